Source: an optimization exercise on an open RTL-to-GDS flow (aim: small area, a short achievable clock period and few clock cycles per item). Production flows keep margins and buffers that such runs may drop.
RTL that was checked went through simulation tests only; none was proved equivalent to the original.
Runs are listed by start time; runs that overlapped did not see each other's results, and the first one shown may already differ from the original design.
Not every run is shown, and edits may drop behaviour that the tests do not exercise.
Function not checked in runs 2 to 8, 11 to 17, 24, 25 and 30: the RTL went through the layout flow alone.

<file path="flow/config.mk">
export PLATFORM = sky130hd
export DESIGN_NAME = ycbcr420_to_rgb_flip_core
export DESIGN_NICKNAME = ycbcr420_to_rgb_flip_core
export VERILOG_FILES = /design/flow/design.v
export SDC_FILE = /design/flow/constraint.sdc
export NUM_CORES = 4
export LEC_CHECK = 0
export CAP_MARGIN = 20
export CORE_MARGIN = 2
export CORE_UTILIZATION = 40
export SLEW_MARGIN = 20
</file>
<file path="flow/constraint.sdc">
create_clock -name core_clock -period 11.0 [get_ports {clk}]
set_input_delay 2.2000 -clock core_clock [delete_from_list [all_inputs] [get_ports {clk}]]
set_output_delay 2.2000 -clock core_clock [all_outputs]
set_load 0.01 [all_outputs]
</file>
<file path="flow/design.v">
package ycrgb_pkg;
	localparam int PROD_W = 27;
	localparam logic signed [PROD_W-1:0] C_CR_R = 27'sd104597;
	localparam logic signed [PROD_W-1:0] C_CB_G = 27'sd25674;
	localparam logic signed [PROD_W-1:0] C_CR_G = 27'sd53278;
	localparam logic signed [PROD_W-1:0] C_CB_B = 27'sd132201;
	localparam logic signed [PROD_W-1:0] C_Y    = 27'sd76309;
	localparam logic signed [8:0]        CHROMA_OFS = 9'sd128;
	localparam logic signed [8:0]        LUMA_OFS   = 9'sd16;
	localparam int FRAC_BITS = 16;
	localparam logic [1:0] REG_BLOCK_COLS = 2'd0;
	localparam logic [1:0] REG_BLOCK_ROWS = 2'd1;
	localparam logic [1:0] REG_ROW_STRIDE = 2'd2;
	localparam logic [10:0] RST_BLOCK_COLS = 11'd160;
	localparam logic [10:0] RST_BLOCK_ROWS = 11'd120;
	localparam logic [12:0] RST_ROW_STRIDE = 13'd960;
	localparam int CNT_LIMIT = 1024;
	typedef logic signed [9:0] chroma_term_t;
	typedef struct packed {
		logic [7:0] blue;
		logic [7:0] green;
		logic [7:0] red;
	} pixel_t;
	typedef struct packed {
		logic acc;    
		logic adv2;   
	} ctl_t;
endpackage
module ycrgb_addr
#(
	parameter int MAX_WIDTH  = 2048,
	parameter int MAX_HEIGHT = 2048
) (
	input  logic        clk,
	input  logic        arst_n,
	input  logic        wr_en,
	input  logic [1:0]  wr_index,
	input  logic [12:0] wr_data,
	input  logic [1:0]            ctl,
	output logic [23:0] off_up,
	output logic [23:0] off_lo,
	output logic        frame_end
);
	localparam int COL_HALF = MAX_WIDTH / 2;
	localparam int ROW_HALF = MAX_HEIGHT / 2;
	localparam int COL_LIM_I = (COL_HALF > ycrgb_pkg::CNT_LIMIT) ? ycrgb_pkg::CNT_LIMIT : ((COL_HALF < 1) ? 1 : COL_HALF);
	localparam int ROW_LIM_I = (ROW_HALF > ycrgb_pkg::CNT_LIMIT) ? ycrgb_pkg::CNT_LIMIT : ((ROW_HALF < 1) ? 1 : ROW_HALF);
	localparam logic [10:0] COL_LIM = 11'(COL_LIM_I);
	localparam logic [10:0] ROW_LIM = 11'(ROW_LIM_I);
	logic [10:0] block_cols_q;
	logic [10:0] block_rows_q;
	logic [12:0] row_stride_q;
	logic [9:0]  col_cnt_q;
	logic [9:0]  row_cnt_q;
	logic [10:0] cols;
	logic [10:0] rows;
	logic [9:0]  col_max;
	logic [9:0]  row_max;
	logic [9:0]  c_eff;
	logic [9:0]  r_eff;
	logic        last_col;
	logic        last_row;
	logic [23:0] prod_s1;
	logic [9:0]  col_s1;
	logic        done_s1;
	logic [23:0] c6;
	logic [23:0] up_d;
	logic [23:0] up_s2;
	logic [23:0] lo_s2;
	logic        done_s2;
	always_ff @(posedge clk or negedge arst_n) begin
		if (!arst_n) begin
			block_cols_q <= ycrgb_pkg::RST_BLOCK_COLS;
			block_rows_q <= ycrgb_pkg::RST_BLOCK_ROWS;
			row_stride_q <= ycrgb_pkg::RST_ROW_STRIDE;
		end else if (wr_en) begin
			case (wr_index)
				ycrgb_pkg::REG_BLOCK_COLS: block_cols_q <= wr_data[10:0];
				ycrgb_pkg::REG_BLOCK_ROWS: block_rows_q <= wr_data[10:0];
				ycrgb_pkg::REG_ROW_STRIDE: row_stride_q <= wr_data;
				default: ;
			endcase
		end
	end
	always_comb begin
		if (block_cols_q == 11'd0) begin
			cols = 11'd1;
		end else if (block_cols_q > COL_LIM) begin
			cols = COL_LIM;
		end else begin
			cols = block_cols_q;
		end
		if (block_rows_q == 11'd0) begin
			rows = 11'd1;
		end else if (block_rows_q > ROW_LIM) begin
			rows = ROW_LIM;
		end else begin
			rows = block_rows_q;
		end
	end
	assign col_max  = 10'(cols - 11'd1);
	assign row_max  = 10'(rows - 11'd1);
	assign c_eff    = (col_cnt_q > col_max) ? col_max : col_cnt_q;
	assign r_eff    = (row_cnt_q > row_max) ? row_max : row_cnt_q;
	assign last_col = (c_eff == col_max);
	assign last_row = (r_eff == row_max);
	always_ff @(posedge clk or negedge arst_n) begin
		if (!arst_n) begin
			col_cnt_q <= '0;
			row_cnt_q <= '0;
		end else if (ctl[1]) begin
			if (last_col) begin
				col_cnt_q <= '0;
				row_cnt_q <= last_row ? 10'd0 : r_eff + 10'd1;
			end else begin
				col_cnt_q <= c_eff + 10'd1;
				row_cnt_q <= r_eff;
			end
		end
	end
	always_ff @(posedge clk) begin
		if (ctl[1]) begin
			prod_s1 <= 24'(row_max - r_eff) * 24'({row_stride_q, 1'b0});
			col_s1  <= c_eff;
			done_s1 <= last_col && last_row;
		end
	end
	assign c6   = 24'({col_s1, 2'b00}) + 24'({col_s1, 1'b0});
	assign up_d = prod_s1 + c6;
	always_ff @(posedge clk) begin
		if (ctl[0]) begin
			up_s2   <= up_d;
			lo_s2   <= up_d + 24'(row_stride_q);
			done_s2 <= done_s1;
		end
	end
	assign off_up    = up_s2;
	assign off_lo    = lo_s2;
	assign frame_end = done_s2;
endmodule
module ycrgb_chroma
(
	input  logic         clk,
	input  logic [1:0]             ctl,
	input  logic [7:0]   chroma_blue,
	input  logic [7:0]   chroma_red,
	output logic signed [9:0]      term_r,
	output logic signed [9:0]      term_g,
	output logic signed [9:0]      term_b
);
	logic signed [8:0]        cb;
	logic signed [8:0]        cr;
	logic signed [ycrgb_pkg::PROD_W-1:0] pr_s1;
	logic signed [ycrgb_pkg::PROD_W-1:0] pg_s1;
	logic signed [ycrgb_pkg::PROD_W-1:0] pb_s1;
	logic signed [ycrgb_pkg::PROD_W-1:0] shr;
	logic signed [ycrgb_pkg::PROD_W-1:0] shg;
	logic signed [ycrgb_pkg::PROD_W-1:0] shb;
	assign cb = $signed({1'b0, chroma_blue}) - ycrgb_pkg::CHROMA_OFS;
	assign cr = $signed({1'b0, chroma_red}) - ycrgb_pkg::CHROMA_OFS;
	always_ff @(posedge clk) begin
		if (ctl[1]) begin
			pr_s1 <= ycrgb_pkg::PROD_W'(cr) * ycrgb_pkg::C_CR_R;
			pg_s1 <= ycrgb_pkg::PROD_W'(cb) * ycrgb_pkg::C_CB_G + ycrgb_pkg::PROD_W'(cr) * ycrgb_pkg::C_CR_G;
			pb_s1 <= ycrgb_pkg::PROD_W'(cb) * ycrgb_pkg::C_CB_B;
		end
	end
	assign shr = pr_s1 >>> ycrgb_pkg::FRAC_BITS;
	assign shg = pg_s1 >>> ycrgb_pkg::FRAC_BITS;
	assign shb = pb_s1 >>> ycrgb_pkg::FRAC_BITS;
	assign term_r = shr[9:0];
	assign term_g = shg[9:0];
	assign term_b = shb[9:0];
endmodule
module ycrgb_lane
(
	input  logic         clk,
	input  logic [1:0]             ctl,
	input  logic [7:0]   luma,
	input  logic signed [9:0]      term_r,
	input  logic signed [9:0]      term_g,
	input  logic signed [9:0]      term_b,
	output logic [23:0]            pix
);
	logic signed [8:0]        yd;
	logic signed [ycrgb_pkg::PROD_W-1:0] py_s1;
	logic signed [ycrgb_pkg::PROD_W-1:0] ysh;
	logic signed [9:0]        y;
	logic signed [10:0]       sr;
	logic signed [10:0]       sg;
	logic signed [10:0]       sb;
	logic [23:0]                         pix_s2;   
	function automatic logic [7:0] clamp8(input logic signed [10:0] v);
		logic [7:0] res;
		if (v < 0) begin
			res = 8'd0;
		end else if (v > 11'sd255) begin
			res = 8'd255;
		end else begin
			res = v[7:0];
		end
		clamp8 = res;
	endfunction
	assign yd = $signed({1'b0, luma}) - ycrgb_pkg::LUMA_OFS;
	always_ff @(posedge clk) begin
		if (ctl[1]) begin
			py_s1 <= ycrgb_pkg::PROD_W'(yd) * ycrgb_pkg::C_Y;
		end
	end
	assign ysh = py_s1 >>> ycrgb_pkg::FRAC_BITS;
	assign y   = ysh[9:0];
	assign sr  = 11'(y) + 11'(term_r);
	assign sg  = 11'(y) - 11'(term_g);
	assign sb  = 11'(y) + 11'(term_b);
	always_ff @(posedge clk) begin
		if (ctl[0]) begin
			pix_s2[7:0]   <= clamp8(sr);
			pix_s2[15:8]  <= clamp8(sg);
			pix_s2[23:16] <= clamp8(sb);
		end
	end
	assign pix = pix_s2;
endmodule
module ycbcr420_to_rgb_flip_core
#(
	parameter int MAX_WIDTH  = 2048,
	parameter int MAX_HEIGHT = 2048
) (
	input  logic        clk,
	input  logic        arst_n,
	input  logic        wr_en,
	input  logic [1:0]  wr_index,
	input  logic [12:0] wr_data,
	input  logic        s_tvalid,
	output logic        s_tready,
	input  logic [47:0] s_tdata,
	output logic        m_tvalid,
	input  logic        m_tready,
	output logic [71:0] m_tdata,
	output logic        m_tlast,
	output logic        m_tuser
);
	logic [1:0]   ctl;   
	logic         v1_q;
	logic         v2_q;
	logic         vo_q;
	logic         phase_q;
	logic         free1;
	logic         free2;
	logic         ld_out;
	logic signed [9:0] term_r;
	logic signed [9:0] term_g;
	logic signed [9:0] term_b;
	logic [23:0]  pix [4];
	logic [23:0]  pix_q [4];
	logic [23:0]  off_up;
	logic [23:0]  off_lo;
	logic         frame_end;
	logic [23:0]  off_up_q;
	logic [23:0]  off_lo_q;
	logic         done_q;
	assign ld_out   = v2_q && (!vo_q || (m_tready && phase_q));
	assign free2    = !v2_q || ld_out;
	assign free1    = !v1_q || free2;
	assign s_tready = free1;
	assign ctl[1]  = s_tvalid && free1;
	assign ctl[0]  = v1_q && free2;
	always_ff @(posedge clk or negedge arst_n) begin
		if (!arst_n) begin
			v1_q <= 1'b0;
			v2_q <= 1'b0;
		end else begin
			if (free1) begin
				v1_q <= s_tvalid;
			end
			if (free2) begin
				v2_q <= v1_q;
			end
		end
	end
	ycrgb_chroma u_chroma (
		.clk         (clk),
		.ctl         (ctl),
		.chroma_blue (s_tdata[39:32]),
		.chroma_red  (s_tdata[47:40]),
		.term_r      (term_r),
		.term_g      (term_g),
		.term_b      (term_b)
	);
	for (genvar k = 0; k < 4; k++) begin : g_lane
		ycrgb_lane u_lane (
			.clk    (clk),
			.ctl    (ctl),
			.luma   (s_tdata[8*k +: 8]),
			.term_r (term_r),
			.term_g (term_g),
			.term_b (term_b),
			.pix    (pix[k])
		);
	end
	ycrgb_addr #(
		.MAX_WIDTH  (MAX_WIDTH),
		.MAX_HEIGHT (MAX_HEIGHT)
	) u_addr (
		.clk       (clk),
		.arst_n    (arst_n),
		.wr_en     (wr_en),
		.wr_index  (wr_index),
		.wr_data   (wr_data),
		.ctl       (ctl),
		.off_up    (off_up),
		.off_lo    (off_lo),
		.frame_end (frame_end)
	);
	always_ff @(posedge clk or negedge arst_n) begin
		if (!arst_n) begin
			vo_q    <= 1'b0;
			phase_q <= 1'b0;
		end else if (ld_out) begin
			vo_q    <= 1'b1;
			phase_q <= 1'b0;
		end else if (vo_q && m_tready) begin
			if (phase_q) begin
				vo_q <= 1'b0;
			end
			phase_q <= !phase_q;
		end
	end
	always_ff @(posedge clk) begin
		if (ld_out) begin
			for (int k = 0; k < 4; k++) begin
				pix_q[k] <= pix[k];
			end
			off_up_q <= off_up;
			off_lo_q <= off_lo;
			done_q   <= frame_end;
		end
	end
	assign m_tvalid = vo_q;
	assign m_tlast  = phase_q;
	assign m_tuser  = phase_q && done_q;
	assign m_tdata  = phase_q ? {off_lo_q, pix_q[3], pix_q[2]}
	                          : {off_up_q, pix_q[1], pix_q[0]};
endmodule
</file>
<file path="flow/run.sh">
#!/bin/bash
# synth_recipe.tcl (not shown) runs the flow's synth.tcl, then flattens the netlist and writes it again
# the make line also repeats each setting of config.mk as NAME=value (left out here)
make -C /OpenROAD-flow-scripts/flow DESIGN_CONFIG=/design/flow/config.mk WORK_HOME=/design/flow/orfs CLKGATE_MAP_FILE= SYNTH_SCRIPT=/design/flow/synth_recipe.tcl finish
</file>
==> results of run 1 <==
through the flow:
stage          setup TNS [ns]  hold slack [ns]  utilization
6_report                    0            0.383        0.452
2_1_floorplan               0            0.400            -
5_1_grt                     0            0.401        0.452
3_5_place_dp           -0.189            0.405        0.436
3_3_place_gp                0            0.400        0.436
4_1_cts                     0            0.393        0.451
path summary, 6_finish.rpt:
path,endpoint,slack (ns),cells past startpoint
setup reg to reg,u_addr.prod_s1[23],0.57,48
setup / recovery,u_addr.prod_s1[23],0.57,48
hold / removal,pix_q[0][23],0.38,0
min in group asynchronous,u_addr.block_cols_q[3],1.79,2
max in group asynchronous,phase_q,8.56,2
hold reg to reg,pix_q[0][23],0.38,0
worst register-to-register path: cells and delay by family, from the launching register on:
family	cells	cell delay [ns]
AOI/OAI and AO/OA	19	3.49
and+or+nand+nor	7	1.24
DFF	1	0.41
muxes	1	0.19
buffers and inverters	8	0.53
adders and majority gates	11	4.00
xor gates and xnor gates	2	0.28
cell type report:
type                    count  area [µm²]
clock buffers              51        1230
well taps                1488        1860
inverters                 772        2900
clock inverters            41         459
flip-flops and latches    451       13300
multi-input cells        2973       28700
fillers                 10399       60800
repair buffers            187        1770
state kept, by name (all words and copies together) (netlist names), 11 cells and up:
name and count:
u_addr.prod_s1 23, off_lo_q 24, u_addr.up_s2 23, u_addr.lo_s2 24, u_addr.block_cols_q 11, g_lane.u_lane.py_s1 40, g_lane.u_lane.pix_s2 96, u_addr.block_rows_q 11
off_up_q 23, u_addr.row_stride_q 13, pix_q 96
layout by cell type, fill, tap and decap left out, types with 8 or more instances in the layout:
cell type,synthesis,routed
dfrtp_1,49,48
ha_1,829,828
fa_1,303,303
o31ai_1,12,12
a21oi_1,195,192
a31oi_1,24,22
or3_1,15,14
nand2b_1,36,36
o21bai_1,63,63
and2_1,56,55
a21boi_0,22,22
a21o_1,73,73
and3_1,22,22
edfxtp_1,392,392
xor2_1,75,75
clkbuf_16,0,49
mux2i_1,18,16
buf_4,0,42
a2111oi_0,13,13
nor3b_1,13,13
nand3_1,46,46
a211oi_1,12,10
nand2_1,213,213
o41ai_1,8,8
o21a_1,104,104
xnor2_1,197,195
nor2_1,164,163
inv_1,772,771
or2_2,11,11
nor2b_1,40,38
nor3_1,63,62
clkinv_2,0,9
nand4_1,11,11
mux2_2,106,106
dfstp_2,10,10
o21ai_0,109,105
clkdlybuf4s50_1,0,142
a31o_2,10,10
o22ai_1,9,9
what timing repair did:
action | in CTS | in global routing
endpoints found under the setup margin | 3 | 10
pin swaps | 0 | 5
gates resized for setup | 3 | 23
setup buffers | 0 | 2
kinds of logic after synthesis:
| logic type | count (synthesis) | synth area share |
|---|---|---|
| compound gates | 724 | 0.107 |
| fa+ha+maj | 1133 | 0.366 |
| buf+inv | 825 | 0.0693 |
| xor+xnor | 273 | 0.0535 |
| flops | 451 | 0.295 |
| mux | 125 | 0.0309 |
| simple gates | 718 | 0.0778 |
per-layer routing:
layer,track usage,wire length [µm],vias up
met1,0.239,46800,14329
met4,0.0408,2130,0
li1,-,-,14988
met2,0.278,43400,463
met5,0,0,-
met3,0.0192,3720,100
==> metrics.csv, run 1 <==
stage,metric,value,unit
status,status,timing/DRC/antenna clean,
logic_synthesis,top cell type by total area after synthesis,edfxtp_1,
placed_design,pre-CTS WS,-0.0973,ns
worst_setup_path,Worst Path Arrival,10.76,ns
worst_setup_path,max incr delay on CP,0.54,ns
routing,post-DR vias/cell,5.01,
clock_tree,root buffer cell,clkbuf_16,
clock_tree,# hold bufs at CTS,0,
layout,Final Non-Filler Cells,5963,
floorplan,Die Ht,339,µm
logic_synthesis,"FF+latch count, synth",451,
global_routing,initial antenna violation count,0,
worst_setup_path,Setup CP Type,reg -> reg,
floorplan,Die Width,339,µm
timing,RSZ-0062 raised after global routing,no,
worst_setup_path,reg2reg start,u_addr.block_rows_q[0],
clock_tree,clock slew at reported path FFs,0.07,ns
worst_setup_path,Worst Setup End Kind,flip-flop,
layout,nets,5634,
clock_tree,Num CTS Buffers,49,
worst_setup_path,critical path's top delay family,adder cells,
clock_tree,TritonCTS Sinks,451,
flow_run,MaxCap Viol Count,0,
global_routing,GR Util All Layers,0.169,
worst_setup_path,Startpoint Class,flip-flop,
routing,DR WL/cell,16.1,µm
clock_tree,worst skew pair latency,0.62,ns
worst_setup_path,CP required,11.33,ns
timing,worst-margin pin slew,1.02,ns
routing,DRT iter0 DRCs,1431,
floorplan,io pins,144,
worst_setup_path,CP dominant cell by count,inv_1,
logic_synthesis,sequential element share of the synthesized area,0.295,
placed_design,GP Congestion,0.863,
logic_synthesis,dominant cells by area after synthesis,"edfxtp_1 26%, ha_1 23%, fa_1 14%",
global_routing,largest net degree at the start of global routing,77,
timing,period utilization,0.948,
layout,Antenna diodes,0,
global_routing,grt ovf,0,
clock_tree,CTS Buffer Depth,3,
timing,final hold vios,0,
logic_synthesis,most used flip-flop cell after synthesis,edfxtp_1,
timing,final critical-path required period,10.43,ns
floorplan,die area,115000,µm²
worst_setup_path,CP bufs+invs,8,
logic_synthesis,Synth top area share,0.262,
timing,Max transition margin,0.318,
placed_design,dpl hpwl,78.7,mm
logic_synthesis,syn_nets,5449,
layout,post-route cell area,50200,µm²
timing,"Slew Viols, Final",0,
routing,first-pass iteration count of the detailed router,6,
placed_design,area post-placement,48300,µm²
timing,"Setup violations, final",0,
logic_synthesis,syn avg cell area,10.6,µm²
timing,Clock Skew,0.0384,ns
logic_synthesis,ys async rst share,0.131,
floorplan,Initial Util,0.405,
clock_tree,Max H-tree Level,2,
logic_synthesis,Netlist cell types,78,
layout,synth-to-layout area growth,11.7,%
hold_path,Hold Crit Class,reg -> reg,
routing,total number of vias,29880,
hold_path,Hold Startpoint,g_lane[0].u_lane.pix_s2[23],
global_routing,first-pass GRT wire length,158,mm
logic_synthesis,Post-synth EDFFs,392,
floorplan,Core ar.,111000,µm²
worst_setup_path,crit path from,u_addr.block_rows_q[0],
timing,worst setup margin,0.573,ns
routing,Routed WL,96.0,mm
clock_tree,CTS tree,done,
routing,Antenna Nets Post-Route,0,
layout,share of post-route cells with drive strength above 1,0.0679,
placed_design,Buffers on Ports,143,
global_routing,vias in the first global route,30488,
placed_design,DP Cell Count,5868,
timing,f_max,0.0959,GHz
logic_synthesis,Post-Syn Instances,4249,
logic_synthesis,synth warn,7,
worst_setup_path,worst-path fanout max,6,
worst_setup_path,"Slowest-stage cell, CP",fa_1,
logic_synthesis,Synth top cells by count,"829 x ha_1, 772 x inv_1, 392 x edfxtp_1",
floorplan,Row Count,122,
logic_synthesis,"Cell Area, Synth",44900,µm²
routing,Remaining DRCs,0,
logic_synthesis,"count leader, synth",ha_1,
Testbench counts, summed over its fixed seeds: cycles 19,224, items 9,600.
Power of run 1 is not shown: default switching activity piles up to over one toggle a cycle in this logic, so the estimate is an artifact.
==> run 2, diff against run 1 <==
==> flow/design.v (replaced) <==
package ycrgb_pkg;
	localparam logic [9:0]  RST_COL_MAX = 10'd159;   
	localparam logic [9:0]  RST_ROW_MAX = 10'd119;   
	localparam logic [12:0] RST_ROW_STRIDE = 13'd960;
endpackage
module ycrgb_chroma
(
	input  logic [7:0] cb,    
	input  logic [7:0] cr,    
	output logic [9:0] kr,
	output logic [8:0] kg,
	output logic [9:0] kb
);
	wire rw1 = cr[7] ^ cr[5];
	wire rw2 = cr[7] & cr[5];
	wire rw3 = cr[6] ^ cr[4];
	wire rw4 = cr[6] & cr[4];
	wire rw5 = ~cr[7] ^ cr[5] ^ ~cr[1];
	wire rw6 = (~cr[7] & cr[5]) | (~cr[7] & ~cr[1]) | (cr[5] & ~cr[1]);
	wire rw7 = cr[6] ^ ~cr[2] ^ cr[0];
	wire rw8 = (cr[6] & ~cr[2]) | (cr[6] & cr[0]) | (~cr[2] & cr[0]);
	wire rw9 = ~cr[7] ^ ~cr[3];
	wire rw10 = ~cr[7] & ~cr[3];
	wire rw11 = ~cr[4] ^ cr[2];
	wire rw12 = ~cr[4] & cr[2];
	wire rw13 = ~cr[5] ^ cr[3] ^ ~cr[1];
	wire rw14 = (~cr[5] & cr[3]) | (~cr[5] & ~cr[1]) | (cr[3] & ~cr[1]);
	wire rw15 = ~cr[6] ^ cr[4] ^ ~cr[2];
	wire rw16 = (~cr[6] & cr[4]) | (~cr[6] & ~cr[2]) | (cr[4] & ~cr[2]);
	wire rw17 = cr[7] ^ cr[5] ^ ~cr[3];
	wire rw18 = (cr[7] & cr[5]) | (cr[7] & ~cr[3]) | (cr[5] & ~cr[3]);
	wire rw19 = cr[6] ^ ~cr[4] ^ cr[2];
	wire rw20 = (cr[6] & ~cr[4]) | (cr[6] & cr[2]) | (~cr[4] & cr[2]);
	wire rw21 = ~cr[7] ^ ~cr[5] ^ cr[3];
	wire rw22 = (~cr[7] & ~cr[5]) | (~cr[7] & cr[3]) | (~cr[5] & cr[3]);
	wire rw23 = ~cr[4] ^ cr[2];
	wire rw24 = ~cr[4] & cr[2];
	wire rw25 = ~cr[5] ^ cr[3] ^ cr[1];
	wire rw26 = (~cr[5] & cr[3]) | (~cr[5] & cr[1]) | (cr[3] & cr[1]);
	wire rw27 = ~cr[6] ^ cr[4] ^ cr[2];
	wire rw28 = (~cr[6] & cr[4]) | (~cr[6] & cr[2]) | (cr[4] & cr[2]);
	wire rw29 = cr[3] ^ 1'b1 ^ rw1;
	wire rw30 = (cr[3] & 1'b1) | (cr[3] & rw1) | (1'b1 & rw1);
	wire rw31 = ~cr[0] ^ rw2 ^ rw3;
	wire rw32 = (~cr[0] & rw2) | (~cr[0] & rw3) | (rw2 & rw3);
	wire rw33 = 1'b1 ^ rw4 ^ rw5;
	wire rw34 = (1'b1 & rw4) | (1'b1 & rw5) | (rw4 & rw5);
	wire rw35 = 1'b1 ^ rw6 ^ rw7;
	wire rw36 = (1'b1 & rw6) | (1'b1 & rw7) | (rw6 & rw7);
	wire rw37 = cr[1] ^ rw8 ^ rw9;
	wire rw38 = (cr[1] & rw8) | (cr[1] & rw9) | (rw8 & rw9);
	wire rw39 = ~cr[0] ^ rw10 ^ rw11;
	wire rw40 = (~cr[0] & rw10) | (~cr[0] & rw11) | (rw10 & rw11);
	wire rw41 = 1'b1 ^ rw12 ^ rw13;
	wire rw42 = (1'b1 & rw12) | (1'b1 & rw13) | (rw12 & rw13);
	wire rw43 = cr[0] ^ rw14 ^ rw15;
	wire rw44 = (cr[0] & rw14) | (cr[0] & rw15) | (rw14 & rw15);
	wire rw45 = cr[1] ^ rw16 ^ rw17;
	wire rw46 = (cr[1] & rw16) | (cr[1] & rw17) | (rw16 & rw17);
	wire rw47 = 1'b1 ^ rw18 ^ rw19;
	wire rw48 = (1'b1 & rw18) | (1'b1 & rw19) | (rw18 & rw19);
	wire rw49 = 1'b1 ^ rw20 ^ rw21;
	wire rw50 = (1'b1 & rw20) | (1'b1 & rw21) | (rw20 & rw21);
	wire rw51 = ~cr[6] ^ cr[4] ^ rw22;
	wire rw52 = (~cr[6] & cr[4]) | (~cr[6] & rw22) | (cr[4] & rw22);
	wire rw53 = cr[7] ^ cr[5];
	wire rw54 = cr[7] & cr[5];
	wire rw55 = cr[6] ^ 1'b1;
	wire rw56 = cr[6] & 1'b1;
	wire [22:0] rw57 = {1'b1,~cr[7],rw54,rw52,rw50,rw48,rw46,rw44,rw42,rw40,rw38,rw36,rw34,rw32,rw30,rw28,rw26,rw24,cr[0],~cr[3],~cr[2],~cr[1],~cr[0]};
	wire [22:0] rw58 = {1'b0,rw56,rw55,rw53,rw51,rw49,rw47,rw45,rw43,rw41,rw39,rw37,rw35,rw33,rw31,rw29,rw27,rw25,rw23,cr[1],cr[0],1'b0,1'b1};
	wire [22:0] rw59 = rw57 + rw58;
	assign kr = {rw59[22],rw59[21],rw59[20],rw59[19],rw59[18],rw59[17],rw59[16],rw59[15],rw59[14],rw59[13]};
	wire gw1 = ~cb[6] ^ cb[3];
	wire gw2 = ~cb[6] & cb[3];
	wire gw3 = cb[7] ^ cb[4];
	wire gw4 = cb[7] & cb[4];
	wire gw5 = cb[5] ^ ~cb[3];
	wire gw6 = cb[5] & ~cb[3];
	wire gw7 = ~cb[4] ^ ~cb[2];
	wire gw8 = ~cb[4] & ~cb[2];
	wire gw9 = ~cb[5] ^ ~cb[3] ^ ~cb[0];
	wire gw10 = (~cb[5] & ~cb[3]) | (~cb[5] & ~cb[0]) | (~cb[3] & ~cb[0]);
	wire gw11 = cr[5] ^ ~cr[1];
	wire gw12 = cr[5] & ~cr[1];
	wire gw13 = ~cb[6] ^ ~cb[4] ^ ~cb[1];
	wire gw14 = (~cb[6] & ~cb[4]) | (~cb[6] & ~cb[1]) | (~cb[4] & ~cb[1]);
	wire gw15 = cr[6] ^ ~cr[2];
	wire gw16 = cr[6] & ~cr[2];
	wire gw17 = cb[7] ^ ~cb[5] ^ ~cb[2];
	wire gw18 = (cb[7] & ~cb[5]) | (cb[7] & ~cb[2]) | (~cb[5] & ~cb[2]);
	wire gw19 = ~cr[7] ^ ~cr[3];
	wire gw20 = ~cr[7] & ~cr[3];
	wire gw21 = ~cb[6] ^ ~cb[3] ^ ~cr[4];
	wire gw22 = (~cb[6] & ~cb[3]) | (~cb[6] & ~cr[4]) | (~cb[3] & ~cr[4]);
	wire gw23 = cb[7] ^ ~cb[4] ^ ~cb[0];
	wire gw24 = (cb[7] & ~cb[4]) | (cb[7] & ~cb[0]) | (~cb[4] & ~cb[0]);
	wire gw25 = ~cb[5] ^ ~cb[1];
	wire gw26 = ~cb[5] & ~cb[1];
	wire gw27 = ~cb[6] ^ ~cb[2] ^ cr[7];
	wire gw28 = (~cb[6] & ~cb[2]) | (~cb[6] & cr[7]) | (~cb[2] & cr[7]);
	wire gw29 = cb[7] ^ ~cb[3];
	wire gw30 = cb[7] & ~cb[3];
	wire gw31 = ~cb[4] ^ cb[1] ^ ~cr[2];
	wire gw32 = (~cb[4] & cb[1]) | (~cb[4] & ~cr[2]) | (cb[1] & ~cr[2]);
	wire gw33 = ~cb[5] ^ cb[2] ^ ~cb[0];
	wire gw34 = (~cb[5] & cb[2]) | (~cb[5] & ~cb[0]) | (cb[2] & ~cb[0]);
	wire gw35 = ~cb[1] ^ ~cr[4] ^ cr[2];
	wire gw36 = (~cb[1] & ~cr[4]) | (~cb[1] & cr[2]) | (~cr[4] & cr[2]);
	wire gw37 = ~cr[0] ^ 1'b1;
	wire gw38 = ~cr[0] & 1'b1;
	wire gw39 = ~cb[2] ^ ~cr[5] ^ cr[3];
	wire gw40 = (~cb[2] & ~cr[5]) | (~cb[2] & cr[3]) | (~cr[5] & cr[3]);
	wire gw41 = ~cr[1] ^ gw2 ^ gw3;
	wire gw42 = (~cr[1] & gw2) | (~cr[1] & gw3) | (gw2 & gw3);
	wire gw43 = ~cr[6] ^ cr[4] ^ ~cr[2];
	wire gw44 = (~cr[6] & cr[4]) | (~cr[6] & ~cr[2]) | (cr[4] & ~cr[2]);
	wire gw45 = 1'b1 ^ gw4 ^ gw5;
	wire gw46 = (1'b1 & gw4) | (1'b1 & gw5) | (gw4 & gw5);
	wire gw47 = cb[6] ^ ~cb[4] ^ cr[7];
	wire gw48 = (cb[6] & ~cb[4]) | (cb[6] & cr[7]) | (~cb[4] & cr[7]);
	wire gw49 = cr[5] ^ ~cr[3] ^ gw6;
	wire gw50 = (cr[5] & ~cr[3]) | (cr[5] & gw6) | (~cr[3] & gw6);
	wire gw51 = ~cb[7] ^ ~cb[5] ^ cr[6];
	wire gw52 = (~cb[7] & ~cb[5]) | (~cb[7] & cr[6]) | (~cb[5] & cr[6]);
	wire gw53 = ~cr[4] ^ 1'b1;
	wire gw54 = ~cr[4] & 1'b1;
	wire gw55 = ~cb[6] ^ ~cr[7] ^ ~cr[5];
	wire gw56 = (~cb[6] & ~cr[7]) | (~cb[6] & ~cr[5]) | (~cr[7] & ~cr[5]);
	wire gw57 = ~cb[2] ^ ~cb[0];
	wire gw58 = ~cb[2] & ~cb[0];
	wire gw59 = ~cb[3] ^ ~cb[1];
	wire gw60 = ~cb[3] & ~cb[1];
	wire gw61 = cr[4] ^ ~cr[0] ^ 1'b1;
	wire gw62 = (cr[4] & ~cr[0]) | (cr[4] & 1'b1) | (~cr[0] & 1'b1);
	wire gw63 = 1'b1 ^ gw8 ^ gw9;
	wire gw64 = (1'b1 & gw8) | (1'b1 & gw9) | (gw8 & gw9);
	wire gw65 = gw10 ^ gw12 ^ gw13;
	wire gw66 = (gw10 & gw12) | (gw10 & gw13) | (gw12 & gw13);
	wire gw67 = gw14 ^ gw16 ^ gw17;
	wire gw68 = (gw14 & gw16) | (gw14 & gw17) | (gw16 & gw17);
	wire gw69 = 1'b1 ^ gw18 ^ gw20;
	wire gw70 = (1'b1 & gw18) | (1'b1 & gw20) | (gw18 & gw20);
	wire gw71 = ~cr[5] ^ 1'b1 ^ gw22;
	wire gw72 = (~cr[5] & 1'b1) | (~cr[5] & gw22) | (1'b1 & gw22);
	wire gw73 = ~cr[6] ^ 1'b1 ^ gw24;
	wire gw74 = (~cr[6] & 1'b1) | (~cr[6] & gw24) | (1'b1 & gw24);
	wire gw75 = ~cr[0] ^ 1'b1 ^ gw26;
	wire gw76 = (~cr[0] & 1'b1) | (~cr[0] & gw26) | (1'b1 & gw26);
	wire gw77 = cb[0] ^ ~cr[1] ^ gw28;
	wire gw78 = (cb[0] & ~cr[1]) | (cb[0] & gw28) | (~cr[1] & gw28);
	wire gw79 = cr[0] ^ 1'b1 ^ gw30;
	wire gw80 = (cr[0] & 1'b1) | (cr[0] & gw30) | (1'b1 & gw30);
	wire gw81 = ~cr[3] ^ cr[1] ^ gw32;
	wire gw82 = (~cr[3] & cr[1]) | (~cr[3] & gw32) | (cr[1] & gw32);
	wire gw83 = gw1 ^ gw34 ^ gw35;
	wire gw84 = (gw1 & gw34) | (gw1 & gw35) | (gw34 & gw35);
	wire gw85 = gw36 ^ gw38 ^ gw39;
	wire gw86 = (gw36 & gw38) | (gw36 & gw39) | (gw38 & gw39);
	wire gw87 = gw40 ^ gw42 ^ gw43;
	wire gw88 = (gw40 & gw42) | (gw40 & gw43) | (gw42 & gw43);
	wire gw89 = gw44 ^ gw46 ^ gw47;
	wire gw90 = (gw44 & gw46) | (gw44 & gw47) | (gw46 & gw47);
	wire gw91 = gw48 ^ gw50 ^ gw51;
	wire gw92 = (gw48 & gw50) | (gw48 & gw51) | (gw50 & gw51);
	wire gw93 = 1'b1 ^ gw52 ^ gw54;
	wire gw94 = (1'b1 & gw52) | (1'b1 & gw54) | (gw52 & gw54);
	wire gw95 = cb[7] ^ ~cr[6] ^ 1'b1;
	wire gw96 = (cb[7] & ~cr[6]) | (cb[7] & 1'b1) | (~cr[6] & 1'b1);
	wire gw97 = cr[2] ^ 1'b1;
	wire gw98 = cr[2] & 1'b1;
	wire gw99 = cr[3] ^ gw58 ^ gw59;
	wire gw100 = (cr[3] & gw58) | (cr[3] & gw59) | (gw58 & gw59);
	wire gw101 = gw7 ^ gw60 ^ gw61;
	wire gw102 = (gw7 & gw60) | (gw7 & gw61) | (gw60 & gw61);
	wire gw103 = gw11 ^ gw62 ^ gw63;
	wire gw104 = (gw11 & gw62) | (gw11 & gw63) | (gw62 & gw63);
	wire gw105 = gw15 ^ gw64 ^ gw65;
	wire gw106 = (gw15 & gw64) | (gw15 & gw65) | (gw64 & gw65);
	wire gw107 = gw19 ^ gw66 ^ gw67;
	wire gw108 = (gw19 & gw66) | (gw19 & gw67) | (gw66 & gw67);
	wire gw109 = gw21 ^ gw68 ^ gw69;
	wire gw110 = (gw21 & gw68) | (gw21 & gw69) | (gw68 & gw69);
	wire gw111 = gw23 ^ gw70 ^ gw71;
	wire gw112 = (gw23 & gw70) | (gw23 & gw71) | (gw70 & gw71);
	wire gw113 = gw25 ^ gw72 ^ gw73;
	wire gw114 = (gw25 & gw72) | (gw25 & gw73) | (gw72 & gw73);
	wire gw115 = gw27 ^ gw74 ^ gw75;
	wire gw116 = (gw27 & gw74) | (gw27 & gw75) | (gw74 & gw75);
	wire gw117 = gw29 ^ gw76 ^ gw77;
	wire gw118 = (gw29 & gw76) | (gw29 & gw77) | (gw76 & gw77);
	wire gw119 = gw31 ^ gw78 ^ gw79;
	wire gw120 = (gw31 & gw78) | (gw31 & gw79) | (gw78 & gw79);
	wire gw121 = gw33 ^ gw80 ^ gw81;
	wire gw122 = (gw33 & gw80) | (gw33 & gw81) | (gw80 & gw81);
	wire gw123 = gw37 ^ gw82 ^ gw83;
	wire gw124 = (gw37 & gw82) | (gw37 & gw83) | (gw82 & gw83);
	wire gw125 = gw41 ^ gw84 ^ gw85;
	wire gw126 = (gw41 & gw84) | (gw41 & gw85) | (gw84 & gw85);
	wire gw127 = gw45 ^ gw86 ^ gw87;
	wire gw128 = (gw45 & gw86) | (gw45 & gw87) | (gw86 & gw87);
	wire gw129 = gw49 ^ gw88 ^ gw89;
	wire gw130 = (gw49 & gw88) | (gw49 & gw89) | (gw88 & gw89);
	wire gw131 = gw53 ^ gw90 ^ gw91;
	wire gw132 = (gw53 & gw90) | (gw53 & gw91) | (gw90 & gw91);
	wire gw133 = gw55 ^ gw92 ^ gw93;
	wire gw134 = (gw55 & gw92) | (gw55 & gw93) | (gw92 & gw93);
	wire gw135 = gw56 ^ gw94 ^ gw95;
	wire gw136 = (gw56 & gw94) | (gw56 & gw95) | (gw94 & gw95);
	wire gw137 = cr[7] ^ 1'b1 ^ gw96;
	wire gw138 = (cr[7] & 1'b1) | (cr[7] & gw96) | (1'b1 & gw96);
	wire [23:0] gw139 = {gw138,gw136,gw134,gw132,gw130,gw128,gw126,gw124,gw122,gw120,gw118,gw116,gw114,gw112,gw110,gw108,gw106,gw104,gw102,gw100,gw98,gw57,~cb[1],~cb[0]};
	wire [23:0] gw140 = {1'b0,gw137,gw135,gw133,gw131,gw129,gw127,gw125,gw123,gw121,gw119,gw117,gw115,gw113,gw111,gw109,gw107,gw105,gw103,gw101,gw99,gw97,cr[1],cr[0]};
	wire [23:0] gw141 = gw139 + gw140;
	assign kg = {gw141[23],gw141[22],gw141[21],gw141[20],gw141[19],gw141[18],gw141[17],gw141[16],gw141[15]};
	wire bw1 = ~cb[7] ^ ~cb[5];
	wire bw2 = ~cb[7] & ~cb[5];
	wire bw3 = ~cb[6] ^ cb[4];
	wire bw4 = ~cb[6] & cb[4];
	wire bw5 = cb[3] ^ cb[0];
	wire bw6 = cb[3] & cb[0];
	wire bw7 = cb[1] ^ 1'b1 ^ bw2;
	wire bw8 = (cb[1] & 1'b1) | (cb[1] & bw2) | (1'b1 & bw2);
	wire bw9 = cb[7] ^ cb[5] ^ cb[2];
	wire bw10 = (cb[7] & cb[5]) | (cb[7] & cb[2]) | (cb[5] & cb[2]);
	wire bw11 = cb[6] ^ cb[3];
	wire bw12 = cb[6] & cb[3];
	wire bw13 = cb[2] ^ ~cb[0];
	wire bw14 = cb[2] & ~cb[0];
	wire bw15 = cb[3] ^ ~cb[1];
	wire bw16 = cb[3] & ~cb[1];
	wire bw17 = cb[4] ^ ~cb[2] ^ cb[0];
	wire bw18 = (cb[4] & ~cb[2]) | (cb[4] & cb[0]) | (~cb[2] & cb[0]);
	wire bw19 = cb[5] ^ ~cb[3] ^ cb[1];
	wire bw20 = (cb[5] & ~cb[3]) | (cb[5] & cb[1]) | (~cb[3] & cb[1]);
	wire bw21 = cb[6] ^ ~cb[4] ^ cb[2];
	wire bw22 = (cb[6] & ~cb[4]) | (cb[6] & cb[2]) | (~cb[4] & cb[2]);
	wire bw23 = 1'b1 ^ bw1 ^ bw5;
	wire bw24 = (1'b1 & bw1) | (1'b1 & bw5) | (bw1 & bw5);
	wire bw25 = bw3 ^ bw6 ^ bw7;
	wire bw26 = (bw3 & bw6) | (bw3 & bw7) | (bw6 & bw7);
	wire bw27 = bw4 ^ bw8 ^ bw9;
	wire bw28 = (bw4 & bw8) | (bw4 & bw9) | (bw8 & bw9);
	wire bw29 = 1'b1 ^ bw10 ^ bw11;
	wire bw30 = (1'b1 & bw10) | (1'b1 & bw11) | (bw10 & bw11);
	wire bw31 = ~cb[7] ^ cb[4] ^ bw12;
	wire bw32 = (~cb[7] & cb[4]) | (~cb[7] & bw12) | (cb[4] & bw12);
	wire bw33 = cb[5] ^ 1'b1;
	wire bw34 = cb[5] & 1'b1;
	wire bw35 = ~cb[7] ^ cb[0];
	wire bw36 = ~cb[7] & cb[0];
	wire [22:0] bw37 = {1'b1,~cb[7],cb[6],cb[5],cb[4],cb[3],cb[2],cb[1],1'b1,cb[6],bw32,bw30,bw28,bw26,bw24,bw22,bw20,bw18,bw16,bw14,1'b1,cb[1],cb[0]};
	wire [22:0] bw38 = {1'b0,1'b0,1'b1,1'b1,1'b1,1'b0,1'b1,bw36,bw35,bw34,bw33,bw31,bw29,bw27,bw25,bw23,bw21,bw19,bw17,bw15,bw13,1'b0,1'b0};
	wire [22:0] bw39 = bw37 + bw38;
	assign kb = {bw39[22],bw39[21],bw39[20],bw39[19],bw39[18],bw39[17],bw39[16],bw39[15],bw39[14],bw39[13]};
endmodule
module ycrgb_luma
(
	input  logic [7:0] luma,
	output logic [8:0] yy
);
	wire w1 = luma[4] ^ luma[2];
	wire w2 = luma[4] & luma[2];
	wire w3 = luma[5] ^ luma[3] ^ luma[1];
	wire w4 = (luma[5] & luma[3]) | (luma[5] & luma[1]) | (luma[3] & luma[1]);
	wire w5 = luma[6] ^ luma[4];
	wire w6 = luma[6] & luma[4];
	wire w7 = luma[7] ^ luma[5] ^ luma[3];
	wire w8 = (luma[7] & luma[5]) | (luma[7] & luma[3]) | (luma[5] & luma[3]);
	wire w9 = luma[6] ^ luma[4];
	wire w10 = luma[6] & luma[4];
	wire w11 = luma[7] ^ luma[5];
	wire w12 = luma[7] & luma[5];
	wire w13 = luma[7] ^ luma[2];
	wire w14 = luma[7] & luma[2];
	wire w15 = luma[3] ^ luma[1];
	wire w16 = luma[3] & luma[1];
	wire w17 = luma[0] ^ 1'b1 ^ w1;
	wire w18 = (luma[0] & 1'b1) | (luma[0] & w1) | (1'b1 & w1);
	wire w19 = 1'b1 ^ w2 ^ w3;
	wire w20 = (1'b1 & w2) | (1'b1 & w3) | (w2 & w3);
	wire w21 = luma[2] ^ w4 ^ w5;
	wire w22 = (luma[2] & w4) | (luma[2] & w5) | (w4 & w5);
	wire w23 = luma[0] ^ w6 ^ w7;
	wire w24 = (luma[0] & w6) | (luma[0] & w7) | (w6 & w7);
	wire w25 = luma[1] ^ w8 ^ w9;
	wire w26 = (luma[1] & w8) | (luma[1] & w9) | (w8 & w9);
	wire w27 = luma[2] ^ w10 ^ w11;
	wire w28 = (luma[2] & w10) | (luma[2] & w11) | (w10 & w11);
	wire w29 = luma[6] ^ luma[3] ^ w12;
	wire w30 = (luma[6] & luma[3]) | (luma[6] & w12) | (luma[3] & w12);
	wire w31 = luma[7] ^ luma[4];
	wire w32 = luma[7] & luma[4];
	wire [20:0] w33 = {1'b0,luma[7],luma[6],luma[5],w30,w28,w26,w24,w22,w20,w18,w16,w14,luma[0],luma[6],luma[5],luma[4],luma[3],luma[2],luma[1],luma[0]};
	wire [20:0] w34 = {1'b0,1'b0,1'b0,w32,w31,w29,w27,w25,w23,w21,w19,w17,w15,w13,luma[1],luma[0],1'b0,1'b0,1'b0,1'b0,1'b0};
	wire [20:0] w35 = w33 + w34;
	assign yy = {w35[20],w35[19],w35[18],w35[17],w35[16],w35[15],w35[14],w35[13],w35[12]};
endmodule
module ycbcr420_to_rgb_flip_core
#(
	parameter int MAX_WIDTH  = 2048,
	parameter int MAX_HEIGHT = 2048
) (
	input  logic        clk,
	input  logic        arst_n,
	input  logic        wr_en,
	input  logic [1:0]  wr_index,
	input  logic [12:0] wr_data,
	input  logic        s_tvalid,
	output logic        s_tready,
	input  logic [47:0] s_tdata,
	output logic        m_tvalid,
	input  logic        m_tready,
	output logic [71:0] m_tdata,
	output logic        m_tlast,
	output logic        m_tuser
);
	function automatic logic [7:0] sat8(input logic signed [10:0] v);
		if (v[10]) begin
			sat8 = 8'd0;
		end else if (v[9] | v[8]) begin
			sat8 = 8'd255;
		end else begin
			sat8 = v[7:0];
		end
	endfunction
	logic        ph;        
	logic        v1;
	logic        ov;
	logic        olast;     
	logic        addr_ok;
	logic        adv;       
	logic        r1_free;
	logic        ld1;
	logic        ld_lo;
	assign adv      = v1 && (!ov || m_tready) && addr_ok;
	assign r1_free  = !v1 || adv;
	assign ld1      = s_tvalid && r1_free;
	assign s_tready = ph && r1_free;
	assign ld_lo    = adv && !olast;
	always_ff @(posedge clk or negedge arst_n) begin
		if (!arst_n) begin
			ph    <= 1'b0;
			v1    <= 1'b0;
			ov    <= 1'b0;
			olast <= 1'b1;
		end else begin
			if (ld1) begin
				ph <= !ph;
			end
			if (r1_free) begin
				v1 <= s_tvalid;
			end
			if (adv) begin
				ov    <= 1'b1;
				olast <= !olast;
			end else if (m_tready) begin
				ov    <= 1'b0;
			end
		end
	end
	logic [7:0] ya_q;
	logic [7:0] yb_q;
	logic [7:0] cb_q;
	logic [7:0] cr_q;
	always_ff @(posedge clk) begin
		if (ld1) begin
			ya_q <= ph ? s_tdata[23:16] : s_tdata[7:0];
			yb_q <= ph ? s_tdata[31:24] : s_tdata[15:8];
			cb_q <= s_tdata[39:32];
			cr_q <= s_tdata[47:40];
		end
	end
	logic [8:0]        yy_a;
	logic [8:0]        yy_b;
	logic signed [9:0] kr;
	logic signed [8:0] kg;
	logic signed [9:0] kb;
	ycrgb_luma u_luma_a (.luma(ya_q), .yy(yy_a));
	ycrgb_luma u_luma_b (.luma(yb_q), .yy(yy_b));
	ycrgb_chroma u_chroma (
		.cb (cb_q ^ 8'h80),
		.cr (cr_q ^ 8'h80),
		.kr (kr),
		.kg (kg),
		.kb (kb)
	);
	logic [9:0]  cm;        
	logic [9:0]  rm;        
	logic [12:0] stride;
	logic [9:0]  col;
	logic [9:0]  row;
	logic [23:0] base;      
	logic        bvalid;
	logic        bstart;
	logic [3:0]  bcnt;
	logic        lr_q;
	logic        st_q;
	logic [9:0]  wr_max;
	logic        last_col;
	logic        last_row;
	logic [9:0]  c_eff;
	logic [9:0]  r_eff;
	logic [9:0]  kmul;
	logic        kbit;
	logic [23:0] badd_a;
	logic [23:0] badd_b;
	logic [23:0] badd;
	logic        row_step;
	always_comb begin
		if (wr_data[10:0] == 11'd0) begin
			wr_max = 10'd0;
		end else if (wr_data[10]) begin
			wr_max = 10'd1023;
		end else begin
			wr_max = wr_data[9:0] - 10'd1;
		end
	end
	always_ff @(posedge clk or negedge arst_n) begin
		if (!arst_n) begin
			cm     <= ycrgb_pkg::RST_COL_MAX;
			rm     <= ycrgb_pkg::RST_ROW_MAX;
			stride <= ycrgb_pkg::RST_ROW_STRIDE;
		end else if (wr_en) begin
			case (wr_index)
				2'd0: cm     <= wr_max;
				2'd1: rm     <= wr_max;
				2'd2: stride <= wr_data;
				default: ;
			endcase
		end
	end
	assign last_col = (col >= cm);
	assign last_row = (row >= rm);
	assign c_eff    = last_col ? cm : col;
	assign r_eff    = last_row ? rm : row;
	assign row_step = ld_lo && last_col && !last_row;
	always_ff @(posedge clk or negedge arst_n) begin
		if (!arst_n) begin
			col <= '0;
			row <= '0;
		end else if (ld_lo) begin
			if (last_col) begin
				col <= '0;
				row <= last_row ? 10'd0 : row + 10'd1;
			end else begin
				col <= col + 10'd1;
				row <= r_eff;
			end
		end
	end
	assign kmul   = last_row ? rm : (rm - row);
	assign kbit   = kmul[bcnt];
	assign bstart = st_q || (wr_en && wr_index != 2'd3) || (last_row && !lr_q);
	assign badd_a = bvalid ? base : {base[22:0], 1'b0};
	assign badd_b = bvalid ? ~(24'({stride, 1'b0})) : (kbit ? 24'({stride, 1'b0}) : 24'd0);
	assign badd   = badd_a + badd_b + 24'(bvalid);
	always_ff @(posedge clk or negedge arst_n) begin
		if (!arst_n) begin
			bvalid <= 1'b0;
			bcnt   <= 4'd9;
			lr_q   <= 1'b0;
			st_q   <= 1'b1;
		end else begin
			st_q <= 1'b0;
			lr_q <= last_row;
			if (bstart) begin
				bvalid <= 1'b0;
				bcnt   <= 4'd9;
			end else if (!bvalid) begin
				if (bcnt == 4'd0) begin
					bvalid <= 1'b1;
				end
				bcnt <= bcnt - 4'd1;
			end
		end
	end
	always_ff @(posedge clk) begin
		if (bstart) begin
			base <= '0;
		end else if (!bvalid || row_step) begin
			base <= badd;
		end
	end
	assign addr_ok = olast ? (bvalid || last_row) : 1'b1;
	logic [47:0] opix;
	logic [23:0] ooff;
	logic        ouser;
	logic [23:0] up_off;
	assign up_off = (last_row ? 24'd0 : base) + 24'({c_eff, 2'b00}) + 24'({c_eff, 1'b0});
	always_ff @(posedge clk) begin
		if (adv) begin
			opix[7:0]   <= sat8(11'(yy_a) + 11'(kr));
			opix[15:8]  <= sat8(11'(yy_a) + 11'(kg));
			opix[23:16] <= sat8(11'(yy_a) + 11'(kb));
			opix[31:24] <= sat8(11'(yy_b) + 11'(kr));
			opix[39:32] <= sat8(11'(yy_b) + 11'(kg));
			opix[47:40] <= sat8(11'(yy_b) + 11'(kb));
			ooff        <= olast ? up_off : ooff + 24'(stride);
			ouser       <= !olast && last_col && last_row;
		end
	end
	assign m_tvalid = ov;
	assign m_tlast  = olast;
	assign m_tuser  = ouser;
	assign m_tdata  = {ooff, opix};
endmodule
==> run 2 against run 1 <==
Net effect: still clean; maximum frequency rose by 48%; global-route usage rose by 4.1 points; wire length fell by 45%; die area fell by 55%; worst hold slack improved by 0.10 ns; via count fell by 47%; critical path depth fell by 28; non-clock buffer count fell by 38; sequential cell count fell by 258; cell count fell by 51%; first-iteration DRC count fell by 37%; highest routed layer is now met5.
==> metrics.csv, run 2 <==
stage,metric,value,unit
status,status,timing/DRC/antenna clean,
layout,Antenna diodes,0,
logic_synthesis,"FF+latch count, synth",193,
placed_design,dpl hpwl,41.7,mm
timing,final hold vios,0,
layout,"commonest cells after routing, fill and taps aside","270 x ha_1, 240 x inv_1, 168 x a21oi_1",
layout,nets,2694,
global_routing,initial antenna violation count,1,
logic_synthesis,Post-synth EDFFs,105,
worst_setup_path,worst-path cell chain,"inv_1, fa_1, inv_1, fa_1, fa_1, inv_1, ha_1, nand3_1, o21ai_0, o21ai_0, nand3_1, xor2_1, ha_1, a21o_1, a21oi_1, o21ai_0, o41ai_1, a2bb2oi_1, o31ai_2, a21oi_1",
routing,post-DR vias/cell,5.42,
floorplan,Initial Util,0.405,
clock_tree,CTS Buffer Depth,2,
clock_tree,CTS tree,done,
timing,worst-margin pin slew,1.04,ns
clock_tree,clock slew at reported path FFs,0.09,ns
floorplan,Die Width,226,µm
global_routing,grt ovf,0,
worst_setup_path,critical path's top delay family,compound AO/OA/AOI/OAI gates,
timing,"Slew Viols, Final",0,
clock_tree,Setup Buffers After CTS,0,
timing,Setup TNS,0,ns
layout,biggest regs,"opix x48, base x24, ooff x24",
timing,final critical-path required period,7.07,ns
timing,Clock Skew,0.0169,ns
layout,"commonest non-fill, non-tap cell in the layout",ha_1,
logic_synthesis,Synth top cells by count,"270 x ha_1, 241 x inv_1, 168 x a21oi_1",
global_routing,vias in the first global route,15679,
logic_synthesis,syn_nets,2585,
worst_setup_path,max incr delay on CP,0.69,ns
logic_synthesis,Post-Syn Instances,2151,
worst_setup_path,Worst Path Arrival,7.29,ns
routing,Remaining DRCs,0,
logic_synthesis,top cell type by total area after synthesis,ha_1,
placed_design,GP Congestion,0.882,
worst_setup_path,"Slowest-stage cell, CP",edfxtp_1,
logic_synthesis,ys async rst share,0.332,
timing,"Setup violations, final",0,
timing,Max transition margin,0.308,
worst_setup_path,CP bufs+invs,3,
flow_run,MaxCap Viol Count,0,
timing,f_max,0.142,GHz
layout,Final Non-Filler Cells,2937,
routing,DR WL/cell,17.9,µm
timing,worst setup margin,3.93,ns
placed_design,Buffers on Ports,143,
worst_setup_path,Startpoint Class,flip-flop,
floorplan,Core ar.,48800,µm²
global_routing,GR Util All Layers,0.210,
layout,share of post-route cells with drive strength above 1,0.0695,
routing,Antenna Nets Post-Route,0,
logic_synthesis,"Cell Area, Synth",19800,µm²
logic_synthesis,synth warn,1,
placed_design,pre-CTS WS,3.93,ns
clock_tree,Max H-tree Level,4,
logic_synthesis,sequential element share of the synthesized area,0.266,
logic_synthesis,dominant cells by area after synthesis,"ha_1 17%, edfxtp_1 16%, fa_1 9.7%",
timing,period utilization,0.642,
layout,Reg with most FFs,opix,
logic_synthesis,"count leader, synth",ha_1,
clock_tree,TritonCTS Sinks,193,
routing,first-pass iteration count of the detailed router,5,
logic_synthesis,syn avg cell area,9.19,µm²
worst_setup_path,Setup CP Type,reg -> reg,
clock_tree,Num CTS Buffers,17,
logic_synthesis,Synth top area share,0.171,
worst_setup_path,CP required,11.22,ns
clock_tree,worst skew pair latency,0.51,ns
floorplan,Row Count,81,
worst_setup_path,worst-path fanout max,10,
layout,synth-to-layout area growth,13.2,%
global_routing,largest net degree at the start of global routing,73,
timing,RSZ-0062 raised after global routing,no,
routing,Routed WL,52.6,mm
clock_tree,# resized after CTS,0,
floorplan,die area,51200,µm²
clock_tree,# hold bufs at CTS,0,
routing,total number of vias,15907,
layout,Largest register FFs,48,
logic_synthesis,Netlist cell types,90,
placed_design,DP Cell Count,2905,
floorplan,Die Ht,226,µm
hold_path,Hold Crit Class,reg -> reg,
floorplan,io pins,144,
clock_tree,root buffer cell,clkbuf_16,
routing,DRT iter0 DRCs,907,
worst_setup_path,Worst Setup End Kind,flip-flop,
logic_synthesis,most used flip-flop cell after synthesis,edfxtp_1,
global_routing,first-pass GRT wire length,84.0,mm
run 2: cell count changes after synthesis, sizes merged, moves of 41 or more:
cell,previous run,this run
a21o,73,32
and2,56,10
edfxtp,392,105
fa,303,96
ha,829,270
inv,772,242
mux2,107,51
nand2,213,142
o21a,104,37
o21bai,63,12
xnor2,197,76
run 2: worst min-delay path: stages, from the launching register on:
cell and delay (ns):
dfxtp_1 0.34, nand2_1 0.06, a21oi_1 0.05
run 2: cells by family (layout without fill, tap and decap cells):
| family | after synthesis | count (layout) | share of synthesized area |
|---|---|---|---|
| AND/OR/NAND/NOR | 563 | 563 | 0.137 |
| AO/OA/AOI/OAI | 524 | 524 | 0.169 |
| adder cells (fa/ha/maj) | 366 | 366 | 0.268 |
| buffers and inverters | 302 | 424 | 0.0615 |
| flip-flops | 193 | 193 | 0.266 |
| XOR/XNOR | 141 | 141 | 0.0625 |
| multiplexers | 61 | 61 | 0.0348 |
| other | 1 | 1 | 0.000190 |
run 2: routing by layer:
layer | GRT usage | vias up | routed length [µm]
li1 | - | 7775 | -
met1 | 0.297 | 7632 | 25500
met2 | 0.329 | 441 | 23300
met3 | 0.0385 | 57 | 2810
met4 | 0.0613 | 2 | 1030
met5 | 0 | - | 16
run 2: cell type report:
class,instances,area (µm²)
fillers,4767,26500
multi-input cells,1656,13300
flip-flops and latches,193,5260
repair buffers,149,1470
inverters,243,912
well taps,664,831
clock buffers,17,425
clock inverters,15,163
run 2: metrics by stage:
stage / hold WS [ns] / instance area, µm² / utilization
global route: 0.506 / 22400 / 0.458
CTS: 0.485 / 22400 / 0.458
finish: 0.483 / 22400 / 0.458
floorplan: 0.447 / 19800 / -
detailed placement: 0.473 / 21800 / 0.446
global placement: 0.463 / 21800 / 0.446
run 2: final timing paths:
path	depth (start not counted)	from	slack, ns	endpoint
max in group asynchronous	2	arst_n	8.56	bvalid
max reg2reg	20	cb_q[5]	3.93	opix[34]
min in group asynchronous	2	arst_n	1.85	stride[12]
min	2	base[4]	0.48	base[4]
max	20	cb_q[5]	3.93	opix[34]
min reg2reg	2	base[4]	0.48	base[4]
Power of run 2 is left out for the same reason.
==> run 3, diff against run 2 <==
--- a/flow/design.v
+++ b/flow/design.v
@@ -326,6 +326,9 @@
 	endfunction
 	logic        ph;        
 	logic        v1;
+	logic        v2;
+	logic        ld2;
+	logic        r2_free;
 	logic        ov;
 	logic        olast;     
 	logic        addr_ok;
@@ -333,8 +336,10 @@
 	logic        r1_free;
 	logic        ld1;
 	logic        ld_lo;
-	assign adv      = v1 && (!ov || m_tready) && addr_ok;
-	assign r1_free  = !v1 || adv;
+	assign adv      = v2 && (!ov || m_tready) && addr_ok;
+	assign r2_free  = !v2 || adv;
+	assign ld2      = v1 && r2_free;
+	assign r1_free  = !v1 || ld2;
 	assign ld1      = s_tvalid && r1_free;
 	assign s_tready = ph && r1_free;
 	assign ld_lo    = adv && !olast;
@@ -342,6 +347,7 @@
 		if (!arst_n) begin
 			ph    <= 1'b0;
 			v1    <= 1'b0;
+			v2    <= 1'b0;
 			ov    <= 1'b0;
 			olast <= 1'b1;
 		end else begin
@@ -351,6 +357,9 @@
 			if (r1_free) begin
 				v1 <= s_tvalid;
 			end
+			if (r2_free) begin
+				v2 <= v1;
+			end
 			if (adv) begin
 				ov    <= 1'b1;
 				olast <= !olast;
@@ -385,6 +394,28 @@
 		.kg (kg),
 		.kb (kb)
 	);
+	logic [8:0]        yy_a_q;
+	logic [8:0]        yy_b_q;
+	logic signed [9:0] kr_q;
+	logic signed [8:0] kg_q;
+	logic signed [9:0] kb_q;
+	always_ff @(posedge clk) begin
+		if (ld2) begin
+			yy_a_q <= yy_a;
+			yy_b_q <= yy_b;
+			kr_q   <= kr;
+			kg_q   <= kg;
+			kb_q   <= kb;
+		end
+	end
+	function automatic logic [10:0] add11(input logic [10:0] a, input logic [10:0] b);
+		logic c;
+		c = 1'b0;
+		for (int i = 0; i < 11; i++) begin
+			add11[i] = a[i] ^ b[i] ^ c;
+			c        = (a[i] & b[i]) | (c & (a[i] ^ b[i]));
+		end
+	endfunction
 	logic [9:0]  cm;        
 	logic [9:0]  rm;        
 	logic [12:0] stride;
@@ -490,12 +521,12 @@
 	assign up_off = (last_row ? 24'd0 : base) + 24'({c_eff, 2'b00}) + 24'({c_eff, 1'b0});
 	always_ff @(posedge clk) begin
 		if (adv) begin
-			opix[7:0]   <= sat8(11'(yy_a) + 11'(kr));
-			opix[15:8]  <= sat8(11'(yy_a) + 11'(kg));
-			opix[23:16] <= sat8(11'(yy_a) + 11'(kb));
-			opix[31:24] <= sat8(11'(yy_b) + 11'(kr));
-			opix[39:32] <= sat8(11'(yy_b) + 11'(kg));
-			opix[47:40] <= sat8(11'(yy_b) + 11'(kb));
+			opix[7:0]   <= sat8(add11(11'(yy_a_q), 11'(kr_q)));
+			opix[15:8]  <= sat8(add11(11'(yy_a_q), 11'(kg_q)));
+			opix[23:16] <= sat8(add11(11'(yy_a_q), 11'(kb_q)));
+			opix[31:24] <= sat8(add11(11'(yy_b_q), 11'(kr_q)));
+			opix[39:32] <= sat8(add11(11'(yy_b_q), 11'(kg_q)));
+			opix[47:40] <= sat8(add11(11'(yy_b_q), 11'(kb_q)));
 			ooff        <= olast ? up_off : ooff + 24'(stride);
 			ouser       <= !olast && last_col && last_row;
 		end
==> run 3 against run 2 <==
Net effect: cell count down 2.5%; largest cell class unchanged; count of clock-buffer cells in the layout up 15; non-clock buffer count up 7; global-route usage down 1.2 points; maximum frequency up 13%; critical endpoint is now base[21].
==> metrics.csv, run 3 <==
stage,metric,value,unit
status,status,timing/DRC/antenna clean,
clock_tree,worst skew pair latency,0.59,ns
layout,"commonest non-fill, non-tap cell in the layout",inv_1,
layout,synth-to-layout area growth,15.4,%
placed_design,GP Congestion,0.853,
floorplan,Die Ht,229,µm
logic_synthesis,syn_nets,2483,
floorplan,Row Count,82,
timing,"Setup violations, final",0,
clock_tree,# hold bufs at CTS,0,
timing,period utilization,0.569,
logic_synthesis,Post-Syn Instances,2051,
worst_setup_path,Worst Path Arrival,6.75,ns
logic_synthesis,top cell type by total area after synthesis,edfxtp_1,
placed_design,dpl hpwl,39.8,mm
layout,share of post-route cells with drive strength above 1,0.0680,
logic_synthesis,"Cell Area, Synth",20200,µm²
routing,Routed WL,51.7,mm
logic_synthesis,dominant cells by area after synthesis,"edfxtp_1 23%, ha_1 14%, fa_1 14%",
routing,total number of vias,15051,
layout,nets,2603,
clock_tree,clock slew at reported path FFs,0.07,ns
logic_synthesis,"count leader, synth",inv_1,
global_routing,GR Util All Layers,0.198,
routing,Remaining DRCs,0,
worst_setup_path,Worst Setup End Kind,flip-flop,
placed_design,Buffers on Ports,143,
worst_setup_path,Setup CP Type,reg -> reg,
clock_tree,CTS Buffer Depth,3,
layout,Reg with most FFs,opix,
logic_synthesis,Post-synth EDFFs,152,
global_routing,grt ovf,0,
timing,worst-margin pin slew,0.951,ns
logic_synthesis,Synth top cells by count,"264 x inv_1, 226 x ha_1, 180 x nor2_1",
clock_tree,TritonCTS Sinks,241,
worst_setup_path,Startpoint Class,flip-flop,
floorplan,Core ar.,50100,µm²
logic_synthesis,Netlist cell types,78,
global_routing,vias in the first global route,15117,
layout,"commonest cells after routing, fill and taps aside","263 x inv_1, 226 x ha_1, 179 x nor2_1",
timing,Clock Skew,0.0191,ns
timing,f_max,0.160,GHz
hold_path,Hold Crit Class,reg -> reg,
floorplan,io pins,144,
timing,"Slew Viols, Final",0,
logic_synthesis,Adder-Cell Fraction of Synth Area,0.276,
logic_synthesis,mux cell area share after synthesis,0.0326,
logic_synthesis,xor/xnor cell area share of the yosys netlist,0.0498,
logic_synthesis,syn avg cell area,9.87,µm²
logic_synthesis,synth warn,1,
clock_tree,Num CTS Buffers,29,
layout,final core occ,0.466,
logic_synthesis,area share of and/or/nand/nor cells after synthesis,0.124,
logic_synthesis,largest family of logic cells by synthesized area,adder cells,
routing,DRT iter0 DRCs,835,
floorplan,Initial Util,0.404,
timing,final hold vios,0,
layout,Antenna diodes,0,
timing,Max transition margin,0.364,
layout,Largest register FFs,48,
timing,final critical-path required period,6.26,ns
timing,Setup TNS,0,ns
logic_synthesis,Synth top area share,0.226,
clock_tree,Setup Buffers After CTS,0,
logic_synthesis,most used flip-flop cell after synthesis,edfxtp_1,
clock_tree,# resized after CTS,0,
flow_run,MaxCap Viol Count,0,
worst_setup_path,CP required,11.49,ns
floorplan,Die Width,229,µm
routing,DR WL/cell,18.1,µm
global_routing,largest net degree at the start of global routing,66,
routing,post-DR vias/cell,5.26,
layout,biggest regs,"opix x48, base x24, ooff x24",
routing,first-pass iteration count of the detailed router,5,
worst_setup_path,worst-path fanout max,38,
clock_tree,CTS tree,done,
logic_synthesis,ys async rst share,0.270,
routing,Antenna Nets Post-Route,0,
global_routing,first-pass GRT wire length,82.6,mm
logic_synthesis,sequential element share of the synthesized area,0.331,
timing,RSZ-0062 raised after global routing,no,
floorplan,die area,52400,µm²
clock_tree,root buffer cell,clkbuf_16,
logic_synthesis,compound-gate portion of the synthesized area,0.124,
logic_synthesis,"FF+latch count, synth",241,
clock_tree,Max H-tree Level,1,
global_routing,initial antenna violation count,0,
-- run 3: cell count changes after synthesis, sizes merged, moves of 18 or more --
cell / before / now
a21oi: 180 / 119
edfxtp: 105 / 152
ha: 270 / 226
fa: 96 / 138
xor2: 65 / 37
nor2: 155 / 180
inv: 242 / 264
and3: 41 / 23
o21a: 37 / 19
o21ai: 124 / 106
-- run 3: cell type report --
class                   count  area [µm²]
fillers                  4843       26700
multi-input cells        1479       12300
flip-flops and latches    241        6700
repair buffers            156        1540
inverters                 264         992
well taps                 672         841
clock buffers              32         779
clock inverters            19         203
-- run 3: final timing paths --
kind / from / to / slack (ns) / depth (start not counted)
setup / recovery: rm[0] / base[21] / 4.74 / 22
hold / removal: base[5] / base[5] / 0.48 / 2
setup reg to reg: rm[0] / base[21] / 4.74 / 22
hold reg to reg: base[5] / base[5] / 0.48 / 2
max in group asynchronous: arst_n / col[5] / 8.52 / 2
min in group asynchronous: arst_n / ph / 1.81 / 2
-- run 3: cell families after synthesis --
logic type,after synthesis
AND/OR/NAND/NOR,541
AO/OA/AOI/OAI,400
adder cells (fa/ha/maj),364
buffers and inverters,331
flip-flops,241
XOR/XNOR,115
multiplexers,58
other,1
-- run 3: worst max-delay path, stage by stage, from the launching register on --
cell and delay, ns:
dfstp_2 0.54, inv_1 0.05, ha_1 0.18, inv_1 0.07, fa_1 0.20, a21o_1 0.18, a311oi_2 0.13, o211ai_2 0.35
and2_4 0.56, inv_1 0.34, mux2_2 0.31, o22ai_1 0.07, o31ai_2 0.25, buf_4 0.25, nor2_1 0.07, ha_1 0.35
a2111oi_2 0.42, a31o_2 0.24, a21oi_1 0.09, o21ai_1 0.69, a311oi_1 0.18, or4_1 0.49, o32ai_1 0.12
-- run 3: layer usage --
metal / wire (µm) / part of all wire / global-route usage
met1: 22000 / 0.43 / 0.246
met2: 26500 / 0.51 / 0.361
met3: 1900 / 0.037 / 0.0252
met5: 0 / 0 / 0
met4: 1330 / 0.026 / 0.0544
-- run 3: through the flow --
step                      hold WS [ns]  std cells  worst slack, ns  instance area [µm²]
after global routing             0.507       2863             4.22                23400
after detailed placement         0.472       2811             4.77                22400
after floorplan                  0.441       2051             5.79                20200
after global placement           0.471       2811             4.83                22400
final                            0.483       2863             4.74                23400
after CTS                        0.482       2862             4.73                23300
Power of run 3 is not shown: the default activity estimate is doubtful for this run.
==> run 4, diff against run 3 <==
--- a/flow/design.v
+++ b/flow/design.v
@@ -336,13 +336,17 @@
 	logic        r1_free;
 	logic        ld1;
 	logic        ld_lo;
+	logic        rdy_a;
+	logic        rdy_b;
 	assign adv      = v2 && (!ov || m_tready) && addr_ok;
 	assign r2_free  = !v2 || adv;
 	assign ld2      = v1 && r2_free;
 	assign r1_free  = !v1 || ld2;
 	assign ld1      = s_tvalid && r1_free;
-	assign s_tready = ph && r1_free;
 	assign ld_lo    = adv && !olast;
+	assign rdy_a    = ph && (!v1 || !v2 || (addr_ok && !ov));
+	assign rdy_b    = ph && addr_ok;
+	assign s_tready = rdy_a || (rdy_b && m_tready);
 	always_ff @(posedge clk or negedge arst_n) begin
 		if (!arst_n) begin
 			ph    <= 1'b0;
@@ -419,25 +423,29 @@
 	logic [9:0]  cm;        
 	logic [9:0]  rm;        
 	logic [12:0] stride;
-	logic [9:0]  col;
-	logic [9:0]  row;
+	logic [9:0]  col;       
+	logic [9:0]  row;       
+	logic        lc_q;      
+	logic        lr_q;      
+	logic        lr_q2;
 	logic [23:0] base;      
 	logic        bvalid;
 	logic        bstart;
 	logic [3:0]  bcnt;
-	logic        lr_q;
+	logic        kbit_q;
 	logic        st_q;
 	logic [9:0]  wr_max;
-	logic        last_col;
-	logic        last_row;
-	logic [9:0]  c_eff;
-	logic [9:0]  r_eff;
+	logic [9:0]  cm_n;
+	logic [9:0]  rm_n;
+	logic [9:0]  col_n;
+	logic [9:0]  row_n;
 	logic [9:0]  kmul;
-	logic        kbit;
+	logic [15:0] kmul_x;
 	logic [23:0] badd_a;
 	logic [23:0] badd_b;
 	logic [23:0] badd;
 	logic        row_step;
+	logic        wr_geo;
 	always_comb begin
 		if (wr_data[10:0] == 11'd0) begin
 			wr_max = 10'd0;
@@ -447,57 +455,73 @@
 			wr_max = wr_data[9:0] - 10'd1;
 		end
 	end
+	assign wr_geo = wr_en && (wr_index != 2'd3);
+	assign cm_n   = (wr_en && wr_index == 2'd0) ? wr_max : cm;
+	assign rm_n   = (wr_en && wr_index == 2'd1) ? wr_max : rm;
 	always_ff @(posedge clk or negedge arst_n) begin
 		if (!arst_n) begin
 			cm     <= ycrgb_pkg::RST_COL_MAX;
 			rm     <= ycrgb_pkg::RST_ROW_MAX;
 			stride <= ycrgb_pkg::RST_ROW_STRIDE;
-		end else if (wr_en) begin
-			case (wr_index)
-				2'd0: cm     <= wr_max;
-				2'd1: rm     <= wr_max;
-				2'd2: stride <= wr_data;
-				default: ;
-			endcase
+		end else begin
+			cm <= cm_n;
+			rm <= rm_n;
+			if (wr_en && wr_index == 2'd2) begin
+				stride <= wr_data;
+			end
 		end
 	end
-	assign last_col = (col >= cm);
-	assign last_row = (row >= rm);
-	assign c_eff    = last_col ? cm : col;
-	assign r_eff    = last_row ? rm : row;
-	assign row_step = ld_lo && last_col && !last_row;
-	always_ff @(posedge clk or negedge arst_n) begin
-		if (!arst_n) begin
-			col <= '0;
-			row <= '0;
-		end else if (ld_lo) begin
-			if (last_col) begin
-				col <= '0;
-				row <= last_row ? 10'd0 : row + 10'd1;
+	assign row_step = ld_lo && lc_q && !lr_q;
+	always_comb begin
+		col_n = col;
+		row_n = row;
+		if (ld_lo) begin
+			if (lc_q) begin
+				col_n = 10'd0;
+				row_n = lr_q ? 10'd0 : row + 10'd1;
 			end else begin
-				col <= col + 10'd1;
-				row <= r_eff;
+				col_n = col + 10'd1;
+			end
+		end else if (!bvalid) begin
+			if (lc_q) begin
+				col_n = cm;
+			end
+			if (lr_q) begin
+				row_n = rm;
 			end
 		end
 	end
-	assign kmul   = last_row ? rm : (rm - row);
-	assign kbit   = kmul[bcnt];
-	assign bstart = st_q || (wr_en && wr_index != 2'd3) || (last_row && !lr_q);
+	always_ff @(posedge clk or negedge arst_n) begin
+		if (!arst_n) begin
+			col   <= '0;
+			row   <= '0;
+			lc_q  <= 1'b0;
+			lr_q  <= 1'b0;
+			lr_q2 <= 1'b0;
+		end else begin
+			col   <= col_n;
+			row   <= row_n;
+			lc_q  <= (col_n >= cm_n);
+			lr_q  <= (row_n >= rm_n);
+			lr_q2 <= lr_q;
+		end
+	end
+	assign kmul   = lr_q ? rm : (rm - row);
+	assign kmul_x = {6'd0, kmul};
+	assign bstart = st_q || wr_geo || (lr_q && !lr_q2);
 	assign badd_a = bvalid ? base : {base[22:0], 1'b0};
-	assign badd_b = bvalid ? ~(24'({stride, 1'b0})) : (kbit ? 24'({stride, 1'b0}) : 24'd0);
+	assign badd_b = bvalid ? ~(24'({stride, 1'b0})) : (kbit_q ? 24'({stride, 1'b0}) : 24'd0);
 	assign badd   = badd_a + badd_b + 24'(bvalid);
 	always_ff @(posedge clk or negedge arst_n) begin
 		if (!arst_n) begin
 			bvalid <= 1'b0;
-			bcnt   <= 4'd9;
-			lr_q   <= 1'b0;
+			bcnt   <= 4'd10;
 			st_q   <= 1'b1;
 		end else begin
 			st_q <= 1'b0;
-			lr_q <= last_row;
 			if (bstart) begin
 				bvalid <= 1'b0;
-				bcnt   <= 4'd9;
+				bcnt   <= 4'd10;
 			end else if (!bvalid) begin
 				if (bcnt == 4'd0) begin
 					bvalid <= 1'b1;
@@ -508,17 +532,21 @@
 	end
 	always_ff @(posedge clk) begin
 		if (bstart) begin
-			base <= '0;
-		end else if (!bvalid || row_step) begin
-			base <= badd;
+			base   <= '0;
+			kbit_q <= 1'b0;
+		end else begin
+			if (!bvalid || row_step) begin
+				base <= badd;
+			end
+			kbit_q <= kmul_x[bcnt - 4'd1];
 		end
 	end
-	assign addr_ok = olast ? (bvalid || last_row) : 1'b1;
+	assign addr_ok = olast ? (bvalid || lr_q) : 1'b1;
 	logic [47:0] opix;
 	logic [23:0] ooff;
 	logic        ouser;
 	logic [23:0] up_off;
-	assign up_off = (last_row ? 24'd0 : base) + 24'({c_eff, 2'b00}) + 24'({c_eff, 1'b0});
+	assign up_off = (lr_q ? 24'd0 : base) + 24'({col, 2'b00}) + 24'({col, 1'b0});
 	always_ff @(posedge clk) begin
 		if (adv) begin
 			opix[7:0]   <= sat8(add11(11'(yy_a_q), 11'(kr_q)));
@@ -528,7 +556,7 @@
 			opix[39:32] <= sat8(add11(11'(yy_b_q), 11'(kg_q)));
 			opix[47:40] <= sat8(add11(11'(yy_b_q), 11'(kb_q)));
 			ooff        <= olast ? up_off : ooff + 24'(stride);
-			ouser       <= !olast && last_col && last_row;
+			ouser       <= !olast && lc_q && lr_q;
 		end
 	end
 	assign m_tvalid = ov;
==> run 4 against run 3 <==
Net effect: still clean on timing, DRC and antenna; maximum frequency shrank 2.0%; sequential cell count increased by 3; critical path depth down 16.
==> metrics.csv, run 4 <==
stage,metric,value,unit
routing,Remaining DRCs,0,
worst_setup_path,CP dominant cell by count,clkdlybuf4s50_1,
worst_setup_path,Startpoint Class,primary input,
logic_synthesis,ys async rst share,0.275,
logic_synthesis,dominant cells by area after synthesis,"edfxtp_1 22%, ha_1 15%, fa_1 14%",
floorplan,Die Ht,230,µm
worst_setup_path,worst-path cell chain,"clkdlybuf4s50_1, nand2b_1, o21ai_0, nand3_1, and2_1, clkdlybuf4s50_1",
routing,first-pass iteration count of the detailed router,7,
layout,biggest regs,"opix x48, base x24, ooff x24",
worst_setup_path,Setup CP Type,in -> out,
floorplan,die area,52700,µm²
clock_tree,clock slew at reported path FFs,0.07,ns
logic_synthesis,syn_nets,2454,
floorplan,Initial Util,0.406,
clock_tree,# hold bufs at CTS,0,
clock_tree,CTS tree,done,
logic_synthesis,Netlist cell types,80,
layout,"commonest cells after routing, fill and taps aside","250 x inv_1, 243 x ha_1, 152 x edfxtp_1",
logic_synthesis,synth warn,1,
clock_tree,Setup Buffers After CTS,0,
clock_tree,Max H-tree Level,1,
layout,nets,2582,
logic_synthesis,Post-synth EDFFs,152,
timing,Clock Skew,0.0139,ns
worst_setup_path,"Slowest-stage cell, CP",clkdlybuf4s50_1,
logic_synthesis,Synth top area share,0.224,
global_routing,initial antenna violation count,0,
timing,period utilization,0.581,
layout,Antenna diodes,0,
layout,"commonest non-fill, non-tap cell in the layout",inv_1,
timing,hold slack,0.478,ns
worst_setup_path,Worst Setup End Kind,output port,
clock_tree,TritonCTS Sinks,244,
layout,share of post-route cells with drive strength above 1,0.0701,
layout,post-route cell area,23500,µm²
clock_tree,worst skew pair latency,0.58,ns
timing,worst-margin pin slew,1.06,ns
timing,f_max,0.157,GHz
worst_setup_path,critical path's top delay family,buffers and inverters,
worst_setup_path,CP bufs+invs,2,
timing,"Slew Viols, Final",0,
clock_tree,CTS Buffer Depth,3,
routing,DRT iter0 DRCs,820,
timing,Max transition margin,0.294,
timing,final critical-path required period,6.39,ns
routing,post-DR vias/cell,5.25,
placed_design,GP Congestion,0.875,
global_routing,grt ovf,0,
logic_synthesis,sequential element share of the synthesized area,0.332,
logic_synthesis,"count leader, synth",inv_1,
hold_path,Hold Crit Class,reg -> reg,
logic_synthesis,syn avg cell area,10.2,µm²
logic_synthesis,Synth top cells by count,"251 x inv_1, 243 x ha_1, 152 x edfxtp_1",
logic_synthesis,most used flip-flop cell after synthesis,edfxtp_1,
routing,Antenna Nets Post-Route,0,
clock_tree,# resized after CTS,0,
routing,total number of vias,14841,
layout,synth-to-layout area growth,15.4,%
placed_design,area post-placement,22500,µm²
timing,Setup TNS,0,ns
global_routing,vias in the first global route,15230,
logic_synthesis,"Cell Area, Synth",20400,µm²
logic_synthesis,Post-Syn Instances,2005,
floorplan,Die Width,230,µm
global_routing,largest net degree at the start of global routing,73,
worst_setup_path,max incr delay on CP,0.54,ns
floorplan,Core ar.,50200,µm²
worst_setup_path,Worst Path Arrival,4.19,ns
flow_run,MaxCap Viol Count,0,
clock_tree,root buffer cell,clkbuf_16,
layout,Reg with most FFs,opix,
global_routing,GR Util All Layers,0.192,
placed_design,Buffers on Ports,143,
global_routing,first-pass GRT wire length,81.0,mm
floorplan,io pins,144,
layout,final core occ,0.468,
timing,final hold vios,0,
worst_setup_path,worst-path fanout max,5,
placed_design,dpl hpwl,38.9,mm
timing,RSZ-0062 raised after global routing,no,
clock_tree,Num CTS Buffers,30,
floorplan,Row Count,82,
status,status,timing/DRC/antenna clean,
timing,"Setup violations, final",0,
logic_synthesis,top cell type by total area after synthesis,edfxtp_1,
layout,Largest register FFs,48,
logic_synthesis,"FF+latch count, synth",244,
routing,DR WL/cell,17.6,µm
routing,Routed WL,49.8,mm
worst_setup_path,CP required,8.80,ns
[run 4: cells by family after synthesis]
kind of cell	after synthesis	synth area share
mux	57	0.0321
compound gates	379	0.121
xor+xnor	117	0.0503
other cells	1	0.000184
buf+inv	307	0.0566
fa+ha+maj	381	0.285
flops	244	0.332
simple gates	519	0.123
[run 4: metal layers]
layer  wire (µm)  share of wire  up-vias  track usage
met4        1600          0.032        0       0.0613
met3        1630          0.033       71       0.0207
met1       20400           0.41     7294        0.230
met5           0              0        -            0
li1            -              -     7215            -
met2       26100           0.52      261        0.357
[run 4: cell type report]
cell class                 instances  area [µm²]
fill                            4679       26700
clock buffer                      39         868
inverter                         252         946
clock inverter                    14         141
timing repair buffer             151        1490
tap                              672         841
sequential                       244        6770
multi-input combinational       1454       12400
[run 4: final timing paths]
path	depth (start not counted)	end	slack, ns	from
hold reg to reg	2	base[9]	0.48	base[9]
setup / recovery	6	s_tready	4.61	m_tready
min in group asynchronous	2	ov	1.84	arst_n
max in group asynchronous	2	bvalid	8.55	arst_n
setup reg to reg	12	kg_q[8]	6.21	cb_q[4]
hold / removal	2	base[9]	0.48	base[9]
[run 4: per-stage QoR]
stage          setup WS, ns  instances
2_1_floorplan          6.01       2005
3_3_place_gp           4.60       2773
3_5_place_dp           4.59       2773
4_1_cts                4.59       2826
5_1_grt                4.52       2826
6_report               4.61       2826
[run 4: worst reg2reg max path: cells and delay by family, from the launching register on]
kind	cells	cell delay [ns]
AO/OA/AOI/OAI	5	1.21
XOR/XNOR	1	0.14
adder cells (fa/ha/maj)	4	1.72
buffers and inverters	1	0.37
flip-flops	1	0.72
AND/OR/NAND/NOR	1	0.37
Power of run 4 is not shown: the default activity estimate is doubtful for this run.
==> run 5, diff against run 4 <==
--- a/flow/config.mk
+++ b/flow/config.mk
@@ -5,6 +5,7 @@
 export SDC_FILE = /design/flow/constraint.sdc
 export NUM_CORES = 4
 export LEC_CHECK = 0
+export ABC_CLOCK_PERIOD_IN_PS = 4500
 export CAP_MARGIN = 20
 export CORE_MARGIN = 2
 export CORE_UTILIZATION = 40
==> run 5 against run 4 <==
Net effect: still clean; critical path depth unchanged; register-to-register slack barely moved; area after synthesis is the same; clock skew did not move; cell count stayed put; worst hold slack unchanged; largest cell class unchanged.
==> metrics.csv, run 5 <==
stage,metric,value,unit
logic_synthesis,Post-synth EDFFs,152,
timing,hold slack,0.478,ns
clock_tree,TritonCTS Sinks,244,
floorplan,Initial Util,0.406,
layout,synth-to-layout area growth,15.4,%
timing,Clock Skew,0.0139,ns
logic_synthesis,syn_nets,2454,
flow_run,MaxCap Viol Count,0,
hold_path,Hold Crit Class,reg -> reg,
placed_design,GP Congestion,0.875,
global_routing,first-pass GRT wire length,81.0,mm
layout,biggest regs,"opix x48, base x24, ooff x24",
layout,Reg with most FFs,opix,
clock_tree,Max H-tree Level,1,
global_routing,largest net degree at the start of global routing,73,
logic_synthesis,top cell type by total area after synthesis,edfxtp_1,
placed_design,dpl hpwl,38.9,mm
logic_synthesis,"Cell Area, Synth",20400,µm²
routing,DR WL/cell,17.6,µm
global_routing,GR Util All Layers,0.192,
worst_setup_path,worst-path fanout max,5,
logic_synthesis,most used flip-flop cell after synthesis,edfxtp_1,
timing,"Slew Viols, Final",0,
clock_tree,clock slew at reported path FFs,0.07,ns
clock_tree,worst skew pair latency,0.58,ns
timing,final hold vios,0,
logic_synthesis,dominant cells by area after synthesis,"edfxtp_1 22%, ha_1 15%, fa_1 14%",
layout,nets,2582,
timing,"Setup violations, final",0,
placed_design,Buffers on Ports,143,
timing,Max transition margin,0.294,
layout,Antenna diodes,0,
layout,"commonest cells after routing, fill and taps aside","250 x inv_1, 243 x ha_1, 152 x edfxtp_1",
timing,f_max,0.157,GHz
logic_synthesis,compound-gate portion of the synthesized area,0.121,
logic_synthesis,largest family of logic cells by synthesized area,adder cells,
timing,Setup TNS,0,ns
logic_synthesis,Post-Syn Instances,2005,
clock_tree,Setup Buffers After CTS,0,
routing,metal2 WL,26.1,mm
routing,DRT iter0 DRCs,820,
layout,final core occ,0.468,
logic_synthesis,Netlist cell types,80,
logic_synthesis,mux cell area share after synthesis,0.0321,
global_routing,initial antenna violation count,0,
timing,worst-margin pin slew,1.06,ns
logic_synthesis,syn avg cell area,10.2,µm²
clock_tree,# hold bufs at CTS,0,
global_routing,grt ovf,0,
clock_tree,CTS tree,done,
routing,met1 WL,20.4,mm
routing,met3 WL,1.63,mm
logic_synthesis,Synth top area share,0.224,
layout,share of post-route cells with drive strength above 1,0.0701,
clock_tree,root buffer cell,clkbuf_16,
floorplan,Row Count,82,
worst_setup_path,Worst Path Arrival,4.19,ns
logic_synthesis,ys async rst share,0.275,
logic_synthesis,Synth top cells by count,"251 x inv_1, 243 x ha_1, 152 x edfxtp_1",
clock_tree,# resized after CTS,0,
floorplan,Die Ht,230,µm
layout,Largest register FFs,48,
timing,period utilization,0.581,
logic_synthesis,area share of and/or/nand/nor cells after synthesis,0.123,
worst_setup_path,Worst Setup End Kind,output port,
floorplan,die area,52700,µm²
routing,first-pass iteration count of the detailed router,7,
logic_synthesis,sequential element share of the synthesized area,0.332,
worst_setup_path,Setup CP Type,in -> out,
global_routing,vias in the first global route,15230,
floorplan,Die Width,230,µm
logic_synthesis,"count leader, synth",inv_1,
clock_tree,CTS Buffer Depth,3,
clock_tree,Num CTS Buffers,30,
routing,Antenna Nets Post-Route,0,
logic_synthesis,Adder-Cell Fraction of Synth Area,0.285,
floorplan,Core ar.,50200,µm²
timing,RSZ-0062 raised after global routing,no,
layout,"commonest non-fill, non-tap cell in the layout",inv_1,
floorplan,io pins,144,
routing,total number of vias,14841,
routing,Top Layer Used,met4,
routing,Remaining DRCs,0,
logic_synthesis,"FF+latch count, synth",244,
timing,final critical-path required period,6.39,ns
worst_setup_path,CP required,8.80,ns
logic_synthesis,xor/xnor cell area share of the yosys netlist,0.0503,
routing,Routed WL,49.8,mm
routing,post-DR vias/cell,5.25,
logic_synthesis,synth warn,1,
worst_setup_path,Startpoint Class,primary input,
status,status,timing/DRC/antenna clean,
## run 5: cell counts in the layout (fill, tap and decap cells not counted)
Identical to the previous run, type by type.
## run 5: through the flow
| stage | area, µm² | cells | setup WS, ns |
|---|---|---|---|
| 5_1_grt | 23500 | 2826 | 4.52 |
| 4_1_cts | 23500 | 2826 | 4.59 |
| 3_5_place_dp | 22500 | 2773 | 4.59 |
| 2_1_floorplan | 20400 | 2005 | 6.01 |
| 3_3_place_gp | 22500 | 2773 | 4.60 |
| 6_report | 23500 | 2826 | 4.61 |
## run 5: cells by family after synthesis
group / Yosys count
muxes: 57
AOI/OAI and AO/OA: 379
xor gates and xnor gates: 117
and+or+nand+nor: 519
DFF: 244
adders and majority gates: 381
other: 1
buffers and inverters: 307
## run 5: cell type report
| cell class | instances | area (µm²) |
|---|---|---|
| Tap cell | 672 | 841 |
| Clock buffer | 39 | 868 |
| Timing Repair Buffer | 151 | 1490 |
| Multi-Input combinational cell | 1454 | 12400 |
| Fill cell | 4679 | 26700 |
| Inverter | 252 | 946 |
| Clock inverter | 14 | 141 |
| Sequential cell | 244 | 6770 |
## run 5: layer usage
metal  up-vias  GRT usage
met3        71     0.0207
li1       7215          -
met5         -          0
met1      7294      0.230
met2       261      0.357
met4         0     0.0613
## run 5: path summary, 6_finish.rpt
| kind | from | endpoint | slack, ns | cells past startpoint |
|---|---|---|---|---|
| worst max-delay path | m_tready | s_tready | 4.61 | 6 |
| max in group asynchronous | arst_n | bvalid | 8.55 | 2 |
| worst min register to register | base[9] | base[9] | 0.48 | 2 |
| worst min-delay path | base[9] | base[9] | 0.48 | 2 |
| worst max register to register | cb_q[4] | kg_q[8] | 6.21 | 12 |
| min in group asynchronous | arst_n | ov | 1.84 | 2 |
## run 5: worst max-delay path: stages
cell	delay, ns
clkdlybuf4s50_1	0.45
nand2b_1	0.24
o21ai_0	0.29
nand3_1	0.30
and2_1	0.16
clkdlybuf4s50_1	0.54
Power of run 5 is not shown: the default activity estimate is doubtful for this run.
==> run 6, diff against run 5 <==
==> flow/flow/run.sh (new file) <==
#!/bin/bash
# The standard layout, with repair_timing aiming below the clock period
# (setup margin) so the critical paths are sized and buffered.
set -euo pipefail
bash standard.sh SETUP_SLACK_MARGIN=6.8 finish > make.log 2>&1
==> flow/standard.sh (new file) <==
#!/bin/bash
# synth_recipe.tcl (not shown) runs the flow's synth.tcl, then flattens the netlist and writes it again
# the make line also repeats each setting of config.mk as NAME=value (left out here)
make -C /OpenROAD-flow-scripts/flow DESIGN_CONFIG=/design/flow/config.mk WORK_HOME=/design/flow/orfs CLKGATE_MAP_FILE= SYNTH_SCRIPT=/design/flow/synth_recipe.tcl "${@:-finish}"
--- a/flow/config.mk
+++ b/flow/config.mk
@@ -5,7 +5,6 @@
 export SDC_FILE = /design/flow/constraint.sdc
 export NUM_CORES = 4
 export LEC_CHECK = 0
-export ABC_CLOCK_PERIOD_IN_PS = 4500
 export CAP_MARGIN = 20
 export CORE_MARGIN = 2
 export CORE_UTILIZATION = 40
removed: flow/run.sh
==> run 6 against run 5 <==
Net effect: worst setup slack improved by 1.2 ns; maximum frequency rose by 23%; via count rose by 2.0%; area after synthesis did not move; still clean; critical path depth did not move; non-clock buffer count rose by 47; utilization rose by 1.1 points; highest routed layer unchanged; worst hold slack improved by 0.0017 ns; die area did not move; sequential cell count did not move; first-iteration DRC count fell by 3.8%; synthesized cell count did not move.
==> metrics.csv, run 6 <==
stage,metric,value,unit
timing,period utilization,0.470,
worst_setup_path,Worst Setup End Kind,output port,
layout,Final Non-Filler Cells,2879,
logic_synthesis,syn avg cell area,10.2,µm²
timing,Max transition margin,0.325,
clock_tree,Max H-tree Level,1,
worst_setup_path,Setup CP Type,in -> out,
floorplan,Die Ht,230,µm
worst_setup_path,critical path's top delay family,simple AND/OR/NAND/NOR gates,
routing,first-pass iteration count of the detailed router,5,
floorplan,die area,52700,µm²
flow_run,MaxCap Viol Count,0,
timing,"Slew Viols, Final",0,
floorplan,Row Count,82,
timing,hold slack,0.479,ns
clock_tree,worst skew pair latency,0.57,ns
clock_tree,TritonCTS Sinks,244,
logic_synthesis,Post-synth EDFFs,152,
routing,Routed WL,50.8,mm
layout,biggest regs,"opix x48, base x24, ooff x24",
routing,total number of vias,15135,
clock_tree,CTS tree,done,
timing,"Setup violations, final",0,
routing,Antenna Nets Post-Route,0,
worst_setup_path,worst-path fanout max,3,
timing,f_max,0.193,GHz
worst_setup_path,Worst Path Arrival,2.97,ns
global_routing,GR Util All Layers,0.193,
layout,Largest register FFs,48,
logic_synthesis,xor/xnor cell area share of the yosys netlist,0.0503,
clock_tree,CTS Buffer Depth,3,
logic_synthesis,Synth top cells by count,"251 x inv_1, 243 x ha_1, 152 x edfxtp_1",
layout,nets,2632,
timing,worst-margin pin slew,1.01,ns
logic_synthesis,Adder-Cell Fraction of Synth Area,0.285,
logic_synthesis,syn_nets,2454,
placed_design,dpl hpwl,38.7,mm
worst_setup_path,max incr delay on CP,0.19,ns
status,status,timing/DRC/antenna clean,
worst_setup_path,Startpoint Class,primary input,
logic_synthesis,Post-Syn Instances,2005,
placed_design,GP Congestion,0.856,
routing,DR WL/cell,17.7,µm
routing,DRT iter0 DRCs,789,
routing,Remaining DRCs,0,
floorplan,Core ar.,50200,µm²
layout,"commonest non-fill, non-tap cell in the layout",ha_1,
worst_setup_path,worst-path cell chain,"buf_6, nand2b_4, o21ai_4, nand3_4, and2_4, buf_6",
global_routing,vias in the first global route,15371,
logic_synthesis,most used flip-flop cell after synthesis,edfxtp_1,
floorplan,Initial Util,0.406,
floorplan,io pins,144,
logic_synthesis,Netlist cell types,80,
worst_setup_path,CP dominant cell by count,buf_6,
clock_tree,# hold bufs at CTS,0,
global_routing,initial antenna violation count,0,
logic_synthesis,mux cell area share after synthesis,0.0321,
logic_synthesis,Synth top area share,0.224,
global_routing,largest net degree at the start of global routing,70,
logic_synthesis,largest family of logic cells by synthesized area,adder cells,
global_routing,grt ovf,0,
placed_design,DP Cell Count,2771,
clock_tree,clock slew at reported path FFs,0.06,ns
layout,share of post-route cells with drive strength above 1,0.106,
global_routing,first-pass GRT wire length,81.2,mm
logic_synthesis,area share of and/or/nand/nor cells after synthesis,0.123,
logic_synthesis,sequential element share of the synthesized area,0.332,
hold_path,Hold Crit Class,reg -> reg,
routing,post-DR vias/cell,5.26,
logic_synthesis,top cell type by total area after synthesis,edfxtp_1,
worst_setup_path,CP bufs+invs,2,
timing,final critical-path required period,5.17,ns
timing,final hold vios,0,
timing,Clock Skew,0.00965,ns
placed_design,Buffers on Ports,143,
clock_tree,Num CTS Buffers,31,
logic_synthesis,compound-gate portion of the synthesized area,0.121,
logic_synthesis,"Cell Area, Synth",20400,µm²
clock_tree,root buffer cell,clkbuf_16,
layout,"commonest cells after routing, fill and taps aside","243 x ha_1, 242 x inv_1, 152 x edfxtp_1",
timing,RSZ-0062 raised after global routing,yes,
logic_synthesis,"FF+latch count, synth",244,
worst_setup_path,CP required,8.80,ns
layout,Reg with most FFs,opix,
logic_synthesis,"count leader, synth",inv_1,
floorplan,Die Width,230,µm
worst_setup_path,"Slowest-stage cell, CP",and2_4,
layout,synth-to-layout area growth,18.2,%
logic_synthesis,synth warn,1,
logic_synthesis,ys async rst share,0.275,
timing,Setup TNS,0,ns
logic_synthesis,dominant cells by area after synthesis,"edfxtp_1 22%, ha_1 15%, fa_1 14%",
layout,Antenna diodes,0,
-- run 6: cell counts after synthesis --
Identical to the previous run, type by type.
-- run 6: per-stage QoR --
step	worst slack, ns	area [µm²]	utilization
2_1_floorplan	6.12	20400	-
3_3_place_gp	4.92	22500	0.449
3_5_place_dp	4.93	22500	0.449
4_1_cts	5.82	23900	0.476
5_1_grt	5.80	24100	0.480
6_report	5.83	24100	0.480
-- run 6: worst paths after layout --
kind / start / end / slack (ns) / cells after the start
max: m_tready / s_tready / 5.83 / 6
min: base[10] / base[10] / 0.48 / 2
max reg2reg: cb_q[4] / kg_q[8] / 6.92 / 14
min reg2reg: base[10] / base[10] / 0.48 / 2
max in group asynchronous: arst_n / v2 / 8.55 / 2
min in group asynchronous: arst_n / ov / 1.81 / 2
-- run 6: cells by family after synthesis --
kind of cell    after synthesis
simple gates                519
fa+ha+maj                   381
compound gates              379
buf+inv                     307
flops                       244
xor+xnor                    117
mux                          57
other cells                   1
-- run 6: layout make-up --
| cell class | count | area [µm²] |
|---|---|---|
| clock inverter | 6 | 36.3 |
| sequential | 244 | 6770 |
| inverter | 252 | 968 |
| fill | 4642 | 26100 |
| timing repair buffer | 198 | 1850 |
| timing repair inverter | 1 | 5.00 |
| multi-input combinational | 1455 | 12600 |
| tap | 672 | 841 |
| clock buffer | 51 | 952 |
-- run 6: what timing repair did --
item	4_1_cts	5_1_grt
resized for setup	52	15
gates cloned	2	0
setup buffers	30	19
setup endpoints to repair	34	18
endpoints found under the hold margin	0	0
pin swaps	5	4
-- run 6: per-layer routing --
layer | GRT usage | vias to the layer above | wire (µm)
met3 | 0.0230 | 81 | 1800
met1 | 0.241 | 7454 | 21600
li1 | - | 7299 | -
met5 | 0 | - | 0
met4 | 0.0550 | 0 | 1460
met2 | 0.348 | 301 | 26000
-- run 6: worst register-to-register path, stage by stage (launching register included) --
cell	delay (ns)
edfxtp_1	0.42
buf_4	0.22
fa_1	0.55
fa_1	0.43
fa_1	0.49
inv_1	0.04
ha_1	0.33
a21oi_1	0.18
nand3_1	0.12
o21ai_2	0.19
a21oi_2	0.10
o221a_4	0.25
a211oi_4	0.27
o21bai_1	0.10
xnor2_1	0.13
Power of run 6 is not shown: the default activity estimate is doubtful for this run.
==> run 7, diff against run 6 <==
--- a/flow/design.v
+++ b/flow/design.v
@@ -41,34 +41,34 @@
 	wire rw28 = (~cr[6] & cr[4]) | (~cr[6] & cr[2]) | (cr[4] & cr[2]);
 	wire rw29 = cr[3] ^ 1'b1 ^ rw1;
 	wire rw30 = (cr[3] & 1'b1) | (cr[3] & rw1) | (1'b1 & rw1);
-	wire rw31 = ~cr[0] ^ rw2 ^ rw3;
-	wire rw32 = (~cr[0] & rw2) | (~cr[0] & rw3) | (rw2 & rw3);
-	wire rw33 = 1'b1 ^ rw4 ^ rw5;
-	wire rw34 = (1'b1 & rw4) | (1'b1 & rw5) | (rw4 & rw5);
-	wire rw35 = 1'b1 ^ rw6 ^ rw7;
-	wire rw36 = (1'b1 & rw6) | (1'b1 & rw7) | (rw6 & rw7);
-	wire rw37 = cr[1] ^ rw8 ^ rw9;
-	wire rw38 = (cr[1] & rw8) | (cr[1] & rw9) | (rw8 & rw9);
-	wire rw39 = ~cr[0] ^ rw10 ^ rw11;
-	wire rw40 = (~cr[0] & rw10) | (~cr[0] & rw11) | (rw10 & rw11);
-	wire rw41 = 1'b1 ^ rw12 ^ rw13;
-	wire rw42 = (1'b1 & rw12) | (1'b1 & rw13) | (rw12 & rw13);
-	wire rw43 = cr[0] ^ rw14 ^ rw15;
-	wire rw44 = (cr[0] & rw14) | (cr[0] & rw15) | (rw14 & rw15);
-	wire rw45 = cr[1] ^ rw16 ^ rw17;
-	wire rw46 = (cr[1] & rw16) | (cr[1] & rw17) | (rw16 & rw17);
-	wire rw47 = 1'b1 ^ rw18 ^ rw19;
-	wire rw48 = (1'b1 & rw18) | (1'b1 & rw19) | (rw18 & rw19);
-	wire rw49 = 1'b1 ^ rw20 ^ rw21;
-	wire rw50 = (1'b1 & rw20) | (1'b1 & rw21) | (rw20 & rw21);
+	wire rw31 = ~cr[0] ^ rw3 ^ rw2;
+	wire rw32 = (~cr[0] & rw3) | (~cr[0] & rw2) | (rw3 & rw2);
+	wire rw33 = 1'b1 ^ rw5 ^ rw4;
+	wire rw34 = (1'b1 & rw5) | (1'b1 & rw4) | (rw5 & rw4);
+	wire rw35 = 1'b1 ^ rw7 ^ rw6;
+	wire rw36 = (1'b1 & rw7) | (1'b1 & rw6) | (rw7 & rw6);
+	wire rw37 = cr[1] ^ rw9 ^ rw8;
+	wire rw38 = (cr[1] & rw9) | (cr[1] & rw8) | (rw9 & rw8);
+	wire rw39 = ~cr[0] ^ rw11 ^ rw10;
+	wire rw40 = (~cr[0] & rw11) | (~cr[0] & rw10) | (rw11 & rw10);
+	wire rw41 = 1'b1 ^ rw13 ^ rw12;
+	wire rw42 = (1'b1 & rw13) | (1'b1 & rw12) | (rw13 & rw12);
+	wire rw43 = cr[0] ^ rw15 ^ rw14;
+	wire rw44 = (cr[0] & rw15) | (cr[0] & rw14) | (rw15 & rw14);
+	wire rw45 = cr[1] ^ rw17 ^ rw16;
+	wire rw46 = (cr[1] & rw17) | (cr[1] & rw16) | (rw17 & rw16);
+	wire rw47 = 1'b1 ^ rw19 ^ rw18;
+	wire rw48 = (1'b1 & rw19) | (1'b1 & rw18) | (rw19 & rw18);
+	wire rw49 = 1'b1 ^ rw21 ^ rw20;
+	wire rw50 = (1'b1 & rw21) | (1'b1 & rw20) | (rw21 & rw20);
 	wire rw51 = ~cr[6] ^ cr[4] ^ rw22;
 	wire rw52 = (~cr[6] & cr[4]) | (~cr[6] & rw22) | (cr[4] & rw22);
 	wire rw53 = cr[7] ^ cr[5];
 	wire rw54 = cr[7] & cr[5];
 	wire rw55 = cr[6] ^ 1'b1;
 	wire rw56 = cr[6] & 1'b1;
-	wire [22:0] rw57 = {1'b1,~cr[7],rw54,rw52,rw50,rw48,rw46,rw44,rw42,rw40,rw38,rw36,rw34,rw32,rw30,rw28,rw26,rw24,cr[0],~cr[3],~cr[2],~cr[1],~cr[0]};
-	wire [22:0] rw58 = {1'b0,rw56,rw55,rw53,rw51,rw49,rw47,rw45,rw43,rw41,rw39,rw37,rw35,rw33,rw31,rw29,rw27,rw25,rw23,cr[1],cr[0],1'b0,1'b1};
+	wire [22:0] rw57 = {1'b1,~cr[7],rw55,rw53,rw51,rw49,rw47,rw45,rw43,rw41,rw39,rw37,rw35,rw33,rw31,rw29,rw27,rw25,cr[0],~cr[3],~cr[2],~cr[1],~cr[0]};
+	wire [22:0] rw58 = {1'b0,rw56,rw54,rw52,rw50,rw48,rw46,rw44,rw42,rw40,rw38,rw36,rw34,rw32,rw30,rw28,rw26,rw24,rw23,cr[1],cr[0],1'b0,1'b1};
 	wire [22:0] rw59 = rw57 + rw58;
 	assign kr = {rw59[22],rw59[21],rw59[20],rw59[19],rw59[18],rw59[17],rw59[16],rw59[15],rw59[14],rw59[13]};
 	wire gw1 = ~cb[6] ^ cb[3];
@@ -111,12 +111,12 @@
 	wire gw38 = ~cr[0] & 1'b1;
 	wire gw39 = ~cb[2] ^ ~cr[5] ^ cr[3];
 	wire gw40 = (~cb[2] & ~cr[5]) | (~cb[2] & cr[3]) | (~cr[5] & cr[3]);
-	wire gw41 = ~cr[1] ^ gw2 ^ gw3;
-	wire gw42 = (~cr[1] & gw2) | (~cr[1] & gw3) | (gw2 & gw3);
+	wire gw41 = ~cr[1] ^ gw3 ^ gw2;
+	wire gw42 = (~cr[1] & gw3) | (~cr[1] & gw2) | (gw3 & gw2);
 	wire gw43 = ~cr[6] ^ cr[4] ^ ~cr[2];
 	wire gw44 = (~cr[6] & cr[4]) | (~cr[6] & ~cr[2]) | (cr[4] & ~cr[2]);
-	wire gw45 = 1'b1 ^ gw4 ^ gw5;
-	wire gw46 = (1'b1 & gw4) | (1'b1 & gw5) | (gw4 & gw5);
+	wire gw45 = 1'b1 ^ gw5 ^ gw4;
+	wire gw46 = (1'b1 & gw5) | (1'b1 & gw4) | (gw5 & gw4);
 	wire gw47 = cb[6] ^ ~cb[4] ^ cr[7];
 	wire gw48 = (cb[6] & ~cb[4]) | (cb[6] & cr[7]) | (~cb[4] & cr[7]);
 	wire gw49 = cr[5] ^ ~cr[3] ^ gw6;
@@ -133,84 +133,84 @@
 	wire gw60 = ~cb[3] & ~cb[1];
 	wire gw61 = cr[4] ^ ~cr[0] ^ 1'b1;
 	wire gw62 = (cr[4] & ~cr[0]) | (cr[4] & 1'b1) | (~cr[0] & 1'b1);
-	wire gw63 = 1'b1 ^ gw8 ^ gw9;
-	wire gw64 = (1'b1 & gw8) | (1'b1 & gw9) | (gw8 & gw9);
-	wire gw65 = gw10 ^ gw12 ^ gw13;
-	wire gw66 = (gw10 & gw12) | (gw10 & gw13) | (gw12 & gw13);
-	wire gw67 = gw14 ^ gw16 ^ gw17;
-	wire gw68 = (gw14 & gw16) | (gw14 & gw17) | (gw16 & gw17);
-	wire gw69 = 1'b1 ^ gw18 ^ gw20;
-	wire gw70 = (1'b1 & gw18) | (1'b1 & gw20) | (gw18 & gw20);
-	wire gw71 = ~cr[5] ^ 1'b1 ^ gw22;
-	wire gw72 = (~cr[5] & 1'b1) | (~cr[5] & gw22) | (1'b1 & gw22);
-	wire gw73 = ~cr[6] ^ 1'b1 ^ gw24;
-	wire gw74 = (~cr[6] & 1'b1) | (~cr[6] & gw24) | (1'b1 & gw24);
-	wire gw75 = ~cr[0] ^ 1'b1 ^ gw26;
-	wire gw76 = (~cr[0] & 1'b1) | (~cr[0] & gw26) | (1'b1 & gw26);
-	wire gw77 = cb[0] ^ ~cr[1] ^ gw28;
-	wire gw78 = (cb[0] & ~cr[1]) | (cb[0] & gw28) | (~cr[1] & gw28);
-	wire gw79 = cr[0] ^ 1'b1 ^ gw30;
-	wire gw80 = (cr[0] & 1'b1) | (cr[0] & gw30) | (1'b1 & gw30);
-	wire gw81 = ~cr[3] ^ cr[1] ^ gw32;
-	wire gw82 = (~cr[3] & cr[1]) | (~cr[3] & gw32) | (cr[1] & gw32);
-	wire gw83 = gw1 ^ gw34 ^ gw35;
-	wire gw84 = (gw1 & gw34) | (gw1 & gw35) | (gw34 & gw35);
-	wire gw85 = gw36 ^ gw38 ^ gw39;
-	wire gw86 = (gw36 & gw38) | (gw36 & gw39) | (gw38 & gw39);
-	wire gw87 = gw40 ^ gw42 ^ gw43;
-	wire gw88 = (gw40 & gw42) | (gw40 & gw43) | (gw42 & gw43);
-	wire gw89 = gw44 ^ gw46 ^ gw47;
-	wire gw90 = (gw44 & gw46) | (gw44 & gw47) | (gw46 & gw47);
-	wire gw91 = gw48 ^ gw50 ^ gw51;
-	wire gw92 = (gw48 & gw50) | (gw48 & gw51) | (gw50 & gw51);
-	wire gw93 = 1'b1 ^ gw52 ^ gw54;
-	wire gw94 = (1'b1 & gw52) | (1'b1 & gw54) | (gw52 & gw54);
+	wire gw63 = 1'b1 ^ gw9 ^ gw11;
+	wire gw64 = (1'b1 & gw9) | (1'b1 & gw11) | (gw9 & gw11);
+	wire gw65 = gw13 ^ gw15 ^ gw10;
+	wire gw66 = (gw13 & gw15) | (gw13 & gw10) | (gw15 & gw10);
+	wire gw67 = gw17 ^ gw19 ^ gw14;
+	wire gw68 = (gw17 & gw19) | (gw17 & gw14) | (gw19 & gw14);
+	wire gw69 = 1'b1 ^ gw21 ^ gw18;
+	wire gw70 = (1'b1 & gw21) | (1'b1 & gw18) | (gw21 & gw18);
+	wire gw71 = ~cr[5] ^ 1'b1 ^ gw23;
+	wire gw72 = (~cr[5] & 1'b1) | (~cr[5] & gw23) | (1'b1 & gw23);
+	wire gw73 = ~cr[6] ^ 1'b1 ^ gw25;
+	wire gw74 = (~cr[6] & 1'b1) | (~cr[6] & gw25) | (1'b1 & gw25);
+	wire gw75 = ~cr[0] ^ 1'b1 ^ gw27;
+	wire gw76 = (~cr[0] & 1'b1) | (~cr[0] & gw27) | (1'b1 & gw27);
+	wire gw77 = cb[0] ^ ~cr[1] ^ gw29;
+	wire gw78 = (cb[0] & ~cr[1]) | (cb[0] & gw29) | (~cr[1] & gw29);
+	wire gw79 = cr[0] ^ 1'b1 ^ gw31;
+	wire gw80 = (cr[0] & 1'b1) | (cr[0] & gw31) | (1'b1 & gw31);
+	wire gw81 = ~cr[3] ^ cr[1] ^ gw33;
+	wire gw82 = (~cr[3] & cr[1]) | (~cr[3] & gw33) | (cr[1] & gw33);
+	wire gw83 = gw1 ^ gw35 ^ gw37;
+	wire gw84 = (gw1 & gw35) | (gw1 & gw37) | (gw35 & gw37);
+	wire gw85 = gw39 ^ gw41 ^ gw36;
+	wire gw86 = (gw39 & gw41) | (gw39 & gw36) | (gw41 & gw36);
+	wire gw87 = gw43 ^ gw45 ^ gw40;
+	wire gw88 = (gw43 & gw45) | (gw43 & gw40) | (gw45 & gw40);
+	wire gw89 = gw47 ^ gw49 ^ gw44;
+	wire gw90 = (gw47 & gw49) | (gw47 & gw44) | (gw49 & gw44);
+	wire gw91 = gw51 ^ gw53 ^ gw48;
+	wire gw92 = (gw51 & gw53) | (gw51 & gw48) | (gw53 & gw48);
+	wire gw93 = 1'b1 ^ gw55 ^ gw52;
+	wire gw94 = (1'b1 & gw55) | (1'b1 & gw52) | (gw55 & gw52);
 	wire gw95 = cb[7] ^ ~cr[6] ^ 1'b1;
 	wire gw96 = (cb[7] & ~cr[6]) | (cb[7] & 1'b1) | (~cr[6] & 1'b1);
 	wire gw97 = cr[2] ^ 1'b1;
 	wire gw98 = cr[2] & 1'b1;
-	wire gw99 = cr[3] ^ gw58 ^ gw59;
-	wire gw100 = (cr[3] & gw58) | (cr[3] & gw59) | (gw58 & gw59);
-	wire gw101 = gw7 ^ gw60 ^ gw61;
-	wire gw102 = (gw7 & gw60) | (gw7 & gw61) | (gw60 & gw61);
-	wire gw103 = gw11 ^ gw62 ^ gw63;
-	wire gw104 = (gw11 & gw62) | (gw11 & gw63) | (gw62 & gw63);
-	wire gw105 = gw15 ^ gw64 ^ gw65;
-	wire gw106 = (gw15 & gw64) | (gw15 & gw65) | (gw64 & gw65);
-	wire gw107 = gw19 ^ gw66 ^ gw67;
-	wire gw108 = (gw19 & gw66) | (gw19 & gw67) | (gw66 & gw67);
-	wire gw109 = gw21 ^ gw68 ^ gw69;
-	wire gw110 = (gw21 & gw68) | (gw21 & gw69) | (gw68 & gw69);
-	wire gw111 = gw23 ^ gw70 ^ gw71;
-	wire gw112 = (gw23 & gw70) | (gw23 & gw71) | (gw70 & gw71);
-	wire gw113 = gw25 ^ gw72 ^ gw73;
-	wire gw114 = (gw25 & gw72) | (gw25 & gw73) | (gw72 & gw73);
-	wire gw115 = gw27 ^ gw74 ^ gw75;
-	wire gw116 = (gw27 & gw74) | (gw27 & gw75) | (gw74 & gw75);
-	wire gw117 = gw29 ^ gw76 ^ gw77;
-	wire gw118 = (gw29 & gw76) | (gw29 & gw77) | (gw76 & gw77);
-	wire gw119 = gw31 ^ gw78 ^ gw79;
-	wire gw120 = (gw31 & gw78) | (gw31 & gw79) | (gw78 & gw79);
-	wire gw121 = gw33 ^ gw80 ^ gw81;
-	wire gw122 = (gw33 & gw80) | (gw33 & gw81) | (gw80 & gw81);
-	wire gw123 = gw37 ^ gw82 ^ gw83;
-	wire gw124 = (gw37 & gw82) | (gw37 & gw83) | (gw82 & gw83);
-	wire gw125 = gw41 ^ gw84 ^ gw85;
-	wire gw126 = (gw41 & gw84) | (gw41 & gw85) | (gw84 & gw85);
-	wire gw127 = gw45 ^ gw86 ^ gw87;
-	wire gw128 = (gw45 & gw86) | (gw45 & gw87) | (gw86 & gw87);
-	wire gw129 = gw49 ^ gw88 ^ gw89;
-	wire gw130 = (gw49 & gw88) | (gw49 & gw89) | (gw88 & gw89);
-	wire gw131 = gw53 ^ gw90 ^ gw91;
-	wire gw132 = (gw53 & gw90) | (gw53 & gw91) | (gw90 & gw91);
-	wire gw133 = gw55 ^ gw92 ^ gw93;
-	wire gw134 = (gw55 & gw92) | (gw55 & gw93) | (gw92 & gw93);
-	wire gw135 = gw56 ^ gw94 ^ gw95;
-	wire gw136 = (gw56 & gw94) | (gw56 & gw95) | (gw94 & gw95);
+	wire gw99 = cr[3] ^ gw59 ^ gw58;
+	wire gw100 = (cr[3] & gw59) | (cr[3] & gw58) | (gw59 & gw58);
+	wire gw101 = gw7 ^ gw61 ^ gw60;
+	wire gw102 = (gw7 & gw61) | (gw7 & gw60) | (gw61 & gw60);
+	wire gw103 = gw8 ^ gw63 ^ gw62;
+	wire gw104 = (gw8 & gw63) | (gw8 & gw62) | (gw63 & gw62);
+	wire gw105 = gw12 ^ gw65 ^ gw64;
+	wire gw106 = (gw12 & gw65) | (gw12 & gw64) | (gw65 & gw64);
+	wire gw107 = gw16 ^ gw67 ^ gw66;
+	wire gw108 = (gw16 & gw67) | (gw16 & gw66) | (gw67 & gw66);
+	wire gw109 = gw20 ^ gw69 ^ gw68;
+	wire gw110 = (gw20 & gw69) | (gw20 & gw68) | (gw69 & gw68);
+	wire gw111 = gw22 ^ gw71 ^ gw70;
+	wire gw112 = (gw22 & gw71) | (gw22 & gw70) | (gw71 & gw70);
+	wire gw113 = gw24 ^ gw73 ^ gw72;
+	wire gw114 = (gw24 & gw73) | (gw24 & gw72) | (gw73 & gw72);
+	wire gw115 = gw26 ^ gw75 ^ gw74;
+	wire gw116 = (gw26 & gw75) | (gw26 & gw74) | (gw75 & gw74);
+	wire gw117 = gw28 ^ gw77 ^ gw76;
+	wire gw118 = (gw28 & gw77) | (gw28 & gw76) | (gw77 & gw76);
+	wire gw119 = gw30 ^ gw79 ^ gw78;
+	wire gw120 = (gw30 & gw79) | (gw30 & gw78) | (gw79 & gw78);
+	wire gw121 = gw32 ^ gw81 ^ gw80;
+	wire gw122 = (gw32 & gw81) | (gw32 & gw80) | (gw81 & gw80);
+	wire gw123 = gw34 ^ gw83 ^ gw82;
+	wire gw124 = (gw34 & gw83) | (gw34 & gw82) | (gw83 & gw82);
+	wire gw125 = gw38 ^ gw85 ^ gw84;
+	wire gw126 = (gw38 & gw85) | (gw38 & gw84) | (gw85 & gw84);
+	wire gw127 = gw42 ^ gw87 ^ gw86;
+	wire gw128 = (gw42 & gw87) | (gw42 & gw86) | (gw87 & gw86);
+	wire gw129 = gw46 ^ gw89 ^ gw88;
+	wire gw130 = (gw46 & gw89) | (gw46 & gw88) | (gw89 & gw88);
+	wire gw131 = gw50 ^ gw91 ^ gw90;
+	wire gw132 = (gw50 & gw91) | (gw50 & gw90) | (gw91 & gw90);
+	wire gw133 = gw54 ^ gw93 ^ gw92;
+	wire gw134 = (gw54 & gw93) | (gw54 & gw92) | (gw93 & gw92);
+	wire gw135 = gw56 ^ gw95 ^ gw94;
+	wire gw136 = (gw56 & gw95) | (gw56 & gw94) | (gw95 & gw94);
 	wire gw137 = cr[7] ^ 1'b1 ^ gw96;
 	wire gw138 = (cr[7] & 1'b1) | (cr[7] & gw96) | (1'b1 & gw96);
-	wire [23:0] gw139 = {gw138,gw136,gw134,gw132,gw130,gw128,gw126,gw124,gw122,gw120,gw118,gw116,gw114,gw112,gw110,gw108,gw106,gw104,gw102,gw100,gw98,gw57,~cb[1],~cb[0]};
-	wire [23:0] gw140 = {1'b0,gw137,gw135,gw133,gw131,gw129,gw127,gw125,gw123,gw121,gw119,gw117,gw115,gw113,gw111,gw109,gw107,gw105,gw103,gw101,gw99,gw97,cr[1],cr[0]};
+	wire [23:0] gw139 = {gw138,gw137,gw135,gw133,gw131,gw129,gw127,gw125,gw123,gw121,gw119,gw117,gw115,gw113,gw111,gw109,gw107,gw105,gw103,gw101,gw99,gw57,~cb[1],~cb[0]};
+	wire [23:0] gw140 = {1'b0,gw136,gw134,gw132,gw130,gw128,gw126,gw124,gw122,gw120,gw118,gw116,gw114,gw112,gw110,gw108,gw106,gw104,gw102,gw100,gw98,gw97,cr[1],cr[0]};
 	wire [23:0] gw141 = gw139 + gw140;
 	assign kg = {gw141[23],gw141[22],gw141[21],gw141[20],gw141[19],gw141[18],gw141[17],gw141[16],gw141[15]};
 	wire bw1 = ~cb[7] ^ ~cb[5];
@@ -219,8 +219,8 @@
 	wire bw4 = ~cb[6] & cb[4];
 	wire bw5 = cb[3] ^ cb[0];
 	wire bw6 = cb[3] & cb[0];
-	wire bw7 = cb[1] ^ 1'b1 ^ bw2;
-	wire bw8 = (cb[1] & 1'b1) | (cb[1] & bw2) | (1'b1 & bw2);
+	wire bw7 = cb[1] ^ 1'b1 ^ bw3;
+	wire bw8 = (cb[1] & 1'b1) | (cb[1] & bw3) | (1'b1 & bw3);
 	wire bw9 = cb[7] ^ cb[5] ^ cb[2];
 	wire bw10 = (cb[7] & cb[5]) | (cb[7] & cb[2]) | (cb[5] & cb[2]);
 	wire bw11 = cb[6] ^ cb[3];
@@ -237,20 +237,20 @@
 	wire bw22 = (cb[6] & ~cb[4]) | (cb[6] & cb[2]) | (~cb[4] & cb[2]);
 	wire bw23 = 1'b1 ^ bw1 ^ bw5;
 	wire bw24 = (1'b1 & bw1) | (1'b1 & bw5) | (bw1 & bw5);
-	wire bw25 = bw3 ^ bw6 ^ bw7;
-	wire bw26 = (bw3 & bw6) | (bw3 & bw7) | (bw6 & bw7);
-	wire bw27 = bw4 ^ bw8 ^ bw9;
-	wire bw28 = (bw4 & bw8) | (bw4 & bw9) | (bw8 & bw9);
-	wire bw29 = 1'b1 ^ bw10 ^ bw11;
-	wire bw30 = (1'b1 & bw10) | (1'b1 & bw11) | (bw10 & bw11);
+	wire bw25 = bw2 ^ bw7 ^ bw6;
+	wire bw26 = (bw2 & bw7) | (bw2 & bw6) | (bw7 & bw6);
+	wire bw27 = bw4 ^ bw9 ^ bw8;
+	wire bw28 = (bw4 & bw9) | (bw4 & bw8) | (bw9 & bw8);
+	wire bw29 = 1'b1 ^ bw11 ^ bw10;
+	wire bw30 = (1'b1 & bw11) | (1'b1 & bw10) | (bw11 & bw10);
 	wire bw31 = ~cb[7] ^ cb[4] ^ bw12;
 	wire bw32 = (~cb[7] & cb[4]) | (~cb[7] & bw12) | (cb[4] & bw12);
 	wire bw33 = cb[5] ^ 1'b1;
 	wire bw34 = cb[5] & 1'b1;
 	wire bw35 = ~cb[7] ^ cb[0];
 	wire bw36 = ~cb[7] & cb[0];
-	wire [22:0] bw37 = {1'b1,~cb[7],cb[6],cb[5],cb[4],cb[3],cb[2],cb[1],1'b1,cb[6],bw32,bw30,bw28,bw26,bw24,bw22,bw20,bw18,bw16,bw14,1'b1,cb[1],cb[0]};
-	wire [22:0] bw38 = {1'b0,1'b0,1'b1,1'b1,1'b1,1'b0,1'b1,bw36,bw35,bw34,bw33,bw31,bw29,bw27,bw25,bw23,bw21,bw19,bw17,bw15,bw13,1'b0,1'b0};
+	wire [22:0] bw37 = {1'b1,~cb[7],cb[6],cb[5],cb[4],cb[3],cb[2],cb[1],1'b1,cb[6],bw33,bw31,bw29,bw27,bw25,bw23,bw21,bw19,bw17,bw15,1'b1,cb[1],cb[0]};
+	wire [22:0] bw38 = {1'b0,1'b0,1'b1,1'b1,1'b1,1'b0,1'b1,bw36,bw35,bw34,bw32,bw30,bw28,bw26,bw24,bw22,bw20,bw18,bw16,bw14,bw13,1'b0,1'b0};
 	wire [22:0] bw39 = bw37 + bw38;
 	assign kb = {bw39[22],bw39[21],bw39[20],bw39[19],bw39[18],bw39[17],bw39[16],bw39[15],bw39[14],bw39[13]};
 endmodule
@@ -277,22 +277,22 @@
 	wire w16 = luma[3] & luma[1];
 	wire w17 = luma[0] ^ 1'b1 ^ w1;
 	wire w18 = (luma[0] & 1'b1) | (luma[0] & w1) | (1'b1 & w1);
-	wire w19 = 1'b1 ^ w2 ^ w3;
-	wire w20 = (1'b1 & w2) | (1'b1 & w3) | (w2 & w3);
-	wire w21 = luma[2] ^ w4 ^ w5;
-	wire w22 = (luma[2] & w4) | (luma[2] & w5) | (w4 & w5);
-	wire w23 = luma[0] ^ w6 ^ w7;
-	wire w24 = (luma[0] & w6) | (luma[0] & w7) | (w6 & w7);
-	wire w25 = luma[1] ^ w8 ^ w9;
-	wire w26 = (luma[1] & w8) | (luma[1] & w9) | (w8 & w9);
-	wire w27 = luma[2] ^ w10 ^ w11;
-	wire w28 = (luma[2] & w10) | (luma[2] & w11) | (w10 & w11);
+	wire w19 = 1'b1 ^ w3 ^ w2;
+	wire w20 = (1'b1 & w3) | (1'b1 & w2) | (w3 & w2);
+	wire w21 = luma[2] ^ w5 ^ w4;
+	wire w22 = (luma[2] & w5) | (luma[2] & w4) | (w5 & w4);
+	wire w23 = luma[0] ^ w7 ^ w6;
+	wire w24 = (luma[0] & w7) | (luma[0] & w6) | (w7 & w6);
+	wire w25 = luma[1] ^ w9 ^ w8;
+	wire w26 = (luma[1] & w9) | (luma[1] & w8) | (w9 & w8);
+	wire w27 = luma[2] ^ w11 ^ w10;
+	wire w28 = (luma[2] & w11) | (luma[2] & w10) | (w11 & w10);
 	wire w29 = luma[6] ^ luma[3] ^ w12;
 	wire w30 = (luma[6] & luma[3]) | (luma[6] & w12) | (luma[3] & w12);
 	wire w31 = luma[7] ^ luma[4];
 	wire w32 = luma[7] & luma[4];
-	wire [20:0] w33 = {1'b0,luma[7],luma[6],luma[5],w30,w28,w26,w24,w22,w20,w18,w16,w14,luma[0],luma[6],luma[5],luma[4],luma[3],luma[2],luma[1],luma[0]};
-	wire [20:0] w34 = {1'b0,1'b0,1'b0,w32,w31,w29,w27,w25,w23,w21,w19,w17,w15,w13,luma[1],luma[0],1'b0,1'b0,1'b0,1'b0,1'b0};
+	wire [20:0] w33 = {1'b0,luma[7],luma[6],luma[5],w31,w29,w27,w25,w23,w21,w19,w17,w15,luma[0],luma[6],luma[5],luma[4],luma[3],luma[2],luma[1],luma[0]};
+	wire [20:0] w34 = {1'b0,1'b0,1'b0,w32,w30,w28,w26,w24,w22,w20,w18,w16,w14,w13,luma[1],luma[0],1'b0,1'b0,1'b0,1'b0,1'b0};
 	wire [20:0] w35 = w33 + w34;
 	assign yy = {w35[20],w35[19],w35[18],w35[17],w35[16],w35[15],w35[14],w35[13],w35[12]};
 endmodule
@@ -335,31 +335,40 @@
 	logic        adv;       
 	logic        r1_free;
 	logic        ld1;
+	logic        ld1_in;    
 	logic        ld_lo;
-	logic        rdy_a;
-	logic        rdy_b;
+	logic        acc;
+	logic        skid_v;    
+	logic [7:0]  sk_a;
+	logic [7:0]  sk_b;
 	assign adv      = v2 && (!ov || m_tready) && addr_ok;
 	assign r2_free  = !v2 || adv;
 	assign ld2      = v1 && r2_free;
 	assign r1_free  = !v1 || ld2;
-	assign ld1      = s_tvalid && r1_free;
+	assign ld1      = r1_free && (skid_v || s_tvalid);
+	assign ld1_in   = r1_free && !skid_v && s_tvalid;
 	assign ld_lo    = adv && !olast;
-	assign rdy_a    = ph && (!v1 || !v2 || (addr_ok && !ov));
-	assign rdy_b    = ph && addr_ok;
-	assign s_tready = rdy_a || (rdy_b && m_tready);
+	assign s_tready = ph && !skid_v;
+	assign acc      = s_tvalid && s_tready;
 	always_ff @(posedge clk or negedge arst_n) begin
 		if (!arst_n) begin
-			ph    <= 1'b0;
-			v1    <= 1'b0;
-			v2    <= 1'b0;
-			ov    <= 1'b0;
-			olast <= 1'b1;
+			ph     <= 1'b0;
+			skid_v <= 1'b0;
+			v1     <= 1'b0;
+			v2     <= 1'b0;
+			ov     <= 1'b0;
+			olast  <= 1'b1;
 		end else begin
-			if (ld1) begin
+			if (ld1_in || acc) begin
 				ph <= !ph;
 			end
+			if (acc && !r1_free) begin
+				skid_v <= 1'b1;
+			end else if (r1_free) begin
+				skid_v <= 1'b0;
+			end
 			if (r1_free) begin
-				v1 <= s_tvalid;
+				v1 <= skid_v || s_tvalid;
 			end
 			if (r2_free) begin
 				v2 <= v1;
@@ -372,14 +381,22 @@
 			end
 		end
 	end
+	always_ff @(posedge clk) begin
+		if (acc && !r1_free) begin
+			sk_a <= s_tdata[23:16];
+			sk_b <= s_tdata[31:24];
+		end
+	end
 	logic [7:0] ya_q;
 	logic [7:0] yb_q;
 	logic [7:0] cb_q;
 	logic [7:0] cr_q;
 	always_ff @(posedge clk) begin
 		if (ld1) begin
-			ya_q <= ph ? s_tdata[23:16] : s_tdata[7:0];
-			yb_q <= ph ? s_tdata[31:24] : s_tdata[15:8];
+			ya_q <= skid_v ? sk_a : (ph ? s_tdata[23:16] : s_tdata[7:0]);
+			yb_q <= skid_v ? sk_b : (ph ? s_tdata[31:24] : s_tdata[15:8]);
+		end
+		if (ld1_in) begin
 			cb_q <= s_tdata[39:32];
 			cr_q <= s_tdata[47:40];
 		end
@@ -428,6 +445,10 @@
 	logic        lc_q;      
 	logic        lr_q;      
 	logic        lr_q2;
+	logic        wr_q;      
+	logic        clamp;
+	logic        lc_adv;
+	logic        lr_adv;
 	logic [23:0] base;      
 	logic        bvalid;
 	logic        bstart;
@@ -435,8 +456,6 @@
 	logic        kbit_q;
 	logic        st_q;
 	logic [9:0]  wr_max;
-	logic [9:0]  cm_n;
-	logic [9:0]  rm_n;
 	logic [9:0]  col_n;
 	logic [9:0]  row_n;
 	logic [9:0]  kmul;
@@ -456,22 +475,24 @@
 		end
 	end
 	assign wr_geo = wr_en && (wr_index != 2'd3);
-	assign cm_n   = (wr_en && wr_index == 2'd0) ? wr_max : cm;
-	assign rm_n   = (wr_en && wr_index == 2'd1) ? wr_max : rm;
 	always_ff @(posedge clk or negedge arst_n) begin
 		if (!arst_n) begin
 			cm     <= ycrgb_pkg::RST_COL_MAX;
 			rm     <= ycrgb_pkg::RST_ROW_MAX;
 			stride <= ycrgb_pkg::RST_ROW_STRIDE;
-		end else begin
-			cm <= cm_n;
-			rm <= rm_n;
-			if (wr_en && wr_index == 2'd2) begin
-				stride <= wr_data;
-			end
+		end else if (wr_en) begin
+			case (wr_index)
+				2'd0: cm     <= wr_max;
+				2'd1: rm     <= wr_max;
+				2'd2: stride <= wr_data;
+				default: ;
+			endcase
 		end
 	end
 	assign row_step = ld_lo && lc_q && !lr_q;
+	assign clamp    = !bvalid && !wr_q && !wr_geo;
+	assign lc_adv   = lc_q ? (cm == 10'd0) : (col + 10'd1 >= cm);
+	assign lr_adv   = lc_q ? (lr_q ? (rm == 10'd0) : (row + 10'd1 >= rm)) : lr_q;
 	always_comb begin
 		col_n = col;
 		row_n = row;
@@ -482,7 +503,7 @@
 			end else begin
 				col_n = col + 10'd1;
 			end
-		end else if (!bvalid) begin
+		end else if (clamp) begin
 			if (lc_q) begin
 				col_n = cm;
 			end
@@ -498,17 +519,24 @@
 			lc_q  <= 1'b0;
 			lr_q  <= 1'b0;
 			lr_q2 <= 1'b0;
+			wr_q  <= 1'b0;
 		end else begin
 			col   <= col_n;
 			row   <= row_n;
-			lc_q  <= (col_n >= cm_n);
-			lr_q  <= (row_n >= rm_n);
+			if (ld_lo) begin
+				lc_q <= lc_adv;
+				lr_q <= lr_adv;
+			end else begin
+				lc_q <= (col_n >= cm);
+				lr_q <= (row_n >= rm);
+			end
 			lr_q2 <= lr_q;
+			wr_q  <= wr_geo;
 		end
 	end
 	assign kmul   = lr_q ? rm : (rm - row);
 	assign kmul_x = {6'd0, kmul};
-	assign bstart = st_q || wr_geo || (lr_q && !lr_q2);
+	assign bstart = st_q || wr_q || (lr_q && !lr_q2);
 	assign badd_a = bvalid ? base : {base[22:0], 1'b0};
 	assign badd_b = bvalid ? ~(24'({stride, 1'b0})) : (kbit_q ? 24'({stride, 1'b0}) : 24'd0);
 	assign badd   = badd_a + badd_b + 24'(bvalid);
==> flow/flow/run.sh (replaced) <==
#!/bin/bash
# The standard layout, with repair_timing aiming below the clock period
# (setup margin) so the critical paths are sized and buffered.
set -euo pipefail
bash standard.sh SETUP_SLACK_MARGIN=7.5 finish > make.log 2>&1
==> run 7 against run 6 <==
Net effect: global-route usage rose by 2.5 points; highest routed layer unchanged; sequential cell count rose by 18; non-clock buffer count rose by 142; clock skew rose by 0.0054 ns; critical path depth rose by 11; via count rose by 12%; largest cell class unchanged; utilization rose by 5.0 points; worst hold slack improved by 0.019 ns; worst setup slack improved by 0.57 ns; sequential share of layout area fell by 2.4 points; register-to-register slack got worse by 0.19 ns.
==> metrics.csv, run 7 <==
stage,metric,value,unit
floorplan,Core ar.,53600,µm²
timing,f_max,0.217,GHz
worst_setup_path,max incr delay on CP,0.44,ns
layout,share of post-route cells with drive strength above 1,0.258,
layout,biggest regs,"opix x48, base x24, ooff x24",
floorplan,die area,55900,µm²
global_routing,initial antenna violation count,1,
clock_tree,TritonCTS Sinks,262,
timing,"Setup violations, final",0,
timing,Max transition margin,0.254,
routing,total number of vias,16993,
global_routing,GR Util All Layers,0.217,
placed_design,Buffers on Ports,143,
logic_synthesis,Adder-Cell Fraction of Synth Area,0.280,
logic_synthesis,synth warn,1,
timing,final critical-path required period,4.61,ns
routing,post-DR vias/cell,5.33,
clock_tree,Max H-tree Level,2,
routing,DRT iter0 DRCs,1147,
logic_synthesis,mux cell area share after synthesis,0.0272,
layout,Reg with most FFs,opix,
clock_tree,CTS tree,done,
placed_design,GP Congestion,0.877,
routing,Remaining DRCs,0,
logic_synthesis,top cell type by total area after synthesis,edfxtp_1,
global_routing,largest net degree at the start of global routing,70,
timing,Setup TNS,0,ns
logic_synthesis,largest family of logic cells by synthesized area,adder cells,
worst_setup_path,worst-path cell chain,"buf_8, a21boi_4, or3_4, nor2_4, a22oi_2, o22ai_2, inv_1, ha_1, nand2b_4, a21o_1, a21o_1, a21o_1, a21o_1, a2111oi_4, nor4b_2, o21ai_1, a2bb2oi_1",
placed_design,dpl hpwl,42.4,mm
logic_synthesis,Synth top area share,0.234,
layout,Largest register FFs,48,
logic_synthesis,area share of and/or/nand/nor cells after synthesis,0.118,
worst_setup_path,Startpoint Class,primary input,
logic_synthesis,"count leader, synth",inv_1,
routing,DR WL/cell,19.6,µm
layout,"commonest non-fill, non-tap cell in the layout",inv_1,
logic_synthesis,Post-synth EDFFs,168,
clock_tree,worst skew pair latency,0.55,ns
routing,first-pass iteration count of the detailed router,5,
worst_setup_path,Worst Setup End Kind,flip-flop,
worst_setup_path,CP required,11.43,ns
timing,worst-margin pin slew,1.12,ns
logic_synthesis,Post-Syn Instances,2146,
worst_setup_path,CP dominant cell by count,a21o_1,
timing,"Slew Viols, Final",0,
timing,period utilization,0.419,
global_routing,vias in the first global route,17311,
timing,final hold vios,0,
timing,Clock Skew,0.0150,ns
logic_synthesis,xor/xnor cell area share of the yosys netlist,0.0515,
logic_synthesis,"FF+latch count, synth",262,
logic_synthesis,most used flip-flop cell after synthesis,edfxtp_1,
global_routing,grt ovf,0,
logic_synthesis,sequential element share of the synthesized area,0.338,
global_routing,first-pass GRT wire length,96.1,mm
floorplan,Die Width,236,µm
logic_synthesis,compound-gate portion of the synthesized area,0.129,
clock_tree,clock slew at reported path FFs,0.06,ns
routing,Routed WL,62.5,mm
status,status,timing/DRC/antenna clean,
worst_setup_path,worst-path fanout max,4,
floorplan,io pins,144,
logic_synthesis,"Cell Area, Synth",21600,µm²
hold_path,Hold Crit Class,reg -> reg,
routing,Antenna Nets Post-Route,0,
logic_synthesis,dominant cells by area after synthesis,"edfxtp_1 23%, ha_1 15%, fa_1 13%",
timing,RSZ-0062 raised after global routing,yes,
worst_setup_path,Worst Path Arrival,5.03,ns
floorplan,Die Ht,236,µm
logic_synthesis,ys async rst share,0.263,
logic_synthesis,Netlist cell types,87,
clock_tree,root buffer cell,clkbuf_16,
clock_tree,Num CTS Buffers,34,
floorplan,Row Count,85,
layout,synth-to-layout area growth,31.6,%
worst_setup_path,Setup CP Type,in -> reg,
logic_synthesis,Synth top cells by count,"268 x inv_1, 262 x ha_1, 186 x nor2_1",
floorplan,Initial Util,0.403,
layout,"commonest cells after routing, fill and taps aside","231 x inv_1, 230 x ha_1, 168 x edfxtp_1",
logic_synthesis,syn avg cell area,10.1,µm²
clock_tree,# hold bufs at CTS,0,
worst_setup_path,"Slowest-stage cell, CP",or3_4,
clock_tree,CTS Buffer Depth,3,
layout,nets,2934,
logic_synthesis,syn_nets,2614,
layout,fillers,4703,
layout,Antenna diodes,0,
flow_run,MaxCap Viol Count,0,
run 7: cell types whose count changed after synthesis, moves of 17 or more:
cell,previous run,this run
inv_1,251,268
mux2i_1,8,26
a21oi_1,82,114
ha_1,243,262
mux2_2,47,25
nor2_1,144,186
run 7: metrics by stage:
stage               instances  setup WS, ns  utilization  cell area (µm²)  hold WS (ns)
floorplan                2146          6.06            -            22000         0.369
detailed placement       2936          5.11        0.449            24100         0.488
global placement         2936          5.18        0.449            24100         0.471
global route             3188          6.26        0.530            28400         0.530
CTS                      3130          6.45        0.508            27300         0.498
finish                   3188          6.39        0.530            28400         0.498
run 7: timing repair:
item	4_1_cts	5_1_grt
setup buffers	126	57
cloned	6	1
setup endpoints to repair	327	201
resized for setup	380	156
pin swaps	135	120
run 7: cell families (layout without fill, tap and decap cells):
kind of cell | Yosys count | count (layout)
flops | 262 | 262
fa+ha+maj | 400 | 400
other cells | 1 | 1
mux | 53 | 53
simple gates | 544 | 545
buf+inv | 328 | 673
xor+xnor | 127 | 127
compound gates | 431 | 431
run 7: layout make-up:
type	instances	area [µm²]	area share
multi-input cells	1557	14900	0.523
flip-flops and latches	262	7310	0.257
repair buffers	340	3190	0.112
inverters	270	1050	0.0370
clock buffers	43	885	0.0311
well taps	696	871	0.0306
clock inverters	19	241	0.00850
repair inverters	1	5.00	0.000176
run 7: critical path: cells and delay by family:
kind                       cells  cell delay [ns]
AOI/OAI and AO/OA             10             1.56
adders and majority gates      1             0.27
buffers and inverters          2             0.16
and+or+nand+nor                4             0.83
run 7: final timing paths:
check	start	end	slack, ns	depth (start not counted)
worst max-delay path	wr_en	lc_q	6.39	17
worst min-delay path	v1	v2	0.50	1
worst max register to register	cb_q[6]	kg_q[7]	6.73	16
worst min register to register	v1	v2	0.50	1
max in group asynchronous	arst_n	lr_q	8.48	1
min in group asynchronous	arst_n	stride[12]	1.78	1
run 7: routing by layer:
layer,up-vias,wire length (µm),global-route usage
li1,8060,-,-
met1,8364,27200,0.289
met2,475,30500,0.367
met3,94,3240,0.0325
met4,0,1590,0.0631
met5,-,0,0
Power of run 7 is left out: the tool's default activity adds up to more than one toggle a clock period on the data nets, which glitch-free logic cannot reach.
==> run 8, diff against run 7 <==
==> flow/flow/run.sh (replaced) <==
#!/bin/bash
# The standard layout, with repair_timing aiming below the clock period
# (setup margin) so the critical paths are sized and buffered.
set -euo pipefail
bash standard.sh SETUP_SLACK_MARGIN=7.0 finish > make.log 2>&1
==> run 8 against run 7 <==
Net effect: utilization fell by 4.2 points; area after synthesis did not move; cell count fell by 3.3%; worst hold slack got worse by 0.013 ns; wire length fell by 6.8%; sequential share of layout area rose by 2.2 points; count of clock-buffer cells in the layout fell by 5; synthesized cell count did not move; maximum frequency rose by 0.84%; non-clock buffer count fell by 98; critical endpoint is now lr_q.
==> metrics.csv, run 8 <==
stage,metric,value,unit
logic_synthesis,Netlist cell types,87,
layout,Reg area,7300,µm²
clock_tree,CTS tree,done,
logic_synthesis,"FF+latch count, synth",262,
placed_design,Buffers on Ports,143,
layout,fillers,4906,
clock_tree,root buffer cell,clkbuf_16,
logic_synthesis,top cell type by total area after synthesis,edfxtp_1,
routing,Antenna Nets Post-Route,0,
timing,worst-margin pin slew,1.09,ns
layout,synth-to-layout area growth,21.2,%
logic_synthesis,ys async rst share,0.263,
timing,period utilization,0.415,
clock_tree,Num CTS Buffers,31,
worst_setup_path,worst-path fanout max,4,
global_routing,grt ovf,0,
worst_setup_path,Worst Setup End Kind,flip-flop,
logic_synthesis,syn_nets,2614,
layout,Largest register FFs,48,
routing,total number of vias,16470,
status,status,timing/DRC/antenna clean,
worst_setup_path,"Slowest-stage cell, CP",ha_1,
logic_synthesis,Post-Syn Instances,2146,
layout,Reg with most FFs,opix,
global_routing,largest net degree at the start of global routing,74,
hold_path,Hold Crit Class,reg -> reg,
worst_setup_path,CP required,11.45,ns
clock_tree,clock slew at reported path FFs,0.06,ns
timing,"Setup violations, final",0,
worst_setup_path,max incr delay on CP,0.30,ns
logic_synthesis,"count leader, synth",inv_1,
flow_run,MaxCap Viol Count,0,
layout,share of post-route cells with drive strength above 1,0.147,
timing,final critical-path required period,4.57,ns
placed_design,DP Cell Count,2939,
routing,Remaining DRCs,0,
logic_synthesis,"Cell Area, Synth",21600,µm²
routing,first-pass iteration count of the detailed router,8,
logic_synthesis,most used flip-flop cell after synthesis,edfxtp_1,
timing,Setup TNS,0,ns
worst_setup_path,CP dominant cell by count,a21o_1,
routing,post-DR vias/cell,5.34,
logic_synthesis,syn avg cell area,10.1,µm²
routing,Routed WL,58.3,mm
floorplan,io pins,144,
clock_tree,worst skew pair latency,0.61,ns
floorplan,Initial Util,0.403,
layout,Multi-input gate area,13600,µm²
worst_setup_path,Startpoint Class,primary input,
layout,Antenna diodes,0,
layout,"commonest non-fill, non-tap cell in the layout",inv_1,
timing,worst setup margin,6.43,ns
timing,Clock Skew,0.0299,ns
floorplan,Die Width,236,µm
layout,biggest regs,"opix x48, base x24, ooff x24",
routing,DRT iter0 DRCs,1133,
placed_design,dpl hpwl,42.5,mm
layout,nets,2831,
logic_synthesis,Synth top area share,0.234,
timing,Max transition margin,0.273,
timing,final hold vios,0,
logic_synthesis,Post-synth EDFFs,168,
timing,RSZ-0062 raised after global routing,yes,
logic_synthesis,Synth top cells by count,"268 x inv_1, 262 x ha_1, 186 x nor2_1",
placed_design,pre-CTS WS,4.95,ns
worst_setup_path,CP bufs+invs,4,
worst_setup_path,Setup CP Type,in -> reg,
worst_setup_path,worst-path cell chain,"clkbuf_2, nand2b_4, and3b_2, buf_12, nor3_4, nor2_4, buf_6, a222oi_1, inv_1, ha_1, a21o_1, a21o_1, a21oi_2, nor2b_1, o21ai_1, a21oi_1, o2111ai_1, o211ai_1",
logic_synthesis,synth warn,1,
global_routing,first-pass GRT wire length,92.2,mm
global_routing,initial antenna violation count,0,
clock_tree,TritonCTS Sinks,262,
worst_setup_path,critical path's top delay family,compound AO/OA/AOI/OAI gates,
floorplan,Core ar.,53600,µm²
layout,Final Non-Filler Cells,3083,
clock_tree,CTS Buffer Depth,3,
layout,"commonest cells after routing, fill and taps aside","252 x inv_1, 247 x ha_1, 170 x nor2_1",
clock_tree,Max H-tree Level,1,
global_routing,GR Util All Layers,0.208,
routing,DR WL/cell,18.9,µm
worst_setup_path,Worst Path Arrival,5.02,ns
logic_synthesis,sequential element share of the synthesized area,0.338,
timing,f_max,0.219,GHz
timing,"Slew Viols, Final",0,
floorplan,Die Ht,236,µm
logic_synthesis,dominant cells by area after synthesis,"edfxtp_1 23%, ha_1 15%, fa_1 13%",
floorplan,Row Count,85,
global_routing,vias in the first global route,16925,
clock_tree,# hold bufs at CTS,0,
floorplan,die area,55900,µm²
placed_design,GP Congestion,0.869,
## run 8: logic make-up after synthesis
logic type / share of synthesized area
other cells: 0.000174
xor+xnor: 0.0515
buf+inv: 0.0571
compound gates: 0.129
flops: 0.338
fa+ha+maj: 0.280
mux: 0.0272
simple gates: 0.118
## run 8: stage by stage
step / cell area (µm²) / utilization / hold slack (ns)
6_report: 26200 / 0.488 / 0.486
5_1_grt: 26200 / 0.488 / 0.508
4_1_cts: 25500 / 0.477 / 0.479
3_5_place_dp: 23800 / 0.444 / 0.465
3_3_place_gp: 23800 / 0.444 / 0.453
2_1_floorplan: 21700 / - / 0.352
## run 8: per-layer routing
layer / wire length [µm] / up-vias / global-route usage / share of wire
li1: - / 7856 / - / -
met1: 25900 / 8057 / 0.277 / 0.44
met2: 28200 / 459 / 0.358 / 0.48
met3: 2980 / 98 / 0.0300 / 0.051
met4: 1280 / 0 / 0.0460 / 0.022
met5: 0 / - / 0 / 0
## run 8: path summary, 6_finish.rpt
check / from / to / slack [ns] / cells after the start
min in group asynchronous: arst_n / skid_v / 1.75 / 1
hold reg to reg: base[7] / base[7] / 0.49 / 2
setup / recovery: m_tready / lr_q / 6.43 / 18
hold / removal: base[7] / base[7] / 0.49 / 2
setup reg to reg: cb_q[4] / kg_q[8] / 6.73 / 18
max in group asynchronous: arst_n / stride[1] / 8.55 / 1
## run 8: timing repair
action / in CTS / in global routing
resized for setup: 72 / 103
gates cloned: 1 / 0
setup endpoints to repair: 139 / 75
pin swaps: 38 / 47
setup buffers: 59 / 27
hold endpoints to repair: 0 / 0
## run 8: worst reg2reg max path: stages, from the launching register on
cell       delay [ns]
edfxtp_1         0.40
buf_6            0.14
fa_1             0.56
inv_2            0.06
fa_1             0.47
inv_1            0.05
fa_1             0.48
inv_2            0.05
ha_4             0.15
a21oi_2          0.12
nand2_2          0.08
a2111oi_4        0.31
o21ai_1          0.10
o21a_1           0.14
a41o_1           0.25
o41ai_4          0.34
buf_4            0.17
nor3_1           0.04
a311oi_2         0.19
## run 8: area by class of cell
cell class	count	area share
Inverter	270	0.0401
Timing Repair Buffer	242	0.0881
Clock buffer	38	0.0322
Sequential cell	262	0.279
Multi-Input combinational cell	1556	0.522
Clock inverter	19	0.00564
Tap cell	696	0.0333
Power of run 8 is left out for the same reason.
==> run 9, diff against run 8 <==
--- a/flow/design.v
+++ b/flow/design.v
@@ -527,8 +527,8 @@
 				lc_q <= lc_adv;
 				lr_q <= lr_adv;
 			end else begin
-				lc_q <= (col_n >= cm);
-				lr_q <= (row_n >= rm);
+				lc_q <= (clamp && lc_q) || (col >= cm);
+				lr_q <= (clamp && lr_q) || (row >= rm);
 			end
 			lr_q2 <= lr_q;
 			wr_q  <= wr_geo;
==> run 9 against run 8 <==
Net effect: utilization down 0.32 points; die area about the same; wire length down 2.7%; clock skew up 0.013 ns; critical path type is now reg -> reg; highest routed layer unchanged.
==> metrics.csv, run 9 <==
stage,metric,value,unit
status,status,timing/DRC/antenna clean,
layout,share of post-route cells with drive strength above 1,0.128,
placed_design,dpl hpwl,42.8,mm
worst_setup_path,reg2reg start,cb_q[6],
logic_synthesis,Post-synth EDFFs,168,
timing,Clock Skew,0.0428,ns
logic_synthesis,Synth top cells by count,"265 x inv_1, 253 x ha_1, 174 x nor2_1",
layout,Antenna diodes,0,
layout,"commonest non-fill, non-tap cell in the layout",inv_1,
layout,fillers,4940,
worst_setup_path,CP dominant cell by count,inv_2,
routing,DR WL/cell,18.5,µm
layout,post-route cell area,26000,µm²
timing,Max transition margin,0.337,
worst_setup_path,Worst Path Arrival,4.73,ns
routing,total number of vias,16286,
logic_synthesis,sequential element share of the synthesized area,0.338,
clock_tree,Max H-tree Level,2,
floorplan,Row Count,85,
clock_tree,Num CTS Buffers,34,
timing,f_max,0.226,GHz
clock_tree,root buffer cell,clkbuf_16,
floorplan,die area,55900,µm²
timing,"Slew Viols, Final",0,
clock_tree,CTS tree,done,
layout,biggest regs,"opix x48, base x24, ooff x24",
layout,Largest register FFs,48,
worst_setup_path,R2R depth,19,
floorplan,Core ar.,53600,µm²
worst_setup_path,worst-path fanout max,3,
global_routing,largest net degree at the start of global routing,70,
layout,synth-to-layout area growth,20.3,%
timing,period utilization,0.403,
layout,Multi-input gate area,13600,µm²
clock_tree,clock slew at reported path FFs,0.06,ns
layout,Reg with most FFs,opix,
global_routing,initial antenna violation count,0,
layout,nets,2811,
timing,final hold vios,0,
hold_path,Hold Startpoint,base[11],
logic_synthesis,dominant cells by area after synthesis,"edfxtp_1 23%, ha_1 15%, fa_1 13%",
hold_path,hold endpoint,base[11],
timing,RSZ-0062 raised after global routing,yes,
floorplan,io pins,144,
worst_setup_path,Setup CP Type,reg -> reg,
placed_design,GP Congestion,0.869,
clock_tree,worst skew pair latency,0.58,ns
floorplan,Initial Util,0.403,
flow_run,MaxCap Viol Count,0,
worst_setup_path,"Slowest-stage cell, CP",fa_1,
logic_synthesis,"FF+latch count, synth",262,
floorplan,Die Width,236,µm
logic_synthesis,top cell type by total area after synthesis,edfxtp_1,
global_routing,grt ovf,0,
logic_synthesis,syn_nets,2614,
worst_setup_path,critical path's top delay family,adder cells,
layout,"commonest cells after routing, fill and taps aside","250 x inv_1, 241 x ha_1, 168 x edfxtp_1",
placed_design,area post-placement,23800,µm²
global_routing,vias in the first global route,16797,
timing,Setup TNS,0,ns
logic_synthesis,synth warn,1,
hold_path,hold path cells,2,
global_routing,GR Util All Layers,0.203,
worst_setup_path,R2R setup slack,6.57,ns
worst_setup_path,max incr delay on CP,0.51,ns
routing,Antenna Nets Post-Route,0,
layout,Reg area,7310,µm²
logic_synthesis,Synth top area share,0.233,
timing,"Setup violations, final",0,
routing,DRT iter0 DRCs,993,
logic_synthesis,ys async rst share,0.263,
clock_tree,CTS Buffer Depth,3,
routing,first-pass iteration count of the detailed router,5,
worst_setup_path,CP bufs+invs,6,
routing,Routed WL,56.7,mm
placed_design,DP Cell Count,2943,
layout,Final Non-Filler Cells,3074,
worst_setup_path,worst-path cell chain,"buf_6, inv_4, ha_4, inv_2, fa_1, inv_2, fa_1, inv_2, fa_1, inv_2, ha_4, a21o_1, a21o_1, a21oi_2, o21ai_2, or3_4, o211a_1, a211o_1, xnor2_1",
clock_tree,# hold bufs at CTS,0,
floorplan,Die Ht,236,µm
global_routing,first-pass GRT wire length,89.7,mm
placed_design,Buffers on Ports,143,
worst_setup_path,CP required,11.29,ns
logic_synthesis,Netlist cell types,81,
logic_synthesis,syn avg cell area,10.0,µm²
timing,hold slack,0.483,ns
worst_setup_path,worst reg2reg path endpoint,kg_q[8],
logic_synthesis,"count leader, synth",inv_1,
routing,Remaining DRCs,0,
logic_synthesis,Post-Syn Instances,2155,
timing,final critical-path required period,4.43,ns
timing,worst-margin pin slew,0.994,ns
worst_setup_path,Startpoint Class,flip-flop,
routing,post-DR vias/cell,5.30,
worst_setup_path,Worst Setup End Kind,flip-flop,
clock_tree,TritonCTS Sinks,262,
logic_synthesis,"Cell Area, Synth",21600,µm²
hold_path,Hold Crit Class,reg -> reg,
logic_synthesis,most used flip-flop cell after synthesis,edfxtp_1,
run 9: cell count changes after synthesis, sizes merged, moves of 6 or more:
cell | previous run | this run
a21o | 26 | 34
a21oi | 117 | 110
a221oi | 2 | 8
a311oi | 7 | 1
ha | 262 | 253
nand2b | 20 | 14
nand4 | 10 | 19
nor2 | 186 | 175
nor2b | 41 | 34
o21a | 23 | 32
run 9: worst max-delay path by stage:
stage                        start        to  slack, ns  depth (start not counted)
after CTS                  cb_q[4]   kg_q[8]       6.61                         17
after global placement    m_tready  base[21]       5.84                         10
final                      cb_q[6]   kg_q[8]       6.57                         19
after detailed placement  m_tready  base[21]       5.80                         10
after global routing       cb_q[6]   kg_q[8]       6.42                         19
after floorplan            cb_q[4]   kg_q[8]       6.49                         17
run 9: kinds of logic after synthesis:
| logic type | share of synthesized area |
|---|---|
| AOI/OAI and AO/OA | 0.131 |
| buffers and inverters | 0.0569 |
| and+or+nand+nor | 0.117 |
| xor gates and xnor gates | 0.0547 |
| DFF | 0.338 |
| other | 0.000174 |
| adders and majority gates | 0.274 |
| muxes | 0.0273 |
run 9: area by class of cell:
| class | count | area share |
|---|---|---|
| inverters | 265 | 0.0393 |
| multi-input cells | 1567 | 0.522 |
| well taps | 696 | 0.0335 |
| repair buffers | 221 | 0.0796 |
| repair inverters | 1 | 0.000289 |
| clock buffers | 42 | 0.0350 |
| clock inverters | 20 | 0.00891 |
| flip-flops and latches | 262 | 0.281 |
run 9: worst min-delay path, cell delays in order (launching register included):
cell	delay (ns)
dfxtp_1	0.33
nand2_1	0.06
a21oi_1	0.05
run 9: repair_timing:
action                                  in CTS  in global routing
pin swaps                                   20                 32
setup buffers                               48                 17
gates resized for setup                     49                 68
endpoints found under the setup margin     173                174
cloned                                       3                  1
run 9: through the flow:
step                setup WS, ns  utilization
floorplan                   6.49            -
global placement            5.84        0.445
detailed placement          5.80        0.445
CTS                         6.61        0.476
global route                6.42        0.485
finish                      6.57        0.485
run 9: metal layers:
metal	part of all wire	global-route usage
met2	0.49	0.348
met1	0.44	0.258
met3	0.046	0.0331
met5	0	0
met4	0.030	0.0710
Testbench counts for the RTL of run 9, summed over its fixed seeds: cycles 19,304, items 9,600.
Power of run 9 is not shown: the default activity estimate is doubtful for this run.
==> run 10, diff against run 9 <==
==> flow/flow/run.sh (replaced) <==
#!/bin/bash
# The standard layout, with repair_timing aiming below the clock period
# (setup margin) so the critical paths are sized and buffered, and the port
# buffers made from the smallest buffer cell (repair sizes them up as needed).
set -euo pipefail
bash standard.sh SETUP_SLACK_MARGIN=7.0 "BUFFER_PORTS_ARGS=-buffer_cell sky130_fd_sc_hd__buf_1" finish > make.log 2>&1
==> run 10 against run 9 <==
Net effect: die area stayed put; utilization down 1.7 points; worst hold slack hardly changed; count of clock-buffer cells in the layout grew 1; maximum frequency grew 0.13%; final area decreased by 3.5%; critical endpoint unchanged.
==> metrics.csv, run 10 <==
stage,metric,value,unit
placed_design,GP Congestion,0.908,
routing,Antenna Nets Post-Route,0,
logic_synthesis,Netlist cell types,81,
floorplan,Die Ht,236,µm
clock_tree,CTS tree,done,
layout,Reg area,7300,µm²
clock_tree,# hold bufs at CTS,0,
global_routing,GR Util All Layers,0.197,
routing,first-pass iteration count of the detailed router,7,
logic_synthesis,ys async rst share,0.263,
routing,DRT iter0 DRCs,836,
logic_synthesis,Post-Syn Instances,2155,
worst_setup_path,CP dominant cell by count,fa_1,
timing,final critical-path required period,4.43,ns
layout,Largest register FFs,48,
flow_run,MaxCap Viol Count,0,
floorplan,Row Count,85,
layout,nets,2808,
routing,DR WL/cell,18.0,µm
layout,"commonest non-fill, non-tap cell in the layout",inv_1,
placed_design,dpl hpwl,42.6,mm
logic_synthesis,Synth top cells by count,"265 x inv_1, 253 x ha_1, 174 x nor2_1",
logic_synthesis,syn_nets,2614,
worst_setup_path,crit path capture,kg_q[8],
worst_setup_path,worst-path cell chain,"buf_6, fa_1, inv_2, fa_1, inv_1, fa_1, inv_2, ha_4, a2111oi_4, nand3_1, o22a_2, or3_4, o211a_1, a211o_1, xnor2_1",
worst_setup_path,reg2reg start,cb_q[6],
logic_synthesis,synth warn,1,
worst_setup_path,Worst Path Arrival,4.70,ns
timing,Clock Skew,0.0243,ns
hold_path,Hold Crit Class,reg -> reg,
routing,Routed WL,55.2,mm
placed_design,Buffers on Ports,143,
global_routing,vias in the first global route,16556,
status,status,timing/DRC/antenna clean,
routing,post-DR vias/cell,5.25,
worst_setup_path,max incr delay on CP,0.52,ns
worst_setup_path,worst reg2reg path endpoint,kg_q[8],
timing,f_max,0.226,GHz
worst_setup_path,Startpoint Class,flip-flop,
logic_synthesis,"Cell Area, Synth",21600,µm²
floorplan,Core ar.,53600,µm²
layout,Multi-input gate area,13500,µm²
clock_tree,TritonCTS Sinks,262,
floorplan,die area,55900,µm²
timing,Setup TNS,0,ns
global_routing,grt ovf,0,
logic_synthesis,"FF+latch count, synth",262,
logic_synthesis,Post-synth EDFFs,168,
logic_synthesis,sequential element share of the synthesized area,0.338,
worst_setup_path,crit path from,cb_q[6],
clock_tree,Num CTS Buffers,34,
floorplan,Initial Util,0.403,
worst_setup_path,R2R setup slack,6.57,ns
layout,"commonest cells after routing, fill and taps aside","249 x inv_1, 239 x ha_1, 168 x edfxtp_1",
floorplan,Die Width,236,µm
layout,Reg with most FFs,opix,
worst_setup_path,Worst Setup End Kind,flip-flop,
layout,share of post-route cells with drive strength above 1,0.129,
global_routing,first-pass GRT wire length,87.7,mm
worst_setup_path,critical path's top delay family,adder cells,
clock_tree,clock slew at reported path FFs,0.06,ns
clock_tree,root buffer cell,clkbuf_16,
worst_setup_path,R2R depth,15,
logic_synthesis,syn avg cell area,10.0,µm²
timing,Max transition margin,0.305,
logic_synthesis,"count leader, synth",inv_1,
clock_tree,worst skew pair latency,0.54,ns
timing,period utilization,0.402,
timing,worst-margin pin slew,1.04,ns
layout,biggest regs,"opix x48, base x24, ooff x24",
worst_setup_path,CP required,11.27,ns
layout,Antenna diodes,0,
clock_tree,CTS Buffer Depth,3,
worst_setup_path,worst-path fanout max,3,
logic_synthesis,most used flip-flop cell after synthesis,edfxtp_1,
floorplan,io pins,144,
worst_setup_path,WP depth,15,
worst_setup_path,CP bufs+invs,4,
global_routing,largest net degree at the start of global routing,70,
timing,final hold vios,0,
timing,"Setup violations, final",0,
logic_synthesis,top cell type by total area after synthesis,edfxtp_1,
timing,RSZ-0062 raised after global routing,yes,
routing,total number of vias,16117,
timing,"Slew Viols, Final",0,
layout,fillers,5012,
global_routing,initial antenna violation count,0,
layout,synth-to-layout area growth,16.1,%
clock_tree,Max H-tree Level,2,
worst_setup_path,"Slowest-stage cell, CP",fa_1,
routing,Remaining DRCs,0,
logic_synthesis,dominant cells by area after synthesis,"edfxtp_1 23%, ha_1 15%, fa_1 13%",
logic_synthesis,Synth top area share,0.233,
worst_setup_path,Setup CP Type,reg -> reg,
run 10: area by class of cell:
class	instances	area share
clock buffer	43	0.0373
clock inverter	17	0.00818
inverter	265	0.0409
multi-input combinational	1566	0.540
sequential	262	0.291
tap	696	0.0347
timing repair buffer	220	0.0480
run 10: cells by family after synthesis:
logic type | share of synthesized area
and+or+nand+nor | 0.117
AOI/OAI and AO/OA | 0.131
adders and majority gates | 0.274
buffers and inverters | 0.0569
DFF | 0.338
xor gates and xnor gates | 0.0547
muxes | 0.0273
other | 0.000174
run 10: worst min-delay path by stage:
stage	start	end	slack, ns	depth (start not counted)
floorplan	v1	v2	0.44	1
global placement	v1	v2	0.45	1
detailed placement	v1	v2	0.47	1
CTS	base[7]	base[7]	0.48	2
global route	v1	v2	0.51	1
finish	v1	v2	0.48	1
run 10: per-stage QoR:
step / setup WS [ns] / utilization / hold WS, ns / cells / cell area [µm²]
floorplan: 6.49 / - / 0.441 / 2155 / 21700
global placement: 6.23 / 0.428 / 0.452 / 2946 / 23000
detailed placement: 6.16 / 0.428 / 0.470 / 2946 / 23000
CTS: 6.58 / 0.457 / 0.482 / 3037 / 24500
global route: 6.45 / 0.468 / 0.509 / 3069 / 25100
finish: 6.57 / 0.468 / 0.483 / 3069 / 25100
run 10: timing repair:
action | 4_1_cts | 5_1_grt
setup buffers | 31 | 31
resized for setup | 41 | 75
cloned | 0 | 1
setup endpoints to repair | 44 | 73
pin swaps | 21 | 24
run 10: metal layers:
layer,GRT usage,up-vias,part of all wire
met2,0.344,332,0.49
met1,0.252,7820,0.44
met3,0.0261,104,0.036
met4,0.0637,0,0.032
met5,0,-,0
li1,-,7861,-
run 10: worst register-to-register path, delay by kind of cell (launching register included):
family / cells / cell delay [ns]
AO/OA/AOI/OAI: 4 / 1.01
XOR/XNOR: 1 / 0.12
adder cells (fa/ha/maj): 4 / 1.75
buffers and inverters: 4 / 0.31
flip-flops: 1 / 0.44
AND/OR/NAND/NOR: 2 / 0.53
Power of run 10 is not shown: default switching activity piles up to over one toggle a cycle in this logic, so the estimate is an artifact.
==> run 11, diff against run 10 <==
--- a/flow/design.v
+++ b/flow/design.v
@@ -465,6 +465,34 @@
 	logic [23:0] badd;
 	logic        row_step;
 	logic        wr_geo;
+	function automatic logic ge10(input logic [9:0] a, input logic [9:0] b);
+		logic c;
+		c = 1'b1;
+		for (int i = 0; i < 10; i++) begin
+			c = (a[i] & ~b[i]) | ((a[i] | ~b[i]) & c);
+		end
+		ge10 = c;
+	endfunction
+	function automatic logic [9:0] inc10(input logic [9:0] a);
+		logic c;
+		c = 1'b1;
+		for (int i = 0; i < 10; i++) begin
+			inc10[i] = a[i] ^ c;
+			c        = a[i] & c;
+		end
+	endfunction
+	function automatic logic [9:0] sub10(input logic [9:0] a, input logic [9:0] b);
+		logic c;
+		c = 1'b1;
+		for (int i = 0; i < 10; i++) begin
+			sub10[i] = a[i] ^ ~b[i] ^ c;
+			c        = (a[i] & ~b[i]) | ((a[i] | ~b[i]) & c);
+		end
+	endfunction
+	logic [9:0] col_p1;
+	logic [9:0] row_p1;
+	assign col_p1 = inc10(col);
+	assign row_p1 = inc10(row);
 	always_comb begin
 		if (wr_data[10:0] == 11'd0) begin
 			wr_max = 10'd0;
@@ -491,17 +519,17 @@
 	end
 	assign row_step = ld_lo && lc_q && !lr_q;
 	assign clamp    = !bvalid && !wr_q && !wr_geo;
-	assign lc_adv   = lc_q ? (cm == 10'd0) : (col + 10'd1 >= cm);
-	assign lr_adv   = lc_q ? (lr_q ? (rm == 10'd0) : (row + 10'd1 >= rm)) : lr_q;
+	assign lc_adv   = lc_q ? (cm == 10'd0) : ge10(col_p1, cm);
+	assign lr_adv   = lc_q ? (lr_q ? (rm == 10'd0) : ge10(row_p1, rm)) : lr_q;
 	always_comb begin
 		col_n = col;
 		row_n = row;
 		if (ld_lo) begin
 			if (lc_q) begin
 				col_n = 10'd0;
-				row_n = lr_q ? 10'd0 : row + 10'd1;
+				row_n = lr_q ? 10'd0 : row_p1;
 			end else begin
-				col_n = col + 10'd1;
+				col_n = col_p1;
 			end
 		end else if (clamp) begin
 			if (lc_q) begin
@@ -527,14 +555,14 @@
 				lc_q <= lc_adv;
 				lr_q <= lr_adv;
 			end else begin
-				lc_q <= (clamp && lc_q) || (col >= cm);
-				lr_q <= (clamp && lr_q) || (row >= rm);
+				lc_q <= (clamp && lc_q) || ge10(col, cm);
+				lr_q <= (clamp && lr_q) || ge10(row, rm);
 			end
 			lr_q2 <= lr_q;
 			wr_q  <= wr_geo;
 		end
 	end
-	assign kmul   = lr_q ? rm : (rm - row);
+	assign kmul   = lr_q ? rm : sub10(rm, row);
 	assign kmul_x = {6'd0, kmul};
 	assign bstart = st_q || wr_q || (lr_q && !lr_q2);
 	assign badd_a = bvalid ? base : {base[22:0], 1'b0};
==> run 11 against run 10 <==
Net effect: via count shrank 0.92%; critical path depth stayed put; synthesized cell count fell by 3.4%; first-iteration DRC count rose by 29%; utilization rose by 1.1 points; final area rose by 0.16%; count of clock-buffer cells in the layout fell by 8; wire length is 2.4% higher; area after synthesis down 2.2%; non-clock buffer count rose by 17; highest routed layer unchanged.
==> metrics.csv, run 11 <==
stage,metric,value,unit
routing,DRT iter0 DRCs,1075,
routing,Remaining DRCs,0,
floorplan,Initial Util,0.403,
timing,worst-margin pin slew,0.998,ns
layout,Antenna diodes,0,
floorplan,die area,54700,µm²
logic_synthesis,syn avg cell area,10.2,µm²
hold_path,Hold Crit Class,reg -> reg,
worst_setup_path,R2R setup slack,6.78,ns
timing,Clock Skew,0.0340,ns
routing,Antenna Nets Post-Route,0,
timing,f_max,0.237,GHz
layout,share of post-route cells with drive strength above 1,0.186,
routing,total number of vias,15968,
worst_setup_path,reg2reg start,rm[0],
timing,final hold vios,0,
routing,first-pass iteration count of the detailed router,5,
worst_setup_path,worst-path fanout max,2,
logic_synthesis,Post-synth EDFFs,168,
logic_synthesis,top cell type by total area after synthesis,edfxtp_1,
worst_setup_path,"Slowest-stage cell, CP",mux4_2,
placed_design,GP Congestion,0.886,
placed_design,dpl hpwl,40.2,mm
hold_path,hold endpoint,base[8],
worst_setup_path,Setup CP Type,reg -> reg,
routing,DR WL/cell,18.8,µm
layout,nets,2744,
global_routing,initial antenna violation count,1,
logic_synthesis,Synth top cells by count,"273 x inv_1, 241 x ha_1, 188 x nor2_1",
layout,Largest register FFs,48,
worst_setup_path,max incr delay on CP,0.48,ns
logic_synthesis,synth warn,1,
global_routing,GR Util All Layers,0.202,
worst_setup_path,Worst Path Arrival,4.73,ns
floorplan,Die Width,234,µm
worst_setup_path,CP required,11.51,ns
timing,RSZ-0062 raised after global routing,yes,
logic_synthesis,syn_nets,2536,
logic_synthesis,sequential element share of the synthesized area,0.345,
layout,synth-to-layout area growth,18.9,%
global_routing,vias in the first global route,15947,
worst_setup_path,CP dominant cell by count,fa_2,
global_routing,largest net degree at the start of global routing,70,
clock_tree,worst skew pair latency,0.60,ns
logic_synthesis,"FF+latch count, synth",262,
clock_tree,TritonCTS Sinks,262,
layout,fillers,4769,
placed_design,Buffers on Ports,143,
layout,biggest regs,"opix x48, base x24, ooff x24",
floorplan,Die Ht,234,µm
timing,period utilization,0.384,
routing,post-DR vias/cell,5.32,
hold_path,Hold Startpoint,base[8],
floorplan,io pins,144,
worst_setup_path,Startpoint Class,flip-flop,
worst_setup_path,worst reg2reg path endpoint,kbit_q,
timing,"Setup violations, final",0,
worst_setup_path,worst-path cell chain,"inv_2, ha_4, inv_2, fa_2, fa_2, fa_2, fa_2, fa_2, fa_2, inv_2, fa_2, fa_1, mux4_2, o41a_1, nor2_1",
floorplan,Core ar.,52400,µm²
clock_tree,Max H-tree Level,1,
clock_tree,CTS tree,done,
logic_synthesis,ys async rst share,0.263,
timing,Setup TNS,0,ns
routing,Routed WL,56.5,mm
floorplan,Row Count,84,
hold_path,hold path cells,2,
global_routing,grt ovf,0,
logic_synthesis,dominant cells by area after synthesis,"edfxtp_1 24%, ha_1 14%, fa_1 14%",
logic_synthesis,"count leader, synth",inv_1,
status,status,timing/DRC/antenna clean,
timing,Max transition margin,0.335,
flow_run,MaxCap Viol Count,0,
timing,final critical-path required period,4.22,ns
logic_synthesis,Netlist cell types,81,
worst_setup_path,Worst Setup End Kind,flip-flop,
clock_tree,root buffer cell,clkbuf_16,
global_routing,first-pass GRT wire length,86.9,mm
clock_tree,Num CTS Buffers,30,
worst_setup_path,R2R depth,15,
logic_synthesis,Synth top area share,0.239,
clock_tree,CTS Buffer Depth,3,
logic_synthesis,"Cell Area, Synth",21100,µm²
logic_synthesis,Post-Syn Instances,2082,
layout,"commonest non-fill, non-tap cell in the layout",inv_1,
clock_tree,clock slew at reported path FFs,0.06,ns
timing,"Slew Viols, Final",0,
layout,Reg with most FFs,opix,
logic_synthesis,most used flip-flop cell after synthesis,edfxtp_1,
layout,"commonest cells after routing, fill and taps aside","233 x inv_1, 218 x ha_1, 168 x edfxtp_1",
-- run 11: cell count changes after synthesis, moves of 8 or more --
cell,before,now
xor2_1,52,43
xnor2_1,83,59
nor2_1,174,188
nand2_1,152,124
a21oi_1,110,125
a211oi_1,15,26
inv_1,265,273
ha_1,253,241
nand3_1,33,25
a21o_1,34,19
o21ai_1,15,2
o21a_1,32,18
-- run 11: cells by family after synthesis --
kind of cell | Yosys count | synth area share
and+or+nand+nor | 512 | 0.113
AOI/OAI and AO/OA | 418 | 0.124
adders and majority gates | 396 | 0.285
buffers and inverters | 336 | 0.0597
DFF | 262 | 0.345
xor gates and xnor gates | 102 | 0.0423
muxes | 55 | 0.0312
other | 1 | 0.000177
-- run 11: critical path: cells and delay by family (launching register included) --
kind	cells	cell delay, ns
AO/OA/AOI/OAI	1	0.32
adder cells (fa/ha/maj)	9	2.73
AND/OR/NAND/NOR	1	0.08
multiplexers	1	0.48
buffers and inverters	3	0.15
flip-flops	1	0.38
-- run 11: through the flow --
stage                     utilization  std cells  instance area, µm²  setup WS [ns]  hold WS (ns)
after floorplan                     -       2082               21200           6.81         0.372
after global placement          0.428       2863               22500           6.45         0.449
after detailed placement        0.428       2863               22500           6.41         0.463
after CTS                       0.462       2972               24200           6.77         0.476
after global routing            0.479       3002               25100           6.68         0.504
final                           0.479       3002               25100           6.78         0.486
-- run 11: area by class of cell --
type	count	area (µm²)	area share
well taps	688	861	0.0343
repair inverters	1	5.00	0.000199
multi-input cells	1484	13500	0.538
repair buffers	237	1340	0.0534
clock buffers	35	811	0.0323
clock inverters	21	219	0.00871
flip-flops and latches	262	7300	0.290
inverters	274	1070	0.0427
-- run 11: worst max path at each step --
stage | start | end | slack (ns) | depth (start not counted)
after detailed placement | m_tready | ooff[23] | 6.41 | 5
after floorplan | rm[0] | kbit_q | 6.81 | 15
final | rm[0] | kbit_q | 6.78 | 15
after global placement | m_tready | ooff[23] | 6.45 | 5
after global routing | rm[0] | kbit_q | 6.68 | 15
after CTS | rm[0] | kbit_q | 6.77 | 15
-- run 11: per-layer routing --
metal / up-vias / part of all wire / global-route usage
li1: 7601 / - / -
met3: 85 / 0.051 / 0.0272
met1: 7866 / 0.43 / 0.273
met5: - / 0 / 0
met4: 0 / 0.024 / 0.0581
met2: 416 / 0.49 / 0.340
-- run 11: what timing repair did --
action,CTS,global route
hold buffers,0,0
gates cloned,1,0
setup buffers,52,29
pin swaps,41,77
gates resized for setup,100,165
endpoints found under the setup margin,117,85
Power of run 11 is left out for the same reason.
==> run 12, diff against run 11 <==
--- a/flow/config.mk
+++ b/flow/config.mk
@@ -8,4 +8,5 @@
 export CAP_MARGIN = 20
 export CORE_MARGIN = 2
 export CORE_UTILIZATION = 40
+export CTS_BUF_LIST = sky130_fd_sc_hd__clkbuf_8
 export SLEW_MARGIN = 20
==> run 12 against run 11 <==
Net effect: still clean on timing, DRC and antenna; count of clock-buffer cells in the layout rose by 19; cell count increased by 0.67%; register-to-register slack is essentially flat; worst setup slack better by 0.0048 ns; critical path type unchanged; non-clock buffer count down 10; utilization fell by 0.54 points.
==> metrics.csv, run 12 <==
stage,metric,value,unit
worst_setup_path,Startpoint Class,flip-flop,
clock_tree,worst skew pair latency,0.65,ns
worst_setup_path,"Slowest-stage cell, CP",mux4_2,
worst_setup_path,reg2reg start,rm[0],
clock_tree,# hold bufs at CTS,0,
logic_synthesis,"FF+latch count, synth",262,
logic_synthesis,Synth top area share,0.239,
floorplan,die area,54700,µm²
timing,Max transition margin,0.337,
floorplan,Die Ht,234,µm
placed_design,Buffers on Ports,143,
layout,synth-to-layout area growth,17.6,%
routing,post-DR vias/cell,5.29,
layout,final core occ,0.474,
layout,Antenna diodes,0,
logic_synthesis,top cell type by total area after synthesis,edfxtp_1,
logic_synthesis,"Cell Area, Synth",21100,µm²
layout,nets,2752,
layout,post-route cell area,24800,µm²
placed_design,area post-placement,22500,µm²
timing,worst-margin pin slew,0.995,ns
timing,Clock Skew,0.0611,ns
flow_run,MaxCap Viol Count,0,
clock_tree,clock slew at reported path FFs,0.06,ns
routing,DRT iter0 DRCs,1068,
global_routing,initial antenna violation count,0,
hold_path,Hold Startpoint,base[8],
layout,Largest register FFs,48,
logic_synthesis,sequential element share of the synthesized area,0.345,
layout,biggest regs,"opix x48, base x24, ooff x24",
worst_setup_path,worst-path cell chain,"inv_2, ha_4, inv_2, fa_2, fa_2, fa_2, fa_2, fa_2, fa_2, inv_2, fa_2, fa_1, mux4_2, o41a_1, nor2_1",
global_routing,first-pass GRT wire length,87.0,mm
layout,"commonest non-fill, non-tap cell in the layout",inv_1,
worst_setup_path,max incr delay on CP,0.48,ns
timing,f_max,0.237,GHz
timing,"Setup violations, final",0,
clock_tree,TritonCTS Sinks,262,
clock_tree,CTS Buffer Depth,3,
global_routing,largest net degree at the start of global routing,70,
logic_synthesis,ys async rst share,0.263,
worst_setup_path,crit path from,rm[0],
timing,RSZ-0062 raised after global routing,yes,
layout,"commonest cells after routing, fill and taps aside","253 x inv_1, 220 x ha_1, 168 x edfxtp_1",
logic_synthesis,syn_nets,2536,
floorplan,io pins,144,
routing,Remaining DRCs,0,
timing,period utilization,0.383,
worst_setup_path,Worst Path Arrival,4.75,ns
global_routing,vias in the first global route,16097,
timing,"Slew Viols, Final",0,
floorplan,Initial Util,0.403,
floorplan,Core ar.,52400,µm²
logic_synthesis,most used flip-flop cell after synthesis,edfxtp_1,
clock_tree,CTS tree,done,
timing,final hold vios,0,
logic_synthesis,Post-Syn Instances,2082,
layout,Reg with most FFs,opix,
placed_design,GP Congestion,0.886,
timing,hold slack,0.485,ns
worst_setup_path,Setup CP Type,reg -> reg,
logic_synthesis,Post-synth EDFFs,168,
logic_synthesis,"count leader, synth",inv_1,
logic_synthesis,Netlist cell types,81,
clock_tree,Max H-tree Level,2,
layout,share of post-route cells with drive strength above 1,0.178,
logic_synthesis,syn avg cell area,10.2,µm²
routing,Routed WL,55.5,mm
logic_synthesis,synth warn,1,
routing,DR WL/cell,18.4,µm
global_routing,grt ovf,0,
status,status,timing/DRC/antenna clean,
timing,final critical-path required period,4.22,ns
layout,fillers,4838,
logic_synthesis,dominant cells by area after synthesis,"edfxtp_1 24%, ha_1 14%, fa_1 14%",
floorplan,Die Width,234,µm
hold_path,Hold Crit Class,reg -> reg,
worst_setup_path,worst-path fanout max,2,
routing,total number of vias,15975,
logic_synthesis,Synth top cells by count,"273 x inv_1, 241 x ha_1, 188 x nor2_1",
clock_tree,root buffer cell,clkbuf_8,
routing,Antenna Nets Post-Route,0,
placed_design,dpl hpwl,40.2,mm
floorplan,Row Count,84,
timing,Setup TNS,0,ns
global_routing,GR Util All Layers,0.204,
worst_setup_path,Worst Setup End Kind,flip-flop,
routing,first-pass iteration count of the detailed router,5,
worst_setup_path,CP dominant cell by count,fa_2,
clock_tree,Num CTS Buffers,48,
worst_setup_path,CP required,11.54,ns
## run 12: cell types whose count changed in the layout (fill, tap and decap cells not counted), sizes merged
cell,delta
clkinvlp,-5
clkinv,+5
inv,+11
clkbuf,+19
buf,-10
## run 12: stage by stage
stage / std cells / setup slack, ns
3_3_place_gp: 2863 / 6.45
3_5_place_dp: 2863 / 6.41
4_1_cts: 3001 / 6.78
5_1_grt: 3022 / 6.69
2_1_floorplan: 2082 / 6.81
6_report: 3022 / 6.78
## run 12: kinds of logic after synthesis
| family | after synthesis | synth area share |
|---|---|---|
| mux | 55 | 0.0312 |
| simple gates | 512 | 0.113 |
| compound gates | 418 | 0.124 |
| other cells | 1 | 0.000177 |
| flops | 262 | 0.345 |
| buf+inv | 336 | 0.0597 |
| xor+xnor | 102 | 0.0423 |
| fa+ha+maj | 396 | 0.285 |
## run 12: worst max-delay path: cells and delay by family, from the launching register on
family | cells | cell delay [ns]
flip-flops | 1 | 0.38
multiplexers | 1 | 0.48
adder cells (fa/ha/maj) | 9 | 2.73
AO/OA/AOI/OAI | 1 | 0.32
buffers and inverters | 3 | 0.15
AND/OR/NAND/NOR | 1 | 0.08
## run 12: final timing paths
check	end	slack, ns	depth (start not counted)
max	kbit_q	6.78	15
min	base[8]	0.49	2
max reg2reg	kbit_q	6.78	15
min reg2reg	base[8]	0.49	2
max in group asynchronous	col[6]	8.49	2
min in group asynchronous	stride[11]	1.81	2
## run 12: routing by layer
metal	wire, µm	vias to the layer above	global-route usage
li1	-	7621	-
met1	24300	7824	0.271
met2	26400	431	0.338
met3	3300	99	0.0350
met4	1470	0	0.0633
met5	0	-	0
## run 12: what timing repair did
| item | 4_1_cts | 5_1_grt |
|---|---|---|
| pin swaps | 45 | 62 |
| gates cloned | 1 | 0 |
| resized for setup | 88 | 149 |
| setup buffers | 51 | 20 |
| setup endpoints to repair | 114 | 82 |
## run 12: cell type report
class / instances / area, µm² / share of cell area
multi-input cells: 1484 / 13400 / 0.539
flip-flops and latches: 262 / 7300 / 0.294
repair buffers: 227 / 1250 / 0.0504
inverters: 274 / 1060 / 0.0428
well taps: 688 / 861 / 0.0346
clock buffers: 54 / 743 / 0.0299
clock inverters: 32 / 225 / 0.00906
repair inverters: 1 / 5.00 / 0.000201
Power of run 12 is left out for the same reason.
==> run 13, diff against run 12 <==
==> flow/flow/run.sh (replaced) <==
#!/bin/bash
# The standard layout, with repair_timing aiming below the clock period
# (setup margin) so the critical paths are sized and buffered, and the port
# buffers made from the smallest buffer cell (repair sizes them up as needed).
set -euo pipefail
bash standard.sh SETUP_SLACK_MARGIN=7.3 "BUFFER_PORTS_ARGS=-buffer_cell sky130_fd_sc_hd__buf_1" finish > make.log 2>&1
--- a/flow/config.mk
+++ b/flow/config.mk
@@ -8,5 +8,4 @@
 export CAP_MARGIN = 20
 export CORE_MARGIN = 2
 export CORE_UTILIZATION = 40
-export CTS_BUF_LIST = sky130_fd_sc_hd__clkbuf_8
 export SLEW_MARGIN = 20
==> run 13 against run 12 <==
Net effect: first-iteration DRC count is 18% lower; critical path depth unchanged; maximum frequency down 1.9%; synthesized cell count did not move; non-clock buffer count up 64; worst setup slack worse by 0.081 ns; register-to-register slack worse by 0.08 ns; critical endpoint unchanged; largest cell class unchanged; count of clock-buffer cells in the layout decreased by 12; wire length up 1.5%; utilization rose by 2.5 points; die area did not move.
==> metrics.csv, run 13 <==
stage,metric,value,unit
floorplan,Core ar.,52400,µm²
worst_setup_path,R2R setup slack,6.70,ns
floorplan,Die Width,234,µm
global_routing,met3 usage,0.0292,
layout,Antenna diodes,0,
timing,final hold vios,0,
routing,Antenna Nets Post-Route,0,
logic_synthesis,syn_nets,2536,
hold_path,hold path cells,2,
timing,f_max,0.233,GHz
timing,Setup TNS,0,ns
logic_synthesis,Post-synth EDFFs,168,
global_routing,vias in the first global route,16247,
worst_setup_path,Startpoint Class,flip-flop,
layout,nets,2802,
layout,"commonest non-fill, non-tap cell in the layout",inv_1,
global_routing,first-pass GRT wire length,87.7,mm
logic_synthesis,Synth top area share,0.239,
logic_synthesis,dominant cells by area after synthesis,"edfxtp_1 24%, ha_1 14%, fa_1 14%",
floorplan,Die Ht,234,µm
routing,post-DR vias/cell,5.25,
global_routing,grt ovf,0,
timing,Clock Skew,0.0304,ns
clock_tree,Num CTS Buffers,34,
timing,final critical-path required period,4.30,ns
global_routing,met2 Track Usage GR,0.354,
hold_path,hold endpoint,base[11],
clock_tree,CTS Buffer Depth,3,
layout,Final Non-Filler Cells,3062,
routing,DR WL/cell,18.4,µm
clock_tree,CTS tree,done,
worst_setup_path,CP required,11.46,ns
global_routing,GR peak layer,met2,
logic_synthesis,"Cell Area, Synth",21100,µm²
placed_design,Buffers on Ports,143,
logic_synthesis,synth warn,1,
logic_synthesis,"FF+latch count, synth",262,
routing,first-pass iteration count of the detailed router,7,
layout,biggest regs,"opix x48, base x24, ooff x24",
global_routing,largest net degree at the start of global routing,70,
routing,Routed WL,56.3,mm
worst_setup_path,reg2reg start,rm[0],
floorplan,Initial Util,0.403,
hold_path,Hold Startpoint,base[11],
floorplan,io pins,144,
layout,Largest register FFs,48,
placed_design,GP Congestion,0.888,
timing,Max transition margin,0.358,
logic_synthesis,ys async rst share,0.263,
layout,"commonest cells after routing, fill and taps aside","237 x inv_1, 212 x ha_1, 168 x edfxtp_1",
floorplan,die area,54700,µm²
clock_tree,TritonCTS Sinks,262,
global_routing,initial antenna violation count,1,
layout,Reg with most FFs,opix,
clock_tree,worst skew pair latency,0.55,ns
placed_design,dpl hpwl,40.5,mm
global_routing,GR Util All Layers,0.206,
timing,"Setup violations, final",0,
worst_setup_path,worst-path fanout max,2,
timing,hold slack,0.477,ns
worst_setup_path,worst reg2reg path endpoint,kbit_q,
routing,Remaining DRCs,0,
clock_tree,Max H-tree Level,2,
flow_run,MaxCap Viol Count,0,
floorplan,Row Count,84,
timing,RSZ-0062 raised after global routing,yes,
layout,fillers,4641,
layout,share of post-route cells with drive strength above 1,0.227,
placed_design,DP Cell Count,2863,
logic_synthesis,top cell type by total area after synthesis,edfxtp_1,
logic_synthesis,Post-Syn Instances,2082,
timing,worst-margin pin slew,0.964,ns
layout,synth-to-layout area growth,23.8,%
logic_synthesis,Synth top cells by count,"273 x inv_1, 241 x ha_1, 188 x nor2_1",
logic_synthesis,Netlist cell types,81,
hold_path,Hold Crit Class,reg -> reg,
global_routing,met1 Use GR,0.272,
clock_tree,root buffer cell,clkbuf_16,
timing,"Slew Viols, Final",0,
clock_tree,# hold bufs at CTS,0,
timing,period utilization,0.391,
status,status,timing/DRC/antenna clean,
routing,DRT iter0 DRCs,872,
logic_synthesis,"count leader, synth",inv_1,
worst_setup_path,Worst Path Arrival,4.76,ns
worst_setup_path,Setup CP Type,reg -> reg,
logic_synthesis,sequential element share of the synthesized area,0.345,
logic_synthesis,most used flip-flop cell after synthesis,edfxtp_1,
worst_setup_path,Worst Setup End Kind,flip-flop,
routing,total number of vias,16086,
clock_tree,clock slew at reported path FFs,0.06,ns
logic_synthesis,syn avg cell area,10.2,µm²
worst_setup_path,R2R depth,15,
## run 13: cell counts after synthesis
No cell type changed its count.
## run 13: how the worst max path moves through the flow
stage	startpoint	end	slack (ns)	cells past startpoint
after global placement	m_tready	base[19]	6.46	11
after CTS	rm[0]	kbit_q	6.71	15
after global routing	rm[0]	kbit_q	6.58	15
final	rm[0]	kbit_q	6.70	15
after detailed placement	m_tready	base[19]	6.38	11
after floorplan	rm[0]	kbit_q	6.81	15
## run 13: critical path, stage by stage, from the launching register on
cell and delay, ns:
dfstp_2 0.37, inv_1 0.05, ha_1 0.14, inv_1 0.05, fa_2 0.33, fa_2 0.35
fa_2 0.35, fa_2 0.35, fa_2 0.35, fa_2 0.34, inv_2 0.07, fa_2 0.21
fa_1 0.41, mux4_2 0.48, o41a_1 0.32, nor2_1 0.08
## run 13: cell families after synthesis
kind of cell | share of synthesized area
AOI/OAI and AO/OA | 0.124
xor gates and xnor gates | 0.0423
adders and majority gates | 0.285
buffers and inverters | 0.0597
DFF | 0.345
muxes | 0.0312
other | 0.000177
and+or+nand+nor | 0.113
## run 13: area by class of cell
cell class | instances | area [µm²] | share of cell area
multi-input cells | 1485 | 13900 | 0.533
flip-flops and latches | 262 | 7300 | 0.279
repair buffers | 291 | 1880 | 0.0720
inverters | 274 | 1070 | 0.0410
clock buffers | 42 | 902 | 0.0345
well taps | 688 | 861 | 0.0329
clock inverters | 20 | 208 | 0.00794
## run 13: per-layer routing
metal / vias up / share of wire
li1: 7738 / -
met5: - / 0
met4: 0 / 0.021
met1: 7859 / 0.44
met2: 416 / 0.49
met3: 73 / 0.051
## run 13: repair_timing
| item | in CTS | in global routing |
|---|---|---|
| hold endpoints to repair | 0 | 0 |
| cloned | 0 | 4 |
| endpoints found under the setup margin | 266 | 179 |
| pin swaps | 69 | 80 |
| gates resized for setup | 175 | 163 |
| setup buffers | 75 | 58 |
## run 13: metrics by stage
step / setup slack [ns] / utilization / cell area, µm²
after floorplan: 6.81 / - / 21400
after global placement: 6.46 / 0.431 / 22600
after detailed placement: 6.38 / 0.431 / 22600
after CTS: 6.71 / 0.476 / 25000
after global routing: 6.58 / 0.499 / 26200
final: 6.70 / 0.499 / 26200
Power of run 13 is left out for the same reason.
==> run 14, diff against run 13 <==
--- a/flow/design.v
+++ b/flow/design.v
@@ -11,66 +11,68 @@
 	output logic [8:0] kg,
 	output logic [9:0] kb
 );
-	wire rw1 = cr[7] ^ cr[5];
-	wire rw2 = cr[7] & cr[5];
-	wire rw3 = cr[6] ^ cr[4];
-	wire rw4 = cr[6] & cr[4];
-	wire rw5 = ~cr[7] ^ cr[5] ^ ~cr[1];
-	wire rw6 = (~cr[7] & cr[5]) | (~cr[7] & ~cr[1]) | (cr[5] & ~cr[1]);
-	wire rw7 = cr[6] ^ ~cr[2] ^ cr[0];
-	wire rw8 = (cr[6] & ~cr[2]) | (cr[6] & cr[0]) | (~cr[2] & cr[0]);
-	wire rw9 = ~cr[7] ^ ~cr[3];
-	wire rw10 = ~cr[7] & ~cr[3];
-	wire rw11 = ~cr[4] ^ cr[2];
-	wire rw12 = ~cr[4] & cr[2];
-	wire rw13 = ~cr[5] ^ cr[3] ^ ~cr[1];
-	wire rw14 = (~cr[5] & cr[3]) | (~cr[5] & ~cr[1]) | (cr[3] & ~cr[1]);
-	wire rw15 = ~cr[6] ^ cr[4] ^ ~cr[2];
-	wire rw16 = (~cr[6] & cr[4]) | (~cr[6] & ~cr[2]) | (cr[4] & ~cr[2]);
-	wire rw17 = cr[7] ^ cr[5] ^ ~cr[3];
-	wire rw18 = (cr[7] & cr[5]) | (cr[7] & ~cr[3]) | (cr[5] & ~cr[3]);
-	wire rw19 = cr[6] ^ ~cr[4] ^ cr[2];
-	wire rw20 = (cr[6] & ~cr[4]) | (cr[6] & cr[2]) | (~cr[4] & cr[2]);
-	wire rw21 = ~cr[7] ^ ~cr[5] ^ cr[3];
-	wire rw22 = (~cr[7] & ~cr[5]) | (~cr[7] & cr[3]) | (~cr[5] & cr[3]);
-	wire rw23 = ~cr[4] ^ cr[2];
-	wire rw24 = ~cr[4] & cr[2];
-	wire rw25 = ~cr[5] ^ cr[3] ^ cr[1];
-	wire rw26 = (~cr[5] & cr[3]) | (~cr[5] & cr[1]) | (cr[3] & cr[1]);
-	wire rw27 = ~cr[6] ^ cr[4] ^ cr[2];
-	wire rw28 = (~cr[6] & cr[4]) | (~cr[6] & cr[2]) | (cr[4] & cr[2]);
-	wire rw29 = cr[3] ^ 1'b1 ^ rw1;
-	wire rw30 = (cr[3] & 1'b1) | (cr[3] & rw1) | (1'b1 & rw1);
-	wire rw31 = ~cr[0] ^ rw3 ^ rw2;
-	wire rw32 = (~cr[0] & rw3) | (~cr[0] & rw2) | (rw3 & rw2);
-	wire rw33 = 1'b1 ^ rw5 ^ rw4;
-	wire rw34 = (1'b1 & rw5) | (1'b1 & rw4) | (rw5 & rw4);
-	wire rw35 = 1'b1 ^ rw7 ^ rw6;
-	wire rw36 = (1'b1 & rw7) | (1'b1 & rw6) | (rw7 & rw6);
-	wire rw37 = cr[1] ^ rw9 ^ rw8;
-	wire rw38 = (cr[1] & rw9) | (cr[1] & rw8) | (rw9 & rw8);
-	wire rw39 = ~cr[0] ^ rw11 ^ rw10;
-	wire rw40 = (~cr[0] & rw11) | (~cr[0] & rw10) | (rw11 & rw10);
-	wire rw41 = 1'b1 ^ rw13 ^ rw12;
-	wire rw42 = (1'b1 & rw13) | (1'b1 & rw12) | (rw13 & rw12);
-	wire rw43 = cr[0] ^ rw15 ^ rw14;
-	wire rw44 = (cr[0] & rw15) | (cr[0] & rw14) | (rw15 & rw14);
-	wire rw45 = cr[1] ^ rw17 ^ rw16;
-	wire rw46 = (cr[1] & rw17) | (cr[1] & rw16) | (rw17 & rw16);
-	wire rw47 = 1'b1 ^ rw19 ^ rw18;
-	wire rw48 = (1'b1 & rw19) | (1'b1 & rw18) | (rw19 & rw18);
-	wire rw49 = 1'b1 ^ rw21 ^ rw20;
-	wire rw50 = (1'b1 & rw21) | (1'b1 & rw20) | (rw21 & rw20);
-	wire rw51 = ~cr[6] ^ cr[4] ^ rw22;
-	wire rw52 = (~cr[6] & cr[4]) | (~cr[6] & rw22) | (cr[4] & rw22);
-	wire rw53 = cr[7] ^ cr[5];
-	wire rw54 = cr[7] & cr[5];
-	wire rw55 = cr[6] ^ 1'b1;
-	wire rw56 = cr[6] & 1'b1;
-	wire [22:0] rw57 = {1'b1,~cr[7],rw55,rw53,rw51,rw49,rw47,rw45,rw43,rw41,rw39,rw37,rw35,rw33,rw31,rw29,rw27,rw25,cr[0],~cr[3],~cr[2],~cr[1],~cr[0]};
-	wire [22:0] rw58 = {1'b0,rw56,rw54,rw52,rw50,rw48,rw46,rw44,rw42,rw40,rw38,rw36,rw34,rw32,rw30,rw28,rw26,rw24,rw23,cr[1],cr[0],1'b0,1'b1};
-	wire [22:0] rw59 = rw57 + rw58;
-	assign kr = {rw59[22],rw59[21],rw59[20],rw59[19],rw59[18],rw59[17],rw59[16],rw59[15],rw59[14],rw59[13]};
+	wire rw1 = ~cr[5] ^ cr[3];
+	wire rw2 = ~cr[5] & cr[3];
+	wire rw3 = ~cr[6] ^ cr[4];
+	wire rw4 = ~cr[6] & cr[4];
+	wire rw5 = cr[7] ^ cr[5] ^ cr[3];
+	wire rw6 = (cr[7] & cr[5]) | (cr[7] & cr[3]) | (cr[5] & cr[3]);
+	wire rw7 = cr[6] ^ cr[4];
+	wire rw8 = cr[6] & cr[4];
+	wire rw9 = ~cr[7] ^ cr[5] ^ ~cr[1];
+	wire rw10 = (~cr[7] & cr[5]) | (~cr[7] & ~cr[1]) | (cr[5] & ~cr[1]);
+	wire rw11 = cr[6] ^ ~cr[2] ^ cr[0];
+	wire rw12 = (cr[6] & ~cr[2]) | (cr[6] & cr[0]) | (~cr[2] & cr[0]);
+	wire rw13 = ~cr[7] ^ ~cr[3];
+	wire rw14 = ~cr[7] & ~cr[3];
+	wire rw15 = ~cr[4] ^ cr[2];
+	wire rw16 = ~cr[4] & cr[2];
+	wire rw17 = ~cr[5] ^ cr[3] ^ ~cr[1];
+	wire rw18 = (~cr[5] & cr[3]) | (~cr[5] & ~cr[1]) | (cr[3] & ~cr[1]);
+	wire rw19 = ~cr[6] ^ cr[4] ^ ~cr[2];
+	wire rw20 = (~cr[6] & cr[4]) | (~cr[6] & ~cr[2]) | (cr[4] & ~cr[2]);
+	wire rw21 = cr[7] ^ cr[5] ^ ~cr[3];
+	wire rw22 = (cr[7] & cr[5]) | (cr[7] & ~cr[3]) | (cr[5] & ~cr[3]);
+	wire rw23 = cr[6] ^ ~cr[4] ^ cr[2];
+	wire rw24 = (cr[6] & ~cr[4]) | (cr[6] & cr[2]) | (~cr[4] & cr[2]);
+	wire rw25 = ~cr[7] ^ ~cr[5] ^ cr[3];
+	wire rw26 = (~cr[7] & ~cr[5]) | (~cr[7] & cr[3]) | (~cr[5] & cr[3]);
+	wire rw27 = cr[1] ^ 1'b1;
+	wire rw28 = cr[1] & 1'b1;
+	wire rw29 = cr[2] ^ rw3 ^ rw2;
+	wire rw30 = (cr[2] & rw3) | (cr[2] & rw2) | (rw3 & rw2);
+	wire rw31 = 1'b1 ^ rw5 ^ rw4;
+	wire rw32 = (1'b1 & rw5) | (1'b1 & rw4) | (rw5 & rw4);
+	wire rw33 = ~cr[0] ^ rw7 ^ rw6;
+	wire rw34 = (~cr[0] & rw7) | (~cr[0] & rw6) | (rw7 & rw6);
+	wire rw35 = 1'b1 ^ rw9 ^ rw8;
+	wire rw36 = (1'b1 & rw9) | (1'b1 & rw8) | (rw9 & rw8);
+	wire rw37 = 1'b1 ^ rw11 ^ rw10;
+	wire rw38 = (1'b1 & rw11) | (1'b1 & rw10) | (rw11 & rw10);
+	wire rw39 = cr[1] ^ rw13 ^ rw12;
+	wire rw40 = (cr[1] & rw13) | (cr[1] & rw12) | (rw13 & rw12);
+	wire rw41 = ~cr[0] ^ rw15 ^ rw14;
+	wire rw42 = (~cr[0] & rw15) | (~cr[0] & rw14) | (rw15 & rw14);
+	wire rw43 = 1'b1 ^ rw17 ^ rw16;
+	wire rw44 = (1'b1 & rw17) | (1'b1 & rw16) | (rw17 & rw16);
+	wire rw45 = cr[0] ^ rw19 ^ rw18;
+	wire rw46 = (cr[0] & rw19) | (cr[0] & rw18) | (rw19 & rw18);
+	wire rw47 = cr[1] ^ rw21 ^ rw20;
+	wire rw48 = (cr[1] & rw21) | (cr[1] & rw20) | (rw21 & rw20);
+	wire rw49 = 1'b1 ^ rw23 ^ rw22;
+	wire rw50 = (1'b1 & rw23) | (1'b1 & rw22) | (rw23 & rw22);
+	wire rw51 = 1'b1 ^ rw25 ^ rw24;
+	wire rw52 = (1'b1 & rw25) | (1'b1 & rw24) | (rw25 & rw24);
+	wire rw53 = ~cr[6] ^ cr[4] ^ rw26;
+	wire rw54 = (~cr[6] & cr[4]) | (~cr[6] & rw26) | (cr[4] & rw26);
+	wire rw55 = cr[7] ^ cr[5];
+	wire rw56 = cr[7] & cr[5];
+	wire rw57 = cr[6] ^ 1'b1;
+	wire rw58 = cr[6] & 1'b1;
+	wire [22:0] rw59 = {1'b1,~cr[7],rw57,rw55,rw53,rw51,rw49,rw47,rw45,rw43,rw41,rw39,rw37,rw35,rw33,rw31,rw29,rw1,1'b0,1'b0,1'b0,1'b0,1'b0};
+	wire [22:0] rw60 = {1'b0,rw58,rw56,rw54,rw52,rw50,rw48,rw46,rw44,rw42,rw40,rw38,rw36,rw34,rw32,rw30,rw28,rw27,1'b0,1'b0,1'b0,1'b0,1'b0};
+	wire [22:0] rw61 = rw59 + rw60;
+	assign kr = {rw61[22],rw61[21],rw61[20],rw61[19],rw61[18],rw61[17],rw61[16],rw61[15],rw61[14],rw61[13]};
 	wire gw1 = ~cb[6] ^ cb[3];
 	wire gw2 = ~cb[6] & cb[3];
 	wire gw3 = cb[7] ^ cb[4];
@@ -209,50 +211,44 @@
 	wire gw136 = (gw56 & gw95) | (gw56 & gw94) | (gw95 & gw94);
 	wire gw137 = cr[7] ^ 1'b1 ^ gw96;
 	wire gw138 = (cr[7] & 1'b1) | (cr[7] & gw96) | (1'b1 & gw96);
-	wire [23:0] gw139 = {gw138,gw137,gw135,gw133,gw131,gw129,gw127,gw125,gw123,gw121,gw119,gw117,gw115,gw113,gw111,gw109,gw107,gw105,gw103,gw101,gw99,gw57,~cb[1],~cb[0]};
-	wire [23:0] gw140 = {1'b0,gw136,gw134,gw132,gw130,gw128,gw126,gw124,gw122,gw120,gw118,gw116,gw114,gw112,gw110,gw108,gw106,gw104,gw102,gw100,gw98,gw97,cr[1],cr[0]};
+	wire [23:0] gw139 = {gw138,gw137,gw135,gw133,gw131,gw129,gw127,gw125,gw123,gw121,gw119,gw117,gw115,gw113,gw111,gw109,gw107,gw105,gw103,gw101,gw99,gw57,1'b0,1'b0};
+	wire [23:0] gw140 = {1'b0,gw136,gw134,gw132,gw130,gw128,gw126,gw124,gw122,gw120,gw118,gw116,gw114,gw112,gw110,gw108,gw106,gw104,gw102,gw100,gw98,gw97,1'b0,1'b0};
 	wire [23:0] gw141 = gw139 + gw140;
 	assign kg = {gw141[23],gw141[22],gw141[21],gw141[20],gw141[19],gw141[18],gw141[17],gw141[16],gw141[15]};
 	wire bw1 = ~cb[7] ^ ~cb[5];
 	wire bw2 = ~cb[7] & ~cb[5];
 	wire bw3 = ~cb[6] ^ cb[4];
 	wire bw4 = ~cb[6] & cb[4];
-	wire bw5 = cb[3] ^ cb[0];
-	wire bw6 = cb[3] & cb[0];
-	wire bw7 = cb[1] ^ 1'b1 ^ bw3;
-	wire bw8 = (cb[1] & 1'b1) | (cb[1] & bw3) | (1'b1 & bw3);
-	wire bw9 = cb[7] ^ cb[5] ^ cb[2];
-	wire bw10 = (cb[7] & cb[5]) | (cb[7] & cb[2]) | (cb[5] & cb[2]);
-	wire bw11 = cb[6] ^ cb[3];
-	wire bw12 = cb[6] & cb[3];
-	wire bw13 = cb[2] ^ ~cb[0];
-	wire bw14 = cb[2] & ~cb[0];
-	wire bw15 = cb[3] ^ ~cb[1];
-	wire bw16 = cb[3] & ~cb[1];
-	wire bw17 = cb[4] ^ ~cb[2] ^ cb[0];
-	wire bw18 = (cb[4] & ~cb[2]) | (cb[4] & cb[0]) | (~cb[2] & cb[0]);
-	wire bw19 = cb[5] ^ ~cb[3] ^ cb[1];
-	wire bw20 = (cb[5] & ~cb[3]) | (cb[5] & cb[1]) | (~cb[3] & cb[1]);
-	wire bw21 = cb[6] ^ ~cb[4] ^ cb[2];
-	wire bw22 = (cb[6] & ~cb[4]) | (cb[6] & cb[2]) | (~cb[4] & cb[2]);
-	wire bw23 = 1'b1 ^ bw1 ^ bw5;
-	wire bw24 = (1'b1 & bw1) | (1'b1 & bw5) | (bw1 & bw5);
-	wire bw25 = bw2 ^ bw7 ^ bw6;
-	wire bw26 = (bw2 & bw7) | (bw2 & bw6) | (bw7 & bw6);
-	wire bw27 = bw4 ^ bw9 ^ bw8;
-	wire bw28 = (bw4 & bw9) | (bw4 & bw8) | (bw9 & bw8);
-	wire bw29 = 1'b1 ^ bw11 ^ bw10;
-	wire bw30 = (1'b1 & bw11) | (1'b1 & bw10) | (bw11 & bw10);
-	wire bw31 = ~cb[7] ^ cb[4] ^ bw12;
-	wire bw32 = (~cb[7] & cb[4]) | (~cb[7] & bw12) | (cb[4] & bw12);
-	wire bw33 = cb[5] ^ 1'b1;
-	wire bw34 = cb[5] & 1'b1;
-	wire bw35 = ~cb[7] ^ cb[0];
-	wire bw36 = ~cb[7] & cb[0];
-	wire [22:0] bw37 = {1'b1,~cb[7],cb[6],cb[5],cb[4],cb[3],cb[2],cb[1],1'b1,cb[6],bw33,bw31,bw29,bw27,bw25,bw23,bw21,bw19,bw17,bw15,1'b1,cb[1],cb[0]};
-	wire [22:0] bw38 = {1'b0,1'b0,1'b1,1'b1,1'b1,1'b0,1'b1,bw36,bw35,bw34,bw32,bw30,bw28,bw26,bw24,bw22,bw20,bw18,bw16,bw14,bw13,1'b0,1'b0};
-	wire [22:0] bw39 = bw37 + bw38;
-	assign kb = {bw39[22],bw39[21],bw39[20],bw39[19],bw39[18],bw39[17],bw39[16],bw39[15],bw39[14],bw39[13]};
+	wire bw5 = cb[6] ^ ~cb[4];
+	wire bw6 = cb[6] & ~cb[4];
+	wire bw7 = cb[3] ^ cb[0] ^ 1'b1;
+	wire bw8 = (cb[3] & cb[0]) | (cb[3] & 1'b1) | (cb[0] & 1'b1);
+	wire bw9 = cb[1] ^ 1'b1 ^ bw3;
+	wire bw10 = (cb[1] & 1'b1) | (cb[1] & bw3) | (1'b1 & bw3);
+	wire bw11 = cb[7] ^ cb[5] ^ cb[2];
+	wire bw12 = (cb[7] & cb[5]) | (cb[7] & cb[2]) | (cb[5] & cb[2]);
+	wire bw13 = cb[6] ^ cb[3];
+	wire bw14 = cb[6] & cb[3];
+	wire bw15 = cb[2] ^ 1'b1;
+	wire bw16 = cb[2] & 1'b1;
+	wire bw17 = bw1 ^ bw7 ^ bw6;
+	wire bw18 = (bw1 & bw7) | (bw1 & bw6) | (bw7 & bw6);
+	wire bw19 = bw2 ^ bw9 ^ bw8;
+	wire bw20 = (bw2 & bw9) | (bw2 & bw8) | (bw9 & bw8);
+	wire bw21 = bw4 ^ bw11 ^ bw10;
+	wire bw22 = (bw4 & bw11) | (bw4 & bw10) | (bw11 & bw10);
+	wire bw23 = 1'b1 ^ bw13 ^ bw12;
+	wire bw24 = (1'b1 & bw13) | (1'b1 & bw12) | (bw13 & bw12);
+	wire bw25 = ~cb[7] ^ cb[4] ^ bw14;
+	wire bw26 = (~cb[7] & cb[4]) | (~cb[7] & bw14) | (cb[4] & bw14);
+	wire bw27 = cb[5] ^ 1'b1;
+	wire bw28 = cb[5] & 1'b1;
+	wire bw29 = ~cb[7] ^ cb[0];
+	wire bw30 = ~cb[7] & cb[0];
+	wire [22:0] bw31 = {1'b1,~cb[7],cb[6],cb[5],cb[4],cb[3],cb[2],cb[1],1'b1,cb[6],bw27,bw25,bw23,bw21,bw19,bw17,bw5,1'b0,1'b0,1'b0,1'b0,1'b0,1'b0};
+	wire [22:0] bw32 = {1'b0,1'b0,1'b1,1'b1,1'b1,1'b0,1'b1,bw30,bw29,bw28,bw26,bw24,bw22,bw20,bw18,bw16,bw15,1'b0,1'b0,1'b0,1'b0,1'b0,1'b0};
+	wire [22:0] bw33 = bw31 + bw32;
+	assign kb = {bw33[22],bw33[21],bw33[20],bw33[19],bw33[18],bw33[17],bw33[16],bw33[15],bw33[14],bw33[13]};
 endmodule
 module ycrgb_luma
 (
@@ -291,7 +287,7 @@
 	wire w30 = (luma[6] & luma[3]) | (luma[6] & w12) | (luma[3] & w12);
 	wire w31 = luma[7] ^ luma[4];
 	wire w32 = luma[7] & luma[4];
-	wire [20:0] w33 = {1'b0,luma[7],luma[6],luma[5],w31,w29,w27,w25,w23,w21,w19,w17,w15,luma[0],luma[6],luma[5],luma[4],luma[3],luma[2],luma[1],luma[0]};
+	wire [20:0] w33 = {1'b0,luma[7],luma[6],luma[5],w31,w29,w27,w25,w23,w21,w19,w17,w15,luma[0],luma[6],luma[5],1'b0,1'b0,1'b0,1'b0,1'b0};
 	wire [20:0] w34 = {1'b0,1'b0,1'b0,w32,w30,w28,w26,w24,w22,w20,w18,w16,w14,w13,luma[1],luma[0],1'b0,1'b0,1'b0,1'b0,1'b0};
 	wire [20:0] w35 = w33 + w34;
 	assign yy = {w35[20],w35[19],w35[18],w35[17],w35[16],w35[15],w35[14],w35[13],w35[12]};
==> flow/flow/run.sh (replaced) <==
#!/bin/bash
# The standard layout, with repair_timing aiming below the clock period
# (setup margin) so the critical paths are sized and buffered, and the port
# buffers made from the smallest buffer cell (repair sizes them up as needed).
set -euo pipefail
bash standard.sh SETUP_SLACK_MARGIN=7.0 "BUFFER_PORTS_ARGS=-buffer_cell sky130_fd_sc_hd__buf_1" finish > make.log 2>&1
--- a/flow/config.mk
+++ b/flow/config.mk
@@ -8,4 +8,6 @@
 export CAP_MARGIN = 20
 export CORE_MARGIN = 2
 export CORE_UTILIZATION = 40
+export CTS_BUF_LIST = sky130_fd_sc_hd__clkbuf_4
+export CTS_CLUSTER_SIZE = 40
 export SLEW_MARGIN = 20
==> run 14 against run 13 <==
Net effect: non-clock buffer count shrank 73; synthesized cell count shrank 2.8%; clock skew grew 0.037 ns; cell count shrank 1.8%; via count shrank 3.9%; maximum frequency grew 4.0%; utilization shrank 2.8 points; area after synthesis shrank 1.5%; sequential share of layout area grew 2.2 points; sequential cell count is the same; largest cell class unchanged.
==> metrics.csv, run 14 <==
stage,metric,value,unit
logic_synthesis,Synth top cells by count,"258 x inv_1, 230 x ha_1, 194 x nor2_1",
logic_synthesis,ys async rst share,0.263,
clock_tree,clock slew at reported path FFs,0.07,ns
layout,synth-to-layout area growth,16.4,%
layout,share of post-route cells with drive strength above 1,0.187,
floorplan,Die Ht,232,µm
hold_path,Hold Crit Class,reg -> reg,
global_routing,vias in the first global route,15710,
worst_setup_path,critical path's top delay family,adder cells,
global_routing,grt ovf,0,
layout,Reg with most FFs,opix,
worst_setup_path,CP bufs+invs,4,
layout,fillers,4754,
logic_synthesis,dominant cells by area after synthesis,"edfxtp_1 24%, ha_1 14%, fa_1 14%",
worst_setup_path,Worst Path Arrival,4.69,ns
logic_synthesis,"Cell Area, Synth",20800,µm²
layout,"commonest non-fill, non-tap cell in the layout",inv_1,
routing,Routed WL,52.9,mm
logic_synthesis,synth warn,1,
worst_setup_path,max incr delay on CP,0.54,ns
global_routing,initial antenna violation count,1,
routing,Remaining DRCs,0,
logic_synthesis,syn avg cell area,10.3,µm²
timing,worst setup margin,6.87,ns
clock_tree,worst skew pair latency,0.82,ns
worst_setup_path,R2R depth,17,
timing,RSZ-0062 raised after global routing,yes,
floorplan,Row Count,83,
worst_setup_path,worst-path cell chain,"buf_4, inv_4, ha_1, inv_1, fa_1, fa_1, fa_1, inv_2, ha_4, and2_4, o31a_1, a22oi_2, nand4_1, nand2_2, o2111ai_4, a21oi_2, xor2_1",
worst_setup_path,Startpoint Class,flip-flop,
timing,"Slew Viols, Final",0,
placed_design,pre-CTS WS,6.25,ns
logic_synthesis,syn_nets,2464,
status,status,timing/DRC/antenna clean,
worst_setup_path,WP depth,17,
timing,worst-margin pin slew,1.04,ns
routing,DRT iter0 DRCs,788,
timing,period utilization,0.376,
layout,biggest regs,"opix x48, base x24, ooff x24",
floorplan,Die Width,232,µm
routing,Antenna Nets Post-Route,0,
placed_design,Buffers on Ports,143,
logic_synthesis,most used flip-flop cell after synthesis,edfxtp_1,
clock_tree,root buffer cell,clkbuf_4,
hold_path,hold path cells,1,
logic_synthesis,top cell type by total area after synthesis,edfxtp_1,
clock_tree,CTS Buffer Depth,3,
global_routing,largest net degree at the start of global routing,70,
worst_setup_path,CP required,11.56,ns
worst_setup_path,worst-path fanout max,4,
worst_setup_path,Setup CP Type,reg -> reg,
placed_design,dpl hpwl,39.4,mm
timing,final critical-path required period,4.13,ns
worst_setup_path,CP dominant cell by count,fa_1,
worst_setup_path,"Slowest-stage cell, CP",fa_1,
routing,total number of vias,15456,
global_routing,GR Util All Layers,0.197,
clock_tree,Max H-tree Level,3,
floorplan,Core ar.,51400,µm²
logic_synthesis,Post-Syn Instances,2023,
layout,"commonest cells after routing, fill and taps aside","227 x inv_1, 215 x ha_1, 176 x nor2_1",
flow_run,MaxCap Viol Count,0,
timing,Max transition margin,0.300,
timing,Clock Skew,0.0676,ns
clock_tree,TritonCTS Sinks,262,
timing,final hold vios,0,
worst_setup_path,Worst Setup End Kind,flip-flop,
logic_synthesis,Synth top area share,0.242,
timing,"Setup violations, final",0,
clock_tree,Num CTS Buffers,77,
timing,f_max,0.242,GHz
routing,post-DR vias/cell,5.14,
placed_design,GP Congestion,0.897,
floorplan,io pins,144,
layout,Largest register FFs,48,
logic_synthesis,"count leader, synth",inv_1,
clock_tree,CTS tree,done,
logic_synthesis,Post-synth EDFFs,168,
logic_synthesis,sequential element share of the synthesized area,0.351,
floorplan,die area,53900,µm²
logic_synthesis,Netlist cell types,77,
routing,DR WL/cell,17.6,µm
global_routing,first-pass GRT wire length,82.7,mm
routing,first-pass iteration count of the detailed router,4,
layout,nets,2701,
timing,Setup TNS,0,ns
logic_synthesis,"FF+latch count, synth",262,
floorplan,Initial Util,0.405,
-- run 14: logic make-up after synthesis --
logic type      count (synthesis)  share of synthesized area
compound gates                370                      0.114
xor+xnor                      103                     0.0433
fa+ha+maj                     387                      0.283
buf+inv                       320                     0.0578
flops                         262                      0.351
mux                            68                     0.0385
other cells                     1                   0.000180
simple gates                  512                      0.113
-- run 14: worst register-to-register path, stage by stage (launching register included) --
cell and delay [ns]:
edfxtp_1 0.49, buf_4 0.20, inv_4 0.06, ha_1 0.13
inv_1 0.05, fa_1 0.53, fa_1 0.45, fa_1 0.54
inv_2 0.05, ha_4 0.22, and2_4 0.17, o31a_1 0.11
a22oi_2 0.17, nand4_1 0.20, nand2_2 0.17, o2111ai_4 0.13
a21oi_2 0.15, xor2_1 0.08
-- run 14: layout make-up --
type | count | area (µm²) | area share
Timing Repair Buffer | 218 | 1170 | 0.0484
Sequential cell | 262 | 7300 | 0.301
Tap cell | 680 | 851 | 0.0351
Antenna cell | 1 | 2.50 | 0.000103
Inverter | 260 | 1000 | 0.0414
Multi-Input combinational cell | 1441 | 12900 | 0.532
Clock inverter | 30 | 153 | 0.00630
Clock buffer | 114 | 856 | 0.0353
-- run 14: worst paths after layout --
path | end | from | slack (ns)
max | kg_q[8] | cb_q[6] | 6.87
max in group asynchronous | bvalid | arst_n | 8.72
min reg2reg | v2 | v1 | 0.47
min | v2 | v1 | 0.47
max reg2reg | kg_q[8] | cb_q[6] | 6.87
min in group asynchronous | stride[11] | arst_n | 1.53
-- run 14: metrics by stage --
step,instances,hold WS (ns),area [µm²],utilization
after floorplan,2023,0.352,20900,-
after global placement,2797,0.452,22100,0.431
after detailed placement,2797,0.459,22100,0.431
after CTS,2975,0.475,23600,0.459
after global routing,3006,0.509,24200,0.471
final,3006,0.469,24200,0.471
-- run 14: layer usage --
metal,global-route usage,wire length (µm),vias up
met1,0.256,23400,7497
li1,-,-,7489
met3,0.0387,2440,88
met2,0.329,25700,382
met5,0,0,-
met4,0.0621,1330,0
-- run 14: timing repair --
item / 4_1_cts / 5_1_grt
setup endpoints to repair: 57 / 76
cloned: 0 / 0
hold buffers: 0 / 0
pin swaps: 23 / 51
resized for setup: 63 / 110
setup buffers: 34 / 30
Power of run 14 is left out for the same reason.
==> run 15, diff against run 14 <==
--- a/flow/config.mk
+++ b/flow/config.mk
@@ -8,6 +8,5 @@
 export CAP_MARGIN = 20
 export CORE_MARGIN = 2
 export CORE_UTILIZATION = 40
-export CTS_BUF_LIST = sky130_fd_sc_hd__clkbuf_4
-export CTS_CLUSTER_SIZE = 40
+export CTS_BUF_LIST = sky130_fd_sc_hd__clkbuf_8
 export SLEW_MARGIN = 20
==> run 15 against run 14 <==
Net effect: utilization is 0.24 points lower; register-to-register slack better by 0.02 ns; count of clock-buffer cells in the layout is 59 lower; area after synthesis stayed put; wire length is 0.98% lower; worst setup slack better by 0.022 ns; first-iteration DRC count is 6.6% lower; critical path depth is 1 lower; clock skew is 0.040 ns lower; die area stayed put; critical endpoint is now kbit_q; largest cell class unchanged; highest routed layer unchanged.
==> metrics.csv, run 15 <==
stage,metric,value,unit
logic_synthesis,sequential element share of the synthesized area,0.351,
global_routing,GR Util All Layers,0.193,
timing,Max transition margin,0.282,
floorplan,Row Count,83,
routing,post-DR vias/cell,5.18,
floorplan,Core ar.,51400,µm²
placed_design,Buffers on Ports,143,
worst_setup_path,crit path from,rm[0],
timing,"Setup violations, final",0,
flow_run,MaxCap Viol Count,0,
timing,Clock Skew,0.0277,ns
layout,"commonest cells after routing, fill and taps aside","245 x inv_1, 214 x ha_1, 188 x nor2_1",
routing,Remaining DRCs,0,
global_routing,first-pass GRT wire length,81.9,mm
logic_synthesis,synth warn,1,
timing,final hold vios,0,
logic_synthesis,mux cell area share after synthesis,0.0385,
hold_path,Hold Crit Class,reg -> reg,
worst_setup_path,R2R depth,16,
layout,"commonest non-fill, non-tap cell in the layout",inv_1,
worst_setup_path,crit path capture,kbit_q,
worst_setup_path,Worst Path Arrival,4.61,ns
worst_setup_path,Worst Setup End Kind,flip-flop,
timing,Setup TNS,0,ns
worst_setup_path,Setup CP Type,reg -> reg,
clock_tree,Max H-tree Level,2,
logic_synthesis,largest family of logic cells by synthesized area,adder cells,
worst_setup_path,worst-path fanout max,2,
layout,share of post-route cells with drive strength above 1,0.156,
status,status,timing/DRC/antenna clean,
floorplan,die area,53900,µm²
clock_tree,clock slew at reported path FFs,0.06,ns
layout,Reg with most FFs,opix,
clock_tree,worst skew pair latency,0.63,ns
logic_synthesis,Post-synth EDFFs,168,
placed_design,GP Congestion,0.897,
logic_synthesis,most used flip-flop cell after synthesis,edfxtp_1,
logic_synthesis,syn avg cell area,10.3,µm²
worst_setup_path,reg2reg start,rm[0],
logic_synthesis,Post-Syn Instances,2023,
timing,"Slew Viols, Final",0,
layout,Largest register FFs,48,
floorplan,Initial Util,0.405,
logic_synthesis,compound-gate portion of the synthesized area,0.114,
routing,Antenna Nets Post-Route,0,
layout,nets,2660,
floorplan,Die Ht,232,µm
logic_synthesis,Synth top area share,0.242,
worst_setup_path,CP required,11.50,ns
logic_synthesis,area share of and/or/nand/nor cells after synthesis,0.113,
global_routing,met2 Track Usage GR,0.329,
logic_synthesis,xor/xnor cell area share of the yosys netlist,0.0433,
logic_synthesis,Netlist cell types,77,
logic_synthesis,dominant cells by area after synthesis,"edfxtp_1 24%, ha_1 14%, fa_1 14%",
timing,f_max,0.243,GHz
layout,Antenna diodes,0,
layout,synth-to-layout area growth,15.8,%
logic_synthesis,ys async rst share,0.263,
floorplan,Die Width,232,µm
floorplan,io pins,144,
layout,biggest regs,"opix x48, base x24, ooff x24",
routing,DR WL/cell,17.8,µm
worst_setup_path,worst reg2reg path endpoint,kbit_q,
clock_tree,root buffer cell,clkbuf_8,
logic_synthesis,syn_nets,2464,
global_routing,largest net degree at the start of global routing,70,
logic_synthesis,top cell type by total area after synthesis,edfxtp_1,
timing,worst-margin pin slew,1.07,ns
logic_synthesis,"FF+latch count, synth",262,
global_routing,grt ovf,0,
clock_tree,TritonCTS Sinks,262,
clock_tree,# hold bufs at CTS,0,
clock_tree,CTS Buffer Depth,3,
timing,RSZ-0062 raised after global routing,yes,
routing,first-pass iteration count of the detailed router,5,
clock_tree,CTS tree,done,
worst_setup_path,R2R setup slack,6.89,ns
routing,Routed WL,52.4,mm
routing,DRT iter0 DRCs,736,
logic_synthesis,"count leader, synth",inv_1,
logic_synthesis,Adder-Cell Fraction of Synth Area,0.283,
global_routing,vias in the first global route,15467,
logic_synthesis,Synth top cells by count,"258 x inv_1, 230 x ha_1, 194 x nor2_1",
worst_setup_path,Startpoint Class,flip-flop,
global_routing,GR peak layer,met2,
timing,period utilization,0.374,
global_routing,initial antenna violation count,0,
routing,total number of vias,15234,
timing,final critical-path required period,4.11,ns
clock_tree,Num CTS Buffers,49,
logic_synthesis,"Cell Area, Synth",20800,µm²
global_routing,met3 usage,0.0286,
global_routing,met1 Use GR,0.255,
placed_design,dpl hpwl,39.4,mm
==> run 15: cell types whose count changed in the layout (fill, tap and decap cells not counted), sizes merged <==
cell and delta:
inv +17, clkinv -15, buf -13, bufinv +4, clkbuf -59, diode -1
==> run 15: worst min path at each step <==
stage | from | endpoint | slack (ns) | cells after the start
global placement | v1 | v2 | 0.45 | 1
global route | base[12] | base[12] | 0.51 | 2
detailed placement | v1 | v2 | 0.46 | 1
finish | v1 | v2 | 0.48 | 1
CTS | v1 | v2 | 0.48 | 1
floorplan | lr_q | lr_q2 | 0.35 | 0
==> run 15: cell type report <==
class / instances / area (µm²)
multi-input combinational: 1441 / 12900
inverter: 260 / 1000
tap: 680 / 851
fill: 4747 / 27300
sequential: 262 / 7300
clock buffer: 55 / 757
clock inverter: 36 / 279
timing repair buffer: 205 / 1050
==> run 15: worst max-delay path: stages, from the launching register on <==
cell     delay, ns
dfstp_2       0.38
inv_2         0.08
ha_4          0.13
inv_2         0.03
fa_2          0.34
fa_2          0.37
fa_2          0.35
fa_2          0.35
fa_2          0.35
fa_2          0.34
inv_2         0.06
fa_1          0.15
inv_1         0.04
mux4_2        0.44
mux4_2        0.47
nand2_2       0.09
nor2_2        0.04
==> run 15: routing by layer <==
layer,share of wire,vias to the layer above
li1,-,7371
met5,0,-
met1,0.45,7441
met2,0.49,343
met3,0.043,79
met4,0.022,0
==> run 15: what timing repair did <==
action                                  in CTS  in global routing
endpoints found under the setup margin      60                 68
pin swaps                                   34                 47
resized for setup                           68                 80
setup buffers                               33                 18
==> run 15: logic make-up after synthesis <==
kind of cell	after synthesis
multiplexers	68
XOR/XNOR	103
adder cells (fa/ha/maj)	387
AND/OR/NAND/NOR	512
buffers and inverters	320
flip-flops	262
AO/OA/AOI/OAI	370
other	1
==> run 15: through the flow <==
step                cells  hold WS, ns  instance area, µm²  utilization  worst slack [ns]
floorplan            2023        0.352               20900            -              6.88
finish               2939        0.479               24100        0.469              6.89
detailed placement   2797        0.459               22100        0.431              6.25
global route         2939        0.509               24100        0.469              6.80
CTS                  2921        0.478               23600        0.460              6.88
global placement     2797        0.452               22100        0.431              6.30
Power of run 15 is left out for the same reason.
==> run 16, diff against run 15 <==
--- a/flow/design.v
+++ b/flow/design.v
@@ -561,9 +561,21 @@
 	assign kmul   = lr_q ? rm : sub10(rm, row);
 	assign kmul_x = {6'd0, kmul};
 	assign bstart = st_q || wr_q || (lr_q && !lr_q2);
-	assign badd_a = bvalid ? base : {base[22:0], 1'b0};
-	assign badd_b = bvalid ? ~(24'({stride, 1'b0})) : (kbit_q ? 24'({stride, 1'b0}) : 24'd0);
-	assign badd   = badd_a + badd_b + 24'(bvalid);
+	logic [14:0] badd_lo;
+	logic [9:0]  bhi_dec;
+	logic [9:0]  bhi_inc;
+	assign badd_a  = bvalid ? base : {base[22:0], 1'b0};
+	assign badd_b  = bvalid ? ~(24'({stride, 1'b0})) : (kbit_q ? 24'({stride, 1'b0}) : 24'd0);
+	assign badd_lo = {1'b0, badd_a[13:0]} + {1'b0, badd_b[13:0]} + 15'(bvalid);
+	assign bhi_dec = base[23:14] - 10'd1;
+	assign bhi_inc = base[22:13] + 10'd1;
+	always_comb begin
+		if (bvalid) begin
+			badd = {badd_lo[14] ? base[23:14] : bhi_dec, badd_lo[13:0]};
+		end else begin
+			badd = {badd_lo[14] ? bhi_inc : base[22:13], badd_lo[13:0]};
+		end
+	end
 	always_ff @(posedge clk or negedge arst_n) begin
 		if (!arst_n) begin
 			bvalid <= 1'b0;
@@ -598,7 +610,19 @@
 	logic [23:0] ooff;
 	logic        ouser;
 	logic [23:0] up_off;
-	assign up_off = (lr_q ? 24'd0 : base) + 24'({col, 2'b00}) + 24'({col, 1'b0});
+	logic [23:0] bsel;
+	logic [13:0] up_lo;
+	logic [13:0] lo_lo;
+	logic [10:0] bsel_inc;
+	logic [10:0] ooff_inc;
+	logic [23:0] lo_off;
+	assign bsel     = lr_q ? 24'd0 : base;
+	assign up_lo    = {1'b0, bsel[12:0]} + 14'({col, 2'b00}) + 14'({col, 1'b0});
+	assign bsel_inc = bsel[23:13] + 11'd1;
+	assign up_off   = {up_lo[13] ? bsel_inc : bsel[23:13], up_lo[12:0]};
+	assign lo_lo    = {1'b0, ooff[12:0]} + {1'b0, stride};
+	assign ooff_inc = ooff[23:13] + 11'd1;
+	assign lo_off   = {lo_lo[13] ? ooff_inc : ooff[23:13], lo_lo[12:0]};
 	always_ff @(posedge clk) begin
 		if (adv) begin
 			opix[7:0]   <= sat8(add11(11'(yy_a_q), 11'(kr_q)));
@@ -607,7 +631,7 @@
 			opix[31:24] <= sat8(add11(11'(yy_b_q), 11'(kr_q)));
 			opix[39:32] <= sat8(add11(11'(yy_b_q), 11'(kg_q)));
 			opix[47:40] <= sat8(add11(11'(yy_b_q), 11'(kb_q)));
-			ooff        <= olast ? up_off : ooff + 24'(stride);
+			ooff        <= olast ? up_off : lo_off;
 			ouser       <= !olast && lc_q && lr_q;
 		end
 	end
==> run 16 against run 15 <==
Net effect: still clean; register-to-register slack worse by 0.24 ns; wire length up 1.5%; non-clock buffer count up 32; area after synthesis down 1.5%; critical path depth down 1; sequential cell count unchanged; critical endpoint unchanged.
==> metrics.csv, run 16 <==
stage,metric,value,unit
layout,synth-to-layout area growth,20.6,%
timing,Max transition margin,0.337,
routing,Antenna Nets Post-Route,0,
placed_design,Buffers on Ports,143,
global_routing,largest net degree at the start of global routing,70,
clock_tree,worst skew pair latency,0.66,ns
logic_synthesis,dominant cells by area after synthesis,"edfxtp_1 25%, ha_1 14%, fa_1 14%",
clock_tree,root buffer cell,clkbuf_8,
worst_setup_path,CP bufs+invs,3,
timing,"Slew Viols, Final",0,
worst_setup_path,Worst Path Arrival,4.91,ns
floorplan,Row Count,82,
placed_design,dpl hpwl,38.3,mm
timing,Clock Skew,0.0521,ns
worst_setup_path,critical path's top delay family,adder cells,
timing,f_max,0.230,GHz
worst_setup_path,Startpoint Class,flip-flop,
logic_synthesis,most used flip-flop cell after synthesis,edfxtp_1,
clock_tree,TritonCTS Sinks,262,
global_routing,GR peak layer,met2,
routing,post-DR vias/cell,5.21,
floorplan,Die Ht,230,µm
layout,share of post-route cells with drive strength above 1,0.193,
floorplan,Initial Util,0.407,
worst_setup_path,Worst Setup End Kind,flip-flop,
logic_synthesis,sequential element share of the synthesized area,0.356,
logic_synthesis,ys async rst share,0.263,
timing,"Setup violations, final",0,
logic_synthesis,"FF+latch count, synth",262,
global_routing,GR Util All Layers,0.198,
layout,"commonest cells after routing, fill and taps aside","237 x inv_1, 217 x ha_1, 168 x edfxtp_1",
layout,nets,2669,
placed_design,GP Congestion,0.892,
layout,Reg with most FFs,opix,
clock_tree,Num CTS Buffers,50,
routing,DR WL/cell,18.1,µm
timing,hold slack,0.481,ns
clock_tree,CTS tree,done,
status,status,timing/DRC/antenna clean,
layout,Largest register FFs,48,
timing,Setup TNS,0,ns
routing,Remaining DRCs,0,
layout,Antenna diodes,0,
routing,DRT iter0 DRCs,1074,
floorplan,io pins,144,
timing,worst-margin pin slew,0.994,ns
routing,first-pass iteration count of the detailed router,6,
floorplan,Die Width,230,µm
global_routing,first-pass GRT wire length,83.0,mm
logic_synthesis,top cell type by total area after synthesis,edfxtp_1,
logic_synthesis,"count leader, synth",inv_1,
floorplan,die area,53100,µm²
logic_synthesis,syn avg cell area,10.3,µm²
hold_path,hold path cells,2,
timing,period utilization,0.396,
clock_tree,CTS Buffer Depth,3,
routing,Routed WL,53.2,mm
global_routing,met3 usage,0.0351,
layout,Final Non-Filler Cells,2937,
global_routing,met2 Track Usage GR,0.328,
worst_setup_path,Setup CP Type,reg -> reg,
logic_synthesis,Synth top cells by count,"266 x inv_1, 235 x ha_1, 182 x nor2_1",
worst_setup_path,WP depth,15,
logic_synthesis,"Cell Area, Synth",20500,µm²
worst_setup_path,CP dominant cell by count,fa_2,
worst_setup_path,max incr delay on CP,0.47,ns
timing,final hold vios,0,
worst_setup_path,worst-path cell chain,"inv_2, ha_4, inv_2, fa_2, fa_2, fa_2, fa_2, fa_2, fa_2, inv_2, fa_2, fa_1, mux4_2, or4_4, a21oi_2",
logic_synthesis,syn_nets,2438,
timing,RSZ-0062 raised after global routing,yes,
global_routing,met1 Use GR,0.262,
global_routing,grt ovf,0,
floorplan,Core ar.,50400,µm²
logic_synthesis,synth warn,1,
logic_synthesis,Post-Syn Instances,1992,
clock_tree,Max H-tree Level,2,
worst_setup_path,worst-path fanout max,2,
flow_run,MaxCap Viol Count,0,
placed_design,DP Cell Count,2760,
worst_setup_path,"Slowest-stage cell, CP",mux4_2,
routing,total number of vias,15305,
logic_synthesis,Netlist cell types,72,
clock_tree,clock slew at reported path FFs,0.06,ns
logic_synthesis,Post-synth EDFFs,168,
logic_synthesis,Synth top area share,0.246,
worst_setup_path,R2R depth,15,
global_routing,initial antenna violation count,0,
timing,final critical-path required period,4.35,ns
layout,biggest regs,"opix x48, base x24, ooff x24",
layout,"commonest non-fill, non-tap cell in the layout",inv_1,
global_routing,vias in the first global route,15577,
worst_setup_path,CP required,11.56,ns
hold_path,Hold Crit Class,reg -> reg,
-- run 16: cell types whose count changed after synthesis, moves of 6 or more --
cell	before	now
and3_1	15	23
inv_1	258	266
maj3_2	7	0
mux2_2	36	25
nand2b_1	22	13
nand3_1	21	30
nor2_1	194	182
o21a_1	29	12
xnor2_1	70	60
xor2_1	33	39
-- run 16: metal layers --
metal / share of wire / routed length, µm
met1: 0.43 / 23000
met2: 0.48 / 25600
met3: 0.056 / 2970
met4: 0.030 / 1580
met5: 0 / 0
-- run 16: cells by family after synthesis --
kind of cell | Yosys count | synth area share
AOI/OAI and AO/OA | 352 | 0.107
DFF | 262 | 0.356
other | 1 | 0.000183
adders and majority gates | 384 | 0.286
buffers and inverters | 326 | 0.0597
xor gates and xnor gates | 99 | 0.0423
muxes | 58 | 0.0335
and+or+nand+nor | 510 | 0.115
-- run 16: through the flow --
stage	worst slack, ns	util	cell area [µm²]
after floorplan	6.69	-	20600
after global placement	6.17	0.434	21800
after detailed placement	6.40	0.434	21900
after CTS	6.59	0.478	24100
after global routing	6.55	0.491	24700
final	6.65	0.491	24700
-- run 16: path summary, 6_finish.rpt --
| kind | slack (ns) | startpoint | endpoint |
|---|---|---|---|
| max | 6.65 | rm[0] | kbit_q |
| min | 0.48 | base[9] | base[9] |
| max reg2reg | 6.65 | rm[0] | kbit_q |
| min reg2reg | 0.48 | base[9] | base[9] |
| max in group asynchronous | 8.67 | arst_n | row[4] |
| min in group asynchronous | 1.66 | arst_n | stride[11] |
-- run 16: layout make-up --
cell class | instances | area [µm²]
clock buffer | 60 | 826
tap | 672 | 841
multi-input combinational | 1404 | 12900
fill | 4527 | 25700
inverter | 267 | 1050
timing repair inverter | 1 | 5.00
timing repair buffer | 237 | 1370
sequential | 262 | 7300
clock inverter | 34 | 444
-- run 16: tightest hold or removal path, delay by kind of cell, from the launching register on --
family | cells | cell delay, ns
and+or+nand+nor | 1 | 0.06
DFF | 1 | 0.32
AOI/OAI and AO/OA | 1 | 0.05
-- run 16: timing repair --
action	CTS	global route
gates cloned	1	0
pin swaps	55	67
gates resized for setup	138	112
setup endpoints to repair	74	76
hold buffers	0	0
endpoints found under the hold margin	0	0
setup buffers	60	22
Power of run 16 is left out for the same reason.
==> run 17, diff against run 16 <==
==> flow/flow/run.sh (replaced) <==
#!/bin/bash
# The standard layout, with repair_timing aiming below the clock period
# (setup margin) so the critical paths are sized and buffered, and the port
# buffers made from the smallest buffer cell (repair sizes them up as needed).
set -euo pipefail
bash standard.sh SETUP_SLACK_MARGIN=6.9 "BUFFER_PORTS_ARGS=-buffer_cell sky130_fd_sc_hd__buf_1" finish > make.log 2>&1
==> run 17 against run 16 <==
Net effect: synthesized cell count is the same; count of clock-buffer cells in the layout shrank 4; utilization shrank 1.1 points; global-route usage shrank 0.16 points; via count shrank 1.1%; final area shrank 2.2%; still clean; critical path type unchanged.
==> metrics.csv, run 17 <==
stage,metric,value,unit
floorplan,Core ar.,50400,µm²
timing,"Slew Viols, Final",0,
worst_setup_path,Worst Setup End Kind,flip-flop,
layout,"commonest non-fill, non-tap cell in the layout",inv_1,
worst_setup_path,Worst Path Arrival,4.90,ns
routing,Routed WL,52.5,mm
hold_path,hold path cells,2,
timing,worst-margin pin slew,1.02,ns
timing,period utilization,0.398,
floorplan,die area,53100,µm²
layout,fillers,4617,
routing,total number of vias,15136,
layout,Largest register FFs,48,
routing,post-DR vias/cell,5.18,
timing,RSZ-0062 raised after global routing,yes,
floorplan,Die Width,230,µm
routing,Remaining DRCs,0,
global_routing,vias in the first global route,15441,
global_routing,largest net degree at the start of global routing,70,
placed_design,Buffers on Ports,143,
timing,f_max,0.229,GHz
hold_path,Hold Crit Class,reg -> reg,
clock_tree,Max H-tree Level,2,
layout,biggest regs,"opix x48, base x24, ooff x24",
worst_setup_path,Setup CP Type,reg -> reg,
clock_tree,Num CTS Buffers,50,
logic_synthesis,Netlist cell types,72,
clock_tree,CTS Buffer Depth,3,
timing,"Setup violations, final",0,
logic_synthesis,synth warn,1,
global_routing,initial antenna violation count,0,
layout,Reg area,7300,µm²
global_routing,GR Util All Layers,0.197,
routing,DRT iter0 DRCs,869,
layout,Reg with most FFs,opix,
clock_tree,worst skew pair latency,0.66,ns
floorplan,Die Ht,230,µm
logic_synthesis,"Cell Area, Synth",20500,µm²
timing,final critical-path required period,4.37,ns
timing,Clock Skew,0.0703,ns
clock_tree,TritonCTS Sinks,262,
logic_synthesis,dominant cells by area after synthesis,"edfxtp_1 25%, ha_1 14%, fa_1 14%",
placed_design,GP Congestion,0.894,
logic_synthesis,sequential element share of the synthesized area,0.356,
layout,synth-to-layout area growth,17.9,%
worst_setup_path,WP depth,15,
worst_setup_path,"Slowest-stage cell, CP",mux4_2,
logic_synthesis,top cell type by total area after synthesis,edfxtp_1,
timing,Max transition margin,0.322,
worst_setup_path,CP required,11.53,ns
layout,Antenna diodes,0,
flow_run,MaxCap Viol Count,0,
logic_synthesis,Synth top area share,0.246,
routing,DR WL/cell,18.0,µm
floorplan,io pins,144,
worst_setup_path,critical path's top delay family,adder cells,
logic_synthesis,syn_nets,2438,
placed_design,dpl hpwl,38.9,mm
logic_synthesis,Post-Syn Instances,1992,
floorplan,Row Count,82,
routing,Antenna Nets Post-Route,0,
layout,share of post-route cells with drive strength above 1,0.171,
global_routing,first-pass GRT wire length,82.4,mm
layout,"commonest cells after routing, fill and taps aside","249 x inv_1, 221 x ha_1, 168 x edfxtp_1",
logic_synthesis,Post-synth EDFFs,168,
logic_synthesis,ys async rst share,0.263,
layout,Multi-input gate area,12800,µm²
timing,final hold vios,0,
timing,Setup TNS,0,ns
logic_synthesis,"count leader, synth",inv_1,
worst_setup_path,max incr delay on CP,0.47,ns
clock_tree,# hold bufs at CTS,0,
logic_synthesis,Synth top cells by count,"266 x inv_1, 235 x ha_1, 182 x nor2_1",
logic_synthesis,syn avg cell area,10.3,µm²
worst_setup_path,CP dominant cell by count,fa_2,
logic_synthesis,most used flip-flop cell after synthesis,edfxtp_1,
clock_tree,CTS tree,done,
routing,first-pass iteration count of the detailed router,5,
clock_tree,clock slew at reported path FFs,0.06,ns
status,status,timing/DRC/antenna clean,
worst_setup_path,worst-path fanout max,2,
logic_synthesis,"FF+latch count, synth",262,
worst_setup_path,worst-path cell chain,"inv_2, ha_4, inv_2, fa_2, fa_2, fa_2, fa_2, fa_2, fa_2, inv_2, fa_2, fa_1, mux4_2, or4_4, a21oi_2",
clock_tree,root buffer cell,clkbuf_8,
worst_setup_path,Startpoint Class,flip-flop,
floorplan,Initial Util,0.407,
worst_setup_path,R2R depth,15,
global_routing,grt ovf,0,
layout,nets,2654,
worst_setup_path,CP bufs+invs,3,
## run 17: changes by cell type in the layout (fill, tap and decap cells not counted), moves of 3 or more
cell,change
a31oi_2,+4
a31oi_4,-4
buf_6,-14
bufinv_16,-7
clkbuf_8,-4
clkinv_1,+6
fa_1,+3
fa_2,-3
ha_1,+4
ha_4,-4
inv_1,+12
inv_2,-7
nor2_1,+6
nor2_2,-5
## run 17: layout make-up
type / instances / area share
flip-flops and latches: 262 / 0.302
multi-input cells: 1404 / 0.528
clock buffers: 56 / 0.0319
inverters: 267 / 0.0427
repair buffers: 222 / 0.0486
repair inverters: 1 / 0.000207
clock inverters: 38 / 0.0115
well taps: 672 / 0.0348
## run 17: worst min-delay path, stage by stage, from the launching register on
cell and delay (ns):
dfxtp_1 0.32, nand2_1 0.06, a21oi_1 0.05
## run 17: layer usage
layer / vias up / share of wire / wire length [µm] / GRT usage
met5: - / 0 / 0 / 0
met4: 0 / 0.028 / 1460 / 0.0635
met3: 88 / 0.055 / 2880 / 0.0316
met2: 385 / 0.48 / 25100 / 0.328
met1: 7377 / 0.44 / 23100 / 0.262
li1: 7286 / - / - / -
## run 17: kinds of logic (layout without fill, tap and decap cells)
| logic type | after synthesis | count (layout) | synth area share |
|---|---|---|---|
| xor+xnor | 99 | 99 | 0.0423 |
| simple gates | 510 | 510 | 0.115 |
| fa+ha+maj | 384 | 384 | 0.286 |
| compound gates | 352 | 352 | 0.107 |
| other cells | 1 | 1 | 0.000183 |
| mux | 58 | 58 | 0.0335 |
| flops | 262 | 262 | 0.356 |
| buf+inv | 326 | 584 | 0.0597 |
## run 17: timing repair
action | 4_1_cts | 5_1_grt
resized for setup | 71 | 133
setup buffers | 34 | 34
pin swaps | 33 | 66
endpoints found under the setup margin | 67 | 78
cloned | 1 | 0
## run 17: final timing paths
path                          from          to  slack, ns
hold reg to reg            base[8]     base[8]       0.48
hold / removal             base[8]     base[8]       0.48
setup / recovery             rm[0]      kbit_q       6.63
setup reg to reg             rm[0]      kbit_q       6.63
min in group asynchronous   arst_n  stride[12]       1.65
max in group asynchronous   arst_n      row[4]       8.61
## run 17: metrics by stage
stage	instances	hold slack [ns]	setup slack, ns	instance area [µm²]	util
6_report	2922	0.477	6.63	24200	0.480
4_1_cts	2888	0.476	6.63	23400	0.464
3_3_place_gp	2759	0.454	6.18	21800	0.433
2_1_floorplan	1992	0.352	6.69	20600	-
5_1_grt	2922	0.512	6.52	24200	0.480
3_5_place_dp	2759	0.463	6.35	21800	0.433
Power of run 17 is left out for the same reason.
==> run 18, diff against run 17 <==
--- a/flow/design.v
+++ b/flow/design.v
@@ -11,6 +11,23 @@
 	output logic [8:0] kg,
 	output logic [9:0] kb
 );
+	logic signed [5:0] kb_c;    
+	always_comb begin
+		if ($signed(cb) >= 8'sd117) begin
+			kb_c = -6'sd17;
+		end else if ($signed(cb) >= 8'sd59) begin
+			kb_c = -6'sd18;
+		end else if ($signed(cb) >= 8'sd0) begin
+			kb_c = -6'sd19;
+		end else if ($signed(cb) >= -8'sd58) begin
+			kb_c = -6'sd20;
+		end else if ($signed(cb) >= -8'sd116) begin
+			kb_c = -6'sd21;
+		end else begin
+			kb_c = -6'sd22;
+		end
+	end
+	assign kb = {cb[7], cb, 1'b0} + {{4{kb_c[5]}}, kb_c};
 	wire rw1 = ~cr[5] ^ cr[3];
 	wire rw2 = ~cr[5] & cr[3];
 	wire rw3 = ~cr[6] ^ cr[4];
@@ -215,40 +232,6 @@
 	wire [23:0] gw140 = {1'b0,gw136,gw134,gw132,gw130,gw128,gw126,gw124,gw122,gw120,gw118,gw116,gw114,gw112,gw110,gw108,gw106,gw104,gw102,gw100,gw98,gw97,1'b0,1'b0};
 	wire [23:0] gw141 = gw139 + gw140;
 	assign kg = {gw141[23],gw141[22],gw141[21],gw141[20],gw141[19],gw141[18],gw141[17],gw141[16],gw141[15]};
-	wire bw1 = ~cb[7] ^ ~cb[5];
-	wire bw2 = ~cb[7] & ~cb[5];
-	wire bw3 = ~cb[6] ^ cb[4];
-	wire bw4 = ~cb[6] & cb[4];
-	wire bw5 = cb[6] ^ ~cb[4];
-	wire bw6 = cb[6] & ~cb[4];
-	wire bw7 = cb[3] ^ cb[0] ^ 1'b1;
-	wire bw8 = (cb[3] & cb[0]) | (cb[3] & 1'b1) | (cb[0] & 1'b1);
-	wire bw9 = cb[1] ^ 1'b1 ^ bw3;
-	wire bw10 = (cb[1] & 1'b1) | (cb[1] & bw3) | (1'b1 & bw3);
-	wire bw11 = cb[7] ^ cb[5] ^ cb[2];
-	wire bw12 = (cb[7] & cb[5]) | (cb[7] & cb[2]) | (cb[5] & cb[2]);
-	wire bw13 = cb[6] ^ cb[3];
-	wire bw14 = cb[6] & cb[3];
-	wire bw15 = cb[2] ^ 1'b1;
-	wire bw16 = cb[2] & 1'b1;
-	wire bw17 = bw1 ^ bw7 ^ bw6;
-	wire bw18 = (bw1 & bw7) | (bw1 & bw6) | (bw7 & bw6);
-	wire bw19 = bw2 ^ bw9 ^ bw8;
-	wire bw20 = (bw2 & bw9) | (bw2 & bw8) | (bw9 & bw8);
-	wire bw21 = bw4 ^ bw11 ^ bw10;
-	wire bw22 = (bw4 & bw11) | (bw4 & bw10) | (bw11 & bw10);
-	wire bw23 = 1'b1 ^ bw13 ^ bw12;
-	wire bw24 = (1'b1 & bw13) | (1'b1 & bw12) | (bw13 & bw12);
-	wire bw25 = ~cb[7] ^ cb[4] ^ bw14;
-	wire bw26 = (~cb[7] & cb[4]) | (~cb[7] & bw14) | (cb[4] & bw14);
-	wire bw27 = cb[5] ^ 1'b1;
-	wire bw28 = cb[5] & 1'b1;
-	wire bw29 = ~cb[7] ^ cb[0];
-	wire bw30 = ~cb[7] & cb[0];
-	wire [22:0] bw31 = {1'b1,~cb[7],cb[6],cb[5],cb[4],cb[3],cb[2],cb[1],1'b1,cb[6],bw27,bw25,bw23,bw21,bw19,bw17,bw5,1'b0,1'b0,1'b0,1'b0,1'b0,1'b0};
-	wire [22:0] bw32 = {1'b0,1'b0,1'b1,1'b1,1'b1,1'b0,1'b1,bw30,bw29,bw28,bw26,bw24,bw22,bw20,bw18,bw16,bw15,1'b0,1'b0,1'b0,1'b0,1'b0,1'b0};
-	wire [22:0] bw33 = bw31 + bw32;
-	assign kb = {bw33[22],bw33[21],bw33[20],bw33[19],bw33[18],bw33[17],bw33[16],bw33[15],bw33[14],bw33[13]};
 endmodule
 module ycrgb_luma
 (
@@ -477,14 +460,6 @@
 			c        = a[i] & c;
 		end
 	endfunction
-	function automatic logic [9:0] sub10(input logic [9:0] a, input logic [9:0] b);
-		logic c;
-		c = 1'b1;
-		for (int i = 0; i < 10; i++) begin
-			sub10[i] = a[i] ^ ~b[i] ^ c;
-			c        = (a[i] & ~b[i]) | ((a[i] | ~b[i]) & c);
-		end
-	endfunction
 	logic [9:0] col_p1;
 	logic [9:0] row_p1;
 	assign col_p1 = inc10(col);
@@ -558,7 +533,7 @@
 			wr_q  <= wr_geo;
 		end
 	end
-	assign kmul   = lr_q ? rm : sub10(rm, row);
+	assign kmul   = lr_q ? rm : (rm - row);
 	assign kmul_x = {6'd0, kmul};
 	assign bstart = st_q || wr_q || (lr_q && !lr_q2);
 	logic [14:0] badd_lo;
==> flow/flow/run.sh (replaced) <==
#!/bin/bash
# The standard layout, with repair_timing aiming below the clock period
# (setup margin) so the critical paths are sized and buffered, and the port
# buffers made from the smallest buffer cell (repair sizes them up as needed).
set -euo pipefail
bash standard.sh SETUP_SLACK_MARGIN=6.8 "BUFFER_PORTS_ARGS=-buffer_cell sky130_fd_sc_hd__buf_1" finish > make.log 2>&1
==> run 18 against run 17 <==
Net effect: non-clock buffer count shrank 24; global-route usage is 0.17 points lower; highest routed layer unchanged; sequential share of layout area rose by 1.3 points; worst setup slack better by 0.28 ns; critical endpoint is now kg_q[7]; utilization down 1.6 points; count of clock-buffer cells in the layout rose by 8.
==> metrics.csv, run 18 <==
stage,metric,value,unit
status,status,timing/DRC/antenna clean,
global_routing,vias in the first global route,15198,
routing,total number of vias,15042,
placed_design,GP Congestion,0.929,
placed_design,dpl hpwl,38.2,mm
worst_setup_path,Startpoint Class,flip-flop,
layout,"commonest non-fill, non-tap cell in the layout",inv_1,
layout,fillers,4741,
worst_setup_path,Worst Setup End Kind,flip-flop,
floorplan,Initial Util,0.404,
worst_setup_path,R2R depth,14,
worst_setup_path,"Slowest-stage cell, CP",fa_1,
logic_synthesis,"count leader, synth",inv_1,
worst_setup_path,Worst Path Arrival,4.48,ns
logic_synthesis,Synth top cells by count,"243 x inv_1, 217 x ha_1, 179 x nor2_1",
hold_path,hold path cells,1,
clock_tree,Max H-tree Level,2,
logic_synthesis,syn avg cell area,10.3,µm²
floorplan,io pins,144,
global_routing,largest net degree at the start of global routing,70,
worst_setup_path,worst reg2reg path endpoint,kg_q[7],
timing,Clock Skew,0.0599,ns
global_routing,grt ovf,0,
hold_path,hold endpoint,v2,
timing,final hold vios,0,
routing,first-pass iteration count of the detailed router,5,
layout,"commonest cells after routing, fill and taps aside","240 x inv_1, 210 x ha_1, 179 x nor2_1",
clock_tree,# hold bufs at CTS,0,
routing,Routed WL,51.2,mm
timing,RSZ-0062 raised after global routing,yes,
worst_setup_path,reg2reg start,cb_q[4],
logic_synthesis,sequential element share of the synthesized area,0.361,
routing,DRT iter0 DRCs,886,
floorplan,die area,52400,µm²
timing,worst-margin pin slew,0.981,ns
layout,post-route cell area,23200,µm²
logic_synthesis,ys async rst share,0.263,
timing,final critical-path required period,4.09,ns
worst_setup_path,max incr delay on CP,0.58,ns
routing,Remaining DRCs,0,
worst_setup_path,worst-path fanout max,3,
clock_tree,CTS tree,done,
hold_path,Hold Crit Class,reg -> reg,
layout,synth-to-layout area growth,14.7,%
placed_design,DP Cell Count,2737,
hold_path,Hold Startpoint,v1,
timing,Max transition margin,0.346,
routing,DR WL/cell,17.8,µm
floorplan,Die Ht,229,µm
layout,final core occ,0.463,
logic_synthesis,most used flip-flop cell after synthesis,edfxtp_1,
clock_tree,TritonCTS Sinks,262,
clock_tree,Num CTS Buffers,51,
layout,biggest regs,"opix x48, base x24, ooff x24",
floorplan,Row Count,82,
logic_synthesis,Post-Syn Instances,1962,
clock_tree,clock slew at reported path FFs,0.06,ns
logic_synthesis,synth warn,2,
global_routing,initial antenna violation count,0,
worst_setup_path,CP required,11.38,ns
global_routing,GR Util All Layers,0.195,
worst_setup_path,CP bufs+invs,2,
worst_setup_path,worst-path cell chain,"clkinvlp_4, buf_4, fa_1, fa_1, fa_1, ha_4, a21o_1, a221oi_2, a21oi_2, o41a_1, nand4_1, nand3b_1, a21oi_2, xnor2_1",
logic_synthesis,dominant cells by area after synthesis,"edfxtp_1 25%, ha_1 13%, fa_1 13%",
timing,f_max,0.244,GHz
logic_synthesis,top cell type by total area after synthesis,edfxtp_1,
layout,nets,2578,
worst_setup_path,CP dominant cell by count,fa_1,
flow_run,MaxCap Viol Count,0,
timing,period utilization,0.372,
floorplan,Die Width,229,µm
timing,"Slew Viols, Final",0,
worst_setup_path,Setup CP Type,reg -> reg,
worst_setup_path,R2R setup slack,6.91,ns
logic_synthesis,Netlist cell types,83,
routing,Antenna Nets Post-Route,0,
routing,post-DR vias/cell,5.23,
global_routing,first-pass GRT wire length,81.4,mm
logic_synthesis,syn_nets,2379,
logic_synthesis,"FF+latch count, synth",262,
layout,Reg with most FFs,opix,
clock_tree,CTS Buffer Depth,3,
floorplan,Core ar.,50100,µm²
layout,Final Non-Filler Cells,2876,
placed_design,area post-placement,21500,µm²
logic_synthesis,Synth top area share,0.249,
timing,"Setup violations, final",0,
clock_tree,root buffer cell,clkbuf_8,
logic_synthesis,"Cell Area, Synth",20200,µm²
placed_design,Buffers on Ports,143,
layout,Antenna diodes,0,
worst_setup_path,critical path's top delay family,adder cells,
clock_tree,worst skew pair latency,0.65,ns
layout,share of post-route cells with drive strength above 1,0.114,
layout,Largest register FFs,48,
logic_synthesis,Post-synth EDFFs,168,
timing,Setup TNS,0,ns
run 18: metal layers:
metal,wire (µm),part of all wire,track usage,up-vias
met5,0,0,0,-
met2,24200,0.47,0.323,398
met4,1340,0.026,0.0556,0
li1,-,-,-,7228
met3,2950,0.058,0.0371,90
met1,22700,0.44,0.260,7326
run 18: cell type report:
type                       count  area (µm²)  area share
clock buffer                  64         881      0.0380
clock inverter                32         293      0.0126
inverter                     244         942      0.0406
multi-input combinational   1404       12000       0.516
sequential                   262        7300       0.315
tap                          672         841      0.0362
timing repair buffer         198         962      0.0415
run 18: per-stage QoR:
step | setup slack (ns) | hold WS (ns)
after floorplan | 6.83 | 0.412
after global placement | 6.45 | 0.448
after detailed placement | 6.37 | 0.459
after CTS | 6.80 | 0.474
after global routing | 6.72 | 0.492
final | 6.91 | 0.476
run 18: worst max-delay path by stage:
stage / startpoint / end / slack, ns / cells past startpoint
after detailed placement: cb_q[5] / kg_q[7] / 6.37 / 13
after global routing: cb_q[3] / kg_q[8] / 6.72 / 17
final: cb_q[4] / kg_q[7] / 6.91 / 14
after floorplan: cb_q[5] / kg_q[7] / 6.83 / 13
after global placement: cb_q[6] / kg_q[7] / 6.45 / 13
after CTS: cb_q[4] / kg_q[7] / 6.80 / 17
run 18: logic make-up after synthesis:
family,after synthesis,share of synthesized area
adders and majority gates,355,0.268
buffers and inverters,296,0.0556
other,1,0.000185
DFF,262,0.361
xor gates and xnor gates,110,0.0476
AOI/OAI and AO/OA,382,0.122
muxes,58,0.0322
and+or+nand+nor,498,0.114
run 18: repair_timing:
action	in CTS	in global routing
setup endpoints to repair	8	11
setup buffers	20	23
gates resized for setup	13	22
pin swaps	0	17
Testbench counts for the RTL of run 18, summed over its fixed seeds: cycles 19,304, items 9,600.
Power of run 18 is left out for the same reason.
==> run 19, diff against run 18 <==
==> flow/flow/run.sh (replaced) <==
#!/bin/bash
# The standard layout, with repair_timing aiming below the clock period
# (setup margin) so the critical paths are sized and buffered, and the port
# buffers made from the smallest buffer cell (repair sizes them up as needed).
set -euo pipefail
bash standard.sh SETUP_SLACK_MARGIN=7.0 "BUFFER_PORTS_ARGS=-buffer_cell sky130_fd_sc_hd__buf_1" finish > make.log 2>&1
==> run 19 against run 18 <==
Net effect: still clean; worst hold slack gained 0.0040 ns; critical path depth grew 1; cell count grew 0.14%; sequential share of layout area shrank 0.29 points; global-route usage grew 0.085 points; maximum frequency grew 2.2%; area after synthesis is the same; critical endpoint is now kg_q[5].
==> metrics.csv, run 19 <==
stage,metric,value,unit
status,status,timing/DRC/antenna clean,
layout,biggest regs,"opix x48, base x24, ooff x24",
layout,nets,2585,
logic_synthesis,"FF+latch count, synth",262,
routing,DRT iter0 DRCs,913,
floorplan,Initial Util,0.404,
clock_tree,CTS tree,done,
worst_setup_path,worst-path cell chain,"buf_6, buf_6, fa_2, inv_2, fa_2, fa_2, ha_1, a21o_1, a221oi_4, a21oi_2, o41a_1, buf_4, a21o_1, a21oi_2, xnor2_1",
worst_setup_path,reg2reg start,cb_q[5],
global_routing,largest net degree at the start of global routing,70,
routing,total number of vias,14994,
clock_tree,# hold bufs at CTS,0,
clock_tree,CTS Buffer Depth,3,
layout,fillers,4767,
hold_path,Hold Crit Class,reg -> reg,
placed_design,dpl hpwl,38.1,mm
logic_synthesis,Post-synth EDFFs,168,
hold_path,Hold Startpoint,base[4],
logic_synthesis,Post-Syn Instances,1962,
worst_setup_path,Startpoint Class,flip-flop,
logic_synthesis,"Cell Area, Synth",20200,µm²
logic_synthesis,"count leader, synth",inv_1,
hold_path,hold endpoint,base[4],
timing,worst-margin pin slew,1.00,ns
routing,first-pass iteration count of the detailed router,5,
placed_design,GP Congestion,0.889,
layout,Reg area,7300,µm²
global_routing,grt ovf,0,
clock_tree,root buffer cell,clkbuf_8,
routing,DR WL/cell,17.9,µm
layout,Largest register FFs,48,
logic_synthesis,top cell type by total area after synthesis,edfxtp_1,
worst_setup_path,CP dominant cell by count,fa_2,
timing,Max transition margin,0.332,
clock_tree,TritonCTS Sinks,262,
logic_synthesis,most used flip-flop cell after synthesis,edfxtp_1,
layout,Antenna diodes,0,
timing,final hold vios,0,
routing,post-DR vias/cell,5.21,
floorplan,Core ar.,50100,µm²
layout,share of post-route cells with drive strength above 1,0.142,
timing,Clock Skew,0.0304,ns
layout,synth-to-layout area growth,15.7,%
logic_synthesis,synth warn,2,
timing,hold slack,0.480,ns
logic_synthesis,syn avg cell area,10.3,µm²
worst_setup_path,Setup CP Type,reg -> reg,
global_routing,first-pass GRT wire length,81.2,mm
floorplan,Die Ht,229,µm
logic_synthesis,Netlist cell types,83,
timing,f_max,0.250,GHz
placed_design,DP Cell Count,2738,
timing,Setup TNS,0,ns
timing,RSZ-0062 raised after global routing,yes,
hold_path,hold path cells,2,
floorplan,Die Width,229,µm
timing,"Setup violations, final",0,
routing,Routed WL,51.6,mm
floorplan,die area,52400,µm²
floorplan,Row Count,82,
global_routing,vias in the first global route,14954,
global_routing,GR Util All Layers,0.196,
layout,final core occ,0.467,
layout,Final Non-Filler Cells,2880,
floorplan,io pins,144,
worst_setup_path,worst reg2reg path endpoint,kg_q[5],
layout,Reg with most FFs,opix,
worst_setup_path,R2R setup slack,6.99,ns
worst_setup_path,R2R depth,15,
clock_tree,clock slew at reported path FFs,0.06,ns
clock_tree,worst skew pair latency,0.63,ns
placed_design,Buffers on Ports,143,
logic_synthesis,Synth top area share,0.249,
worst_setup_path,CP required,11.35,ns
clock_tree,Max H-tree Level,2,
worst_setup_path,Worst Setup End Kind,flip-flop,
logic_synthesis,syn_nets,2379,
clock_tree,Num CTS Buffers,49,
worst_setup_path,worst-path fanout max,2,
routing,Remaining DRCs,0,
worst_setup_path,max incr delay on CP,0.48,ns
timing,"Slew Viols, Final",0,
layout,"commonest cells after routing, fill and taps aside","234 x inv_1, 199 x ha_1, 176 x nor2_1",
logic_synthesis,sequential element share of the synthesized area,0.361,
logic_synthesis,dominant cells by area after synthesis,"edfxtp_1 25%, ha_1 13%, fa_1 13%",
logic_synthesis,Synth top cells by count,"243 x inv_1, 217 x ha_1, 179 x nor2_1",
layout,"commonest non-fill, non-tap cell in the layout",inv_1,
flow_run,MaxCap Viol Count,0,
routing,Antenna Nets Post-Route,0,
timing,final critical-path required period,4.01,ns
worst_setup_path,"Slowest-stage cell, CP",edfxtp_1,
timing,period utilization,0.364,
layout,Multi-input gate area,12300,µm²
logic_synthesis,ys async rst share,0.263,
global_routing,initial antenna violation count,1,
worst_setup_path,Worst Path Arrival,4.36,ns
==> run 19: worst max-delay path, delay by kind of cell, from the launching register on <==
| kind | cells | cell delay, ns |
|---|---|---|
| compound gates | 6 | 1.28 |
| xor+xnor | 1 | 0.08 |
| fa+ha+maj | 4 | 1.42 |
| buf+inv | 4 | 0.48 |
| flops | 1 | 0.48 |
==> run 19: metal layers <==
metal	global-route usage	share of wire
met3	0.0374	0.061
met4	0.0497	0.021
met5	0	0
met1	0.265	0.45
met2	0.322	0.47
==> run 19: cell families after synthesis <==
| kind of cell | count (synthesis) | share of synthesized area |
|---|---|---|
| buf+inv | 296 | 0.0556 |
| xor+xnor | 110 | 0.0476 |
| simple gates | 498 | 0.114 |
| fa+ha+maj | 355 | 0.268 |
| compound gates | 382 | 0.122 |
| flops | 262 | 0.361 |
| other cells | 1 | 0.000185 |
| mux | 58 | 0.0322 |
==> run 19: repair_timing <==
action,4_1_cts,5_1_grt
setup buffers,39,11
gates resized for setup,32,78
cloned,0,0
endpoints found under the hold margin,0,0
pin swaps,19,40
setup endpoints to repair,30,63
==> run 19: area by class of cell <==
type / instances / share of cell area
well taps: 672 / 0.0359
multi-input cells: 1404 / 0.525
clock inverters: 39 / 0.0112
inverters: 244 / 0.0406
flip-flops and latches: 262 / 0.312
clock buffers: 52 / 0.0306
repair buffers: 207 / 0.0453
==> run 19: how the worst max path moves through the flow <==
stage          startpoint  endpoint  slack, ns  cells after the start
3_5_place_dp     m_tready  base[21]       6.48                     10
3_3_place_gp     m_tready  base[21]       6.52                     10
5_1_grt            bvalid  base[21]       6.86                     13
2_1_floorplan    m_tready  ooff[13]       6.98                      5
6_report          cb_q[5]   kg_q[5]       6.99                     15
4_1_cts           cb_q[5]   kg_q[7]       6.95                     13
==> run 19: per-stage QoR <==
step           instance area, µm²  setup slack (ns)
3_5_place_dp                21600              6.48
4_1_cts                     22900              6.95
2_1_floorplan               20300              6.98
5_1_grt                     23400              6.86
3_3_place_gp                21600              6.52
6_report                    23400              6.99
Power of run 19 is left out for the same reason.
==> run 20, diff against run 19 <==
--- a/flow/config.mk
+++ b/flow/config.mk
@@ -9,4 +9,5 @@
 export CORE_MARGIN = 2
 export CORE_UTILIZATION = 40
 export CTS_BUF_LIST = sky130_fd_sc_hd__clkbuf_8
+export CTS_CLUSTER_SIZE = 16
 export SLEW_MARGIN = 20
==> run 20 against run 19 <==
Net effect: non-clock buffer count is the same; worst setup slack stayed put; global-route usage stayed put; count of clock-buffer cells in the layout is the same; utilization is the same; area after synthesis is the same; final area unchanged; critical path depth unchanged; largest cell class unchanged; via count unchanged; cell count unchanged; wire length did not move.
==> metrics.csv, run 20 <==
stage,metric,value,unit
logic_synthesis,"FF+latch count, synth",262,
placed_design,DP Cell Count,2738,
worst_setup_path,worst-path fanout max,2,
global_routing,vias in the first global route,14954,
layout,Antenna diodes,0,
layout,nets,2585,
timing,Clock Skew,0.0304,ns
timing,f_max,0.250,GHz
clock_tree,Max H-tree Level,2,
logic_synthesis,ys async rst share,0.263,
clock_tree,CTS tree,done,
timing,"Slew Viols, Final",0,
floorplan,Row Count,82,
global_routing,largest net degree at the start of global routing,70,
logic_synthesis,syn_nets,2379,
routing,post-DR vias/cell,5.21,
logic_synthesis,syn avg cell area,10.3,µm²
routing,DRT iter0 DRCs,913,
worst_setup_path,Worst Path Arrival,4.36,ns
timing,worst-margin pin slew,1.00,ns
placed_design,dpl hpwl,38.1,mm
floorplan,Core ar.,50100,µm²
logic_synthesis,sequential element share of the synthesized area,0.361,
clock_tree,Num CTS Buffers,49,
hold_path,Hold Crit Class,reg -> reg,
logic_synthesis,"Cell Area, Synth",20200,µm²
layout,biggest regs,"opix x48, base x24, ooff x24",
worst_setup_path,Setup CP Type,reg -> reg,
placed_design,GP Congestion,0.889,
flow_run,MaxCap Viol Count,0,
layout,Reg with most FFs,opix,
placed_design,Buffers on Ports,143,
global_routing,grt ovf,0,
floorplan,Die Ht,229,µm
floorplan,die area,52400,µm²
clock_tree,TritonCTS Sinks,262,
floorplan,Die Width,229,µm
global_routing,GR Util All Layers,0.196,
routing,Antenna Nets Post-Route,0,
logic_synthesis,synth warn,2,
routing,first-pass iteration count of the detailed router,5,
layout,"commonest non-fill, non-tap cell in the layout",inv_1,
clock_tree,worst skew pair latency,0.63,ns
timing,final hold vios,0,
logic_synthesis,Synth top cells by count,"243 x inv_1, 217 x ha_1, 179 x nor2_1",
timing,Max transition margin,0.332,
global_routing,initial antenna violation count,1,
global_routing,first-pass GRT wire length,81.2,mm
status,status,timing/DRC/antenna clean,
clock_tree,root buffer cell,clkbuf_8,
layout,share of post-route cells with drive strength above 1,0.142,
logic_synthesis,top cell type by total area after synthesis,edfxtp_1,
worst_setup_path,CP required,11.35,ns
routing,total number of vias,14994,
logic_synthesis,Synth top area share,0.249,
floorplan,io pins,144,
layout,Largest register FFs,48,
clock_tree,clock slew at reported path FFs,0.06,ns
logic_synthesis,most used flip-flop cell after synthesis,edfxtp_1,
worst_setup_path,Startpoint Class,flip-flop,
layout,"commonest cells after routing, fill and taps aside","234 x inv_1, 199 x ha_1, 176 x nor2_1",
layout,Final Non-Filler Cells,2880,
routing,DR WL/cell,17.9,µm
logic_synthesis,"count leader, synth",inv_1,
logic_synthesis,Netlist cell types,83,
timing,RSZ-0062 raised after global routing,yes,
logic_synthesis,dominant cells by area after synthesis,"edfxtp_1 25%, ha_1 13%, fa_1 13%",
logic_synthesis,Post-Syn Instances,1962,
logic_synthesis,Post-synth EDFFs,168,
routing,Remaining DRCs,0,
floorplan,Initial Util,0.404,
timing,final critical-path required period,4.01,ns
routing,Routed WL,51.6,mm
timing,period utilization,0.364,
timing,Setup TNS,0,ns
clock_tree,CTS Buffer Depth,3,
timing,"Setup violations, final",0,
layout,synth-to-layout area growth,15.7,%
worst_setup_path,Worst Setup End Kind,flip-flop,
run 20: cell counts after synthesis:
No cell type changed its count.
run 20: worst paths after layout:
check,endpoint,cells past startpoint,from,slack (ns)
worst min register to register,base[4],2,base[4],0.48
min in group asynchronous,ov,2,arst_n,1.79
worst min-delay path,base[4],2,base[4],0.48
worst max-delay path,kg_q[5],15,cb_q[5],6.99
worst max register to register,kg_q[5],15,cb_q[5],6.99
max in group asynchronous,col[3],2,arst_n,8.55
run 20: worst max-delay path: stages (launching register included):
cell	delay [ns]
edfxtp_1	0.48
buf_6	0.16
buf_6	0.10
fa_2	0.33
inv_2	0.07
fa_2	0.44
fa_2	0.46
ha_1	0.19
a21o_1	0.20
a221oi_4	0.29
a21oi_2	0.12
o41a_1	0.37
buf_4	0.15
a21o_1	0.17
a21oi_2	0.13
xnor2_1	0.08
run 20: routing by layer:
metal  up-vias  share of wire  GRT usage
li1       7246              -          -
met1      7234           0.45      0.265
met2       438           0.47      0.322
met3        76          0.061     0.0374
met4         0          0.021     0.0497
met5         -              0          0
run 20: kinds of logic (layout without fill, tap and decap cells):
group / Yosys count / count (layout) / share of synthesized area
adder cells (fa/ha/maj): 355 / 355 / 0.268
XOR/XNOR: 110 / 110 / 0.0476
other: 1 / 1 / 0.000185
buffers and inverters: 296 / 542 / 0.0556
AND/OR/NAND/NOR: 498 / 498 / 0.114
AO/OA/AOI/OAI: 382 / 382 / 0.122
multiplexers: 58 / 58 / 0.0322
flip-flops: 262 / 262 / 0.361
run 20: final cells by class:
type | count | area [µm²]
flip-flops and latches | 262 | 7300
well taps | 672 | 841
inverters | 244 | 950
fillers | 4767 | 26700
multi-input cells | 1404 | 12300
repair buffers | 207 | 1060
clock inverters | 39 | 263
clock buffers | 52 | 716
run 20: metrics by stage:
step                      worst slack (ns)  area (µm²)  utilization  hold WS [ns]
after floorplan                       6.98       20300            -         0.412
after global placement                6.52       21600        0.430         0.448
after detailed placement              6.48       21600        0.430         0.466
after CTS                             6.95       22900        0.458         0.479
after global routing                  6.86       23400        0.467         0.501
final                                 6.99       23400        0.467         0.480
run 20: repair_timing:
action,in CTS,in global routing
hold buffers,0,0
setup endpoints to repair,30,63
setup buffers,39,11
pin swaps,19,40
gates resized for setup,32,78
Power of run 20 is left out for the same reason.
==> run 21, diff against run 20 <==
--- a/flow/config.mk
+++ b/flow/config.mk
@@ -9,5 +9,5 @@
 export CORE_MARGIN = 2
 export CORE_UTILIZATION = 40
 export CTS_BUF_LIST = sky130_fd_sc_hd__clkbuf_8
-export CTS_CLUSTER_SIZE = 16
+export CTS_CLUSTER_SIZE = 13
 export SLEW_MARGIN = 20
==> run 21 against run 20 <==
Net effect: count of clock-buffer cells in the layout stayed put; clock skew did not move; die area did not move; register-to-register slack about the same; non-clock buffer count did not move; maximum frequency is the same; largest cell class unchanged; first-iteration DRC count unchanged; wire length did not move; via count unchanged; utilization stayed put; critical path depth is the same; critical endpoint unchanged.
==> metrics.csv, run 21 <==
stage,metric,value,unit
hold_path,Hold Crit Class,reg -> reg,
global_routing,largest net degree at the start of global routing,70,
clock_tree,TritonCTS Sinks,262,
clock_tree,worst skew pair latency,0.63,ns
routing,post-DR vias/cell,5.21,
global_routing,grt ovf,0,
timing,final critical-path required period,4.01,ns
timing,RSZ-0062 raised after global routing,yes,
worst_setup_path,Worst Setup End Kind,flip-flop,
logic_synthesis,syn_nets,2379,
logic_synthesis,Netlist cell types,83,
global_routing,initial antenna violation count,1,
hold_path,Hold Startpoint,base[4],
logic_synthesis,"count leader, synth",inv_1,
floorplan,Row Count,82,
routing,Routed WL,51.6,mm
timing,"Setup violations, final",0,
layout,synth-to-layout area growth,15.7,%
hold_path,hold path cells,2,
floorplan,io pins,144,
placed_design,GP Congestion,0.889,
logic_synthesis,"Cell Area, Synth",20200,µm²
global_routing,first-pass GRT wire length,81.2,mm
timing,worst setup margin,6.99,ns
routing,total number of vias,14994,
layout,share of post-route cells with drive strength above 1,0.142,
logic_synthesis,top cell type by total area after synthesis,edfxtp_1,
worst_setup_path,CP dominant cell by count,fa_2,
routing,DR WL/cell,17.9,µm
placed_design,dpl hpwl,38.1,mm
worst_setup_path,CP required,11.35,ns
worst_setup_path,worst-path cell chain,"buf_6, buf_6, fa_2, inv_2, fa_2, fa_2, ha_1, a21o_1, a221oi_4, a21oi_2, o41a_1, buf_4, a21o_1, a21oi_2, xnor2_1",
logic_synthesis,dominant cells by area after synthesis,"edfxtp_1 25%, ha_1 13%, fa_1 13%",
clock_tree,CTS Buffer Depth,3,
floorplan,Initial Util,0.404,
clock_tree,clock slew at reported path FFs,0.06,ns
logic_synthesis,"FF+latch count, synth",262,
global_routing,vias in the first global route,14954,
clock_tree,root buffer cell,clkbuf_8,
layout,Largest register FFs,48,
routing,DRT iter0 DRCs,913,
routing,first-pass iteration count of the detailed router,5,
timing,f_max,0.250,GHz
worst_setup_path,R2R setup slack,6.99,ns
layout,Antenna diodes,0,
clock_tree,Max H-tree Level,2,
placed_design,pre-CTS WS,6.48,ns
timing,Clock Skew,0.0304,ns
worst_setup_path,"Slowest-stage cell, CP",edfxtp_1,
global_routing,GR Util All Layers,0.196,
worst_setup_path,worst reg2reg path endpoint,kg_q[5],
clock_tree,CTS tree,done,
hold_path,hold endpoint,base[4],
logic_synthesis,most used flip-flop cell after synthesis,edfxtp_1,
layout,"commonest non-fill, non-tap cell in the layout",inv_1,
timing,period utilization,0.364,
worst_setup_path,max incr delay on CP,0.48,ns
routing,Antenna Nets Post-Route,0,
timing,"Slew Viols, Final",0,
worst_setup_path,reg2reg start,cb_q[5],
logic_synthesis,Synth top cells by count,"243 x inv_1, 217 x ha_1, 179 x nor2_1",
timing,Setup TNS,0,ns
floorplan,Die Width,229,µm
logic_synthesis,sequential element share of the synthesized area,0.361,
logic_synthesis,ys async rst share,0.263,
layout,biggest regs,"opix x48, base x24, ooff x24",
floorplan,die area,52400,µm²
logic_synthesis,Post-synth EDFFs,168,
flow_run,MaxCap Viol Count,0,
floorplan,Die Ht,229,µm
placed_design,Buffers on Ports,143,
worst_setup_path,crit path from,cb_q[5],
layout,Reg with most FFs,opix,
worst_setup_path,worst-path fanout max,2,
worst_setup_path,R2R depth,15,
layout,"commonest cells after routing, fill and taps aside","234 x inv_1, 199 x ha_1, 176 x nor2_1",
logic_synthesis,Post-Syn Instances,1962,
timing,worst-margin pin slew,1.00,ns
logic_synthesis,syn avg cell area,10.3,µm²
clock_tree,Num CTS Buffers,49,
worst_setup_path,Setup CP Type,reg -> reg,
routing,Remaining DRCs,0,
timing,final hold vios,0,
worst_setup_path,Worst Path Arrival,4.36,ns
timing,Max transition margin,0.332,
worst_setup_path,Startpoint Class,flip-flop,
logic_synthesis,Synth top area share,0.249,
layout,nets,2585,
logic_synthesis,synth warn,2,
clock_tree,# hold bufs at CTS,0,
timing,hold slack,0.480,ns
floorplan,Core ar.,50100,µm²
status,status,timing/DRC/antenna clean,
run 21: metrics by stage:
stage	instance area (µm²)	cells	util
after global placement	21600	2738	0.430
after detailed placement	21600	2738	0.430
after floorplan	20300	1962	-
after global routing	23400	2880	0.467
after CTS	22900	2868	0.458
final	23400	2880	0.467
run 21: critical path, delay by kind of cell, from the launching register on:
kind,cells,cell delay (ns)
buffers and inverters,4,0.48
flip-flops,1,0.48
AO/OA/AOI/OAI,6,1.28
XOR/XNOR,1,0.08
adder cells (fa/ha/maj),4,1.42
run 21: final cells by class:
| cell class | count | area (µm²) |
|---|---|---|
| Fill cell | 4767 | 26700 |
| Timing Repair Buffer | 207 | 1060 |
| Clock inverter | 39 | 263 |
| Sequential cell | 262 | 7300 |
| Clock buffer | 52 | 716 |
| Multi-Input combinational cell | 1404 | 12300 |
| Inverter | 244 | 950 |
| Tap cell | 672 | 841 |
run 21: repair_timing:
item                       4_1_cts  5_1_grt
resized for setup               32       78
gates cloned                     0        0
setup endpoints to repair       30       63
pin swaps                       19       40
setup buffers                   39       11
run 21: logic make-up after synthesis:
logic type / share of synthesized area
and+or+nand+nor: 0.114
AOI/OAI and AO/OA: 0.122
adders and majority gates: 0.268
buffers and inverters: 0.0556
DFF: 0.361
xor gates and xnor gates: 0.0476
muxes: 0.0322
other: 0.000185
run 21: how the worst max path moves through the flow:
stage	cells after the start	endpoint	slack, ns
2_1_floorplan	5	ooff[13]	6.98
3_3_place_gp	10	base[21]	6.52
3_5_place_dp	10	base[21]	6.48
4_1_cts	13	kg_q[7]	6.95
5_1_grt	13	base[21]	6.86
6_report	15	kg_q[5]	6.99
run 21: layer usage:
layer,track usage,routed length [µm],share of wire,vias up
li1,-,-,-,7246
met1,0.265,23000,0.45,7234
met2,0.322,24300,0.47,438
met3,0.0374,3160,0.061,76
met4,0.0497,1100,0.021,0
met5,0,0,0,-
Power of run 21 is left out for the same reason.
==> run 22, diff against run 21 <==
--- a/flow/config.mk
+++ b/flow/config.mk
@@ -9,5 +9,6 @@
 export CORE_MARGIN = 2
 export CORE_UTILIZATION = 40
 export CTS_BUF_LIST = sky130_fd_sc_hd__clkbuf_8
-export CTS_CLUSTER_SIZE = 13
+export CTS_CLUSTER_DIAMETER = 100
+export CTS_CLUSTER_SIZE = 12
 export SLEW_MARGIN = 20
==> run 22 against run 21 <==
Net effect: synthesized cell count stayed put; wire length is 1.2% lower; sequential share of layout area is 0.57 points higher; global-route usage is 0.37 points lower; die area stayed put; register-to-register slack worse by 0.02 ns; cell count is 1.6% lower; area after synthesis stayed put.
==> metrics.csv, run 22 <==
stage,metric,value,unit
clock_tree,worst skew pair latency,0.62,ns
global_routing,initial antenna violation count,1,
logic_synthesis,syn_nets,2379,
floorplan,Initial Util,0.404,
routing,first-pass iteration count of the detailed router,7,
logic_synthesis,Synth top area share,0.249,
timing,worst setup margin,6.97,ns
clock_tree,CTS Buffer Depth,3,
placed_design,pre-CTS WS,6.48,ns
placed_design,dpl hpwl,38.1,mm
worst_setup_path,Startpoint Class,flip-flop,
clock_tree,Max H-tree Level,1,
logic_synthesis,sequential element share of the synthesized area,0.361,
worst_setup_path,max incr delay on CP,0.50,ns
timing,RSZ-0062 raised after global routing,yes,
timing,Clock Skew,0.0286,ns
timing,final hold vios,0,
logic_synthesis,syn avg cell area,10.3,µm²
worst_setup_path,Worst Setup End Kind,flip-flop,
hold_path,Hold Crit Class,reg -> reg,
worst_setup_path,Worst Path Arrival,4.49,ns
logic_synthesis,top cell type by total area after synthesis,edfxtp_1,
layout,nets,2559,
floorplan,Core ar.,50100,µm²
clock_tree,TritonCTS Sinks,262,
clock_tree,root buffer cell,clkbuf_8,
global_routing,largest net degree at the start of global routing,70,
floorplan,Die Width,229,µm
layout,share of post-route cells with drive strength above 1,0.131,
global_routing,GR peak layer,met2,
timing,"Setup violations, final",0,
layout,"commonest non-fill, non-tap cell in the layout",inv_1,
routing,DRT iter0 DRCs,790,
flow_run,MaxCap Viol Count,0,
worst_setup_path,CP dominant cell by count,fa_2,
global_routing,GR Util All Layers,0.192,
floorplan,io pins,144,
global_routing,grt ovf,0,
logic_synthesis,Post-Syn Instances,1962,
layout,biggest regs,"opix x48, base x24, ooff x24",
worst_setup_path,CP required,11.46,ns
logic_synthesis,"Cell Area, Synth",20200,µm²
layout,fillers,4826,
routing,DR WL/cell,18.0,µm
timing,f_max,0.248,GHz
logic_synthesis,ys async rst share,0.263,
floorplan,die area,52400,µm²
global_routing,met3 usage,0.0297,
worst_setup_path,worst-path fanout max,5,
status,status,timing/DRC/antenna clean,
layout,Antenna diodes,0,
clock_tree,# hold bufs at CTS,0,
global_routing,first-pass GRT wire length,80.0,mm
layout,"commonest cells after routing, fill and taps aside","242 x inv_1, 196 x ha_1, 169 x nor2_1",
logic_synthesis,Synth top cells by count,"243 x inv_1, 217 x ha_1, 179 x nor2_1",
clock_tree,CTS tree,done,
routing,Antenna Nets Post-Route,0,
timing,Setup TNS,0,ns
clock_tree,clock slew at reported path FFs,0.08,ns
timing,Max transition margin,0.347,
routing,total number of vias,14830,
floorplan,Die Ht,229,µm
routing,Routed WL,51.0,mm
layout,Largest register FFs,48,
routing,Remaining DRCs,0,
worst_setup_path,worst-path cell chain,"buf_6, buf_6, ha_4, fa_2, fa_2, fa_2, fa_2, inv_2, fa_2, fa_2, fa_2, fa_2, nand2_4, nor2_1, nor2_1",
layout,synth-to-layout area growth,13.6,%
global_routing,met1 Use GR,0.265,
timing,period utilization,0.366,
routing,post-DR vias/cell,5.23,
clock_tree,Num CTS Buffers,26,
logic_synthesis,"count leader, synth",inv_1,
layout,Reg with most FFs,opix,
floorplan,Row Count,82,
timing,"Slew Viols, Final",0,
logic_synthesis,Post-synth EDFFs,168,
global_routing,met2 Track Usage GR,0.319,
placed_design,Buffers on Ports,143,
logic_synthesis,dominant cells by area after synthesis,"edfxtp_1 25%, ha_1 13%, fa_1 13%",
logic_synthesis,Netlist cell types,83,
timing,worst-margin pin slew,0.979,ns
logic_synthesis,synth warn,2,
logic_synthesis,most used flip-flop cell after synthesis,edfxtp_1,
worst_setup_path,Setup CP Type,reg -> reg,
logic_synthesis,"FF+latch count, synth",262,
timing,final critical-path required period,4.03,ns
global_routing,vias in the first global route,14717,
worst_setup_path,"Slowest-stage cell, CP",fa_2,
placed_design,GP Congestion,0.889,
[run 22: cells by family after synthesis]
| group | Yosys count | synth area share |
|---|---|---|
| buffers and inverters | 296 | 0.0556 |
| other | 1 | 0.000185 |
| AOI/OAI and AO/OA | 382 | 0.122 |
| DFF | 262 | 0.361 |
| xor gates and xnor gates | 110 | 0.0476 |
| adders and majority gates | 355 | 0.268 |
| and+or+nand+nor | 498 | 0.114 |
| muxes | 58 | 0.0322 |
[run 22: metal layers]
metal  share of wire  vias to the layer above
li1                -                     7161
met1            0.45                     7257
met2            0.47                      347
met3           0.051                       65
met4           0.024                        0
met5               0                        -
[run 22: per-stage QoR]
stage / cells / utilization / hold slack (ns) / cell area, µm²
after floorplan: 1962 / - / 0.412 / 20300
after global placement: 2738 / 0.430 / 0.448 / 21600
after detailed placement: 2738 / 0.430 / 0.466 / 21600
after CTS: 2825 / 0.449 / 0.486 / 22500
after global routing: 2834 / 0.459 / 0.505 / 23000
final: 2834 / 0.459 / 0.483 / 23000
[run 22: worst max-delay path: cells and delay by family, from the launching register on]
kind / cells / cell delay, ns
buffers and inverters: 3 / 0.34
flip-flops: 1 / 0.47
AND/OR/NAND/NOR: 3 / 0.32
adder cells (fa/ha/maj): 9 / 2.75
[run 22: what timing repair did]
action	CTS	global route
setup endpoints to repair	31	64
setup buffers	39	8
gates resized for setup	34	99
pin swaps	17	50
[run 22: layout make-up]
class	instances	area, µm²	area share
clock inverters	20	105	0.00457
multi-input cells	1404	12300	0.537
well taps	672	841	0.0366
flip-flops and latches	262	7300	0.318
inverters	244	950	0.0413
clock buffers	28	385	0.0168
repair buffers	204	1050	0.0458
[run 22: worst paths after layout]
path | cells past startpoint | slack, ns | from | to
setup reg to reg | 15 | 6.97 | yy_b_q[0] | opix[42]
setup / recovery | 15 | 6.97 | yy_b_q[0] | opix[42]
hold reg to reg | 2 | 0.48 | base[4] | base[4]
max in group asynchronous | 2 | 8.54 | arst_n | col[5]
hold / removal | 2 | 0.48 | base[4] | base[4]
min in group asynchronous | 2 | 1.82 | arst_n | stride[12]
Power of run 22 is left out for the same reason.
==> run 23, diff against run 22 <==
--- a/flow/config.mk
+++ b/flow/config.mk
@@ -9,6 +9,6 @@
 export CORE_MARGIN = 2
 export CORE_UTILIZATION = 40
 export CTS_BUF_LIST = sky130_fd_sc_hd__clkbuf_8
-export CTS_CLUSTER_DIAMETER = 100
-export CTS_CLUSTER_SIZE = 12
+export CTS_CLUSTER_DIAMETER = 60
+export CTS_CLUSTER_SIZE = 18
 export SLEW_MARGIN = 20
==> run 23 against run 22 <==
Net effect: highest routed layer unchanged; via count hardly changed; sequential share of layout area shrank 0.48 points; still clean; synthesized cell count stayed put.
==> metrics.csv, run 23 <==
stage,metric,value,unit
layout,Largest register FFs,48,
routing,DRT iter0 DRCs,880,
floorplan,Core ar.,50100,µm²
floorplan,Die Width,229,µm
timing,worst-margin pin slew,1.00,ns
layout,Antenna diodes,0,
timing,Max transition margin,0.330,
worst_setup_path,Worst Path Arrival,4.37,ns
global_routing,grt ovf,0,
logic_synthesis,top cell type by total area after synthesis,edfxtp_1,
routing,Remaining DRCs,0,
floorplan,Die Ht,229,µm
floorplan,Initial Util,0.404,
timing,final critical-path required period,4.01,ns
routing,DR WL/cell,18.0,µm
clock_tree,root buffer cell,clkbuf_8,
routing,Antenna Nets Post-Route,0,
layout,Multi-input gate area,12300,µm²
logic_synthesis,ys async rst share,0.263,
clock_tree,clock slew at reported path FFs,0.10,ns
logic_synthesis,"FF+latch count, synth",262,
routing,total number of vias,14829,
layout,fillers,4778,
logic_synthesis,syn_nets,2379,
global_routing,vias in the first global route,14812,
logic_synthesis,Post-Syn Instances,1962,
clock_tree,worst skew pair latency,0.62,ns
worst_setup_path,crit path from,cb_q[5],
layout,"commonest non-fill, non-tap cell in the layout",inv_1,
logic_synthesis,Post-synth EDFFs,168,
worst_setup_path,reg2reg start,cb_q[5],
logic_synthesis,"Cell Area, Synth",20200,µm²
worst_setup_path,worst-path fanout max,3,
logic_synthesis,Synth top cells by count,"243 x inv_1, 217 x ha_1, 179 x nor2_1",
timing,RSZ-0062 raised after global routing,yes,
timing,Clock Skew,0.0519,ns
layout,post-route cell area,23300,µm²
routing,post-DR vias/cell,5.21,
global_routing,GR Util All Layers,0.194,
worst_setup_path,Setup CP Type,reg -> reg,
placed_design,area post-placement,21600,µm²
clock_tree,Max H-tree Level,2,
floorplan,io pins,144,
clock_tree,Num CTS Buffers,34,
logic_synthesis,"count leader, synth",inv_1,
layout,Reg area,7300,µm²
layout,synth-to-layout area growth,15.4,%
placed_design,dpl hpwl,38.1,mm
routing,first-pass iteration count of the detailed router,5,
hold_path,Hold Startpoint,base[4],
logic_synthesis,syn avg cell area,10.3,µm²
logic_synthesis,sequential element share of the synthesized area,0.361,
worst_setup_path,R2R setup slack,6.99,ns
layout,"commonest cells after routing, fill and taps aside","226 x inv_1, 195 x ha_1, 169 x nor2_1",
hold_path,Hold Crit Class,reg -> reg,
timing,"Slew Viols, Final",0,
timing,final hold vios,0,
status,status,timing/DRC/antenna clean,
layout,share of post-route cells with drive strength above 1,0.143,
timing,period utilization,0.365,
timing,Setup TNS,0,ns
layout,biggest regs,"opix x48, base x24, ooff x24",
clock_tree,TritonCTS Sinks,262,
routing,Routed WL,51.2,mm
clock_tree,CTS Buffer Depth,3,
placed_design,GP Congestion,0.889,
timing,f_max,0.249,GHz
worst_setup_path,Worst Setup End Kind,flip-flop,
worst_setup_path,"Slowest-stage cell, CP",fa_1,
floorplan,Row Count,82,
logic_synthesis,Synth top area share,0.249,
global_routing,initial antenna violation count,1,
global_routing,first-pass GRT wire length,80.3,mm
worst_setup_path,worst-path cell chain,"inv_4, fa_1, fa_1, fa_1, ha_4, a21o_1, a221oi_4, a21oi_2, o41a_1, buf_4, a21o_1, a21oi_2, xnor2_1",
worst_setup_path,CP required,11.36,ns
worst_setup_path,CP dominant cell by count,fa_1,
logic_synthesis,Netlist cell types,83,
worst_setup_path,Startpoint Class,flip-flop,
timing,"Setup violations, final",0,
global_routing,largest net degree at the start of global routing,70,
clock_tree,CTS tree,done,
placed_design,Buffers on Ports,143,
floorplan,die area,52400,µm²
logic_synthesis,dominant cells by area after synthesis,"edfxtp_1 25%, ha_1 13%, fa_1 13%",
flow_run,MaxCap Viol Count,0,
worst_setup_path,max incr delay on CP,0.52,ns
layout,nets,2567,
layout,Reg with most FFs,opix,
logic_synthesis,most used flip-flop cell after synthesis,edfxtp_1,
logic_synthesis,synth warn,2,
## run 23: cell counts after synthesis
Identical to the previous run, type by type.
## run 23: worst paths after layout
path                              end  cells past startpoint
min in group asynchronous  stride[11]                      2
hold / removal                base[4]                      2
hold reg to reg               base[4]                      2
setup / recovery              kg_q[5]                     13
setup reg to reg              kg_q[5]                     13
max in group asynchronous      col[3]                      2
## run 23: cells by family (layout without fill, tap and decap cells)
family,after synthesis,count (layout),synth area share
compound gates,382,382,0.122
buf+inv,296,510,0.0556
xor+xnor,110,110,0.0476
mux,58,58,0.0322
other cells,1,1,0.000185
simple gates,498,498,0.114
fa+ha+maj,355,355,0.268
flops,262,262,0.361
## run 23: metal layers
metal | GRT usage | vias to the layer above | wire length [µm]
li1 | - | 7197 | -
met4 | 0.0509 | 0 | 1210
met1 | 0.263 | 7206 | 23100
met2 | 0.318 | 356 | 24100
met3 | 0.0402 | 70 | 2860
met5 | 0 | - | 0
## run 23: final cells by class
cell class	instances	area share
Multi-Input combinational cell	1404	0.529
Sequential cell	262	0.313
Timing Repair Buffer	204	0.0447
Inverter	244	0.0406
Tap cell	672	0.0360
Clock buffer	35	0.0206
Clock inverter	27	0.0162
## run 23: critical path, delay by kind of cell, from the launching register on
kind	cells	cell delay, ns
compound gates	6	1.28
xor+xnor	1	0.08
buf+inv	2	0.26
flops	1	0.49
fa+ha+maj	4	1.66
## run 23: what timing repair did
| action | CTS | global route |
|---|---|---|
| resized for setup | 34 | 92 |
| hold buffers | 0 | 0 |
| pin swaps | 17 | 47 |
| endpoints found under the setup margin | 42 | 66 |
| setup buffers | 41 | 6 |
## run 23: through the flow
step                      hold WS [ns]  std cells  utilization  setup slack, ns
after floorplan                  0.412       1962            -             6.98
after global placement           0.448       2738        0.430             6.52
after detailed placement         0.466       2738        0.430             6.48
after CTS                        0.482       2841        0.457             6.96
after global routing             0.504       2848        0.466             6.86
final                            0.483       2848        0.466             6.99
Power of run 23 is left out for the same reason.
==> run 24, diff against run 23 <==
--- a/flow/design.v
+++ b/flow/design.v
@@ -584,20 +584,18 @@
 	logic [47:0] opix;
 	logic [23:0] ooff;
 	logic        ouser;
-	logic [23:0] up_off;
-	logic [23:0] bsel;
-	logic [13:0] up_lo;
-	logic [13:0] lo_lo;
-	logic [10:0] bsel_inc;
-	logic [10:0] ooff_inc;
-	logic [23:0] lo_off;
-	assign bsel     = lr_q ? 24'd0 : base;
-	assign up_lo    = {1'b0, bsel[12:0]} + 14'({col, 2'b00}) + 14'({col, 1'b0});
-	assign bsel_inc = bsel[23:13] + 11'd1;
-	assign up_off   = {up_lo[13] ? bsel_inc : bsel[23:13], up_lo[12:0]};
-	assign lo_lo    = {1'b0, ooff[12:0]} + {1'b0, stride};
-	assign ooff_inc = ooff[23:13] + 11'd1;
-	assign lo_off   = {lo_lo[13] ? ooff_inc : ooff[23:13], lo_lo[12:0]};
+	logic [23:0] offa;
+	logic [12:0] offb;
+	logic [10:0] offc;
+	logic [13:0] off_lo;
+	logic [10:0] offa_inc;
+	logic [23:0] off_n;
+	assign offa     = olast ? (lr_q ? 24'd0 : base) : ooff;
+	assign offb     = olast ? 13'({col, 2'b00}) : stride;
+	assign offc     = olast ? {col, 1'b0} : 11'd0;
+	assign off_lo   = {1'b0, offa[12:0]} + {1'b0, offb} + 14'(offc);
+	assign offa_inc = offa[23:13] + 11'd1;
+	assign off_n    = {off_lo[13] ? offa_inc : offa[23:13], off_lo[12:0]};
 	always_ff @(posedge clk) begin
 		if (adv) begin
 			opix[7:0]   <= sat8(add11(11'(yy_a_q), 11'(kr_q)));
@@ -606,7 +604,7 @@
 			opix[31:24] <= sat8(add11(11'(yy_b_q), 11'(kr_q)));
 			opix[39:32] <= sat8(add11(11'(yy_b_q), 11'(kg_q)));
 			opix[47:40] <= sat8(add11(11'(yy_b_q), 11'(kb_q)));
-			ooff        <= olast ? up_off : lo_off;
+			ooff        <= off_n;
 			ouser       <= !olast && lc_q && lr_q;
 		end
 	end
--- a/flow/config.mk
+++ b/flow/config.mk
@@ -9,6 +9,4 @@
 export CORE_MARGIN = 2
 export CORE_UTILIZATION = 40
 export CTS_BUF_LIST = sky130_fd_sc_hd__clkbuf_8
-export CTS_CLUSTER_DIAMETER = 60
-export CTS_CLUSTER_SIZE = 18
 export SLEW_MARGIN = 20
==> run 24 against run 23 <==
Net effect: still clean; utilization up 0.87 points; area after synthesis unchanged; sequential cell count unchanged; first-iteration DRC count down 4.5%; critical path type unchanged; critical endpoint is now kg_q[8].
==> metrics.csv, run 24 <==
stage,metric,value,unit
status,status,timing/DRC/antenna clean,
clock_tree,clock slew at reported path FFs,0.07,ns
global_routing,initial antenna violation count,0,
routing,Routed WL,53.8,mm
routing,first-pass iteration count of the detailed router,5,
timing,f_max,0.247,GHz
global_routing,met3 usage,0.0403,
logic_synthesis,sequential element share of the synthesized area,0.361,
floorplan,die area,52400,µm²
worst_setup_path,critical path's top delay family,adder cells,
global_routing,GR peak layer,met2,
logic_synthesis,Netlist cell types,83,
clock_tree,TritonCTS Sinks,262,
logic_synthesis,syn_nets,2385,
timing,worst-margin pin slew,1.05,ns
placed_design,GP Congestion,0.902,
logic_synthesis,"Cell Area, Synth",20200,µm²
layout,"commonest cells after routing, fill and taps aside","252 x inv_1, 187 x ha_1, 168 x edfxtp_1",
floorplan,Core ar.,50100,µm²
floorplan,Die Width,229,µm
global_routing,grt ovf,0,
timing,RSZ-0062 raised after global routing,yes,
logic_synthesis,"count leader, synth",inv_1,
timing,Max transition margin,0.300,
clock_tree,CTS Buffer Depth,3,
timing,Clock Skew,0.0458,ns
flow_run,MaxCap Viol Count,0,
logic_synthesis,top cell type by total area after synthesis,edfxtp_1,
floorplan,Die Ht,229,µm
logic_synthesis,dominant cells by area after synthesis,"edfxtp_1 25%, fa_1 13%, ha_1 13%",
global_routing,met1 Use GR,0.272,
logic_synthesis,"FF+latch count, synth",262,
worst_setup_path,Worst Path Arrival,4.42,ns
worst_setup_path,max incr delay on CP,0.56,ns
clock_tree,root buffer cell,clkbuf_8,
layout,"commonest non-fill, non-tap cell in the layout",inv_1,
layout,Antenna diodes,0,
routing,DRT iter0 DRCs,840,
worst_setup_path,CP required,11.37,ns
logic_synthesis,ys async rst share,0.263,
timing,Setup TNS,0,ns
routing,total number of vias,15314,
floorplan,Row Count,82,
worst_setup_path,"Slowest-stage cell, CP",fa_1,
floorplan,Initial Util,0.404,
routing,DR WL/cell,18.5,µm
timing,final critical-path required period,4.05,ns
layout,Reg with most FFs,opix,
logic_synthesis,Synth top cells by count,"262 x inv_1, 205 x ha_1, 168 x edfxtp_1",
routing,Remaining DRCs,0,
layout,nets,2597,
floorplan,io pins,144,
routing,Antenna Nets Post-Route,0,
placed_design,Buffers on Ports,143,
layout,share of post-route cells with drive strength above 1,0.149,
layout,biggest regs,"opix x48, base x24, ooff x24",
logic_synthesis,Synth top area share,0.249,
logic_synthesis,syn avg cell area,10.2,µm²
timing,"Setup violations, final",0,
hold_path,Hold Crit Class,reg -> reg,
global_routing,vias in the first global route,15626,
global_routing,met2 Track Usage GR,0.340,
placed_design,dpl hpwl,38.8,mm
worst_setup_path,Worst Setup End Kind,flip-flop,
clock_tree,CTS tree,done,
logic_synthesis,most used flip-flop cell after synthesis,edfxtp_1,
timing,final hold vios,0,
logic_synthesis,synth warn,2,
clock_tree,Max H-tree Level,2,
worst_setup_path,Startpoint Class,flip-flop,
logic_synthesis,Post-Syn Instances,1980,
global_routing,largest net degree at the start of global routing,70,
clock_tree,Num CTS Buffers,48,
global_routing,GR Util All Layers,0.204,
layout,synth-to-layout area growth,17.5,%
worst_setup_path,CP bufs+invs,5,
worst_setup_path,Setup CP Type,reg -> reg,
global_routing,first-pass GRT wire length,84.7,mm
worst_setup_path,worst-path fanout max,4,
layout,Largest register FFs,48,
timing,period utilization,0.368,
clock_tree,# hold bufs at CTS,0,
routing,post-DR vias/cell,5.27,
timing,"Slew Viols, Final",0,
clock_tree,worst skew pair latency,0.63,ns
worst_setup_path,worst-path cell chain,"inv_4, ha_4, inv_2, fa_1, inv_2, fa_1, fa_1, inv_2, ha_4, buf_4, and4_1, o2111a_1, or2_1, o21a_1, o311a_1",
logic_synthesis,Post-synth EDFFs,168,
-- run 24: cell types whose count changed in the layout (fill, tap and decap cells not counted), moves of 14 or more --
cell,delta
clkbuf_8,+21
nand2_1,+24
xor2_1,-15
nor2_1,-31
o22ai_1,-14
xnor2_1,-15
inv_1,+26
-- run 24: timing repair --
item                       in CTS  in global routing
cloned                          4                  1
setup buffers                  43                 15
resized for setup              48                 77
setup endpoints to repair      24                 67
pin swaps                       9                 30
-- run 24: cell type report --
type	instances	area, µm²
clock buffers	56	771
repair buffers	221	1320
inverters	264	1030
clock inverters	34	348
multi-input cells	1395	12200
flip-flops and latches	262	7300
well taps	672	841
fillers	4663	26300
-- run 24: metal layers --
layer	up-vias	wire (µm)
met4	0	1060
met3	72	3390
li1	7329	-
met2	456	25600
met5	-	0
met1	7457	23700
-- run 24: stage by stage --
| step | setup slack, ns | std cells | hold WS [ns] | instance area (µm²) | util |
|---|---|---|---|---|---|
| after detailed placement | 5.97 | 2751 | 0.459 | 21600 | 0.430 |
| after global routing | 6.84 | 2904 | 0.510 | 23800 | 0.475 |
| after global placement | 6.01 | 2751 | 0.453 | 21500 | 0.430 |
| final | 6.95 | 2904 | 0.478 | 23800 | 0.475 |
| after CTS | 7.00 | 2888 | 0.467 | 23300 | 0.465 |
| after floorplan | 6.91 | 1980 | 0.353 | 20300 | - |
-- run 24: cells by family (layout without fill, tap and decap cells) --
family | Yosys count | in the layout | synth area share
flops | 262 | 262 | 0.361
other cells | 1 | 1 | 0.000185
mux | 57 | 57 | 0.0299
fa+ha+maj | 350 | 350 | 0.264
buf+inv | 323 | 575 | 0.0606
simple gates | 500 | 500 | 0.118
compound gates | 406 | 406 | 0.132
xor+xnor | 81 | 81 | 0.0351
-- run 24: worst paths after layout --
check                        start    endpoint  slack (ns)  cells past startpoint
max in group asynchronous   arst_n      row[7]        8.55                      2
min in group asynchronous   arst_n  stride[11]        1.80                      2
min                             v1          v2        0.48                      1
max                        cb_q[7]     kg_q[8]        6.95                     15
max reg2reg                cb_q[7]     kg_q[8]        6.95                     15
min reg2reg                     v1          v2        0.48                      1
Power of run 24 is not shown: the default activity estimate is doubtful for this run.
==> run 25, diff against run 24 <==
--- a/flow/config.mk
+++ b/flow/config.mk
@@ -9,4 +9,6 @@
 export CORE_MARGIN = 2
 export CORE_UTILIZATION = 40
 export CTS_BUF_LIST = sky130_fd_sc_hd__clkbuf_8
+export CTS_CLUSTER_DIAMETER = 100
+export CTS_CLUSTER_SIZE = 12
 export SLEW_MARGIN = 20
==> run 25 against run 24 <==
Net effect: maximum frequency about the same; global-route usage decreased by 0.49 points; still clean; worst hold slack improved by 0.011 ns; largest cell class unchanged; critical endpoint is now kg_q[6]; synthesized cell count unchanged; critical path type unchanged; cell count decreased by 1.1%.
==> metrics.csv, run 25 <==
stage,metric,value,unit
logic_synthesis,Post-Syn Instances,1980,
timing,"Slew Viols, Final",0,
floorplan,die area,52400,µm²
worst_setup_path,CP required,11.34,ns
timing,Clock Skew,0.0357,ns
clock_tree,root buffer cell,clkbuf_8,
logic_synthesis,syn avg cell area,10.2,µm²
floorplan,Die Ht,229,µm
worst_setup_path,Worst Setup End Kind,flip-flop,
worst_setup_path,worst-path cell chain,"inv_4, ha_4, inv_2, fa_1, inv_2, fa_1, fa_1, inv_2, ha_4, a21oi_2, nor2b_1, o21ai_1, o21ai_2, or2_1, o21a_1, buf_4, xor2_1",
floorplan,io pins,144,
status,status,timing/DRC/antenna clean,
layout,Largest register FFs,48,
worst_setup_path,max incr delay on CP,0.56,ns
logic_synthesis,ys async rst share,0.263,
worst_setup_path,worst-path fanout max,4,
logic_synthesis,"count leader, synth",inv_1,
placed_design,dpl hpwl,38.8,mm
worst_setup_path,R2R setup slack,6.94,ns
placed_design,pre-CTS WS,5.97,ns
layout,Reg area,7300,µm²
layout,fillers,4696,
floorplan,Core ar.,50100,µm²
routing,post-DR vias/cell,5.29,
clock_tree,# hold bufs at CTS,0,
worst_setup_path,Setup CP Type,reg -> reg,
clock_tree,Max H-tree Level,1,
timing,Setup TNS,0,ns
worst_setup_path,worst reg2reg path endpoint,kg_q[6],
timing,final critical-path required period,4.06,ns
logic_synthesis,Synth top cells by count,"262 x inv_1, 205 x ha_1, 168 x edfxtp_1",
placed_design,DP Cell Count,2751,
worst_setup_path,Worst Path Arrival,4.40,ns
layout,synth-to-layout area growth,15.1,%
layout,biggest regs,"opix x48, base x24, ooff x24",
clock_tree,CTS tree,done,
clock_tree,CTS Buffer Depth,3,
global_routing,first-pass GRT wire length,83.3,mm
floorplan,Row Count,82,
global_routing,initial antenna violation count,0,
clock_tree,worst skew pair latency,0.62,ns
worst_setup_path,R2R depth,17,
worst_setup_path,crit path from,cb_q[7],
logic_synthesis,Netlist cell types,83,
floorplan,Die Width,229,µm
placed_design,GP Congestion,0.902,
worst_setup_path,reg2reg start,cb_q[7],
routing,Remaining DRCs,0,
logic_synthesis,sequential element share of the synthesized area,0.361,
global_routing,vias in the first global route,15342,
worst_setup_path,critical path's top delay family,adder cells,
floorplan,Initial Util,0.404,
logic_synthesis,synth warn,2,
layout,Final Non-Filler Cells,2872,
timing,"Setup violations, final",0,
routing,DRT iter0 DRCs,860,
layout,Antenna diodes,0,
worst_setup_path,crit path capture,kg_q[6],
layout,Reg with most FFs,opix,
flow_run,MaxCap Viol Count,0,
timing,worst-margin pin slew,1.07,ns
logic_synthesis,Synth top area share,0.249,
timing,RSZ-0062 raised after global routing,yes,
timing,hold slack,0.489,ns
global_routing,grt ovf,0,
global_routing,largest net degree at the start of global routing,70,
timing,Max transition margin,0.288,
worst_setup_path,WP depth,17,
logic_synthesis,syn_nets,2385,
timing,period utilization,0.369,
hold_path,Hold Crit Class,reg -> reg,
logic_synthesis,most used flip-flop cell after synthesis,edfxtp_1,
routing,Antenna Nets Post-Route,0,
layout,nets,2585,
timing,final hold vios,0,
layout,"commonest cells after routing, fill and taps aside","258 x inv_1, 188 x ha_1, 168 x edfxtp_1",
logic_synthesis,"FF+latch count, synth",262,
routing,DR WL/cell,18.5,µm
worst_setup_path,CP bufs+invs,5,
layout,"commonest non-fill, non-tap cell in the layout",inv_1,
logic_synthesis,top cell type by total area after synthesis,edfxtp_1,
clock_tree,clock slew at reported path FFs,0.10,ns
timing,worst setup margin,6.94,ns
logic_synthesis,dominant cells by area after synthesis,"edfxtp_1 25%, fa_1 13%, ha_1 13%",
clock_tree,TritonCTS Sinks,262,
routing,total number of vias,15196,
routing,first-pass iteration count of the detailed router,5,
logic_synthesis,"Cell Area, Synth",20200,µm²
worst_setup_path,"Slowest-stage cell, CP",fa_1,
global_routing,GR Util All Layers,0.199,
worst_setup_path,Startpoint Class,flip-flop,
layout,Multi-input gate area,12200,µm²
hold_path,Hold Startpoint,base[4],
layout,share of post-route cells with drive strength above 1,0.135,
logic_synthesis,Post-synth EDFFs,168,
routing,Routed WL,53.2,mm
timing,f_max,0.247,GHz
placed_design,Buffers on Ports,143,
clock_tree,Num CTS Buffers,26,
run 25: worst register-to-register path, stage by stage, from the launching register on:
cell and delay (ns):
edfxtp_1 0.43, inv_4 0.07, ha_4 0.26, inv_2 0.03, fa_1 0.51, inv_2 0.04
fa_1 0.47, fa_1 0.56, inv_2 0.05, ha_4 0.22, a21oi_2 0.11, nor2b_1 0.05
o21ai_1 0.16, o21ai_2 0.09, or2_1 0.26, o21a_1 0.21, buf_4 0.14, xor2_1 0.15
run 25: cells by family after synthesis:
| group | share of synthesized area |
|---|---|
| adder cells (fa/ha/maj) | 0.264 |
| AO/OA/AOI/OAI | 0.132 |
| buffers and inverters | 0.0606 |
| XOR/XNOR | 0.0351 |
| other | 0.000185 |
| flip-flops | 0.361 |
| multiplexers | 0.0299 |
| AND/OR/NAND/NOR | 0.118 |
run 25: worst min path at each step:
stage                     slack [ns]        to  cells after the start
after global routing            0.52  base[11]                      2
after global placement          0.45        v2                      1
after CTS                       0.47        v2                      1
final                           0.49   base[4]                      2
after detailed placement        0.46        v2                      1
after floorplan                 0.35     lr_q2                      0
run 25: layer usage:
metal,wire length (µm),part of all wire,global-route usage
met3,3160,0.059,0.0329
met4,969,0.018,0.0390
met5,0,0,0
met2,25400,0.48,0.338
met1,23700,0.45,0.270
run 25: area by class of cell:
class                      count  area share
timing repair buffer         231      0.0611
sequential                   262       0.313
clock buffer                  30      0.0177
multi-input combinational   1395       0.523
tap                          672      0.0361
inverter                     264      0.0440
clock inverter                18     0.00516
run 25: per-stage QoR:
step | area [µm²] | utilization
final | 23300 | 0.465
after floorplan | 20300 | -
after CTS | 22700 | 0.453
after global routing | 23300 | 0.465
after detailed placement | 21600 | 0.430
after global placement | 21500 | 0.430
run 25: what timing repair did:
item                       CTS  global route
pin swaps                    9            38
setup buffers               43            23
cloned                       3             4
setup endpoints to repair   24            71
gates resized for setup     49            77
Power of run 25 is not shown: the default activity estimate is doubtful for this run.
==> run 26, diff against run 25 <==
--- a/flow/design.v
+++ b/flow/design.v
@@ -584,18 +584,20 @@
 	logic [47:0] opix;
 	logic [23:0] ooff;
 	logic        ouser;
-	logic [23:0] offa;
-	logic [12:0] offb;
-	logic [10:0] offc;
-	logic [13:0] off_lo;
-	logic [10:0] offa_inc;
-	logic [23:0] off_n;
-	assign offa     = olast ? (lr_q ? 24'd0 : base) : ooff;
-	assign offb     = olast ? 13'({col, 2'b00}) : stride;
-	assign offc     = olast ? {col, 1'b0} : 11'd0;
-	assign off_lo   = {1'b0, offa[12:0]} + {1'b0, offb} + 14'(offc);
-	assign offa_inc = offa[23:13] + 11'd1;
-	assign off_n    = {off_lo[13] ? offa_inc : offa[23:13], off_lo[12:0]};
+	logic [23:0] up_off;
+	logic [23:0] bsel;
+	logic [13:0] up_lo;
+	logic [13:0] lo_lo;
+	logic [10:0] bsel_inc;
+	logic [10:0] ooff_inc;
+	logic [23:0] lo_off;
+	assign bsel     = lr_q ? 24'd0 : base;
+	assign up_lo    = {1'b0, bsel[12:0]} + 14'({col, 2'b00}) + 14'({col, 1'b0});
+	assign bsel_inc = bsel[23:13] + 11'd1;
+	assign up_off   = {up_lo[13] ? bsel_inc : bsel[23:13], up_lo[12:0]};
+	assign lo_lo    = {1'b0, ooff[12:0]} + {1'b0, stride};
+	assign ooff_inc = ooff[23:13] + 11'd1;
+	assign lo_off   = {lo_lo[13] ? ooff_inc : ooff[23:13], lo_lo[12:0]};
 	always_ff @(posedge clk) begin
 		if (adv) begin
 			opix[7:0]   <= sat8(add11(11'(yy_a_q), 11'(kr_q)));
@@ -604,7 +606,7 @@
 			opix[31:24] <= sat8(add11(11'(yy_b_q), 11'(kr_q)));
 			opix[39:32] <= sat8(add11(11'(yy_b_q), 11'(kg_q)));
 			opix[47:40] <= sat8(add11(11'(yy_b_q), 11'(kb_q)));
-			ooff        <= off_n;
+			ooff        <= olast ? up_off : lo_off;
 			ouser       <= !olast && lc_q && lr_q;
 		end
 	end
--- a/flow/config.mk
+++ b/flow/config.mk
@@ -7,7 +7,7 @@
 export LEC_CHECK = 0
 export CAP_MARGIN = 20
 export CORE_MARGIN = 2
-export CORE_UTILIZATION = 40
+export CORE_UTILIZATION = 55
 export CTS_BUF_LIST = sky130_fd_sc_hd__clkbuf_8
 export CTS_CLUSTER_DIAMETER = 100
 export CTS_CLUSTER_SIZE = 12
==> run 26 against run 25 <==
Net effect: register-to-register slack got worse by 0.04 ns; die area decreased by 27%; sequential cell count unchanged; cell count fell by 8.1%; final area fell by 2.7%; via count down 2.3%; utilization grew 16 points; first-iteration DRC count is 5.8% lower.
==> metrics.csv, run 26 <==
stage,metric,value,unit
routing,Routed WL,51.2,mm
timing,worst-margin pin slew,1.04,ns
worst_setup_path,worst-path fanout max,3,
logic_synthesis,Synth top cells by count,"243 x inv_1, 217 x ha_1, 179 x nor2_1",
placed_design,GP Congestion,0.870,
global_routing,largest net degree at the start of global routing,64,
logic_synthesis,synth warn,2,
routing,DRT iter0 DRCs,810,
timing,"Setup violations, final",0,
logic_synthesis,top cell type by total area after synthesis,edfxtp_1,
clock_tree,Num CTS Buffers,25,
worst_setup_path,"Slowest-stage cell, CP",fa_2,
layout,Largest register FFs,48,
routing,Remaining DRCs,0,
logic_synthesis,ys async rst share,0.263,
logic_synthesis,Post-Syn Instances,1962,
logic_synthesis,most used flip-flop cell after synthesis,edfxtp_1,
worst_setup_path,Setup CP Type,reg -> reg,
timing,final critical-path required period,4.10,ns
global_routing,vias in the first global route,14973,
logic_synthesis,Post-synth EDFFs,168,
layout,Reg with most FFs,opix,
worst_setup_path,max incr delay on CP,0.61,ns
floorplan,Core ar.,36400,µm²
clock_tree,Max H-tree Level,1,
global_routing,grt ovf,0,
timing,final hold vios,0,
layout,nets,2572,
clock_tree,CTS Buffer Depth,3,
floorplan,Die Width,196,µm
logic_synthesis,"Cell Area, Synth",20200,µm²
clock_tree,CTS tree,done,
logic_synthesis,syn avg cell area,10.3,µm²
logic_synthesis,Netlist cell types,83,
timing,Max transition margin,0.305,
layout,"commonest non-fill, non-tap cell in the layout",inv_1,
status,status,timing/DRC/antenna clean,
routing,total number of vias,14854,
worst_setup_path,Worst Setup End Kind,flip-flop,
worst_setup_path,Startpoint Class,flip-flop,
layout,share of post-route cells with drive strength above 1,0.122,
timing,RSZ-0062 raised after global routing,yes,
global_routing,GR Util All Layers,0.268,
worst_setup_path,CP required,11.42,ns
floorplan,Initial Util,0.555,
layout,fillers,3091,
global_routing,initial antenna violation count,1,
floorplan,io pins,144,
hold_path,Hold Crit Class,reg -> reg,
layout,"commonest cells after routing, fill and taps aside","243 x inv_1, 202 x ha_1, 169 x nor2_1",
timing,"Slew Viols, Final",0,
logic_synthesis,"FF+latch count, synth",262,
logic_synthesis,"count leader, synth",inv_1,
worst_setup_path,worst-path cell chain,"buf_6, fa_2, ha_4, fa_1, inv_2, ha_4, and3_4, a221oi_4, buf_4, buf_4, buf_4, buf_4, buf_4, buf_4, buf_4, a21oi_1, o22ai_1, xnor2_1",
worst_setup_path,CP dominant cell by count,buf_4,
clock_tree,worst skew pair latency,0.63,ns
clock_tree,clock slew at reported path FFs,0.10,ns
layout,Antenna diodes,0,
timing,period utilization,0.373,
clock_tree,TritonCTS Sinks,262,
logic_synthesis,sequential element share of the synthesized area,0.361,
placed_design,dpl hpwl,38.1,mm
floorplan,Die Ht,196,µm
placed_design,Buffers on Ports,143,
logic_synthesis,syn_nets,2379,
timing,Setup TNS,0,ns
timing,worst setup margin,6.90,ns
worst_setup_path,Worst Path Arrival,4.52,ns
routing,first-pass iteration count of the detailed router,7,
logic_synthesis,Synth top area share,0.249,
placed_design,pre-CTS WS,6.48,ns
timing,f_max,0.244,GHz
floorplan,die area,38300,µm²
logic_synthesis,dominant cells by area after synthesis,"edfxtp_1 25%, ha_1 13%, fa_1 13%",
floorplan,Row Count,70,
clock_tree,root buffer cell,clkbuf_8,
global_routing,first-pass GRT wire length,80.1,mm
routing,Antenna Nets Post-Route,0,
flow_run,MaxCap Viol Count,0,
timing,Clock Skew,0.0365,ns
routing,post-DR vias/cell,5.63,
layout,biggest regs,"opix x48, base x24, ooff x24",
layout,synth-to-layout area growth,12.0,%
routing,DR WL/cell,19.4,µm
[run 26: cell count changes after synthesis, moves of 14 or more]
cell     previous run  this run
inv_1             262       243
nor2_1            145       179
nand2_1           156       133
xnor2_1            58        73
xor2_1             23        37
o22ai_1            11        25
[run 26: cell type report]
cell class | instances | area (µm²) | share of cell area
Sequential cell | 262 | 7300 | 0.322
Clock buffer | 25 | 344 | 0.0152
Timing Repair Buffer | 218 | 1160 | 0.0512
Tap cell | 468 | 586 | 0.0258
Inverter | 244 | 946 | 0.0417
Clock inverter | 19 | 75.1 | 0.00331
Multi-Input combinational cell | 1404 | 12300 | 0.541
[run 26: final timing paths]
kind                          start  endpoint  slack, ns  cells past startpoint
setup / recovery            cb_q[0]   kg_q[0]       6.90                     18
hold / removal             base[10]  base[10]       0.48                      2
setup reg to reg            cb_q[0]   kg_q[0]       6.90                     18
hold reg to reg            base[10]  base[10]       0.48                      2
max in group asynchronous    arst_n     rm[8]       8.52                      2
min in group asynchronous    arst_n        ph       1.42                      1
[run 26: stage by stage]
step                      std cells  area, µm²  hold WS, ns  utilization
after detailed placement       2533      21300        0.458        0.584
after global routing           2640      22700        0.509        0.622
after floorplan                1962      20300        0.412            -
after CTS                      2623      22200        0.480        0.610
final                          2640      22700        0.485        0.622
after global placement         2533      21300        0.453        0.584
[run 26: cells by family (layout without fill, tap and decap cells)]
logic type,after synthesis,in the layout,share of synthesized area
and+or+nand+nor,498,498,0.114
other,1,1,0.000185
AOI/OAI and AO/OA,382,382,0.122
adders and majority gates,355,355,0.268
DFF,262,262,0.361
muxes,58,58,0.0322
buffers and inverters,296,506,0.0556
xor gates and xnor gates,110,110,0.0476
[run 26: worst max-delay path, delay by kind of cell (launching register included)]
| family | cells | cell delay, ns |
|---|---|---|
| XOR/XNOR | 1 | 0.25 |
| AND/OR/NAND/NOR | 1 | 0.19 |
| AO/OA/AOI/OAI | 3 | 0.31 |
| adder cells (fa/ha/maj) | 4 | 1.57 |
| flip-flops | 1 | 0.49 |
| buffers and inverters | 9 | 1.08 |
[run 26: per-layer routing]
metal / wire length, µm / GRT usage / part of all wire
met5: 15 / 0 / 0.00029
met4: 1770 / 0.0873 / 0.035
met3: 2130 / 0.0313 / 0.042
met2: 24700 / 0.455 / 0.48
met1: 22600 / 0.361 / 0.44
[run 26: what timing repair did]
action / in CTS / in global routing
hold buffers: 0 / 0
setup buffers: 46 / 17
endpoints found under the setup margin: 24 / 75
resized for setup: 33 / 72
pin swaps: 21 / 38
Testbench counts for the RTL of run 26, summed over its fixed seeds: cycles 19,304, items 9,600.
Power of run 26 is left out: the tool's default activity adds up to more than one toggle a clock period on the data nets, which glitch-free logic cannot reach.
==> run 27, diff against run 26 <==
==> flow/flow/run.sh (replaced) <==
#!/bin/bash
# The standard layout, with repair_timing aiming below the clock period
# (setup margin) so the critical paths are sized and buffered, and the port
# buffers made from the smallest buffer cell (repair sizes them up as needed).
set -euo pipefail
bash standard.sh SETUP_SLACK_MARGIN=7.15 "BUFFER_PORTS_ARGS=-buffer_cell sky130_fd_sc_hd__buf_1" finish > make.log 2>&1
--- a/flow/config.mk
+++ b/flow/config.mk
@@ -7,7 +7,7 @@
 export LEC_CHECK = 0
 export CAP_MARGIN = 20
 export CORE_MARGIN = 2
-export CORE_UTILIZATION = 55
+export CORE_UTILIZATION = 40
 export CTS_BUF_LIST = sky130_fd_sc_hd__clkbuf_8
 export CTS_CLUSTER_DIAMETER = 100
 export CTS_CLUSTER_SIZE = 12
==> run 27 against run 26 <==
Net effect: critical endpoint is now kg_q[7]; largest cell class unchanged; area after synthesis did not move; utilization is 15 points lower; via count is 1.5% higher; critical path type unchanged; clock skew shrank 0.011 ns.
==> metrics.csv, run 27 <==
stage,metric,value,unit
routing,DRT iter0 DRCs,750,
global_routing,GR Util All Layers,0.194,
clock_tree,clock slew at reported path FFs,0.09,ns
global_routing,largest net degree at the start of global routing,70,
layout,Antenna diodes,0,
logic_synthesis,Synth top cells by count,"243 x inv_1, 217 x ha_1, 179 x nor2_1",
floorplan,Die Width,229,µm
logic_synthesis,most used flip-flop cell after synthesis,edfxtp_1,
worst_setup_path,"Slowest-stage cell, CP",fa_1,
timing,worst setup margin,7.00,ns
logic_synthesis,Netlist cell types,83,
hold_path,hold path cells,2,
routing,post-DR vias/cell,5.29,
layout,share of post-route cells with drive strength above 1,0.163,
global_routing,vias in the first global route,14981,
floorplan,Initial Util,0.404,
worst_setup_path,worst reg2reg path endpoint,kg_q[7],
logic_synthesis,ys async rst share,0.263,
timing,final hold vios,0,
placed_design,Buffers on Ports,143,
routing,Routed WL,52.2,mm
clock_tree,Num CTS Buffers,26,
routing,total number of vias,15073,
clock_tree,CTS tree,done,
layout,post-route cell area,23400,µm²
hold_path,hold endpoint,base[9],
logic_synthesis,"Cell Area, Synth",20200,µm²
global_routing,first-pass GRT wire length,81.3,mm
global_routing,initial antenna violation count,1,
worst_setup_path,CP required,11.38,ns
floorplan,Die Ht,229,µm
clock_tree,TritonCTS Sinks,262,
layout,Reg with most FFs,opix,
logic_synthesis,syn_nets,2379,
placed_design,pre-CTS WS,6.43,ns
worst_setup_path,R2R depth,15,
clock_tree,worst skew pair latency,0.63,ns
worst_setup_path,worst-path cell chain,"inv_4, buf_12, fa_1, fa_1, inv_1, fa_1, inv_2, ha_4, o21a_1, a21o_1, o41a_1, nand4_1, nand3b_1, a21oi_2, xnor2_1",
timing,"Slew Viols, Final",0,
worst_setup_path,Worst Setup End Kind,flip-flop,
logic_synthesis,Synth top area share,0.249,
worst_setup_path,worst-path fanout max,4,
logic_synthesis,top cell type by total area after synthesis,edfxtp_1,
layout,nets,2576,
floorplan,Core ar.,50100,µm²
placed_design,GP Congestion,0.891,
worst_setup_path,Setup CP Type,reg -> reg,
clock_tree,Max H-tree Level,1,
logic_synthesis,Post-synth EDFFs,168,
timing,"Setup violations, final",0,
timing,final critical-path required period,4.00,ns
routing,first-pass iteration count of the detailed router,5,
logic_synthesis,syn avg cell area,10.3,µm²
clock_tree,CTS Buffer Depth,3,
timing,RSZ-0062 raised after global routing,yes,
timing,worst-margin pin slew,1.02,ns
timing,Setup TNS,0,ns
logic_synthesis,"count leader, synth",inv_1,
worst_setup_path,max incr delay on CP,0.49,ns
timing,period utilization,0.364,
floorplan,io pins,144,
routing,Antenna Nets Post-Route,0,
logic_synthesis,Post-Syn Instances,1962,
layout,"commonest non-fill, non-tap cell in the layout",inv_1,
placed_design,dpl hpwl,38.3,mm
floorplan,Row Count,82,
placed_design,area post-placement,21600,µm²
logic_synthesis,sequential element share of the synthesized area,0.361,
hold_path,Hold Crit Class,reg -> reg,
layout,Largest register FFs,48,
timing,Max transition margin,0.322,
logic_synthesis,"FF+latch count, synth",262,
hold_path,Hold Startpoint,base[9],
layout,synth-to-layout area growth,15.6,%
layout,final core occ,0.467,
routing,DR WL/cell,18.3,µm
worst_setup_path,reg2reg start,cb_q[5],
global_routing,grt ovf,0,
worst_setup_path,CP dominant cell by count,fa_1,
timing,f_max,0.250,GHz
floorplan,die area,52400,µm²
routing,Remaining DRCs,0,
layout,"commonest cells after routing, fill and taps aside","235 x inv_1, 194 x ha_1, 168 x edfxtp_1",
logic_synthesis,synth warn,2,
worst_setup_path,Worst Path Arrival,4.38,ns
timing,Clock Skew,0.0258,ns
worst_setup_path,R2R setup slack,7.00,ns
status,status,timing/DRC/antenna clean,
flow_run,MaxCap Viol Count,0,
worst_setup_path,Startpoint Class,flip-flop,
logic_synthesis,dominant cells by area after synthesis,"edfxtp_1 25%, ha_1 13%, fa_1 13%",
clock_tree,root buffer cell,clkbuf_8,
layout,biggest regs,"opix x48, base x24, ooff x24",
run 27: cell count changes in the layout (fill, tap and decap cells not counted), sizes merged:
cell / change
clkinvlp: -2
clkbuf: +2
inv: +1
clkinv: +2
buf: +4
run 27: cell families after synthesis:
| logic type | Yosys count | share of synthesized area |
|---|---|---|
| AND/OR/NAND/NOR | 498 | 0.114 |
| AO/OA/AOI/OAI | 382 | 0.122 |
| adder cells (fa/ha/maj) | 355 | 0.268 |
| buffers and inverters | 296 | 0.0556 |
| flip-flops | 262 | 0.361 |
| XOR/XNOR | 110 | 0.0476 |
| multiplexers | 58 | 0.0322 |
| other | 1 | 0.000185 |
run 27: repair_timing:
action | 4_1_cts | 5_1_grt
gates resized for setup | 79 | 118
setup endpoints to repair | 62 | 69
pin swaps | 41 | 66
setup buffers | 44 | 25
hold buffers | 0 | 0
hold endpoints to repair | 0 | 0
cloned | 0 | 0
run 27: through the flow:
| stage | hold WS, ns | std cells |
|---|---|---|
| 2_1_floorplan | 0.412 | 1962 |
| 3_3_place_gp | 0.447 | 2734 |
| 3_5_place_dp | 0.457 | 2734 |
| 4_1_cts | 0.485 | 2826 |
| 5_1_grt | 0.507 | 2851 |
| 6_report | 0.485 | 2851 |
run 27: layout make-up:
class	instances	area (µm²)
fill	4674	26700
clock inverter	20	86.3
timing repair buffer	221	1200
inverter	244	951
multi-input combinational	1404	12600
tap	672	841
clock buffer	28	385
sequential	262	7310
run 27: critical path: cells and delay by family, from the launching register on:
| kind | cells | cell delay [ns] |
|---|---|---|
| adder cells (fa/ha/maj) | 4 | 1.68 |
| AO/OA/AOI/OAI | 4 | 1.02 |
| flip-flops | 1 | 0.44 |
| buffers and inverters | 4 | 0.29 |
| AND/OR/NAND/NOR | 2 | 0.28 |
| XOR/XNOR | 1 | 0.07 |
run 27: per-layer routing:
metal	share of wire	track usage
met5	0.00013	0
met4	0.021	0.0457
met3	0.050	0.0321
met2	0.48	0.319
met1	0.45	0.267
run 27: worst max-delay path by stage:
stage                   from       end  slack [ns]  cells after the start
floorplan           m_tready  ooff[13]        6.98                      5
global placement    m_tready  base[21]        6.48                     10
detailed placement  m_tready  base[21]        6.43                     10
CTS                  cb_q[5]   kg_q[7]        7.01                     15
global route         cb_q[7]   kg_q[7]        6.89                     13
finish               cb_q[5]   kg_q[7]        7.00                     15
Power of run 27 is left out for the same reason.
==> run 28, diff against run 27 <==
==> flow/flow/run.sh (replaced) <==
#!/bin/bash
# The standard layout, with repair_timing aiming below the clock period
# (setup margin) so the critical paths are sized and buffered, and the port
# buffers made from the smallest buffer cell (repair sizes them up as needed).
set -euo pipefail
bash standard.sh SETUP_SLACK_MARGIN=7.0 "BUFFER_PORTS_ARGS=-buffer_cell sky130_fd_sc_hd__buf_1" finish > make.log 2>&1
--- a/flow/config.mk
+++ b/flow/config.mk
@@ -7,7 +7,7 @@
 export LEC_CHECK = 0
 export CAP_MARGIN = 20
 export CORE_MARGIN = 2
-export CORE_UTILIZATION = 40
+export CORE_UTILIZATION = 50
 export CTS_BUF_LIST = sky130_fd_sc_hd__clkbuf_8
 export CTS_CLUSTER_DIAMETER = 100
 export CTS_CLUSTER_SIZE = 12
==> run 28 against run 27 <==
Net effect: still clean; final area shrank 3.5%; critical path depth is the same; non-clock buffer count shrank 27; via count shrank 2.6%; clock skew grew 0.0035 ns; sequential share of layout area grew 1.1 points; area after synthesis is the same; critical endpoint is now kg_q[5]; highest routed layer is now met4.
==> metrics.csv, run 28 <==
stage,metric,value,unit
worst_setup_path,Startpoint Class,flip-flop,
global_routing,vias in the first global route,14487,
layout,nets,2549,
logic_synthesis,"Cell Area, Synth",20200,µm²
layout,fillers,3539,
layout,Reg with most FFs,opix,
logic_synthesis,Adder-Cell Fraction of Synth Area,0.268,
timing,hold slack,0.485,ns
logic_synthesis,compound-gate portion of the synthesized area,0.122,
floorplan,Core ar.,39800,µm²
timing,"Setup violations, final",0,
logic_synthesis,"count leader, synth",inv_1,
global_routing,largest net degree at the start of global routing,70,
routing,Antenna Nets Post-Route,0,
worst_setup_path,CP required,11.36,ns
timing,final hold vios,0,
logic_synthesis,Netlist cell types,83,
layout,biggest regs,"opix x48, base x24, ooff x24",
logic_synthesis,syn avg cell area,10.3,µm²
logic_synthesis,sequential element share of the synthesized area,0.361,
floorplan,die area,42100,µm²
routing,DR WL/cell,18.3,µm
logic_synthesis,synth warn,2,
layout,post-route cell area,22600,µm²
timing,period utilization,0.374,
logic_synthesis,Synth top cells by count,"243 x inv_1, 217 x ha_1, 179 x nor2_1",
routing,Remaining DRCs,0,
worst_setup_path,Worst Setup End Kind,flip-flop,
clock_tree,root buffer cell,clkbuf_8,
layout,Largest register FFs,48,
clock_tree,Max H-tree Level,1,
timing,f_max,0.243,GHz
placed_design,GP Congestion,0.887,
routing,first-pass iteration count of the detailed router,5,
global_routing,first-pass GRT wire length,76.9,mm
layout,share of post-route cells with drive strength above 1,0.110,
logic_synthesis,xor/xnor cell area share of the yosys netlist,0.0476,
logic_synthesis,Post-Syn Instances,1962,
clock_tree,clock slew at reported path FFs,0.09,ns
global_routing,initial antenna violation count,0,
worst_setup_path,worst-path fanout max,3,
timing,Max transition margin,0.312,
layout,synth-to-layout area growth,11.5,%
logic_synthesis,most used flip-flop cell after synthesis,edfxtp_1,
clock_tree,CTS tree,done,
logic_synthesis,Synth top area share,0.249,
worst_setup_path,Setup CP Type,reg -> reg,
logic_synthesis,mux cell area share after synthesis,0.0322,
placed_design,Buffers on Ports,143,
layout,Antenna diodes,0,
logic_synthesis,largest family of logic cells by synthesized area,adder cells,
floorplan,Die Width,205,µm
clock_tree,worst skew pair latency,0.61,ns
logic_synthesis,top cell type by total area after synthesis,edfxtp_1,
routing,total number of vias,14687,
logic_synthesis,dominant cells by area after synthesis,"edfxtp_1 25%, ha_1 13%, fa_1 13%",
clock_tree,Num CTS Buffers,26,
routing,Routed WL,49.0,mm
clock_tree,TritonCTS Sinks,262,
global_routing,GR Util All Layers,0.233,
logic_synthesis,Post-synth EDFFs,168,
placed_design,area post-placement,21400,µm²
layout,"commonest non-fill, non-tap cell in the layout",inv_1,
status,status,timing/DRC/antenna clean,
timing,worst-margin pin slew,1.03,ns
floorplan,io pins,144,
timing,final critical-path required period,4.11,ns
clock_tree,CTS Buffer Depth,3,
logic_synthesis,area share of and/or/nand/nor cells after synthesis,0.114,
floorplan,Row Count,73,
hold_path,Hold Crit Class,reg -> reg,
timing,Clock Skew,0.0293,ns
floorplan,Initial Util,0.508,
worst_setup_path,R2R setup slack,6.89,ns
logic_synthesis,ys async rst share,0.263,
floorplan,Die Ht,205,µm
layout,"commonest cells after routing, fill and taps aside","246 x inv_1, 203 x ha_1, 172 x nor2_1",
timing,RSZ-0062 raised after global routing,yes,
flow_run,MaxCap Viol Count,0,
logic_synthesis,syn_nets,2379,
placed_design,dpl hpwl,37.0,mm
timing,"Slew Viols, Final",0,
global_routing,grt ovf,0,
logic_synthesis,"FF+latch count, synth",262,
routing,DRT iter0 DRCs,908,
routing,post-DR vias/cell,5.49,
timing,Setup TNS,0,ns
clock_tree,# hold bufs at CTS,0,
worst_setup_path,Worst Path Arrival,4.47,ns
-- run 28: cell counts after synthesis --
No cell type changed its count.
-- run 28: final timing paths --
kind | startpoint | endpoint | cells after the start
hold / removal | base[9] | base[9] | 2
hold reg to reg | base[9] | base[9] | 2
min in group asynchronous | arst_n | stride[11] | 2
max in group asynchronous | arst_n | bcnt[2] | 2
setup reg to reg | cb_q[0] | kg_q[5] | 15
setup / recovery | cb_q[0] | kg_q[5] | 15
-- run 28: final cells by class --
class                           instances  area, µm²  area share
Multi-Input combinational cell       1404      12200       0.542
Sequential cell                       262       7300       0.323
Timing Repair Buffer                  194        968      0.0429
Inverter                              244        942      0.0418
Tap cell                              525        657      0.0291
Clock buffer                           28        385      0.0171
Clock inverter                         20       83.8     0.00372
-- run 28: kinds of logic after synthesis --
group | after synthesis
simple gates | 498
other cells | 1
flops | 262
buf+inv | 296
mux | 58
xor+xnor | 110
compound gates | 382
fa+ha+maj | 355
-- run 28: metrics by stage --
stage | cells | setup WS, ns | utilization
2_1_floorplan | 1962 | 6.98 | -
3_3_place_gp | 2591 | 6.52 | 0.537
3_5_place_dp | 2591 | 6.39 | 0.537
4_1_cts | 2671 | 6.91 | 0.557
5_1_grt | 2677 | 6.79 | 0.567
6_report | 2677 | 6.89 | 0.567
-- run 28: metal layers --
metal | part of all wire | global-route usage
met4 | 0.017 | 0.0527
met1 | 0.46 | 0.331
met5 | 0 | 0
met2 | 0.47 | 0.384
met3 | 0.046 | 0.0269
-- run 28: what timing repair did --
action / CTS / global route
pin swaps: 11 / 33
setup endpoints to repair: 18 / 49
endpoints found under the hold margin: 0 / 0
gates resized for setup: 23 / 71
setup buffers: 32 / 6
-- run 28: critical path, cell delays in order, from the launching register on --
cell and delay (ns):
edfxtp_1 0.47, buf_6 0.15, buf_6 0.11, fa_2 0.57
ha_4 0.21, fa_1 0.50, inv_2 0.05, ha_4 0.21
a21o_1 0.21, a221oi_4 0.33, a21oi_2 0.11, o41a_1 0.38
buf_4 0.17, a21o_1 0.20, a21oi_2 0.14, xnor2_1 0.07
Power of run 28 is left out for the same reason.
==> run 29, diff against run 28 <==
--- a/flow/config.mk
+++ b/flow/config.mk
@@ -7,8 +7,8 @@
 export LEC_CHECK = 0
 export CAP_MARGIN = 20
 export CORE_MARGIN = 2
-export CORE_UTILIZATION = 50
+export CORE_UTILIZATION = 40
 export CTS_BUF_LIST = sky130_fd_sc_hd__clkbuf_8
-export CTS_CLUSTER_DIAMETER = 100
-export CTS_CLUSTER_SIZE = 12
+export CTS_CLUSTER_DIAMETER = 80
+export CTS_CLUSTER_SIZE = 10
 export SLEW_MARGIN = 20
==> run 29 against run 28 <==
Net effect: still clean; via count is 1.2% higher; critical path depth decreased by 2; non-clock buffer count grew 11; worst setup slack better by 0.065 ns; maximum frequency up 1.6%; area after synthesis is the same; register-to-register slack better by 0.07 ns; global-route usage decreased by 4.1 points; cell count grew 6.2%; critical path type unchanged.
==> metrics.csv, run 29 <==
stage,metric,value,unit
status,status,timing/DRC/antenna clean,
logic_synthesis,synth warn,2,
routing,DRT iter0 DRCs,796,
timing,Setup TNS,0,ns
layout,Reg with most FFs,opix,
clock_tree,CTS Buffer Depth,3,
worst_setup_path,Startpoint Class,flip-flop,
logic_synthesis,Synth top area share,0.249,
timing,Max transition margin,0.336,
floorplan,Core ar.,50100,µm²
layout,"commonest non-fill, non-tap cell in the layout",inv_1,
worst_setup_path,CP required,11.40,ns
hold_path,Hold Startpoint,base[4],
timing,worst-margin pin slew,0.996,ns
routing,Remaining DRCs,0,
routing,Routed WL,50.9,mm
logic_synthesis,syn_nets,2379,
layout,share of post-route cells with drive strength above 1,0.127,
placed_design,GP Congestion,0.889,
worst_setup_path,worst reg2reg path endpoint,kg_q[7],
placed_design,Buffers on Ports,143,
floorplan,Initial Util,0.404,
routing,Antenna Nets Post-Route,0,
timing,Clock Skew,0.0259,ns
global_routing,grt ovf,0,
clock_tree,root buffer cell,clkbuf_8,
timing,"Setup violations, final",0,
global_routing,met2 Track Usage GR,0.319,
hold_path,Hold Crit Class,reg -> reg,
clock_tree,CTS tree,done,
placed_design,dpl hpwl,38.1,mm
routing,first-pass iteration count of the detailed router,6,
global_routing,met1 Use GR,0.264,
global_routing,initial antenna violation count,1,
logic_synthesis,"count leader, synth",inv_1,
placed_design,area post-placement,21600,µm²
logic_synthesis,Synth top cells by count,"243 x inv_1, 217 x ha_1, 179 x nor2_1",
floorplan,Die Ht,229,µm
layout,Antenna diodes,0,
logic_synthesis,"FF+latch count, synth",262,
worst_setup_path,R2R depth,13,
timing,worst setup margin,6.95,ns
worst_setup_path,R2R setup slack,6.95,ns
timing,period utilization,0.368,
worst_setup_path,Worst Setup End Kind,flip-flop,
logic_synthesis,"Cell Area, Synth",20200,µm²
routing,post-DR vias/cell,5.22,
logic_synthesis,Post-synth EDFFs,168,
logic_synthesis,Netlist cell types,83,
layout,nets,2565,
timing,final hold vios,0,
layout,post-route cell area,22900,µm²
logic_synthesis,syn avg cell area,10.3,µm²
logic_synthesis,top cell type by total area after synthesis,edfxtp_1,
timing,RSZ-0062 raised after global routing,yes,
clock_tree,# hold bufs at CTS,0,
timing,final critical-path required period,4.05,ns
layout,synth-to-layout area growth,13.4,%
worst_setup_path,reg2reg start,cb_q[4],
global_routing,first-pass GRT wire length,80.2,mm
floorplan,Row Count,82,
global_routing,largest net degree at the start of global routing,70,
timing,f_max,0.247,GHz
worst_setup_path,Worst Path Arrival,4.45,ns
global_routing,met3 usage,0.0309,
logic_synthesis,dominant cells by area after synthesis,"edfxtp_1 25%, ha_1 13%, fa_1 13%",
logic_synthesis,most used flip-flop cell after synthesis,edfxtp_1,
logic_synthesis,sequential element share of the synthesized area,0.361,
hold_path,hold endpoint,base[4],
floorplan,die area,52400,µm²
clock_tree,TritonCTS Sinks,262,
logic_synthesis,Post-Syn Instances,1962,
placed_design,pre-CTS WS,6.48,ns
clock_tree,worst skew pair latency,0.65,ns
layout,Largest register FFs,48,
routing,total number of vias,14856,
timing,"Slew Viols, Final",0,
floorplan,Die Width,229,µm
worst_setup_path,worst-path fanout max,3,
flow_run,MaxCap Viol Count,0,
clock_tree,clock slew at reported path FFs,0.08,ns
logic_synthesis,ys async rst share,0.263,
global_routing,GR Util All Layers,0.193,
worst_setup_path,crit path from,cb_q[4],
routing,DR WL/cell,17.9,µm
layout,Reg area,7300,µm²
floorplan,io pins,144,
layout,Multi-input gate area,12300,µm²
hold_path,hold path cells,2,
layout,fillers,4844,
layout,biggest regs,"opix x48, base x24, ooff x24",
worst_setup_path,Setup CP Type,reg -> reg,
clock_tree,Max H-tree Level,1,
clock_tree,Num CTS Buffers,31,
layout,"commonest cells after routing, fill and taps aside","245 x inv_1, 206 x ha_1, 169 x nor2_1",
global_routing,GR peak layer,met2,
timing,hold slack,0.482,ns
global_routing,vias in the first global route,14778,
run 29: cell counts after synthesis:
Identical to the previous run, type by type.
run 29: cell families (layout without fill, tap and decap cells):
| kind of cell | after synthesis | after routing | synth area share |
|---|---|---|---|
| AND/OR/NAND/NOR | 498 | 498 | 0.114 |
| flip-flops | 262 | 262 | 0.361 |
| buffers and inverters | 296 | 506 | 0.0556 |
| AO/OA/AOI/OAI | 382 | 382 | 0.122 |
| XOR/XNOR | 110 | 110 | 0.0476 |
| other | 1 | 1 | 0.000185 |
| adder cells (fa/ha/maj) | 355 | 355 | 0.268 |
| multiplexers | 58 | 58 | 0.0322 |
run 29: worst max-delay path by stage:
stage	endpoint	slack, ns	cells after the start
floorplan	ooff[13]	6.98	5
global placement	base[21]	6.52	10
detailed placement	base[21]	6.48	10
CTS	kg_q[7]	6.97	13
global route	kg_q[8]	6.80	13
finish	kg_q[7]	6.95	13
run 29: worst max-delay path: stages (launching register included):
cell and delay, ns:
edfxtp_1 0.47, inv_4 0.13, fa_1 0.46, fa_2 0.60
fa_2 0.44, ha_1 0.19, a21o_1 0.20, a221oi_4 0.31
a21oi_2 0.12, o41a_1 0.37, nand4_1 0.14, nand3b_1 0.15
a21oi_2 0.16, xnor2_1 0.07
run 29: per-stage QoR:
stage           util  cells
2_1_floorplan      -   1962
3_3_place_gp   0.430   2738
3_5_place_dp   0.430   2738
4_1_cts        0.450   2835
5_1_grt        0.458   2844
6_report       0.458   2844
run 29: layer usage:
layer  share of wire  vias to the layer above  wire length, µm
li1                -                     7187                -
met1            0.45                     7195            23000
met2            0.47                      395            23900
met3           0.056                       79             2840
met4           0.024                        0             1240
met5               0                        -                0
run 29: timing repair:
item                                    in CTS  in global routing
pin swaps                                   16                 39
endpoints found under the setup margin      35                 64
setup buffers                               40                  8
gates resized for setup                     31                 85
run 29: final cells by class:
cell class                 count  area share
multi-input combinational   1404       0.535
sequential                   262       0.318
timing repair buffer         205      0.0456
inverter                     244      0.0414
tap                          672      0.0367
clock buffer                  31      0.0186
clock inverter                26     0.00480
Power of run 29 is left out for the same reason.
==> run 30, diff against run 29 <==
--- a/flow/design.v
+++ b/flow/design.v
@@ -28,68 +28,51 @@
 		end
 	end
 	assign kb = {cb[7], cb, 1'b0} + {{4{kb_c[5]}}, kb_c};
-	wire rw1 = ~cr[5] ^ cr[3];
-	wire rw2 = ~cr[5] & cr[3];
-	wire rw3 = ~cr[6] ^ cr[4];
-	wire rw4 = ~cr[6] & cr[4];
-	wire rw5 = cr[7] ^ cr[5] ^ cr[3];
-	wire rw6 = (cr[7] & cr[5]) | (cr[7] & cr[3]) | (cr[5] & cr[3]);
-	wire rw7 = cr[6] ^ cr[4];
-	wire rw8 = cr[6] & cr[4];
-	wire rw9 = ~cr[7] ^ cr[5] ^ ~cr[1];
-	wire rw10 = (~cr[7] & cr[5]) | (~cr[7] & ~cr[1]) | (cr[5] & ~cr[1]);
-	wire rw11 = cr[6] ^ ~cr[2] ^ cr[0];
-	wire rw12 = (cr[6] & ~cr[2]) | (cr[6] & cr[0]) | (~cr[2] & cr[0]);
-	wire rw13 = ~cr[7] ^ ~cr[3];
-	wire rw14 = ~cr[7] & ~cr[3];
-	wire rw15 = ~cr[4] ^ cr[2];
-	wire rw16 = ~cr[4] & cr[2];
-	wire rw17 = ~cr[5] ^ cr[3] ^ ~cr[1];
-	wire rw18 = (~cr[5] & cr[3]) | (~cr[5] & ~cr[1]) | (cr[3] & ~cr[1]);
-	wire rw19 = ~cr[6] ^ cr[4] ^ ~cr[2];
-	wire rw20 = (~cr[6] & cr[4]) | (~cr[6] & ~cr[2]) | (cr[4] & ~cr[2]);
-	wire rw21 = cr[7] ^ cr[5] ^ ~cr[3];
-	wire rw22 = (cr[7] & cr[5]) | (cr[7] & ~cr[3]) | (cr[5] & ~cr[3]);
-	wire rw23 = cr[6] ^ ~cr[4] ^ cr[2];
-	wire rw24 = (cr[6] & ~cr[4]) | (cr[6] & cr[2]) | (~cr[4] & cr[2]);
-	wire rw25 = ~cr[7] ^ ~cr[5] ^ cr[3];
-	wire rw26 = (~cr[7] & ~cr[5]) | (~cr[7] & cr[3]) | (~cr[5] & cr[3]);
-	wire rw27 = cr[1] ^ 1'b1;
-	wire rw28 = cr[1] & 1'b1;
-	wire rw29 = cr[2] ^ rw3 ^ rw2;
-	wire rw30 = (cr[2] & rw3) | (cr[2] & rw2) | (rw3 & rw2);
-	wire rw31 = 1'b1 ^ rw5 ^ rw4;
-	wire rw32 = (1'b1 & rw5) | (1'b1 & rw4) | (rw5 & rw4);
-	wire rw33 = ~cr[0] ^ rw7 ^ rw6;
-	wire rw34 = (~cr[0] & rw7) | (~cr[0] & rw6) | (rw7 & rw6);
-	wire rw35 = 1'b1 ^ rw9 ^ rw8;
-	wire rw36 = (1'b1 & rw9) | (1'b1 & rw8) | (rw9 & rw8);
-	wire rw37 = 1'b1 ^ rw11 ^ rw10;
-	wire rw38 = (1'b1 & rw11) | (1'b1 & rw10) | (rw11 & rw10);
-	wire rw39 = cr[1] ^ rw13 ^ rw12;
-	wire rw40 = (cr[1] & rw13) | (cr[1] & rw12) | (rw13 & rw12);
-	wire rw41 = ~cr[0] ^ rw15 ^ rw14;
-	wire rw42 = (~cr[0] & rw15) | (~cr[0] & rw14) | (rw15 & rw14);
-	wire rw43 = 1'b1 ^ rw17 ^ rw16;
-	wire rw44 = (1'b1 & rw17) | (1'b1 & rw16) | (rw17 & rw16);
-	wire rw45 = cr[0] ^ rw19 ^ rw18;
-	wire rw46 = (cr[0] & rw19) | (cr[0] & rw18) | (rw19 & rw18);
-	wire rw47 = cr[1] ^ rw21 ^ rw20;
-	wire rw48 = (cr[1] & rw21) | (cr[1] & rw20) | (rw21 & rw20);
-	wire rw49 = 1'b1 ^ rw23 ^ rw22;
-	wire rw50 = (1'b1 & rw23) | (1'b1 & rw22) | (rw23 & rw22);
-	wire rw51 = 1'b1 ^ rw25 ^ rw24;
-	wire rw52 = (1'b1 & rw25) | (1'b1 & rw24) | (rw25 & rw24);
-	wire rw53 = ~cr[6] ^ cr[4] ^ rw26;
-	wire rw54 = (~cr[6] & cr[4]) | (~cr[6] & rw26) | (cr[4] & rw26);
-	wire rw55 = cr[7] ^ cr[5];
-	wire rw56 = cr[7] & cr[5];
-	wire rw57 = cr[6] ^ 1'b1;
-	wire rw58 = cr[6] & 1'b1;
-	wire [22:0] rw59 = {1'b1,~cr[7],rw57,rw55,rw53,rw51,rw49,rw47,rw45,rw43,rw41,rw39,rw37,rw35,rw33,rw31,rw29,rw1,1'b0,1'b0,1'b0,1'b0,1'b0};
-	wire [22:0] rw60 = {1'b0,rw58,rw56,rw54,rw52,rw50,rw48,rw46,rw44,rw42,rw40,rw38,rw36,rw34,rw32,rw30,rw28,rw27,1'b0,1'b0,1'b0,1'b0,1'b0};
-	wire [22:0] rw61 = rw59 + rw60;
-	assign kr = {rw61[22],rw61[21],rw61[20],rw61[19],rw61[18],rw61[17],rw61[16],rw61[15],rw61[14],rw61[13]};
+	logic [11:0] kr_ta;
+	logic [11:0] kr_tb;
+	logic [11:0] kr_s;
+	always_comb begin
+		case (cr[7:4])
+			4'd8: kr_ta = 12'd2310;
+			4'd9: kr_ta = 12'd2515;
+			4'd10: kr_ta = 12'd2718;
+			4'd11: kr_ta = 12'd2924;
+			4'd12: kr_ta = 12'd3127;
+			4'd13: kr_ta = 12'd3332;
+			4'd14: kr_ta = 12'd3535;
+			4'd15: kr_ta = 12'd3741;
+			4'd0: kr_ta = 12'd3944;
+			4'd1: kr_ta = 12'd53;
+			4'd2: kr_ta = 12'd257;
+			4'd3: kr_ta = 12'd461;
+			4'd4: kr_ta = 12'd665;
+			4'd5: kr_ta = 12'd870;
+			4'd6: kr_ta = 12'd1074;
+			4'd7: kr_ta = 12'd1278;
+			default: kr_ta = 12'd0;
+		endcase
+		case (cr[3:0])
+			4'd0: kr_tb = 12'd0;
+			4'd1: kr_tb = 12'd11;
+			4'd2: kr_tb = 12'd25;
+			4'd3: kr_tb = 12'd38;
+			4'd4: kr_tb = 12'd50;
+			4'd5: kr_tb = 12'd63;
+			4'd6: kr_tb = 12'd75;
+			4'd7: kr_tb = 12'd89;
+			4'd8: kr_tb = 12'd101;
+			4'd9: kr_tb = 12'd114;
+			4'd10: kr_tb = 12'd127;
+			4'd11: kr_tb = 12'd139;
+			4'd12: kr_tb = 12'd153;
+			4'd13: kr_tb = 12'd164;
+			4'd14: kr_tb = 12'd178;
+			4'd15: kr_tb = 12'd191;
+			default: kr_tb = 12'd0;
+		endcase
+	end
+	assign kr_s = kr_ta + kr_tb;
+	assign kr = {kr_s[11], kr_s[11:3]};
 	wire gw1 = ~cb[6] ^ cb[3];
 	wire gw2 = ~cb[6] & cb[3];
 	wire gw3 = cb[7] ^ cb[4];
@@ -584,20 +567,18 @@
 	logic [47:0] opix;
 	logic [23:0] ooff;
 	logic        ouser;
-	logic [23:0] up_off;
-	logic [23:0] bsel;
-	logic [13:0] up_lo;
-	logic [13:0] lo_lo;
-	logic [10:0] bsel_inc;
-	logic [10:0] ooff_inc;
-	logic [23:0] lo_off;
-	assign bsel     = lr_q ? 24'd0 : base;
-	assign up_lo    = {1'b0, bsel[12:0]} + 14'({col, 2'b00}) + 14'({col, 1'b0});
-	assign bsel_inc = bsel[23:13] + 11'd1;
-	assign up_off   = {up_lo[13] ? bsel_inc : bsel[23:13], up_lo[12:0]};
-	assign lo_lo    = {1'b0, ooff[12:0]} + {1'b0, stride};
-	assign ooff_inc = ooff[23:13] + 11'd1;
-	assign lo_off   = {lo_lo[13] ? ooff_inc : ooff[23:13], lo_lo[12:0]};
+	logic [23:0] offa;
+	logic [12:0] offb;
+	logic [10:0] offc;
+	logic [13:0] off_lo;
+	logic [10:0] offa_inc;
+	logic [23:0] off_n;
+	assign offa     = olast ? (lr_q ? 24'd0 : base) : ooff;
+	assign offb     = olast ? 13'({col, 2'b00}) : stride;
+	assign offc     = olast ? {col, 1'b0} : 11'd0;
+	assign off_lo   = {1'b0, offa[12:0]} + {1'b0, offb} + 14'(offc);
+	assign offa_inc = offa[23:13] + 11'd1;
+	assign off_n    = {off_lo[13] ? offa_inc : offa[23:13], off_lo[12:0]};
 	always_ff @(posedge clk) begin
 		if (adv) begin
 			opix[7:0]   <= sat8(add11(11'(yy_a_q), 11'(kr_q)));
@@ -606,7 +587,7 @@
 			opix[31:24] <= sat8(add11(11'(yy_b_q), 11'(kr_q)));
 			opix[39:32] <= sat8(add11(11'(yy_b_q), 11'(kg_q)));
 			opix[47:40] <= sat8(add11(11'(yy_b_q), 11'(kb_q)));
-			ooff        <= olast ? up_off : lo_off;
+			ooff        <= off_n;
 			ouser       <= !olast && lc_q && lr_q;
 		end
 	end
--- a/flow/config.mk
+++ b/flow/config.mk
@@ -9,6 +9,6 @@
 export CORE_MARGIN = 2
 export CORE_UTILIZATION = 40
 export CTS_BUF_LIST = sky130_fd_sc_hd__clkbuf_8
-export CTS_CLUSTER_DIAMETER = 80
-export CTS_CLUSTER_SIZE = 10
+export CTS_CLUSTER_DIAMETER = 100
+export CTS_CLUSTER_SIZE = 12
 export SLEW_MARGIN = 20
==> run 30 against run 29 <==
Net effect: first-iteration DRC count up 31%; global-route usage up 0.51 points; die area down 1.4%; wire length up 0.79%; still clean; critical path type unchanged; register-to-register slack worse by 0.13 ns.
==> metrics.csv, run 30 <==
stage,metric,value,unit
status,status,timing/DRC/antenna clean,
timing,worst-margin pin slew,0.978,ns
worst_setup_path,worst-path fanout max,3,
timing,"Setup violations, final",0,
worst_setup_path,Setup CP Type,reg -> reg,
global_routing,largest net degree at the start of global routing,70,
clock_tree,worst skew pair latency,0.62,ns
worst_setup_path,critical path's top delay family,adder cells,
layout,nets,2532,
clock_tree,# hold bufs at CTS,0,
clock_tree,TritonCTS Sinks,269,
placed_design,dpl hpwl,38.6,mm
global_routing,met3 usage,0.0219,
clock_tree,Num CTS Buffers,26,
global_routing,vias in the first global route,14937,
timing,final hold vios,0,
global_routing,first-pass GRT wire length,80.1,mm
flow_run,MaxCap Viol Count,0,
floorplan,Row Count,81,
worst_setup_path,Startpoint Class,flip-flop,
logic_synthesis,Netlist cell types,88,
routing,DRT iter0 DRCs,1040,
hold_path,Hold Crit Class,reg -> reg,
worst_setup_path,CP bufs+invs,4,
layout,Antenna diodes,0,
routing,first-pass iteration count of the detailed router,6,
floorplan,Die Ht,227,µm
logic_synthesis,"FF+latch count, synth",269,
logic_synthesis,Post-synth EDFFs,167,
worst_setup_path,R2R setup slack,6.83,ns
timing,final critical-path required period,4.17,ns
worst_setup_path,CP required,11.37,ns
global_routing,initial antenna violation count,1,
worst_setup_path,Worst Setup End Kind,flip-flop,
timing,RSZ-0062 raised after global routing,yes,
logic_synthesis,most used flip-flop cell after synthesis,edfxtp_1,
floorplan,io pins,144,
clock_tree,Max H-tree Level,1,
floorplan,die area,51700,µm²
logic_synthesis,top cell type by total area after synthesis,edfxtp_1,
worst_setup_path,R2R depth,16,
hold_path,Hold Startpoint,base[7],
worst_setup_path,max incr delay on CP,0.59,ns
layout,fillers,4689,
logic_synthesis,"count leader, synth",inv_1,
clock_tree,CTS tree,done,
timing,f_max,0.240,GHz
placed_design,Buffers on Ports,143,
clock_tree,root buffer cell,clkbuf_8,
global_routing,met1 Use GR,0.261,
layout,Reg with most FFs,opix,
logic_synthesis,sequential element share of the synthesized area,0.372,
timing,Setup TNS,0,ns
floorplan,Die Width,227,µm
floorplan,Initial Util,0.407,
worst_setup_path,worst reg2reg path endpoint,kg_q[7],
logic_synthesis,Synth top area share,0.251,
routing,Antenna Nets Post-Route,0,
worst_setup_path,reg2reg start,cb_q[4],
logic_synthesis,Synth top cells by count,"240 x inv_1, 191 x ha_1, 175 x nand2_1",
global_routing,GR peak layer,met2,
logic_synthesis,Post-Syn Instances,1978,
layout,synth-to-layout area growth,13.8,%
placed_design,GP Congestion,0.910,
layout,"commonest cells after routing, fill and taps aside","240 x inv_1, 175 x ha_1, 168 x nand2_1",
hold_path,hold path cells,2,
global_routing,GR Util All Layers,0.198,
hold_path,hold endpoint,base[7],
layout,"commonest non-fill, non-tap cell in the layout",inv_1,
routing,total number of vias,14895,
timing,Clock Skew,0.0360,ns
logic_synthesis,synth warn,2,
timing,"Slew Viols, Final",0,
layout,share of post-route cells with drive strength above 1,0.129,
logic_synthesis,syn avg cell area,10.1,µm²
clock_tree,clock slew at reported path FFs,0.09,ns
layout,biggest regs,"opix x48, base x24, ooff x24",
floorplan,Core ar.,49100,µm²
global_routing,met2 Track Usage GR,0.347,
worst_setup_path,"Slowest-stage cell, CP",fa_1,
clock_tree,CTS Buffer Depth,3,
layout,Largest register FFs,48,
worst_setup_path,worst-path cell chain,"inv_4, buf_6, fa_1, inv_2, ha_4, inv_2, fa_1, ha_4, a21oi_2, o21ai_2, a2111oi_4, a221oi_2, o2111a_1, or3_4, a21oi_4, xnor2_1",
timing,Max transition margin,0.348,
routing,Remaining DRCs,0,
routing,DR WL/cell,18.1,µm
global_routing,grt ovf,0,
routing,post-DR vias/cell,5.25,
logic_synthesis,syn_nets,2357,
logic_synthesis,ys async rst share,0.257,
routing,Routed WL,51.3,mm
logic_synthesis,"Cell Area, Synth",19900,µm²
logic_synthesis,dominant cells by area after synthesis,"edfxtp_1 25%, fa_1 12%, ha_1 12%",
timing,period utilization,0.379,
worst_setup_path,Worst Path Arrival,4.54,ns
run 30: changes by cell type after synthesis, sizes merged, moves of 9 or more:
| cell | change |
|---|---|
| fa | -12 |
| a21boi | +12 |
| xor2 | -9 |
| mux2i | +11 |
| xnor2 | -11 |
| ha | -26 |
| o21ai | +20 |
| nand2 | +41 |
| clkbuf | +13 |
| nor2 | -23 |
| o2bb2ai | +11 |
run 30: logic make-up after synthesis:
group                    synth area share
AND/OR/NAND/NOR                     0.122
AO/OA/AOI/OAI                       0.127
adder cells (fa/ha/maj)             0.245
buffers and inverters              0.0590
flip-flops                          0.372
XOR/XNOR                           0.0399
multiplexers                       0.0348
other                            0.000188
run 30: layer usage:
metal  wire (µm)  vias up  part of all wire
met5          19        -           0.00037
met4        1290        2             0.025
met3        2130       76             0.042
met2       25700      322              0.50
met1       22200     7301              0.43
li1            -     7194                 -
run 30: worst register-to-register path: cells and delay by family, from the launching register on:
kind                       cells  cell delay, ns
adders and majority gates      4            1.63
DFF                            1            0.45
xor gates and xnor gates       1            0.08
buffers and inverters          4            0.31
AOI/OAI and AO/OA              6            1.12
and+or+nand+nor                1            0.36
run 30: worst max-delay path by stage:
stage,from,endpoint,cells after the start
CTS,cb_q[4],kg_q[7],13
floorplan,olast,ooff[16],18
global placement,cr_q[6],kg_q[7],14
finish,cb_q[4],kg_q[7],16
detailed placement,cr_q[6],kg_q[7],14
global route,cb_q[4],kg_q[7],16
run 30: cell type report:
type                    count  area [µm²]  area share
clock buffers              27         372      0.0164
clock inverters            21         110     0.00485
inverters                 244         940      0.0414
multi-input cells        1399       11900       0.522
flip-flops and latches    269        7430       0.327
well taps                 664         831      0.0366
repair buffers            213        1170      0.0515
run 30: timing repair:
| action | in CTS | in global routing |
|---|---|---|
| setup buffers | 42 | 14 |
| pin swaps | 16 | 31 |
| gates cloned | 1 | 1 |
| setup endpoints to repair | 34 | 65 |
| resized for setup | 37 | 90 |
run 30: per-stage QoR:
| step | setup slack [ns] | hold slack [ns] | std cells | area [µm²] | util |
|---|---|---|---|---|---|
| floorplan | 6.77 | 0.355 | 1978 | 20100 | - |
| global placement | 6.35 | 0.470 | 2731 | 21300 | 0.433 |
| detailed placement | 6.29 | 0.477 | 2731 | 21300 | 0.433 |
| CTS | 6.90 | 0.491 | 2822 | 22200 | 0.453 |
| global route | 6.71 | 0.523 | 2837 | 22700 | 0.463 |
| finish | 6.83 | 0.488 | 2837 | 22700 | 0.463 |
Power of run 30 is not shown: the default activity estimate is doubtful for this run.
==> run 31, diff against run 30 <==
--- a/flow/design.v
+++ b/flow/design.v
@@ -567,18 +567,20 @@
 	logic [47:0] opix;
 	logic [23:0] ooff;
 	logic        ouser;
-	logic [23:0] offa;
-	logic [12:0] offb;
-	logic [10:0] offc;
-	logic [13:0] off_lo;
-	logic [10:0] offa_inc;
-	logic [23:0] off_n;
-	assign offa     = olast ? (lr_q ? 24'd0 : base) : ooff;
-	assign offb     = olast ? 13'({col, 2'b00}) : stride;
-	assign offc     = olast ? {col, 1'b0} : 11'd0;
-	assign off_lo   = {1'b0, offa[12:0]} + {1'b0, offb} + 14'(offc);
-	assign offa_inc = offa[23:13] + 11'd1;
-	assign off_n    = {off_lo[13] ? offa_inc : offa[23:13], off_lo[12:0]};
+	logic [23:0] up_off;
+	logic [23:0] bsel;
+	logic [13:0] up_lo;
+	logic [13:0] lo_lo;
+	logic [10:0] bsel_inc;
+	logic [10:0] ooff_inc;
+	logic [23:0] lo_off;
+	assign bsel     = lr_q ? 24'd0 : base;
+	assign up_lo    = {1'b0, bsel[12:0]} + 14'({col, 2'b00}) + 14'({col, 1'b0});
+	assign bsel_inc = bsel[23:13] + 11'd1;
+	assign up_off   = {up_lo[13] ? bsel_inc : bsel[23:13], up_lo[12:0]};
+	assign lo_lo    = {1'b0, ooff[12:0]} + {1'b0, stride};
+	assign ooff_inc = ooff[23:13] + 11'd1;
+	assign lo_off   = {lo_lo[13] ? ooff_inc : ooff[23:13], lo_lo[12:0]};
 	always_ff @(posedge clk) begin
 		if (adv) begin
 			opix[7:0]   <= sat8(add11(11'(yy_a_q), 11'(kr_q)));
@@ -587,7 +589,7 @@
 			opix[31:24] <= sat8(add11(11'(yy_b_q), 11'(kr_q)));
 			opix[39:32] <= sat8(add11(11'(yy_b_q), 11'(kg_q)));
 			opix[47:40] <= sat8(add11(11'(yy_b_q), 11'(kb_q)));
-			ooff        <= off_n;
+			ooff        <= olast ? up_off : lo_off;
 			ouser       <= !olast && lc_q && lr_q;
 		end
 	end
==> run 31 against run 30 <==
Net effect: via count is 0.79% higher; final area is 0.45% higher; worst hold slack worse by 0.0037 ns; synthesized cell count is 0.96% higher; sequential share of layout area is 0.16 points lower; global-route usage is 0.75 points lower; utilization is 0.92 points lower; wire length is 1.5% lower; critical path depth is 3 lower; die area is 2.4% higher; critical endpoint is now kg_q[2]; highest routed layer is now met4.
==> metrics.csv, run 31 <==
stage,metric,value,unit
layout,fillers,4777,
logic_synthesis,syn_nets,2388,
timing,RSZ-0062 raised after global routing,yes,
timing,Setup TNS,0,ns
logic_synthesis,Synth top area share,0.245,
global_routing,GR Util All Layers,0.190,
clock_tree,worst skew pair latency,0.62,ns
timing,"Setup violations, final",0,
layout,biggest regs,"opix x48, base x24, ooff x24",
timing,worst-margin pin slew,0.881,ns
routing,post-DR vias/cell,5.27,
logic_synthesis,"count leader, synth",inv_1,
floorplan,io pins,144,
global_routing,largest net degree at the start of global routing,64,
layout,Largest register FFs,48,
hold_path,Hold Crit Class,reg -> reg,
floorplan,Die Ht,230,µm
placed_design,dpl hpwl,39.1,mm
logic_synthesis,mux cell area share after synthesis,0.0409,
global_routing,first-pass GRT wire length,80.4,mm
logic_synthesis,sequential element share of the synthesized area,0.363,
logic_synthesis,xor/xnor cell area share of the yosys netlist,0.0476,
worst_setup_path,Startpoint Class,flip-flop,
layout,Final Non-Filler Cells,2847,
timing,hold slack,0.485,ns
clock_tree,CTS Buffer Depth,3,
layout,post-route cell area,22800,µm²
clock_tree,Num CTS Buffers,26,
status,status,timing/DRC/antenna clean,
timing,period utilization,0.363,
layout,nets,2545,
worst_setup_path,Worst Setup End Kind,flip-flop,
logic_synthesis,ys async rst share,0.257,
placed_design,Buffers on Ports,143,
logic_synthesis,Post-Syn Instances,1997,
logic_synthesis,Post-synth EDFFs,167,
timing,final hold vios,0,
floorplan,Row Count,82,
placed_design,DP Cell Count,2764,
routing,DR WL/cell,17.8,µm
layout,Multi-input gate area,12300,µm²
timing,Max transition margin,0.413,
layout,Reg with most FFs,opix,
clock_tree,TritonCTS Sinks,269,
global_routing,vias in the first global route,15099,
clock_tree,clock slew at reported path FFs,0.09,ns
clock_tree,root buffer cell,clkbuf_8,
layout,"commonest cells after routing, fill and taps aside","234 x inv_1, 196 x ha_1, 167 x edfxtp_1",
logic_synthesis,"Cell Area, Synth",20400,µm²
routing,first-pass iteration count of the detailed router,5,
timing,Clock Skew,0.0350,ns
clock_tree,CTS tree,done,
logic_synthesis,area share of and/or/nand/nor cells after synthesis,0.116,
global_routing,grt ovf,0,
routing,total number of vias,15012,
timing,"Slew Viols, Final",0,
logic_synthesis,syn avg cell area,10.2,µm²
placed_design,area post-placement,21800,µm²
logic_synthesis,Netlist cell types,77,
worst_setup_path,CP required,11.35,ns
floorplan,Die Width,230,µm
floorplan,Initial Util,0.406,
logic_synthesis,most used flip-flop cell after synthesis,edfxtp_1,
global_routing,initial antenna violation count,1,
placed_design,GP Congestion,0.907,
flow_run,MaxCap Viol Count,0,
logic_synthesis,largest family of logic cells by synthesized area,adder cells,
worst_setup_path,Worst Path Arrival,4.35,ns
floorplan,die area,52900,µm²
logic_synthesis,Synth top cells by count,"225 x inv_1, 203 x ha_1, 167 x edfxtp_1",
routing,Antenna Nets Post-Route,0,
routing,Routed WL,50.6,mm
logic_synthesis,"FF+latch count, synth",269,
logic_synthesis,dominant cells by area after synthesis,"edfxtp_1 25%, ha_1 12%, fa_1 12%",
logic_synthesis,Adder-Cell Fraction of Synth Area,0.248,
timing,final critical-path required period,3.99,ns
routing,Remaining DRCs,0,
layout,"commonest non-fill, non-tap cell in the layout",inv_1,
logic_synthesis,top cell type by total area after synthesis,edfxtp_1,
floorplan,Core ar.,50300,µm²
logic_synthesis,compound-gate portion of the synthesized area,0.131,
logic_synthesis,synth warn,2,
layout,Reg area,7430,µm²
worst_setup_path,worst-path fanout max,7,
layout,share of post-route cells with drive strength above 1,0.119,
clock_tree,Max H-tree Level,1,
timing,f_max,0.250,GHz
layout,synth-to-layout area growth,11.6,%
worst_setup_path,Setup CP Type,reg -> reg,
routing,DRT iter0 DRCs,989,
-- run 31: cell types whose count changed in the layout (fill, tap and decap cells not counted), moves of 10 or more --
cell / change
xnor2_1: +11
a211oi_1: +13
ha_1: +21
xor2_1: +12
nand2_1: -25
a21oi_1: +22
mux2_2: +12
nand3_1: +14
o2bb2ai_1: -10
o21ai_0: -27
-- run 31: routing by layer --
metal  routed length, µm  share of wire  track usage
met1               22000           0.43        0.245
met3                2070          0.041       0.0246
met4                1730          0.034       0.0609
met2               24800           0.49        0.332
met5                   0              0            0
-- run 31: timing repair --
| action | CTS | global route |
|---|---|---|
| resized for setup | 19 | 67 |
| setup buffers | 22 | 12 |
| hold buffers | 0 | 0 |
| pin swaps | 4 | 25 |
| endpoints found under the setup margin | 24 | 54 |
-- run 31: area by class of cell --
type | instances | area share
antenna | 1 | 0.000110
clock buffer | 27 | 0.0163
clock inverter | 21 | 0.00368
inverter | 226 | 0.0378
multi-input combinational | 1439 | 0.539
sequential | 269 | 0.326
tap | 672 | 0.0369
timing repair buffer | 192 | 0.0405
-- run 31: final timing paths --
path                       startpoint  slack [ns]    endpoint  depth (start not counted)
setup reg to reg              cb_q[7]        7.01     kg_q[2]                         13
min in group asynchronous      arst_n        1.42  stride[12]                          1
setup / recovery              cb_q[7]        7.01     kg_q[2]                         13
hold reg to reg                    v1        0.48          v2                          1
max in group asynchronous      arst_n        8.44      bvalid                          2
hold / removal                     v1        0.48          v2                          1
-- run 31: critical path: stages, from the launching register on --
cell and delay, ns:
edfxtp_1 0.49, inv_4 0.16, fa_1 0.45, fa_1 0.58, fa_1 0.45, ha_1 0.30, nand3_1 0.10, o21ai_0 0.11
a21oi_2 0.19, nand2_1 0.08, a31o_2 0.27, a31o_2 0.24, a21o_1 0.18, xor2_1 0.13
-- run 31: cell families (layout without fill, tap and decap cells) --
group           count (synthesis)  in the layout
compound gates                411            411
xor+xnor                      111            111
fa+ha+maj                     334            334
buf+inv                       289            466
flops                         269            269
mux                            76             76
other cells                     1              2
simple gates                  506            506
-- run 31: per-stage QoR --
step	utilization	setup slack, ns
after CTS	0.447	6.91
after global routing	0.454	6.90
final	0.454	7.01
after floorplan	-	6.75
after global placement	0.433	6.41
after detailed placement	0.433	6.23
Testbench counts for the RTL of run 31, summed over its fixed seeds: cycles 19,304, items 9,600.
Power of run 31 is not shown: the default activity estimate is doubtful for this run.
==> run 32, diff against run 31 <==
==> flow/flow/run.sh (replaced) <==
#!/bin/bash
# The standard layout, with repair_timing aiming below the clock period
# (setup margin) so the critical paths are sized and buffered, and the port
# buffers made from the smallest buffer cell (repair sizes them up as needed).
set -euo pipefail
bash standard.sh SETUP_SLACK_MARGIN=7.1 "BUFFER_PORTS_ARGS=-buffer_cell sky130_fd_sc_hd__buf_1" finish > make.log 2>&1
==> run 32 against run 31 <==
Net effect: sequential share of layout area down 0.77 points; area after synthesis is the same; critical path type unchanged; register-to-register slack got worse by 0.03 ns; via count grew 0.51%; sequential cell count is the same; count of clock-buffer cells in the layout unchanged; clock skew fell by 0.0089 ns; die area stayed put; final area increased by 2.5%; utilization up 1.1 points; global-route usage up 0.29 points; critical path depth is 2 higher.
==> metrics.csv, run 32 <==
stage,metric,value,unit
routing,Remaining DRCs,0,
layout,Multi-input gate area,12700,µm²
logic_synthesis,syn_nets,2388,
floorplan,Row Count,82,
logic_synthesis,Post-Syn Instances,1997,
timing,Clock Skew,0.0262,ns
worst_setup_path,Worst Path Arrival,4.48,ns
timing,final hold vios,0,
worst_setup_path,Setup CP Type,reg -> reg,
routing,DRT iter0 DRCs,1007,
floorplan,Core ar.,50300,µm²
layout,nets,2563,
layout,share of post-route cells with drive strength above 1,0.156,
global_routing,GR Util All Layers,0.193,
timing,worst-margin pin slew,0.912,ns
global_routing,grt ovf,0,
placed_design,GP Congestion,0.888,
floorplan,Initial Util,0.406,
clock_tree,Num CTS Buffers,27,
timing,period utilization,0.365,
timing,RSZ-0062 raised after global routing,yes,
logic_synthesis,"FF+latch count, synth",269,
routing,Routed WL,51.6,mm
timing,"Slew Viols, Final",0,
global_routing,largest net degree at the start of global routing,65,
logic_synthesis,synth warn,2,
clock_tree,Max H-tree Level,1,
floorplan,Die Ht,230,µm
logic_synthesis,most used flip-flop cell after synthesis,edfxtp_1,
layout,Reg with most FFs,opix,
placed_design,Buffers on Ports,143,
layout,biggest regs,"opix x48, base x24, ooff x24",
worst_setup_path,Worst Setup End Kind,flip-flop,
placed_design,dpl hpwl,39.0,mm
clock_tree,clock slew at reported path FFs,0.10,ns
logic_synthesis,Post-synth EDFFs,167,
clock_tree,TritonCTS Sinks,269,
layout,"commonest non-fill, non-tap cell in the layout",inv_1,
routing,DR WL/cell,18.0,µm
timing,Max transition margin,0.392,
clock_tree,CTS tree,done,
layout,synth-to-layout area growth,14.4,%
floorplan,io pins,144,
worst_setup_path,CP required,11.46,ns
global_routing,first-pass GRT wire length,81.9,mm
status,status,timing/DRC/antenna clean,
logic_synthesis,ys async rst share,0.257,
worst_setup_path,worst-path fanout max,5,
logic_synthesis,top cell type by total area after synthesis,edfxtp_1,
routing,first-pass iteration count of the detailed router,5,
timing,f_max,0.249,GHz
timing,Setup TNS,0,ns
timing,"Setup violations, final",0,
logic_synthesis,Netlist cell types,77,
clock_tree,worst skew pair latency,0.63,ns
routing,Antenna Nets Post-Route,0,
routing,post-DR vias/cell,5.26,
layout,"commonest cells after routing, fill and taps aside","227 x inv_1, 187 x ha_1, 167 x edfxtp_1",
logic_synthesis,dominant cells by area after synthesis,"edfxtp_1 25%, ha_1 12%, fa_1 12%",
logic_synthesis,syn avg cell area,10.2,µm²
timing,final critical-path required period,4.02,ns
clock_tree,root buffer cell,clkbuf_8,
routing,total number of vias,15088,
layout,Largest register FFs,48,
hold_path,Hold Crit Class,reg -> reg,
logic_synthesis,Synth top area share,0.245,
floorplan,Die Width,230,µm
logic_synthesis,"Cell Area, Synth",20400,µm²
logic_synthesis,"count leader, synth",inv_1,
clock_tree,CTS Buffer Depth,3,
global_routing,initial antenna violation count,1,
floorplan,die area,52900,µm²
worst_setup_path,Startpoint Class,flip-flop,
flow_run,MaxCap Viol Count,0,
layout,fillers,4717,
logic_synthesis,sequential element share of the synthesized area,0.363,
logic_synthesis,Synth top cells by count,"225 x inv_1, 203 x ha_1, 167 x edfxtp_1",
global_routing,vias in the first global route,15249,
layout,Reg area,7430,µm²
[run 32: cell counts after synthesis]
No cell type changed its count.
[run 32: final cells by class]
class,count,share of cell area
diodes,1,0.000107
clock buffers,27,0.0159
clock inverters,23,0.00439
inverters,226,0.0372
multi-input cells,1439,0.542
flip-flops and latches,269,0.318
well taps,672,0.0360
repair buffers,209,0.0469
[run 32: kinds of logic (layout without fill, tap and decap cells)]
group / count (synthesis) / after routing / share of synthesized area
buffers and inverters: 289 / 485 / 0.0533
muxes: 76 / 76 / 0.0409
adders and majority gates: 334 / 334 / 0.248
AOI/OAI and AO/OA: 411 / 411 / 0.131
xor gates and xnor gates: 111 / 111 / 0.0476
DFF: 269 / 269 / 0.363
and+or+nand+nor: 506 / 506 / 0.116
other: 1 / 2 / 0.000184
[run 32: worst paths after layout]
| check | from | to | slack, ns | cells past startpoint |
|---|---|---|---|---|
| max in group asynchronous | arst_n | bvalid | 8.42 | 2 |
| hold reg to reg | base[12] | base[12] | 0.49 | 2 |
| hold / removal | base[12] | base[12] | 0.49 | 2 |
| setup reg to reg | yy_a_q[0] | opix[10] | 6.98 | 15 |
| setup / recovery | yy_a_q[0] | opix[10] | 6.98 | 15 |
| min in group asynchronous | arst_n | ov | 1.41 | 1 |
[run 32: routing by layer]
layer | up-vias | track usage | part of all wire
li1 | 7332 | - | -
met2 | 307 | 0.348 | 0.51
met4 | 0 | 0.0498 | 0.028
met5 | - | 0 | 0
met1 | 7379 | 0.245 | 0.43
met3 | 70 | 0.0221 | 0.036
[run 32: what timing repair did]
item / in CTS / in global routing
endpoints found under the hold margin: 0 / 0
gates resized for setup: 115 / 67
cloned: 0 / 1
pin swaps: 40 / 50
hold buffers: 0 / 0
setup buffers: 27 / 24
setup endpoints to repair: 50 / 58
[run 32: worst max-delay path: stages (launching register included)]
cell	delay, ns
edfxtp_1	0.53
buf_6	0.18
buf_6	0.11
ha_4	0.14
fa_2	0.33
fa_2	0.35
fa_2	0.35
fa_2	0.35
inv_2	0.06
fa_2	0.20
fa_2	0.20
fa_2	0.20
fa_2	0.50
nand2_8	0.15
nor2_4	0.05
nor2_4	0.15
[run 32: metrics by stage]
stage | std cells | setup slack [ns] | hold WS [ns] | util | cell area (µm²)
after floorplan | 1997 | 6.75 | 0.364 | - | 20600
after global placement | 2763 | 6.41 | 0.457 | 0.433 | 21800
after detailed placement | 2763 | 6.28 | 0.473 | 0.433 | 21800
after CTS | 2840 | 6.96 | 0.488 | 0.455 | 22900
after global routing | 2866 | 6.89 | 0.512 | 0.465 | 23400
final | 2866 | 6.98 | 0.487 | 0.465 | 23400
Power of run 32 is left out: the tool's default activity adds up to more than one toggle a clock period on the data nets, which glitch-free logic cannot reach.
==> run 33, diff against run 32 <==
==> flow/flow/run.sh (replaced) <==
#!/bin/bash
# The standard layout, with repair_timing aiming below the clock period
# (setup margin) so the critical paths are sized and buffered, and the port
# buffers made from the smallest buffer cell (repair sizes them up as needed).
set -euo pipefail
bash standard.sh SETUP_SLACK_MARGIN=6.9 "BUFFER_PORTS_ARGS=-buffer_cell sky130_fd_sc_hd__buf_1" finish > make.log 2>&1
==> run 33 against run 32 <==
Net effect: clock skew up 0.015 ns; still clean; register-to-register slack worse by 0.06 ns; global-route usage shrank 0.52 points; wire length fell by 3.3%; worst setup slack got worse by 0.057 ns; synthesized cell count did not move; maximum frequency is 1.4% lower.
==> metrics.csv, run 33 <==
stage,metric,value,unit
floorplan,Initial Util,0.406,
timing,worst setup margin,6.92,ns
timing,worst-margin pin slew,0.893,ns
logic_synthesis,mux cell area share after synthesis,0.0409,
floorplan,die area,52900,µm²
routing,Remaining DRCs,0,
logic_synthesis,xor/xnor cell area share of the yosys netlist,0.0476,
clock_tree,TritonCTS Sinks,269,
layout,Reg with most FFs,opix,
logic_synthesis,Adder-Cell Fraction of Synth Area,0.248,
floorplan,Row Count,82,
routing,Routed WL,49.9,mm
timing,final critical-path required period,4.08,ns
placed_design,GP Congestion,0.895,
timing,"Slew Viols, Final",0,
layout,"commonest non-fill, non-tap cell in the layout",inv_1,
global_routing,vias in the first global route,14978,
logic_synthesis,ys async rst share,0.257,
logic_synthesis,Synth top area share,0.245,
logic_synthesis,synth warn,2,
timing,Setup TNS,0,ns
placed_design,DP Cell Count,2762,
layout,Antenna diodes,0,
global_routing,GR Util All Layers,0.188,
worst_setup_path,Worst Setup End Kind,flip-flop,
logic_synthesis,syn avg cell area,10.2,µm²
clock_tree,CTS tree,done,
worst_setup_path,Setup CP Type,reg -> reg,
worst_setup_path,CP required,11.39,ns
logic_synthesis,largest family of logic cells by synthesized area,adder cells,
clock_tree,clock slew at reported path FFs,0.10,ns
layout,Final Non-Filler Cells,2839,
floorplan,Core ar.,50300,µm²
routing,first-pass iteration count of the detailed router,5,
clock_tree,Max H-tree Level,1,
layout,"commonest cells after routing, fill and taps aside","236 x inv_1, 200 x ha_1, 167 x edfxtp_1",
timing,RSZ-0062 raised after global routing,yes,
logic_synthesis,compound-gate portion of the synthesized area,0.131,
logic_synthesis,"FF+latch count, synth",269,
logic_synthesis,top cell type by total area after synthesis,edfxtp_1,
global_routing,initial antenna violation count,0,
floorplan,Die Width,230,µm
layout,nets,2537,
clock_tree,CTS Buffer Depth,3,
layout,Largest register FFs,48,
logic_synthesis,area share of and/or/nand/nor cells after synthesis,0.116,
worst_setup_path,Startpoint Class,flip-flop,
routing,post-DR vias/cell,5.27,
timing,Max transition margin,0.405,
logic_synthesis,syn_nets,2388,
hold_path,Hold Crit Class,reg -> reg,
logic_synthesis,"Cell Area, Synth",20400,µm²
timing,final hold vios,0,
routing,DRT iter0 DRCs,925,
flow_run,MaxCap Viol Count,0,
clock_tree,root buffer cell,clkbuf_8,
routing,DR WL/cell,17.6,µm
worst_setup_path,worst-path fanout max,4,
floorplan,Die Ht,230,µm
layout,fillers,4744,
status,status,timing/DRC/antenna clean,
logic_synthesis,Post-synth EDFFs,167,
timing,"Setup violations, final",0,
logic_synthesis,"count leader, synth",inv_1,
worst_setup_path,Worst Path Arrival,4.47,ns
layout,synth-to-layout area growth,10.5,%
timing,f_max,0.245,GHz
global_routing,first-pass GRT wire length,79.4,mm
logic_synthesis,dominant cells by area after synthesis,"edfxtp_1 25%, ha_1 12%, fa_1 12%",
global_routing,largest net degree at the start of global routing,64,
placed_design,dpl hpwl,38.6,mm
timing,Clock Skew,0.0417,ns
logic_synthesis,Post-Syn Instances,1997,
routing,Antenna Nets Post-Route,0,
logic_synthesis,sequential element share of the synthesized area,0.363,
timing,period utilization,0.371,
clock_tree,Num CTS Buffers,27,
routing,total number of vias,14964,
global_routing,grt ovf,0,
logic_synthesis,Synth top cells by count,"225 x inv_1, 203 x ha_1, 167 x edfxtp_1",
layout,share of post-route cells with drive strength above 1,0.0997,
logic_synthesis,most used flip-flop cell after synthesis,edfxtp_1,
logic_synthesis,Netlist cell types,77,
floorplan,io pins,144,
placed_design,pre-CTS WS,6.19,ns
layout,biggest regs,"opix x48, base x24, ooff x24",
clock_tree,worst skew pair latency,0.64,ns
placed_design,Buffers on Ports,143,
run 33: what timing repair did:
action	4_1_cts	5_1_grt
endpoints found under the hold margin	0	0
hold buffers	0	0
pin swaps	0	6
endpoints found under the setup margin	12	43
setup buffers	14	13
gates resized for setup	9	36
run 33: area by class of cell:
| cell class | instances | area (µm²) | area share |
|---|---|---|---|
| Inverter | 226 | 863 | 0.0382 |
| Tap cell | 672 | 841 | 0.0372 |
| Clock inverter | 23 | 105 | 0.00466 |
| Sequential cell | 269 | 7430 | 0.329 |
| Timing Repair Buffer | 183 | 848 | 0.0376 |
| Clock buffer | 27 | 372 | 0.0165 |
| Multi-Input combinational cell | 1439 | 12100 | 0.537 |
run 33: worst paths after layout:
kind                            cells after the start       from  slack (ns)      end
max in group asynchronous                           2     arst_n        8.44   bvalid
worst max-delay path                               11  yy_a_q[0]        6.92  opix[6]
worst min-delay path                                2    base[9]        0.49  base[9]
min in group asynchronous                           1     arst_n        1.42       ov
worst min register to register                      2    base[9]        0.49  base[9]
worst max register to register                     11  yy_a_q[0]        6.92  opix[6]
run 33: cells by family (layout without fill, tap and decap cells):
group,count (synthesis),count (layout)
AOI/OAI and AO/OA,411,411
xor gates and xnor gates,111,111
adders and majority gates,334,334
buffers and inverters,289,459
DFF,269,269
muxes,76,76
other,1,1
and+or+nand+nor,506,506
run 33: stage by stage:
step / hold WS [ns] / util / area [µm²]
6_report: 0.490 / 0.449 / 22600
2_1_floorplan: 0.364 / - / 20500
4_1_cts: 0.487 / 0.444 / 22300
5_1_grt: 0.513 / 0.449 / 22600
3_5_place_dp: 0.472 / 0.433 / 21700
3_3_place_gp: 0.459 / 0.433 / 21700
run 33: metal layers:
layer | wire length (µm) | global-route usage
met1 | 21400 | 0.237
met2 | 24500 | 0.329
met3 | 2280 | 0.0259
met4 | 1700 | 0.0655
met5 | 0 | 0
run 33: worst max-delay path: stages, from the launching register on:
cell and delay (ns):
edfxtp_1 0.51, ha_1 0.27, fa_1 0.38, fa_1 0.39, fa_1 0.39, fa_1 0.37
inv_1 0.09, fa_1 0.19, fa_1 0.19, fa_1 0.20, fa_1 0.49, a31oi_1 0.38
Power of run 33 is not shown: the default activity estimate is doubtful for this run.
==> run 34, diff against run 33 <==
--- a/flow/design.v
+++ b/flow/design.v
@@ -28,50 +28,14 @@
 		end
 	end
 	assign kb = {cb[7], cb, 1'b0} + {{4{kb_c[5]}}, kb_c};
+	localparam logic [191:0] KR_TA = {12'd3741, 12'd3535, 12'd3332, 12'd3127, 12'd2924, 12'd2718, 12'd2515, 12'd2310, 12'd1278, 12'd1074, 12'd870, 12'd665, 12'd461, 12'd257, 12'd53, 12'd3944};
+	localparam logic [191:0] KR_TB = {12'd191, 12'd178, 12'd164, 12'd153, 12'd139, 12'd127, 12'd114, 12'd101, 12'd89, 12'd75, 12'd63, 12'd50, 12'd38, 12'd25, 12'd11, 12'd0};
 	logic [11:0] kr_ta;
 	logic [11:0] kr_tb;
 	logic [11:0] kr_s;
-	always_comb begin
-		case (cr[7:4])
-			4'd8: kr_ta = 12'd2310;
-			4'd9: kr_ta = 12'd2515;
-			4'd10: kr_ta = 12'd2718;
-			4'd11: kr_ta = 12'd2924;
-			4'd12: kr_ta = 12'd3127;
-			4'd13: kr_ta = 12'd3332;
-			4'd14: kr_ta = 12'd3535;
-			4'd15: kr_ta = 12'd3741;
-			4'd0: kr_ta = 12'd3944;
-			4'd1: kr_ta = 12'd53;
-			4'd2: kr_ta = 12'd257;
-			4'd3: kr_ta = 12'd461;
-			4'd4: kr_ta = 12'd665;
-			4'd5: kr_ta = 12'd870;
-			4'd6: kr_ta = 12'd1074;
-			4'd7: kr_ta = 12'd1278;
-			default: kr_ta = 12'd0;
-		endcase
-		case (cr[3:0])
-			4'd0: kr_tb = 12'd0;
-			4'd1: kr_tb = 12'd11;
-			4'd2: kr_tb = 12'd25;
-			4'd3: kr_tb = 12'd38;
-			4'd4: kr_tb = 12'd50;
-			4'd5: kr_tb = 12'd63;
-			4'd6: kr_tb = 12'd75;
-			4'd7: kr_tb = 12'd89;
-			4'd8: kr_tb = 12'd101;
-			4'd9: kr_tb = 12'd114;
-			4'd10: kr_tb = 12'd127;
-			4'd11: kr_tb = 12'd139;
-			4'd12: kr_tb = 12'd153;
-			4'd13: kr_tb = 12'd164;
-			4'd14: kr_tb = 12'd178;
-			4'd15: kr_tb = 12'd191;
-			default: kr_tb = 12'd0;
-		endcase
-	end
-	assign kr_s = kr_ta + kr_tb;
+	assign kr_ta = KR_TA[12 * cr[7:4] +: 12];
+	assign kr_tb = KR_TB[12 * cr[3:0] +: 12];
+	assign kr_s  = kr_ta + kr_tb;
 	assign kr = {kr_s[11], kr_s[11:3]};
 	wire gw1 = ~cb[6] ^ cb[3];
 	wire gw2 = ~cb[6] & cb[3];
==> flow/flow/run.sh (replaced) <==
#!/bin/bash
# The standard layout, with repair_timing aiming below the clock period
# (setup margin) so the critical paths are sized and buffered, and the port
# buffers made from the smallest buffer cell (repair sizes them up as needed).
set -euo pipefail
bash standard.sh SETUP_SLACK_MARGIN=7.0 "BUFFER_PORTS_ARGS=-buffer_cell sky130_fd_sc_hd__buf_1" finish > make.log 2>&1
==> run 34 against run 33 <==
Net effect: global-route usage up 0.44 points; non-clock buffer count up 15; sequential share of layout area down 0.44 points; first-iteration DRC count down 2.6%; wire length up 0.20%; worst setup slack worse by 0.0094 ns; sequential cell count down 8; still clean; critical path type unchanged.
==> metrics.csv, run 34 <==
stage,metric,value,unit
logic_synthesis,Synth top area share,0.251,
floorplan,Row Count,81,
timing,worst setup margin,6.91,ns
logic_synthesis,Synth top cells by count,"231 x inv_1, 199 x ha_1, 171 x nor2_1",
worst_setup_path,CP required,11.43,ns
status,status,timing/DRC/antenna clean,
placed_design,GP Congestion,0.896,
clock_tree,Num CTS Buffers,25,
worst_setup_path,Worst Path Arrival,4.52,ns
routing,Remaining DRCs,0,
logic_synthesis,"Cell Area, Synth",20000,µm²
routing,post-DR vias/cell,5.28,
routing,DRT iter0 DRCs,901,
global_routing,vias in the first global route,14314,
routing,total number of vias,14808,
logic_synthesis,Netlist cell types,74,
timing,Setup TNS,0,ns
logic_synthesis,syn_nets,2350,
floorplan,Core ar.,49200,µm²
logic_synthesis,Post-synth EDFFs,167,
placed_design,DP Cell Count,2716,
clock_tree,root buffer cell,clkbuf_8,
routing,DR WL/cell,17.8,µm
clock_tree,CTS tree,done,
timing,period utilization,0.371,
logic_synthesis,"FF+latch count, synth",261,
global_routing,GR Util All Layers,0.192,
timing,RSZ-0062 raised after global routing,yes,
logic_synthesis,Post-Syn Instances,1963,
layout,"commonest cells after routing, fill and taps aside","239 x inv_1, 185 x ha_1, 171 x nor2_1",
layout,synth-to-layout area growth,12.0,%
hold_path,Hold Crit Class,reg -> reg,
floorplan,Die Ht,228,µm
routing,Routed WL,50.0,mm
timing,final critical-path required period,4.09,ns
logic_synthesis,ys async rst share,0.264,
timing,final hold vios,0,
placed_design,pre-CTS WS,6.30,ns
floorplan,Initial Util,0.407,
global_routing,grt ovf,0,
worst_setup_path,R2R setup slack,6.91,ns
timing,Max transition margin,0.350,
routing,first-pass iteration count of the detailed router,5,
clock_tree,# hold bufs at CTS,0,
logic_synthesis,dominant cells by area after synthesis,"edfxtp_1 25%, ha_1 12%, fa_1 12%",
clock_tree,clock slew at reported path FFs,0.10,ns
worst_setup_path,Worst Setup End Kind,flip-flop,
layout,nets,2508,
layout,"commonest non-fill, non-tap cell in the layout",inv_1,
layout,Antenna diodes,0,
layout,Final Non-Filler Cells,2804,
placed_design,dpl hpwl,37.5,mm
worst_setup_path,Startpoint Class,flip-flop,
layout,biggest regs,"opix x48, base x24, ooff x24",
layout,Reg with most FFs,opix,
logic_synthesis,"count leader, synth",inv_1,
logic_synthesis,syn avg cell area,10.2,µm²
routing,Antenna Nets Post-Route,0,
global_routing,largest net degree at the start of global routing,70,
timing,"Setup violations, final",0,
layout,share of post-route cells with drive strength above 1,0.110,
timing,"Slew Viols, Final",0,
timing,f_max,0.245,GHz
worst_setup_path,Setup CP Type,reg -> reg,
global_routing,first-pass GRT wire length,77.8,mm
logic_synthesis,most used flip-flop cell after synthesis,edfxtp_1,
floorplan,die area,51800,µm²
timing,Clock Skew,0.0625,ns
flow_run,MaxCap Viol Count,0,
logic_synthesis,synth warn,2,
clock_tree,Max H-tree Level,1,
layout,Largest register FFs,48,
worst_setup_path,worst-path fanout max,4,
floorplan,Die Width,228,µm
floorplan,io pins,144,
logic_synthesis,top cell type by total area after synthesis,edfxtp_1,
logic_synthesis,sequential element share of the synthesized area,0.364,
clock_tree,CTS Buffer Depth,3,
placed_design,Buffers on Ports,143,
clock_tree,worst skew pair latency,0.65,ns
global_routing,initial antenna violation count,0,
timing,worst-margin pin slew,0.975,ns
clock_tree,TritonCTS Sinks,261,
layout,fillers,4638,
## run 34: cell count changes in the layout (fill, tap and decap cells not counted), sizes merged, moves of 6 or more
cell and delta:
a211oi -7, nor3 -6, nand2 -24, a31o -7
o21ai +15, dfxtp -8, nor2 +14, buf +15
o211ai -6, a21oi -20, inv +7, a21boi +6
## run 34: layout make-up
cell class | instances | area, µm² | share of cell area
inverters | 231 | 881 | 0.0394
well taps | 664 | 831 | 0.0371
flip-flops and latches | 261 | 7270 | 0.325
repair buffers | 198 | 976 | 0.0436
clock inverters | 21 | 86.3 | 0.00386
multi-input cells | 1404 | 12000 | 0.536
clock buffers | 25 | 344 | 0.0154
## run 34: worst paths after layout
check / startpoint / endpoint / cells after the start
setup reg to reg: yy_a_q[0] / opix[22] / 12
max in group asynchronous: arst_n / bvalid / 2
hold reg to reg: v1 / v2 / 1
hold / removal: v1 / v2 / 1
min in group asynchronous: arst_n / stride[12] / 2
setup / recovery: yy_a_q[0] / opix[22] / 12
## run 34: stage by stage
stage | area, µm² | hold WS (ns) | util
final | 22400 | 0.483 | 0.455
after global routing | 22400 | 0.511 | 0.455
after CTS | 21900 | 0.480 | 0.446
after detailed placement | 21200 | 0.459 | 0.432
after global placement | 21200 | 0.449 | 0.432
after floorplan | 20000 | 0.352 | -
## run 34: cells by family after synthesis
logic type / synth area share
other cells: 0.000188
xor+xnor: 0.0504
mux: 0.0428
fa+ha+maj: 0.251
flops: 0.364
simple gates: 0.112
compound gates: 0.125
buf+inv: 0.0560
## run 34: repair_timing
action                     in CTS  in global routing
setup endpoints to repair      22                 58
setup buffers                  26                 16
resized for setup              19                 73
pin swaps                       3                 23
## run 34: worst max-delay path: stages, from the launching register on
cell,delay (ns)
edfxtp_1,0.49
ha_2,0.24
fa_1,0.37
fa_1,0.40
fa_1,0.40
fa_1,0.38
inv_1,0.08
fa_1,0.19
fa_1,0.20
fa_2,0.22
fa_2,0.52
buf_4,0.18
a31oi_4,0.21
## run 34: layer usage
layer,vias up,part of all wire,track usage
met4,0,0.017,0.0422
li1,7140,-,-
met2,368,0.49,0.329
met1,7240,0.45,0.260
met3,60,0.050,0.0249
met5,-,0,0
Testbench counts for the RTL of run 34, summed over its fixed seeds: cycles 19,304, items 9,600.
Power of run 34 is not shown: the default activity estimate is doubtful for this run.
==> run 35, diff against run 34 <==
==> flow/flow/run.sh (replaced) <==
#!/bin/bash
# The standard layout, with repair_timing aiming below the clock period
# (setup margin) so the critical paths are sized and buffered, and the port
# buffers made from the smallest buffer cell (repair sizes them up as needed).
set -euo pipefail
bash standard.sh SETUP_SLACK_MARGIN=6.9 "BUFFER_PORTS_ARGS=-buffer_cell sky130_fd_sc_hd__buf_1" finish > make.log 2>&1
==> run 35 against run 34 <==
Net effect: still clean; area after synthesis unchanged; highest routed layer unchanged; register-to-register slack worse by 0.04 ns; critical endpoint is now kg_q[6]; die area unchanged.
==> metrics.csv, run 35 <==
stage,metric,value,unit
timing,Clock Skew,0.0528,ns
placed_design,Buffers on Ports,143,
layout,Reg with most FFs,opix,
global_routing,first-pass GRT wire length,77.9,mm
worst_setup_path,CP required,11.35,ns
worst_setup_path,Worst Path Arrival,4.47,ns
floorplan,die area,51800,µm²
timing,final critical-path required period,4.12,ns
timing,worst-margin pin slew,1.00,ns
floorplan,Die Width,228,µm
logic_synthesis,syn avg cell area,10.2,µm²
logic_synthesis,ys async rst share,0.264,
status,status,timing/DRC/antenna clean,
layout,nets,2502,
worst_setup_path,worst reg2reg path endpoint,kg_q[6],
logic_synthesis,Post-synth EDFFs,167,
layout,share of post-route cells with drive strength above 1,0.0946,
logic_synthesis,Synth top cells by count,"231 x inv_1, 199 x ha_1, 171 x nor2_1",
logic_synthesis,mux cell area share after synthesis,0.0428,
layout,synth-to-layout area growth,10.7,%
logic_synthesis,largest family of logic cells by synthesized area,adder cells,
global_routing,largest net degree at the start of global routing,70,
timing,"Setup violations, final",0,
hold_path,hold path cells,2,
placed_design,GP Congestion,0.876,
global_routing,grt ovf,0,
clock_tree,CTS Buffer Depth,3,
timing,Max transition margin,0.332,
flow_run,MaxCap Viol Count,0,
logic_synthesis,Post-Syn Instances,1963,
timing,period utilization,0.375,
clock_tree,CTS tree,done,
logic_synthesis,dominant cells by area after synthesis,"edfxtp_1 25%, ha_1 12%, fa_1 12%",
logic_synthesis,Synth top area share,0.251,
hold_path,Hold Startpoint,base[6],
worst_setup_path,critical path's top delay family,adder cells,
worst_setup_path,Setup CP Type,reg -> reg,
worst_setup_path,CP bufs+invs,4,
logic_synthesis,"Cell Area, Synth",20000,µm²
logic_synthesis,Adder-Cell Fraction of Synth Area,0.251,
clock_tree,Num CTS Buffers,26,
hold_path,hold endpoint,base[6],
logic_synthesis,"FF+latch count, synth",261,
worst_setup_path,R2R depth,16,
logic_synthesis,xor/xnor cell area share of the yosys netlist,0.0504,
floorplan,Row Count,81,
placed_design,dpl hpwl,37.5,mm
logic_synthesis,area share of and/or/nand/nor cells after synthesis,0.112,
clock_tree,worst skew pair latency,0.64,ns
logic_synthesis,Netlist cell types,74,
clock_tree,TritonCTS Sinks,261,
routing,DRT iter0 DRCs,910,
clock_tree,root buffer cell,clkbuf_8,
timing,RSZ-0062 raised after global routing,yes,
worst_setup_path,worst-path cell chain,"buf_6, ha_4, fa_1, inv_1, fa_1, fa_1, inv_2, ha_4, a21o_1, a21oi_2, o21a_1, a21boi_2, o31ai_4, nand2b_1, buf_4, xor2_1",
floorplan,Die Ht,228,µm
layout,fillers,4696,
worst_setup_path,R2R setup slack,6.88,ns
layout,"commonest non-fill, non-tap cell in the layout",inv_1,
logic_synthesis,compound-gate portion of the synthesized area,0.125,
timing,final hold vios,0,
worst_setup_path,Startpoint Class,flip-flop,
clock_tree,clock slew at reported path FFs,0.10,ns
hold_path,Hold Crit Class,reg -> reg,
layout,Largest register FFs,48,
layout,biggest regs,"opix x48, base x24, ooff x24",
global_routing,GR Util All Layers,0.193,
global_routing,initial antenna violation count,0,
worst_setup_path,reg2reg start,cb_q[3],
worst_setup_path,"Slowest-stage cell, CP",fa_1,
timing,Setup TNS,0,ns
routing,first-pass iteration count of the detailed router,5,
floorplan,Initial Util,0.407,
routing,DR WL/cell,17.7,µm
layout,Antenna diodes,0,
worst_setup_path,max incr delay on CP,0.53,ns
clock_tree,Max H-tree Level,1,
routing,total number of vias,14653,
logic_synthesis,synth warn,2,
worst_setup_path,CP dominant cell by count,fa_1,
logic_synthesis,sequential element share of the synthesized area,0.364,
worst_setup_path,worst-path fanout max,4,
logic_synthesis,syn_nets,2350,
logic_synthesis,most used flip-flop cell after synthesis,edfxtp_1,
worst_setup_path,Worst Setup End Kind,flip-flop,
timing,"Slew Viols, Final",0,
routing,post-DR vias/cell,5.24,
routing,Remaining DRCs,0,
routing,Antenna Nets Post-Route,0,
layout,"commonest cells after routing, fill and taps aside","239 x inv_1, 194 x ha_1, 168 x nor2_1",
timing,f_max,0.243,GHz
global_routing,vias in the first global route,14447,
floorplan,io pins,144,
logic_synthesis,"count leader, synth",inv_1,
floorplan,Core ar.,49200,µm²
routing,Routed WL,49.7,mm
logic_synthesis,top cell type by total area after synthesis,edfxtp_1,
[run 35: worst max path at each step]
| stage | start | end | cells past startpoint |
|---|---|---|---|
| final | cb_q[3] | kg_q[6] | 16 |
| after floorplan | m_tready | ooff[0] | 4 |
| after global routing | cb_q[3] | kg_q[6] | 16 |
| after detailed placement | cr_q[6] | kg_q[7] | 14 |
| after global placement | cr_q[6] | kg_q[7] | 14 |
| after CTS | cb_q[3] | kg_q[7] | 16 |
[run 35: per-layer routing]
layer | share of wire | wire [µm] | track usage
met3 | 0.048 | 2370 | 0.0298
met4 | 0.018 | 903 | 0.0405
met2 | 0.49 | 24100 | 0.332
met5 | 0 | 0 | 0
met1 | 0.45 | 22200 | 0.257
[run 35: per-stage QoR]
stage / utilization / setup slack (ns) / hold slack [ns] / cells / instance area [µm²]
3_5_place_dp: 0.432 / 6.16 / 0.469 / 2716 / 21200
3_3_place_gp: 0.432 / 6.20 / 0.450 / 2716 / 21200
6_report: 0.450 / 6.88 / 0.494 / 2799 / 22100
2_1_floorplan: - / 6.76 / 0.352 / 1963 / 20000
5_1_grt: 0.450 / 6.74 / 0.524 / 2799 / 22100
4_1_cts: 0.445 / 6.91 / 0.494 / 2785 / 21900
[run 35: final cells by class]
cell class,instances,area (µm²),area share
inverter,231,876,0.0396
clock inverter,21,92.6,0.00418
sequential,261,7270,0.328
timing repair buffer,191,912,0.0412
multi-input combinational,1404,11800,0.532
clock buffer,27,372,0.0168
tap,664,831,0.0375
[run 35: tightest hold or removal path, cell delays in order, from the launching register on]
cell and delay, ns:
dfxtp_1 0.35, nand2_1 0.06, a21oi_1 0.05
[run 35: what timing repair did]
| item | 4_1_cts | 5_1_grt |
|---|---|---|
| setup endpoints to repair | 9 | 33 |
| setup buffers | 21 | 14 |
| gates resized for setup | 14 | 35 |
| pin swaps | 5 | 8 |
| hold buffers | 0 | 0 |
[run 35: logic make-up after synthesis]
| group | Yosys count |
|---|---|
| AO/OA/AOI/OAI | 394 |
| multiplexers | 78 |
| AND/OR/NAND/NOR | 486 |
| adder cells (fa/ha/maj) | 330 |
| flip-flops | 261 |
| buffers and inverters | 298 |
| XOR/XNOR | 115 |
| other | 1 |
Power of run 35 is not shown: the default activity estimate is doubtful for this run.
==> run 36, diff against run 35 <==
--- a/flow/config.mk
+++ b/flow/config.mk
@@ -11,4 +11,5 @@
 export CTS_BUF_LIST = sky130_fd_sc_hd__clkbuf_8
 export CTS_CLUSTER_DIAMETER = 100
 export CTS_CLUSTER_SIZE = 12
+export PLACE_DENSITY = 0.75
 export SLEW_MARGIN = 20
==> run 36 against run 35 <==
Net effect: still clean on timing, DRC and antenna; area after synthesis unchanged; worst setup slack got worse by 0.053 ns; maximum frequency decreased by 1.3%; first-iteration DRC count increased by 26%; clock skew decreased by 0.00052 ns; critical path type unchanged; critical endpoint is now kg_q[8].
==> metrics.csv, run 36 <==
stage,metric,value,unit
status,status,timing/DRC/antenna clean,
global_routing,initial antenna violation count,1,
layout,share of post-route cells with drive strength above 1,0.106,
layout,Reg with most FFs,opix,
placed_design,DP Cell Count,2716,
routing,Routed WL,49.3,mm
clock_tree,Num CTS Buffers,26,
worst_setup_path,worst-path fanout max,4,
hold_path,hold path cells,1,
logic_synthesis,Post-synth EDFFs,167,
logic_synthesis,Synth top cells by count,"231 x inv_1, 199 x ha_1, 171 x nor2_1",
floorplan,Core ar.,49200,µm²
timing,f_max,0.240,GHz
worst_setup_path,"Slowest-stage cell, CP",fa_1,
logic_synthesis,sequential element share of the synthesized area,0.364,
global_routing,vias in the first global route,14581,
worst_setup_path,CP bufs+invs,4,
flow_run,MaxCap Viol Count,0,
layout,nets,2499,
routing,DRT iter0 DRCs,1147,
timing,final hold vios,0,
floorplan,Row Count,81,
clock_tree,root buffer cell,clkbuf_8,
logic_synthesis,"count leader, synth",inv_1,
layout,final core occ,0.452,
clock_tree,CTS tree,done,
layout,"commonest cells after routing, fill and taps aside","239 x inv_1, 191 x ha_1, 167 x edfxtp_1",
layout,Reg area,7270,µm²
timing,"Slew Viols, Final",0,
timing,Clock Skew,0.0523,ns
clock_tree,Max H-tree Level,1,
global_routing,first-pass GRT wire length,76.6,mm
routing,DR WL/cell,17.6,µm
clock_tree,# hold bufs at CTS,0,
routing,Remaining DRCs,0,
layout,fillers,4593,
clock_tree,CTS Buffer Depth,3,
logic_synthesis,synth warn,2,
routing,total number of vias,14918,
layout,Largest register FFs,48,
timing,RSZ-0062 raised after global routing,yes,
global_routing,grt ovf,0,
timing,hold slack,0.458,ns
clock_tree,clock slew at reported path FFs,0.10,ns
logic_synthesis,top cell type by total area after synthesis,edfxtp_1,
timing,"Setup violations, final",0,
floorplan,Die Width,228,µm
worst_setup_path,Setup CP Type,reg -> reg,
hold_path,Hold Startpoint,v1,
logic_synthesis,ys async rst share,0.264,
global_routing,GR Util All Layers,0.188,
routing,Antenna Nets Post-Route,0,
worst_setup_path,R2R depth,16,
global_routing,largest net degree at the start of global routing,70,
worst_setup_path,Worst Setup End Kind,flip-flop,
placed_design,dpl hpwl,37.6,mm
floorplan,Die Ht,228,µm
worst_setup_path,max incr delay on CP,0.57,ns
timing,worst-margin pin slew,1.08,ns
placed_design,GP Congestion,0.936,
logic_synthesis,syn avg cell area,10.2,µm²
floorplan,Initial Util,0.407,
timing,period utilization,0.380,
timing,Max transition margin,0.282,
timing,final critical-path required period,4.18,ns
worst_setup_path,WP depth,16,
clock_tree,worst skew pair latency,0.63,ns
placed_design,Buffers on Ports,143,
logic_synthesis,syn_nets,2350,
worst_setup_path,crit path from,cb_q[3],
layout,"commonest non-fill, non-tap cell in the layout",inv_1,
layout,Multi-input gate area,11900,µm²
worst_setup_path,reg2reg start,cb_q[3],
logic_synthesis,Post-Syn Instances,1963,
layout,synth-to-layout area growth,11.3,%
timing,Setup TNS,0,ns
logic_synthesis,dominant cells by area after synthesis,"edfxtp_1 25%, ha_1 12%, fa_1 12%",
worst_setup_path,Worst Path Arrival,4.56,ns
logic_synthesis,Netlist cell types,74,
clock_tree,TritonCTS Sinks,261,
worst_setup_path,Startpoint Class,flip-flop,
layout,Final Non-Filler Cells,2797,
worst_setup_path,worst-path cell chain,"buf_6, ha_4, fa_1, inv_1, fa_1, fa_1, inv_2, ha_4, nand3_4, a211oi_2, o21ai_2, a21boi_2, o31ai_4, buf_4, a21oi_4, xnor2_2",
logic_synthesis,"Cell Area, Synth",20000,µm²
floorplan,io pins,144,
logic_synthesis,Synth top area share,0.251,
routing,first-pass iteration count of the detailed router,6,
worst_setup_path,CP dominant cell by count,fa_1,
worst_setup_path,CP required,11.39,ns
hold_path,Hold Crit Class,reg -> reg,
logic_synthesis,"FF+latch count, synth",261,
floorplan,die area,51800,µm²
routing,post-DR vias/cell,5.33,
worst_setup_path,critical path's top delay family,adder cells,
layout,biggest regs,"opix x48, base x24, ooff x24",
logic_synthesis,most used flip-flop cell after synthesis,edfxtp_1,
[run 36: cell counts after synthesis]
No cell type changed its count.
[run 36: routing by layer]
metal	track usage	up-vias	routed length, µm
met5	0	-	0
met4	0.0519	0	1480
met3	0.0275	101	2700
met2	0.327	464	24100
met1	0.243	7216	21000
li1	-	7137	-
[run 36: worst register-to-register path, delay by kind of cell, from the launching register on]
| family | cells | cell delay (ns) |
|---|---|---|
| simple gates | 1 | 0.08 |
| compound gates | 5 | 0.87 |
| buf+inv | 4 | 0.43 |
| fa+ha+maj | 5 | 1.99 |
| xor+xnor | 1 | 0.09 |
| flops | 1 | 0.48 |
[run 36: path summary, 6_finish.rpt]
check | slack [ns] | to
setup / recovery | 6.82 | kg_q[8]
hold / removal | 0.46 | v2
setup reg to reg | 6.82 | kg_q[8]
hold reg to reg | 0.46 | v2
max in group asynchronous | 8.51 | ph
min in group asynchronous | 1.82 | ov
[run 36: timing repair]
action / in CTS / in global routing
resized for setup: 22 / 64
setup buffers: 22 / 10
cloned: 0 / 0
endpoints found under the setup margin: 19 / 46
pin swaps: 6 / 23
[run 36: area by class of cell]
class / instances / share of cell area
Tap cell: 664 / 0.0374
Clock buffer: 26 / 0.0161
Antenna cell: 1 / 0.000113
Sequential cell: 261 / 0.327
Timing Repair Buffer: 188 / 0.0398
Clock inverter: 22 / 0.00433
Multi-Input combinational cell: 1404 / 0.536
Inverter: 231 / 0.0394
[run 36: logic make-up (layout without fill, tap and decap cells)]
| group | Yosys count | in the layout | share of synthesized area |
|---|---|---|---|
| AND/OR/NAND/NOR | 486 | 486 | 0.112 |
| AO/OA/AOI/OAI | 394 | 394 | 0.125 |
| adder cells (fa/ha/maj) | 330 | 330 | 0.251 |
| buffers and inverters | 298 | 467 | 0.0560 |
| flip-flops | 261 | 261 | 0.364 |
| XOR/XNOR | 115 | 115 | 0.0504 |
| multiplexers | 78 | 78 | 0.0428 |
| other | 1 | 2 | 0.000188 |
[run 36: metrics by stage]
stage,worst slack [ns],area [µm²]
after CTS,6.83,21900
final,6.82,22200
after detailed placement,6.03,21200
after global placement,6.11,21200
after global routing,6.69,22200
after floorplan,6.76,20000
Power of run 36 is not shown: default switching activity piles up to over one toggle a cycle in this logic, so the estimate is an artifact.
==> run 37, diff against run 36 <==
==> flow/flow/run.sh (replaced) <==
#!/bin/bash
# The standard layout, with repair_timing aiming below the clock period
# (setup margin) so the critical paths are sized and buffered, and the port
# buffers made from the smallest buffer cell (repair sizes them up as needed).
set -euo pipefail
bash standard.sh SETUP_SLACK_MARGIN=6.95 "BUFFER_PORTS_ARGS=-buffer_cell sky130_fd_sc_hd__buf_1" finish > make.log 2>&1
--- a/flow/config.mk
+++ b/flow/config.mk
@@ -11,5 +11,4 @@
 export CTS_BUF_LIST = sky130_fd_sc_hd__clkbuf_8
 export CTS_CLUSTER_DIAMETER = 100
 export CTS_CLUSTER_SIZE = 12
-export PLACE_DENSITY = 0.75
 export SLEW_MARGIN = 20
==> run 37 against run 36 <==
Net effect: critical path depth rose by 1; clock skew is 0.011 ns higher; count of clock-buffer cells in the layout stayed put; sequential cell count unchanged; utilization up 0.079 points; worst hold slack better by 0.026 ns; synthesized cell count did not move; maximum frequency increased by 1.2%; global-route usage grew 0.36 points; non-clock buffer count is 1 higher; largest cell class unchanged.
==> metrics.csv, run 37 <==
stage,metric,value,unit
clock_tree,clock slew at reported path FFs,0.08,ns
clock_tree,# hold bufs at CTS,0,
worst_setup_path,R2R depth,17,
clock_tree,worst skew pair latency,0.63,ns
logic_synthesis,area share of and/or/nand/nor cells after synthesis,0.112,
routing,total number of vias,14712,
placed_design,GP Congestion,0.948,
layout,Final Non-Filler Cells,2797,
routing,Top Layer Used,met4,
layout,nets,2500,
routing,met3 WL,2.71,mm
worst_setup_path,worst-path cell chain,"inv_2, ha_4, inv_1, fa_1, inv_2, fa_1, fa_1, inv_2, ha_4, a21o_1, a21oi_2, o21a_1, a21boi_2, o31ai_4, nand2b_1, a21oi_2, xnor2_1",
hold_path,hold path cells,2,
hold_path,Hold Startpoint,base[3],
floorplan,Die Ht,228,µm
logic_synthesis,top cell type by total area after synthesis,edfxtp_1,
timing,Clock Skew,0.0630,ns
timing,worst-margin pin slew,0.852,ns
layout,Largest register FFs,48,
worst_setup_path,max incr delay on CP,0.53,ns
timing,Setup TNS,0,ns
global_routing,initial antenna violation count,0,
logic_synthesis,synth warn,2,
layout,"commonest non-fill, non-tap cell in the layout",inv_1,
logic_synthesis,"count leader, synth",inv_1,
worst_setup_path,worst reg2reg path endpoint,kg_q[7],
routing,Remaining DRCs,0,
floorplan,Core ar.,49200,µm²
floorplan,Die Width,228,µm
timing,f_max,0.242,GHz
logic_synthesis,Synth top cells by count,"231 x inv_1, 199 x ha_1, 171 x nor2_1",
hold_path,hold endpoint,base[3],
logic_synthesis,"Cell Area, Synth",20000,µm²
routing,metal2 WL,24.4,mm
global_routing,first-pass GRT wire length,77.5,mm
routing,first-pass iteration count of the detailed router,5,
logic_synthesis,syn avg cell area,10.2,µm²
timing,hold slack,0.484,ns
layout,Reg area,7270,µm²
logic_synthesis,Post-synth EDFFs,167,
routing,Routed WL,50.2,mm
worst_setup_path,Worst Setup End Kind,flip-flop,
floorplan,Initial Util,0.407,
status,status,timing/DRC/antenna clean,
worst_setup_path,Startpoint Class,flip-flop,
logic_synthesis,Adder-Cell Fraction of Synth Area,0.251,
placed_design,DP Cell Count,2713,
global_routing,vias in the first global route,14452,
floorplan,io pins,144,
logic_synthesis,sequential element share of the synthesized area,0.364,
clock_tree,Num CTS Buffers,26,
logic_synthesis,Netlist cell types,74,
timing,RSZ-0062 raised after global routing,yes,
worst_setup_path,CP bufs+invs,4,
logic_synthesis,Post-Syn Instances,1963,
logic_synthesis,most used flip-flop cell after synthesis,edfxtp_1,
clock_tree,CTS Buffer Depth,3,
routing,met1 WL,22.0,mm
worst_setup_path,Setup CP Type,reg -> reg,
global_routing,grt ovf,0,
timing,final critical-path required period,4.12,ns
flow_run,MaxCap Viol Count,0,
layout,Reg with most FFs,opix,
logic_synthesis,largest family of logic cells by synthesized area,adder cells,
worst_setup_path,"Slowest-stage cell, CP",fa_1,
logic_synthesis,mux cell area share after synthesis,0.0428,
timing,"Slew Viols, Final",0,
floorplan,Row Count,81,
routing,Antenna Nets Post-Route,0,
logic_synthesis,xor/xnor cell area share of the yosys netlist,0.0504,
clock_tree,CTS tree,done,
logic_synthesis,Synth top area share,0.251,
clock_tree,TritonCTS Sinks,261,
layout,biggest regs,"opix x48, base x24, ooff x24",
placed_design,dpl hpwl,37.9,mm
timing,period utilization,0.375,
placed_design,Buffers on Ports,143,
worst_setup_path,critical path's top delay family,adder cells,
timing,final hold vios,0,
global_routing,GR Util All Layers,0.191,
worst_setup_path,reg2reg start,cb_q[7],
layout,Multi-input gate area,11900,µm²
logic_synthesis,compound-gate portion of the synthesized area,0.125,
worst_setup_path,Worst Path Arrival,4.46,ns
timing,Max transition margin,0.417,
global_routing,largest net degree at the start of global routing,70,
layout,fillers,4667,
logic_synthesis,syn_nets,2350,
clock_tree,root buffer cell,clkbuf_8,
worst_setup_path,worst-path fanout max,6,
layout,share of post-route cells with drive strength above 1,0.105,
routing,post-DR vias/cell,5.26,
worst_setup_path,R2R setup slack,6.88,ns
floorplan,die area,51800,µm²
logic_synthesis,dominant cells by area after synthesis,"edfxtp_1 25%, ha_1 12%, fa_1 12%",
logic_synthesis,ys async rst share,0.264,
clock_tree,Max H-tree Level,1,
worst_setup_path,CP required,11.34,ns
layout,Antenna diodes,0,
layout,"commonest cells after routing, fill and taps aside","239 x inv_1, 190 x ha_1, 167 x edfxtp_1",
timing,"Setup violations, final",0,
hold_path,Hold Crit Class,reg -> reg,
routing,DR WL/cell,17.9,µm
layout,synth-to-layout area growth,11.5,%
logic_synthesis,"FF+latch count, synth",261,
routing,DRT iter0 DRCs,1023,
[run 37: worst reg2reg max path: cells and delay by family (launching register included)]
kind	cells	cell delay, ns
adder cells (fa/ha/maj)	5	2.02
buffers and inverters	4	0.25
AO/OA/AOI/OAI	6	0.98
XOR/XNOR	1	0.07
flip-flops	1	0.43
AND/OR/NAND/NOR	1	0.14
[run 37: stage by stage]
step / setup WS, ns / cell area, µm² / utilization
floorplan: 6.93 / 20000 / -
global placement: 6.42 / 21200 / 0.432
detailed placement: 6.28 / 21200 / 0.432
CTS: 6.88 / 21900 / 0.445
global route: 6.72 / 22300 / 0.453
finish: 6.88 / 22300 / 0.453
[run 37: cells by family (layout without fill, tap and decap cells)]
logic type,after synthesis,count (layout)
fa+ha+maj,330,330
other cells,1,1
mux,78,78
xor+xnor,115,115
buf+inv,298,468
compound gates,394,394
flops,261,261
simple gates,486,486
[run 37: timing repair]
item	in CTS	in global routing
setup buffers	18	17
gates resized for setup	14	59
endpoints found under the setup margin	25	59
pin swaps	2	17
[run 37: cell type report]
cell class	instances	share of cell area
clock buffer	26	0.0161
clock inverter	22	0.00539
inverter	231	0.0393
multi-input combinational	1404	0.534
sequential	261	0.326
tap	664	0.0373
timing repair buffer	189	0.0416
[run 37: routing by layer]
| metal | up-vias | track usage |
|---|---|---|
| met1 | 7099 | 0.250 |
| met5 | - | 0 |
| met3 | 72 | 0.0272 |
| li1 | 7118 | - |
| met4 | 0 | 0.0460 |
| met2 | 423 | 0.335 |
[run 37: worst max-delay path by stage]
| stage | start | to | slack, ns | cells past startpoint |
|---|---|---|---|---|
| 2_1_floorplan | cr_q[6] | kg_q[7] | 6.93 | 17 |
| 4_1_cts | cb_q[3] | kg_q[7] | 6.88 | 16 |
| 3_3_place_gp | cr_q[6] | kg_q[7] | 6.42 | 14 |
| 6_report | cb_q[7] | kg_q[7] | 6.88 | 17 |
| 3_5_place_dp | m_tready | base[23] | 6.28 | 11 |
| 5_1_grt | cb_q[7] | kg_q[7] | 6.72 | 17 |
Power of run 37 is not shown: the default activity estimate is doubtful for this run.
==> run 38, diff against run 37 <==
==> flow/flow/run.sh (replaced) <==
#!/bin/bash
# The standard layout, with repair_timing aiming below the clock period
# (setup margin) so the critical paths are sized and buffered, and the port
# buffers made from the smallest buffer cell (repair sizes them up as needed).
set -euo pipefail
bash standard.sh SETUP_SLACK_MARGIN=6.9 "BUFFER_PORTS_ARGS=-buffer_cell sky130_fd_sc_hd__buf_1" finish > make.log 2>&1
--- a/flow/config.mk
+++ b/flow/config.mk
@@ -9,6 +9,6 @@
 export CORE_MARGIN = 2
 export CORE_UTILIZATION = 40
 export CTS_BUF_LIST = sky130_fd_sc_hd__clkbuf_8
-export CTS_CLUSTER_DIAMETER = 100
-export CTS_CLUSTER_SIZE = 12
+export CTS_CLUSTER_DIAMETER = 80
+export CTS_CLUSTER_SIZE = 14
 export SLEW_MARGIN = 20
==> run 38 against run 37 <==
Net effect: still clean; critical path depth decreased by 6; synthesized cell count stayed put; register-to-register slack gained 0.07 ns.
==> metrics.csv, run 38 <==
stage,metric,value,unit
hold_path,hold path cells,1,
timing,Setup TNS,0,ns
worst_setup_path,CP bufs+invs,1,
floorplan,Initial Util,0.407,
timing,worst setup margin,6.95,ns
clock_tree,root buffer cell,clkbuf_8,
timing,"Setup violations, final",0,
worst_setup_path,worst reg2reg path endpoint,opix[21],
worst_setup_path,Setup CP Type,reg -> reg,
timing,"Slew Viols, Final",0,
logic_synthesis,Synth top area share,0.251,
routing,total number of vias,14621,
worst_setup_path,worst-path fanout max,4,
timing,final hold vios,0,
routing,met1 WL,22.2,mm
logic_synthesis,Post-Syn Instances,1963,
logic_synthesis,sequential element share of the synthesized area,0.364,
logic_synthesis,"count leader, synth",inv_1,
worst_setup_path,crit path capture,opix[21],
layout,Reg with most FFs,opix,
routing,Antenna Nets Post-Route,0,
clock_tree,TritonCTS Sinks,261,
routing,Remaining DRCs,0,
clock_tree,Max H-tree Level,1,
timing,final critical-path required period,4.05,ns
global_routing,first-pass GRT wire length,77.7,mm
layout,Antenna diodes,0,
timing,Clock Skew,0.0487,ns
logic_synthesis,Synth top cells by count,"231 x inv_1, 199 x ha_1, 171 x nor2_1",
worst_setup_path,"Slowest-stage cell, CP",edfxtp_1,
layout,biggest regs,"opix x48, base x24, ooff x24",
global_routing,vias in the first global route,14449,
worst_setup_path,critical path's top delay family,adder cells,
floorplan,die area,51800,µm²
global_routing,GR Util All Layers,0.192,
logic_synthesis,"FF+latch count, synth",261,
floorplan,Die Ht,228,µm
routing,first-pass iteration count of the detailed router,5,
logic_synthesis,syn avg cell area,10.2,µm²
worst_setup_path,Startpoint Class,flip-flop,
worst_setup_path,R2R depth,11,
logic_synthesis,Post-synth EDFFs,167,
timing,RSZ-0062 raised after global routing,yes,
status,status,timing/DRC/antenna clean,
worst_setup_path,max incr delay on CP,0.50,ns
logic_synthesis,ys async rst share,0.264,
routing,Routed WL,49.5,mm
logic_synthesis,syn_nets,2350,
global_routing,largest net degree at the start of global routing,70,
floorplan,io pins,144,
layout,synth-to-layout area growth,10.6,%
global_routing,initial antenna violation count,0,
worst_setup_path,CP dominant cell by count,fa_1,
worst_setup_path,Worst Path Arrival,4.42,ns
worst_setup_path,crit path from,yy_a_q[0],
logic_synthesis,top cell type by total area after synthesis,edfxtp_1,
placed_design,GP Congestion,0.876,
layout,"commonest non-fill, non-tap cell in the layout",inv_1,
routing,Top Layer Used,met4,
timing,Max transition margin,0.324,
global_routing,grt ovf,0,
clock_tree,clock slew at reported path FFs,0.10,ns
worst_setup_path,R2R setup slack,6.95,ns
timing,f_max,0.247,GHz
flow_run,MaxCap Viol Count,0,
clock_tree,CTS tree,done,
layout,nets,2494,
timing,period utilization,0.368,
clock_tree,Num CTS Buffers,26,
worst_setup_path,reg2reg start,yy_a_q[0],
timing,worst-margin pin slew,1.01,ns
routing,DRT iter0 DRCs,851,
floorplan,Die Width,228,µm
layout,share of post-route cells with drive strength above 1,0.0903,
routing,met3 WL,2.36,mm
placed_design,Buffers on Ports,143,
worst_setup_path,Worst Setup End Kind,flip-flop,
routing,post-DR vias/cell,5.24,
hold_path,Hold Crit Class,reg -> reg,
logic_synthesis,"Cell Area, Synth",20000,µm²
logic_synthesis,most used flip-flop cell after synthesis,edfxtp_1,
floorplan,Core ar.,49200,µm²
layout,final core occ,0.450,
worst_setup_path,WP depth,11,
placed_design,dpl hpwl,37.5,mm
layout,Largest register FFs,48,
timing,hold slack,0.482,ns
worst_setup_path,CP required,11.37,ns
logic_synthesis,Netlist cell types,74,
clock_tree,CTS Buffer Depth,3,
layout,"commonest cells after routing, fill and taps aside","233 x inv_1, 195 x ha_1, 167 x nor2_1, 167 x edfxtp_1, 142 x buf_1",
clock_tree,worst skew pair latency,0.63,ns
floorplan,Row Count,81,
logic_synthesis,synth warn,2,
routing,DR WL/cell,17.7,µm
routing,metal2 WL,24.2,mm
worst_setup_path,worst-path cell chain,"ha_1, fa_1, fa_1, fa_1, fa_1, inv_1, fa_1, fa_1, fa_1, fa_1, a31oi_1",
logic_synthesis,dominant cells by area after synthesis,"edfxtp_1 25%, ha_1 12%, fa_1 12%",
placed_design,pre-CTS WS,6.16,ns
==> run 38: per-stage QoR <==
| stage | instance area [µm²] | std cells |
|---|---|---|
| after floorplan | 20000 | 1963 |
| after global placement | 21200 | 2716 |
| after detailed placement | 21200 | 2716 |
| after CTS | 22000 | 2785 |
| after global routing | 22100 | 2791 |
| final | 22100 | 2791 |
==> run 38: worst min path at each step <==
stage	start	endpoint	slack, ns
floorplan	lr_q	lr_q2	0.35
global placement	v1	v2	0.45
detailed placement	v1	v2	0.47
CTS	v1	v2	0.47
global route	v1	v2	0.51
finish	v1	v2	0.48
==> run 38: kinds of logic (layout without fill, tap and decap cells) <==
family                     count (synthesis)  in the layout  synth area share
AOI/OAI and AO/OA                        394            394             0.125
xor gates and xnor gates                 115            115            0.0504
adders and majority gates                330            330             0.251
buffers and inverters                    298            462            0.0560
DFF                                      261            261             0.364
muxes                                     78             78            0.0428
other                                      1              1          0.000188
and+or+nand+nor                          486            486             0.112
==> run 38: area by class of cell <==
| type | count | area (µm²) |
|---|---|---|
| Tap cell | 664 | 831 |
| Fill cell | 4700 | 27000 |
| Clock inverter | 21 | 186 |
| Clock buffer | 27 | 372 |
| Multi-Input combinational cell | 1404 | 11700 |
| Sequential cell | 261 | 7270 |
| Inverter | 231 | 872 |
| Timing Repair Buffer | 183 | 852 |
==> run 38: repair_timing <==
item,CTS,global route
hold buffers,0,0
resized for setup,14,22
setup buffers,21,6
gates cloned,0,0
setup endpoints to repair,9,33
pin swaps,4,5
==> run 38: worst register-to-register path, cell delays in order (launching register included) <==
cell and delay, ns:
edfxtp_1 0.50, ha_1 0.26, fa_1 0.39, fa_1 0.39, fa_1 0.38, fa_1 0.37, inv_1 0.07, fa_1 0.19
fa_1 0.20, fa_1 0.19, fa_1 0.47, a31oi_1 0.37
==> run 38: metal layers <==
layer  GRT usage  vias to the layer above
met3      0.0312                       50
met4      0.0373                        0
li1            -                     7101
met1       0.255                     7162
met5           0                        -
met2       0.331                      308
Power of run 38 is not shown: the default activity estimate is doubtful for this run.
==> run 39, diff against run 38 <==
--- a/flow/design.v
+++ b/flow/design.v
@@ -507,7 +507,7 @@
 			st_q <= 1'b0;
 			if (bstart) begin
 				bvalid <= 1'b0;
-				bcnt   <= 4'd10;
+				bcnt   <= (rm[9:5] == 5'd0) ? 4'd5 : 4'd10;
 			end else if (!bvalid) begin
 				if (bcnt == 4'd0) begin
 					bvalid <= 1'b1;
==> run 39 against run 38 <==
Net effect: utilization fell by 0.12 points; die area is 0.20% higher; non-clock buffer count increased by 8; final area up 0.96%; global-route usage increased by 0.26 points; sequential share of layout area fell by 0.30 points; highest routed layer unchanged; still clean on timing, DRC and antenna.
==> metrics.csv, run 39 <==
stage,metric,value,unit
status,status,timing/DRC/antenna clean,
global_routing,vias in the first global route,14834,
logic_synthesis,Synth top area share,0.250,
floorplan,Initial Util,0.403,
global_routing,grt ovf,0,
worst_setup_path,worst-path fanout max,4,
floorplan,Row Count,82,
logic_synthesis,Netlist cell types,75,
worst_setup_path,Worst Path Arrival,4.39,ns
placed_design,dpl hpwl,38.4,mm
routing,DRT iter0 DRCs,838,
logic_synthesis,ys async rst share,0.264,
placed_design,GP Congestion,0.855,
placed_design,Buffers on Ports,143,
logic_synthesis,syn avg cell area,10.1,µm²
layout,Reg with most FFs,opix,
logic_synthesis,most used flip-flop cell after synthesis,edfxtp_1,
timing,final critical-path required period,3.99,ns
clock_tree,clock slew at reported path FFs,0.09,ns
timing,period utilization,0.363,
worst_setup_path,Setup CP Type,reg -> reg,
layout,"commonest cells after routing, fill and taps aside","234 x inv_1, 190 x ha_1, 167 x edfxtp_1",
logic_synthesis,synth warn,2,
floorplan,Die Ht,228,µm
layout,Antenna diodes,0,
global_routing,GR Util All Layers,0.194,
clock_tree,CTS tree,done,
layout,nets,2517,
clock_tree,worst skew pair latency,0.60,ns
timing,Clock Skew,0.0262,ns
routing,Routed WL,51.2,mm
routing,Antenna Nets Post-Route,0,
flow_run,MaxCap Viol Count,0,
worst_setup_path,Startpoint Class,flip-flop,
timing,Setup TNS,0,ns
logic_synthesis,Synth top cells by count,"233 x inv_1, 199 x ha_1, 167 x edfxtp_1",
logic_synthesis,"Cell Area, Synth",20000,µm²
logic_synthesis,"FF+latch count, synth",261,
floorplan,Core ar.,49800,µm²
timing,worst-margin pin slew,1.04,ns
logic_synthesis,syn_nets,2364,
clock_tree,Num CTS Buffers,24,
logic_synthesis,dominant cells by area after synthesis,"edfxtp_1 25%, ha_1 12%, fa_1 12%",
timing,final hold vios,0,
timing,"Slew Viols, Final",0,
layout,biggest regs,"opix x48, base x24, ooff x24",
routing,DR WL/cell,18.2,µm
floorplan,die area,51900,µm²
clock_tree,TritonCTS Sinks,261,
logic_synthesis,Post-synth EDFFs,167,
timing,worst setup margin,7.01,ns
timing,"Setup violations, final",0,
routing,post-DR vias/cell,5.29,
layout,share of post-route cells with drive strength above 1,0.0968,
timing,Max transition margin,0.303,
global_routing,first-pass GRT wire length,80.6,mm
global_routing,largest net degree at the start of global routing,70,
logic_synthesis,sequential element share of the synthesized area,0.363,
logic_synthesis,Post-Syn Instances,1977,
timing,RSZ-0062 raised after global routing,yes,
layout,final core occ,0.449,
layout,synth-to-layout area growth,11.5,%
worst_setup_path,Worst Setup End Kind,flip-flop,
clock_tree,CTS Buffer Depth,3,
timing,f_max,0.250,GHz
floorplan,Die Width,228,µm
routing,total number of vias,14926,
global_routing,initial antenna violation count,1,
placed_design,pre-CTS WS,6.18,ns
floorplan,io pins,144,
hold_path,Hold Crit Class,reg -> reg,
routing,Remaining DRCs,0,
routing,first-pass iteration count of the detailed router,5,
logic_synthesis,"count leader, synth",inv_1,
layout,Largest register FFs,48,
worst_setup_path,CP required,11.39,ns
clock_tree,Max H-tree Level,1,
layout,"commonest non-fill, non-tap cell in the layout",inv_1,
clock_tree,root buffer cell,clkbuf_8,
logic_synthesis,top cell type by total area after synthesis,edfxtp_1,
==> run 39: cell count changes after synthesis, moves of 10 or more <==
cell,previous run,this run
xor2_1,39,50
mux2_2,40,28
a21oi_1,99,121
nor3_1,43,29
nand2_1,125,140
nor2_1,171,161
xnor2_1,76,60
==> run 39: repair_timing <==
action                                  in CTS  in global routing
cloned                                       0                  1
pin swaps                                    3                 16
endpoints found under the setup margin      19                 61
hold buffers                                 0                  0
resized for setup                           12                 58
setup buffers                               23                 12
==> run 39: critical path, stage by stage, from the launching register on <==
cell      delay, ns
edfxtp_1       0.51
ha_1           0.26
fa_1           0.38
fa_1           0.39
fa_1           0.38
fa_1           0.39
inv_1          0.09
fa_1           0.19
fa_1           0.18
fa_1           0.19
fa_1           0.52
a31oi_2        0.30
==> run 39: area by class of cell <==
type	count	area [µm²]
Multi-Input combinational cell	1416	11900
Clock buffer	25	344
Fill cell	4733	27400
Timing Repair inverter	1	5.00
Inverter	235	901
Sequential cell	261	7270
Clock inverter	19	138
Tap cell	672	841
Timing Repair Buffer	191	932
==> run 39: routing by layer <==
layer	GRT usage	up-vias	routed length, µm
met3	0.0295	57	2840
met1	0.258	7255	22300
met5	0	-	0
li1	-	7216	-
met2	0.335	398	25000
met4	0.0428	0	1070
==> run 39: per-stage QoR <==
| step | cell area (µm²) | hold WS, ns | cells |
|---|---|---|---|
| floorplan | 20000 | 0.352 | 1977 |
| detailed placement | 21300 | 0.460 | 2740 |
| finish | 22300 | 0.486 | 2820 |
| CTS | 22000 | 0.484 | 2807 |
| global route | 22300 | 0.505 | 2820 |
| global placement | 21300 | 0.446 | 2740 |
==> run 39: worst paths after layout <==
| check | from | end | slack, ns | cells after the start |
|---|---|---|---|---|
| max | yy_b_q[0] | opix[30] | 7.01 | 11 |
| min | base[9] | base[9] | 0.49 | 2 |
| max reg2reg | yy_b_q[0] | opix[30] | 7.01 | 11 |
| min reg2reg | base[9] | base[9] | 0.49 | 2 |
| max in group asynchronous | arst_n | row[2] | 8.49 | 2 |
| min in group asynchronous | arst_n | stride[2] | 1.87 | 2 |
==> run 39: cells by family after synthesis <==
kind of cell	share of synthesized area
AO/OA/AOI/OAI	0.138
XOR/XNOR	0.0481
adder cells (fa/ha/maj)	0.251
buffers and inverters	0.0563
flip-flops	0.363
multiplexers	0.0352
other	0.000187
AND/OR/NAND/NOR	0.109
Testbench counts for the RTL of run 39, summed over its fixed seeds: cycles 19,264, items 9,600.
Power of run 39 is not shown: the default activity estimate is doubtful for this run.
==> run 40, diff against run 39 <==
--- a/flow/config.mk
+++ b/flow/config.mk
@@ -9,6 +9,6 @@
 export CORE_MARGIN = 2
 export CORE_UTILIZATION = 40
 export CTS_BUF_LIST = sky130_fd_sc_hd__clkbuf_8
-export CTS_CLUSTER_DIAMETER = 80
-export CTS_CLUSTER_SIZE = 14
+export CTS_CLUSTER_DIAMETER = 100
+export CTS_CLUSTER_SIZE = 12
 export SLEW_MARGIN = 20
==> run 40 against run 39 <==
Net effect: critical path depth increased by 4; critical endpoint is now kg_q[8]; still clean on timing, DRC and antenna; worst setup slack got worse by 0.10 ns; synthesized cell count unchanged; non-clock buffer count increased by 11; cell count increased by 0.50%; register-to-register slack got worse by 0.10 ns.
==> metrics.csv, run 40 <==
stage,metric,value,unit
logic_synthesis,Post-synth EDFFs,167,
logic_synthesis,synth warn,2,
logic_synthesis,Synth top cells by count,"233 x inv_1, 199 x ha_1, 167 x edfxtp_1",
global_routing,vias in the first global route,14838,
worst_setup_path,Worst Setup End Kind,flip-flop,
logic_synthesis,Post-Syn Instances,1977,
routing,DR WL/cell,18.2,µm
clock_tree,CTS tree,done,
placed_design,Buffers on Ports,143,
global_routing,initial antenna violation count,0,
floorplan,Initial Util,0.403,
clock_tree,# hold bufs at CTS,0,
flow_run,MaxCap Viol Count,0,
floorplan,die area,51900,µm²
timing,final critical-path required period,4.10,ns
logic_synthesis,"count leader, synth",inv_1,
clock_tree,CTS Buffer Depth,3,
global_routing,grt ovf,0,
layout,Antenna diodes,0,
timing,final hold vios,0,
worst_setup_path,Setup CP Type,reg -> reg,
worst_setup_path,R2R depth,15,
timing,Clock Skew,0.0258,ns
logic_synthesis,sequential element share of the synthesized area,0.363,
placed_design,GP Congestion,0.855,
floorplan,io pins,144,
routing,post-DR vias/cell,5.30,
timing,RSZ-0062 raised after global routing,yes,
hold_path,Hold Startpoint,base[9],
timing,worst setup margin,6.90,ns
timing,f_max,0.244,GHz
clock_tree,worst skew pair latency,0.62,ns
worst_setup_path,Worst Path Arrival,4.45,ns
worst_setup_path,worst reg2reg path endpoint,kg_q[8],
clock_tree,Num CTS Buffers,26,
worst_setup_path,CP required,11.36,ns
layout,biggest regs,"opix x48, base x24, ooff x24",
worst_setup_path,reg2reg start,cb_q[3],
clock_tree,TritonCTS Sinks,261,
timing,"Slew Viols, Final",0,
hold_path,hold path cells,2,
logic_synthesis,syn avg cell area,10.1,µm²
timing,period utilization,0.372,
clock_tree,Max H-tree Level,1,
worst_setup_path,crit path from,cb_q[3],
logic_synthesis,Netlist cell types,75,
timing,Setup TNS,0,ns
logic_synthesis,"FF+latch count, synth",261,
floorplan,Die Ht,228,µm
logic_synthesis,Synth top area share,0.250,
layout,share of post-route cells with drive strength above 1,0.105,
timing,"Setup violations, final",0,
routing,Antenna Nets Post-Route,0,
routing,first-pass iteration count of the detailed router,7,
placed_design,area post-placement,21300,µm²
floorplan,Row Count,82,
timing,hold slack,0.488,ns
timing,worst-margin pin slew,1.02,ns
worst_setup_path,R2R setup slack,6.90,ns
hold_path,hold endpoint,base[9],
logic_synthesis,most used flip-flop cell after synthesis,edfxtp_1,
timing,Max transition margin,0.322,
routing,Remaining DRCs,0,
hold_path,Hold Crit Class,reg -> reg,
placed_design,dpl hpwl,38.4,mm
layout,Reg with most FFs,opix,
layout,post-route cell area,22500,µm²
logic_synthesis,syn_nets,2364,
layout,synth-to-layout area growth,12.2,%
global_routing,GR Util All Layers,0.194,
layout,Largest register FFs,48,
logic_synthesis,ys async rst share,0.264,
status,status,timing/DRC/antenna clean,
global_routing,first-pass GRT wire length,80.9,mm
logic_synthesis,"Cell Area, Synth",20000,µm²
worst_setup_path,Startpoint Class,flip-flop,
clock_tree,clock slew at reported path FFs,0.10,ns
routing,Routed WL,51.5,mm
layout,"commonest cells after routing, fill and taps aside","239 x inv_1, 184 x ha_1, 167 x edfxtp_1",
global_routing,largest net degree at the start of global routing,70,
logic_synthesis,top cell type by total area after synthesis,edfxtp_1,
layout,nets,2530,
routing,DRT iter0 DRCs,927,
layout,"commonest non-fill, non-tap cell in the layout",inv_1,
clock_tree,root buffer cell,clkbuf_8,
floorplan,Die Width,228,µm
routing,total number of vias,15031,
logic_synthesis,dominant cells by area after synthesis,"edfxtp_1 25%, ha_1 12%, fa_1 12%",
placed_design,pre-CTS WS,6.18,ns
worst_setup_path,worst-path fanout max,4,
floorplan,Core ar.,49800,µm²
run 40: cell count changes in the layout (fill, tap and decap cells not counted), moves of 5 or more:
cell	before	now
buf_4	43	56
ha_1	190	184
ha_4	8	14
inv_1	234	239
run 40: stage by stage:
stage	utilization	std cells
floorplan	-	1977
global placement	0.428	2740
detailed placement	0.428	2740
CTS	0.440	2806
global route	0.452	2834
finish	0.452	2834
run 40: logic make-up after synthesis:
| kind of cell | Yosys count | synth area share |
|---|---|---|
| adders and majority gates | 331 | 0.251 |
| and+or+nand+nor | 475 | 0.109 |
| AOI/OAI and AO/OA | 437 | 0.138 |
| other | 1 | 0.000187 |
| DFF | 261 | 0.363 |
| buffers and inverters | 300 | 0.0563 |
| xor gates and xnor gates | 110 | 0.0481 |
| muxes | 62 | 0.0352 |
run 40: repair_timing:
action | CTS | global route
setup buffers | 19 | 27
resized for setup | 11 | 70
setup endpoints to repair | 19 | 49
pin swaps | 1 | 26
cloned | 0 | 1
run 40: worst max-delay path, cell delays in order, from the launching register on:
cell and delay, ns:
edfxtp_1 0.51, clkinvlp_4 0.12, buf_4 0.15, ha_4 0.13
inv_1 0.05, fa_1 0.58, fa_1 0.46, fa_1 0.53
inv_1 0.06, ha_4 0.28, nand2_1 0.07, or3_4 0.35
o21bai_4 0.15, o31a_1 0.20, a21oi_2 0.07, xor2_1 0.14
run 40: how the worst max path moves through the flow:
stage                     endpoint  slack (ns)
final                      kg_q[8]        6.90
after CTS                  kg_q[8]        6.81
after floorplan            ooff[0]        6.84
after global routing       kg_q[8]        6.80
after detailed placement  base[19]        6.18
after global placement    base[19]        6.29
run 40: metal layers:
layer / GRT usage / part of all wire / up-vias
met2: 0.337 / 0.49 / 372
met5: 0 / 0 / -
met3: 0.0286 / 0.050 / 59
met1: 0.260 / 0.44 / 7356
li1: - / - / 7244
met4: 0.0362 / 0.018 / 0
run 40: area by class of cell:
type / instances / area (µm²)
clock buffer: 27 / 372
clock inverter: 20 / 85.1
fill: 4718 / 27300
inverter: 235 / 907
multi-input combinational: 1416 / 12000
sequential: 261 / 7270
tap: 672 / 841
timing repair buffer: 202 / 1000
timing repair inverter: 1 / 5.00
Power of run 40 is not shown: the default activity estimate is doubtful for this run.
==> run 41, diff against run 40 <==
==> flow/flow/run.sh (replaced) <==
#!/bin/bash
# The standard layout, with repair_timing aiming below the clock period
# (setup margin) so the critical paths are sized and buffered, and the port
# buffers made from the smallest buffer cell (repair sizes them up as needed).
set -euo pipefail
bash standard.sh SETUP_SLACK_MARGIN=7.0 "BUFFER_PORTS_ARGS=-buffer_cell sky130_fd_sc_hd__buf_1" finish > make.log 2>&1
--- a/flow/config.mk
+++ b/flow/config.mk
@@ -9,6 +9,6 @@
 export CORE_MARGIN = 2
 export CORE_UTILIZATION = 40
 export CTS_BUF_LIST = sky130_fd_sc_hd__clkbuf_8
-export CTS_CLUSTER_DIAMETER = 100
-export CTS_CLUSTER_SIZE = 12
+export CTS_CLUSTER_DIAMETER = 80
+export CTS_CLUSTER_SIZE = 14
 export SLEW_MARGIN = 20
==> run 41 against run 40 <==
Net effect: still clean on timing, DRC and antenna; utilization increased by 0.60 points; clock skew rose by 0.00091 ns; synthesized cell count unchanged; critical path depth unchanged; global-route usage up 0.51 points; highest routed layer unchanged.
==> metrics.csv, run 41 <==
stage,metric,value,unit
floorplan,Core ar.,49800,µm²
floorplan,Row Count,82,
clock_tree,worst skew pair latency,0.62,ns
layout,Largest register FFs,48,
timing,Max transition margin,0.364,
layout,biggest regs,"opix x48, base x24, ooff x24",
logic_synthesis,Netlist cell types,75,
routing,DRT iter0 DRCs,1104,
layout,synth-to-layout area growth,13.6,%
worst_setup_path,Startpoint Class,flip-flop,
routing,post-DR vias/cell,5.34,
worst_setup_path,worst-path cell chain,"buf_4, buf_6, fa_1, inv_2, fa_1, fa_1, ha_4, nand3_1, a21o_1, a21boi_1, o21a_1, o21ai_2, a211oi_2, nor4b_2, a311o_1",
floorplan,Initial Util,0.403,
timing,period utilization,0.370,
layout,share of post-route cells with drive strength above 1,0.118,
logic_synthesis,synth warn,2,
logic_synthesis,Synth top area share,0.250,
logic_synthesis,syn_nets,2364,
clock_tree,# hold bufs at CTS,0,
floorplan,die area,51900,µm²
timing,Clock Skew,0.0267,ns
timing,RSZ-0062 raised after global routing,yes,
timing,worst-margin pin slew,0.953,ns
clock_tree,Max H-tree Level,1,
logic_synthesis,syn avg cell area,10.1,µm²
worst_setup_path,Setup CP Type,reg -> reg,
status,status,timing/DRC/antenna clean,
layout,fillers,4704,
logic_synthesis,"Cell Area, Synth",20000,µm²
timing,Setup TNS,0,ns
global_routing,vias in the first global route,15120,
timing,final hold vios,0,
worst_setup_path,CP required,11.36,ns
placed_design,dpl hpwl,38.8,mm
global_routing,first-pass GRT wire length,82.8,mm
timing,"Slew Viols, Final",0,
placed_design,GP Congestion,0.915,
logic_synthesis,top cell type by total area after synthesis,edfxtp_1,
timing,f_max,0.245,GHz
worst_setup_path,CP dominant cell by count,fa_1,
layout,Reg with most FFs,opix,
global_routing,GR Util All Layers,0.199,
global_routing,initial antenna violation count,1,
routing,first-pass iteration count of the detailed router,5,
clock_tree,CTS tree,done,
logic_synthesis,Synth top cells by count,"233 x inv_1, 199 x ha_1, 167 x edfxtp_1",
global_routing,largest net degree at the start of global routing,70,
clock_tree,Num CTS Buffers,25,
timing,final critical-path required period,4.07,ns
floorplan,Die Width,228,µm
global_routing,grt ovf,0,
clock_tree,root buffer cell,clkbuf_8,
logic_synthesis,Post-Syn Instances,1977,
layout,"commonest cells after routing, fill and taps aside","232 x inv_1, 183 x ha_1, 167 x edfxtp_1",
logic_synthesis,"count leader, synth",inv_1,
worst_setup_path,Worst Setup End Kind,flip-flop,
worst_setup_path,"Slowest-stage cell, CP",fa_1,
logic_synthesis,sequential element share of the synthesized area,0.363,
logic_synthesis,most used flip-flop cell after synthesis,edfxtp_1,
hold_path,Hold Crit Class,reg -> reg,
routing,Remaining DRCs,0,
flow_run,MaxCap Viol Count,0,
logic_synthesis,"FF+latch count, synth",261,
layout,Antenna diodes,0,
floorplan,io pins,144,
worst_setup_path,CP bufs+invs,3,
layout,nets,2546,
routing,Routed WL,52.6,mm
routing,DR WL/cell,18.4,µm
logic_synthesis,Post-synth EDFFs,167,
logic_synthesis,ys async rst share,0.264,
clock_tree,clock slew at reported path FFs,0.10,ns
clock_tree,TritonCTS Sinks,261,
placed_design,Buffers on Ports,143,
routing,Antenna Nets Post-Route,0,
logic_synthesis,dominant cells by area after synthesis,"edfxtp_1 25%, ha_1 12%, fa_1 12%",
worst_setup_path,Worst Path Arrival,4.44,ns
worst_setup_path,critical path's top delay family,adder cells,
worst_setup_path,max incr delay on CP,0.53,ns
routing,total number of vias,15217,
worst_setup_path,worst-path fanout max,5,
timing,"Setup violations, final",0,
clock_tree,CTS Buffer Depth,3,
layout,"commonest non-fill, non-tap cell in the layout",inv_1,
floorplan,Die Ht,228,µm
[run 41: cell counts after synthesis]
Identical to the previous run, type by type.
[run 41: cell type report]
type	instances	area, µm²	share of cell area
timing repair buffer	219	1220	0.0537
sequential	261	7270	0.319
clock buffer	26	358	0.0157
clock inverter	20	120	0.00528
inverter	235	908	0.0399
multi-input combinational	1416	12000	0.529
tap	672	841	0.0369
timing repair inverter	1	5.00	0.000220
[run 41: routing by layer]
metal	vias up	wire length (µm)	global-route usage
met5	-	0	0
met4	0	1160	0.0407
met3	62	2900	0.0296
met2	439	25500	0.338
met1	7453	23000	0.272
li1	7263	-	-
[run 41: worst paths after layout]
check,end,slack (ns),startpoint,cells past startpoint
max reg2reg,kg_q[2],6.93,cb_q[0],15
min reg2reg,base[6],0.49,base[6],2
max,kg_q[2],6.93,cb_q[0],15
max in group asynchronous,bvalid,8.47,arst_n,2
min in group asynchronous,ov,1.82,arst_n,2
min,base[6],0.49,base[6],2
[run 41: timing repair]
action                                  CTS  global route
endpoints found under the setup margin   74            59
gates resized for setup                  26            74
gates cloned                              2             1
setup buffers                            36            23
pin swaps                                 5            27
[run 41: stage by stage]
step / setup WS [ns] / cell area [µm²] / hold slack [ns] / instances / utilization
finish: 6.93 / 22800 / 0.489 / 2850 / 0.458
global placement: 6.36 / 21300 / 0.452 / 2742 / 0.428
floorplan: 6.85 / 20100 / 0.352 / 1977 / -
CTS: 6.89 / 22200 / 0.485 / 2826 / 0.445
global route: 6.84 / 22800 / 0.518 / 2850 / 0.458
detailed placement: 6.28 / 21300 / 0.463 / 2742 / 0.428
[run 41: kinds of logic after synthesis]
logic type | count (synthesis) | share of synthesized area
XOR/XNOR | 110 | 0.0481
AO/OA/AOI/OAI | 437 | 0.138
buffers and inverters | 300 | 0.0563
other | 1 | 0.000187
multiplexers | 62 | 0.0352
AND/OR/NAND/NOR | 475 | 0.109
flip-flops | 261 | 0.363
adder cells (fa/ha/maj) | 331 | 0.251
[run 41: tightest hold or removal path: cells and delay by family (launching register included)]
| family | cells | cell delay [ns] |
|---|---|---|
| AOI/OAI and AO/OA | 1 | 0.05 |
| DFF | 1 | 0.34 |
| and+or+nand+nor | 1 | 0.06 |
Power of run 41 is not shown: default switching activity piles up to over one toggle a cycle in this logic, so the estimate is an artifact.
==> run 42, diff against run 41 <==
==> flow/flow/run.sh (replaced) <==
#!/bin/bash
# The standard layout, with repair_timing aiming below the clock period
# (setup margin) so the critical paths are sized and buffered, and the port
# buffers made from the smallest buffer cell (repair sizes them up as needed).
set -euo pipefail
bash standard.sh SETUP_SLACK_MARGIN=6.9 "BUFFER_PORTS_ARGS=-buffer_cell sky130_fd_sc_hd__buf_1" finish > make.log 2>&1
--- a/flow/config.mk
+++ b/flow/config.mk
@@ -9,6 +9,6 @@
 export CORE_MARGIN = 2
 export CORE_UTILIZATION = 40
 export CTS_BUF_LIST = sky130_fd_sc_hd__clkbuf_8
-export CTS_CLUSTER_DIAMETER = 80
-export CTS_CLUSTER_SIZE = 14
+export CTS_CLUSTER_DIAMETER = 60
+export CTS_CLUSTER_SIZE = 16
 export SLEW_MARGIN = 20
==> run 42 against run 41 <==
Net effect: final area decreased by 0.58%; worst hold slack got worse by 0.0037 ns; cell count decreased by 0.56%; utilization shrank 0.26 points; worst setup slack got worse by 0.022 ns; highest routed layer unchanged.
==> metrics.csv, run 42 <==
stage,metric,value,unit
layout,biggest regs,"opix x48, base x24, ooff x24",
worst_setup_path,crit path from,cb_q[3],
layout,share of post-route cells with drive strength above 1,0.110,
logic_synthesis,"Cell Area, Synth",20000,µm²
worst_setup_path,Setup CP Type,reg -> reg,
layout,"commonest cells after routing, fill and taps aside","223 x inv_1, 186 x ha_1, 167 x edfxtp_1",
timing,worst-margin pin slew,1.07,ns
global_routing,grt ovf,0,
logic_synthesis,"count leader, synth",inv_1,
floorplan,die area,51900,µm²
logic_synthesis,syn avg cell area,10.1,µm²
routing,Remaining DRCs,0,
hold_path,Hold Crit Class,reg -> reg,
floorplan,Initial Util,0.403,
logic_synthesis,Synth top area share,0.250,
layout,"commonest non-fill, non-tap cell in the layout",inv_1,
worst_setup_path,Startpoint Class,flip-flop,
routing,first-pass iteration count of the detailed router,5,
layout,Reg with most FFs,opix,
worst_setup_path,"Slowest-stage cell, CP",fa_2,
clock_tree,clock slew at reported path FFs,0.09,ns
timing,"Setup violations, final",0,
clock_tree,TritonCTS Sinks,261,
global_routing,GR Util All Layers,0.194,
worst_setup_path,CP required,11.42,ns
global_routing,first-pass GRT wire length,80.6,mm
logic_synthesis,ys async rst share,0.264,
routing,Antenna Nets Post-Route,0,
logic_synthesis,dominant cells by area after synthesis,"edfxtp_1 25%, ha_1 12%, fa_1 12%",
timing,Setup TNS,0,ns
status,status,timing/DRC/antenna clean,
timing,Max transition margin,0.286,
logic_synthesis,Post-synth EDFFs,167,
floorplan,io pins,144,
layout,nets,2527,
floorplan,Row Count,82,
routing,post-DR vias/cell,5.31,
routing,Routed WL,51.3,mm
placed_design,GP Congestion,0.855,
global_routing,initial antenna violation count,0,
logic_synthesis,synth warn,2,
clock_tree,CTS Buffer Depth,3,
timing,Clock Skew,0.0608,ns
worst_setup_path,max incr delay on CP,0.57,ns
layout,Antenna diodes,0,
routing,DRT iter0 DRCs,893,
logic_synthesis,syn_nets,2364,
global_routing,vias in the first global route,14864,
floorplan,Die Width,228,µm
placed_design,dpl hpwl,38.4,mm
timing,RSZ-0062 raised after global routing,yes,
placed_design,Buffers on Ports,143,
global_routing,largest net degree at the start of global routing,70,
logic_synthesis,"FF+latch count, synth",261,
clock_tree,Num CTS Buffers,29,
timing,f_max,0.244,GHz
clock_tree,root buffer cell,clkbuf_8,
worst_setup_path,critical path's top delay family,adder cells,
worst_setup_path,CP bufs+invs,5,
floorplan,Die Ht,228,µm
layout,fillers,4705,
worst_setup_path,worst-path fanout max,3,
timing,final hold vios,0,
timing,period utilization,0.372,
logic_synthesis,sequential element share of the synthesized area,0.363,
clock_tree,CTS tree,done,
floorplan,Core ar.,49800,µm²
hold_path,Hold Startpoint,base[9],
logic_synthesis,top cell type by total area after synthesis,edfxtp_1,
worst_setup_path,reg2reg start,cb_q[3],
worst_setup_path,worst-path cell chain,"buf_4, buf_6, ha_2, fa_1, inv_1, fa_1, fa_2, inv_2, ha_4, nand2_2, o21a_1, o21ai_0, o21bai_2, o31a_1, buf_4, xor2_1",
clock_tree,worst skew pair latency,0.67,ns
routing,total number of vias,15050,
worst_setup_path,Worst Setup End Kind,flip-flop,
logic_synthesis,Synth top cells by count,"233 x inv_1, 199 x ha_1, 167 x edfxtp_1",
worst_setup_path,Worst Path Arrival,4.51,ns
logic_synthesis,Netlist cell types,75,
flow_run,MaxCap Viol Count,0,
layout,synth-to-layout area growth,13.0,%
layout,Largest register FFs,48,
timing,final critical-path required period,4.10,ns
logic_synthesis,most used flip-flop cell after synthesis,edfxtp_1,
timing,"Slew Viols, Final",0,
logic_synthesis,Post-Syn Instances,1977,
routing,DR WL/cell,18.1,µm
clock_tree,Max H-tree Level,1,
[run 42: worst min-delay path, cell delays in order (launching register included)]
cell and delay [ns]:
dfxtp_1 0.34, nand2_1 0.06, a21oi_1 0.05
[run 42: worst paths after layout]
kind                       depth (start not counted)      end  slack (ns)
max                                               16  kg_q[7]        6.90
max reg2reg                                       16  kg_q[7]        6.90
min in group asynchronous                          2       ph        1.80
max in group asynchronous                          2   row[4]        8.49
min                                                2  base[9]        0.49
min reg2reg                                        2  base[9]        0.49
[run 42: through the flow]
stage / util / instances / worst slack [ns] / cell area [µm²] / hold slack, ns
floorplan: - / 1977 / 6.84 / 20000 / 0.352
finish: 0.455 / 2834 / 6.90 / 22600 / 0.486
global placement: 0.428 / 2740 / 6.29 / 21300 / 0.446
detailed placement: 0.428 / 2740 / 6.18 / 21300 / 0.460
CTS: 0.446 / 2814 / 6.82 / 22200 / 0.484
global route: 0.455 / 2834 / 6.75 / 22600 / 0.501
[run 42: layout make-up]
class,count,area [µm²],area share
clock buffers,29,399,0.0176
well taps,672,841,0.0371
inverters,235,905,0.0400
repair inverters,1,5.00,0.000221
flip-flops and latches,261,7270,0.321
multi-input cells,1416,11900,0.528
repair buffers,196,958,0.0423
clock inverters,24,308,0.0136
[run 42: timing repair]
item,CTS,global route
setup endpoints to repair,19,50
hold buffers,0,0
pin swaps,1,19
setup buffers,21,19
gates resized for setup,11,63
gates cloned,0,1
[run 42: metal layers]
metal / vias to the layer above / part of all wire / GRT usage
met5: - / 0 / 0
met4: 0 / 0.023 / 0.0434
met3: 65 / 0.055 / 0.0306
met2: 418 / 0.49 / 0.336
met1: 7327 / 0.44 / 0.256
li1: 7240 / - / -
[run 42: cell families after synthesis]
| family | after synthesis | share of synthesized area |
|---|---|---|
| AND/OR/NAND/NOR | 475 | 0.109 |
| AO/OA/AOI/OAI | 437 | 0.138 |
| buffers and inverters | 300 | 0.0563 |
| flip-flops | 261 | 0.363 |
| multiplexers | 62 | 0.0352 |
| XOR/XNOR | 110 | 0.0481 |
| other | 1 | 0.000187 |
| adder cells (fa/ha/maj) | 331 | 0.251 |
Power of run 42 is not shown: the default activity estimate is doubtful for this run.

what the ideal ports hide:
In the flow no input, the clock included, has a driving cell. The finished layouts below were timed again as built, in two steps. Step 1 assumes that a clkbuf_16 drives the clock port and a buf_2 every other input. Step 2 also shifts input and output timing later by t, the mid clock arrival at the registers, as if the neighbouring blocks saw the same clock. a / b / c = no drivers / after step 1 / after step 2; a / b = the first two.
run | t (ns) | slack for setup (ns) | hold WS [ns] | slew at the worst register clock pin (ns)
run 1 | 0.669 | 0.573 / 0.573 / 0.573 | 0.383 / 0.383 / 0.383 | 0.08 / 0.08
run 2 | 0.559 | 3.935 / 3.935 / 3.935 | 0.483 / 0.483 / 0.483 | 0.09 / 0.09
run 3 | 0.634 | 4.739 / 4.735 / 4.739 | 0.483 / 0.483 / 0.483 | 0.07 / 0.07
run 4 | 0.622 | 4.614 / 4.582 / 4.582 | 0.478 / 0.478 / 0.478 | 0.07 / 0.07
run 5 | 0.622 | 4.614 / 4.582 / 4.582 | 0.478 / 0.478 / 0.478 | 0.07 / 0.07
run 6 | 0.627 | 5.827 / 5.792 / 5.792 | 0.479 / 0.479 / 0.479 | 0.06 / 0.06
run 7 | 0.591 | 6.395 / 6.407 / 5.815 | 0.498 / 0.498 / 0.498 | 0.06 / 0.06
run 8 | 0.645 | 6.433 / 6.455 / 5.810 | 0.486 / 0.486 / 0.486 | 0.07 / 0.07
run 9 | 0.612 | 6.568 / 6.568 / 6.568 | 0.483 / 0.483 / 0.483 | 0.06 / 0.06
run 10 | 0.591 | 6.574 / 6.574 / 6.560 | 0.483 / 0.483 / 0.483 | 0.06 / 0.06
run 11 | 0.640 | 6.780 / 6.780 / 6.566 | 0.486 / 0.486 / 0.486 | 0.07 / 0.07
run 12 | 0.679 | 6.785 / 6.785 / 6.503 | 0.485 / 0.485 / 0.485 | 0.07 / 0.07
run 13 | 0.595 | 6.704 / 6.704 / 6.704 | 0.477 / 0.477 / 0.477 | 0.06 / 0.06
run 14 | 0.836 | 6.869 / 6.869 / 6.423 | 0.469 / 0.469 / 0.469 | 0.07 / 0.07
run 15 | 0.673 | 6.891 / 6.891 / 6.484 | 0.479 / 0.479 / 0.479 | 0.07 / 0.07
run 16 | 0.694 | 6.647 / 6.647 / 6.584 | 0.481 / 0.481 / 0.481 | 0.07 / 0.07
run 17 | 0.675 | 6.625 / 6.625 / 6.528 | 0.477 / 0.477 / 0.477 | 0.07 / 0.07
run 18 | 0.673 | 6.905 / 6.905 / 6.543 | 0.476 / 0.476 / 0.476 | 0.07 / 0.07
run 19 | 0.670 | 6.994 / 6.994 / 6.556 | 0.480 / 0.480 / 0.480 | 0.07 / 0.07
run 20 | 0.670 | 6.994 / 6.994 / 6.556 | 0.480 / 0.480 / 0.480 | 0.07 / 0.07
run 21 | 0.670 | 6.994 / 6.994 / 6.556 | 0.480 / 0.480 / 0.480 | 0.07 / 0.07
run 22 | 0.653 | 6.972 / 6.972 / 6.539 | 0.483 / 0.483 / 0.483 | 0.10 / 0.10
run 23 | 0.645 | 6.986 / 6.986 / 6.521 | 0.483 / 0.483 / 0.483 | 0.11 / 0.11
run 24 | 0.666 | 6.947 / 6.947 / 6.510 | 0.478 / 0.478 / 0.478 | 0.07 / 0.07
run 25 | 0.657 | 6.945 / 6.945 / 6.548 | 0.489 / 0.489 / 0.489 | 0.10 / 0.10
run 26 | 0.661 | 6.902 / 6.902 / 6.537 | 0.485 / 0.485 / 0.485 | 0.11 / 0.11
run 27 | 0.663 | 7.001 / 7.001 / 6.646 | 0.485 / 0.485 / 0.485 | 0.10 / 0.10
run 28 | 0.651 | 6.886 / 6.886 / 6.520 | 0.485 / 0.485 / 0.485 | 0.10 / 0.10
run 29 | 0.684 | 6.952 / 6.952 / 6.528 | 0.482 / 0.482 / 0.482 | 0.09 / 0.09
run 30 | 0.651 | 6.826 / 6.826 / 6.565 | 0.488 / 0.488 / 0.488 | 0.10 / 0.10
run 31 | 0.659 | 7.007 / 7.007 / 6.514 | 0.485 / 0.485 / 0.485 | 0.10 / 0.10
run 32 | 0.671 | 6.980 / 6.980 / 6.589 | 0.487 / 0.487 / 0.487 | 0.10 / 0.10
run 33 | 0.666 | 6.923 / 6.923 / 6.479 | 0.490 / 0.490 / 0.490 | 0.10 / 0.10
run 34 | 0.667 | 6.914 / 6.914 / 6.470 | 0.483 / 0.483 / 0.483 | 0.10 / 0.10
run 35 | 0.659 | 6.877 / 6.877 / 6.510 | 0.494 / 0.494 / 0.494 | 0.10 / 0.10
run 36 | 0.655 | 6.825 / 6.825 / 6.395 | 0.458 / 0.458 / 0.458 | 0.10 / 0.10
run 37 | 0.653 | 6.876 / 6.876 / 6.554 | 0.484 / 0.484 / 0.484 | 0.10 / 0.10
run 38 | 0.659 | 6.950 / 6.950 / 6.536 | 0.482 / 0.482 / 0.482 | 0.10 / 0.10
run 39 | 0.639 | 7.007 / 7.007 / 6.469 | 0.486 / 0.486 / 0.486 | 0.11 / 0.11
run 40 | 0.653 | 6.904 / 6.904 / 6.454 | 0.488 / 0.488 / 0.488 | 0.11 / 0.11
run 41 | 0.651 | 6.926 / 6.926 / 6.468 | 0.489 / 0.489 / 0.489 | 0.11 / 0.11
run 42 | 0.680 | 6.904 / 6.904 / 6.461 | 0.486 / 0.486 / 0.486 | 0.11 / 0.11
After both steps every run listed still meets setup and hold. For run 8, which loses most, drivers alone change the setup slack by +0.022 ns; drivers and shift together by -0.623 ns.
